From an optimization exercise on the open Yosys and OpenROAD flow, aimed at small area, a short achievable clock period and few clock cycles per item; shortcuts taken in it are not production practice. RTL that was checked went through simulation tests only; none was proved equivalent to the original. Order is by start time. A run may have started before the one above it ended, and the first run may already hold edits. Not every run is shown, and edits may drop behaviour that the tests do not exercise. No functional check of the RTL was part of runs 2 to 9, 13 to 15, 22, 24, 28, 29, 31 and 37. Power figures rest on the tool's default switching activity, not on a simulated workload.

===== design/flow/design.v =====
`timescale 1ns/100ps
package conv_cfg_pkg;
    localparam int INPUT_HEIGHT  = 4;
    localparam int KERNEL_HEIGHT = 3;
    localparam int KERNEL_WIDTH  = 2;
    localparam int OUT_ROWS      = INPUT_HEIGHT - KERNEL_HEIGHT + 1;
    localparam int NUM_STEPS     = KERNEL_HEIGHT * KERNEL_WIDTH + 1;  
    localparam int NUM_CHANNELS  = 2;
    localparam int WORD_WIDTH = 16;
    localparam int ACC_WIDTH  = 32;
    typedef logic signed [WORD_WIDTH-1:0]     word_t;   
    typedef logic signed [ACC_WIDTH-1:0]      acc_t;    
    typedef logic [$clog2(NUM_STEPS)-1:0]     step_t;   
    localparam word_t WORD_MAX = 16'sh7fff;
    localparam logic [NUM_CHANNELS*NUM_STEPS*WORD_WIDTH-1:0] CONV_WEIGHTS = {
        -16'sd3,   
        -16'sd1,   
        16'sd2,   
        16'sd0,   
        16'sd1,   
        16'sd1,   
        -16'sd2,   
        16'sd5,   
        16'sd1,   
        16'sd0,   
        16'sd3,   
        -16'sd1,   
        16'sd2,   
        16'sd1    
    };
endpackage
`timescale 1ns/100ps
package conv_if_pkg;
    localparam int IF_INPUT_HEIGHT = 4;
    localparam int IF_KERNEL_WIDTH = 2;
    localparam int IF_OUT_ROWS     = 2;
    localparam int IF_WORD_WIDTH   = 16;
    localparam int IF_ACC_WIDTH    = 32;
    typedef struct packed {
        logic signed [IF_INPUT_HEIGHT-1:0][IF_KERNEL_WIDTH-1:0][IF_WORD_WIDTH-1:0] pixels;
    } window_t;
    typedef struct packed {
        logic signed [IF_OUT_ROWS-1:0][IF_ACC_WIDTH-1:0] sums;
    } channel_out_t;
    typedef struct packed {
        logic signed [IF_OUT_ROWS-1:0][IF_WORD_WIDTH-1:0] rows;
    } result_t;
    typedef logic [1:0] credit_cnt_t;
    localparam credit_cnt_t IN_CREDITS  = 2'd2;
    localparam credit_cnt_t OUT_CREDITS = 2'd2;
endpackage
`timescale 1ns/100ps
module conv_pair_top (
    input  logic                 clk_i,
    input  logic                 reset_i,
    input  logic                 win_valid_i,
    input  logic [127:0]         win_i,            
    output logic                 credit_o,
    input  logic                 credit_i,
    output logic                 result_valid_o,
    output logic [31:0]          result_o          
);
    logic [1:0][14:0] row_sat;
    for (genvar i = 0; i < 2; i++) begin : g_row
        logic signed [15:0] p0;    
        logic signed [15:0] p1;    
        logic signed [15:0] q1;    
        logic signed [15:0] r0;    
        logic signed [19:0] sum;
        assign p0 = win_i[(2 * i) * 16 +: 16];
        assign p1 = win_i[(2 * i + 1) * 16 +: 16];
        assign q1 = win_i[(2 * i + 3) * 16 +: 16];
        assign r0 = win_i[(2 * i + 4) * 16 +: 16];
        assign sum = 20'sd2 - 20'(p0) + 20'sd3 * (20'(p1) + 20'(q1)) + 20'sd2 * 20'(r0);
        assign row_sat[i] = sum[19]           ? 15'd0 :
                            (|sum[18:15])     ? 15'h7fff :
                                                sum[14:0];
    end
    logic [1:0][29:0] entry;
    logic [1:0]       entry_valid;
    logic             wr_ptr;
    logic             rd_ptr;
    logic [1:0]       out_credits;
    logic             send;
    logic [29:0]      head;
    assign send           = entry_valid[rd_ptr] && (out_credits != 2'd0);
    assign result_valid_o = send;
    assign credit_o       = send;
    assign head           = entry[rd_ptr];
    assign result_o       = {1'b0, head[29:15], 1'b0, head[14:0]};
    always_ff @(posedge clk_i) begin
        if (reset_i) begin
            entry_valid <= 2'b00;
            wr_ptr      <= 1'b0;
            rd_ptr      <= 1'b0;
            out_credits <= 2'd2;
        end else begin
            if (win_valid_i) begin
                entry_valid[wr_ptr] <= 1'b1;
                wr_ptr              <= !wr_ptr;
            end
            if (send) begin
                entry_valid[rd_ptr] <= 1'b0;
                rd_ptr              <= !rd_ptr;
            end
            case ({send, credit_i})
                2'b10:   out_credits <= out_credits - 1'b1;
                2'b01:   out_credits <= out_credits + 1'b1;
                default: out_credits <= out_credits;
            endcase
        end
    end
    always_ff @(posedge clk_i) begin
        if (win_valid_i) begin
            entry[wr_ptr] <= row_sat;
        end
    end
endmodule

===== design/flow/run.sh =====
#!/bin/bash
# synth_recipe.tcl (not shown) runs the flow's synth.tcl, then flattens the netlist and writes it again
# the make line also repeats each setting of config.mk as NAME=value (left out here)
make -C /OpenROAD-flow-scripts/flow DESIGN_CONFIG=/design/flow/config.mk WORK_HOME=/design/flow/orfs CLKGATE_MAP_FILE= SYNTH_SCRIPT=/design/flow/synth_recipe.tcl finish

===== design/flow/config.mk =====
export PLATFORM = sky130hd
export DESIGN_NAME = conv_pair_top
export DESIGN_NICKNAME = conv_pair_top
export VERILOG_FILES = /design/flow/design.v
export SDC_FILE = /design/flow/constraint.sdc
export NUM_CORES = 4
export LEC_CHECK = 0
export CAP_MARGIN = 20
export CORE_MARGIN = 2
export CORE_UTILIZATION = 40
export SLEW_MARGIN = 20

===== design/flow/constraint.sdc =====
create_clock -name core_clock -period 10.0 [get_ports {clk_i}]
set_input_delay 2.0000 -clock core_clock [delete_from_list [all_inputs] [get_ports {clk_i}]]
set_output_delay 2.0000 -clock core_clock [all_outputs]
set_load 0.01 [all_outputs]

==> results of run 1 <==
-- power breakdown --
part           switching (mW)  leakage (nW)  total, mW  internal, mW
clock network           0.119         0.148      0.308         0.189
logic                    1.59          4.15       2.89          1.30
registers              0.0245         0.615      0.563         0.538
total                    1.74          4.91       3.76          2.03
-- worst reg2reg max path: stages (launching register included) --
cell and delay, ps:
dfxtp_1 310, buf_4 400, o22a_1 270, o21ai_0 150, ha_1 360, o21ai_0 160
or3b_2 450
-- worst paths after layout --
kind,slack [ps],to,depth (start not counted)
worst max-delay path,1650,flop,22
worst min register to register,500,entry_valid[0]$_SDFF_PP0_,2
worst min-delay path,500,entry_valid[0]$_SDFF_PP0_,2
worst max register to register,7770,out_credits[1]$_SDFFE_PP1P_,6
-- area by class of cell --
| cell class | count | area (um2) |
|---|---|---|
| Clock buffer | 12 | 267.8 |
| Fill cell | 2009 | 10360 |
| Timing Repair Buffer | 151 | 1501 |
| Sequential cell | 66 | 1922 |
| Inverter | 213 | 799.5 |
| Multi-Input combinational cell | 620 | 5798 |
| Antenna cell | 2 | 5.005 |
| Tap cell | 275 | 344.1 |
| Clock inverter | 4 | 22.52 |
-- cells in the final DEF, fill, tap and decap left out, types with 4 or more instances in the layout --
master / n
a2111oi_0: 4
a211o_1: 4
a211oi_1: 8
a21boi_0: 8
a21o_1: 23
a21oi_1: 43
a311oi_1: 4
and2_1: 5
and3_1: 4
buf_4: 4
clkbuf_16: 10
clkdlybuf4s50_1: 147
dfxtp_1: 6
edfxtp_1: 60
fa_1: 71
ha_1: 103
inv_1: 213
mux2_2: 30
nand2_1: 23
nand2b_1: 7
nand3_1: 12
nor2_1: 51
nor2b_1: 6
nor3_1: 17
o211a_1: 4
o211ai_1: 8
o21a_1: 32
o21ai_0: 20
o21ai_1: 8
o21bai_1: 4
or2_2: 4
or3_1: 6
xnor2_1: 42
xor2_1: 19
-- metal layers --
metal	wire length (um)	share of wire (%)	global-route usage, %
met5	13	0.068	0
met4	210	1.1	4.104
met3	1157	6.1	3.242
met2	8230	43	27.00
met1	9438	50	24.75
-- kinds of logic after synthesis --
kind of cell | share of synthesized area [%]
buffers and inverters | 10.20
AO/OA/AOI/OAI | 16.60
adder cells (fa/ha/maj) | 31.59
AND/OR/NAND/NOR | 8.766
flip-flops | 22.40
XOR/XNOR | 6.228
multiplexers | 4.171
other | 0.04372
-- through the flow --
stage	cells	power [mW]	setup slack [ps]
CTS	1341	3.775	1676
global route	1341	4.154	1209
floorplan	912	2.734	2641
global placement	1325	3.398	1407
finish	1343	3.761	1647
detailed placement	1325	3.438	1357
==> flow_summary_export.csv, run 1 <==
group,metric,value,unit
status,status,"no timing/DRC/antenna violations",
setup_path,critPathBufInv,3,
sta,hold_violations,0,
logic_synthesis,yosys_warnings,1,
floorplan,ioPinCount,166,
place,io_buffers,147,
sta,slew_violations,0,
final_layout,final_area,10660,um2
setup_path,crit_family,"compound AO/OA/AOI/OAI gates",
place,place_hpwl,16010,um
logic_synthesis,synth_top_area_share,21.00,%
worst_hold_path,hold_path.class,"flop to flop",
final_layout,area_delta_synth_final,24.27,%
clock_network,cts.htree.levels,3,
sta,max-slew-margin-rel,47.73,%
setup_path,worstSetupEndpointType,"flop",
drt,dr.pass1.iters,4,
logic_synthesis,ys_async_sr_fraction,0,%
drt,viasPerCell,4.875,
sta,setup_tns,0,ps
clock_network,cts.path.max_buffers,2,
global_route,grt_pass1_wl,30750,um
clock_network,clockRootBuffer,"clkbuf_16",
power_and_ir_drop,ir_drop,0.1505,mV
floorplan,core-area,21020,um2
setup_path,crit_path_max_fanout,18,
clock_network,clock-sinks,66,
clock_network,numCtsBuffers,9,
place,place_area,10360,um2
clock_network,hold_buffers,0,
drt,ant_nets,0,
logic_synthesis,synth_area,8578,um2
setup_path,critPathArrivalTime,8480,ps
logic_synthesis,synth_cell_types,67,
setup_path,crit_chain,"clkdlybuf4s50_1 > ha_1 > a21o_1 > a21oi_1 > o21ai_1 > a311oi_1 > nor4_1 > a2111oi_1 > xor2_1 > ha_1 > fa_1 > inv_1 > fa_1 > ha_1 > a21o_1 > a21o_1 > or4_1 > nand3_1 > a211oi_2 > xor2_1 > buf_4 > a21boi_0",
place,gp_congestion,0.8875,
sta,fmax,0.1197,GHz
worst_hold_path,hold_start,"entry_valid[0]$_SDFF_PP0_",
global_route,grt_pass1_vias,6251,
logic_synthesis,ys_seq_elements,66,
final_layout,nets,1367,
sta,tightest_slew,782.2,ps
global_route,antenna_found_initial,2,
clock_network,post_cts_buffers,0,
drt,dr_total_vias,6547,
setup_path,required,10120,ps
drt,wl,19050,um
floorplan,initial_core_util,40.81,%
logic_synthesis,ys_seq_area_share,22.40,%
clock_network,clock_latency,330,ps
setup_path,slowest_stage,"clkdlybuf4s50_1",
power_and_ir_drop,leakagePower,4.913,nW
global_route,grt.total_usage,17.27,%
final_layout,fin_util,50.71,%
logic_synthesis,synth_edf_count,60,
logic_synthesis,synthTopCellsByCount,"inv_1, ha_1, fa_1",
global_route,overflow,0,
setup_path,start_kind,"input pin",
sta,setup-violations-final,0,
global_route,grt_max_degree,36,
power_and_ir_drop,power_density,352.8,nW/um2
clock_network,cts-resized-gates,0,
drt,drtIter0Drc,345,
sta,fin_skew,4.625,ps
drt,wire_per_inst,14.19,um
setup_path,critPathMaxStageDelay,600,ps
logic_synthesis,syn_inst,911,
sta,fin_crit_sh,83.53,%
logic_synthesis,synth_top_cell_by_area,"edfxtp_1",
floorplan,die_h,150.4,um
setup_path,crit_start,"win_i[49]",
setup_path,worstSetupPathType,"input pin to flop",
floorplan,die_w,150.4,um
logic_synthesis,synth_most_common_cell,"inv_1",
logic_synthesis,synthTopCellsByArea,"edfxtp_1, fa_1, ha_1",
clock_network,cts_tree,"done",
clock_network,clkSlewWorstSetupHoldPaths,50,ps
final_layout,final_layout_size_suffix_gt1_share,6.379,%
setup_path,timing.rr.start,"rd_ptr$_SDFFE_PP0P_",
sta,layout_min_cycle_time,8353,ps
sta,fin_hold_ws,504.8,ps
logic_synthesis,syn_area_per_cell,9.416,um2
run,maxCapViolations,0,
floorplan,num_rows,53,
sta,rsz0062_at_grt,"false",
floorplan,die_area,22630,um2
drt,post-route-drc-count,0,
logic_synthesis,synth_flop_cell,"edfxtp_1",
Testbench counts, summed over its fixed seeds: cycles 968, items 960.
==> run 2, diff against run 1 <==
--- a/design/flow/design.v
+++ b/design/flow/design.v
@@ -61,21 +61,904 @@
     output logic [31:0]          result_o          
 );
     logic [1:0][14:0] row_sat;
-    for (genvar i = 0; i < 2; i++) begin : g_row
-        logic signed [15:0] p0;    
-        logic signed [15:0] p1;    
-        logic signed [15:0] q1;    
-        logic signed [15:0] r0;    
-        logic signed [19:0] sum;
-        assign p0 = win_i[(2 * i) * 16 +: 16];
-        assign p1 = win_i[(2 * i + 1) * 16 +: 16];
-        assign q1 = win_i[(2 * i + 3) * 16 +: 16];
-        assign r0 = win_i[(2 * i + 4) * 16 +: 16];
-        assign sum = 20'sd2 - 20'(p0) + 20'sd3 * (20'(p1) + 20'(q1)) + 20'sd2 * 20'(r0);
-        assign row_sat[i] = sum[19]           ? 15'd0 :
-                            (|sum[18:15])     ? 15'h7fff :
-                                                sum[14:0];
-    end
+    logic [15:0] pa0, pb0, pc0, pd0;
+    logic s0_1;
+    logic c0_2;
+    logic s0_3;
+    logic c0_4;
+    logic s0_5;
+    logic c0_6;
+    logic s0_7;
+    logic c0_8;
+    logic s0_9;
+    logic c0_10;
+    logic s0_11;
+    logic c0_12;
+    logic s0_13;
+    logic c0_14;
+    logic s0_15;
+    logic c0_16;
+    logic s0_17;
+    logic c0_18;
+    logic s0_19;
+    logic c0_20;
+    logic s0_21;
+    logic c0_22;
+    logic s0_23;
+    logic c0_24;
+    logic s0_25;
+    logic c0_26;
+    logic s0_27;
+    logic c0_28;
+    logic s0_29;
+    logic c0_30;
+    logic s0_31;
+    logic c0_32;
+    logic s0_33;
+    logic c0_34;
+    logic s0_35;
+    logic c0_36;
+    logic s0_37;
+    logic c0_38;
+    logic s0_39;
+    logic c0_40;
+    logic s0_41;
+    logic c0_42;
+    logic s0_43;
+    logic c0_44;
+    logic s0_45;
+    logic c0_46;
+    logic s0_47;
+    logic c0_48;
+    logic s0_49;
+    logic c0_50;
+    logic s0_51;
+    logic c0_52;
+    logic s0_53;
+    logic c0_54;
+    logic s0_55;
+    logic c0_56;
+    logic s0_57;
+    logic c0_58;
+    logic s0_59;
+    logic c0_60;
+    logic s0_61;
+    logic c0_62;
+    logic s0_63;
+    logic c0_64;
+    logic s0_65;
+    logic c0_66;
+    logic s0_67;
+    logic c0_68;
+    logic s0_69;
+    logic c0_70;
+    logic s0_71;
+    logic c0_72;
+    logic s0_73;
+    logic c0_74;
+    logic s0_75;
+    logic c0_76;
+    logic s0_77;
+    logic c0_78;
+    logic s0_79;
+    logic c0_80;
+    logic s0_81;
+    logic c0_82;
+    logic s0_83;
+    logic c0_84;
+    logic s0_85;
+    logic c0_86;
+    logic s0_87;
+    logic c0_88;
+    logic s0_89;
+    logic c0_90;
+    logic s0_91;
+    logic c0_92;
+    logic s0_93;
+    logic c0_94;
+    logic s0_95;
+    logic c0_96;
+    logic s0_97;
+    logic c0_98;
+    logic s0_99;
+    logic c0_100;
+    logic s0_101;
+    logic c0_102;
+    logic s0_103;
+    logic c0_104;
+    logic s0_105;
+    logic c0_106;
+    logic s0_107;
+    logic c0_108;
+    logic s0_109;
+    logic c0_110;
+    logic s0_111;
+    logic c0_112;
+    logic s0_113;
+    logic c0_114;
+    logic s0_115;
+    logic c0_116;
+    logic s0_117;
+    logic c0_118;
+    logic s0_119;
+    logic c0_120;
+    logic s0_121;
+    logic c0_122;
+    logic s0_123;
+    logic c0_124;
+    logic s0_125;
+    logic c0_126;
+    logic s0_127;
+    logic c0_128;
+    logic s0_129;
+    logic c0_130;
+    logic s0_131;
+    logic c0_132;
+    logic s0_133;
+    logic c0_134;
+    logic s0_135;
+    logic c0_136;
+    logic s0_137;
+    logic c0_138;
+    logic s0_139;
+    logic c0_140;
+    logic s0_141;
+    logic c0_142;
+    logic s0_143;
+    logic c0_144;
+    logic s0_145;
+    logic c0_146;
+    logic s0_147;
+    logic c0_148;
+    logic s0_149;
+    logic c0_150;
+    logic s0_151;
+    logic c0_152;
+    logic s0_153;
+    logic c0_154;
+    logic s0_155;
+    logic c0_156;
+    logic s0_157;
+    logic c0_158;
+    logic s0_159;
+    logic c0_160;
+    logic s0_161;
+    logic c0_162;
+    logic s0_163;
+    logic c0_164;
+    logic [19:0] x0, y0, sum0;
+    logic [19:0] g0, p0, gg0;
+    logic G0_165;
+    logic P0_166;
+    logic G0_167;
+    logic P0_168;
+    logic G0_169;
+    logic P0_170;
+    logic G0_171;
+    logic P0_172;
+    logic G0_173;
+    logic P0_174;
+    logic G0_175;
+    logic P0_176;
+    logic G0_177;
+    logic P0_178;
+    logic G0_179;
+    logic P0_180;
+    logic G0_181;
+    logic P0_182;
+    logic G0_183;
+    logic P0_184;
+    logic G0_185;
+    logic P0_186;
+    logic G0_187;
+    logic P0_188;
+    logic G0_189;
+    logic P0_190;
+    logic G0_191;
+    logic P0_192;
+    logic G0_193;
+    logic P0_194;
+    logic G0_195;
+    logic P0_196;
+    logic G0_197;
+    logic P0_198;
+    logic G0_199;
+    logic P0_200;
+    logic G0_201;
+    logic P0_202;
+    logic G0_203;
+    logic P0_204;
+    logic G0_205;
+    logic P0_206;
+    logic G0_207;
+    logic P0_208;
+    logic G0_209;
+    logic P0_210;
+    logic G0_211;
+    logic P0_212;
+    logic G0_213;
+    logic P0_214;
+    logic G0_215;
+    logic P0_216;
+    logic G0_217;
+    logic P0_218;
+    logic G0_219;
+    logic P0_220;
+    logic G0_221;
+    logic P0_222;
+    logic G0_223;
+    logic P0_224;
+    logic G0_225;
+    logic P0_226;
+    logic G0_227;
+    logic P0_228;
+    logic G0_229;
+    logic P0_230;
+    logic [15:0] pa1, pb1, pc1, pd1;
+    logic s1_231;
+    logic c1_232;
+    logic s1_233;
+    logic c1_234;
+    logic s1_235;
+    logic c1_236;
+    logic s1_237;
+    logic c1_238;
+    logic s1_239;
+    logic c1_240;
+    logic s1_241;
+    logic c1_242;
+    logic s1_243;
+    logic c1_244;
+    logic s1_245;
+    logic c1_246;
+    logic s1_247;
+    logic c1_248;
+    logic s1_249;
+    logic c1_250;
+    logic s1_251;
+    logic c1_252;
+    logic s1_253;
+    logic c1_254;
+    logic s1_255;
+    logic c1_256;
+    logic s1_257;
+    logic c1_258;
+    logic s1_259;
+    logic c1_260;
+    logic s1_261;
+    logic c1_262;
+    logic s1_263;
+    logic c1_264;
+    logic s1_265;
+    logic c1_266;
+    logic s1_267;
+    logic c1_268;
+    logic s1_269;
+    logic c1_270;
+    logic s1_271;
+    logic c1_272;
+    logic s1_273;
+    logic c1_274;
+    logic s1_275;
+    logic c1_276;
+    logic s1_277;
+    logic c1_278;
+    logic s1_279;
+    logic c1_280;
+    logic s1_281;
+    logic c1_282;
+    logic s1_283;
+    logic c1_284;
+    logic s1_285;
+    logic c1_286;
+    logic s1_287;
+    logic c1_288;
+    logic s1_289;
+    logic c1_290;
+    logic s1_291;
+    logic c1_292;
+    logic s1_293;
+    logic c1_294;
+    logic s1_295;
+    logic c1_296;
+    logic s1_297;
+    logic c1_298;
+    logic s1_299;
+    logic c1_300;
+    logic s1_301;
+    logic c1_302;
+    logic s1_303;
+    logic c1_304;
+    logic s1_305;
+    logic c1_306;
+    logic s1_307;
+    logic c1_308;
+    logic s1_309;
+    logic c1_310;
+    logic s1_311;
+    logic c1_312;
+    logic s1_313;
+    logic c1_314;
+    logic s1_315;
+    logic c1_316;
+    logic s1_317;
+    logic c1_318;
+    logic s1_319;
+    logic c1_320;
+    logic s1_321;
+    logic c1_322;
+    logic s1_323;
+    logic c1_324;
+    logic s1_325;
+    logic c1_326;
+    logic s1_327;
+    logic c1_328;
+    logic s1_329;
+    logic c1_330;
+    logic s1_331;
+    logic c1_332;
+    logic s1_333;
+    logic c1_334;
+    logic s1_335;
+    logic c1_336;
+    logic s1_337;
+    logic c1_338;
+    logic s1_339;
+    logic c1_340;
+    logic s1_341;
+    logic c1_342;
+    logic s1_343;
+    logic c1_344;
+    logic s1_345;
+    logic c1_346;
+    logic s1_347;
+    logic c1_348;
+    logic s1_349;
+    logic c1_350;
+    logic s1_351;
+    logic c1_352;
+    logic s1_353;
+    logic c1_354;
+    logic s1_355;
+    logic c1_356;
+    logic s1_357;
+    logic c1_358;
+    logic s1_359;
+    logic c1_360;
+    logic s1_361;
+    logic c1_362;
+    logic s1_363;
+    logic c1_364;
+    logic s1_365;
+    logic c1_366;
+    logic s1_367;
+    logic c1_368;
+    logic s1_369;
+    logic c1_370;
+    logic s1_371;
+    logic c1_372;
+    logic s1_373;
+    logic c1_374;
+    logic s1_375;
+    logic c1_376;
+    logic s1_377;
+    logic c1_378;
+    logic s1_379;
+    logic c1_380;
+    logic s1_381;
+    logic c1_382;
+    logic s1_383;
+    logic c1_384;
+    logic s1_385;
+    logic c1_386;
+    logic s1_387;
+    logic c1_388;
+    logic s1_389;
+    logic c1_390;
+    logic s1_391;
+    logic c1_392;
+    logic s1_393;
+    logic c1_394;
+    logic [19:0] x1, y1, sum1;
+    logic [19:0] g1, p1, gg1;
+    logic G1_395;
+    logic P1_396;
+    logic G1_397;
+    logic P1_398;
+    logic G1_399;
+    logic P1_400;
+    logic G1_401;
+    logic P1_402;
+    logic G1_403;
+    logic P1_404;
+    logic G1_405;
+    logic P1_406;
+    logic G1_407;
+    logic P1_408;
+    logic G1_409;
+    logic P1_410;
+    logic G1_411;
+    logic P1_412;
+    logic G1_413;
+    logic P1_414;
+    logic G1_415;
+    logic P1_416;
+    logic G1_417;
+    logic P1_418;
+    logic G1_419;
+    logic P1_420;
+    logic G1_421;
+    logic P1_422;
+    logic G1_423;
+    logic P1_424;
+    logic G1_425;
+    logic P1_426;
+    logic G1_427;
+    logic P1_428;
+    logic G1_429;
+    logic P1_430;
+    logic G1_431;
+    logic P1_432;
+    logic G1_433;
+    logic P1_434;
+    logic G1_435;
+    logic P1_436;
+    logic G1_437;
+    logic P1_438;
+    logic G1_439;
+    logic P1_440;
+    logic G1_441;
+    logic P1_442;
+    logic G1_443;
+    logic P1_444;
+    logic G1_445;
+    logic P1_446;
+    logic G1_447;
+    logic P1_448;
+    logic G1_449;
+    logic P1_450;
+    logic G1_451;
+    logic P1_452;
+    logic G1_453;
+    logic P1_454;
+    logic G1_455;
+    logic P1_456;
+    logic G1_457;
+    logic P1_458;
+    logic G1_459;
+    logic P1_460;
+    assign pa0 = win_i[0 +: 16];       
+    assign pb0 = win_i[16 +: 16];     
+    assign pc0 = win_i[48 +: 16];     
+    assign pd0 = win_i[64 +: 16];     
+    conv_ha i_s0_1 (.a(~pa0[1]), .b(pb0[1]), .s(s0_1), .co(c0_2));
+    conv_ha i_s0_3 (.a(~pa0[2]), .b(pb0[2]), .s(s0_3), .co(c0_4));
+    conv_ha i_s0_5 (.a(~pa0[3]), .b(pb0[3]), .s(s0_5), .co(c0_6));
+    conv_ha i_s0_7 (.a(~pa0[4]), .b(pb0[4]), .s(s0_7), .co(c0_8));
+    conv_ha i_s0_9 (.a(~pa0[5]), .b(pb0[5]), .s(s0_9), .co(c0_10));
+    conv_ha i_s0_11 (.a(~pa0[6]), .b(pb0[6]), .s(s0_11), .co(c0_12));
+    conv_ha i_s0_13 (.a(~pa0[7]), .b(pb0[7]), .s(s0_13), .co(c0_14));
+    conv_ha i_s0_15 (.a(~pa0[8]), .b(pb0[8]), .s(s0_15), .co(c0_16));
+    conv_ha i_s0_17 (.a(~pa0[9]), .b(pb0[9]), .s(s0_17), .co(c0_18));
+    conv_ha i_s0_19 (.a(~pa0[10]), .b(pb0[10]), .s(s0_19), .co(c0_20));
+    conv_ha i_s0_21 (.a(~pa0[11]), .b(pb0[11]), .s(s0_21), .co(c0_22));
+    conv_ha i_s0_23 (.a(~pa0[12]), .b(pb0[12]), .s(s0_23), .co(c0_24));
+    conv_ha i_s0_25 (.a(~pa0[13]), .b(pb0[13]), .s(s0_25), .co(c0_26));
+    conv_ha i_s0_27 (.a(~pa0[14]), .b(pb0[14]), .s(s0_27), .co(c0_28));
+    conv_fa i_s0_29 (.a(pa0[15]), .b(~pb0[15]), .c(pb0[14]), .s(s0_29), .co(c0_30));
+    conv_fa i_s0_31 (.a(s0_1), .b(pb0[0]), .c(pc0[1]), .s(s0_31), .co(c0_32));
+    conv_fa i_s0_33 (.a(s0_3), .b(pb0[1]), .c(pc0[2]), .s(s0_33), .co(c0_34));
+    conv_ha i_s0_35 (.a(pc0[1]), .b(pd0[1]), .s(s0_35), .co(c0_36));
+    conv_fa i_s0_37 (.a(s0_5), .b(pb0[2]), .c(pc0[3]), .s(s0_37), .co(c0_38));
+    conv_fa i_s0_39 (.a(pc0[2]), .b(pd0[2]), .c(c0_4), .s(s0_39), .co(c0_40));
+    conv_fa i_s0_41 (.a(s0_7), .b(pb0[3]), .c(pc0[4]), .s(s0_41), .co(c0_42));
+    conv_fa i_s0_43 (.a(pc0[3]), .b(pd0[3]), .c(c0_6), .s(s0_43), .co(c0_44));
+    conv_fa i_s0_45 (.a(s0_9), .b(pb0[4]), .c(pc0[5]), .s(s0_45), .co(c0_46));
+    conv_fa i_s0_47 (.a(pc0[4]), .b(pd0[4]), .c(c0_8), .s(s0_47), .co(c0_48));
+    conv_fa i_s0_49 (.a(s0_11), .b(pb0[5]), .c(pc0[6]), .s(s0_49), .co(c0_50));
+    conv_fa i_s0_51 (.a(pc0[5]), .b(pd0[5]), .c(c0_10), .s(s0_51), .co(c0_52));
+    conv_fa i_s0_53 (.a(s0_13), .b(pb0[6]), .c(pc0[7]), .s(s0_53), .co(c0_54));
+    conv_fa i_s0_55 (.a(pc0[6]), .b(pd0[6]), .c(c0_12), .s(s0_55), .co(c0_56));
+    conv_fa i_s0_57 (.a(s0_15), .b(pb0[7]), .c(pc0[8]), .s(s0_57), .co(c0_58));
+    conv_fa i_s0_59 (.a(pc0[7]), .b(pd0[7]), .c(c0_14), .s(s0_59), .co(c0_60));
+    conv_fa i_s0_61 (.a(s0_17), .b(pb0[8]), .c(pc0[9]), .s(s0_61), .co(c0_62));
+    conv_fa i_s0_63 (.a(pc0[8]), .b(pd0[8]), .c(c0_16), .s(s0_63), .co(c0_64));
+    conv_fa i_s0_65 (.a(s0_19), .b(pb0[9]), .c(pc0[10]), .s(s0_65), .co(c0_66));
+    conv_fa i_s0_67 (.a(pc0[9]), .b(pd0[9]), .c(c0_18), .s(s0_67), .co(c0_68));
+    conv_fa i_s0_69 (.a(s0_21), .b(pb0[10]), .c(pc0[11]), .s(s0_69), .co(c0_70));
+    conv_fa i_s0_71 (.a(pc0[10]), .b(pd0[10]), .c(c0_20), .s(s0_71), .co(c0_72));
+    conv_fa i_s0_73 (.a(s0_23), .b(pb0[11]), .c(pc0[12]), .s(s0_73), .co(c0_74));
+    conv_fa i_s0_75 (.a(pc0[11]), .b(pd0[11]), .c(c0_22), .s(s0_75), .co(c0_76));
+    conv_fa i_s0_77 (.a(s0_25), .b(pb0[12]), .c(pc0[13]), .s(s0_77), .co(c0_78));
+    conv_fa i_s0_79 (.a(pc0[12]), .b(pd0[12]), .c(c0_24), .s(s0_79), .co(c0_80));
+    conv_fa i_s0_81 (.a(s0_27), .b(pb0[13]), .c(pc0[14]), .s(s0_81), .co(c0_82));
+    conv_fa i_s0_83 (.a(pc0[13]), .b(pd0[13]), .c(c0_26), .s(s0_83), .co(c0_84));
+    conv_fa i_s0_85 (.a(s0_29), .b(~pc0[15]), .c(pc0[14]), .s(s0_85), .co(c0_86));
+    conv_fa i_s0_87 (.a(pd0[14]), .b(1'b1), .c(c0_28), .s(s0_87), .co(c0_88));
+    conv_fa i_s0_89 (.a(~pb0[15]), .b(~pc0[15]), .c(~pd0[15]), .s(s0_89), .co(c0_90));
+    conv_ha i_s0_91 (.a(1'b1), .b(c0_30), .s(s0_91), .co(c0_92));
+    conv_ha i_s0_93 (.a(~pa0[0]), .b(pb0[0]), .s(s0_93), .co(c0_94));
+    conv_fa i_s0_95 (.a(s0_31), .b(pc0[0]), .c(pd0[0]), .s(s0_95), .co(c0_96));
+    conv_fa i_s0_97 (.a(s0_33), .b(s0_35), .c(c0_2), .s(s0_97), .co(c0_98));
+    conv_fa i_s0_99 (.a(s0_37), .b(s0_39), .c(c0_34), .s(s0_99), .co(c0_100));
+    conv_fa i_s0_101 (.a(s0_41), .b(s0_43), .c(c0_38), .s(s0_101), .co(c0_102));
+    conv_fa i_s0_103 (.a(s0_45), .b(s0_47), .c(c0_42), .s(s0_103), .co(c0_104));
+    conv_fa i_s0_105 (.a(s0_49), .b(s0_51), .c(c0_46), .s(s0_105), .co(c0_106));
+    conv_fa i_s0_107 (.a(s0_53), .b(s0_55), .c(c0_50), .s(s0_107), .co(c0_108));
+    conv_fa i_s0_109 (.a(s0_57), .b(s0_59), .c(c0_54), .s(s0_109), .co(c0_110));
+    conv_fa i_s0_111 (.a(s0_61), .b(s0_63), .c(c0_58), .s(s0_111), .co(c0_112));
+    conv_fa i_s0_113 (.a(s0_65), .b(s0_67), .c(c0_62), .s(s0_113), .co(c0_114));
+    conv_fa i_s0_115 (.a(s0_69), .b(s0_71), .c(c0_66), .s(s0_115), .co(c0_116));
+    conv_fa i_s0_117 (.a(s0_73), .b(s0_75), .c(c0_70), .s(s0_117), .co(c0_118));
+    conv_fa i_s0_119 (.a(s0_77), .b(s0_79), .c(c0_74), .s(s0_119), .co(c0_120));
+    conv_fa i_s0_121 (.a(s0_81), .b(s0_83), .c(c0_78), .s(s0_121), .co(c0_122));
+    conv_fa i_s0_123 (.a(s0_85), .b(s0_87), .c(c0_82), .s(s0_123), .co(c0_124));
+    conv_fa i_s0_125 (.a(s0_89), .b(s0_91), .c(c0_86), .s(s0_125), .co(c0_126));
+    conv_ha i_s0_127 (.a(1'b1), .b(c0_90), .s(s0_127), .co(c0_128));
+    conv_ha i_s0_129 (.a(s0_93), .b(pc0[0]), .s(s0_129), .co(c0_130));
+    conv_fa i_s0_131 (.a(s0_95), .b(1'b1), .c(c0_94), .s(s0_131), .co(c0_132));
+    conv_fa i_s0_133 (.a(s0_97), .b(c0_32), .c(c0_96), .s(s0_133), .co(c0_134));
+    conv_fa i_s0_135 (.a(s0_99), .b(c0_36), .c(c0_98), .s(s0_135), .co(c0_136));
+    conv_fa i_s0_137 (.a(s0_101), .b(c0_40), .c(c0_100), .s(s0_137), .co(c0_138));
+    conv_fa i_s0_139 (.a(s0_103), .b(c0_44), .c(c0_102), .s(s0_139), .co(c0_140));
+    conv_fa i_s0_141 (.a(s0_105), .b(c0_48), .c(c0_104), .s(s0_141), .co(c0_142));
+    conv_fa i_s0_143 (.a(s0_107), .b(c0_52), .c(c0_106), .s(s0_143), .co(c0_144));
+    conv_fa i_s0_145 (.a(s0_109), .b(c0_56), .c(c0_108), .s(s0_145), .co(c0_146));
+    conv_fa i_s0_147 (.a(s0_111), .b(c0_60), .c(c0_110), .s(s0_147), .co(c0_148));
+    conv_fa i_s0_149 (.a(s0_113), .b(c0_64), .c(c0_112), .s(s0_149), .co(c0_150));
+    conv_fa i_s0_151 (.a(s0_115), .b(c0_68), .c(c0_114), .s(s0_151), .co(c0_152));
+    conv_fa i_s0_153 (.a(s0_117), .b(c0_72), .c(c0_116), .s(s0_153), .co(c0_154));
+    conv_fa i_s0_155 (.a(s0_119), .b(c0_76), .c(c0_118), .s(s0_155), .co(c0_156));
+    conv_fa i_s0_157 (.a(s0_121), .b(c0_80), .c(c0_120), .s(s0_157), .co(c0_158));
+    conv_fa i_s0_159 (.a(s0_123), .b(c0_84), .c(c0_122), .s(s0_159), .co(c0_160));
+    conv_fa i_s0_161 (.a(s0_125), .b(c0_88), .c(c0_124), .s(s0_161), .co(c0_162));
+    conv_fa i_s0_163 (.a(s0_127), .b(c0_92), .c(c0_126), .s(s0_163), .co(c0_164));
+    assign x0[0] = s0_129;
+    assign y0[0] = 1'b1;
+    assign x0[1] = s0_131;
+    assign y0[1] = c0_130;
+    assign x0[2] = s0_133;
+    assign y0[2] = c0_132;
+    assign x0[3] = s0_135;
+    assign y0[3] = c0_134;
+    assign x0[4] = s0_137;
+    assign y0[4] = c0_136;
+    assign x0[5] = s0_139;
+    assign y0[5] = c0_138;
+    assign x0[6] = s0_141;
+    assign y0[6] = c0_140;
+    assign x0[7] = s0_143;
+    assign y0[7] = c0_142;
+    assign x0[8] = s0_145;
+    assign y0[8] = c0_144;
+    assign x0[9] = s0_147;
+    assign y0[9] = c0_146;
+    assign x0[10] = s0_149;
+    assign y0[10] = c0_148;
+    assign x0[11] = s0_151;
+    assign y0[11] = c0_150;
+    assign x0[12] = s0_153;
+    assign y0[12] = c0_152;
+    assign x0[13] = s0_155;
+    assign y0[13] = c0_154;
+    assign x0[14] = s0_157;
+    assign y0[14] = c0_156;
+    assign x0[15] = s0_159;
+    assign y0[15] = c0_158;
+    assign x0[16] = s0_161;
+    assign y0[16] = c0_160;
+    assign x0[17] = s0_163;
+    assign y0[17] = c0_162;
+    assign x0[18] = c0_128;
+    assign y0[18] = c0_164;
+    assign x0[19] = 1'b1;
+    assign y0[19] = 1'b0;
+    assign g0 = x0 & y0;
+    assign p0 = x0 ^ y0;
+    assign G0_165 = g0[1] | (p0[1] & g0[0]);
+    assign P0_166 = p0[1] & p0[0];
+    assign G0_167 = g0[3] | (p0[3] & g0[2]);
+    assign P0_168 = p0[3] & p0[2];
+    assign G0_169 = g0[5] | (p0[5] & g0[4]);
+    assign P0_170 = p0[5] & p0[4];
+    assign G0_171 = g0[7] | (p0[7] & g0[6]);
+    assign P0_172 = p0[7] & p0[6];
+    assign G0_173 = g0[9] | (p0[9] & g0[8]);
+    assign P0_174 = p0[9] & p0[8];
+    assign G0_175 = g0[11] | (p0[11] & g0[10]);
+    assign P0_176 = p0[11] & p0[10];
+    assign G0_177 = g0[13] | (p0[13] & g0[12]);
+    assign P0_178 = p0[13] & p0[12];
+    assign G0_179 = g0[15] | (p0[15] & g0[14]);
+    assign P0_180 = p0[15] & p0[14];
+    assign G0_181 = g0[17] | (p0[17] & g0[16]);
+    assign P0_182 = p0[17] & p0[16];
+    assign G0_183 = g0[19] | (p0[19] & g0[18]);
+    assign P0_184 = p0[19] & p0[18];
+    assign G0_185 = G0_167 | (P0_168 & G0_165);
+    assign P0_186 = P0_168 & P0_166;
+    assign G0_187 = G0_171 | (P0_172 & G0_169);
+    assign P0_188 = P0_172 & P0_170;
+    assign G0_189 = G0_175 | (P0_176 & G0_173);
+    assign P0_190 = P0_176 & P0_174;
+    assign G0_191 = G0_179 | (P0_180 & G0_177);
+    assign P0_192 = P0_180 & P0_178;
+    assign G0_193 = G0_183 | (P0_184 & G0_181);
+    assign P0_194 = P0_184 & P0_182;
+    assign G0_195 = G0_187 | (P0_188 & G0_185);
+    assign P0_196 = P0_188 & P0_186;
+    assign G0_197 = G0_191 | (P0_192 & G0_189);
+    assign P0_198 = P0_192 & P0_190;
+    assign G0_199 = G0_197 | (P0_198 & G0_195);
+    assign P0_200 = P0_198 & P0_196;
+    assign G0_201 = G0_189 | (P0_190 & G0_195);
+    assign P0_202 = P0_190 & P0_196;
+    assign G0_203 = G0_193 | (P0_194 & G0_199);
+    assign P0_204 = P0_194 & P0_200;
+    assign G0_205 = G0_169 | (P0_170 & G0_185);
+    assign P0_206 = P0_170 & P0_186;
+    assign G0_207 = G0_173 | (P0_174 & G0_195);
+    assign P0_208 = P0_174 & P0_196;
+    assign G0_209 = G0_177 | (P0_178 & G0_201);
+    assign P0_210 = P0_178 & P0_202;
+    assign G0_211 = G0_181 | (P0_182 & G0_199);
+    assign P0_212 = P0_182 & P0_200;
+    assign G0_213 = g0[2] | (p0[2] & G0_165);
+    assign P0_214 = p0[2] & P0_166;
+    assign G0_215 = g0[4] | (p0[4] & G0_185);
+    assign P0_216 = p0[4] & P0_186;
+    assign G0_217 = g0[6] | (p0[6] & G0_205);
+    assign P0_218 = p0[6] & P0_206;
+    assign G0_219 = g0[8] | (p0[8] & G0_195);
+    assign P0_220 = p0[8] & P0_196;
+    assign G0_221 = g0[10] | (p0[10] & G0_207);
+    assign P0_222 = p0[10] & P0_208;
+    assign G0_223 = g0[12] | (p0[12] & G0_201);
+    assign P0_224 = p0[12] & P0_202;
+    assign G0_225 = g0[14] | (p0[14] & G0_209);
+    assign P0_226 = p0[14] & P0_210;
+    assign G0_227 = g0[16] | (p0[16] & G0_199);
+    assign P0_228 = p0[16] & P0_200;
+    assign G0_229 = g0[18] | (p0[18] & G0_211);
+    assign P0_230 = p0[18] & P0_212;
+    assign gg0[0] = g0[0];
+    assign gg0[1] = G0_165;
+    assign gg0[2] = G0_213;
+    assign gg0[3] = G0_185;
+    assign gg0[4] = G0_215;
+    assign gg0[5] = G0_205;
+    assign gg0[6] = G0_217;
+    assign gg0[7] = G0_195;
+    assign gg0[8] = G0_219;
+    assign gg0[9] = G0_207;
+    assign gg0[10] = G0_221;
+    assign gg0[11] = G0_201;
+    assign gg0[12] = G0_223;
+    assign gg0[13] = G0_209;
+    assign gg0[14] = G0_225;
+    assign gg0[15] = G0_199;
+    assign gg0[16] = G0_227;
+    assign gg0[17] = G0_211;
+    assign gg0[18] = G0_229;
+    assign gg0[19] = G0_203;
+    assign sum0 = p0 ^ {gg0[18:0], 1'b0};
+    assign row_sat[0] = sum0[19] ? 15'd0 : (|sum0[18:15]) ? 15'h7fff : sum0[14:0];
+    assign pa1 = win_i[32 +: 16];       
+    assign pb1 = win_i[48 +: 16];     
+    assign pc1 = win_i[80 +: 16];     
+    assign pd1 = win_i[96 +: 16];     
+    conv_ha i_s1_231 (.a(~pa1[1]), .b(pb1[1]), .s(s1_231), .co(c1_232));
+    conv_ha i_s1_233 (.a(~pa1[2]), .b(pb1[2]), .s(s1_233), .co(c1_234));
+    conv_ha i_s1_235 (.a(~pa1[3]), .b(pb1[3]), .s(s1_235), .co(c1_236));
+    conv_ha i_s1_237 (.a(~pa1[4]), .b(pb1[4]), .s(s1_237), .co(c1_238));
+    conv_ha i_s1_239 (.a(~pa1[5]), .b(pb1[5]), .s(s1_239), .co(c1_240));
+    conv_ha i_s1_241 (.a(~pa1[6]), .b(pb1[6]), .s(s1_241), .co(c1_242));
+    conv_ha i_s1_243 (.a(~pa1[7]), .b(pb1[7]), .s(s1_243), .co(c1_244));
+    conv_ha i_s1_245 (.a(~pa1[8]), .b(pb1[8]), .s(s1_245), .co(c1_246));
+    conv_ha i_s1_247 (.a(~pa1[9]), .b(pb1[9]), .s(s1_247), .co(c1_248));
+    conv_ha i_s1_249 (.a(~pa1[10]), .b(pb1[10]), .s(s1_249), .co(c1_250));
+    conv_ha i_s1_251 (.a(~pa1[11]), .b(pb1[11]), .s(s1_251), .co(c1_252));
+    conv_ha i_s1_253 (.a(~pa1[12]), .b(pb1[12]), .s(s1_253), .co(c1_254));
+    conv_ha i_s1_255 (.a(~pa1[13]), .b(pb1[13]), .s(s1_255), .co(c1_256));
+    conv_ha i_s1_257 (.a(~pa1[14]), .b(pb1[14]), .s(s1_257), .co(c1_258));
+    conv_fa i_s1_259 (.a(pa1[15]), .b(~pb1[15]), .c(pb1[14]), .s(s1_259), .co(c1_260));
+    conv_fa i_s1_261 (.a(s1_231), .b(pb1[0]), .c(pc1[1]), .s(s1_261), .co(c1_262));
+    conv_fa i_s1_263 (.a(s1_233), .b(pb1[1]), .c(pc1[2]), .s(s1_263), .co(c1_264));
+    conv_ha i_s1_265 (.a(pc1[1]), .b(pd1[1]), .s(s1_265), .co(c1_266));
+    conv_fa i_s1_267 (.a(s1_235), .b(pb1[2]), .c(pc1[3]), .s(s1_267), .co(c1_268));
+    conv_fa i_s1_269 (.a(pc1[2]), .b(pd1[2]), .c(c1_234), .s(s1_269), .co(c1_270));
+    conv_fa i_s1_271 (.a(s1_237), .b(pb1[3]), .c(pc1[4]), .s(s1_271), .co(c1_272));
+    conv_fa i_s1_273 (.a(pc1[3]), .b(pd1[3]), .c(c1_236), .s(s1_273), .co(c1_274));
+    conv_fa i_s1_275 (.a(s1_239), .b(pb1[4]), .c(pc1[5]), .s(s1_275), .co(c1_276));
+    conv_fa i_s1_277 (.a(pc1[4]), .b(pd1[4]), .c(c1_238), .s(s1_277), .co(c1_278));
+    conv_fa i_s1_279 (.a(s1_241), .b(pb1[5]), .c(pc1[6]), .s(s1_279), .co(c1_280));
+    conv_fa i_s1_281 (.a(pc1[5]), .b(pd1[5]), .c(c1_240), .s(s1_281), .co(c1_282));
+    conv_fa i_s1_283 (.a(s1_243), .b(pb1[6]), .c(pc1[7]), .s(s1_283), .co(c1_284));
+    conv_fa i_s1_285 (.a(pc1[6]), .b(pd1[6]), .c(c1_242), .s(s1_285), .co(c1_286));
+    conv_fa i_s1_287 (.a(s1_245), .b(pb1[7]), .c(pc1[8]), .s(s1_287), .co(c1_288));
+    conv_fa i_s1_289 (.a(pc1[7]), .b(pd1[7]), .c(c1_244), .s(s1_289), .co(c1_290));
+    conv_fa i_s1_291 (.a(s1_247), .b(pb1[8]), .c(pc1[9]), .s(s1_291), .co(c1_292));
+    conv_fa i_s1_293 (.a(pc1[8]), .b(pd1[8]), .c(c1_246), .s(s1_293), .co(c1_294));
+    conv_fa i_s1_295 (.a(s1_249), .b(pb1[9]), .c(pc1[10]), .s(s1_295), .co(c1_296));
+    conv_fa i_s1_297 (.a(pc1[9]), .b(pd1[9]), .c(c1_248), .s(s1_297), .co(c1_298));
+    conv_fa i_s1_299 (.a(s1_251), .b(pb1[10]), .c(pc1[11]), .s(s1_299), .co(c1_300));
+    conv_fa i_s1_301 (.a(pc1[10]), .b(pd1[10]), .c(c1_250), .s(s1_301), .co(c1_302));
+    conv_fa i_s1_303 (.a(s1_253), .b(pb1[11]), .c(pc1[12]), .s(s1_303), .co(c1_304));
+    conv_fa i_s1_305 (.a(pc1[11]), .b(pd1[11]), .c(c1_252), .s(s1_305), .co(c1_306));
+    conv_fa i_s1_307 (.a(s1_255), .b(pb1[12]), .c(pc1[13]), .s(s1_307), .co(c1_308));
+    conv_fa i_s1_309 (.a(pc1[12]), .b(pd1[12]), .c(c1_254), .s(s1_309), .co(c1_310));
+    conv_fa i_s1_311 (.a(s1_257), .b(pb1[13]), .c(pc1[14]), .s(s1_311), .co(c1_312));
+    conv_fa i_s1_313 (.a(pc1[13]), .b(pd1[13]), .c(c1_256), .s(s1_313), .co(c1_314));
+    conv_fa i_s1_315 (.a(s1_259), .b(~pc1[15]), .c(pc1[14]), .s(s1_315), .co(c1_316));
+    conv_fa i_s1_317 (.a(pd1[14]), .b(1'b1), .c(c1_258), .s(s1_317), .co(c1_318));
+    conv_fa i_s1_319 (.a(~pb1[15]), .b(~pc1[15]), .c(~pd1[15]), .s(s1_319), .co(c1_320));
+    conv_ha i_s1_321 (.a(1'b1), .b(c1_260), .s(s1_321), .co(c1_322));
+    conv_ha i_s1_323 (.a(~pa1[0]), .b(pb1[0]), .s(s1_323), .co(c1_324));
+    conv_fa i_s1_325 (.a(s1_261), .b(pc1[0]), .c(pd1[0]), .s(s1_325), .co(c1_326));
+    conv_fa i_s1_327 (.a(s1_263), .b(s1_265), .c(c1_232), .s(s1_327), .co(c1_328));
+    conv_fa i_s1_329 (.a(s1_267), .b(s1_269), .c(c1_264), .s(s1_329), .co(c1_330));
+    conv_fa i_s1_331 (.a(s1_271), .b(s1_273), .c(c1_268), .s(s1_331), .co(c1_332));
+    conv_fa i_s1_333 (.a(s1_275), .b(s1_277), .c(c1_272), .s(s1_333), .co(c1_334));
+    conv_fa i_s1_335 (.a(s1_279), .b(s1_281), .c(c1_276), .s(s1_335), .co(c1_336));
+    conv_fa i_s1_337 (.a(s1_283), .b(s1_285), .c(c1_280), .s(s1_337), .co(c1_338));
+    conv_fa i_s1_339 (.a(s1_287), .b(s1_289), .c(c1_284), .s(s1_339), .co(c1_340));
+    conv_fa i_s1_341 (.a(s1_291), .b(s1_293), .c(c1_288), .s(s1_341), .co(c1_342));
+    conv_fa i_s1_343 (.a(s1_295), .b(s1_297), .c(c1_292), .s(s1_343), .co(c1_344));
+    conv_fa i_s1_345 (.a(s1_299), .b(s1_301), .c(c1_296), .s(s1_345), .co(c1_346));
+    conv_fa i_s1_347 (.a(s1_303), .b(s1_305), .c(c1_300), .s(s1_347), .co(c1_348));
+    conv_fa i_s1_349 (.a(s1_307), .b(s1_309), .c(c1_304), .s(s1_349), .co(c1_350));
+    conv_fa i_s1_351 (.a(s1_311), .b(s1_313), .c(c1_308), .s(s1_351), .co(c1_352));
+    conv_fa i_s1_353 (.a(s1_315), .b(s1_317), .c(c1_312), .s(s1_353), .co(c1_354));
+    conv_fa i_s1_355 (.a(s1_319), .b(s1_321), .c(c1_316), .s(s1_355), .co(c1_356));
+    conv_ha i_s1_357 (.a(1'b1), .b(c1_320), .s(s1_357), .co(c1_358));
+    conv_ha i_s1_359 (.a(s1_323), .b(pc1[0]), .s(s1_359), .co(c1_360));
+    conv_fa i_s1_361 (.a(s1_325), .b(1'b1), .c(c1_324), .s(s1_361), .co(c1_362));
+    conv_fa i_s1_363 (.a(s1_327), .b(c1_262), .c(c1_326), .s(s1_363), .co(c1_364));
+    conv_fa i_s1_365 (.a(s1_329), .b(c1_266), .c(c1_328), .s(s1_365), .co(c1_366));
+    conv_fa i_s1_367 (.a(s1_331), .b(c1_270), .c(c1_330), .s(s1_367), .co(c1_368));
+    conv_fa i_s1_369 (.a(s1_333), .b(c1_274), .c(c1_332), .s(s1_369), .co(c1_370));
+    conv_fa i_s1_371 (.a(s1_335), .b(c1_278), .c(c1_334), .s(s1_371), .co(c1_372));
+    conv_fa i_s1_373 (.a(s1_337), .b(c1_282), .c(c1_336), .s(s1_373), .co(c1_374));
+    conv_fa i_s1_375 (.a(s1_339), .b(c1_286), .c(c1_338), .s(s1_375), .co(c1_376));
+    conv_fa i_s1_377 (.a(s1_341), .b(c1_290), .c(c1_340), .s(s1_377), .co(c1_378));
+    conv_fa i_s1_379 (.a(s1_343), .b(c1_294), .c(c1_342), .s(s1_379), .co(c1_380));
+    conv_fa i_s1_381 (.a(s1_345), .b(c1_298), .c(c1_344), .s(s1_381), .co(c1_382));
+    conv_fa i_s1_383 (.a(s1_347), .b(c1_302), .c(c1_346), .s(s1_383), .co(c1_384));
+    conv_fa i_s1_385 (.a(s1_349), .b(c1_306), .c(c1_348), .s(s1_385), .co(c1_386));
+    conv_fa i_s1_387 (.a(s1_351), .b(c1_310), .c(c1_350), .s(s1_387), .co(c1_388));
+    conv_fa i_s1_389 (.a(s1_353), .b(c1_314), .c(c1_352), .s(s1_389), .co(c1_390));
+    conv_fa i_s1_391 (.a(s1_355), .b(c1_318), .c(c1_354), .s(s1_391), .co(c1_392));
+    conv_fa i_s1_393 (.a(s1_357), .b(c1_322), .c(c1_356), .s(s1_393), .co(c1_394));
+    assign x1[0] = s1_359;
+    assign y1[0] = 1'b1;
+    assign x1[1] = s1_361;
+    assign y1[1] = c1_360;
+    assign x1[2] = s1_363;
+    assign y1[2] = c1_362;
+    assign x1[3] = s1_365;
+    assign y1[3] = c1_364;
+    assign x1[4] = s1_367;
+    assign y1[4] = c1_366;
+    assign x1[5] = s1_369;
+    assign y1[5] = c1_368;
+    assign x1[6] = s1_371;
+    assign y1[6] = c1_370;
+    assign x1[7] = s1_373;
+    assign y1[7] = c1_372;
+    assign x1[8] = s1_375;
+    assign y1[8] = c1_374;
+    assign x1[9] = s1_377;
+    assign y1[9] = c1_376;
+    assign x1[10] = s1_379;
+    assign y1[10] = c1_378;
+    assign x1[11] = s1_381;
+    assign y1[11] = c1_380;
+    assign x1[12] = s1_383;
+    assign y1[12] = c1_382;
+    assign x1[13] = s1_385;
+    assign y1[13] = c1_384;
+    assign x1[14] = s1_387;
+    assign y1[14] = c1_386;
+    assign x1[15] = s1_389;
+    assign y1[15] = c1_388;
+    assign x1[16] = s1_391;
+    assign y1[16] = c1_390;
+    assign x1[17] = s1_393;
+    assign y1[17] = c1_392;
+    assign x1[18] = c1_358;
+    assign y1[18] = c1_394;
+    assign x1[19] = 1'b1;
+    assign y1[19] = 1'b0;
+    assign g1 = x1 & y1;
+    assign p1 = x1 ^ y1;
+    assign G1_395 = g1[1] | (p1[1] & g1[0]);
+    assign P1_396 = p1[1] & p1[0];
+    assign G1_397 = g1[3] | (p1[3] & g1[2]);
+    assign P1_398 = p1[3] & p1[2];
+    assign G1_399 = g1[5] | (p1[5] & g1[4]);
+    assign P1_400 = p1[5] & p1[4];
+    assign G1_401 = g1[7] | (p1[7] & g1[6]);
+    assign P1_402 = p1[7] & p1[6];
+    assign G1_403 = g1[9] | (p1[9] & g1[8]);
+    assign P1_404 = p1[9] & p1[8];
+    assign G1_405 = g1[11] | (p1[11] & g1[10]);
+    assign P1_406 = p1[11] & p1[10];
+    assign G1_407 = g1[13] | (p1[13] & g1[12]);
+    assign P1_408 = p1[13] & p1[12];
+    assign G1_409 = g1[15] | (p1[15] & g1[14]);
+    assign P1_410 = p1[15] & p1[14];
+    assign G1_411 = g1[17] | (p1[17] & g1[16]);
+    assign P1_412 = p1[17] & p1[16];
+    assign G1_413 = g1[19] | (p1[19] & g1[18]);
+    assign P1_414 = p1[19] & p1[18];
+    assign G1_415 = G1_397 | (P1_398 & G1_395);
+    assign P1_416 = P1_398 & P1_396;
+    assign G1_417 = G1_401 | (P1_402 & G1_399);
+    assign P1_418 = P1_402 & P1_400;
+    assign G1_419 = G1_405 | (P1_406 & G1_403);
+    assign P1_420 = P1_406 & P1_404;
+    assign G1_421 = G1_409 | (P1_410 & G1_407);
+    assign P1_422 = P1_410 & P1_408;
+    assign G1_423 = G1_413 | (P1_414 & G1_411);
+    assign P1_424 = P1_414 & P1_412;
+    assign G1_425 = G1_417 | (P1_418 & G1_415);
+    assign P1_426 = P1_418 & P1_416;
+    assign G1_427 = G1_421 | (P1_422 & G1_419);
+    assign P1_428 = P1_422 & P1_420;
+    assign G1_429 = G1_427 | (P1_428 & G1_425);
+    assign P1_430 = P1_428 & P1_426;
+    assign G1_431 = G1_419 | (P1_420 & G1_425);
+    assign P1_432 = P1_420 & P1_426;
+    assign G1_433 = G1_423 | (P1_424 & G1_429);
+    assign P1_434 = P1_424 & P1_430;
+    assign G1_435 = G1_399 | (P1_400 & G1_415);
+    assign P1_436 = P1_400 & P1_416;
+    assign G1_437 = G1_403 | (P1_404 & G1_425);
+    assign P1_438 = P1_404 & P1_426;
+    assign G1_439 = G1_407 | (P1_408 & G1_431);
+    assign P1_440 = P1_408 & P1_432;
+    assign G1_441 = G1_411 | (P1_412 & G1_429);
+    assign P1_442 = P1_412 & P1_430;
+    assign G1_443 = g1[2] | (p1[2] & G1_395);
+    assign P1_444 = p1[2] & P1_396;
+    assign G1_445 = g1[4] | (p1[4] & G1_415);
+    assign P1_446 = p1[4] & P1_416;
+    assign G1_447 = g1[6] | (p1[6] & G1_435);
+    assign P1_448 = p1[6] & P1_436;
+    assign G1_449 = g1[8] | (p1[8] & G1_425);
+    assign P1_450 = p1[8] & P1_426;
+    assign G1_451 = g1[10] | (p1[10] & G1_437);
+    assign P1_452 = p1[10] & P1_438;
+    assign G1_453 = g1[12] | (p1[12] & G1_431);
+    assign P1_454 = p1[12] & P1_432;
+    assign G1_455 = g1[14] | (p1[14] & G1_439);
+    assign P1_456 = p1[14] & P1_440;
+    assign G1_457 = g1[16] | (p1[16] & G1_429);
+    assign P1_458 = p1[16] & P1_430;
+    assign G1_459 = g1[18] | (p1[18] & G1_441);
+    assign P1_460 = p1[18] & P1_442;
+    assign gg1[0] = g1[0];
+    assign gg1[1] = G1_395;
+    assign gg1[2] = G1_443;
+    assign gg1[3] = G1_415;
+    assign gg1[4] = G1_445;
+    assign gg1[5] = G1_435;
+    assign gg1[6] = G1_447;
+    assign gg1[7] = G1_425;
+    assign gg1[8] = G1_449;
+    assign gg1[9] = G1_437;
+    assign gg1[10] = G1_451;
+    assign gg1[11] = G1_431;
+    assign gg1[12] = G1_453;
+    assign gg1[13] = G1_439;
+    assign gg1[14] = G1_455;
+    assign gg1[15] = G1_429;
+    assign gg1[16] = G1_457;
+    assign gg1[17] = G1_441;
+    assign gg1[18] = G1_459;
+    assign gg1[19] = G1_433;
+    assign sum1 = p1 ^ {gg1[18:0], 1'b0};
+    assign row_sat[1] = sum1[19] ? 15'd0 : (|sum1[18:15]) ? 15'h7fff : sum1[14:0];
     logic [1:0][29:0] entry;
     logic [1:0]       entry_valid;
     logic             wr_ptr;
@@ -116,3 +999,22 @@
         end
     end
 endmodule
+module conv_fa (
+    input  logic a,
+    input  logic b,
+    input  logic c,
+    output logic s,
+    output logic co
+);
+    assign s  = a ^ b ^ c;
+    assign co = (a & b) | (a & c) | (b & c);
+endmodule
+module conv_ha (
+    input  logic a,
+    input  logic b,
+    output logic s,
+    output logic co
+);
+    assign s  = a ^ b;
+    assign co = a & b;
+endmodule
==> design/flow/flow/run.sh (new file) <==
#!/bin/bash
# Standard layout, except that the port buffers are buf_2 cells instead of the delay buffers
# buffer_ports picks by default. Each tool's output is in orfs/logs; make's own output in make.log.
set -euo pipefail
bash standard.sh BUFFER_PORTS_ARGS="-buffer_cell sky130_fd_sc_hd__buf_2" finish > make.log 2>&1
==> design/flow/standard.sh (new file) <==
#!/bin/bash
# synth_recipe.tcl (not shown) runs the flow's synth.tcl, then flattens the netlist and writes it again
# the make line also repeats each setting of config.mk as NAME=value (left out here)
make -C /OpenROAD-flow-scripts/flow DESIGN_CONFIG=/design/flow/config.mk WORK_HOME=/design/flow/orfs CLKGATE_MAP_FILE= SYNTH_SCRIPT=/design/flow/synth_recipe.tcl "${@:-finish}"
--- a/design/flow/config.mk
+++ b/design/flow/config.mk
@@ -9,3 +9,5 @@
 export CORE_MARGIN = 2
 export CORE_UTILIZATION = 40
 export SLEW_MARGIN = 20
+export SYNTH_HIERARCHICAL = 1
+export SYNTH_MINIMUM_KEEP_SIZE = 0
removed: design/flow/run.sh
==> run 2 against run 1 <==
  * Clock skew is 2.2 ps higher
  * Sequential power is 21% lower
  * Global-route usage is 0.85 points lower
  * Sequential share of layout area is 4.0 points higher
  * Final cell count is 31% lower
  * Synthesized cell count is 41% lower
  * Largest power group unchanged
==> flow_summary_export.csv, run 2 <==
group,metric,value,unit
sta,fin_skew,6.837,ps
setup_path,crit_path_max_fanout,15,
clock_network,cts.htree.levels,3,
drt,wl,15050,um
sta,tightest_slew,1040,ps
logic_synthesis,ys_seq_area_share,25.80,%
drt,ant_nets,0,
logic_synthesis,synth_top_cell_by_area,"fa_1",
setup_path,timing.rr.start,"rd_ptr$_SDFFE_PP0P_",
place,gp_congestion,0.8245,
floorplan,num_rows,49,
setup_path,crit_chain,"buf_2 > inv_1 > ha_1 > fa_1 > fa_1 > fa_1 > inv_1 > fa_1 > nand2b_1 > a21oi_1 > o2111ai_2 > o21ai_1 > o31a_1 > fa_1 > nor4b_4 > a21boi_0",
setup_path,r2r-end,"out_credits[1]$_SDFFE_PP1P_",
clock_network,hold_buffers,0,
setup_path,rr_worst_depth,7,
sta,fin_crit_sh,72.58,%
setup_path,critPathBufInv,3,
sta,max-slew-margin-rel,30.39,%
final_layout,final_cell_mix,"buf_2, fa_1, inv_1, ha_1, edfxtp_1",
sta,layout_min_cycle_time,7258,ps
setup_path,r2r_setup_slack,7680,ps
clock_network,numCtsBuffers,9,
logic_synthesis,syn_area_per_cell,13.87,um2
floorplan,die_h,140.5,um
clock_network,clkSlewWorstSetupHoldPaths,50,ps
final_layout,multi_input_area,5210,um2
clock_network,cts-resized-gates,0,
worst_hold_path,hold_path.class,"flop to flop",
status,status,"no timing/DRC/antenna violations",
clock_network,clockRootBuffer,"clkbuf_16",
floorplan,die_w,140.5,um
setup_path,worstSetupEndpointType,"flop",
drt,drtIter0Drc,156,
final_layout,ff_latch_area,1922,um2
global_route,grt_pass1_vias,5191,
logic_synthesis,synthTopCellsByCount,"fa_1, inv_1, ha_1",
sta,setup_tns,0,ps
final_layout,num-fill-cells,1662,
clock_network,clock-sinks,66,
sta,fmax,0.1378,GHz
logic_synthesis,yosys_warnings,7,
power_and_ir_drop,leakagePower,3.928,nW
power_and_ir_drop,power,2.374,mW
logic_synthesis,synth_cell_types,47,
setup_path,path_common_cell,"fa_1",
logic_synthesis,synth_edf_count,60,
logic_synthesis,synth_top_area_share,39.24,%
clock_network,cts.path.max_buffers,2,
power_and_ir_drop,power_density,271.7,nW/um2
drt,post-route-drc-count,0,
drt,dr_total_vias,4512,
drt,viasPerCell,4.852,
final_layout,area_delta_synth_final,17.29,%
logic_synthesis,syn_inst,537,
final_layout,nets,1044,
logic_synthesis,synth_flop_cell,"edfxtp_1",
logic_synthesis,synth_most_common_cell,"fa_1",
sta,setup-violations-final,0,
final_layout,final_layout_size_suffix_gt1_share,30.71,%
setup_path,worstSetupPathType,"input pin to flop",
setup_path,start_kind,"input pin",
global_route,grt_max_degree,27,
clock_network,post_cts_buffers,0,
clock_network,cts_tree,"done",
logic_synthesis,synthTopCellsByArea,"fa_1, edfxtp_1, ha_1",
setup_path,critPathMaxStageDelay,930,ps
drt,dr.pass1.iters,15,
run,maxCapViolations,0,
sta,slew_violations,0,
worst_hold_path,hold_depth,2,
final_layout,mostFrequentLayoutCell,"buf_2",
power_and_ir_drop,ir_drop,0.1033,mV
logic_synthesis,ys_seq_elements,66,
worst_hold_path,hold_start,"entry_valid[0]$_SDFF_PP0_",
logic_synthesis,synth_area,7448,um2
global_route,overflow,0,
final_layout,fin_util,48.14,%
setup_path,critPathArrivalTime,7270,ps
floorplan,initial_core_util,41.04,%
sta,fin_ws,2742,ps
global_route,antenna_found_initial,0,
global_route,grt.total_usage,16.42,%
logic_synthesis,ys_async_sr_fraction,0,%
sta,rsz0062_at_grt,"false",
clock_network,clock_latency,330,ps
global_route,grt_pass1_wl,25320,um
floorplan,core-area,18150,um2
floorplan,ioPinCount,166,
setup_path,crit_family,"adder cells",
worst_hold_path,hold_end,"rd_ptr$_SDFFE_PP0P_",
floorplan,die_area,19730,um2
setup_path,required,10010,ps
drt,wire_per_inst,16.18,um
sta,hold_violations,0,
place,place_hpwl,13280,um
place,pre_cts_slack,2340,ps
place,io_buffers,147,
setup_path,slowest_stage,"nor4b_4",
==> run 2: cell types whose count changed after synthesis, sizes merged, moves of 11 or more <==
cell    delta
inv      -139
fa        +75
nor2      -43
xnor2     -33
ha        -32
o21a      -31
a21oi     -30
o21ai     -22
a21boi    +21
a21o      -18
nor3      -17
nand2     -12
nand3     -11
==> run 2: final cells by class <==
class                   count  share of cell area (%)
diodes                      1                 0.02865
clock buffers              12                   2.707
clock inverters             4                  0.4870
inverters                  74                   3.180
multi-input cells         394                   59.64
flip-flops and latches     66                   22.00
well taps                 229                   3.280
repair buffers            150                   8.679
==> run 2: routing by layer <==
metal	track usage (%)	share of wire [%]	vias to the layer above
met4	5.000	1.5	0
met1	21.17	43	2241
met5	0	0	-
met3	2.462	5.4	18
met2	28.79	50	130
li1	-	-	2123
==> run 2: logic make-up after synthesis <==
group,Yosys count,share of synthesized area [%]
adders and majority gates,217,51.17
muxes,30,4.535
xor gates and xnor gates,19,2.234
and+or+nand+nor,42,3.343
AOI/OAI and AO/OA,76,8.130
DFF,66,25.80
other,2,0.1008
buffers and inverters,85,4.687
==> run 2: report_power, final <==
| part | internal, mW | total, mW | switching [mW] |
|---|---|---|---|
| registers | 0.428 | 0.447 | 0.0192 |
| clock network | 0.191 | 0.300 | 0.109 |
| logic | 0.737 | 1.63 | 0.889 |
| total | 1.36 | 2.37 | 1.02 |
==> run 2: metrics by stage <==
stage | hold WS (ps) | cell area, um2 | std cells
final | 507.0 | 8736 | 930
after global placement | 479.3 | 8454 | 913
after detailed placement | 504.7 | 8454 | 913
after global routing | 537.3 | 8733 | 929
after floorplan | 460.7 | 7478 | 545
after CTS | 512.9 | 8733 | 929
==> run 2: worst max path at each step <==
stage | from | to | cells past startpoint
2_1_floorplan | win_i[33] | flop | 16
3_3_place_gp | win_i[1] | flop | 17
3_5_place_dp | win_i[1] | flop | 17
4_1_cts | win_i[1] | flop | 17
5_1_grt | win_i[17] | flop | 16
6_report | win_i[1] | flop | 16
==> run 2: worst register-to-register path: stages (launching register included) <==
cell and delay, ps:
dfxtp_1 550, buf_4 440, inv_1 110, o22ai_1 260
or2_2 200, ha_1 260, or3_1 360, nand3_1 90
==> run 2: modules after synthesis, one instance, submodules excluded <==
| module | times used | cells |
|---|---|---|
| conv_fa | 126 | 1 |
| conv_ha | 38 | 1 |
| conv_pair_top | 1 | 373 |
==> run 3, diff against run 2 <==
==> design/flow/run.sh (new file) <==
#!/bin/bash
# synth_recipe.tcl (not shown) runs the flow's synth.tcl, then flattens the netlist and writes it again
# the make line also repeats each setting of config.mk as NAME=value (left out here)
make -C /OpenROAD-flow-scripts/flow DESIGN_CONFIG=/design/flow/config.mk WORK_HOME=/design/flow/orfs CLKGATE_MAP_FILE= SYNTH_SCRIPT=/design/flow/synth_recipe.tcl finish
removed: design/flow/flow/run.sh
removed: design/flow/standard.sh
==> run 3 against run 2 <==
  * Still clean on timing, DRC and antenna
  * Via count increased by 0.47%
  * Clock power increased by 2%
  * Largest cell class unchanged
  * Final cell count decreased by 0.11%
  * Worst hold slack got worse by 8.0 ps
==> flow_summary_export.csv, run 3 <==
group,metric,value,unit
status,status,"no timing/DRC/antenna violations",
final_layout,nets,1044,
floorplan,ioPinCount,166,
drt,dr.pass1.iters,20,
sta,fin_crit_sh,76.32,%
setup_path,required,10010,ps
setup_path,rr_worst_depth,7,
power_and_ir_drop,p_switching,1.031,mW
power_and_ir_drop,power_density,260.3,nW/um2
logic_synthesis,synthTopCellsByCount,"fa_1, inv_1, ha_1",
setup_path,start_kind,"input pin",
global_route,grt_pass1_vias,5344,
clock_network,post_cts_buffers,0,
final_layout,area_delta_synth_final,27.26,%
worst_hold_path,hold_path.class,"flop to flop",
final_layout,num-fill-cells,1548,
floorplan,die_w,140.5,um
power_and_ir_drop,ir_drop,0.09794,mV
floorplan,die_h,140.5,um
clock_network,cts_tree,"done",
sta,fin_skew,3.466,ps
logic_synthesis,synth_xor_area_share,2.234,%
logic_synthesis,synth_top_cell_by_area,"fa_1",
final_layout,final_layout_size_suffix_gt1_share,9.857,%
final_layout,fin_util,52.23,%
logic_synthesis,syn_area_per_cell,13.87,um2
sta,max-slew-margin-rel,29.92,%
final_layout,mostFrequentLayoutCell,"clkdlybuf4s50_1",
clock_network,cts.path.max_buffers,2,
run,maxCapViolations,0,
setup_path,critPathArrivalTime,7640,ps
logic_synthesis,synth_flop_cell,"edfxtp_1",
global_route,grt_pass1_wl,25700,um
drt,wire_per_inst,16.40,um
setup_path,r2r_setup_slack,7920,ps
power_and_ir_drop,switching_share,41.78,%
global_route,antenna_found_initial,0,
sta,rsz0062_at_grt,"false",
floorplan,initial_core_util,41.04,%
place,io_buffers,147,
sta,fmax,0.1310,GHz
worst_hold_path,hold_end,"rd_ptr$_SDFFE_PP0P_",
global_route,overflow,0,
clock_network,cts.htree.levels,3,
logic_synthesis,synth_comb_area_leader,"adder cells",
logic_synthesis,synth_compound_area_share,8.130,%
global_route,grt_max_degree,35,
logic_synthesis,synth_area,7448,um2
setup_path,timing.rr.start,"rd_ptr$_SDFFE_PP0P_",
logic_synthesis,ys_seq_elements,66,
setup_path,worstSetupPathType,"input pin to flop",
logic_synthesis,synth_fa_ha_area_share,51.17,%
logic_synthesis,syn_inst,537,
sta,setup-violations-final,0,
floorplan,die_area,19730,um2
logic_synthesis,yosys_warnings,7,
logic_synthesis,synth_edf_count,60,
clock_network,hold_buffers,0,
power_and_ir_drop,power_frac_clock,12.4,%
clock_network,clkSlewWorstSetupHoldPaths,50,ps
sta,tightest_slew,1047,ps
setup_path,worstSetupEndpointType,"flop",
clock_network,clock-sinks,66,
power_and_ir_drop,leakagePower,3.918,nW
place,pre_cts_slack,1998,ps
sta,hold_violations,0,
sta,fin_ws,2368,ps
final_layout,final_area,9479,um2
floorplan,core-area,18150,um2
logic_synthesis,yosys.area_share.simple,3.343,%
clock_network,cts-resized-gates,0,
place,post-place-cells,913,
drt,dr_total_vias,4533,
drt,viasPerCell,4.879,
final_layout,n_antenna_cell,0,
worst_hold_path,hold_start,"entry_valid[0]$_SDFF_PP0_",
drt,ant_nets,0,
global_route,grt.total_usage,16.61,%
power_and_ir_drop,p_int,1.436,mW
logic_synthesis,synthTopCellsByArea,"fa_1, edfxtp_1, ha_1",
final_layout,final_cell_mix,"clkdlybuf4s50_1, fa_1, inv_1, ha_1, edfxtp_1",
logic_synthesis,synth_top_area_share,39.24,%
clock_network,clockRootBuffer,"clkbuf_16",
place,gp_congestion,0.8424,
logic_synthesis,ys_seq_area_share,25.80,%
place,place_area,9190,um2
logic_synthesis,synth_most_common_cell,"fa_1",
place,place_hpwl,13280,um
logic_synthesis,ys_async_sr_fraction,0,%
final_layout,fin_cells,929,
logic_synthesis,synth_mux_area_share,4.536,%
sta,layout_min_cycle_time,7632,ps
clock_network,numCtsBuffers,9,
sta,setup_tns,0,ps
worst_hold_path,hold_depth,2,
drt,wl,15230,um
drt,post-route-drc-count,0,
clock_network,clock_latency,330,ps
power_and_ir_drop,combPwrFrac,69.5,%
setup_path,crit_path_max_fanout,15,
drt,drtIter0Drc,192,
floorplan,num_rows,49,
sta,slew_violations,0,
setup_path,r2r-end,"out_credits[1]$_SDFFE_PP1P_",
power_and_ir_drop,p_seq_share,18.0,%
logic_synthesis,synth_cell_types,47,
## run 3: cell counts after synthesis
No cell type changed its count.
## run 3: cell type report
cell class | instances | area, um2 | share of cell area (%)
multi-input combinational | 394 | 5210 | 54.96
inverter | 74 | 277.8 | 2.930
clock inverter | 3 | 38.79 | 0.4092
tap | 229 | 286.5 | 3.023
clock buffer | 13 | 250.2 | 2.640
sequential | 66 | 1922 | 20.27
timing repair buffer | 150 | 1494 | 15.76
## run 3: metal layers
layer  vias up  routed length [um]  GRT usage (%)
met5         -                   0              0
met4         0                 121          3.737
met3         7                 743          2.667
met2       125                7952          30.65
met1      2280                6417          20.53
li1       2121                   -              -
## run 3: modules after synthesis, one instance, submodules excluded
| module | copies in the design | cells | area (um2) | flops+latches |
|---|---|---|---|---|
| conv_pair_top | 1 | 373 | 4451 | 66 |
| conv_fa | 126 | 1 | 20.02 | 0 |
| conv_ha | 38 | 1 | 12.51 | 0 |
## run 3: cell families (layout without fill, tap and decap cells)
logic type                 Yosys count  after routing
adders and majority gates          217            217
buffers and inverters               85            240
AOI/OAI and AO/OA                   76             76
DFF                                 66             66
and+or+nand+nor                     42             42
muxes                               30             30
xor gates and xnor gates            19             19
other                                2             10
## run 3: worst max-delay path, cell delays in order
cell and delay, ps:
clkdlybuf4s50_1 460, inv_1 40, ha_1 300, fa_1 510, fa_1 520, fa_1 540, inv_1 50, fa_1 390
nand2b_1 180, a21oi_1 240, o2111ai_2 220, o21ai_1 290, a21oi_1 130, fa_1 390, xnor2_1 170, nor4b_4 910
a21boi_0 290
## run 3: power by group through the flow
| stage | sequential, mW | combinational, mW | clock, mW |
|---|---|---|---|
| after floorplan | 0.444 | 1.29 | 0 |
| after global placement | 0.447 | 1.68 | 0 |
| after detailed placement | 0.451 | 1.74 | 0 |
| after CTS | 0.446 | 1.75 | 0.313 |
| after global routing | 0.451 | 1.97 | 0.324 |
| final | 0.445 | 1.72 | 0.307 |
## run 3: how the worst max path moves through the flow
stage	to	slack, ps	from
after floorplan	flop	3420	win_i[33]
after global placement	flop	2120	win_i[1]
after detailed placement	flop	2000	win_i[49]
after CTS	flop	2320	win_i[49]
after global routing	flop	1910	win_i[1]
final	flop	2370	win_i[1]
## run 3: metrics by stage
step,total power [mW],hold slack [ps]
3_3_place_gp,2.125,479.3
6_report,2.467,499.0
3_5_place_dp,2.191,494.7
4_1_cts,2.511,500.8
2_1_floorplan,1.735,460.7
5_1_grt,2.744,531.8
==> run 4, diff against run 3 <==
==> design/flow/flow/run.sh (new file) <==
#!/bin/bash
# Standard layout (standard.sh, all ORFS steps), except that the port buffers are
# buf_2 cells instead of the delay buffers buffer_ports picks by default.
# Each tool's full output is in orfs/logs/; make's own output is in make.log.
set -euo pipefail
bash standard.sh BUFFER_PORTS_ARGS="-buffer_cell sky130_fd_sc_hd__buf_2" finish > make.log 2>&1
==> design/flow/standard.sh (new file) <==
#!/bin/bash
# synth_recipe.tcl (not shown) runs the flow's synth.tcl, then flattens the netlist and writes it again
# the make line also repeats each setting of config.mk as NAME=value (left out here)
make -C /OpenROAD-flow-scripts/flow DESIGN_CONFIG=/design/flow/config.mk WORK_HOME=/design/flow/orfs CLKGATE_MAP_FILE= SYNTH_SCRIPT=/design/flow/synth_recipe.tcl "${@:-finish}"
--- a/design/flow/config.mk
+++ b/design/flow/config.mk
@@ -8,6 +8,7 @@
 export CAP_MARGIN = 20
 export CORE_MARGIN = 2
 export CORE_UTILIZATION = 40
+export SETUP_SLACK_MARGIN = 3.5
 export SLEW_MARGIN = 20
 export SYNTH_HIERARCHICAL = 1
 export SYNTH_MINIMUM_KEEP_SIZE = 0
removed: design/flow/run.sh
==> run 4 against run 3 <==
  * First-iteration DRC count fell by 36%
  * Die area did not move
  * Count of clock-buffer cells in the layout fell by 3
  * Power rose by 13%
  * Global-route usage barely moved
  * Flip-flop and latch count did not move
  * Core utilization fell by 1.1 points
  * Clock skew fell by 0.65 ps
  * Critical path depth rose by 2
  * Clock power fell by 2%
==> flow_summary_export.csv, run 4 <==
group,metric,value,unit
logic_synthesis,synthTopCellsByArea,"fa_1, edfxtp_1, ha_1",
floorplan,core-area,18150,um2
floorplan,die_h,140.5,um
power_and_ir_drop,power_frac_clock,10.9,%
clock_network,numCtsBuffers,9,
power_and_ir_drop,p_switching,1.173,mW
logic_synthesis,ys_seq_elements,66,
logic_synthesis,synth_edf_count,60,
sta,setup-violations-final,0,
logic_synthesis,synth_area,7448,um2
clock_network,clock-sinks,66,
floorplan,num_rows,49,
setup_path,critPathArrivalTime,6450,ps
logic_synthesis,synthTopCellsByCount,"fa_1, inv_1, ha_1",
clock_network,clkSlewWorstSetupHoldPaths,50,ps
setup_path,slowest_stage,"fa_1",
setup_path,rr_worst_depth,2,
setup_path,critPathMaxStageDelay,550,ps
final_layout,final_cell_mix,"buf_2, fa_1, inv_1, ha_1, edfxtp_1",
sta,max-slew-margin-rel,40.79,%
global_route,overflow,0,
sta,rsz0062_at_grt,"true",
setup_path,critPathBufInv,4,
sta,fin_skew,2.818,ps
drt,dr_total_vias,4590,
floorplan,ioPinCount,166,
worst_hold_path,hold_depth,2,
clock_network,clock_latency,330,ps
run,maxCapViolations,0,
place,gp_congestion,0.8235,
setup_path,worstSetupEndpointType,"flop",
floorplan,die_area,19730,um2
drt,ant_nets,0,
sta,hold_violations,0,
final_layout,num-fill-cells,1613,
power_and_ir_drop,p_int,1.607,mW
power_and_ir_drop,power_density,299.7,nW/um2
power_and_ir_drop,combPwrFrac,73.1,%
logic_synthesis,ys_async_sr_fraction,0,%
setup_path,required,10090,ps
drt,dr.pass1.iters,4,
final_layout,ff_latch_area,1922,um2
sta,fmax,0.1572,GHz
setup_path,r2r_setup_slack,8150,ps
drt,wire_per_inst,16.11,um
logic_synthesis,yosys_warnings,7,
final_layout,nets,1060,
drt,drtIter0Drc,122,
final_layout,final_layout_size_suffix_gt1_share,38.13,%
global_route,antenna_found_initial,2,
clock_network,cts.path.max_buffers,2,
status,status,"no timing/DRC/antenna violations",
global_route,grt_pass1_wl,25830,um
place,io_buffers,147,
setup_path,crit_chain,"buf_12 > ha_4 > fa_1 > fa_1 > fa_1 > inv_2 > fa_2 > nand2b_4 > a21oi_4 > o2111ai_4 > o21ai_4 > a31oi_4 > fa_2 > xnor2_2 > nor4b_4 > buf_4 > buf_12 > a21boi_4 > and2_1",
place,place_hpwl,12980,um
clock_network,clockRootBuffer,"clkbuf_16",
setup_path,start_kind,"input pin",
floorplan,die_w,140.5,um
global_route,grt_max_degree,31,
sta,fin_crit_sh,63.60,%
drt,post-route-drc-count,0,
place,post-place-cells,913,
setup_path,crit_path_max_fanout,8,
logic_synthesis,syn_inst,537,
power_and_ir_drop,p_seq_share,16.0,%
power_and_ir_drop,leakagePower,4.071,nW
drt,wl,15310,um
sta,tightest_slew,884.2,ps
final_layout,area_delta_synth_final,24.56,%
sta,layout_min_cycle_time,6360,ps
final_layout,mostFrequentLayoutCell,"buf_2",
sta,fin_hold_ws,496.8,ps
logic_synthesis,ys_seq_area_share,25.80,%
logic_synthesis,synth_flop_cell,"edfxtp_1",
floorplan,initial_core_util,41.04,%
setup_path,worstSetupPathType,"input pin to flop",
logic_synthesis,synth_top_area_share,39.24,%
worst_hold_path,hold_start,"entry_valid[0]$_SDFF_PP0_",
setup_path,path_common_cell,"fa_1",
sta,setup_tns,0,ps
worst_hold_path,hold_end,"rd_ptr$_SDFFE_PP0P_",
final_layout,fin_cells,950,
logic_synthesis,synth_top_cell_by_area,"fa_1",
clock_network,cts.htree.levels,3,
global_route,grt_pass1_vias,5409,
power_and_ir_drop,switching_share,42.19,%
setup_path,crit_family,"adder cells",
global_route,grt.total_usage,16.61,%
setup_path,worst-path-stages,19,
logic_synthesis,synth_most_common_cell,"fa_1",
clock_network,hold_buffers,0,
power_and_ir_drop,ir_drop,0.1184,mV
drt,viasPerCell,4.832,
logic_synthesis,syn_area_per_cell,13.87,um2
logic_synthesis,synth_cell_types,47,
setup_path,timing.rr.start,"wr_ptr$_SDFFE_PP0P_",
sta,slew_violations,0,
worst_hold_path,hold_path.class,"flop to flop",
clock_network,cts_tree,"done",
final_layout,multi_input_area,5523,um2
-- run 4: cell counts after synthesis --
Identical to the previous run, type by type.
-- run 4: tightest hold or removal path, cell delays in order (launching register included) --
cell     delay, ps
dfxtp_1        320
nand2_1         70
a21oi_1         60
-- run 4: area by class of cell --
cell class | count | area share [%]
antenna | 5 | 0.1349
multi-input combinational | 394 | 59.53
clock buffer | 10 | 2.468
inverter | 74 | 3.061
clock inverter | 6 | 0.6204
sequential | 66 | 20.71
tap | 229 | 3.088
timing repair buffer | 166 | 10.38
-- run 4: metal layers --
layer  GRT usage (%)  share of wire, %  vias to the layer above
met5               0                 0                        -
met4           3.579               1.2                        0
met3           3.282               5.7                       13
met2           29.57                51                      127
met1           21.13                42                     2291
li1                -                 -                     2159
-- run 4: cell families (layout without fill, tap and decap cells) --
group	after synthesis	in the layout	share of synthesized area (%)
buf+inv	85	256	4.687
simple gates	42	42	3.343
mux	30	30	4.535
compound gates	76	76	8.130
other cells	2	15	0.1008
xor+xnor	19	19	2.234
flops	66	66	25.80
fa+ha+maj	217	217	51.17
-- run 4: Yosys stat by module, one instance, submodules excluded --
| module | area [um2] | flip-flops and latches | cells |
|---|---|---|---|
| conv_fa | 20.02 | 0 | 1 |
| conv_ha | 12.51 | 0 | 1 |
| conv_pair_top | 4451 | 66 | 373 |
-- run 4: repair_timing --
action / 4_1_cts / 5_1_grt
setup endpoints to repair: 60 / 60
setup buffers: 9 / 5
cloned: 1 / 1
hold endpoints to repair: 0 / 0
gates resized for setup: 10 / 58
pin swaps: 16 / 57
-- run 4: worst max path at each step --
| stage | from | end | slack (ps) |
|---|---|---|---|
| 3_5_place_dp | win_i[17] | flop | 2510 |
| 3_3_place_gp | win_i[1] | flop | 2600 |
| 4_1_cts | win_i[59] | flop | 3510 |
| 5_1_grt | win_i[63] | flop | 3430 |
| 6_report | win_i[49] | flop | 3640 |
| 2_1_floorplan | win_i[33] | flop | 3510 |
-- run 4: stage by stage --
stage / util [%] / setup WS (ps) / total power [mW] / cell area, um2
floorplan: - / 3506 / 1.758 / 7507
CTS: 49.39 / 3508 / 2.607 / 8964
detailed placement: 46.75 / 2511 / 2.123 / 8483
global route: 51.05 / 3432 / 3.070 / 9265
finish: 51.12 / 3640 / 2.780 / 9278
global placement: 46.75 / 2598 / 2.068 / 8483
-- run 4: power by group through the flow --
stage / clock network (mW) / registers, mW / logic, mW
6_report: 0.302 / 0.446 / 2.03
5_1_grt: 0.320 / 0.453 / 2.30
4_1_cts: 0.310 / 0.447 / 1.85
3_5_place_dp: 0 / 0.452 / 1.67
3_3_place_gp: 0 / 0.448 / 1.62
2_1_floorplan: 0 / 0.444 / 1.31
==> run 5, diff against run 4 <==
--- a/design/flow/config.mk
+++ b/design/flow/config.mk
@@ -5,6 +5,7 @@
 export SDC_FILE = /design/flow/constraint.sdc
 export NUM_CORES = 4
 export LEC_CHECK = 0
+export ABC_CLOCK_PERIOD_IN_PS = 4000
 export CAP_MARGIN = 20
 export CORE_MARGIN = 2
 export CORE_UTILIZATION = 40
==> run 5 against run 4 <==
  * Critical path depth did not move
  * Non-clock buffer count did not move
  * Setup slack did not move
  * First-iteration DRC count did not move
  * Clock skew did not move
  * Fmax did not move
  * Worst hold slack did not move
  * Global-route usage did not move
  * Final area did not move
==> flow_summary_export.csv, run 5 <==
group,metric,value,unit
logic_synthesis,ys_seq_area_share,25.80,%
worst_hold_path,hold_path.class,"flop to flop",
drt,dr.pass1.iters,4,
setup_path,worstSetupEndpointType,"flop",
setup_path,path_common_cell,"fa_1",
final_layout,nets,1060,
drt,post-route-drc-count,0,
logic_synthesis,syn_inst,537,
floorplan,core-area,18150,um2
status,status,"no timing/DRC/antenna violations",
final_layout,mostFrequentLayoutCell,"buf_2",
clock_network,numCtsBuffers,9,
drt,viasPerCell,4.832,
sta,fin_crit_sh,63.60,%
logic_synthesis,synth_top_area_share,39.24,%
drt,wl,15310,um
setup_path,rr_worst_depth,2,
drt,ant_nets,0,
logic_synthesis,synth_most_common_cell,"fa_1",
setup_path,critPathArrivalTime,6450,ps
setup_path,crit_family,"adder cells",
logic_synthesis,yosys_warnings,7,
sta,fin_skew,2.818,ps
floorplan,num_rows,49,
logic_synthesis,synth_cell_types,47,
global_route,grt_max_degree,31,
sta,rsz0062_at_grt,"true",
clock_network,hold_buffers,0,
setup_path,critPathMaxStageDelay,550,ps
setup_path,start_kind,"input pin",
logic_synthesis,synth_area,7448,um2
final_layout,area_delta_synth_final,24.56,%
power_and_ir_drop,leakagePower,4.071,nW
floorplan,die_area,19730,um2
logic_synthesis,synth_flop_cell,"edfxtp_1",
power_and_ir_drop,power_density,299.7,nW/um2
place,place_hpwl,12980,um
final_layout,final_layout_size_suffix_gt1_share,38.13,%
clock_network,cts.path.max_buffers,2,
logic_synthesis,syn_area_per_cell,13.87,um2
run,maxCapViolations,0,
sta,setup-violations-final,0,
setup_path,crit_chain,"buf_12 > ha_4 > fa_1 > fa_1 > fa_1 > inv_2 > fa_2 > nand2b_4 > a21oi_4 > o2111ai_4 > o21ai_4 > a31oi_4 > fa_2 > xnor2_2 > nor4b_4 > buf_4 > buf_12 > a21boi_4 > and2_1",
sta,hold_violations,0,
setup_path,slowest_stage,"fa_1",
sta,setup_tns,0,ps
drt,dr_total_vias,4590,
drt,drtIter0Drc,122,
place,io_buffers,147,
final_layout,final_cell_mix,"buf_2, fa_1, inv_1, ha_1, edfxtp_1",
clock_network,clkSlewWorstSetupHoldPaths,50,ps
setup_path,required,10090,ps
setup_path,crit_path_max_fanout,8,
floorplan,ioPinCount,166,
global_route,grt.total_usage,16.61,%
setup_path,worstSetupPathType,"input pin to flop",
global_route,grt_pass1_vias,5409,
logic_synthesis,ys_async_sr_fraction,0,%
sta,layout_min_cycle_time,6360,ps
logic_synthesis,ys_seq_elements,66,
setup_path,worst-path-stages,19,
setup_path,critPathBufInv,4,
sta,tightest_slew,884.2,ps
sta,fin_hold_ws,496.8,ps
worst_hold_path,hold_depth,2,
global_route,grt_pass1_wl,25830,um
global_route,antenna_found_initial,2,
power_and_ir_drop,ir_drop,0.1184,mV
drt,wire_per_inst,16.11,um
logic_synthesis,synthTopCellsByCount,"fa_1, inv_1, ha_1",
floorplan,die_h,140.5,um
clock_network,clock_latency,330,ps
logic_synthesis,synth_edf_count,60,
clock_network,cts_tree,"done",
sta,max-slew-margin-rel,40.79,%
logic_synthesis,synthTopCellsByArea,"fa_1, edfxtp_1, ha_1",
floorplan,initial_core_util,41.04,%
place,gp_congestion,0.8235,
sta,fmax,0.1572,GHz
floorplan,die_w,140.5,um
clock_network,clock-sinks,66,
clock_network,cts.htree.levels,3,
logic_synthesis,synth_top_cell_by_area,"fa_1",
sta,slew_violations,0,
clock_network,clockRootBuffer,"clkbuf_16",
global_route,overflow,0,
==> run 5: cell counts after synthesis <==
Identical to the previous run, type by type.
==> run 5: kinds of logic (layout without fill, tap and decap cells) <==
| kind of cell | Yosys count | after routing | share of synthesized area (%) |
|---|---|---|---|
| AND/OR/NAND/NOR | 42 | 42 | 3.343 |
| adder cells (fa/ha/maj) | 217 | 217 | 51.17 |
| buffers and inverters | 85 | 256 | 4.687 |
| multiplexers | 30 | 30 | 4.535 |
| flip-flops | 66 | 66 | 25.80 |
| AO/OA/AOI/OAI | 76 | 76 | 8.130 |
| XOR/XNOR | 19 | 19 | 2.234 |
| other | 2 | 15 | 0.1008 |
==> run 5: power by group <==
part	internal [mW]	switching [mW]
clock	0.191	0.112
combinational	0.989	1.04
sequential	0.427	0.0185
==> run 5: worst paths after layout <==
check	slack, ps	to	start
setup / recovery	3640	flop	win_i[49]
hold / removal	500	rd_ptr$_SDFFE_PP0P_	entry_valid[0]$_SDFF_PP0_
setup reg to reg	8150	flop	wr_ptr$_SDFFE_PP0P_
hold reg to reg	500	rd_ptr$_SDFFE_PP0P_	entry_valid[0]$_SDFF_PP0_
==> run 5: routing by layer <==
layer  GRT usage (%)  wire length [um]  up-vias
li1                -                 -     2159
met3           3.282               865       13
met5               0                 0        -
met4           3.579               181        0
met1           21.13              6476     2291
met2           29.57              7786      127
==> run 5: per-module statistics from Yosys (local to each module, per instance) <==
module / cells inside / copies in the design / area [um2] / flops+latches
conv_ha: 1 / 38 / 12.51 / 0
conv_pair_top: 373 / 1 / 4451 / 66
conv_fa: 1 / 126 / 20.02 / 0
==> run 5: tightest hold or removal path: stages, from the launching register on <==
cell     delay [ps]
dfxtp_1         320
nand2_1          70
a21oi_1          60
==> run 5: repair_timing <==
action | 4_1_cts | 5_1_grt
gates cloned | 1 | 1
setup buffers | 9 | 5
pin swaps | 16 | 57
setup endpoints to repair | 60 | 60
resized for setup | 10 | 58
endpoints found under the hold margin | 0 | 0
==> run 5: final cells by class <==
type / count / area [um2]
Timing Repair Buffer: 166 / 963.4
Sequential cell: 66 / 1922
Multi-Input combinational cell: 394 / 5523
Inverter: 74 / 284.0
Fill cell: 1613 / 8870
Clock buffer: 10 / 229.0
Antenna cell: 5 / 12.51
Clock inverter: 6 / 57.56
Tap cell: 229 / 286.5
==> run 5: per-stage QoR <==
stage               std cells  utilization (%)  total power [mW]  setup WS, ps  instance area [um2]
floorplan                 545                -             1.758          3506                 7507
global placement          913            46.75             2.068          2598                 8483
detailed placement        913            46.75             2.123          2511                 8483
CTS                       939            49.39             2.607          3508                 8964
global route              945            51.05             3.070          3432                 9265
finish                    950            51.12             2.780          3640                 9278
==> run 6, diff against run 5 <==
==> design/flow/design.v (replaced) <==
`timescale 1ns/100ps
package conv_cfg_pkg;
    localparam int INPUT_HEIGHT  = 4;
    localparam int KERNEL_HEIGHT = 3;
    localparam int KERNEL_WIDTH  = 2;
    localparam int OUT_ROWS      = INPUT_HEIGHT - KERNEL_HEIGHT + 1;
    localparam int NUM_STEPS     = KERNEL_HEIGHT * KERNEL_WIDTH + 1;  
    localparam int NUM_CHANNELS  = 2;
    localparam int WORD_WIDTH = 16;
    localparam int ACC_WIDTH  = 32;
    typedef logic signed [WORD_WIDTH-1:0]     word_t;   
    typedef logic signed [ACC_WIDTH-1:0]      acc_t;    
    typedef logic [$clog2(NUM_STEPS)-1:0]     step_t;   
    localparam word_t WORD_MAX = 16'sh7fff;
    localparam logic [NUM_CHANNELS*NUM_STEPS*WORD_WIDTH-1:0] CONV_WEIGHTS = {
        -16'sd3,   
        -16'sd1,   
        16'sd2,   
        16'sd0,   
        16'sd1,   
        16'sd1,   
        -16'sd2,   
        16'sd5,   
        16'sd1,   
        16'sd0,   
        16'sd3,   
        -16'sd1,   
        16'sd2,   
        16'sd1    
    };
endpackage
`timescale 1ns/100ps
package conv_if_pkg;
    localparam int IF_INPUT_HEIGHT = 4;
    localparam int IF_KERNEL_WIDTH = 2;
    localparam int IF_OUT_ROWS     = 2;
    localparam int IF_WORD_WIDTH   = 16;
    localparam int IF_ACC_WIDTH    = 32;
    typedef struct packed {
        logic signed [IF_INPUT_HEIGHT-1:0][IF_KERNEL_WIDTH-1:0][IF_WORD_WIDTH-1:0] pixels;
    } window_t;
    typedef struct packed {
        logic signed [IF_OUT_ROWS-1:0][IF_ACC_WIDTH-1:0] sums;
    } channel_out_t;
    typedef struct packed {
        logic signed [IF_OUT_ROWS-1:0][IF_WORD_WIDTH-1:0] rows;
    } result_t;
    typedef logic [1:0] credit_cnt_t;
    localparam credit_cnt_t IN_CREDITS  = 2'd2;
    localparam credit_cnt_t OUT_CREDITS = 2'd2;
endpackage
`timescale 1ns/100ps
module conv_pair_top (
    input  logic                 clk_i,
    input  logic                 reset_i,
    input  logic                 win_valid_i,
    input  logic [127:0]         win_i,            
    output logic                 credit_o,
    input  logic                 credit_i,
    output logic                 result_valid_o,
    output logic [31:0]          result_o          
);
    logic [1:0][16:0] row_raw;     
    logic [127:0]     win_d;       
    logic             win_valid_d;
    logic [15:0] pa0, pb0, pc0, pd0;
    logic s0_1;
    logic c0_2;
    logic s0_3;
    logic c0_4;
    logic s0_5;
    logic c0_6;
    logic s0_7;
    logic c0_8;
    logic s0_9;
    logic c0_10;
    logic s0_11;
    logic c0_12;
    logic s0_13;
    logic c0_14;
    logic s0_15;
    logic c0_16;
    logic s0_17;
    logic c0_18;
    logic s0_19;
    logic c0_20;
    logic s0_21;
    logic c0_22;
    logic s0_23;
    logic c0_24;
    logic s0_25;
    logic c0_26;
    logic s0_27;
    logic c0_28;
    logic s0_29;
    logic c0_30;
    logic s0_31;
    logic c0_32;
    logic s0_33;
    logic c0_34;
    logic s0_35;
    logic c0_36;
    logic s0_37;
    logic c0_38;
    logic s0_39;
    logic c0_40;
    logic s0_41;
    logic c0_42;
    logic s0_43;
    logic c0_44;
    logic s0_45;
    logic c0_46;
    logic s0_47;
    logic c0_48;
    logic s0_49;
    logic c0_50;
    logic s0_51;
    logic c0_52;
    logic s0_53;
    logic c0_54;
    logic s0_55;
    logic c0_56;
    logic s0_57;
    logic c0_58;
    logic s0_59;
    logic c0_60;
    logic s0_61;
    logic c0_62;
    logic s0_63;
    logic c0_64;
    logic s0_65;
    logic c0_66;
    logic s0_67;
    logic c0_68;
    logic s0_69;
    logic c0_70;
    logic s0_71;
    logic c0_72;
    logic s0_73;
    logic c0_74;
    logic s0_75;
    logic c0_76;
    logic s0_77;
    logic c0_78;
    logic s0_79;
    logic c0_80;
    logic s0_81;
    logic c0_82;
    logic s0_83;
    logic c0_84;
    logic s0_85;
    logic c0_86;
    logic s0_87;
    logic c0_88;
    logic s0_89;
    logic c0_90;
    logic s0_91;
    logic c0_92;
    logic s0_93;
    logic c0_94;
    logic s0_95;
    logic c0_96;
    logic s0_97;
    logic c0_98;
    logic s0_99;
    logic c0_100;
    logic s0_101;
    logic c0_102;
    logic s0_103;
    logic c0_104;
    logic s0_105;
    logic c0_106;
    logic s0_107;
    logic c0_108;
    logic s0_109;
    logic c0_110;
    logic s0_111;
    logic c0_112;
    logic s0_113;
    logic c0_114;
    logic s0_115;
    logic c0_116;
    logic s0_117;
    logic c0_118;
    logic s0_119;
    logic c0_120;
    logic s0_121;
    logic c0_122;
    logic s0_123;
    logic c0_124;
    logic s0_125;
    logic c0_126;
    logic s0_127;
    logic c0_128;
    logic s0_129;
    logic c0_130;
    logic s0_131;
    logic c0_132;
    logic s0_133;
    logic c0_134;
    logic s0_135;
    logic c0_136;
    logic s0_137;
    logic c0_138;
    logic s0_139;
    logic c0_140;
    logic s0_141;
    logic c0_142;
    logic s0_143;
    logic c0_144;
    logic s0_145;
    logic c0_146;
    logic s0_147;
    logic c0_148;
    logic s0_149;
    logic c0_150;
    logic s0_151;
    logic c0_152;
    logic s0_153;
    logic c0_154;
    logic s0_155;
    logic c0_156;
    logic s0_157;
    logic c0_158;
    logic s0_159;
    logic c0_160;
    logic s0_161;
    logic c0_162;
    logic s0_163;
    logic c0_164;
    logic [19:0] x0, y0, sum0;
    logic [15:0] pa1, pb1, pc1, pd1;
    logic s1_165;
    logic c1_166;
    logic s1_167;
    logic c1_168;
    logic s1_169;
    logic c1_170;
    logic s1_171;
    logic c1_172;
    logic s1_173;
    logic c1_174;
    logic s1_175;
    logic c1_176;
    logic s1_177;
    logic c1_178;
    logic s1_179;
    logic c1_180;
    logic s1_181;
    logic c1_182;
    logic s1_183;
    logic c1_184;
    logic s1_185;
    logic c1_186;
    logic s1_187;
    logic c1_188;
    logic s1_189;
    logic c1_190;
    logic s1_191;
    logic c1_192;
    logic s1_193;
    logic c1_194;
    logic s1_195;
    logic c1_196;
    logic s1_197;
    logic c1_198;
    logic s1_199;
    logic c1_200;
    logic s1_201;
    logic c1_202;
    logic s1_203;
    logic c1_204;
    logic s1_205;
    logic c1_206;
    logic s1_207;
    logic c1_208;
    logic s1_209;
    logic c1_210;
    logic s1_211;
    logic c1_212;
    logic s1_213;
    logic c1_214;
    logic s1_215;
    logic c1_216;
    logic s1_217;
    logic c1_218;
    logic s1_219;
    logic c1_220;
    logic s1_221;
    logic c1_222;
    logic s1_223;
    logic c1_224;
    logic s1_225;
    logic c1_226;
    logic s1_227;
    logic c1_228;
    logic s1_229;
    logic c1_230;
    logic s1_231;
    logic c1_232;
    logic s1_233;
    logic c1_234;
    logic s1_235;
    logic c1_236;
    logic s1_237;
    logic c1_238;
    logic s1_239;
    logic c1_240;
    logic s1_241;
    logic c1_242;
    logic s1_243;
    logic c1_244;
    logic s1_245;
    logic c1_246;
    logic s1_247;
    logic c1_248;
    logic s1_249;
    logic c1_250;
    logic s1_251;
    logic c1_252;
    logic s1_253;
    logic c1_254;
    logic s1_255;
    logic c1_256;
    logic s1_257;
    logic c1_258;
    logic s1_259;
    logic c1_260;
    logic s1_261;
    logic c1_262;
    logic s1_263;
    logic c1_264;
    logic s1_265;
    logic c1_266;
    logic s1_267;
    logic c1_268;
    logic s1_269;
    logic c1_270;
    logic s1_271;
    logic c1_272;
    logic s1_273;
    logic c1_274;
    logic s1_275;
    logic c1_276;
    logic s1_277;
    logic c1_278;
    logic s1_279;
    logic c1_280;
    logic s1_281;
    logic c1_282;
    logic s1_283;
    logic c1_284;
    logic s1_285;
    logic c1_286;
    logic s1_287;
    logic c1_288;
    logic s1_289;
    logic c1_290;
    logic s1_291;
    logic c1_292;
    logic s1_293;
    logic c1_294;
    logic s1_295;
    logic c1_296;
    logic s1_297;
    logic c1_298;
    logic s1_299;
    logic c1_300;
    logic s1_301;
    logic c1_302;
    logic s1_303;
    logic c1_304;
    logic s1_305;
    logic c1_306;
    logic s1_307;
    logic c1_308;
    logic s1_309;
    logic c1_310;
    logic s1_311;
    logic c1_312;
    logic s1_313;
    logic c1_314;
    logic s1_315;
    logic c1_316;
    logic s1_317;
    logic c1_318;
    logic s1_319;
    logic c1_320;
    logic s1_321;
    logic c1_322;
    logic s1_323;
    logic c1_324;
    logic s1_325;
    logic c1_326;
    logic s1_327;
    logic c1_328;
    logic [19:0] x1, y1, sum1;
    assign win_d       = win_i;
    assign win_valid_d = win_valid_i;
    assign pa0 = win_d[0 +: 16];       
    assign pb0 = win_d[16 +: 16];     
    assign pc0 = win_d[48 +: 16];     
    assign pd0 = win_d[64 +: 16];     
    conv_ha i_s0_1 (.a(~pa0[1]), .b(pb0[1]), .s(s0_1), .co(c0_2));
    conv_ha i_s0_3 (.a(~pa0[2]), .b(pb0[2]), .s(s0_3), .co(c0_4));
    conv_ha i_s0_5 (.a(~pa0[3]), .b(pb0[3]), .s(s0_5), .co(c0_6));
    conv_ha i_s0_7 (.a(~pa0[4]), .b(pb0[4]), .s(s0_7), .co(c0_8));
    conv_ha i_s0_9 (.a(~pa0[5]), .b(pb0[5]), .s(s0_9), .co(c0_10));
    conv_ha i_s0_11 (.a(~pa0[6]), .b(pb0[6]), .s(s0_11), .co(c0_12));
    conv_ha i_s0_13 (.a(~pa0[7]), .b(pb0[7]), .s(s0_13), .co(c0_14));
    conv_ha i_s0_15 (.a(~pa0[8]), .b(pb0[8]), .s(s0_15), .co(c0_16));
    conv_ha i_s0_17 (.a(~pa0[9]), .b(pb0[9]), .s(s0_17), .co(c0_18));
    conv_ha i_s0_19 (.a(~pa0[10]), .b(pb0[10]), .s(s0_19), .co(c0_20));
    conv_ha i_s0_21 (.a(~pa0[11]), .b(pb0[11]), .s(s0_21), .co(c0_22));
    conv_ha i_s0_23 (.a(~pa0[12]), .b(pb0[12]), .s(s0_23), .co(c0_24));
    conv_ha i_s0_25 (.a(~pa0[13]), .b(pb0[13]), .s(s0_25), .co(c0_26));
    conv_ha i_s0_27 (.a(~pa0[14]), .b(pb0[14]), .s(s0_27), .co(c0_28));
    conv_fa i_s0_29 (.a(pa0[15]), .b(~pb0[15]), .c(pb0[14]), .s(s0_29), .co(c0_30));
    conv_fa i_s0_31 (.a(s0_1), .b(pb0[0]), .c(pc0[1]), .s(s0_31), .co(c0_32));
    conv_fa i_s0_33 (.a(s0_3), .b(pb0[1]), .c(pc0[2]), .s(s0_33), .co(c0_34));
    conv_ha i_s0_35 (.a(pc0[1]), .b(pd0[1]), .s(s0_35), .co(c0_36));
    conv_fa i_s0_37 (.a(s0_5), .b(pb0[2]), .c(pc0[3]), .s(s0_37), .co(c0_38));
    conv_fa i_s0_39 (.a(pc0[2]), .b(pd0[2]), .c(c0_4), .s(s0_39), .co(c0_40));
    conv_fa i_s0_41 (.a(s0_7), .b(pb0[3]), .c(pc0[4]), .s(s0_41), .co(c0_42));
    conv_fa i_s0_43 (.a(pc0[3]), .b(pd0[3]), .c(c0_6), .s(s0_43), .co(c0_44));
    conv_fa i_s0_45 (.a(s0_9), .b(pb0[4]), .c(pc0[5]), .s(s0_45), .co(c0_46));
    conv_fa i_s0_47 (.a(pc0[4]), .b(pd0[4]), .c(c0_8), .s(s0_47), .co(c0_48));
    conv_fa i_s0_49 (.a(s0_11), .b(pb0[5]), .c(pc0[6]), .s(s0_49), .co(c0_50));
    conv_fa i_s0_51 (.a(pc0[5]), .b(pd0[5]), .c(c0_10), .s(s0_51), .co(c0_52));
    conv_fa i_s0_53 (.a(s0_13), .b(pb0[6]), .c(pc0[7]), .s(s0_53), .co(c0_54));
    conv_fa i_s0_55 (.a(pc0[6]), .b(pd0[6]), .c(c0_12), .s(s0_55), .co(c0_56));
    conv_fa i_s0_57 (.a(s0_15), .b(pb0[7]), .c(pc0[8]), .s(s0_57), .co(c0_58));
    conv_fa i_s0_59 (.a(pc0[7]), .b(pd0[7]), .c(c0_14), .s(s0_59), .co(c0_60));
    conv_fa i_s0_61 (.a(s0_17), .b(pb0[8]), .c(pc0[9]), .s(s0_61), .co(c0_62));
    conv_fa i_s0_63 (.a(pc0[8]), .b(pd0[8]), .c(c0_16), .s(s0_63), .co(c0_64));
    conv_fa i_s0_65 (.a(s0_19), .b(pb0[9]), .c(pc0[10]), .s(s0_65), .co(c0_66));
    conv_fa i_s0_67 (.a(pc0[9]), .b(pd0[9]), .c(c0_18), .s(s0_67), .co(c0_68));
    conv_fa i_s0_69 (.a(s0_21), .b(pb0[10]), .c(pc0[11]), .s(s0_69), .co(c0_70));
    conv_fa i_s0_71 (.a(pc0[10]), .b(pd0[10]), .c(c0_20), .s(s0_71), .co(c0_72));
    conv_fa i_s0_73 (.a(s0_23), .b(pb0[11]), .c(pc0[12]), .s(s0_73), .co(c0_74));
    conv_fa i_s0_75 (.a(pc0[11]), .b(pd0[11]), .c(c0_22), .s(s0_75), .co(c0_76));
    conv_fa i_s0_77 (.a(s0_25), .b(pb0[12]), .c(pc0[13]), .s(s0_77), .co(c0_78));
    conv_fa i_s0_79 (.a(pc0[12]), .b(pd0[12]), .c(c0_24), .s(s0_79), .co(c0_80));
    conv_fa i_s0_81 (.a(s0_27), .b(pb0[13]), .c(pc0[14]), .s(s0_81), .co(c0_82));
    conv_fa i_s0_83 (.a(pc0[13]), .b(pd0[13]), .c(c0_26), .s(s0_83), .co(c0_84));
    conv_fa i_s0_85 (.a(s0_29), .b(~pc0[15]), .c(pc0[14]), .s(s0_85), .co(c0_86));
    assign s0_87 = ~(pd0[14] ^ c0_28);
    assign c0_88 = pd0[14] | c0_28;
    conv_fa i_s0_89 (.a(~pb0[15]), .b(~pc0[15]), .c(~pd0[15]), .s(s0_89), .co(c0_90));
    assign s0_91 = ~c0_30;
    assign c0_92 = c0_30;
    conv_ha i_s0_93 (.a(~pa0[0]), .b(pb0[0]), .s(s0_93), .co(c0_94));
    conv_fa i_s0_95 (.a(s0_31), .b(pc0[0]), .c(pd0[0]), .s(s0_95), .co(c0_96));
    conv_fa i_s0_97 (.a(s0_33), .b(s0_35), .c(c0_2), .s(s0_97), .co(c0_98));
    conv_fa i_s0_99 (.a(s0_37), .b(s0_39), .c(c0_34), .s(s0_99), .co(c0_100));
    conv_fa i_s0_101 (.a(s0_41), .b(s0_43), .c(c0_38), .s(s0_101), .co(c0_102));
    conv_fa i_s0_103 (.a(s0_45), .b(s0_47), .c(c0_42), .s(s0_103), .co(c0_104));
    conv_fa i_s0_105 (.a(s0_49), .b(s0_51), .c(c0_46), .s(s0_105), .co(c0_106));
    conv_fa i_s0_107 (.a(s0_53), .b(s0_55), .c(c0_50), .s(s0_107), .co(c0_108));
    conv_fa i_s0_109 (.a(s0_57), .b(s0_59), .c(c0_54), .s(s0_109), .co(c0_110));
    conv_fa i_s0_111 (.a(s0_61), .b(s0_63), .c(c0_58), .s(s0_111), .co(c0_112));
    conv_fa i_s0_113 (.a(s0_65), .b(s0_67), .c(c0_62), .s(s0_113), .co(c0_114));
    conv_fa i_s0_115 (.a(s0_69), .b(s0_71), .c(c0_66), .s(s0_115), .co(c0_116));
    conv_fa i_s0_117 (.a(s0_73), .b(s0_75), .c(c0_70), .s(s0_117), .co(c0_118));
    conv_fa i_s0_119 (.a(s0_77), .b(s0_79), .c(c0_74), .s(s0_119), .co(c0_120));
    conv_fa i_s0_121 (.a(s0_81), .b(s0_83), .c(c0_78), .s(s0_121), .co(c0_122));
    conv_fa i_s0_123 (.a(s0_85), .b(s0_87), .c(c0_82), .s(s0_123), .co(c0_124));
    conv_fa i_s0_125 (.a(s0_89), .b(s0_91), .c(c0_86), .s(s0_125), .co(c0_126));
    assign s0_127 = ~c0_90;
    assign c0_128 = c0_90;
    conv_ha i_s0_129 (.a(s0_93), .b(pc0[0]), .s(s0_129), .co(c0_130));
    assign s0_131 = ~(s0_95 ^ c0_94);
    assign c0_132 = s0_95 | c0_94;
    conv_fa i_s0_133 (.a(s0_97), .b(c0_32), .c(c0_96), .s(s0_133), .co(c0_134));
    conv_fa i_s0_135 (.a(s0_99), .b(c0_36), .c(c0_98), .s(s0_135), .co(c0_136));
    conv_fa i_s0_137 (.a(s0_101), .b(c0_40), .c(c0_100), .s(s0_137), .co(c0_138));
    conv_fa i_s0_139 (.a(s0_103), .b(c0_44), .c(c0_102), .s(s0_139), .co(c0_140));
    conv_fa i_s0_141 (.a(s0_105), .b(c0_48), .c(c0_104), .s(s0_141), .co(c0_142));
    conv_fa i_s0_143 (.a(s0_107), .b(c0_52), .c(c0_106), .s(s0_143), .co(c0_144));
    conv_fa i_s0_145 (.a(s0_109), .b(c0_56), .c(c0_108), .s(s0_145), .co(c0_146));
    conv_fa i_s0_147 (.a(s0_111), .b(c0_60), .c(c0_110), .s(s0_147), .co(c0_148));
    conv_fa i_s0_149 (.a(s0_113), .b(c0_64), .c(c0_112), .s(s0_149), .co(c0_150));
    conv_fa i_s0_151 (.a(s0_115), .b(c0_68), .c(c0_114), .s(s0_151), .co(c0_152));
    conv_fa i_s0_153 (.a(s0_117), .b(c0_72), .c(c0_116), .s(s0_153), .co(c0_154));
    conv_fa i_s0_155 (.a(s0_119), .b(c0_76), .c(c0_118), .s(s0_155), .co(c0_156));
    conv_fa i_s0_157 (.a(s0_121), .b(c0_80), .c(c0_120), .s(s0_157), .co(c0_158));
    conv_fa i_s0_159 (.a(s0_123), .b(c0_84), .c(c0_122), .s(s0_159), .co(c0_160));
    conv_fa i_s0_161 (.a(s0_125), .b(c0_88), .c(c0_124), .s(s0_161), .co(c0_162));
    conv_fa i_s0_163 (.a(s0_127), .b(c0_92), .c(c0_126), .s(s0_163), .co(c0_164));
    assign x0[0] = s0_129;
    assign y0[0] = 1'b1;
    assign x0[1] = s0_131;
    assign y0[1] = c0_130;
    assign x0[2] = s0_133;
    assign y0[2] = c0_132;
    assign x0[3] = s0_135;
    assign y0[3] = c0_134;
    assign x0[4] = s0_137;
    assign y0[4] = c0_136;
    assign x0[5] = s0_139;
    assign y0[5] = c0_138;
    assign x0[6] = s0_141;
    assign y0[6] = c0_140;
    assign x0[7] = s0_143;
    assign y0[7] = c0_142;
    assign x0[8] = s0_145;
    assign y0[8] = c0_144;
    assign x0[9] = s0_147;
    assign y0[9] = c0_146;
    assign x0[10] = s0_149;
    assign y0[10] = c0_148;
    assign x0[11] = s0_151;
    assign y0[11] = c0_150;
    assign x0[12] = s0_153;
    assign y0[12] = c0_152;
    assign x0[13] = s0_155;
    assign y0[13] = c0_154;
    assign x0[14] = s0_157;
    assign y0[14] = c0_156;
    assign x0[15] = s0_159;
    assign y0[15] = c0_158;
    assign x0[16] = s0_161;
    assign y0[16] = c0_160;
    assign x0[17] = s0_163;
    assign y0[17] = c0_162;
    assign x0[18] = c0_128;
    assign y0[18] = c0_164;
    assign x0[19] = 1'b1;
    assign y0[19] = 1'b0;
    assign sum0 = x0 + y0;
    assign row_raw[0] = {sum0[19], |sum0[18:15], sum0[14:0]};   
    assign pa1 = win_d[32 +: 16];       
    assign pb1 = win_d[48 +: 16];     
    assign pc1 = win_d[80 +: 16];     
    assign pd1 = win_d[96 +: 16];     
    conv_ha i_s1_165 (.a(~pa1[1]), .b(pb1[1]), .s(s1_165), .co(c1_166));
    conv_ha i_s1_167 (.a(~pa1[2]), .b(pb1[2]), .s(s1_167), .co(c1_168));
    conv_ha i_s1_169 (.a(~pa1[3]), .b(pb1[3]), .s(s1_169), .co(c1_170));
    conv_ha i_s1_171 (.a(~pa1[4]), .b(pb1[4]), .s(s1_171), .co(c1_172));
    conv_ha i_s1_173 (.a(~pa1[5]), .b(pb1[5]), .s(s1_173), .co(c1_174));
    conv_ha i_s1_175 (.a(~pa1[6]), .b(pb1[6]), .s(s1_175), .co(c1_176));
    conv_ha i_s1_177 (.a(~pa1[7]), .b(pb1[7]), .s(s1_177), .co(c1_178));
    conv_ha i_s1_179 (.a(~pa1[8]), .b(pb1[8]), .s(s1_179), .co(c1_180));
    conv_ha i_s1_181 (.a(~pa1[9]), .b(pb1[9]), .s(s1_181), .co(c1_182));
    conv_ha i_s1_183 (.a(~pa1[10]), .b(pb1[10]), .s(s1_183), .co(c1_184));
    conv_ha i_s1_185 (.a(~pa1[11]), .b(pb1[11]), .s(s1_185), .co(c1_186));
    conv_ha i_s1_187 (.a(~pa1[12]), .b(pb1[12]), .s(s1_187), .co(c1_188));
    conv_ha i_s1_189 (.a(~pa1[13]), .b(pb1[13]), .s(s1_189), .co(c1_190));
    conv_ha i_s1_191 (.a(~pa1[14]), .b(pb1[14]), .s(s1_191), .co(c1_192));
    conv_fa i_s1_193 (.a(pa1[15]), .b(~pb1[15]), .c(pb1[14]), .s(s1_193), .co(c1_194));
    conv_fa i_s1_195 (.a(s1_165), .b(pb1[0]), .c(pc1[1]), .s(s1_195), .co(c1_196));
    conv_fa i_s1_197 (.a(s1_167), .b(pb1[1]), .c(pc1[2]), .s(s1_197), .co(c1_198));
    conv_ha i_s1_199 (.a(pc1[1]), .b(pd1[1]), .s(s1_199), .co(c1_200));
    conv_fa i_s1_201 (.a(s1_169), .b(pb1[2]), .c(pc1[3]), .s(s1_201), .co(c1_202));
    conv_fa i_s1_203 (.a(pc1[2]), .b(pd1[2]), .c(c1_168), .s(s1_203), .co(c1_204));
    conv_fa i_s1_205 (.a(s1_171), .b(pb1[3]), .c(pc1[4]), .s(s1_205), .co(c1_206));
    conv_fa i_s1_207 (.a(pc1[3]), .b(pd1[3]), .c(c1_170), .s(s1_207), .co(c1_208));
    conv_fa i_s1_209 (.a(s1_173), .b(pb1[4]), .c(pc1[5]), .s(s1_209), .co(c1_210));
    conv_fa i_s1_211 (.a(pc1[4]), .b(pd1[4]), .c(c1_172), .s(s1_211), .co(c1_212));
    conv_fa i_s1_213 (.a(s1_175), .b(pb1[5]), .c(pc1[6]), .s(s1_213), .co(c1_214));
    conv_fa i_s1_215 (.a(pc1[5]), .b(pd1[5]), .c(c1_174), .s(s1_215), .co(c1_216));
    conv_fa i_s1_217 (.a(s1_177), .b(pb1[6]), .c(pc1[7]), .s(s1_217), .co(c1_218));
    conv_fa i_s1_219 (.a(pc1[6]), .b(pd1[6]), .c(c1_176), .s(s1_219), .co(c1_220));
    conv_fa i_s1_221 (.a(s1_179), .b(pb1[7]), .c(pc1[8]), .s(s1_221), .co(c1_222));
    conv_fa i_s1_223 (.a(pc1[7]), .b(pd1[7]), .c(c1_178), .s(s1_223), .co(c1_224));
    conv_fa i_s1_225 (.a(s1_181), .b(pb1[8]), .c(pc1[9]), .s(s1_225), .co(c1_226));
    conv_fa i_s1_227 (.a(pc1[8]), .b(pd1[8]), .c(c1_180), .s(s1_227), .co(c1_228));
    conv_fa i_s1_229 (.a(s1_183), .b(pb1[9]), .c(pc1[10]), .s(s1_229), .co(c1_230));
    conv_fa i_s1_231 (.a(pc1[9]), .b(pd1[9]), .c(c1_182), .s(s1_231), .co(c1_232));
    conv_fa i_s1_233 (.a(s1_185), .b(pb1[10]), .c(pc1[11]), .s(s1_233), .co(c1_234));
    conv_fa i_s1_235 (.a(pc1[10]), .b(pd1[10]), .c(c1_184), .s(s1_235), .co(c1_236));
    conv_fa i_s1_237 (.a(s1_187), .b(pb1[11]), .c(pc1[12]), .s(s1_237), .co(c1_238));
    conv_fa i_s1_239 (.a(pc1[11]), .b(pd1[11]), .c(c1_186), .s(s1_239), .co(c1_240));
    conv_fa i_s1_241 (.a(s1_189), .b(pb1[12]), .c(pc1[13]), .s(s1_241), .co(c1_242));
    conv_fa i_s1_243 (.a(pc1[12]), .b(pd1[12]), .c(c1_188), .s(s1_243), .co(c1_244));
    conv_fa i_s1_245 (.a(s1_191), .b(pb1[13]), .c(pc1[14]), .s(s1_245), .co(c1_246));
    conv_fa i_s1_247 (.a(pc1[13]), .b(pd1[13]), .c(c1_190), .s(s1_247), .co(c1_248));
    conv_fa i_s1_249 (.a(s1_193), .b(~pc1[15]), .c(pc1[14]), .s(s1_249), .co(c1_250));
    assign s1_251 = ~(pd1[14] ^ c1_192);
    assign c1_252 = pd1[14] | c1_192;
    conv_fa i_s1_253 (.a(~pb1[15]), .b(~pc1[15]), .c(~pd1[15]), .s(s1_253), .co(c1_254));
    assign s1_255 = ~c1_194;
    assign c1_256 = c1_194;
    conv_ha i_s1_257 (.a(~pa1[0]), .b(pb1[0]), .s(s1_257), .co(c1_258));
    conv_fa i_s1_259 (.a(s1_195), .b(pc1[0]), .c(pd1[0]), .s(s1_259), .co(c1_260));
    conv_fa i_s1_261 (.a(s1_197), .b(s1_199), .c(c1_166), .s(s1_261), .co(c1_262));
    conv_fa i_s1_263 (.a(s1_201), .b(s1_203), .c(c1_198), .s(s1_263), .co(c1_264));
    conv_fa i_s1_265 (.a(s1_205), .b(s1_207), .c(c1_202), .s(s1_265), .co(c1_266));
    conv_fa i_s1_267 (.a(s1_209), .b(s1_211), .c(c1_206), .s(s1_267), .co(c1_268));
    conv_fa i_s1_269 (.a(s1_213), .b(s1_215), .c(c1_210), .s(s1_269), .co(c1_270));
    conv_fa i_s1_271 (.a(s1_217), .b(s1_219), .c(c1_214), .s(s1_271), .co(c1_272));
    conv_fa i_s1_273 (.a(s1_221), .b(s1_223), .c(c1_218), .s(s1_273), .co(c1_274));
    conv_fa i_s1_275 (.a(s1_225), .b(s1_227), .c(c1_222), .s(s1_275), .co(c1_276));
    conv_fa i_s1_277 (.a(s1_229), .b(s1_231), .c(c1_226), .s(s1_277), .co(c1_278));
    conv_fa i_s1_279 (.a(s1_233), .b(s1_235), .c(c1_230), .s(s1_279), .co(c1_280));
    conv_fa i_s1_281 (.a(s1_237), .b(s1_239), .c(c1_234), .s(s1_281), .co(c1_282));
    conv_fa i_s1_283 (.a(s1_241), .b(s1_243), .c(c1_238), .s(s1_283), .co(c1_284));
    conv_fa i_s1_285 (.a(s1_245), .b(s1_247), .c(c1_242), .s(s1_285), .co(c1_286));
    conv_fa i_s1_287 (.a(s1_249), .b(s1_251), .c(c1_246), .s(s1_287), .co(c1_288));
    conv_fa i_s1_289 (.a(s1_253), .b(s1_255), .c(c1_250), .s(s1_289), .co(c1_290));
    assign s1_291 = ~c1_254;
    assign c1_292 = c1_254;
    conv_ha i_s1_293 (.a(s1_257), .b(pc1[0]), .s(s1_293), .co(c1_294));
    assign s1_295 = ~(s1_259 ^ c1_258);
    assign c1_296 = s1_259 | c1_258;
    conv_fa i_s1_297 (.a(s1_261), .b(c1_196), .c(c1_260), .s(s1_297), .co(c1_298));
    conv_fa i_s1_299 (.a(s1_263), .b(c1_200), .c(c1_262), .s(s1_299), .co(c1_300));
    conv_fa i_s1_301 (.a(s1_265), .b(c1_204), .c(c1_264), .s(s1_301), .co(c1_302));
    conv_fa i_s1_303 (.a(s1_267), .b(c1_208), .c(c1_266), .s(s1_303), .co(c1_304));
    conv_fa i_s1_305 (.a(s1_269), .b(c1_212), .c(c1_268), .s(s1_305), .co(c1_306));
    conv_fa i_s1_307 (.a(s1_271), .b(c1_216), .c(c1_270), .s(s1_307), .co(c1_308));
    conv_fa i_s1_309 (.a(s1_273), .b(c1_220), .c(c1_272), .s(s1_309), .co(c1_310));
    conv_fa i_s1_311 (.a(s1_275), .b(c1_224), .c(c1_274), .s(s1_311), .co(c1_312));
    conv_fa i_s1_313 (.a(s1_277), .b(c1_228), .c(c1_276), .s(s1_313), .co(c1_314));
    conv_fa i_s1_315 (.a(s1_279), .b(c1_232), .c(c1_278), .s(s1_315), .co(c1_316));
    conv_fa i_s1_317 (.a(s1_281), .b(c1_236), .c(c1_280), .s(s1_317), .co(c1_318));
    conv_fa i_s1_319 (.a(s1_283), .b(c1_240), .c(c1_282), .s(s1_319), .co(c1_320));
    conv_fa i_s1_321 (.a(s1_285), .b(c1_244), .c(c1_284), .s(s1_321), .co(c1_322));
    conv_fa i_s1_323 (.a(s1_287), .b(c1_248), .c(c1_286), .s(s1_323), .co(c1_324));
    conv_fa i_s1_325 (.a(s1_289), .b(c1_252), .c(c1_288), .s(s1_325), .co(c1_326));
    conv_fa i_s1_327 (.a(s1_291), .b(c1_256), .c(c1_290), .s(s1_327), .co(c1_328));
    assign x1[0] = s1_293;
    assign y1[0] = 1'b1;
    assign x1[1] = s1_295;
    assign y1[1] = c1_294;
    assign x1[2] = s1_297;
    assign y1[2] = c1_296;
    assign x1[3] = s1_299;
    assign y1[3] = c1_298;
    assign x1[4] = s1_301;
    assign y1[4] = c1_300;
    assign x1[5] = s1_303;
    assign y1[5] = c1_302;
    assign x1[6] = s1_305;
    assign y1[6] = c1_304;
    assign x1[7] = s1_307;
    assign y1[7] = c1_306;
    assign x1[8] = s1_309;
    assign y1[8] = c1_308;
    assign x1[9] = s1_311;
    assign y1[9] = c1_310;
    assign x1[10] = s1_313;
    assign y1[10] = c1_312;
    assign x1[11] = s1_315;
    assign y1[11] = c1_314;
    assign x1[12] = s1_317;
    assign y1[12] = c1_316;
    assign x1[13] = s1_319;
    assign y1[13] = c1_318;
    assign x1[14] = s1_321;
    assign y1[14] = c1_320;
    assign x1[15] = s1_323;
    assign y1[15] = c1_322;
    assign x1[16] = s1_325;
    assign y1[16] = c1_324;
    assign x1[17] = s1_327;
    assign y1[17] = c1_326;
    assign x1[18] = c1_292;
    assign y1[18] = c1_328;
    assign x1[19] = 1'b1;
    assign y1[19] = 1'b0;
    assign sum1 = x1 + y1;
    assign row_raw[1] = {sum1[19], |sum1[18:15], sum1[14:0]};   
    logic [1:0][33:0] entry;
    logic [1:0]       entry_valid;
    logic             wr_ptr;
    logic             rd_ptr;
    logic [1:0]       out_credits;
    logic             send;
    logic [33:0]      head;
    logic [1:0][14:0] head_sat;
    assign send           = entry_valid[rd_ptr] && (out_credits != 2'd0);
    assign result_valid_o = send;
    assign credit_o       = send;
    assign head           = entry[rd_ptr];
    for (genvar r = 0; r < 2; r++) begin : g_sat
        assign head_sat[r] = head[17 * r + 16] ? 15'd0 : head[17 * r + 15] ? 15'h7fff : head[17 * r +: 15];
    end
    assign result_o       = {1'b0, head_sat[1], 1'b0, head_sat[0]};
    always_ff @(posedge clk_i) begin
        if (reset_i) begin
            entry_valid <= 2'b00;
            wr_ptr      <= 1'b0;
            rd_ptr      <= 1'b0;
            out_credits <= 2'd2;
        end else begin
            if (win_valid_d) begin
                entry_valid[wr_ptr] <= 1'b1;
                wr_ptr              <= !wr_ptr;
            end
            if (send) begin
                entry_valid[rd_ptr] <= 1'b0;
                rd_ptr              <= !rd_ptr;
            end
            case ({send, credit_i})
                2'b10:   out_credits <= out_credits - 1'b1;
                2'b01:   out_credits <= out_credits + 1'b1;
                default: out_credits <= out_credits;
            endcase
        end
    end
    always_ff @(posedge clk_i) begin
        if (win_valid_d) begin
            entry[wr_ptr] <= row_raw;
        end
    end
endmodule
module conv_fa (
    input  logic a,
    input  logic b,
    input  logic c,
    output logic s,
    output logic co
);
    assign s  = a ^ b ^ c;
    assign co = (a & b) | (a & c) | (b & c);
endmodule
module conv_ha (
    input  logic a,
    input  logic b,
    output logic s,
    output logic co
);
    assign s  = a ^ b;
    assign co = a & b;
endmodule
--- a/design/flow/config.mk
+++ b/design/flow/config.mk
@@ -5,7 +5,6 @@
 export SDC_FILE = /design/flow/constraint.sdc
 export NUM_CORES = 4
 export LEC_CHECK = 0
-export ABC_CLOCK_PERIOD_IN_PS = 4000
 export CAP_MARGIN = 20
 export CORE_MARGIN = 2
 export CORE_UTILIZATION = 40
==> run 6 against run 5 <==
  * Still clean
  * Area after synthesis is 11% higher
  * Core utilization is 3.4 points lower
  * Combinational power hardly changed
  * Worst hold slack worse by 14 ps
==> flow_summary_export.csv, run 6 <==
group,metric,value,unit
floorplan,initial_core_util,40.81,%
logic_synthesis,synth_edf_count,68,
clock_network,numCtsBuffers,9,
place,io_buffers,147,
drt,ant_nets,0,
sta,setup-violations-final,0,
sta,fin_ws,3803,ps
clock_network,hold_buffers,0,
clock_network,cts_tree,"done",
setup_path,critPathArrivalTime,6270,ps
logic_synthesis,ys_seq_elements,74,
final_layout,fin_cells,1139,
drt,viasPerCell,5.014,
sta,fin_hold_ws,483.0,ps
worst_hold_path,hold_path.class,"flop to flop",
drt,wl,17460,um
place,pre_cts_slack,3469,ps
logic_synthesis,synth_cell_types,61,
logic_synthesis,synth_top_area_share,30.07,%
final_layout,mostFrequentLayoutCell,"buf_2",
clock_network,cts.htree.levels,3,
sta,fin_skew,4.739,ps
final_layout,final_cell_mix,"buf_2, fa_1, ha_1, inv_1, edfxtp_1",
run,maxCapViolations,0,
logic_synthesis,synth_flop_cell,"edfxtp_1",
logic_synthesis,synth_most_common_cell,"fa_1",
setup_path,critPathMaxStageDelay,560,ps
drt,drtIter0Drc,338,
power_and_ir_drop,ir_drop,0.1089,mV
clock_network,cts.path.max_buffers,2,
floorplan,num_rows,52,
setup_path,crit_chain,"buf_2 > inv_1 > ha_1 > fa_1 > fa_1 > fa_1 > ha_1 > nand3_1 > a2111oi_1 > o31ai_1 > a21boi_1 > o211ai_1 > a211oi_1 > a31oi_1",
logic_synthesis,synth_top_cell_by_area,"fa_1",
sta,rsz0062_at_grt,"false",
setup_path,start_kind,"input pin",
sta,hold_violations,0,
final_layout,final_layout_size_suffix_gt1_share,22.24,%
setup_path,r2r_setup_slack,7450,ps
logic_synthesis,syn_area_per_cell,11.47,um2
setup_path,rr_worst_depth,7,
clock_network,clock_latency,340,ps
logic_synthesis,synth_area,8257,um2
global_route,grt_pass1_vias,5749,
floorplan,ioPinCount,166,
setup_path,slowest_stage,"a2111oi_1",
final_layout,area_delta_synth_final,16.90,%
setup_path,worstSetupPathType,"input pin to flop",
drt,post-route-drc-count,0,
place,post-place-cells,1122,
place,place_area,9283,um2
logic_synthesis,syn_inst,720,
sta,slew_violations,0,
sta,fmax,0.1614,GHz
setup_path,path_common_cell,"fa_1",
sta,layout_min_cycle_time,6197,ps
status,status,"no timing/DRC/antenna violations",
logic_synthesis,ys_async_sr_fraction,0,%
setup_path,worstSetupEndpointType,"flop",
sta,setup_tns,0,ps
final_layout,nets,1194,
setup_path,crit_path_max_fanout,7,
floorplan,die_area,21810,um2
place,gp_congestion,0.8349,
logic_synthesis,synthTopCellsByCount,"fa_1, ha_1, edfxtp_1, inv_1, a21oi_1",
clock_network,clock-sinks,74,
global_route,grt.total_usage,16.84,%
global_route,antenna_found_initial,2,
logic_synthesis,ys_seq_area_share,26.19,%
logic_synthesis,yosys_warnings,7,
clock_network,post_cts_buffers,0,
drt,wire_per_inst,15.33,um
sta,fin_crit_sh,61.97,%
global_route,overflow,0,
sta,max-slew-margin-rel,43.17,%
clock_network,clockRootBuffer,"clkbuf_16",
drt,dr_total_vias,5711,
power_and_ir_drop,power_density,308.4,nW/um2
power_and_ir_drop,leakagePower,4.207,nW
sta,tightest_slew,848.5,ps
logic_synthesis,synthTopCellsByArea,"fa_1, edfxtp_1, ha_1",
final_layout,final_area,9652,um2
place,place_hpwl,14440,um
drt,dr.pass1.iters,5,
floorplan,core-area,20230,um2
floorplan,die_w,147.7,um
floorplan,die_h,147.7,um
clock_network,cts-resized-gates,0,
global_route,grt_pass1_wl,28680,um
global_route,grt_max_degree,28,
clock_network,clkSlewWorstSetupHoldPaths,60,ps
setup_path,timing.rr.start,"wr_ptr$_SDFFE_PP0P_",
setup_path,required,10070,ps
setup_path,crit_start,"win_i[9]",
-- run 6: layout make-up --
class / instances / area, um2
multi-input cells: 556 / 5738
inverters: 68 / 255.2
flip-flops and latches: 74 / 2163
clock buffers: 9 / 225.2
repair buffers: 154 / 788.3
clock inverters: 7 / 141.4
fillers: 1894 / 10580
diodes: 1 / 2.502
well taps: 270 / 337.8
-- run 6: how the worst min path moves through the flow --
| stage | from | cells after the start | end | slack [ps] |
|---|---|---|---|---|
| floorplan | entry_valid[0]$_SDFF_PP0_ | 2 | rd_ptr$_SDFFE_PP0P_ | 450 |
| global placement | entry_valid[0]$_SDFF_PP0_ | 2 | rd_ptr$_SDFFE_PP0P_ | 470 |
| detailed placement | entry_valid[0]$_SDFF_PP0_ | 2 | rd_ptr$_SDFFE_PP0P_ | 470 |
| CTS | entry_valid[0]$_SDFF_PP0_ | 2 | rd_ptr$_SDFFE_PP0P_ | 480 |
| global route | entry_valid[0]$_SDFF_PP0_ | 2 | rd_ptr$_SDFFE_PP0P_ | 520 |
| finish | entry_valid[0]$_SDFF_PP0_ | 2 | rd_ptr$_SDFFE_PP0P_ | 480 |
-- run 6: stage by stage --
step,power (mW),util [%]
2_1_floorplan,2.130,-
3_3_place_gp,2.558,45.88
3_5_place_dp,2.581,45.88
4_1_cts,2.988,47.69
5_1_grt,3.269,47.69
6_report,2.977,47.70
-- run 6: worst max-delay path: cells and delay by family --
family	cells	cell delay, ps
AO/OA/AOI/OAI	6	1700
adder cells (fa/ha/maj)	5	2270
buffers and inverters	2	110
AND/OR/NAND/NOR	1	190
-- run 6: power breakdown --
group	internal (mW)	leakage, nW	total [mW]	switching, mW
sequential	0.503	0.694	0.531	0.0278
combinational	0.882	3.34	2.05	1.16
clock	0.269	0.176	0.399	0.130
-- run 6: modules after synthesis (local to each module, per instance) --
module,flops+latches,cells,cell area [um2],times used
conv_pair_top,74,564,5389,1
conv_ha,0,1,12.51,34
conv_fa,0,1,20.02,122
-- run 6: cells by family after synthesis --
logic type                 synth area share [%]
adders and majority gates                 41.43
other                                   0.04542
buffers and inverters                     4.395
muxes                                     4.152
DFF                                       26.19
AOI/OAI and AO/OA                         11.43
and+or+nand+nor                           9.396
xor gates and xnor gates                  2.970
-- run 6: per-layer routing --
metal / share of wire (%) / vias to the layer above / GRT usage, %
met3: 5.7 / 15 / 2.593
met1: 46 / 2758 / 23.13
li1: - / 2784 / -
met2: 47 / 152 / 27.86
met5: 0.074 / - / 0
met4: 1.5 / 2 / 4.808
## Run 7: large edit since run 6, in outline
design/flow/design.v: 726 -> 1036 lines; modules unchanged: 2
  conv_pair_top: edited, 655 -> 965 lines, shown in part
==> module conv_pair_top, changes in run 7, first 86 of 723 lines <==
@@ -177,73 +177,74 @@
     logic s0_163;
     logic c0_164;
     logic [19:0] x0, y0, sum0;
+    logic [19:0] g0, p0, gg0;
+    logic G0_165;
+    logic P0_166;
+    logic G0_167;
+    logic P0_168;
+    logic G0_169;
+    logic P0_170;
+    logic G0_171;
+    logic P0_172;
+    logic G0_173;
+    logic P0_174;
+    logic G0_175;
+    logic P0_176;
+    logic G0_177;
+    logic P0_178;
+    logic G0_179;
+    logic P0_180;
+    logic G0_181;
+    logic P0_182;
+    logic G0_183;
+    logic P0_184;
+    logic G0_185;
+    logic P0_186;
+    logic G0_187;
+    logic P0_188;
+    logic G0_189;
+    logic P0_190;
+    logic G0_191;
+    logic P0_192;
+    logic G0_193;
+    logic P0_194;
+    logic G0_195;
+    logic P0_196;
+    logic G0_197;
+    logic P0_198;
+    logic G0_199;
+    logic P0_200;
+    logic G0_201;
+    logic P0_202;
+    logic G0_203;
+    logic P0_204;
+    logic G0_205;
+    logic P0_206;
+    logic G0_207;
+    logic P0_208;
+    logic G0_209;
+    logic P0_210;
+    logic G0_211;
+    logic P0_212;
+    logic G0_213;
+    logic P0_214;
+    logic G0_215;
+    logic P0_216;
+    logic G0_217;
+    logic P0_218;
+    logic G0_219;
+    logic P0_220;
+    logic G0_221;
+    logic P0_222;
+    logic G0_223;
+    logic P0_224;
+    logic G0_225;
+    logic P0_226;
+    logic G0_227;
+    logic P0_228;
+    logic G0_229;
+    logic P0_230;
     logic [15:0] pa1, pb1, pc1, pd1;
-    logic s1_165;
-    logic c1_166;
-    logic s1_167;
-    logic c1_168;
-    logic s1_169;
-    logic c1_170;
-    logic s1_171;
-    logic c1_172;
-    logic s1_173;
-    logic c1_174;
-    logic s1_175;
-    logic c1_176;
-    logic s1_177;
-    logic c1_178;
==> run 7 against run 6 <==
  * Routed wire length is 9.7% lower
  * Worst hold slack gained 27 ps
  * Sequential share of layout area is 0.88 points higher
  * Sequential power grew 2%
  * Fmax decreased by 1.9%
  * Clock skew increased by 1.7 ps
  * Critical path type unchanged
  * Die area fell by 4.5%
  * Non-clock buffer count decreased by 2
  * Via count down 14%
  * Register-to-register slack gained 160 ps
  * Highest routed layer is now met4
  * First-iteration DRC count is 62% lower
==> flow_summary_export.csv, run 7 <==
group,metric,value,unit
status,status,"no timing/DRC/antenna violations",
global_route,grt_pass1_wl,26270,um
sta,fin_crit_sh,63.17,%
power_and_ir_drop,power_frac_clock,13.4,%
sta,fin_skew,6.457,ps
clock_network,numCtsBuffers,9,
floorplan,die_area,20830,um2
clock_network,hold_buffers,0,
setup_path,crit_chain,"buf_2 > ha_1 > fa_1 > fa_1 > fa_1 > ha_1 > o211ai_1 > o21a_2 > a211o_1 > a31oi_1 > fa_1 > or4_1 > and2_1",
clock_network,clock-sinks,74,
global_route,grt_max_degree,70,
logic_synthesis,syn_area_per_cell,12.66,um2
global_route,grt_pass1_vias,5603,
final_layout,fin_util,47.95,%
setup_path,path_common_cell,"fa_1",
power_and_ir_drop,ir_drop,0.1171,mV
clock_network,clockRootBuffer,"clkbuf_16",
setup_path,critPathMaxStageDelay,540,ps
setup_path,start_kind,"input pin",
logic_synthesis,yosys_warnings,7,
sta,rsz0062_at_grt,"false",
setup_path,critPathArrivalTime,6400,ps
floorplan,die_w,144.3,um
sta,fin_ws,3683,ps
final_layout,final_area,9301,um2
final_layout,final_layout_size_suffix_gt1_share,24.19,%
final_layout,nets,1113,
floorplan,num_rows,51,
power_and_ir_drop,p_seq_share,19.6,%
sta,layout_min_cycle_time,6317,ps
logic_synthesis,synth_edf_count,68,
sta,fmax,0.1583,GHz
global_route,grt.total_usage,16.19,%
sta,tightest_slew,1040,ps
place,place_area,8897,um2
setup_path,worstSetupPathType,"input pin to flop",
floorplan,die_h,144.3,um
sta,setup-violations-final,0,
run,maxCapViolations,0,
setup_path,slowest_stage,"fa_1",
sta,slew_violations,0,
clock_network,clock_latency,330,ps
logic_synthesis,synth_area,7876,um2
power_and_ir_drop,switching_share,42.09,%
global_route,use_met3,2.384,%
logic_synthesis,ys_async_sr_fraction,0,%
logic_synthesis,synth_top_area_share,36.09,%
place,io_buffers,147,
setup_path,r2r_setup_slack,7610,ps
global_route,overflow,0,
floorplan,initial_core_util,40.60,%
final_layout,n_antenna_cell,0,
floorplan,core-area,19400,um2
logic_synthesis,syn_inst,622,
logic_synthesis,synth_top_cell_by_area,"fa_1",
logic_synthesis,synth_most_common_cell,"fa_1",
setup_path,crit_path_max_fanout,4,
drt,dr.pass1.iters,4,
clock_network,cts.htree.levels,3,
power_and_ir_drop,power,2.766,mW
final_layout,num-fill-cells,1774,
final_layout,multi_input_area,5384,um2
drt,post-route-drc-count,0,
power_and_ir_drop,p_int,1.602,mW
logic_synthesis,synthTopCellsByArea,"fa_1, edfxtp_1, ha_1",
global_route,use_met2,29.91,%
place,gp_congestion,0.7806,
clock_network,clkSlewWorstSetupHoldPaths,60,ps
global_route,busiest_layer,"met2",
drt,ant_nets,0,
logic_synthesis,ys_seq_elements,74,
drt,wl,15760,um
logic_synthesis,synthTopCellsByCount,"fa_1, inv_1, ha_1",
logic_synthesis,synth_flop_cell,"edfxtp_1",
global_route,met1_usage,19.59,%
power_and_ir_drop,power_density,297.4,nW/um2
clock_network,cts_tree,"done",
sta,max-slew-margin-rel,30.54,%
drt,drtIter0Drc,129,
drt,viasPerCell,4.753,
final_layout,final_cell_mix,"buf_2, fa_1, inv_1, ha_1, edfxtp_1",
place,place_hpwl,13330,um
logic_synthesis,ys_seq_area_share,27.45,%
sta,setup_tns,0,ps
place,pre_cts_slack,3065,ps
final_layout,mostFrequentLayoutCell,"buf_2",
logic_synthesis,synth_cell_types,44,
power_and_ir_drop,combPwrFrac,67.0,%
setup_path,required,10090,ps
setup_path,worstSetupEndpointType,"flop",
final_layout,ff_latch_area,2167,um2
clock_network,cts.path.max_buffers,2,
drt,dr_total_vias,4934,
drt,wire_per_inst,15.18,um
worst_hold_path,hold_path.class,"flop to flop",
floorplan,ioPinCount,166,
power_and_ir_drop,p_switching,1.164,mW
sta,hold_violations,0,
global_route,antenna_found_initial,0,
final_layout,area_delta_synth_final,18.09,%
power_and_ir_drop,leakagePower,4.096,nW
[run 7: power groups by stage]
| stage | combinational (mW) | clock, mW | sequential (mW) |
|---|---|---|---|
| final | 1.85 | 0.372 | 0.542 |
| after global placement | 1.80 | 0 | 0.544 |
| after detailed placement | 1.86 | 0 | 0.550 |
| after floorplan | 1.34 | 0 | 0.534 |
| after CTS | 1.87 | 0.379 | 0.544 |
| after global routing | 2.13 | 0.389 | 0.553 |
[run 7: critical path, delay by kind of cell]
kind	cells	cell delay [ps]
buffers and inverters	1	150
AO/OA/AOI/OAI	4	870
adder cells (fa/ha/maj)	6	2670
AND/OR/NAND/NOR	2	700
[run 7: layout make-up]
class / count / share of cell area, %
Clock inverter: 7 / 1.332
Inverter: 78 / 3.188
Tap cell: 265 / 3.565
Multi-Input combinational cell: 453 / 57.88
Clock buffer: 9 / 2.421
Timing Repair Buffer: 152 / 8.313
Sequential cell: 74 / 23.30
[run 7: Yosys stat by module, one instance, submodules excluded]
module,cells inside,copies in the design,flops+latches,area (um2)
conv_fa,1,122,0,20.02
conv_ha,1,34,0,12.51
conv_pair_top,466,1,74,5009
[run 7: worst paths after layout]
check / startpoint / endpoint / depth (start not counted)
worst max-delay path: win_i[52] / flop / 13
worst min-delay path: entry_valid[0]$_SDFF_PP0_ / entry_valid[0]$_SDFF_PP0_ / 2
worst max register to register: rd_ptr$_SDFFE_PP0P_ / out_credits[1]$_SDFFE_PP1P_ / 7
worst min register to register: entry_valid[0]$_SDFF_PP0_ / entry_valid[0]$_SDFF_PP0_ / 2
[run 7: kinds of logic after synthesis]
family	count (synthesis)	synth area share [%]
AOI/OAI and AO/OA	88	7.022
xor gates and xnor gates	19	2.113
adders and majority gates	213	47.37
buffers and inverters	96	4.813
DFF	74	27.45
muxes	34	4.353
other	1	0.04761
and+or+nand+nor	97	6.831
[run 7: repair_timing]
action,in CTS,in global routing
resized for setup,3,6
pin swaps,0,4
setup buffers,0,2
setup endpoints to repair,1,2
[run 7: metrics by stage]
stage                     hold slack [ps]  cells
after global placement              487.6   1020
after floorplan                     465.5    623
final                               509.9   1038
after CTS                           509.1   1036
after global routing                533.0   1038
after detailed placement            501.6   1020
[run 7: per-layer routing]
layer | vias to the layer above | routed length, um | part of all wire [%]
met5 | - | 0 | 0
li1 | 2368 | - | -
met2 | 118 | 8155 | 52
met4 | 0 | 315 | 2.0
met3 | 20 | 588 | 3.7
met1 | 2428 | 6703 | 43
==> run 8, diff against run 7 <==
--- a/design/flow/config.mk
+++ b/design/flow/config.mk
@@ -8,7 +8,7 @@
 export CAP_MARGIN = 20
 export CORE_MARGIN = 2
 export CORE_UTILIZATION = 40
-export SETUP_SLACK_MARGIN = 3.5
+export SETUP_SLACK_MARGIN = 4.5
 export SLEW_MARGIN = 20
 export SYNTH_HIERARCHICAL = 1
 export SYNTH_MINIMUM_KEEP_SIZE = 0
==> run 8 against run 7 <==
  * Critical path depth grew 1
  * Sequential power is essentially flat
  * Flip-flop and latch count is the same
  * Area after synthesis is the same
  * Combinational power grew 28%
  * First-iteration DRC count grew 21%
  * Register-to-register slack is essentially flat
  * Clock power shrank 17%
  * Routed wire length grew 5.7%
  * Setup slack gained 200 ps
  * Final cell count grew 1.7%
  * Fmax grew 3.3%
  * Critical path type unchanged
==> flow_summary_export.csv, run 8 <==
group,metric,value,unit
final_layout,n_antenna_cell,0,
global_route,grt.total_usage,16.83,%
floorplan,die_area,20830,um2
sta,layout_min_cycle_time,6118,ps
logic_synthesis,ys_async_sr_fraction,0,%
floorplan,ioPinCount,166,
clock_network,cts.htree.levels,3,
sta,slew_violations,0,
final_layout,num-fill-cells,1728,
setup_path,start_kind,"input pin",
setup_path,crit_family,"adder cells",
worst_hold_path,hold_depth,1,
setup_path,r2r-end,"out_credits[1]$_SDFFE_PP1P_",
sta,hold_violations,0,
logic_synthesis,synth_cell_types,44,
final_layout,nets,1133,
floorplan,die_h,144.3,um
setup_path,slowest_stage,"fa_2",
logic_synthesis,syn_area_per_cell,12.66,um2
setup_path,crit_chain,"buf_6 > inv_4 > ha_4 > fa_2 > fa_1 > fa_1 > ha_1 > o211ai_1 > o21a_2 > a211o_4 > a31oi_4 > fa_2 > or4_4 > and2_4",
setup_path,worstSetupPathType,"input pin to flop",
final_layout,mostFrequentLayoutCell,"buf_2",
worst_hold_path,hold_path.class,"flop to flop",
logic_synthesis,ys_seq_area_share,27.45,%
clock_network,clock_latency,330,ps
drt,post-route-drc-count,0,
final_layout,final_layout_size_suffix_gt1_share,37.17,%
logic_synthesis,synth_area,7876,um2
sta,tightest_slew,966.6,ps
final_layout,multi_input_area,5992,um2
sta,fmax,0.1635,GHz
clock_network,cts_tree,"done",
run,maxCapViolations,0,
final_layout,ff_latch_area,2167,um2
global_route,grt_pass1_vias,5692,
logic_synthesis,synthTopCellsByCount,"fa_1, inv_1, ha_1",
status,status,"no timing/DRC/antenna violations",
floorplan,core-area,19400,um2
drt,ant_nets,0,
power_and_ir_drop,power_density,316.8,nW/um2
global_route,grt_pass1_wl,27230,um
setup_path,required,10080,ps
drt,drtIter0Drc,156,
sta,rsz0062_at_grt,"true",
sta,max-slew-margin-rel,34.28,%
final_layout,final_cell_mix,"buf_2, fa_1, edfxtp_1, inv_1, ha_1",
clock_network,cts.path.max_buffers,2,
clock_network,clock-sinks,74,
power_and_ir_drop,ir_drop,0.1242,mV
sta,fin_crit_sh,61.18,%
global_route,grt_max_degree,70,
worst_hold_path,hold_start,"entry_valid[1]$_SDFF_PP0_",
logic_synthesis,synth_top_area_share,36.09,%
drt,dr_total_vias,5079,
setup_path,r2r_setup_slack,7610,ps
drt,wl,16670,um
logic_synthesis,yosys_warnings,7,
floorplan,num_rows,51,
logic_synthesis,synthTopCellsByArea,"fa_1, edfxtp_1, ha_1",
setup_path,timing.rr.start,"rd_ptr$_SDFFE_PP0P_",
logic_synthesis,synth_top_cell_by_area,"fa_1",
final_layout,fin_cells,1056,
place,io_buffers,147,
power_and_ir_drop,leakagePower,4.223,nW
place,gp_congestion,0.7766,
setup_path,critPathArrivalTime,6200,ps
setup_path,critPathMaxStageDelay,570,ps
global_route,antenna_found_initial,0,
sta,fin_skew,3.874,ps
floorplan,initial_core_util,40.60,%
setup_path,critPathBufInv,2,
drt,wire_per_inst,15.78,um
clock_network,clockRootBuffer,"clkbuf_16",
clock_network,clkSlewWorstSetupHoldPaths,60,ps
sta,setup_tns,0,ps
setup_path,worstSetupEndpointType,"flop",
setup_path,rr_worst_depth,7,
global_route,overflow,0,
floorplan,die_w,144.3,um
logic_synthesis,ys_seq_elements,74,
logic_synthesis,synth_most_common_cell,"fa_1",
clock_network,hold_buffers,0,
drt,dr.pass1.iters,4,
drt,viasPerCell,4.810,
clock_network,numCtsBuffers,9,
logic_synthesis,synth_flop_cell,"edfxtp_1",
sta,setup-violations-final,0,
worst_hold_path,hold_end,"entry_valid[1]$_SDFF_PP0_",
place,post-place-cells,1020,
logic_synthesis,synth_edf_count,68,
place,place_hpwl,13450,um
logic_synthesis,syn_inst,622,
final_layout,area_delta_synth_final,28.40,%
setup_path,crit_path_max_fanout,4,
## run 8: changes by cell type in the layout (fill, tap and decap cells not counted), sizes merged
cell | previous run | this run
bufinv | 3 | 1
buf | 152 | 171
inv | 79 | 77
clkinvlp | 2 | 4
clkbuf | 9 | 10
## run 8: worst max path at each step
stage	from	endpoint	slack (ps)	cells past startpoint
after floorplan	win_i[63]	flop	3700	13
after global placement	win_i[63]	flop	3340	14
after detailed placement	win_i[63]	flop	3260	14
after CTS	win_i[36]	flop	3850	14
after global routing	win_i[51]	flop	3780	13
final	win_i[36]	flop	3880	14
## run 8: worst reg2reg max path, stage by stage, from the launching register on
cell and delay, ps:
dfxtp_2 310, buf_4 530, o22a_1 300, o21ai_0 150, ha_1 240, xor2_1 150
o21ai_0 150, or3b_2 450
## run 8: repair_timing
item                                    in CTS  in global routing
setup buffers                               11                 10
pin swaps                                   31                 35
endpoints found under the setup margin      24                 36
gates resized for setup                     44                 52
## run 8: modules after synthesis, one instance, submodules excluded
module,times used,flip-flops and latches
conv_fa,122,0
conv_ha,34,0
conv_pair_top,1,74
## run 8: cell type report
class / count / share of cell area, %
clock buffer: 9 / 2.227
clock inverter: 5 / 0.5691
inverter: 78 / 3.180
multi-input combinational: 453 / 59.25
sequential: 74 / 21.43
tap: 265 / 3.279
timing repair buffer: 172 / 10.07
## run 8: power by group
group | switching (mW) | internal, mW
clock | 0.118 | 0.190
sequential | 0.0297 | 0.511
combinational | 1.20 | 1.16
## run 8: layer usage
metal / part of all wire (%) / track usage, % / vias up / wire, um
li1: - / - / 2410 / -
met1: 42 / 21.13 / 2546 / 6967
met2: 54 / 31.28 / 113 / 9041
met3: 3.2 / 1.821 / 10 / 526
met4: 0.77 / 3.730 / 0 / 129
met5: 0 / 0 / - / 0
## run 8: logic make-up after synthesis
logic type               share of synthesized area (%)
AO/OA/AOI/OAI                                    7.022
XOR/XNOR                                         2.113
adder cells (fa/ha/maj)                          47.37
buffers and inverters                            4.813
flip-flops                                       27.45
multiplexers                                     4.353
other                                          0.04761
AND/OR/NAND/NOR                                  6.831
## run 8: stage by stage
stage	worst slack [ps]	instance area, um2	power (mW)	utilization (%)	hold WS (ps)
3_5_place_dp	3259	9146	2.497	47.15	505.8
6_report	3882	10110	3.204	52.13	518.4
2_1_floorplan	3705	8129	1.949	-	465.5
3_3_place_gp	3342	9146	2.438	47.15	487.9
5_1_grt	3777	10110	3.511	52.13	560.7
4_1_cts	3849	9736	2.991	50.19	517.7
==> run 9, diff against run 8 <==
--- a/design/flow/config.mk
+++ b/design/flow/config.mk
@@ -8,7 +8,7 @@
 export CAP_MARGIN = 20
 export CORE_MARGIN = 2
 export CORE_UTILIZATION = 40
-export SETUP_SLACK_MARGIN = 4.5
+export SETUP_SLACK_MARGIN = 4.0
 export SLEW_MARGIN = 20
 export SYNTH_HIERARCHICAL = 1
 export SYNTH_MINIMUM_KEEP_SIZE = 0
==> run 9 against run 8 <==
  * Still clean
  * Worst hold slack better by 38 ps
  * Area after synthesis unchanged
  * Register-to-register slack about the same
  * Sequential power about the same
  * Fmax down 0.50%
  * Via count up 1.3%
  * Critical path depth unchanged
  * Non-clock buffer count down 3
  * Highest routed layer unchanged
==> flow_summary_export.csv, run 9 <==
group,metric,value,unit
floorplan,die_h,144.3,um
logic_synthesis,synthTopCellsByCount,"fa_1, inv_1, ha_1",
floorplan,core-area,19400,um2
setup_path,required,10080,ps
global_route,overflow,0,
setup_path,critPathArrivalTime,6220,ps
clock_network,clockRootBuffer,"clkbuf_16",
sta,setup-violations-final,0,
final_layout,mostFrequentLayoutCell,"buf_2",
place,place_area,8901,um2
sta,layout_min_cycle_time,6149,ps
run,maxCapViolations,0,
final_layout,final_layout_size_suffix_gt1_share,32.70,%
setup_path,r2r-end,"out_credits[1]$_SDFFE_PP1P_",
floorplan,die_w,144.3,um
sta,fmax,0.1626,GHz
power_and_ir_drop,power,3.069,mW
logic_synthesis,yosys_warnings,7,
final_layout,multi_input_area,5888,um2
logic_synthesis,synth_edf_count,68,
sta,tightest_slew,1035,ps
logic_synthesis,synth_compound_area_share,7.021,%
final_layout,nets,1130,
place,io_buffers,147,
logic_synthesis,synth_top_area_share,36.09,%
power_and_ir_drop,p_int,1.761,mW
logic_synthesis,yosys.area_share.simple,6.831,%
sta,slew_violations,0,
logic_synthesis,synthTopCellsByArea,"fa_1, edfxtp_1, ha_1",
setup_path,r2r_setup_slack,7620,ps
floorplan,die_area,20830,um2
power_and_ir_drop,ir_drop,0.1466,mV
power_and_ir_drop,p_seq_share,17.7,%
final_layout,num-fill-cells,1728,
global_route,grt_pass1_wl,27460,um
power_and_ir_drop,combPwrFrac,73.2,%
logic_synthesis,synth_most_common_cell,"fa_1",
worst_hold_path,hold_depth,1,
global_route,grt_pass1_vias,5742,
logic_synthesis,syn_inst,622,
setup_path,worstSetupEndpointType,"flop",
drt,wire_per_inst,15.88,um
logic_synthesis,synth_area,7876,um2
logic_synthesis,syn_area_per_cell,12.66,um2
logic_synthesis,ys_async_sr_fraction,0,%
setup_path,timing.rr.start,"rd_ptr$_SDFFE_PP0P_",
setup_path,rr_worst_depth,7,
final_layout,final_cell_mix,"buf_2, fa_1, inv_1, edfxtp_1, ha_1",
setup_path,start_kind,"input pin",
clock_network,cts.path.max_buffers,2,
global_route,grt_max_degree,70,
logic_synthesis,synth_cell_types,44,
drt,post-route-drc-count,0,
final_layout,final_area,9925,um2
setup_path,worstSetupPathType,"input pin to flop",
power_and_ir_drop,switching_share,42.63,%
setup_path,crit_path_max_fanout,4,
logic_synthesis,synth_xor_area_share,2.113,%
worst_hold_path,hold_path.class,"flop to flop",
floorplan,initial_core_util,40.60,%
clock_network,hold_buffers,0,
sta,fin_skew,5.057,ps
final_layout,area_delta_synth_final,26.00,%
logic_synthesis,synth_fa_ha_area_share,47.37,%
clock_network,numCtsBuffers,9,
global_route,grt.total_usage,16.81,%
place,gp_congestion,0.7880,
power_and_ir_drop,power_frac_clock,9.1,%
worst_hold_path,hold_end,"entry_valid[1]$_SDFF_PP0_",
sta,fin_crit_sh,61.49,%
drt,wl,16740,um
clock_network,clock-sinks,74,
logic_synthesis,synth_top_cell_by_area,"fa_1",
logic_synthesis,ys_seq_area_share,27.45,%
sta,hold_violations,0,
clock_network,cts_tree,"done",
final_layout,ff_latch_area,2167,um2
power_and_ir_drop,power_density,309.3,nW/um2
worst_hold_path,hold_start,"entry_valid[1]$_SDFF_PP0_",
logic_synthesis,synth_mux_area_share,4.353,%
sta,setup_tns,0,ps
floorplan,ioPinCount,166,
sta,rsz0062_at_grt,"true",
drt,dr.pass1.iters,4,
clock_network,clock_latency,320,ps
global_route,antenna_found_initial,0,
status,status,"no timing/DRC/antenna violations",
logic_synthesis,ys_seq_elements,74,
logic_synthesis,synth_comb_area_leader,"adder cells",
power_and_ir_drop,leakagePower,4.175,nW
drt,drtIter0Drc,167,
drt,ant_nets,0,
logic_synthesis,synth_flop_cell,"edfxtp_1",
power_and_ir_drop,p_switching,1.308,mW
sta,fin_hold_ws,556.6,ps
clock_network,cts.htree.levels,3,
sta,max-slew-margin-rel,30.84,%
place,place_hpwl,13520,um
final_layout,n_antenna_cell,0,
final_layout,fin_util,51.16,%
floorplan,num_rows,51,
drt,dr_total_vias,5147,
drt,viasPerCell,4.883,
clock_network,clkSlewWorstSetupHoldPaths,60,ps
==> run 9: per-stage QoR <==
stage | setup WS, ps | std cells
after floorplan | 3692 | 623
after CTS | 3871 | 1051
final | 3851 | 1054
after global placement | 3197 | 1020
after detailed placement | 3124 | 1020
after global routing | 3774 | 1054
==> run 9: worst max path at each step <==
stage,start,end
detailed placement,win_i[53],flop
floorplan,win_i[63],flop
CTS,win_i[34],flop
finish,win_i[37],flop
global route,win_i[56],flop
global placement,win_i[53],flop
==> run 9: worst max-delay path, cell delays in order <==
cell and delay, ps:
buf_6 90, inv_2 60, ha_4 190, fa_1 460, fa_1 530, fa_1 470, ha_4 310, o211ai_1 90
o21a_2 270, a211o_4 380, a31oi_4 210, fa_2 440, or4_4 560, and2_1 150
==> run 9: final cells by class <==
cell class / instances / share of cell area [%]
clock buffers: 10 / 2.307
clock inverters: 5 / 0.3278
inverters: 78 / 2.988
multi-input cells: 453 / 59.33
flip-flops and latches: 74 / 21.84
well taps: 265 / 3.341
repair buffers: 169 / 9.871
==> run 9: routing by layer <==
| metal | global-route usage [%] | vias to the layer above | wire length [um] | share of wire (%) |
|---|---|---|---|---|
| met5 | 0 | - | 0 | 0 |
| met1 | 21.68 | 2608 | 7173 | 43 |
| met4 | 3.168 | 0 | 182 | 1.1 |
| met3 | 1.755 | 13 | 528 | 3.2 |
| li1 | - | 2402 | - | - |
| met2 | 30.88 | 124 | 8851 | 53 |
==> run 9: what timing repair did <==
| item | in CTS | in global routing |
|---|---|---|
| setup endpoints to repair | 9 | 4 |
| endpoints found under the hold margin | 0 | 0 |
| cloned | 0 | 0 |
| resized for setup | 69 | 31 |
| pin swaps | 76 | 22 |
| setup buffers | 16 | 3 |
==> run 9: cells by family (layout without fill, tap and decap cells) <==
kind of cell    after synthesis  in the layout
other cells                   1              2
compound gates               88             88
fa+ha+maj                   213            213
xor+xnor                     19             19
flops                        74             74
buf+inv                      96            262
simple gates                 97             97
mux                          34             34
==> run 9: power groups by stage <==
stage	clock network [mW]	logic [mW]	registers, mW
6_report	0.281	2.25	0.543
5_1_grt	0.294	2.50	0.554
4_1_cts	0.283	2.14	0.545
3_5_place_dp	0	1.85	0.550
3_3_place_gp	0	1.80	0.545
2_1_floorplan	0	1.34	0.534
==> run 9: modules after synthesis, one instance, submodules excluded <==
module / cell area (um2) / copies in the design / flops+latches / cells
conv_fa: 20.02 / 122 / 0 / 1
conv_pair_top: 5009 / 1 / 74 / 466
conv_ha: 12.51 / 34 / 0 / 1
==> run 10, diff against run 9 <==
==> design/flow/design.v (replaced) <==
`timescale 1ns/100ps
package conv_cfg_pkg;
    localparam int INPUT_HEIGHT  = 4;
    localparam int KERNEL_HEIGHT = 3;
    localparam int KERNEL_WIDTH  = 2;
    localparam int OUT_ROWS      = INPUT_HEIGHT - KERNEL_HEIGHT + 1;
    localparam int NUM_STEPS     = KERNEL_HEIGHT * KERNEL_WIDTH + 1;  
    localparam int NUM_CHANNELS  = 2;
    localparam int WORD_WIDTH = 16;
    localparam int ACC_WIDTH  = 32;
    typedef logic signed [WORD_WIDTH-1:0]     word_t;   
    typedef logic signed [ACC_WIDTH-1:0]      acc_t;    
    typedef logic [$clog2(NUM_STEPS)-1:0]     step_t;   
    localparam word_t WORD_MAX = 16'sh7fff;
    localparam logic [NUM_CHANNELS*NUM_STEPS*WORD_WIDTH-1:0] CONV_WEIGHTS = {
        -16'sd3,   
        -16'sd1,   
        16'sd2,   
        16'sd0,   
        16'sd1,   
        16'sd1,   
        -16'sd2,   
        16'sd5,   
        16'sd1,   
        16'sd0,   
        16'sd3,   
        -16'sd1,   
        16'sd2,   
        16'sd1    
    };
endpackage
`timescale 1ns/100ps
package conv_if_pkg;
    localparam int IF_INPUT_HEIGHT = 4;
    localparam int IF_KERNEL_WIDTH = 2;
    localparam int IF_OUT_ROWS     = 2;
    localparam int IF_WORD_WIDTH   = 16;
    localparam int IF_ACC_WIDTH    = 32;
    typedef struct packed {
        logic signed [IF_INPUT_HEIGHT-1:0][IF_KERNEL_WIDTH-1:0][IF_WORD_WIDTH-1:0] pixels;
    } window_t;
    typedef struct packed {
        logic signed [IF_OUT_ROWS-1:0][IF_ACC_WIDTH-1:0] sums;
    } channel_out_t;
    typedef struct packed {
        logic signed [IF_OUT_ROWS-1:0][IF_WORD_WIDTH-1:0] rows;
    } result_t;
    typedef logic [1:0] credit_cnt_t;
    localparam credit_cnt_t IN_CREDITS  = 2'd2;
    localparam credit_cnt_t OUT_CREDITS = 2'd2;
endpackage
`timescale 1ns/100ps
module conv_pair_top (
    input  logic                 clk_i,
    input  logic                 reset_i,
    input  logic                 win_valid_i,
    input  logic [127:0]         win_i,            
    output logic                 credit_o,
    input  logic                 credit_i,
    output logic                 result_valid_o,
    output logic [31:0]          result_o          
);
    logic [1:0][16:0] row_raw;     
    logic [15:0] pa0;
    logic [15:0] pb0;
    logic [15:0] pc0;
    logic [15:0] pd0;
    logic [3:0] u0;
    logic s0_1;
    logic k0_2;
    logic s0_3;
    logic k0_4;
    logic s0_5;
    logic k0_6;
    logic s0_7;
    logic k0_8;
    logic s0_9;
    logic k0_10;
    logic s0_11;
    logic k0_12;
    logic s0_13;
    logic k0_14;
    logic s0_15;
    logic k0_16;
    logic s0_17;
    logic k0_18;
    logic s0_19;
    logic k0_20;
    logic s0_21;
    logic k0_22;
    logic s0_23;
    logic k0_24;
    logic s0_25;
    logic k0_26;
    logic s0_27;
    logic k0_28;
    logic s0_29;
    logic k0_30;
    logic s0_31;
    logic k0_32;
    logic s0_33;
    logic k0_34;
    logic s0_35;
    logic k0_36;
    logic s0_37;
    logic k0_38;
    logic s0_39;
    logic k0_40;
    logic s0_41;
    logic k0_42;
    logic s0_43;
    logic k0_44;
    logic s0_45;
    logic k0_46;
    logic s0_47;
    logic k0_48;
    logic s0_49;
    logic k0_50;
    logic s0_51;
    logic k0_52;
    logic s0_53;
    logic k0_54;
    logic s0_55;
    logic k0_56;
    logic s0_57;
    logic k0_58;
    logic s0_59;
    logic k0_60;
    logic s0_61;
    logic k0_62;
    logic s0_63;
    logic k0_64;
    logic s0_65;
    logic k0_66;
    logic s0_67;
    logic k0_68;
    logic s0_69;
    logic k0_70;
    logic s0_71;
    logic k0_72;
    logic s0_73;
    logic k0_74;
    logic s0_75;
    logic k0_76;
    logic s0_77;
    logic k0_78;
    logic s0_79;
    logic k0_80;
    logic s0_81;
    logic k0_82;
    logic s0_83;
    logic k0_84;
    logic s0_85;
    logic k0_86;
    logic s0_87;
    logic k0_88;
    logic s0_89;
    logic k0_90;
    logic s0_91;
    logic k0_92;
    logic s0_93;
    logic k0_94;
    logic s0_95;
    logic k0_96;
    logic s0_97;
    logic k0_98;
    logic s0_99;
    logic k0_100;
    logic s0_101;
    logic k0_102;
    logic s0_103;
    logic k0_104;
    logic s0_105;
    logic k0_106;
    logic s0_107;
    logic k0_108;
    logic s0_109;
    logic k0_110;
    logic s0_111;
    logic k0_112;
    logic s0_113;
    logic k0_114;
    logic s0_115;
    logic k0_116;
    logic [19:0] x0, y0;
    logic [4:0] z0;
    logic [14:0] lo0;
    logic [14:0] g0, p0;
    logic [15:0] cy0;    
    logic G0_117;
    logic P0_118;
    logic G0_119;
    logic P0_120;
    logic G0_121;
    logic P0_122;
    logic G0_123;
    logic P0_124;
    logic G0_125;
    logic P0_126;
    logic G0_127;
    logic P0_128;
    logic G0_129;
    logic P0_130;
    logic G0_131;
    logic P0_132;
    logic G0_133;
    logic P0_134;
    logic G0_135;
    logic P0_136;
    logic G0_137;
    logic P0_138;
    logic G0_139;
    logic P0_140;
    logic G0_141;
    logic P0_142;
    logic G0_143;
    logic P0_144;
    logic G0_145;
    logic P0_146;
    logic G0_147;
    logic P0_148;
    logic G0_149;
    logic P0_150;
    logic G0_151;
    logic P0_152;
    logic G0_153;
    logic P0_154;
    logic G0_155;
    logic P0_156;
    logic G0_157;
    logic P0_158;
    logic G0_159;
    logic P0_160;
    logic [4:0] hi0_0, hi1_0;
    logic neg0, nz0;
    logic [15:0] pa1;
    logic [15:0] pb1;
    logic [15:0] pc1;
    logic [15:0] pd1;
    logic [3:0] u1;
    logic s1_161;
    logic k1_162;
    logic s1_163;
    logic k1_164;
    logic s1_165;
    logic k1_166;
    logic s1_167;
    logic k1_168;
    logic s1_169;
    logic k1_170;
    logic s1_171;
    logic k1_172;
    logic s1_173;
    logic k1_174;
    logic s1_175;
    logic k1_176;
    logic s1_177;
    logic k1_178;
    logic s1_179;
    logic k1_180;
    logic s1_181;
    logic k1_182;
    logic s1_183;
    logic k1_184;
    logic s1_185;
    logic k1_186;
    logic s1_187;
    logic k1_188;
    logic s1_189;
    logic k1_190;
    logic s1_191;
    logic k1_192;
    logic s1_193;
    logic k1_194;
    logic s1_195;
    logic k1_196;
    logic s1_197;
    logic k1_198;
    logic s1_199;
    logic k1_200;
    logic s1_201;
    logic k1_202;
    logic s1_203;
    logic k1_204;
    logic s1_205;
    logic k1_206;
    logic s1_207;
    logic k1_208;
    logic s1_209;
    logic k1_210;
    logic s1_211;
    logic k1_212;
    logic s1_213;
    logic k1_214;
    logic s1_215;
    logic k1_216;
    logic s1_217;
    logic k1_218;
    logic s1_219;
    logic k1_220;
    logic s1_221;
    logic k1_222;
    logic s1_223;
    logic k1_224;
    logic s1_225;
    logic k1_226;
    logic s1_227;
    logic k1_228;
    logic s1_229;
    logic k1_230;
    logic s1_231;
    logic k1_232;
    logic s1_233;
    logic k1_234;
    logic s1_235;
    logic k1_236;
    logic s1_237;
    logic k1_238;
    logic s1_239;
    logic k1_240;
    logic s1_241;
    logic k1_242;
    logic s1_243;
    logic k1_244;
    logic s1_245;
    logic k1_246;
    logic s1_247;
    logic k1_248;
    logic s1_249;
    logic k1_250;
    logic s1_251;
    logic k1_252;
    logic s1_253;
    logic k1_254;
    logic s1_255;
    logic k1_256;
    logic s1_257;
    logic k1_258;
    logic s1_259;
    logic k1_260;
    logic s1_261;
    logic k1_262;
    logic s1_263;
    logic k1_264;
    logic s1_265;
    logic k1_266;
    logic s1_267;
    logic k1_268;
    logic s1_269;
    logic k1_270;
    logic s1_271;
    logic k1_272;
    logic s1_273;
    logic k1_274;
    logic s1_275;
    logic k1_276;
    logic [19:0] x1, y1;
    logic [4:0] z1;
    logic [14:0] lo1;
    logic [14:0] g1, p1;
    logic [15:0] cy1;    
    logic G1_277;
    logic P1_278;
    logic G1_279;
    logic P1_280;
    logic G1_281;
    logic P1_282;
    logic G1_283;
    logic P1_284;
    logic G1_285;
    logic P1_286;
    logic G1_287;
    logic P1_288;
    logic G1_289;
    logic P1_290;
    logic G1_291;
    logic P1_292;
    logic G1_293;
    logic P1_294;
    logic G1_295;
    logic P1_296;
    logic G1_297;
    logic P1_298;
    logic G1_299;
    logic P1_300;
    logic G1_301;
    logic P1_302;
    logic G1_303;
    logic P1_304;
    logic G1_305;
    logic P1_306;
    logic G1_307;
    logic P1_308;
    logic G1_309;
    logic P1_310;
    logic G1_311;
    logic P1_312;
    logic G1_313;
    logic P1_314;
    logic G1_315;
    logic P1_316;
    logic G1_317;
    logic P1_318;
    logic G1_319;
    logic P1_320;
    logic [4:0] hi0_1, hi1_1;
    logic neg1, nz1;
    assign pa0 = win_i[0 +: 16];   
    assign pb0 = win_i[16 +: 16];   
    assign pc0 = win_i[48 +: 16];   
    assign pd0 = win_i[64 +: 16];   
    assign u0 = 4'd1 - {3'd0, pa0[15]} + 4'd3 * {3'd0, pb0[15]} + 4'd3 * {3'd0, pc0[15]} + 4'd2 * {3'd0, pd0[15]};
    assign s0_1 = ~(pb0[0] ^ pc0[0]);
    assign k0_2 = pb0[0] | pc0[0];
    assign s0_3 = ~(pb0[1] ^ pb0[0]);
    assign k0_4 = pb0[1] | pb0[0];
    conv_fa i_s0_5 (.a(pc0[1]), .b(pc0[0]), .c(pd0[0]), .s(s0_5), .co(k0_6));
    conv_fa i_s0_7 (.a(~pa0[1]), .b(k0_2), .c(s0_3), .s(s0_7), .co(k0_8));
    conv_fa i_s0_9 (.a(pb0[2]), .b(pb0[1]), .c(pc0[2]), .s(s0_9), .co(k0_10));
    conv_fa i_s0_11 (.a(pc0[1]), .b(pd0[1]), .c(~pa0[2]), .s(s0_11), .co(k0_12));
    conv_fa i_s0_13 (.a(k0_4), .b(k0_6), .c(s0_9), .s(s0_13), .co(k0_14));
    conv_fa i_s0_15 (.a(s0_11), .b(k0_8), .c(s0_13), .s(s0_15), .co(k0_16));
    conv_fa i_s0_17 (.a(pb0[3]), .b(pb0[2]), .c(pc0[3]), .s(s0_17), .co(k0_18));
    conv_fa i_s0_19 (.a(pc0[2]), .b(pd0[2]), .c(~pa0[3]), .s(s0_19), .co(k0_20));
    conv_fa i_s0_21 (.a(k0_10), .b(k0_12), .c(s0_17), .s(s0_21), .co(k0_22));
    conv_fa i_s0_23 (.a(s0_19), .b(k0_14), .c(s0_21), .s(s0_23), .co(k0_24));
    conv_fa i_s0_25 (.a(pb0[4]), .b(pb0[3]), .c(pc0[4]), .s(s0_25), .co(k0_26));
    conv_fa i_s0_27 (.a(pc0[3]), .b(pd0[3]), .c(~pa0[4]), .s(s0_27), .co(k0_28));
    conv_fa i_s0_29 (.a(k0_18), .b(k0_20), .c(s0_25), .s(s0_29), .co(k0_30));
    conv_fa i_s0_31 (.a(s0_27), .b(k0_22), .c(s0_29), .s(s0_31), .co(k0_32));
    conv_fa i_s0_33 (.a(pb0[5]), .b(pb0[4]), .c(pc0[5]), .s(s0_33), .co(k0_34));
    conv_fa i_s0_35 (.a(pc0[4]), .b(pd0[4]), .c(~pa0[5]), .s(s0_35), .co(k0_36));
    conv_fa i_s0_37 (.a(k0_26), .b(k0_28), .c(s0_33), .s(s0_37), .co(k0_38));
    conv_fa i_s0_39 (.a(s0_35), .b(k0_30), .c(s0_37), .s(s0_39), .co(k0_40));
    conv_fa i_s0_41 (.a(pb0[6]), .b(pb0[5]), .c(pc0[6]), .s(s0_41), .co(k0_42));
    conv_fa i_s0_43 (.a(pc0[5]), .b(pd0[5]), .c(~pa0[6]), .s(s0_43), .co(k0_44));
    conv_fa i_s0_45 (.a(k0_34), .b(k0_36), .c(s0_41), .s(s0_45), .co(k0_46));
    conv_fa i_s0_47 (.a(s0_43), .b(k0_38), .c(s0_45), .s(s0_47), .co(k0_48));
    conv_fa i_s0_49 (.a(pb0[7]), .b(pb0[6]), .c(pc0[7]), .s(s0_49), .co(k0_50));
    conv_fa i_s0_51 (.a(pc0[6]), .b(pd0[6]), .c(~pa0[7]), .s(s0_51), .co(k0_52));
    conv_fa i_s0_53 (.a(k0_42), .b(k0_44), .c(s0_49), .s(s0_53), .co(k0_54));
    conv_fa i_s0_55 (.a(s0_51), .b(k0_46), .c(s0_53), .s(s0_55), .co(k0_56));
    conv_fa i_s0_57 (.a(pb0[8]), .b(pb0[7]), .c(pc0[8]), .s(s0_57), .co(k0_58));
    conv_fa i_s0_59 (.a(pc0[7]), .b(pd0[7]), .c(~pa0[8]), .s(s0_59), .co(k0_60));
    conv_fa i_s0_61 (.a(k0_50), .b(k0_52), .c(s0_57), .s(s0_61), .co(k0_62));
    conv_fa i_s0_63 (.a(s0_59), .b(k0_54), .c(s0_61), .s(s0_63), .co(k0_64));
    conv_fa i_s0_65 (.a(pb0[9]), .b(pb0[8]), .c(pc0[9]), .s(s0_65), .co(k0_66));
    conv_fa i_s0_67 (.a(pc0[8]), .b(pd0[8]), .c(~pa0[9]), .s(s0_67), .co(k0_68));
    conv_fa i_s0_69 (.a(k0_58), .b(k0_60), .c(s0_65), .s(s0_69), .co(k0_70));
    conv_fa i_s0_71 (.a(s0_67), .b(k0_62), .c(s0_69), .s(s0_71), .co(k0_72));
    conv_fa i_s0_73 (.a(pb0[10]), .b(pb0[9]), .c(pc0[10]), .s(s0_73), .co(k0_74));
    conv_fa i_s0_75 (.a(pc0[9]), .b(pd0[9]), .c(~pa0[10]), .s(s0_75), .co(k0_76));
    conv_fa i_s0_77 (.a(k0_66), .b(k0_68), .c(s0_73), .s(s0_77), .co(k0_78));
    conv_fa i_s0_79 (.a(s0_75), .b(k0_70), .c(s0_77), .s(s0_79), .co(k0_80));
    conv_fa i_s0_81 (.a(pb0[11]), .b(pb0[10]), .c(pc0[11]), .s(s0_81), .co(k0_82));
    conv_fa i_s0_83 (.a(pc0[10]), .b(pd0[10]), .c(~pa0[11]), .s(s0_83), .co(k0_84));
    conv_fa i_s0_85 (.a(k0_74), .b(k0_76), .c(s0_81), .s(s0_85), .co(k0_86));
    conv_fa i_s0_87 (.a(s0_83), .b(k0_78), .c(s0_85), .s(s0_87), .co(k0_88));
    conv_fa i_s0_89 (.a(pb0[12]), .b(pb0[11]), .c(pc0[12]), .s(s0_89), .co(k0_90));
    conv_fa i_s0_91 (.a(pc0[11]), .b(pd0[11]), .c(~pa0[12]), .s(s0_91), .co(k0_92));
    conv_fa i_s0_93 (.a(k0_82), .b(k0_84), .c(s0_89), .s(s0_93), .co(k0_94));
    conv_fa i_s0_95 (.a(s0_91), .b(k0_86), .c(s0_93), .s(s0_95), .co(k0_96));
    conv_fa i_s0_97 (.a(pb0[13]), .b(pb0[12]), .c(pc0[13]), .s(s0_97), .co(k0_98));
    conv_fa i_s0_99 (.a(pc0[12]), .b(pd0[12]), .c(~pa0[13]), .s(s0_99), .co(k0_100));
    conv_fa i_s0_101 (.a(k0_90), .b(k0_92), .c(s0_97), .s(s0_101), .co(k0_102));
    conv_fa i_s0_103 (.a(s0_99), .b(k0_94), .c(s0_101), .s(s0_103), .co(k0_104));
    conv_fa i_s0_105 (.a(pb0[14]), .b(pb0[13]), .c(pc0[14]), .s(s0_105), .co(k0_106));
    conv_fa i_s0_107 (.a(pc0[13]), .b(pd0[13]), .c(~pa0[14]), .s(s0_107), .co(k0_108));
    conv_fa i_s0_109 (.a(k0_98), .b(k0_100), .c(s0_105), .s(s0_109), .co(k0_110));
    conv_fa i_s0_111 (.a(s0_107), .b(k0_102), .c(s0_109), .s(s0_111), .co(k0_112));
    conv_fa i_s0_113 (.a(pb0[14]), .b(pc0[14]), .c(pd0[14]), .s(s0_113), .co(k0_114));
    conv_fa i_s0_115 (.a(k0_106), .b(k0_108), .c(s0_113), .s(s0_115), .co(k0_116));
    assign x0[0] = ~pa0[0];
    assign y0[0] = s0_1;
    assign x0[1] = s0_5;
    assign y0[1] = s0_7;
    assign x0[2] = s0_15;
    assign y0[2] = 1'b0;
    assign x0[3] = k0_16;
    assign y0[3] = s0_23;
    assign x0[4] = k0_24;
    assign y0[4] = s0_31;
    assign x0[5] = k0_32;
    assign y0[5] = s0_39;
    assign x0[6] = k0_40;
    assign y0[6] = s0_47;
    assign x0[7] = k0_48;
    assign y0[7] = s0_55;
    assign x0[8] = k0_56;
    assign y0[8] = s0_63;
    assign x0[9] = k0_64;
    assign y0[9] = s0_71;
    assign x0[10] = k0_72;
    assign y0[10] = s0_79;
    assign x0[11] = k0_80;
    assign y0[11] = s0_87;
    assign x0[12] = k0_88;
    assign y0[12] = s0_95;
    assign x0[13] = k0_96;
    assign y0[13] = s0_103;
    assign x0[14] = k0_104;
    assign y0[14] = s0_111;
    assign x0[15] = k0_110;
    assign y0[15] = s0_115;
    assign z0[0] = k0_112;
    assign x0[16] = k0_114;
    assign y0[16] = k0_116;
    assign z0[1] = 1'b0;
    assign x0[17] = 1'b0;
    assign y0[17] = 1'b0;
    assign z0[2] = 1'b0;
    assign x0[18] = 1'b0;
    assign y0[18] = 1'b0;
    assign z0[3] = 1'b0;
    assign x0[19] = 1'b0;
    assign y0[19] = 1'b0;
    assign z0[4] = 1'b0;
    assign g0 = x0[14:0] & y0[14:0];
    assign p0 = x0[14:0] ^ y0[14:0];
    assign G0_117 = g0[1] | (p0[1] & g0[0]);
    assign P0_118 = p0[1] & p0[0];
    assign G0_119 = g0[3] | (p0[3] & g0[2]);
    assign P0_120 = p0[3] & p0[2];
    assign G0_121 = g0[5] | (p0[5] & g0[4]);
    assign P0_122 = p0[5] & p0[4];
    assign G0_123 = g0[7] | (p0[7] & g0[6]);
    assign P0_124 = p0[7] & p0[6];
    assign G0_125 = g0[9] | (p0[9] & g0[8]);
    assign P0_126 = p0[9] & p0[8];
    assign G0_127 = g0[11] | (p0[11] & g0[10]);
    assign P0_128 = p0[11] & p0[10];
    assign G0_129 = g0[13] | (p0[13] & g0[12]);
    assign P0_130 = p0[13] & p0[12];
    assign G0_131 = G0_119 | (P0_120 & G0_117);
    assign P0_132 = P0_120 & P0_118;
    assign G0_133 = G0_123 | (P0_124 & G0_121);
    assign P0_134 = P0_124 & P0_122;
    assign G0_135 = G0_127 | (P0_128 & G0_125);
    assign P0_136 = P0_128 & P0_126;
    assign G0_137 = G0_133 | (P0_134 & G0_131);
    assign P0_138 = P0_134 & P0_132;
    assign G0_139 = G0_135 | (P0_136 & G0_137);
    assign P0_140 = P0_136 & P0_138;
    assign G0_141 = G0_121 | (P0_122 & G0_131);
    assign P0_142 = P0_122 & P0_132;
    assign G0_143 = G0_125 | (P0_126 & G0_137);
    assign P0_144 = P0_126 & P0_138;
    assign G0_145 = G0_129 | (P0_130 & G0_139);
    assign P0_146 = P0_130 & P0_140;
    assign G0_147 = g0[2] | (p0[2] & G0_117);
    assign P0_148 = p0[2] & P0_118;
    assign G0_149 = g0[4] | (p0[4] & G0_131);
    assign P0_150 = p0[4] & P0_132;
    assign G0_151 = g0[6] | (p0[6] & G0_141);
    assign P0_152 = p0[6] & P0_142;
    assign G0_153 = g0[8] | (p0[8] & G0_137);
    assign P0_154 = p0[8] & P0_138;
    assign G0_155 = g0[10] | (p0[10] & G0_143);
    assign P0_156 = p0[10] & P0_144;
    assign G0_157 = g0[12] | (p0[12] & G0_139);
    assign P0_158 = p0[12] & P0_140;
    assign G0_159 = g0[14] | (p0[14] & G0_145);
    assign P0_160 = p0[14] & P0_146;
    assign cy0[0] = 1'b0;
    assign cy0[1] = g0[0];
    assign cy0[2] = G0_117;
    assign cy0[3] = G0_147;
    assign cy0[4] = G0_131;
    assign cy0[5] = G0_149;
    assign cy0[6] = G0_141;
    assign cy0[7] = G0_151;
    assign cy0[8] = G0_137;
    assign cy0[9] = G0_153;
    assign cy0[10] = G0_143;
    assign cy0[11] = G0_155;
    assign cy0[12] = G0_139;
    assign cy0[13] = G0_157;
    assign cy0[14] = G0_145;
    assign cy0[15] = G0_159;
    assign lo0 = p0 ^ cy0[14:0];
    assign hi0_0 = x0[19:15] + y0[19:15] + z0;
    assign hi1_0 = x0[19:15] + y0[19:15] + z0 + 1'b1;
    assign neg0 = cy0[15] ? (hi1_0 < {1'b0, u0}) : (hi0_0 < {1'b0, u0});
    assign nz0 = cy0[15] ? (hi1_0 != {1'b0, u0}) : (hi0_0 != {1'b0, u0});
    assign row_raw[0] = {neg0, nz0, lo0};
    assign pa1 = win_i[32 +: 16];   
    assign pb1 = win_i[48 +: 16];   
    assign pc1 = win_i[80 +: 16];   
    assign pd1 = win_i[96 +: 16];   
    assign u1 = 4'd1 - {3'd0, pa1[15]} + 4'd3 * {3'd0, pb1[15]} + 4'd3 * {3'd0, pc1[15]} + 4'd2 * {3'd0, pd1[15]};
    assign s1_161 = ~(pb1[0] ^ pc1[0]);
    assign k1_162 = pb1[0] | pc1[0];
    assign s1_163 = ~(pb1[1] ^ pb1[0]);
    assign k1_164 = pb1[1] | pb1[0];
    conv_fa i_s1_165 (.a(pc1[1]), .b(pc1[0]), .c(pd1[0]), .s(s1_165), .co(k1_166));
    conv_fa i_s1_167 (.a(~pa1[1]), .b(k1_162), .c(s1_163), .s(s1_167), .co(k1_168));
    conv_fa i_s1_169 (.a(pb1[2]), .b(pb1[1]), .c(pc1[2]), .s(s1_169), .co(k1_170));
    conv_fa i_s1_171 (.a(pc1[1]), .b(pd1[1]), .c(~pa1[2]), .s(s1_171), .co(k1_172));
    conv_fa i_s1_173 (.a(k1_164), .b(k1_166), .c(s1_169), .s(s1_173), .co(k1_174));
    conv_fa i_s1_175 (.a(s1_171), .b(k1_168), .c(s1_173), .s(s1_175), .co(k1_176));
    conv_fa i_s1_177 (.a(pb1[3]), .b(pb1[2]), .c(pc1[3]), .s(s1_177), .co(k1_178));
    conv_fa i_s1_179 (.a(pc1[2]), .b(pd1[2]), .c(~pa1[3]), .s(s1_179), .co(k1_180));
    conv_fa i_s1_181 (.a(k1_170), .b(k1_172), .c(s1_177), .s(s1_181), .co(k1_182));
    conv_fa i_s1_183 (.a(s1_179), .b(k1_174), .c(s1_181), .s(s1_183), .co(k1_184));
    conv_fa i_s1_185 (.a(pb1[4]), .b(pb1[3]), .c(pc1[4]), .s(s1_185), .co(k1_186));
    conv_fa i_s1_187 (.a(pc1[3]), .b(pd1[3]), .c(~pa1[4]), .s(s1_187), .co(k1_188));
    conv_fa i_s1_189 (.a(k1_178), .b(k1_180), .c(s1_185), .s(s1_189), .co(k1_190));
    conv_fa i_s1_191 (.a(s1_187), .b(k1_182), .c(s1_189), .s(s1_191), .co(k1_192));
    conv_fa i_s1_193 (.a(pb1[5]), .b(pb1[4]), .c(pc1[5]), .s(s1_193), .co(k1_194));
    conv_fa i_s1_195 (.a(pc1[4]), .b(pd1[4]), .c(~pa1[5]), .s(s1_195), .co(k1_196));
    conv_fa i_s1_197 (.a(k1_186), .b(k1_188), .c(s1_193), .s(s1_197), .co(k1_198));
    conv_fa i_s1_199 (.a(s1_195), .b(k1_190), .c(s1_197), .s(s1_199), .co(k1_200));
    conv_fa i_s1_201 (.a(pb1[6]), .b(pb1[5]), .c(pc1[6]), .s(s1_201), .co(k1_202));
    conv_fa i_s1_203 (.a(pc1[5]), .b(pd1[5]), .c(~pa1[6]), .s(s1_203), .co(k1_204));
    conv_fa i_s1_205 (.a(k1_194), .b(k1_196), .c(s1_201), .s(s1_205), .co(k1_206));
    conv_fa i_s1_207 (.a(s1_203), .b(k1_198), .c(s1_205), .s(s1_207), .co(k1_208));
    conv_fa i_s1_209 (.a(pb1[7]), .b(pb1[6]), .c(pc1[7]), .s(s1_209), .co(k1_210));
    conv_fa i_s1_211 (.a(pc1[6]), .b(pd1[6]), .c(~pa1[7]), .s(s1_211), .co(k1_212));
    conv_fa i_s1_213 (.a(k1_202), .b(k1_204), .c(s1_209), .s(s1_213), .co(k1_214));
    conv_fa i_s1_215 (.a(s1_211), .b(k1_206), .c(s1_213), .s(s1_215), .co(k1_216));
    conv_fa i_s1_217 (.a(pb1[8]), .b(pb1[7]), .c(pc1[8]), .s(s1_217), .co(k1_218));
    conv_fa i_s1_219 (.a(pc1[7]), .b(pd1[7]), .c(~pa1[8]), .s(s1_219), .co(k1_220));
    conv_fa i_s1_221 (.a(k1_210), .b(k1_212), .c(s1_217), .s(s1_221), .co(k1_222));
    conv_fa i_s1_223 (.a(s1_219), .b(k1_214), .c(s1_221), .s(s1_223), .co(k1_224));
    conv_fa i_s1_225 (.a(pb1[9]), .b(pb1[8]), .c(pc1[9]), .s(s1_225), .co(k1_226));
    conv_fa i_s1_227 (.a(pc1[8]), .b(pd1[8]), .c(~pa1[9]), .s(s1_227), .co(k1_228));
    conv_fa i_s1_229 (.a(k1_218), .b(k1_220), .c(s1_225), .s(s1_229), .co(k1_230));
    conv_fa i_s1_231 (.a(s1_227), .b(k1_222), .c(s1_229), .s(s1_231), .co(k1_232));
    conv_fa i_s1_233 (.a(pb1[10]), .b(pb1[9]), .c(pc1[10]), .s(s1_233), .co(k1_234));
    conv_fa i_s1_235 (.a(pc1[9]), .b(pd1[9]), .c(~pa1[10]), .s(s1_235), .co(k1_236));
    conv_fa i_s1_237 (.a(k1_226), .b(k1_228), .c(s1_233), .s(s1_237), .co(k1_238));
    conv_fa i_s1_239 (.a(s1_235), .b(k1_230), .c(s1_237), .s(s1_239), .co(k1_240));
    conv_fa i_s1_241 (.a(pb1[11]), .b(pb1[10]), .c(pc1[11]), .s(s1_241), .co(k1_242));
    conv_fa i_s1_243 (.a(pc1[10]), .b(pd1[10]), .c(~pa1[11]), .s(s1_243), .co(k1_244));
    conv_fa i_s1_245 (.a(k1_234), .b(k1_236), .c(s1_241), .s(s1_245), .co(k1_246));
    conv_fa i_s1_247 (.a(s1_243), .b(k1_238), .c(s1_245), .s(s1_247), .co(k1_248));
    conv_fa i_s1_249 (.a(pb1[12]), .b(pb1[11]), .c(pc1[12]), .s(s1_249), .co(k1_250));
    conv_fa i_s1_251 (.a(pc1[11]), .b(pd1[11]), .c(~pa1[12]), .s(s1_251), .co(k1_252));
    conv_fa i_s1_253 (.a(k1_242), .b(k1_244), .c(s1_249), .s(s1_253), .co(k1_254));
    conv_fa i_s1_255 (.a(s1_251), .b(k1_246), .c(s1_253), .s(s1_255), .co(k1_256));
    conv_fa i_s1_257 (.a(pb1[13]), .b(pb1[12]), .c(pc1[13]), .s(s1_257), .co(k1_258));
    conv_fa i_s1_259 (.a(pc1[12]), .b(pd1[12]), .c(~pa1[13]), .s(s1_259), .co(k1_260));
    conv_fa i_s1_261 (.a(k1_250), .b(k1_252), .c(s1_257), .s(s1_261), .co(k1_262));
    conv_fa i_s1_263 (.a(s1_259), .b(k1_254), .c(s1_261), .s(s1_263), .co(k1_264));
    conv_fa i_s1_265 (.a(pb1[14]), .b(pb1[13]), .c(pc1[14]), .s(s1_265), .co(k1_266));
    conv_fa i_s1_267 (.a(pc1[13]), .b(pd1[13]), .c(~pa1[14]), .s(s1_267), .co(k1_268));
    conv_fa i_s1_269 (.a(k1_258), .b(k1_260), .c(s1_265), .s(s1_269), .co(k1_270));
    conv_fa i_s1_271 (.a(s1_267), .b(k1_262), .c(s1_269), .s(s1_271), .co(k1_272));
    conv_fa i_s1_273 (.a(pb1[14]), .b(pc1[14]), .c(pd1[14]), .s(s1_273), .co(k1_274));
    conv_fa i_s1_275 (.a(k1_266), .b(k1_268), .c(s1_273), .s(s1_275), .co(k1_276));
    assign x1[0] = ~pa1[0];
    assign y1[0] = s1_161;
    assign x1[1] = s1_165;
    assign y1[1] = s1_167;
    assign x1[2] = s1_175;
    assign y1[2] = 1'b0;
    assign x1[3] = k1_176;
    assign y1[3] = s1_183;
    assign x1[4] = k1_184;
    assign y1[4] = s1_191;
    assign x1[5] = k1_192;
    assign y1[5] = s1_199;
    assign x1[6] = k1_200;
    assign y1[6] = s1_207;
    assign x1[7] = k1_208;
    assign y1[7] = s1_215;
    assign x1[8] = k1_216;
    assign y1[8] = s1_223;
    assign x1[9] = k1_224;
    assign y1[9] = s1_231;
    assign x1[10] = k1_232;
    assign y1[10] = s1_239;
    assign x1[11] = k1_240;
    assign y1[11] = s1_247;
    assign x1[12] = k1_248;
    assign y1[12] = s1_255;
    assign x1[13] = k1_256;
    assign y1[13] = s1_263;
    assign x1[14] = k1_264;
    assign y1[14] = s1_271;
    assign x1[15] = k1_270;
    assign y1[15] = s1_275;
    assign z1[0] = k1_272;
    assign x1[16] = k1_274;
    assign y1[16] = k1_276;
    assign z1[1] = 1'b0;
    assign x1[17] = 1'b0;
    assign y1[17] = 1'b0;
    assign z1[2] = 1'b0;
    assign x1[18] = 1'b0;
    assign y1[18] = 1'b0;
    assign z1[3] = 1'b0;
    assign x1[19] = 1'b0;
    assign y1[19] = 1'b0;
    assign z1[4] = 1'b0;
    assign g1 = x1[14:0] & y1[14:0];
    assign p1 = x1[14:0] ^ y1[14:0];
    assign G1_277 = g1[1] | (p1[1] & g1[0]);
    assign P1_278 = p1[1] & p1[0];
    assign G1_279 = g1[3] | (p1[3] & g1[2]);
    assign P1_280 = p1[3] & p1[2];
    assign G1_281 = g1[5] | (p1[5] & g1[4]);
    assign P1_282 = p1[5] & p1[4];
    assign G1_283 = g1[7] | (p1[7] & g1[6]);
    assign P1_284 = p1[7] & p1[6];
    assign G1_285 = g1[9] | (p1[9] & g1[8]);
    assign P1_286 = p1[9] & p1[8];
    assign G1_287 = g1[11] | (p1[11] & g1[10]);
    assign P1_288 = p1[11] & p1[10];
    assign G1_289 = g1[13] | (p1[13] & g1[12]);
    assign P1_290 = p1[13] & p1[12];
    assign G1_291 = G1_279 | (P1_280 & G1_277);
    assign P1_292 = P1_280 & P1_278;
    assign G1_293 = G1_283 | (P1_284 & G1_281);
    assign P1_294 = P1_284 & P1_282;
    assign G1_295 = G1_287 | (P1_288 & G1_285);
    assign P1_296 = P1_288 & P1_286;
    assign G1_297 = G1_293 | (P1_294 & G1_291);
    assign P1_298 = P1_294 & P1_292;
    assign G1_299 = G1_295 | (P1_296 & G1_297);
    assign P1_300 = P1_296 & P1_298;
    assign G1_301 = G1_281 | (P1_282 & G1_291);
    assign P1_302 = P1_282 & P1_292;
    assign G1_303 = G1_285 | (P1_286 & G1_297);
    assign P1_304 = P1_286 & P1_298;
    assign G1_305 = G1_289 | (P1_290 & G1_299);
    assign P1_306 = P1_290 & P1_300;
    assign G1_307 = g1[2] | (p1[2] & G1_277);
    assign P1_308 = p1[2] & P1_278;
    assign G1_309 = g1[4] | (p1[4] & G1_291);
    assign P1_310 = p1[4] & P1_292;
    assign G1_311 = g1[6] | (p1[6] & G1_301);
    assign P1_312 = p1[6] & P1_302;
    assign G1_313 = g1[8] | (p1[8] & G1_297);
    assign P1_314 = p1[8] & P1_298;
    assign G1_315 = g1[10] | (p1[10] & G1_303);
    assign P1_316 = p1[10] & P1_304;
    assign G1_317 = g1[12] | (p1[12] & G1_299);
    assign P1_318 = p1[12] & P1_300;
    assign G1_319 = g1[14] | (p1[14] & G1_305);
    assign P1_320 = p1[14] & P1_306;
    assign cy1[0] = 1'b0;
    assign cy1[1] = g1[0];
    assign cy1[2] = G1_277;
    assign cy1[3] = G1_307;
    assign cy1[4] = G1_291;
    assign cy1[5] = G1_309;
    assign cy1[6] = G1_301;
    assign cy1[7] = G1_311;
    assign cy1[8] = G1_297;
    assign cy1[9] = G1_313;
    assign cy1[10] = G1_303;
    assign cy1[11] = G1_315;
    assign cy1[12] = G1_299;
    assign cy1[13] = G1_317;
    assign cy1[14] = G1_305;
    assign cy1[15] = G1_319;
    assign lo1 = p1 ^ cy1[14:0];
    assign hi0_1 = x1[19:15] + y1[19:15] + z1;
    assign hi1_1 = x1[19:15] + y1[19:15] + z1 + 1'b1;
    assign neg1 = cy1[15] ? (hi1_1 < {1'b0, u1}) : (hi0_1 < {1'b0, u1});
    assign nz1 = cy1[15] ? (hi1_1 != {1'b0, u1}) : (hi0_1 != {1'b0, u1});
    assign row_raw[1] = {neg1, nz1, lo1};
    logic [1:0][33:0] entry;
    logic [1:0]       entry_valid;
    logic             wr_ptr;
    logic             rd_ptr;
    logic [1:0]       out_credits;
    logic             send;
    logic [33:0]      head;
    logic [1:0][14:0] head_sat;
    assign send           = entry_valid[rd_ptr] && (out_credits != 2'd0);
    assign result_valid_o = send;
    assign credit_o       = send;
    assign head           = entry[rd_ptr];
    for (genvar r = 0; r < 2; r++) begin : g_sat
        assign head_sat[r] = head[17 * r + 16] ? 15'd0 : head[17 * r + 15] ? 15'h7fff : head[17 * r +: 15];
    end
    assign result_o = {1'b0, head_sat[1], 1'b0, head_sat[0]};
    always_ff @(posedge clk_i) begin
        if (reset_i) begin
            entry_valid <= 2'b00;
            wr_ptr      <= 1'b0;
            rd_ptr      <= 1'b0;
            out_credits <= 2'd2;
        end else begin
            if (win_valid_i) begin
                entry_valid[wr_ptr] <= 1'b1;
                wr_ptr              <= !wr_ptr;
            end
            if (send) begin
                entry_valid[rd_ptr] <= 1'b0;
                rd_ptr              <= !rd_ptr;
            end
            case ({send, credit_i})
                2'b10:   out_credits <= out_credits - 1'b1;
                2'b01:   out_credits <= out_credits + 1'b1;
                default: out_credits <= out_credits;
            endcase
        end
    end
    always_ff @(posedge clk_i) begin
        if (win_valid_i) begin
            entry[wr_ptr] <= row_raw;
        end
    end
endmodule
module conv_fa (
    input  logic a,
    input  logic b,
    input  logic c,
    output logic s,
    output logic co
);
    assign s  = a ^ b ^ c;
    assign co = (a & b) | (a & c) | (b & c);
endmodule
--- a/design/flow/config.mk
+++ b/design/flow/config.mk
@@ -8,7 +8,7 @@
 export CAP_MARGIN = 20
 export CORE_MARGIN = 2
 export CORE_UTILIZATION = 40
-export SETUP_SLACK_MARGIN = 4.0
+export SETUP_SLACK_MARGIN = 3.5
 export SLEW_MARGIN = 20
 export SYNTH_HIERARCHICAL = 1
 export SYNTH_MINIMUM_KEEP_SIZE = 0
==> run 10 against run 9 <==
  * Sequential share of layout area rose by 2.9 points
  * Non-clock buffer count fell by 18
  * Still clean
  * Final area fell by 12%
  * Routed wire length fell by 8.1%
  * First-iteration DRC count rose by 46%
  * Critical path depth fell by 1
  * Setup slack improved by 540 ps
  * Critical path type unchanged
  * Final cell count fell by 7.1%
  * Largest power group unchanged
  * Clock power rose by 8.9%
  * Global-route usage fell by 0.11 points
==> flow_summary_export.csv, run 10 <==
group,metric,value,unit
status,status,"no timing/DRC/antenna violations",
logic_synthesis,yosys_warnings,7,
setup_path,r2r-end,"out_credits[1]$_SDFFE_PP1P_",
sta,fmax,0.1782,GHz
setup_path,start_kind,"input pin",
setup_path,r2r_setup_slack,7880,ps
final_layout,multi_input_area,4856,um2
sta,tightest_slew,903.2,ps
final_layout,n_antenna_cell,0,
logic_synthesis,synth_cell_types,44,
logic_synthesis,synth_fa_ha_area_share,44.49,%
final_layout,final_cell_mix,"buf_2, fa_1, inv_1, edfxtp_1, ha_1",
clock_network,cts.htree.levels,3,
power_and_ir_drop,leakagePower,3.916,nW
setup_path,crit_path_max_fanout,4,
global_route,antenna_found_initial,0,
logic_synthesis,syn_inst,601,
logic_synthesis,synth_top_area_share,35.94,%
clock_network,clock_latency,330,ps
clock_network,numCtsBuffers,9,
logic_synthesis,ys_seq_elements,74,
sta,slew_violations,0,
drt,wire_per_inst,15.71,um
logic_synthesis,synth_compound_area_share,6.185,%
global_route,grt_max_degree,47,
final_layout,final_layout_size_suffix_gt1_share,23.33,%
drt,ant_nets,0,
setup_path,critPathArrivalTime,5680,ps
logic_synthesis,synth_xor_area_share,1.995,%
drt,post-route-drc-count,0,
sta,max-slew-margin-rel,38.60,%
floorplan,die_h,140.6,um
setup_path,timing.rr.start,"rd_ptr$_SDFFE_PP0P_",
drt,dr_total_vias,4725,
logic_synthesis,synth_area,7465,um2
place,gp_congestion,0.7654,
final_layout,ff_latch_area,2163,um2
logic_synthesis,ys_async_sr_fraction,0,%
logic_synthesis,synth_flop_cell,"edfxtp_1",
sta,fin_skew,4.445,ps
setup_path,path_common_cell,"fa_1",
floorplan,initial_core_util,41.13,%
power_and_ir_drop,ir_drop,0.1098,mV
floorplan,num_rows,49,
logic_synthesis,synth_edf_count,68,
place,place_hpwl,12830,um
floorplan,die_w,140.6,um
sta,hold_violations,0,
clock_network,cts.path.max_buffers,2,
clock_network,post_cts_buffers,0,
setup_path,required,10070,ps
global_route,grt_pass1_vias,5489,
clock_network,clkSlewWorstSetupHoldPaths,60,ps
logic_synthesis,synth_mux_area_share,4.794,%
sta,rsz0062_at_grt,"false",
logic_synthesis,synthTopCellsByArea,"fa_1, edfxtp_1, ha_1",
final_layout,num-fill-cells,1668,
drt,viasPerCell,4.826,
global_route,overflow,0,
worst_hold_path,hold_path.class,"flop to flop",
clock_network,clockRootBuffer,"clkbuf_16",
setup_path,rr_worst_depth,6,
sta,fin_crit_sh,56.11,%
place,place_area,8424,um2
sta,setup_tns,0,ps
clock_network,cts-resized-gates,0,
place,io_buffers,147,
logic_synthesis,synth_most_common_cell,"fa_1",
run,maxCapViolations,0,
sta,layout_min_cycle_time,5611,ps
drt,dr.pass1.iters,15,
clock_network,cts_tree,"done",
setup_path,crit_start,"win_i[49]",
setup_path,worstSetupEndpointType,"flop",
logic_synthesis,syn_area_per_cell,12.42,um2
sta,setup-violations-final,0,
logic_synthesis,synthTopCellsByCount,"fa_1, inv_1, edfxtp_1",
logic_synthesis,ys_seq_area_share,28.96,%
global_route,grt.total_usage,16.69,%
final_layout,area_delta_synth_final,16.95,%
global_route,grt_pass1_wl,26190,um
setup_path,worstSetupPathType,"input pin to flop",
logic_synthesis,yosys.area_share.simple,7.392,%
logic_synthesis,synth_top_cell_by_area,"fa_1",
floorplan,core-area,18150,um2
drt,wl,15380,um
clock_network,hold_buffers,0,
final_layout,mostFrequentLayoutCell,"buf_2",
floorplan,die_area,19770,um2
final_layout,final_area,8730,um2
setup_path,slowest_stage,"fa_1",
power_and_ir_drop,power_density,258.9,nW/um2
final_layout,nets,1063,
logic_synthesis,synth_comb_area_leader,"adder cells",
clock_network,clock-sinks,74,
setup_path,crit_chain,"buf_2 > fa_1 > fa_1 > fa_1 > ha_1 > nand3b_1 > o2bb2ai_1 > o211ai_1 > a31oi_1 > fa_1 > nand2b_1 > o22ai_1 > nor2_1",
drt,drtIter0Drc,243,
setup_path,critPathMaxStageDelay,530,ps
floorplan,ioPinCount,166,
-- run 10: critical path, delay by kind of cell --
family | cells | cell delay, ps
compound gates | 4 | 980
buf+inv | 1 | 150
fa+ha+maj | 5 | 2180
simple gates | 3 | 370
-- run 10: cells by family after synthesis --
logic type | after synthesis
adders and majority gates | 185
other | 1
xor gates and xnor gates | 17
DFF | 74
AOI/OAI and AO/OA | 74
and+or+nand+nor | 102
buffers and inverters | 114
muxes | 34
-- run 10: area by class of cell --
type                            instances  share of cell area, %
Clock buffer                           10                  2.623
Clock inverter                          5                 0.6450
Inverter                               96                  4.128
Multi-Input combinational cell        414                  55.63
Sequential cell                        74                  24.78
Tap cell                              229                  3.282
Timing Repair Buffer                  151                  8.915
-- run 10: per-layer routing --
layer	routed length (um)	track usage, %
met5	0	0
met4	167	3.579
met3	577	2.344
met2	8324	31.01
met1	6310	20.76
-- run 10: worst min-delay path by stage --
stage / start / endpoint / slack [ps] / cells after the start
2_1_floorplan: entry_valid[0]$_SDFF_PP0_ / rd_ptr$_SDFFE_PP0P_ / 470 / 2
3_3_place_gp: entry_valid[1]$_SDFF_PP0_ / entry_valid[1]$_SDFF_PP0_ / 490 / 2
3_5_place_dp: entry_valid[1]$_SDFF_PP0_ / entry_valid[1]$_SDFF_PP0_ / 500 / 2
4_1_cts: entry_valid[1]$_SDFF_PP0_ / entry_valid[1]$_SDFF_PP0_ / 510 / 2
5_1_grt: entry_valid[1]$_SDFF_PP0_ / entry_valid[1]$_SDFF_PP0_ / 540 / 2
6_report: entry_valid[1]$_SDFF_PP0_ / entry_valid[1]$_SDFF_PP0_ / 500 / 2
-- run 10: through the flow --
stage	utilization [%]	hold slack, ps	power [mW]	setup slack (ps)	instances
final	48.10	501.4	2.260	4389	979
after global routing	48.10	542.9	2.498	4158	979
after CTS	47.99	507.1	2.301	4332	978
after detailed placement	46.42	499.1	1.987	4004	963
after global placement	46.42	492.8	1.921	4020	963
after floorplan	-	467.0	1.530	4507	602
-- run 10: modules after synthesis, one instance, submodules excluded --
| module | cells inside | area (um2) | times used |
|---|---|---|---|
| conv_pair_top | 489 | 5223 | 1 |
| conv_fa | 1 | 20.02 | 112 |
-- run 10: power breakdown --
part / internal, mW / switching, mW
clock: 0.191 / 0.115
sequential: 0.491 / 0.0233
combinational: 0.647 / 0.792
total: 1.33 / 0.931
Testbench counts for the RTL of run 10, summed over its fixed seeds: cycles 968, items 960.
==> run 11, diff against run 10 <==
--- a/design/flow/config.mk
+++ b/design/flow/config.mk
@@ -8,7 +8,7 @@
 export CAP_MARGIN = 20
 export CORE_MARGIN = 2
 export CORE_UTILIZATION = 40
-export SETUP_SLACK_MARGIN = 3.5
+export SETUP_SLACK_MARGIN = 4.0
 export SLEW_MARGIN = 20
 export SYNTH_HIERARCHICAL = 1
 export SYNTH_MINIMUM_KEEP_SIZE = 0
==> run 11 against run 10 <==
  * Combinational power hardly changed
  * Area after synthesis stayed put
  * Routed wire length did not move
  * Setup slack unchanged
  * Power unchanged
  * Final cell count unchanged
  * Core utilization unchanged
  * Critical path depth unchanged
  * Critical path type unchanged
==> flow_summary_export.csv, run 11 <==
group,metric,value,unit
clock_network,clock-sinks,74,
logic_synthesis,synthTopCellsByCount,"fa_1, inv_1, edfxtp_1",
global_route,grt_pass1_vias,5489,
sta,layout_min_cycle_time,5611,ps
place,gp_congestion,0.7654,
sta,fmax,0.1782,GHz
setup_path,crit_path_max_fanout,4,
drt,dr_total_vias,4725,
clock_network,numCtsBuffers,9,
logic_synthesis,synthTopCellsByArea,"fa_1, edfxtp_1, ha_1",
global_route,overflow,0,
place,io_buffers,147,
clock_network,post_cts_buffers,0,
logic_synthesis,syn_area_per_cell,12.42,um2
floorplan,initial_core_util,41.13,%
sta,hold_violations,0,
clock_network,hold_buffers,0,
setup_path,start_kind,"input pin",
setup_path,r2r_setup_slack,7880,ps
logic_synthesis,synth_top_cell_by_area,"fa_1",
logic_synthesis,syn_inst,601,
place,place_area,8424,um2
sta,rsz0062_at_grt,"false",
setup_path,worstSetupEndpointType,"flop",
final_layout,nets,1063,
clock_network,clkSlewWorstSetupHoldPaths,60,ps
global_route,grt_max_degree,47,
logic_synthesis,synth_most_common_cell,"fa_1",
sta,fin_skew,4.445,ps
drt,ant_nets,0,
clock_network,cts_tree,"done",
floorplan,die_h,140.6,um
final_layout,mostFrequentLayoutCell,"buf_2",
sta,tightest_slew,903.2,ps
clock_network,clockRootBuffer,"clkbuf_16",
setup_path,crit_family,"adder cells",
logic_synthesis,synth_area,7465,um2
setup_path,worstSetupPathType,"input pin to flop",
floorplan,die_w,140.6,um
logic_synthesis,synth_cell_types,44,
power_and_ir_drop,ir_drop,0.1098,mV
sta,setup_tns,0,ps
logic_synthesis,synth_flop_cell,"edfxtp_1",
drt,wire_per_inst,15.71,um
logic_synthesis,ys_seq_area_share,28.96,%
sta,setup-violations-final,0,
setup_path,critPathMaxStageDelay,530,ps
clock_network,cts-resized-gates,0,
drt,drtIter0Drc,243,
final_layout,fin_cells,979,
drt,viasPerCell,4.826,
clock_network,clock_latency,330,ps
sta,slew_violations,0,
place,post-place-cells,963,
global_route,grt_pass1_wl,26190,um
logic_synthesis,ys_seq_elements,74,
global_route,grt.total_usage,16.69,%
logic_synthesis,synth_edf_count,68,
final_layout,area_delta_synth_final,16.95,%
global_route,antenna_found_initial,0,
setup_path,path_common_cell,"fa_1",
place,place_hpwl,12830,um
floorplan,num_rows,49,
logic_synthesis,synth_top_area_share,35.94,%
setup_path,required,10070,ps
floorplan,core-area,18150,um2
setup_path,slowest_stage,"fa_1",
sta,fin_crit_sh,56.11,%
setup_path,crit_chain,"buf_2 > fa_1 > fa_1 > fa_1 > ha_1 > nand3b_1 > o2bb2ai_1 > o211ai_1 > a31oi_1 > fa_1 > nand2b_1 > o22ai_1 > nor2_1",
logic_synthesis,yosys_warnings,7,
drt,post-route-drc-count,0,
status,status,"no timing/DRC/antenna violations",
final_layout,final_area,8730,um2
clock_network,cts.path.max_buffers,2,
drt,dr.pass1.iters,15,
final_layout,final_layout_size_suffix_gt1_share,23.33,%
power_and_ir_drop,power_density,258.9,nW/um2
floorplan,die_area,19770,um2
power_and_ir_drop,leakagePower,3.916,nW
setup_path,critPathBufInv,1,
drt,wl,15380,um
worst_hold_path,hold_path.class,"flop to flop",
run,maxCapViolations,0,
logic_synthesis,ys_async_sr_fraction,0,%
final_layout,n_antenna_cell,0,
final_layout,num-fill-cells,1668,
final_layout,final_cell_mix,"buf_2, fa_1, inv_1, edfxtp_1, ha_1",
sta,max-slew-margin-rel,38.60,%
floorplan,ioPinCount,166,
setup_path,critPathArrivalTime,5680,ps
clock_network,cts.htree.levels,3,
power_and_ir_drop,power,2.260,mW
-- run 11: final timing paths --
path,from,endpoint,depth (start not counted)
worst min register to register,entry_valid[1]$_SDFF_PP0_,entry_valid[1]$_SDFF_PP0_,2
worst max-delay path,win_i[49],flop,13
worst max register to register,rd_ptr$_SDFFE_PP0P_,out_credits[1]$_SDFFE_PP1P_,6
worst min-delay path,entry_valid[1]$_SDFF_PP0_,entry_valid[1]$_SDFF_PP0_,2
-- run 11: kinds of logic after synthesis --
family	Yosys count	synth area share [%]
fa+ha+maj	185	44.49
buf+inv	114	6.135
simple gates	102	7.392
compound gates	74	6.185
flops	74	28.96
mux	34	4.794
xor+xnor	17	1.995
other cells	1	0.05024
-- run 11: metrics by stage --
stage	setup slack [ps]	util (%)	hold slack, ps
after floorplan	4507	-	467.0
after global placement	4020	46.42	492.8
after detailed placement	4004	46.42	499.1
after CTS	4332	47.99	507.1
after global routing	4158	48.10	542.9
final	4389	48.10	501.4
-- run 11: per-module statistics from Yosys, one instance, submodules excluded --
module / copies in the design / cells inside / flops+latches / area (um2)
conv_fa: 112 / 1 / 0 / 20.02
conv_pair_top: 1 / 489 / 74 / 5223
-- run 11: layout make-up --
cell class | instances | area, um2 | share of cell area [%]
repair buffers | 151 | 778.2 | 8.915
inverters | 96 | 360.3 | 4.128
flip-flops and latches | 74 | 2163 | 24.78
clock buffers | 10 | 229.0 | 2.623
well taps | 229 | 286.5 | 3.282
clock inverters | 5 | 56.30 | 0.6450
multi-input cells | 414 | 4856 | 55.63
-- run 11: worst register-to-register path, delay by kind of cell, from the launching register on --
family,cells,cell delay (ps)
AOI/OAI and AO/OA,1,210
adders and majority gates,1,320
buffers and inverters,1,530
DFF,1,410
and+or+nand+nor,3,600
-- run 11: routing by layer --
metal  routed length [um]  part of all wire [%]  track usage, %
met5                    0                     0               0
met1                 6310                    41           20.76
met3                  577                   3.8           2.344
met2                 8324                    54           31.01
met4                  167                   1.1           3.579
-- run 11: power breakdown --
part | leakage [nW] | switching [mW] | internal [mW]
logic | 3.08 | 0.792 | 0.647
registers | 0.696 | 0.0233 | 0.491
clock network | 0.138 | 0.115 | 0.191
total | 3.92 | 0.931 | 1.33
==> run 12, diff against run 11 <==
==> design/flow/flow/run.sh (replaced) <==
#!/bin/bash
# Standard layout (standard.sh, all ORFS steps), except that the port buffers are
# buf_1 cells instead of the delay buffers buffer_ports picks by default.
# Each tool's full output is in orfs/logs/; make's own output is in make.log.
set -euo pipefail
bash standard.sh BUFFER_PORTS_ARGS="-buffer_cell sky130_fd_sc_hd__buf_1" finish > make.log 2>&1
--- a/design/flow/config.mk
+++ b/design/flow/config.mk
@@ -7,7 +7,8 @@
 export LEC_CHECK = 0
 export CAP_MARGIN = 20
 export CORE_MARGIN = 2
-export CORE_UTILIZATION = 40
+export CORE_UTILIZATION = 65
+export CTS_BUF_LIST = sky130_fd_sc_hd__clkbuf_4 sky130_fd_sc_hd__clkbuf_8
 export SETUP_SLACK_MARGIN = 4.0
 export SLEW_MARGIN = 20
 export SYNTH_HIERARCHICAL = 1
==> run 12 against run 11 <==
  * Sequential share of layout area grew 1.2 points
  * Critical path depth did not move
  * Fmax decreased by 2.3%
  * Sequential power about the same
  * Count of clock-buffer cells in the layout decreased by 1
  * Non-clock buffer count is 1 lower
  * Final cell count decreased by 8.8%
  * Flip-flop and latch count stayed put
  * Critical path type unchanged
  * Largest power group unchanged
==> flow_summary_export.csv, run 12 <==
group,metric,value,unit
logic_synthesis,synth_edf_count,68,
floorplan,num_rows,39,
logic_synthesis,synth_area,7465,um2
setup_path,start_kind,"input pin",
final_layout,multi_input_area,4856,um2
logic_synthesis,yosys_warnings,7,
setup_path,crit_path_max_fanout,4,
place,gp_congestion,0.8387,
drt,ant_nets,0,
final_layout,ff_latch_area,2163,um2
setup_path,slowest_stage,"fa_1",
setup_path,path_common_cell,"fa_1",
place,pre_cts_slack,3897,ps
final_layout,nets,1062,
floorplan,die_h,111.2,um
clock_network,cts_tree,"done",
setup_path,critPathMaxStageDelay,510,ps
final_layout,area_delta_synth_final,11.41,%
global_route,grt.total_usage,24.73,%
sta,setup_tns,0,ps
logic_synthesis,ys_async_sr_fraction,0,%
final_layout,final_cell_mix,"buf_1, fa_1, inv_1, edfxtp_1, ha_1",
clock_network,cts.path.max_buffers,2,
setup_path,timing.rr.start,"rd_ptr$_SDFFE_PP0P_",
sta,setup-violations-final,0,
setup_path,critPathArrivalTime,5820,ps
sta,layout_min_cycle_time,5744,ps
floorplan,die_area,12360,um2
global_route,use_met3,3.007,%
sta,fmax,0.1741,GHz
sta,slew_violations,0,
floorplan,die_w,111.2,um
setup_path,rr_worst_depth,6,
drt,post-route-drc-count,0,
global_route,grt_pass1_wl,24500,um
clock_network,hold_buffers,0,
clock_network,clkSlewWorstSetupHoldPaths,80,ps
global_route,busiest_layer,"met2",
global_route,antenna_found_initial,0,
logic_synthesis,synthTopCellsByArea,"fa_1, edfxtp_1, ha_1",
drt,drtIter0Drc,245,
clock_network,clock_latency,340,ps
global_route,use_met2,45.00,%
setup_path,r2r_setup_slack,7980,ps
sta,hold_violations,0,
global_route,grt_pass1_vias,5243,
drt,dr_total_vias,4753,
final_layout,final_layout_size_suffix_gt1_share,3.600,%
power_and_ir_drop,leakagePower,3.443,nW
logic_synthesis,synth_cell_types,44,
logic_synthesis,synthTopCellsByCount,"fa_1, inv_1, edfxtp_1",
logic_synthesis,syn_area_per_cell,12.42,um2
place,place_hpwl,11630,um
logic_synthesis,synth_flop_cell,"edfxtp_1",
clock_network,post_cts_buffers,0,
setup_path,crit_start,"win_i[51]",
setup_path,crit_chain,"buf_1 > fa_1 > fa_1 > fa_1 > ha_1 > nand3b_1 > o2bb2ai_1 > o211ai_1 > a31oi_1 > fa_1 > nand2b_1 > o22ai_1 > nor2_1",
final_layout,n_antenna_cell,0,
floorplan,ioPinCount,166,
setup_path,r2r-end,"out_credits[1]$_SDFFE_PP1P_",
global_route,overflow,0,
logic_synthesis,ys_seq_area_share,28.96,%
floorplan,core-area,11320,um2
floorplan,initial_core_util,65.94,%
final_layout,mostFrequentLayoutCell,"buf_1",
clock_network,cts.htree.levels,3,
sta,max-slew-margin-rel,31.78,%
place,place_area,8133,um2
final_layout,num-fill-cells,852,
sta,rsz0062_at_grt,"false",
logic_synthesis,ys_seq_elements,74,
run,maxCapViolations,0,
clock_network,cts-resized-gates,0,
global_route,grt_max_degree,47,
final_layout,final_area,8317,um2
global_route,met1_usage,32.32,%
logic_synthesis,synth_top_area_share,35.94,%
logic_synthesis,syn_inst,601,
logic_synthesis,synth_top_cell_by_area,"fa_1",
worst_hold_path,hold_path.class,"flop to flop",
setup_path,worstSetupPathType,"input pin to flop",
drt,viasPerCell,5.323,
status,status,"no timing/DRC/antenna violations",
sta,tightest_slew,1021,ps
place,io_buffers,147,
drt,wl,14060,um
sta,fin_crit_sh,57.44,%
sta,fin_skew,6.411,ps
setup_path,worstSetupEndpointType,"flop",
sta,fin_ws,4256,ps
setup_path,required,10080,ps
clock_network,numCtsBuffers,9,
power_and_ir_drop,power_density,258.6,nW/um2
drt,dr.pass1.iters,4,
power_and_ir_drop,ir_drop,0.2093,mV
drt,wire_per_inst,15.74,um
clock_network,clock-sinks,74,
logic_synthesis,synth_most_common_cell,"fa_1",
clock_network,clockRootBuffer,"clkbuf_8",
run 12: changes by cell type in the layout (fill, tap and decap cells not counted), sizes merged:
cell / delta
buf: -1
clkbuf: -1
clkinv: +2
run 12: area by class of cell:
cell class | instances | share of cell area, %
Clock inverter | 7 | 0.7221
Sequential cell | 74 | 26.01
Timing Repair Buffer | 150 | 6.905
Tap cell | 143 | 2.151
Inverter | 96 | 4.333
Clock buffer | 9 | 1.489
Multi-Input combinational cell | 414 | 58.39
run 12: report_power, final:
part / leakage, nW / switching [mW] / internal [mW]
clock: 0.0939 / 0.106 / 0.112
combinational: 2.65 / 0.798 / 0.621
sequential: 0.696 / 0.0221 / 0.491
run 12: per-layer routing:
| layer | part of all wire [%] | wire (um) |
|---|---|---|
| met1 | 41 | 5782 |
| met2 | 53 | 7458 |
| met3 | 4.2 | 589 |
| met4 | 1.6 | 229 |
| met5 | 0 | 0 |
run 12: per-module statistics from Yosys (local to each module, per instance):
module         flip-flops and latches  cells
conv_fa                             0      1
conv_pair_top                      74    489
run 12: through the flow:
step,hold slack (ps),util [%],instances,total power [mW]
floorplan,467.0,-,602,1.530
global placement,483.5,71.84,877,1.889
detailed placement,501.2,71.84,877,1.952
CTS,511.6,73.46,893,2.174
global route,542.2,73.46,893,2.370
finish,508.4,73.46,893,2.151
run 12: cells by family (layout without fill, tap and decap cells):
family / Yosys count / count (layout) / synth area share [%]
AND/OR/NAND/NOR: 102 / 102 / 7.392
adder cells (fa/ha/maj): 185 / 185 / 44.49
other: 1 / 2 / 0.05024
XOR/XNOR: 17 / 17 / 1.995
AO/OA/AOI/OAI: 74 / 74 / 6.185
multiplexers: 34 / 34 / 4.794
flip-flops: 74 / 74 / 28.96
buffers and inverters: 114 / 262 / 6.135
run 12: worst min path at each step:
stage | startpoint | endpoint | slack [ps] | cells past startpoint
2_1_floorplan | entry_valid[0]$_SDFF_PP0_ | rd_ptr$_SDFFE_PP0P_ | 470 | 2
3_3_place_gp | entry_valid[1]$_SDFF_PP0_ | entry_valid[1]$_SDFF_PP0_ | 480 | 2
3_5_place_dp | entry_valid[1]$_SDFF_PP0_ | entry_valid[1]$_SDFF_PP0_ | 500 | 2
4_1_cts | entry_valid[1]$_SDFF_PP0_ | entry_valid[1]$_SDFF_PP0_ | 510 | 2
5_1_grt | entry_valid[1]$_SDFF_PP0_ | entry_valid[1]$_SDFF_PP0_ | 540 | 2
6_report | entry_valid[1]$_SDFF_PP0_ | entry_valid[1]$_SDFF_PP0_ | 510 | 2
run 12: critical path, delay by kind of cell:
| kind | cells | cell delay (ps) |
|---|---|---|
| adders and majority gates | 5 | 2180 |
| buffers and inverters | 1 | 270 |
| and+or+nand+nor | 3 | 380 |
| AOI/OAI and AO/OA | 4 | 990 |
## Run 13: large edit since run 12, in outline
design/flow/design.v: 817 -> 1181 lines; modules unchanged: 1
  conv_pair_top: edited, 755 -> 1066 lines, shown in part
  conv_sign_word: new, 29 lines, not shown
  conv_nand2: new, 3 lines, not shown
  conv_nor2: new, 3 lines
  conv_xor2: new, 3 lines
  conv_xnor2: new, 3 lines, not shown
  conv_inv: new, 3 lines
  conv_aoi21: new, 3 lines, not shown
  conv_oai21: new, 3 lines, not shown
  conv_mux2: new, 3 lines, not shown
==> module conv_pair_top, changes in run 13, first 20 of 1146 lines <==
@@ -13,6 +13,7 @@
     logic [15:0] pb0;
     logic [15:0] pc0;
     logic [15:0] pd0;
+    logic [4:0] v0;
     logic [3:0] u0;
     logic s0_1;
     logic k0_2;
@@ -130,110 +131,112 @@
     logic k0_114;
     logic s0_115;
     logic k0_116;
+    logic s0_117;
+    logic k0_118;
+    logic s0_119;
+    logic k0_120;
     logic [19:0] x0, y0;
     logic [4:0] z0;
     logic [14:0] lo0;
-    logic [14:0] g0, p0;
==> module conv_nor2 as of run 13 <==
module conv_nor2 (input logic a, input logic b, output logic y);
    assign y = ~(a | b);
endmodule
==> module conv_xor2 as of run 13 <==
module conv_xor2 (input logic a, input logic b, output logic y);
    assign y = a ^ b;
endmodule
==> module conv_inv as of run 13 <==
module conv_inv (input logic a, output logic y);
    assign y = ~a;
endmodule
==> design/flow/flow/run.sh (replaced) <==
#!/bin/bash
# Standard layout (standard.sh, all ORFS steps), except that the port buffers are
# buf_2 cells instead of the delay buffers buffer_ports picks by default.
# Each tool's full output is in orfs/logs/; make's own output is in make.log.
set -euo pipefail
bash standard.sh BUFFER_PORTS_ARGS="-buffer_cell sky130_fd_sc_hd__buf_2" finish > make.log 2>&1
--- a/design/flow/config.mk
+++ b/design/flow/config.mk
@@ -9,7 +9,7 @@
 export CORE_MARGIN = 2
 export CORE_UTILIZATION = 65
 export CTS_BUF_LIST = sky130_fd_sc_hd__clkbuf_4 sky130_fd_sc_hd__clkbuf_8
-export SETUP_SLACK_MARGIN = 4.0
+export SETUP_SLACK_MARGIN = 5.0
 export SLEW_MARGIN = 20
 export SYNTH_HIERARCHICAL = 1
 export SYNTH_MINIMUM_KEEP_SIZE = 0
==> run 13 against run 12 <==
  * Count of clock-buffer cells in the layout unchanged
  * Highest routed layer unchanged
  * Clock power up 17%
  * Area after synthesis up 0.89%
  * Synthesized cell count up 13%
  * Worst hold slack better by 3.2 ps
  * Critical path type unchanged
  * Power up 4.4%
  * Die area up 0.86%
  * Setup slack better by 910 ps
  * Core utilization up 2.9 points
  * Sequential power up 17%
==> flow_summary_export.csv, run 13 <==
group,metric,value,unit
status,status,"no timing/DRC/antenna violations",
power_and_ir_drop,combPwrFrac,61.9,%
final_layout,reg_top3,"entry: 68 flops, entry_valid: 2 flops, out_credits: 2 flops",
sta,slew_violations,0,
logic_synthesis,yosys_warnings,8,
drt,wl,14830,um
final_layout,num-fill-cells,799,
place,gp_congestion,0.8569,
final_layout,regMostFlops,"entry",
setup_path,worstSetupEndpointType,"flop",
clock_network,clock-sinks,74,
power_and_ir_drop,p_int,1.286,mW
logic_synthesis,synth_most_common_cell,"fa_1",
logic_synthesis,ys_seq_area_share,28.71,%
power_and_ir_drop,p_switching,0.9601,mW
global_route,grt.total_usage,25.20,%
clock_network,clkSlewWorstSetupHoldPaths,70,ps
sta,setup-violations-final,0,
logic_synthesis,synthTopCellsByArea,"fa_1, edfxtp_1, xor2_1",
logic_synthesis,synth_mux_area_share,5.616,%
drt,wire_per_inst,14.99,um
logic_synthesis,ys_async_sr_fraction,0,%
final_layout,mostFrequentLayoutCell,"buf_2",
floorplan,die_w,111.6,um
place,post-place-cells,967,
clock_network,cts.htree.levels,3,
power_and_ir_drop,leakagePower,3.779,nW
floorplan,ioPinCount,166,
logic_synthesis,syn_inst,677,
clock_network,cts.path.max_buffers,2,
drt,drtIter0Drc,238,
floorplan,die_h,111.6,um
global_route,overflow,0,
sta,max-slew-margin-rel,38.31,%
setup_path,start_kind,"input pin",
logic_synthesis,syn_area_per_cell,11.12,um2
setup_path,crit_path_max_fanout,5,
sta,setup_tns,0,ps
global_route,grt_pass1_vias,5455,
drt,dr_total_vias,5256,
sta,tightest_slew,907.4,ps
drt,viasPerCell,5.314,
run,maxCapViolations,0,
logic_synthesis,synth_top_area_share,30.84,%
logic_synthesis,synth_compound_area_share,9.520,%
final_layout,fin_util,76.35,%
sta,fin_crit_sh,48.36,%
global_route,grt_max_degree,36,
sta,layout_min_cycle_time,4836,ps
logic_synthesis,synthTopCellsByCount,"fa_1, inv_1, edfxtp_1, nor2_1, xor2_1",
logic_synthesis,ys_seq_elements,74,
logic_synthesis,synth_area,7531,um2
logic_synthesis,synth_fa_ha_area_share,32.66,%
logic_synthesis,synth_cell_types,38,
logic_synthesis,synth_top_cell_by_area,"fa_1",
power_and_ir_drop,ir_drop,0.1439,mV
floorplan,num_rows,39,
logic_synthesis,yosys.area_share.simple,7.211,%
clock_network,numCtsBuffers,9,
worst_hold_path,hold_path.class,"flop to flop",
final_layout,nets,1099,
final_layout,fin_cells,989,
global_route,grt_pass1_wl,24830,um
clock_network,clockRootBuffer,"clkbuf_8",
final_layout,final_cell_mix,"buf_2, fa_1, inv_1, edfxtp_1",
final_layout,final_layout_size_suffix_gt1_share,26.39,%
sta,fmax,0.2068,GHz
floorplan,die_area,12460,um2
drt,dr.pass1.iters,4,
sta,fin_skew,7.628,ps
power_and_ir_drop,switching_share,42.74,%
power_and_ir_drop,p_seq_share,26.7,%
floorplan,initial_core_util,66.24,%
power_and_ir_drop,power_frac_clock,11.4,%
floorplan,core-area,11370,um2
logic_synthesis,synth_flop_cell,"edfxtp_1",
power_and_ir_drop,power_density,258.7,nW/um2
sta,hold_violations,0,
drt,post-route-drc-count,0,
logic_synthesis,synth_edf_count,68,
final_layout,largest_reg_flops,68,
drt,ant_nets,0,
clock_network,cts_tree,"done",
place,io_buffers,147,
setup_path,r2r_setup_slack,8380,ps
final_layout,area_delta_synth_final,15.27,%
place,place_hpwl,12230,um
global_route,antenna_found_initial,1,
setup_path,worstSetupPathType,"input pin to flop",
setup_path,required,10100,ps
logic_synthesis,synth_xor_area_share,9.885,%
setup_path,critPathArrivalTime,4940,ps
logic_synthesis,synth_comb_area_leader,"adder cells",
clock_network,clock_latency,370,ps
sta,rsz0062_at_grt,"false",
[run 13: cell count changes in the layout (fill, tap and decap cells not counted), moves of 12 or more]
cell	before	now
conb_1	2	16
xor2_1	9	66
nor2_1	24	66
fa_1	134	116
a21oi_1	39	21
o21ai_1	4	39
a21oi_2	0	33
ha_1	51	11
and2_1	34	0
nor2b_1	12	0
nand2_1	7	52
buf_1	147	0
buf_2	0	147
[run 13: modules after synthesis (local to each module, per instance)]
module	cell area, um2	flip-flops and latches	copies in the design
conv_pair_top	3302	74	1
conv_nand2	3.754	0	48
conv_xor2	8.758	0	56
conv_aoi21	8.758	0	22
conv_sign_word	160.2	0	2
conv_fa	20.02	0	116
conv_inv	3.754	0	36
conv_xnor2	8.758	0	14
conv_nor2	3.754	0	60
conv_mux2	15.01	0	2
conv_oai21	5.005	0	42
[run 13: metrics by stage]
step	power, mW	instance area (um2)	worst slack [ps]	hold WS (ps)
2_1_floorplan	1.657	7595	5038	473.0
5_1_grt	2.440	8681	5013	535.0
6_report	2.246	8681	5164	511.6
4_1_cts	2.226	8623	5018	516.8
3_5_place_dp	1.948	8383	4493	506.4
3_3_place_gp	1.879	8383	4612	485.2
[run 13: critical path: stages]
cell	delay, ps
buf_2	160
fa_1	570
fa_1	430
fa_1	550
nor2_1	90
nor2_1	180
nand2_1	120
o21ai_4	240
inv_1	80
o21ai_2	190
inv_1	60
o21ai_1	160
xor2_1	90
[run 13: layout make-up]
class / instances / area (um2) / area share (%)
diodes: 1 / 2.502 / 0.02883
clock buffers: 9 / 123.9 / 1.427
clock inverters: 7 / 93.84 / 1.081
inverters: 89 / 334.1 / 3.848
multi-input cells: 513 / 4991 / 57.49
flip-flops and latches: 74 / 2163 / 24.92
well taps: 143 / 178.9 / 2.061
repair buffers: 153 / 793.3 / 9.138
[run 13: logic make-up (layout without fill, tap and decap cells)]
kind of cell | after synthesis | after routing
compound gates | 112 | 112
xor+xnor | 85 | 85
fa+ha+maj | 127 | 127
buf+inv | 105 | 258
flops | 74 | 74
mux | 38 | 38
other cells | 1 | 17
simple gates | 135 | 135
[run 13: repair_timing]
action | CTS | global route
hold buffers | 0 | 0
setup buffers | 1 | 3
resized for setup | 2 | 4
pin swaps | 1 | 1
endpoints found under the setup margin | 8 | 8
[run 13: worst paths after layout]
kind                                   from                        end  cells after the start
hold / removal    entry_valid[1]$_SDFF_PP0_  entry_valid[1]$_SDFF_PP0_                      2
hold reg to reg   entry_valid[1]$_SDFF_PP0_  entry_valid[1]$_SDFF_PP0_                      2
setup reg to reg        wr_ptr$_SDFFE_PP0P_  entry_valid[1]$_SDFF_PP0_                      3
setup / recovery                  win_i[54]        entry[33]$_DFFE_PP_                     13
[run 13: power by group through the flow]
stage,registers [mW],logic [mW],clock network (mW)
global placement,0.602,1.28,0
floorplan,0.595,1.06,0
global route,0.610,1.56,0.272
finish,0.601,1.39,0.255
detailed placement,0.608,1.34,0
CTS,0.602,1.37,0.258
[run 13: routing by layer]
| layer | global-route usage [%] | part of all wire [%] | vias to the layer above |
|---|---|---|---|
| li1 | - | - | 2513 |
| met1 | 30.93 | 39 | 2556 |
| met2 | 45.05 | 54 | 167 |
| met3 | 5.063 | 5.1 | 20 |
| met4 | 7.984 | 2.0 | 0 |
| met5 | 0 | 0 | - |
## Run 14: large edit since run 13, in outline
design/flow/design.v: 1181 -> 1257 lines; modules unchanged: 10
  conv_pair_top: edited, 1066 -> 1142 lines, shown in part
==> module conv_pair_top, changes in run 14, first 82 of 1050 lines <==
@@ -219,9 +219,6 @@
     logic n0_198;
     logic n0_199;
     logic n0_200;
-    logic [4:0] hi0_0, hi1_0;
-    logic neg0_0, neg1_0, nz0_0, nz1_0;
-    logic [4:0] hgn0, htn0, hp0;
     logic n0_201;
     logic n0_202;
     logic n0_203;
@@ -230,6 +227,28 @@
     logic n0_206;
     logic n0_207;
     logic n0_208;
+    logic n0_209;
+    logic n0_210;
+    logic n0_211;
+    logic n0_212;
+    logic n0_213;
+    logic n0_214;
+    logic n0_215;
+    logic n0_216;
+    logic n0_217;
+    logic n0_218;
+    logic n0_219;
+    logic n0_220;
+    logic [4:0] hi0_0, hi1_0;
+    logic neg0_0, neg1_0, nz0_0, nz1_0;
+    logic [4:0] hgn0, htn0, hp0;
+    logic n0_221;
+    logic n0_222;
+    logic n0_223;
+    logic n0_224;
+    logic n0_225;
+    logic n0_226;
+    logic n0_227;
     logic neg0, nz0;
     logic [15:0] pa1;
     logic [15:0] pb1;
@@ -237,149 +256,130 @@
     logic [15:0] pd1;
     logic [4:0] v1;
     logic [3:0] u1;
-    logic s1_209;
-    logic k1_210;
-    logic s1_211;
-    logic k1_212;
-    logic s1_213;
-    logic k1_214;
-    logic s1_215;
-    logic k1_216;
-    logic s1_217;
-    logic k1_218;
-    logic s1_219;
-    logic k1_220;
-    logic s1_221;
-    logic k1_222;
-    logic s1_223;
-    logic k1_224;
-    logic s1_225;
-    logic k1_226;
-    logic s1_227;
-    logic k1_228;
-    logic s1_229;
-    logic k1_230;
-    logic s1_231;
-    logic k1_232;
-    logic s1_233;
-    logic k1_234;
-    logic s1_235;
-    logic k1_236;
-    logic s1_237;
-    logic k1_238;
-    logic s1_239;
-    logic k1_240;
-    logic s1_241;
-    logic k1_242;
-    logic s1_243;
-    logic k1_244;
-    logic s1_245;
-    logic k1_246;
-    logic s1_247;
==> run 14 against run 13 <==
  * Final cell count is 4.3% higher
  * Core utilization is 1.4 points lower
  * Routed wire length is 8.4% higher
  * Non-clock buffer count is 3 lower
  * Final area is 2.5% higher
  * Sequential share of layout area is 0.60 points lower
  * Fmax is 0.73% higher
  * Clock skew hardly changed
  * Worst hold slack worse by 2.9 ps
  * Power is 7.5% higher
  * Die area is 3.5% higher
  * Synthesized cell count is 6.2% higher
  * Critical path type unchanged
  * Critical endpoint is now entry[15]$_DFFE_PP_
==> flow_summary_export.csv, run 14 <==
group,metric,value,unit
setup_path,crit_path_max_fanout,3,
sta,fin_hold_ws,508.7,ps
power_and_ir_drop,ir_drop,0.1042,mV
sta,hold_violations,0,
global_route,grt_pass1_vias,5661,
global_route,grt.total_usage,26.81,%
drt,wire_per_inst,15.58,um
power_and_ir_drop,power,2.414,mW
final_layout,reg_top3,"entry: 68 flops, entry_valid: 2 flops, out_credits: 2 flops",
setup_path,worstSetupPathType,"input pin to flop",
power_and_ir_drop,p_seq_share,25.1,%
drt,dr_total_vias,5523,
logic_synthesis,synth_most_common_cell,"fa_1",
final_layout,regMostFlops,"entry",
logic_synthesis,synth_edf_count,68,
final_layout,ff_latch_area,2163,um2
worst_hold_path,hold_path.class,"flop to flop",
floorplan,initial_core_util,65.81,%
drt,post-route-drc-count,0,
power_and_ir_drop,p_int,1.327,mW
power_and_ir_drop,power_frac_clock,10.8,%
clock_network,clkSlewWorstSetupHoldPaths,80,ps
place,gp_congestion,0.9743,
setup_path,worstSetupEndpointType,"flop",
place,place_hpwl,13870,um
clock_network,post_cts_buffers,0,
global_route,grt_pass1_wl,26870,um
place,io_buffers,147,
drt,dr.pass1.iters,5,
final_layout,multi_input_area,5326,um2
logic_synthesis,yosys_warnings,8,
logic_synthesis,syn_inst,719,
final_layout,area_delta_synth_final,13.94,%
run,maxCapViolations,0,
drt,ant_nets,0,
sta,tightest_slew,792.6,ps
logic_synthesis,synthTopCellsByCount,"fa_1, nor2_1, edfxtp_1",
final_layout,fin_util,74.99,%
floorplan,die_area,12900,um2
drt,viasPerCell,5.352,
clock_network,hold_buffers,0,
sta,layout_min_cycle_time,4801,ps
status,status,"no timing/DRC/antenna violations",
setup_path,start_kind,"input pin",
final_layout,final_layout_size_suffix_gt1_share,26.58,%
sta,max-slew-margin-rel,46.11,%
clock_network,cts.path.max_buffers,2,
sta,setup-violations-final,0,
drt,wl,16080,um
floorplan,core-area,11860,um2
clock_network,cts.htree.levels,3,
power_and_ir_drop,switching_share,45.02,%
clock_network,cts_tree,"done",
floorplan,die_w,113.6,um
logic_synthesis,synth_flop_cell,"edfxtp_1",
clock_network,clock-sinks,74,
logic_synthesis,syn_area_per_cell,10.86,um2
clock_network,clockRootBuffer,"clkbuf_8",
drt,drtIter0Drc,453,
final_layout,largest_reg_flops,68,
setup_path,critPathArrivalTime,4900,ps
logic_synthesis,ys_async_sr_fraction,0,%
sta,fin_skew,7.562,ps
sta,slew_violations,0,
logic_synthesis,synth_area,7806,um2
floorplan,ioPinCount,166,
global_route,overflow,0,
power_and_ir_drop,power_density,271.4,nW/um2
floorplan,num_rows,40,
logic_synthesis,synth_top_area_share,29.75,%
power_and_ir_drop,leakagePower,3.739,nW
final_layout,num-fill-cells,838,
floorplan,die_h,113.6,um
sta,rsz0062_at_grt,"false",
power_and_ir_drop,combPwrFrac,64.1,%
clock_network,cts-resized-gates,0,
clock_network,numCtsBuffers,9,
logic_synthesis,ys_seq_area_share,27.70,%
logic_synthesis,ys_seq_elements,74,
final_layout,mostFrequentLayoutCell,"buf_2",
global_route,grt_max_degree,36,
sta,fin_crit_sh,48.01,%
power_and_ir_drop,p_switching,1.087,mW
logic_synthesis,synth_top_cell_by_area,"fa_1",
final_layout,final_cell_mix,"buf_2, fa_1, nor2_1, edfxtp_1, nand2_1",
final_layout,nets,1138,
setup_path,required,10100,ps
global_route,antenna_found_initial,1,
logic_synthesis,synth_cell_types,38,
logic_synthesis,synthTopCellsByArea,"fa_1, edfxtp_1, xor2_1",
sta,setup_tns,0,ps
clock_network,clock_latency,350,ps
sta,fmax,0.2083,GHz
[run 14: changes by cell type in the layout (fill, tap and decap cells not counted), sizes merged, moves of 4 or more]
cell | before | now
a21oi | 54 | 74
inv | 89 | 66
nand2 | 54 | 68
nor2 | 68 | 88
o21ai | 49 | 63
xnor2 | 19 | 23
xor2 | 66 | 62
[run 14: layout make-up]
class                           instances  area share [%]
Timing Repair Buffer                  150           8.524
Sequential cell                        74           24.32
Multi-Input combinational cell        581           59.88
Clock buffer                           10           1.547
Antenna cell                            1         0.02813
Clock inverter                          6          0.9706
Inverter                               63           2.659
Tap cell                              147           2.068
[run 14: final timing paths]
path / startpoint / end / slack, ps / cells after the start
min reg2reg: out_credits[1]$_SDFFE_PP1P_ / out_credits[1]$_SDFFE_PP1P_ / 510 / 2
min: out_credits[1]$_SDFFE_PP1P_ / out_credits[1]$_SDFFE_PP1P_ / 510 / 2
max: win_i[18] / entry[15]$_DFFE_PP_ / 5200 / 10
max reg2reg: rd_ptr$_SDFFE_PP0P_ / out_credits[1]$_SDFFE_PP1P_ / 8200 / 5
[run 14: per-stage QoR]
| step | cell area [um2] | instances | worst slack, ps |
|---|---|---|---|
| 6_report | 8895 | 1032 | 5199 |
| 5_1_grt | 8892 | 1031 | 5080 |
| 4_1_cts | 8889 | 1031 | 5215 |
| 3_5_place_dp | 8665 | 1015 | 4840 |
| 3_3_place_gp | 8665 | 1015 | 4861 |
| 2_1_floorplan | 7863 | 734 | 5267 |
[run 14: per-module statistics from Yosys (local to each module, per instance), excerpt]
| module | flops+latches | cells inside |
|---|---|---|
| conv_mux2 | 0 | 1 |
| conv_xor2 | 0 | 1 |
| conv_sign_word | 0 | 22 |
| conv_nor2 | 0 | 1 |
| conv_nand2 | 0 | 1 |
| conv_oai21 | 0 | 1 |
| conv_fa | 0 | 1 |
| conv_pair_top | 74 | 237 |
| conv_inv | 0 | 1 |
| conv_xnor2 | 0 | 1 |
[run 14: power by group through the flow]
| stage | sequential (mW) | combinational [mW] | clock (mW) |
|---|---|---|---|
| 3_3_place_gp | 0.607 | 1.50 | 0 |
| 4_1_cts | 0.607 | 1.55 | 0.266 |
| 2_1_floorplan | 0.598 | 1.20 | 0 |
| 5_1_grt | 0.616 | 1.73 | 0.282 |
| 6_report | 0.606 | 1.55 | 0.261 |
| 3_5_place_dp | 0.614 | 1.54 | 0 |
[run 14: logic make-up after synthesis]
group / count (synthesis) / synth area share, %
AND/OR/NAND/NOR: 169 / 8.591
AO/OA/AOI/OAI: 146 / 12.33
adder cells (fa/ha/maj): 127 / 31.51
XOR/XNOR: 85 / 9.537
buffers and inverters: 79 / 4.873
flip-flops: 74 / 27.70
multiplexers: 38 / 5.417
other: 1 / 0.04804
[run 14: per-layer routing]
metal | part of all wire (%) | wire length, um | GRT usage [%]
met3 | 6.1 | 986 | 4.357
met2 | 48 | 7759 | 44.91
met4 | 1.6 | 263 | 6.504
met1 | 44 | 7070 | 37.33
met5 | 0 | 0 | 0
[run 14: worst max-delay path, stage by stage]
cell	delay (ps)
buf_2	130
fa_1	560
fa_1	430
fa_1	510
nor2_1	190
o21ai_1	120
a21oi_2	240
o21ai_1	170
a21oi_2	230
mux2_4	330
==> run 15, diff against run 14 <==
==> design/flow/design.v: back to that of run 13 <==
--- a/design/flow/config.mk
+++ b/design/flow/config.mk
@@ -9,7 +9,7 @@
 export CORE_MARGIN = 2
 export CORE_UTILIZATION = 65
 export CTS_BUF_LIST = sky130_fd_sc_hd__clkbuf_4 sky130_fd_sc_hd__clkbuf_8
-export SETUP_SLACK_MARGIN = 5.0
+export SETUP_SLACK_MARGIN = 4.5
 export SLEW_MARGIN = 20
 export SYNTH_HIERARCHICAL = 1
 export SYNTH_MINIMUM_KEEP_SIZE = 0
==> run 15 against run 14 <==
  * Still clean on timing, DRC and antenna
  * Setup slack got worse by 490 ps
  * Non-clock buffer count decreased by 1
  * Final cell count decreased by 4.3%
  * Critical path depth grew 3
  * Count of clock-buffer cells in the layout is 1 higher
==> flow_summary_export.csv, run 15 <==
group,metric,value,unit
logic_synthesis,synth_top_cell_by_area,"fa_1",
final_layout,largest_reg_flops,68,
status,status,"no timing/DRC/antenna violations",
run,maxCapViolations,0,
drt,post-route-drc-count,0,
global_route,grt_max_degree,36,
clock_network,cts.path.max_buffers,2,
sta,fin_crit_sh,52.86,%
clock_network,clock_latency,350,ps
global_route,grt_pass1_vias,5571,
drt,drtIter0Drc,260,
final_layout,area_delta_synth_final,14.21,%
logic_synthesis,ys_seq_area_share,28.71,%
logic_synthesis,synth_top_area_share,30.84,%
logic_synthesis,synthTopCellsByCount,"fa_1, inv_1, edfxtp_1, nor2_1, xor2_1",
logic_synthesis,ys_seq_elements,74,
setup_path,critPathArrivalTime,5380,ps
global_route,grt_pass1_wl,25060,um
global_route,antenna_found_initial,3,
setup_path,crit_path_max_fanout,8,
place,place_hpwl,12290,um
setup_path,crit_chain,"buf_2 > fa_1 > fa_1 > fa_1 > nor2_1 > nor2_1 > nand2_1 > o21ai_1 > inv_1 > o21ai_1 > inv_1 > o21ai_1 > xor2_1",
clock_network,clockRootBuffer,"clkbuf_8",
clock_network,numCtsBuffers,9,
drt,dr_total_vias,5155,
final_layout,final_cell_mix,"buf_2, fa_1, inv_1, nor2_1, edfxtp_1",
final_layout,multi_input_area,4960,um2
drt,dr.pass1.iters,4,
worst_hold_path,hold_depth,2,
place,io_buffers,147,
sta,setup-violations-final,0,
final_layout,nets,1095,
clock_network,clock-sinks,74,
global_route,grt.total_usage,25.28,%
floorplan,ioPinCount,166,
setup_path,required,10090,ps
sta,slew_violations,0,
sta,fin_skew,5.683,ps
power_and_ir_drop,ir_drop,0.1463,mV
final_layout,final_layout_size_suffix_gt1_share,25.56,%
logic_synthesis,syn_area_per_cell,11.12,um2
floorplan,num_rows,39,
setup_path,worst-path-stages,13,
sta,max-slew-margin-rel,37.72,%
place,gp_congestion,0.8916,
logic_synthesis,synth_flop_cell,"edfxtp_1",
logic_synthesis,synth_cell_types,38,
clock_network,clkSlewWorstSetupHoldPaths,80,ps
sta,setup_tns,0,ps
logic_synthesis,synthTopCellsByArea,"fa_1, edfxtp_1, xor2_1",
setup_path,rr_worst_depth,6,
clock_network,cts.htree.levels,3,
final_layout,reg_top3,"entry: 68 flops, entry_valid: 2 flops, out_credits: 2 flops",
worst_hold_path,hold_path.class,"flop to flop",
logic_synthesis,yosys_warnings,8,
setup_path,worstSetupPathType,"input pin to flop",
final_layout,ff_latch_area,2163,um2
final_layout,regMostFlops,"entry",
power_and_ir_drop,power,2.157,mW
floorplan,initial_core_util,66.24,%
power_and_ir_drop,power_density,250.8,nW/um2
drt,ant_nets,0,
drt,viasPerCell,5.218,
logic_synthesis,ys_async_sr_fraction,0,%
sta,fin_hold_ws,512.0,ps
setup_path,critPathMaxStageDelay,600,ps
sta,layout_min_cycle_time,5286,ps
setup_path,start_kind,"input pin",
clock_network,cts_tree,"done",
final_layout,mostFrequentLayoutCell,"buf_2",
logic_synthesis,synth_edf_count,68,
power_and_ir_drop,leakagePower,3.744,nW
sta,hold_violations,0,
floorplan,core-area,11370,um2
sta,tightest_slew,916.0,ps
drt,wl,14820,um
floorplan,die_h,111.6,um
setup_path,critPathBufInv,3,
setup_path,worstSetupEndpointType,"flop",
sta,fmax,0.1892,GHz
clock_network,post_cts_buffers,0,
logic_synthesis,synth_area,7531,um2
sta,rsz0062_at_grt,"false",
place,post-place-cells,967,
setup_path,slowest_stage,"o21ai_1",
logic_synthesis,synth_most_common_cell,"fa_1",
place,pre_cts_slack,4339,ps
floorplan,die_area,12460,um2
final_layout,fin_cells,988,
drt,wire_per_inst,15.00,um
global_route,overflow,0,
floorplan,die_w,111.6,um
sta,fin_ws,4714,ps
final_layout,num-fill-cells,832,
setup_path,crit_family,"adder cells",
logic_synthesis,syn_inst,677,
==> run 15: cell count changes after synthesis <==
| cell | before | now |
|---|---|---|
| xnor2_1 | 23 | 19 |
| nand2_1 | 66 | 52 |
| a21oi_2 | 53 | 33 |
| xor2_1 | 62 | 66 |
| nor2_1 | 88 | 68 |
| inv_1 | 63 | 89 |
| o21ai_1 | 57 | 43 |
==> run 15: metrics by stage <==
| stage | utilization (%) | area [um2] |
|---|---|---|
| after floorplan | - | 7587 |
| after global placement | 73.67 | 8376 |
| after detailed placement | 73.67 | 8376 |
| after CTS | 75.28 | 8559 |
| after global routing | 75.62 | 8598 |
| final | 75.65 | 8601 |
==> run 15: timing repair <==
| item | 4_1_cts | 5_1_grt |
|---|---|---|
| endpoints found under the setup margin | 0 | 4 |
| hold endpoints to repair | 0 | 0 |
| resized for setup | 0 | 1 |
| hold buffers | 0 | 0 |
==> run 15: area by class of cell <==
cell class              count  area share (%)
flip-flops and latches     74           25.15
inverters                  89           3.884
clock buffers              11           1.688
repair buffers            149           8.961
clock inverters             5          0.4510
diodes                      4          0.1164
well taps                 143           2.080
multi-input cells         513           57.67
==> run 15: final timing paths <==
path	from	endpoint	slack [ps]
min	entry_valid[1]$_SDFF_PP0_	entry_valid[1]$_SDFF_PP0_	510
min reg2reg	entry_valid[1]$_SDFF_PP0_	entry_valid[1]$_SDFF_PP0_	510
max reg2reg	out_credits[0]$_SDFFE_PP0P_	out_credits[1]$_SDFFE_PP1P_	8360
max	win_i[52]	entry[33]$_DFFE_PP_	4710
==> run 15: routing by layer <==
layer,share of wire (%),up-vias,track usage [%]
li1,-,2499,-
met4,2.3,0,9.218
met1,40,2480,31.24
met5,0,-,0
met3,4.8,26,4.736
met2,53,150,44.65
==> run 15: kinds of logic (layout without fill, tap and decap cells) <==
group                    count (synthesis)  in the layout  synth area share (%)
flip-flops                              74             74                 28.71
other                                    1             20               0.04979
AND/OR/NAND/NOR                        135            135                 7.210
multiplexers                            38             38                 5.615
XOR/XNOR                                85             85                 9.885
adder cells (fa/ha/maj)                127            127                 32.66
AO/OA/AOI/OAI                          112            112                 9.520
buffers and inverters                  105            254                 6.347
==> run 15: per-module statistics from Yosys (local to each module, per instance), a selection <==
module	cells	area, um2	times used	flops+latches
conv_sign_word	22	160.2	2	0
conv_aoi21	1	8.758	22	0
conv_fa	1	20.02	116	0
conv_oai21	1	5.005	42	0
conv_pair_top	237	3302	1	74
conv_xor2	1	8.758	56	0
conv_inv	1	3.754	36	0
==> run 15: power by group <==
| group | switching, mW | internal, mW | leakage, nW |
|---|---|---|---|
| Sequential | 0.0316 | 0.569 | 0.682 |
| Combinational | 0.793 | 0.548 | 2.97 |
| Clock | 0.115 | 0.101 | 0.0933 |
| Total | 0.940 | 1.22 | 3.74 |
==> run 15: worst min-delay path, cell delays in order, from the launching register on <==
cell and delay (ps):
dfxtp_1 320, nor2_1 100, a211oi_1 50
==> run 16, diff against run 15 <==
--- a/design/flow/design.v
+++ b/design/flow/design.v
@@ -618,51 +618,51 @@
     assign x0[19] = v0[4];
     assign y0[19] = 1'b0;
     assign z0[4] = 1'b0;
-    conv_nand2 i_gn0_0 (.a(x0[0]), .b(y0[0]), .y(gn0[0]));
-    conv_nor2 i_tn0_0 (.a(x0[0]), .b(y0[0]), .y(tn0[0]));
-    conv_xor2 i_p0_0 (.a(x0[0]), .b(y0[0]), .y(p0[0]));
-    conv_nand2 i_gn0_1 (.a(x0[1]), .b(y0[1]), .y(gn0[1]));
-    conv_nor2 i_tn0_1 (.a(x0[1]), .b(y0[1]), .y(tn0[1]));
-    conv_xor2 i_p0_1 (.a(x0[1]), .b(y0[1]), .y(p0[1]));
-    conv_nand2 i_gn0_2 (.a(x0[2]), .b(y0[2]), .y(gn0[2]));
-    conv_nor2 i_tn0_2 (.a(x0[2]), .b(y0[2]), .y(tn0[2]));
-    conv_xor2 i_p0_2 (.a(x0[2]), .b(y0[2]), .y(p0[2]));
-    conv_nand2 i_gn0_3 (.a(x0[3]), .b(y0[3]), .y(gn0[3]));
-    conv_nor2 i_tn0_3 (.a(x0[3]), .b(y0[3]), .y(tn0[3]));
-    conv_xor2 i_p0_3 (.a(x0[3]), .b(y0[3]), .y(p0[3]));
-    conv_nand2 i_gn0_4 (.a(x0[4]), .b(y0[4]), .y(gn0[4]));
-    conv_nor2 i_tn0_4 (.a(x0[4]), .b(y0[4]), .y(tn0[4]));
-    conv_xor2 i_p0_4 (.a(x0[4]), .b(y0[4]), .y(p0[4]));
-    conv_nand2 i_gn0_5 (.a(x0[5]), .b(y0[5]), .y(gn0[5]));
-    conv_nor2 i_tn0_5 (.a(x0[5]), .b(y0[5]), .y(tn0[5]));
-    conv_xor2 i_p0_5 (.a(x0[5]), .b(y0[5]), .y(p0[5]));
-    conv_nand2 i_gn0_6 (.a(x0[6]), .b(y0[6]), .y(gn0[6]));
-    conv_nor2 i_tn0_6 (.a(x0[6]), .b(y0[6]), .y(tn0[6]));
-    conv_xor2 i_p0_6 (.a(x0[6]), .b(y0[6]), .y(p0[6]));
-    conv_nand2 i_gn0_7 (.a(x0[7]), .b(y0[7]), .y(gn0[7]));
-    conv_nor2 i_tn0_7 (.a(x0[7]), .b(y0[7]), .y(tn0[7]));
-    conv_xor2 i_p0_7 (.a(x0[7]), .b(y0[7]), .y(p0[7]));
-    conv_nand2 i_gn0_8 (.a(x0[8]), .b(y0[8]), .y(gn0[8]));
-    conv_nor2 i_tn0_8 (.a(x0[8]), .b(y0[8]), .y(tn0[8]));
-    conv_xor2 i_p0_8 (.a(x0[8]), .b(y0[8]), .y(p0[8]));
-    conv_nand2 i_gn0_9 (.a(x0[9]), .b(y0[9]), .y(gn0[9]));
-    conv_nor2 i_tn0_9 (.a(x0[9]), .b(y0[9]), .y(tn0[9]));
-    conv_xor2 i_p0_9 (.a(x0[9]), .b(y0[9]), .y(p0[9]));
-    conv_nand2 i_gn0_10 (.a(x0[10]), .b(y0[10]), .y(gn0[10]));
-    conv_nor2 i_tn0_10 (.a(x0[10]), .b(y0[10]), .y(tn0[10]));
-    conv_xor2 i_p0_10 (.a(x0[10]), .b(y0[10]), .y(p0[10]));
-    conv_nand2 i_gn0_11 (.a(x0[11]), .b(y0[11]), .y(gn0[11]));
-    conv_nor2 i_tn0_11 (.a(x0[11]), .b(y0[11]), .y(tn0[11]));
-    conv_xor2 i_p0_11 (.a(x0[11]), .b(y0[11]), .y(p0[11]));
-    conv_nand2 i_gn0_12 (.a(x0[12]), .b(y0[12]), .y(gn0[12]));
-    conv_nor2 i_tn0_12 (.a(x0[12]), .b(y0[12]), .y(tn0[12]));
-    conv_xor2 i_p0_12 (.a(x0[12]), .b(y0[12]), .y(p0[12]));
-    conv_nand2 i_gn0_13 (.a(x0[13]), .b(y0[13]), .y(gn0[13]));
-    conv_nor2 i_tn0_13 (.a(x0[13]), .b(y0[13]), .y(tn0[13]));
-    conv_xor2 i_p0_13 (.a(x0[13]), .b(y0[13]), .y(p0[13]));
-    conv_nand2 i_gn0_14 (.a(x0[14]), .b(y0[14]), .y(gn0[14]));
-    conv_nor2 i_tn0_14 (.a(x0[14]), .b(y0[14]), .y(tn0[14]));
-    conv_xor2 i_p0_14 (.a(x0[14]), .b(y0[14]), .y(p0[14]));
+    conv_nand2 i_gn0_0 (.a(~pa0[0]), .b(s0_1), .y(gn0[0]));
+    conv_nor2 i_tn0_0 (.a(~pa0[0]), .b(s0_1), .y(tn0[0]));
+    conv_xor2 i_p0_0 (.a(~pa0[0]), .b(s0_1), .y(p0[0]));
+    conv_nand2 i_gn0_1 (.a(s0_5), .b(s0_7), .y(gn0[1]));
+    conv_nor2 i_tn0_1 (.a(s0_5), .b(s0_7), .y(tn0[1]));
+    conv_xor2 i_p0_1 (.a(s0_5), .b(s0_7), .y(p0[1]));
+    assign gn0[2] = ~(s0_15 & 1'b0);
+    assign tn0[2] = ~(s0_15 | 1'b0);
+    assign p0[2] = s0_15 ^ 1'b0;
+    conv_nand2 i_gn0_3 (.a(k0_16), .b(s0_23), .y(gn0[3]));
+    conv_nor2 i_tn0_3 (.a(k0_16), .b(s0_23), .y(tn0[3]));
+    conv_xor2 i_p0_3 (.a(k0_16), .b(s0_23), .y(p0[3]));
+    conv_nand2 i_gn0_4 (.a(k0_24), .b(s0_31), .y(gn0[4]));
+    conv_nor2 i_tn0_4 (.a(k0_24), .b(s0_31), .y(tn0[4]));
+    conv_xor2 i_p0_4 (.a(k0_24), .b(s0_31), .y(p0[4]));
+    conv_nand2 i_gn0_5 (.a(k0_32), .b(s0_39), .y(gn0[5]));
+    conv_nor2 i_tn0_5 (.a(k0_32), .b(s0_39), .y(tn0[5]));
+    conv_xor2 i_p0_5 (.a(k0_32), .b(s0_39), .y(p0[5]));
+    conv_nand2 i_gn0_6 (.a(k0_40), .b(s0_47), .y(gn0[6]));
+    conv_nor2 i_tn0_6 (.a(k0_40), .b(s0_47), .y(tn0[6]));
+    conv_xor2 i_p0_6 (.a(k0_40), .b(s0_47), .y(p0[6]));
+    conv_nand2 i_gn0_7 (.a(k0_48), .b(s0_55), .y(gn0[7]));
+    conv_nor2 i_tn0_7 (.a(k0_48), .b(s0_55), .y(tn0[7]));
+    conv_xor2 i_p0_7 (.a(k0_48), .b(s0_55), .y(p0[7]));
+    conv_nand2 i_gn0_8 (.a(k0_56), .b(s0_63), .y(gn0[8]));
+    conv_nor2 i_tn0_8 (.a(k0_56), .b(s0_63), .y(tn0[8]));
+    conv_xor2 i_p0_8 (.a(k0_56), .b(s0_63), .y(p0[8]));
+    conv_nand2 i_gn0_9 (.a(k0_64), .b(s0_71), .y(gn0[9]));
+    conv_nor2 i_tn0_9 (.a(k0_64), .b(s0_71), .y(tn0[9]));
+    conv_xor2 i_p0_9 (.a(k0_64), .b(s0_71), .y(p0[9]));
+    conv_nand2 i_gn0_10 (.a(k0_72), .b(s0_79), .y(gn0[10]));
+    conv_nor2 i_tn0_10 (.a(k0_72), .b(s0_79), .y(tn0[10]));
+    conv_xor2 i_p0_10 (.a(k0_72), .b(s0_79), .y(p0[10]));
+    conv_nand2 i_gn0_11 (.a(k0_80), .b(s0_87), .y(gn0[11]));
+    conv_nor2 i_tn0_11 (.a(k0_80), .b(s0_87), .y(tn0[11]));
+    conv_xor2 i_p0_11 (.a(k0_80), .b(s0_87), .y(p0[11]));
+    conv_nand2 i_gn0_12 (.a(k0_88), .b(s0_95), .y(gn0[12]));
+    conv_nor2 i_tn0_12 (.a(k0_88), .b(s0_95), .y(tn0[12]));
+    conv_xor2 i_p0_12 (.a(k0_88), .b(s0_95), .y(p0[12]));
+    conv_nand2 i_gn0_13 (.a(k0_96), .b(s0_103), .y(gn0[13]));
+    conv_nor2 i_tn0_13 (.a(k0_96), .b(s0_103), .y(tn0[13]));
+    conv_xor2 i_p0_13 (.a(k0_96), .b(s0_103), .y(p0[13]));
+    conv_nand2 i_gn0_14 (.a(k0_104), .b(s0_111), .y(gn0[14]));
+    conv_nor2 i_tn0_14 (.a(k0_104), .b(s0_111), .y(tn0[14]));
+    conv_xor2 i_p0_14 (.a(k0_104), .b(s0_111), .y(p0[14]));
     conv_oai21 i_n0_121 (.a1(tn0[1]), .a2(gn0[0]), .b1(gn0[1]), .y(n0_121));
     conv_nor2 i_n0_122 (.a(tn0[1]), .b(tn0[0]), .y(n0_122));
     conv_oai21 i_n0_123 (.a1(tn0[3]), .a2(gn0[2]), .b1(gn0[3]), .y(n0_123));
@@ -758,21 +758,21 @@
     conv_xor2 i_lo0_12 (.a(p0[12]), .b(n0_189), .y(lo0[12]));
     conv_xnor2 i_lo0_13 (.a(p0[13]), .b(n0_191), .y(lo0[13]));
     conv_xor2 i_lo0_14 (.a(p0[14]), .b(n0_195), .y(lo0[14]));
-    conv_nand2 i_hgn0_0 (.a(x0[15]), .b(y0[15]), .y(hgn0[0]));
-    conv_nor2 i_htn0_0 (.a(x0[15]), .b(y0[15]), .y(htn0[0]));
-    conv_xor2 i_hp0_0 (.a(x0[15]), .b(y0[15]), .y(hp0[0]));
-    conv_nand2 i_hgn0_1 (.a(x0[16]), .b(y0[16]), .y(hgn0[1]));
-    conv_nor2 i_htn0_1 (.a(x0[16]), .b(y0[16]), .y(htn0[1]));
-    conv_xor2 i_hp0_1 (.a(x0[16]), .b(y0[16]), .y(hp0[1]));
-    conv_nand2 i_hgn0_2 (.a(x0[17]), .b(y0[17]), .y(hgn0[2]));
-    conv_nor2 i_htn0_2 (.a(x0[17]), .b(y0[17]), .y(htn0[2]));
-    conv_xor2 i_hp0_2 (.a(x0[17]), .b(y0[17]), .y(hp0[2]));
-    conv_nand2 i_hgn0_3 (.a(x0[18]), .b(y0[18]), .y(hgn0[3]));
-    conv_nor2 i_htn0_3 (.a(x0[18]), .b(y0[18]), .y(htn0[3]));
-    conv_xor2 i_hp0_3 (.a(x0[18]), .b(y0[18]), .y(hp0[3]));
-    conv_nand2 i_hgn0_4 (.a(x0[19]), .b(y0[19]), .y(hgn0[4]));
-    conv_nor2 i_htn0_4 (.a(x0[19]), .b(y0[19]), .y(htn0[4]));
-    conv_xor2 i_hp0_4 (.a(x0[19]), .b(y0[19]), .y(hp0[4]));
+    conv_nand2 i_hgn0_0 (.a(k0_112), .b(s0_117), .y(hgn0[0]));
+    conv_nor2 i_htn0_0 (.a(k0_112), .b(s0_117), .y(htn0[0]));
+    conv_xor2 i_hp0_0 (.a(k0_112), .b(s0_117), .y(hp0[0]));
+    conv_nand2 i_hgn0_1 (.a(k0_118), .b(s0_119), .y(hgn0[1]));
+    conv_nor2 i_htn0_1 (.a(k0_118), .b(s0_119), .y(htn0[1]));
+    conv_xor2 i_hp0_1 (.a(k0_118), .b(s0_119), .y(hp0[1]));
+    conv_nand2 i_hgn0_2 (.a(v0[2]), .b(k0_120), .y(hgn0[2]));
+    conv_nor2 i_htn0_2 (.a(v0[2]), .b(k0_120), .y(htn0[2]));
+    conv_xor2 i_hp0_2 (.a(v0[2]), .b(k0_120), .y(hp0[2]));
+    assign hgn0[3] = ~(v0[3] & 1'b0);
+    assign htn0[3] = ~(v0[3] | 1'b0);
+    assign hp0[3] = v0[3] ^ 1'b0;
+    assign hgn0[4] = ~(v0[4] & 1'b0);
+    assign htn0[4] = ~(v0[4] | 1'b0);
+    assign hp0[4] = v0[4] ^ 1'b0;
     conv_oai21 i_n0_201 (.a1(htn0[1]), .a2(hgn0[0]), .b1(hgn0[1]), .y(n0_201));
     conv_nor2 i_n0_202 (.a(htn0[1]), .b(htn0[0]), .y(n0_202));
     conv_oai21 i_n0_203 (.a1(htn0[3]), .a2(hgn0[2]), .b1(hgn0[3]), .y(n0_203));
@@ -899,51 +899,51 @@
     assign x1[19] = v1[4];
     assign y1[19] = 1'b0;
     assign z1[4] = 1'b0;
-    conv_nand2 i_gn1_0 (.a(x1[0]), .b(y1[0]), .y(gn1[0]));
-    conv_nor2 i_tn1_0 (.a(x1[0]), .b(y1[0]), .y(tn1[0]));
-    conv_xor2 i_p1_0 (.a(x1[0]), .b(y1[0]), .y(p1[0]));
-    conv_nand2 i_gn1_1 (.a(x1[1]), .b(y1[1]), .y(gn1[1]));
-    conv_nor2 i_tn1_1 (.a(x1[1]), .b(y1[1]), .y(tn1[1]));
-    conv_xor2 i_p1_1 (.a(x1[1]), .b(y1[1]), .y(p1[1]));
-    conv_nand2 i_gn1_2 (.a(x1[2]), .b(y1[2]), .y(gn1[2]));
-    conv_nor2 i_tn1_2 (.a(x1[2]), .b(y1[2]), .y(tn1[2]));
-    conv_xor2 i_p1_2 (.a(x1[2]), .b(y1[2]), .y(p1[2]));
-    conv_nand2 i_gn1_3 (.a(x1[3]), .b(y1[3]), .y(gn1[3]));
-    conv_nor2 i_tn1_3 (.a(x1[3]), .b(y1[3]), .y(tn1[3]));
-    conv_xor2 i_p1_3 (.a(x1[3]), .b(y1[3]), .y(p1[3]));
-    conv_nand2 i_gn1_4 (.a(x1[4]), .b(y1[4]), .y(gn1[4]));
-    conv_nor2 i_tn1_4 (.a(x1[4]), .b(y1[4]), .y(tn1[4]));
-    conv_xor2 i_p1_4 (.a(x1[4]), .b(y1[4]), .y(p1[4]));
-    conv_nand2 i_gn1_5 (.a(x1[5]), .b(y1[5]), .y(gn1[5]));
-    conv_nor2 i_tn1_5 (.a(x1[5]), .b(y1[5]), .y(tn1[5]));
-    conv_xor2 i_p1_5 (.a(x1[5]), .b(y1[5]), .y(p1[5]));
-    conv_nand2 i_gn1_6 (.a(x1[6]), .b(y1[6]), .y(gn1[6]));
-    conv_nor2 i_tn1_6 (.a(x1[6]), .b(y1[6]), .y(tn1[6]));
-    conv_xor2 i_p1_6 (.a(x1[6]), .b(y1[6]), .y(p1[6]));
-    conv_nand2 i_gn1_7 (.a(x1[7]), .b(y1[7]), .y(gn1[7]));
-    conv_nor2 i_tn1_7 (.a(x1[7]), .b(y1[7]), .y(tn1[7]));
-    conv_xor2 i_p1_7 (.a(x1[7]), .b(y1[7]), .y(p1[7]));
-    conv_nand2 i_gn1_8 (.a(x1[8]), .b(y1[8]), .y(gn1[8]));
-    conv_nor2 i_tn1_8 (.a(x1[8]), .b(y1[8]), .y(tn1[8]));
-    conv_xor2 i_p1_8 (.a(x1[8]), .b(y1[8]), .y(p1[8]));
-    conv_nand2 i_gn1_9 (.a(x1[9]), .b(y1[9]), .y(gn1[9]));
-    conv_nor2 i_tn1_9 (.a(x1[9]), .b(y1[9]), .y(tn1[9]));
-    conv_xor2 i_p1_9 (.a(x1[9]), .b(y1[9]), .y(p1[9]));
-    conv_nand2 i_gn1_10 (.a(x1[10]), .b(y1[10]), .y(gn1[10]));
-    conv_nor2 i_tn1_10 (.a(x1[10]), .b(y1[10]), .y(tn1[10]));
-    conv_xor2 i_p1_10 (.a(x1[10]), .b(y1[10]), .y(p1[10]));
-    conv_nand2 i_gn1_11 (.a(x1[11]), .b(y1[11]), .y(gn1[11]));
-    conv_nor2 i_tn1_11 (.a(x1[11]), .b(y1[11]), .y(tn1[11]));
-    conv_xor2 i_p1_11 (.a(x1[11]), .b(y1[11]), .y(p1[11]));
-    conv_nand2 i_gn1_12 (.a(x1[12]), .b(y1[12]), .y(gn1[12]));
-    conv_nor2 i_tn1_12 (.a(x1[12]), .b(y1[12]), .y(tn1[12]));
-    conv_xor2 i_p1_12 (.a(x1[12]), .b(y1[12]), .y(p1[12]));
-    conv_nand2 i_gn1_13 (.a(x1[13]), .b(y1[13]), .y(gn1[13]));
-    conv_nor2 i_tn1_13 (.a(x1[13]), .b(y1[13]), .y(tn1[13]));
-    conv_xor2 i_p1_13 (.a(x1[13]), .b(y1[13]), .y(p1[13]));
-    conv_nand2 i_gn1_14 (.a(x1[14]), .b(y1[14]), .y(gn1[14]));
-    conv_nor2 i_tn1_14 (.a(x1[14]), .b(y1[14]), .y(tn1[14]));
-    conv_xor2 i_p1_14 (.a(x1[14]), .b(y1[14]), .y(p1[14]));
+    conv_nand2 i_gn1_0 (.a(~pa1[0]), .b(s1_209), .y(gn1[0]));
+    conv_nor2 i_tn1_0 (.a(~pa1[0]), .b(s1_209), .y(tn1[0]));
+    conv_xor2 i_p1_0 (.a(~pa1[0]), .b(s1_209), .y(p1[0]));
+    conv_nand2 i_gn1_1 (.a(s1_213), .b(s1_215), .y(gn1[1]));
+    conv_nor2 i_tn1_1 (.a(s1_213), .b(s1_215), .y(tn1[1]));
+    conv_xor2 i_p1_1 (.a(s1_213), .b(s1_215), .y(p1[1]));
+    assign gn1[2] = ~(s1_223 & 1'b0);
+    assign tn1[2] = ~(s1_223 | 1'b0);
+    assign p1[2] = s1_223 ^ 1'b0;
+    conv_nand2 i_gn1_3 (.a(k1_224), .b(s1_231), .y(gn1[3]));
+    conv_nor2 i_tn1_3 (.a(k1_224), .b(s1_231), .y(tn1[3]));
+    conv_xor2 i_p1_3 (.a(k1_224), .b(s1_231), .y(p1[3]));
+    conv_nand2 i_gn1_4 (.a(k1_232), .b(s1_239), .y(gn1[4]));
+    conv_nor2 i_tn1_4 (.a(k1_232), .b(s1_239), .y(tn1[4]));
+    conv_xor2 i_p1_4 (.a(k1_232), .b(s1_239), .y(p1[4]));
+    conv_nand2 i_gn1_5 (.a(k1_240), .b(s1_247), .y(gn1[5]));
+    conv_nor2 i_tn1_5 (.a(k1_240), .b(s1_247), .y(tn1[5]));
+    conv_xor2 i_p1_5 (.a(k1_240), .b(s1_247), .y(p1[5]));
+    conv_nand2 i_gn1_6 (.a(k1_248), .b(s1_255), .y(gn1[6]));
+    conv_nor2 i_tn1_6 (.a(k1_248), .b(s1_255), .y(tn1[6]));
+    conv_xor2 i_p1_6 (.a(k1_248), .b(s1_255), .y(p1[6]));
+    conv_nand2 i_gn1_7 (.a(k1_256), .b(s1_263), .y(gn1[7]));
+    conv_nor2 i_tn1_7 (.a(k1_256), .b(s1_263), .y(tn1[7]));
+    conv_xor2 i_p1_7 (.a(k1_256), .b(s1_263), .y(p1[7]));
+    conv_nand2 i_gn1_8 (.a(k1_264), .b(s1_271), .y(gn1[8]));
+    conv_nor2 i_tn1_8 (.a(k1_264), .b(s1_271), .y(tn1[8]));
+    conv_xor2 i_p1_8 (.a(k1_264), .b(s1_271), .y(p1[8]));
+    conv_nand2 i_gn1_9 (.a(k1_272), .b(s1_279), .y(gn1[9]));
+    conv_nor2 i_tn1_9 (.a(k1_272), .b(s1_279), .y(tn1[9]));
+    conv_xor2 i_p1_9 (.a(k1_272), .b(s1_279), .y(p1[9]));
+    conv_nand2 i_gn1_10 (.a(k1_280), .b(s1_287), .y(gn1[10]));
+    conv_nor2 i_tn1_10 (.a(k1_280), .b(s1_287), .y(tn1[10]));
+    conv_xor2 i_p1_10 (.a(k1_280), .b(s1_287), .y(p1[10]));
+    conv_nand2 i_gn1_11 (.a(k1_288), .b(s1_295), .y(gn1[11]));
+    conv_nor2 i_tn1_11 (.a(k1_288), .b(s1_295), .y(tn1[11]));
+    conv_xor2 i_p1_11 (.a(k1_288), .b(s1_295), .y(p1[11]));
+    conv_nand2 i_gn1_12 (.a(k1_296), .b(s1_303), .y(gn1[12]));
+    conv_nor2 i_tn1_12 (.a(k1_296), .b(s1_303), .y(tn1[12]));
+    conv_xor2 i_p1_12 (.a(k1_296), .b(s1_303), .y(p1[12]));
+    conv_nand2 i_gn1_13 (.a(k1_304), .b(s1_311), .y(gn1[13]));
+    conv_nor2 i_tn1_13 (.a(k1_304), .b(s1_311), .y(tn1[13]));
+    conv_xor2 i_p1_13 (.a(k1_304), .b(s1_311), .y(p1[13]));
+    conv_nand2 i_gn1_14 (.a(k1_312), .b(s1_319), .y(gn1[14]));
+    conv_nor2 i_tn1_14 (.a(k1_312), .b(s1_319), .y(tn1[14]));
+    conv_xor2 i_p1_14 (.a(k1_312), .b(s1_319), .y(p1[14]));
     conv_oai21 i_n1_329 (.a1(tn1[1]), .a2(gn1[0]), .b1(gn1[1]), .y(n1_329));
     conv_nor2 i_n1_330 (.a(tn1[1]), .b(tn1[0]), .y(n1_330));
     conv_oai21 i_n1_331 (.a1(tn1[3]), .a2(gn1[2]), .b1(gn1[3]), .y(n1_331));
@@ -1039,21 +1039,21 @@
     conv_xor2 i_lo1_12 (.a(p1[12]), .b(n1_397), .y(lo1[12]));
     conv_xnor2 i_lo1_13 (.a(p1[13]), .b(n1_399), .y(lo1[13]));
     conv_xor2 i_lo1_14 (.a(p1[14]), .b(n1_403), .y(lo1[14]));
-    conv_nand2 i_hgn1_0 (.a(x1[15]), .b(y1[15]), .y(hgn1[0]));
-    conv_nor2 i_htn1_0 (.a(x1[15]), .b(y1[15]), .y(htn1[0]));
-    conv_xor2 i_hp1_0 (.a(x1[15]), .b(y1[15]), .y(hp1[0]));
-    conv_nand2 i_hgn1_1 (.a(x1[16]), .b(y1[16]), .y(hgn1[1]));
-    conv_nor2 i_htn1_1 (.a(x1[16]), .b(y1[16]), .y(htn1[1]));
-    conv_xor2 i_hp1_1 (.a(x1[16]), .b(y1[16]), .y(hp1[1]));
-    conv_nand2 i_hgn1_2 (.a(x1[17]), .b(y1[17]), .y(hgn1[2]));
-    conv_nor2 i_htn1_2 (.a(x1[17]), .b(y1[17]), .y(htn1[2]));
-    conv_xor2 i_hp1_2 (.a(x1[17]), .b(y1[17]), .y(hp1[2]));
-    conv_nand2 i_hgn1_3 (.a(x1[18]), .b(y1[18]), .y(hgn1[3]));
-    conv_nor2 i_htn1_3 (.a(x1[18]), .b(y1[18]), .y(htn1[3]));
-    conv_xor2 i_hp1_3 (.a(x1[18]), .b(y1[18]), .y(hp1[3]));
-    conv_nand2 i_hgn1_4 (.a(x1[19]), .b(y1[19]), .y(hgn1[4]));
-    conv_nor2 i_htn1_4 (.a(x1[19]), .b(y1[19]), .y(htn1[4]));
-    conv_xor2 i_hp1_4 (.a(x1[19]), .b(y1[19]), .y(hp1[4]));
+    conv_nand2 i_hgn1_0 (.a(k1_320), .b(s1_325), .y(hgn1[0]));
+    conv_nor2 i_htn1_0 (.a(k1_320), .b(s1_325), .y(htn1[0]));
+    conv_xor2 i_hp1_0 (.a(k1_320), .b(s1_325), .y(hp1[0]));
+    conv_nand2 i_hgn1_1 (.a(k1_326), .b(s1_327), .y(hgn1[1]));
+    conv_nor2 i_htn1_1 (.a(k1_326), .b(s1_327), .y(htn1[1]));
+    conv_xor2 i_hp1_1 (.a(k1_326), .b(s1_327), .y(hp1[1]));
+    conv_nand2 i_hgn1_2 (.a(v1[2]), .b(k1_328), .y(hgn1[2]));
+    conv_nor2 i_htn1_2 (.a(v1[2]), .b(k1_328), .y(htn1[2]));
+    conv_xor2 i_hp1_2 (.a(v1[2]), .b(k1_328), .y(hp1[2]));
+    assign hgn1[3] = ~(v1[3] & 1'b0);
+    assign htn1[3] = ~(v1[3] | 1'b0);
+    assign hp1[3] = v1[3] ^ 1'b0;
+    assign hgn1[4] = ~(v1[4] & 1'b0);
+    assign htn1[4] = ~(v1[4] | 1'b0);
+    assign hp1[4] = v1[4] ^ 1'b0;
     conv_oai21 i_n1_409 (.a1(htn1[1]), .a2(hgn1[0]), .b1(hgn1[1]), .y(n1_409));
     conv_nor2 i_n1_410 (.a(htn1[1]), .b(htn1[0]), .y(n1_410));
     conv_oai21 i_n1_411 (.a1(htn1[3]), .a2(hgn1[2]), .b1(hgn1[3]), .y(n1_411));
--- a/design/flow/config.mk
+++ b/design/flow/config.mk
@@ -9,7 +9,7 @@
 export CORE_MARGIN = 2
 export CORE_UTILIZATION = 65
 export CTS_BUF_LIST = sky130_fd_sc_hd__clkbuf_4 sky130_fd_sc_hd__clkbuf_8
-export SETUP_SLACK_MARGIN = 4.5
+export SETUP_SLACK_MARGIN = 5.0
 export SLEW_MARGIN = 20
 export SYNTH_HIERARCHICAL = 1
 export SYNTH_MINIMUM_KEEP_SIZE = 0
==> run 16 against run 15 <==
  * Via count up 0.48%
  * Synthesized cell count down 1.6%
  * Combinational power up 6%
  * Area after synthesis down 0.88%
  * Clock skew up 3.5 ps
  * Sequential power about the same
  * Core utilization up 0.64 points
  * First-iteration DRC count down 30%
  * Final area up 0.41%
  * Power up 7.0%
  * Register-to-register slack worse by 30 ps
  * Die area down 0.85%
  * Critical path type unchanged
  * Highest routed layer is now met5
==> flow_summary_export.csv, run 16 <==
group,metric,value,unit
setup_path,required,10170,ps
sta,hold_violations,0,
clock_network,cts.path.max_buffers,2,
final_layout,final_layout_size_suffix_gt1_share,27.54,%
logic_synthesis,synth_edf_count,68,
logic_synthesis,synthTopCellsByCount,"fa_1, inv_1, edfxtp_1",
clock_network,clockRootBuffer,"clkbuf_8",
floorplan,die_area,12360,um2
setup_path,critPathArrivalTime,5040,ps
floorplan,ioPinCount,166,
power_and_ir_drop,power_frac_clock,12.3,%
logic_synthesis,synth_area,7465,um2
sta,layout_min_cycle_time,4875,ps
drt,wl,15220,um
power_and_ir_drop,switching_share,42.27,%
floorplan,die_w,111.2,um
sta,max-slew-margin-rel,39.28,%
logic_synthesis,ys_async_sr_fraction,0,%
logic_synthesis,syn_area_per_cell,11.21,um2
place,gp_congestion,0.8801,
setup_path,timing.rr.start,"out_credits[0]$_SDFFE_PP0P_",
final_layout,mostFrequentLayoutCell,"buf_2",
place,io_buffers,147,
logic_synthesis,syn_inst,666,
clock_network,cts_tree,"done",
sta,tightest_slew,893.1,ps
clock_network,clock_latency,360,ps
sta,fmax,0.2051,GHz
setup_path,critPathBufInv,3,
setup_path,crit_chain,"buf_2 > fa_1 > fa_1 > fa_1 > nor2_1 > nor2_1 > nand2_1 > o21ai_4 > inv_1 > o21ai_2 > inv_1 > o21ai_1 > xor2_1",
final_layout,n_antenna_cell,0,
final_layout,largest_reg_flops,68,
sta,fin_crit_sh,48.75,%
final_layout,fin_util,76.28,%
global_route,overflow,0,
setup_path,slowest_stage,"fa_1",
sta,fin_skew,9.216,ps
power_and_ir_drop,power_density,267.3,nW/um2
final_layout,area_delta_synth_final,15.69,%
logic_synthesis,ys_seq_elements,74,
status,status,"no timing/DRC/antenna violations",
setup_path,rr_worst_depth,6,
power_and_ir_drop,p_int,1.332,mW
clock_network,clock-sinks,74,
final_layout,reg_top3,"entry: 68 flops, entry_valid: 2 flops, out_credits: 2 flops",
drt,viasPerCell,5.335,
logic_synthesis,synth_flop_cell,"edfxtp_1",
clock_network,numCtsBuffers,9,
logic_synthesis,synth_most_common_cell,"fa_1",
global_route,grt_pass1_vias,5520,
global_route,grt.total_usage,25.75,%
global_route,grt_pass1_wl,25130,um
floorplan,core-area,11320,um2
setup_path,worstSetupEndpointType,"flop",
setup_path,r2r-end,"out_credits[1]$_SDFFE_PP1P_",
logic_synthesis,synth_top_cell_by_area,"fa_1",
setup_path,worst-path-stages,13,
clock_network,hold_buffers,0,
final_layout,nets,1084,
clock_network,cts.htree.levels,3,
worst_hold_path,hold_path.class,"flop to flop",
setup_path,crit_path_max_fanout,4,
drt,post-route-drc-count,0,
sta,slew_violations,0,
sta,rsz0062_at_grt,"false",
drt,ant_nets,0,
power_and_ir_drop,p_switching,0.9756,mW
power_and_ir_drop,p_seq_share,26.0,%
drt,wire_per_inst,15.67,um
setup_path,crit_family,"adder cells",
final_layout,final_cell_mix,"buf_2, fa_1, inv_1, edfxtp_1, nor2_1",
setup_path,crit_path_end,"entry[33]$_DFFE_PP_",
logic_synthesis,synth_cell_types,38,
setup_path,r2r_setup_slack,8330,ps
logic_synthesis,yosys_warnings,8,
power_and_ir_drop,leakagePower,3.749,nW
floorplan,initial_core_util,65.94,%
clock_network,clkSlewWorstSetupHoldPaths,80,ps
setup_path,start_kind,"input pin",
global_route,antenna_found_initial,2,
setup_path,crit_start,"win_i[54]",
power_and_ir_drop,ir_drop,0.1470,mV
floorplan,die_h,111.2,um
sta,setup-violations-final,0,
drt,dr_total_vias,5180,
setup_path,critPathMaxStageDelay,560,ps
floorplan,num_rows,39,
final_layout,regMostFlops,"entry",
setup_path,worstSetupPathType,"input pin to flop",
drt,drtIter0Drc,183,
logic_synthesis,synthTopCellsByArea,"fa_1, edfxtp_1, xor2_1",
power_and_ir_drop,combPwrFrac,61.7,%
drt,dr.pass1.iters,4,
setup_path,path_common_cell,"fa_1",
logic_synthesis,synth_top_area_share,31.11,%
place,place_hpwl,12590,um
global_route,grt_max_degree,36,
logic_synthesis,ys_seq_area_share,28.96,%
sta,setup_tns,0,ps
run,maxCapViolations,0,
==> run 16: cells by family after synthesis <==
| family | Yosys count | share of synthesized area, % |
|---|---|---|
| AOI/OAI and AO/OA | 112 | 9.605 |
| xor gates and xnor gates | 77 | 9.035 |
| adders and majority gates | 129 | 33.29 |
| buffers and inverters | 109 | 6.604 |
| DFF | 74 | 28.96 |
| muxes | 38 | 5.665 |
| other | 2 | 0.1006 |
| and+or+nand+nor | 125 | 6.738 |
==> run 16: per-module statistics from Yosys (local to each module, per instance), a selection <==
module	flops+latches	times used	cells
conv_xor2	0	50	1
conv_pair_top	74	1	240
conv_oai21	0	42	1
conv_inv	0	36	1
conv_fa	0	116	1
conv_nand2	0	44	1
conv_mux2	0	2	1
==> run 16: timing repair <==
action / CTS / global route
resized for setup: 2 / 6
setup endpoints to repair: 8 / 10
gates cloned: 0 / 0
pin swaps: 1 / 1
setup buffers: 1 / 5
==> run 16: metal layers <==
layer  track usage, %  vias to the layer above  share of wire, %
li1                 -                     2463                 -
met1            31.53                     2532                39
met2            46.18                      153                53
met3            5.796                       28               5.8
met4            6.996                        4               1.9
met5                0                        -              0.18
==> run 16: worst register-to-register path, delay by kind of cell, from the launching register on <==
kind / cells / cell delay [ps]
AND/OR/NAND/NOR: 3 / 520
adder cells (fa/ha/maj): 1 / 350
AO/OA/AOI/OAI: 2 / 350
flip-flops: 1 / 390
==> run 16: worst min path at each step <==
stage	start	to	cells after the start
floorplan	entry_valid[1]$_SDFF_PP0_	entry_valid[1]$_SDFF_PP0_	2
global placement	out_credits[1]$_SDFFE_PP1P_	out_credits[1]$_SDFFE_PP1P_	2
detailed placement	entry_valid[1]$_SDFF_PP0_	entry_valid[1]$_SDFF_PP0_	2
CTS	entry_valid[1]$_SDFF_PP0_	entry_valid[1]$_SDFF_PP0_	2
global route	entry_valid[1]$_SDFF_PP0_	entry_valid[1]$_SDFF_PP0_	2
finish	entry_valid[1]$_SDFF_PP0_	entry_valid[1]$_SDFF_PP0_	2
==> run 16: per-stage QoR <==
stage / hold slack [ps] / area (um2) / instances / power (mW) / worst slack (ps)
floorplan: 473.0 / 7495 / 672 / 1.651 / 5038
global placement: 489.1 / 8289 / 948 / 1.879 / 4619
detailed placement: 493.1 / 8289 / 948 / 1.952 / 4521
CTS: 503.6 / 8559 / 965 / 2.268 / 5038
global route: 539.3 / 8636 / 971 / 2.488 / 4972
finish: 506.6 / 8636 / 971 / 2.308 / 5125
==> run 16: area by class of cell <==
cell class	instances	area (um2)
Sequential cell	74	2163
Multi-Input combinational cell	489	4881
Clock buffer	11	145.1
Tap cell	143	178.9
Fill cell	787	2685
Clock inverter	5	102.6
Timing Repair Buffer	156	815.8
Inverter	93	349.1
==> run 16: power by group through the flow <==
stage          sequential (mW)  combinational [mW]  clock, mW
2_1_floorplan            0.594                1.06          0
5_1_grt                  0.610                1.58      0.300
3_5_place_dp             0.609                1.34          0
6_report                 0.601                1.42      0.284
4_1_cts                  0.602                1.38      0.290
3_3_place_gp             0.600                1.28          0
Testbench counts for the RTL of run 16, summed over its fixed seeds: cycles 968, items 960.
==> run 17, diff against run 16 <==
==> design/flow/flow/run.sh (replaced) <==
#!/bin/bash
set -euo pipefail
bash standard.sh SETUP_SLACK_MARGIN=5.5 BUFFER_PORTS_ARGS="-buffer_cell sky130_fd_sc_hd__buf_2" finish > make.log 2>&1
==> run 17 against run 16 <==
  * Routed wire length up 22%
  * Final area is 11% higher
  * Still clean on timing, DRC and antenna
  * Sequential power is essentially flat
  * Global-route usage up 1.2 points
  * Core utilization up 8.7 points
  * Register-to-register slack about the same
  * Sequential share of layout area decreased by 2.6 points
==> flow_summary_export.csv, run 17 <==
group,metric,value,unit
status,status,"no timing/DRC/antenna violations",
power_and_ir_drop,power_density,296.9,nW/um2
clock_network,hold_buffers,0,
logic_synthesis,ys_seq_area_share,28.96,%
global_route,grt.total_usage,26.91,%
sta,layout_min_cycle_time,4754,ps
logic_synthesis,synthTopCellsByArea,"fa_1, edfxtp_1, xor2_1",
clock_network,clock_latency,370,ps
logic_synthesis,synth_area,7465,um2
logic_synthesis,synthTopCellsByCount,"fa_1, inv_1, edfxtp_1",
final_layout,final_cell_mix,"buf_2, fa_1, inv_1, edfxtp_1, xor2_1",
logic_synthesis,synth_top_area_share,31.11,%
global_route,grt_max_degree,36,
final_layout,largest_reg_flops,68,
floorplan,die_h,111.2,um
setup_path,critPathArrivalTime,4860,ps
global_route,antenna_found_initial,0,
setup_path,crit_path_max_fanout,3,
clock_network,clockRootBuffer,"clkbuf_8",
final_layout,n_antenna_cell,0,
logic_synthesis,syn_inst,666,
setup_path,required,10110,ps
drt,dr.pass1.iters,5,
power_and_ir_drop,ir_drop,0.1690,mV
sta,fin_crit_sh,47.54,%
floorplan,ioPinCount,166,
setup_path,crit_chain,"buf_8 > fa_1 > fa_1 > fa_2 > nor2_4 > nor2_4 > nand2_2 > o21ai_4 > inv_2 > o21ai_4 > mux2_4",
setup_path,worstSetupEndpointType,"flop",
setup_path,critPathMaxStageDelay,620,ps
clock_network,clock-sinks,74,
run,maxCapViolations,0,
drt,drtIter0Drc,322,
final_layout,ff_latch_area,2163,um2
final_layout,area_delta_synth_final,28.85,%
floorplan,core-area,11320,um2
clock_network,numCtsBuffers,9,
clock_network,cts.htree.levels,3,
logic_synthesis,synth_edf_count,68,
drt,viasPerCell,5.602,
drt,wire_per_inst,18.30,um
worst_hold_path,hold_path.class,"flop to flop",
logic_synthesis,yosys_warnings,8,
clock_network,cts_tree,"done",
sta,setup-violations-final,0,
final_layout,nets,1131,
logic_synthesis,ys_seq_elements,74,
sta,fmax,0.2104,GHz
sta,rsz0062_at_grt,"true",
final_layout,reg_top3,"entry: 68 flops, entry_valid: 2 flops, out_credits: 2 flops",
place,gp_congestion,0.8983,
setup_path,worstSetupPathType,"input pin to flop",
final_layout,regMostFlops,"entry",
sta,setup_tns,0,ps
final_layout,num-fill-cells,582,
global_route,grt_pass1_wl,26190,um
power_and_ir_drop,leakagePower,4.069,nW
sta,fin_hold_ws,520.7,ps
place,place_hpwl,12200,um
sta,fin_skew,14.30,ps
floorplan,die_w,111.2,um
floorplan,die_area,12360,um2
final_layout,multi_input_area,5401,um2
clock_network,clkSlewWorstSetupHoldPaths,80,ps
drt,post-route-drc-count,0,
logic_synthesis,ys_async_sr_fraction,0,%
setup_path,start_kind,"input pin",
global_route,grt_pass1_vias,5729,
sta,max-slew-margin-rel,28.13,%
sta,tightest_slew,1076,ps
final_layout,final_layout_size_suffix_gt1_share,42.97,%
floorplan,num_rows,39,
floorplan,initial_core_util,65.94,%
logic_synthesis,synth_cell_types,38,
logic_synthesis,syn_area_per_cell,11.21,um2
sta,hold_violations,0,
drt,ant_nets,0,
logic_synthesis,synth_most_common_cell,"fa_1",
sta,slew_violations,0,
drt,dr_total_vias,5703,
place,io_buffers,147,
setup_path,slowest_stage,"fa_2",
logic_synthesis,synth_flop_cell,"edfxtp_1",
final_layout,mostFrequentLayoutCell,"buf_2",
clock_network,cts.path.max_buffers,2,
global_route,overflow,0,
logic_synthesis,synth_top_cell_by_area,"fa_1",
drt,wl,18630,um
## run 17: cell types whose count changed in the layout (fill, tap and decap cells not counted), moves of 11 or more
cell | before | now
buf_6 | 0 | 19
nor2_4 | 0 | 20
inv_1 | 93 | 82
fa_2 | 0 | 23
fa_1 | 116 | 93
o21ai_1 | 38 | 17
nand2_1 | 48 | 37
buf_2 | 147 | 126
o21ai_2 | 5 | 20
nor2_1 | 59 | 30
buf_4 | 8 | 49
## run 17: where the power goes
| group | leakage [nW] | total, mW | internal [mW] | switching [mW] |
|---|---|---|---|---|
| clock | 0.0796 | 0.211 | 0.0926 | 0.118 |
| combinational | 3.31 | 2.04 | 0.906 | 1.14 |
| sequential | 0.684 | 0.603 | 0.568 | 0.0355 |
| total | 4.07 | 2.86 | 1.57 | 1.29 |
## run 17: critical path, delay by kind of cell
| kind | cells | cell delay, ps |
|---|---|---|
| AO/OA/AOI/OAI | 2 | 430 |
| adder cells (fa/ha/maj) | 3 | 1660 |
| buffers and inverters | 2 | 180 |
| multiplexers | 1 | 320 |
| AND/OR/NAND/NOR | 3 | 280 |
## run 17: per-stage QoR
step	instance area, um2	power (mW)	instances	setup WS (ps)	util, %
2_1_floorplan	7522	1.671	672	5107	-
3_3_place_gp	8317	1.900	948	4762	73.46
3_5_place_dp	8317	1.969	948	4682	73.46
4_1_cts	8881	2.381	991	5316	78.45
5_1_grt	9618	3.019	1018	5163	84.96
6_report	9618	2.856	1018	5246	84.96
## run 17: modules after synthesis (local to each module, per instance)
| module | times used | area (um2) |
|---|---|---|
| conv_sign_word | 2 | 160.2 |
| conv_xnor2 | 14 | 8.758 |
| conv_oai21 | 42 | 5.005 |
| conv_fa | 116 | 20.02 |
| conv_nand2 | 44 | 3.754 |
| conv_pair_top | 1 | 3318 |
| conv_mux2 | 2 | 15.01 |
| conv_inv | 36 | 3.754 |
| conv_xor2 | 50 | 8.758 |
| conv_aoi21 | 22 | 8.758 |
| conv_nor2 | 56 | 3.754 |
## run 17: area by class of cell
class                   instances  area share, %
clock inverters                 6         0.4553
repair buffers                203          13.98
well taps                     143          1.860
flip-flops and latches         74          22.49
inverters                      93          3.682
clock buffers                  10          1.366
multi-input cells             489          56.16
## run 17: cell families after synthesis
kind of cell               count (synthesis)  share of synthesized area (%)
AOI/OAI and AO/OA                        112                          9.605
and+or+nand+nor                          125                          6.738
DFF                                       74                          28.96
muxes                                     38                          5.665
adders and majority gates                129                          33.29
buffers and inverters                    109                          6.604
xor gates and xnor gates                  77                          9.035
other                                      2                         0.1006
## run 17: metal layers
metal | global-route usage (%) | part of all wire [%] | up-vias
met5 | 0 | 0 | -
met4 | 10.45 | 4.1 | 0
met3 | 5.577 | 5.2 | 71
met2 | 47.72 | 55 | 250
met1 | 32.34 | 36 | 2821
li1 | - | - | 2561
## run 17: what timing repair did
action,4_1_cts,5_1_grt
pin swaps,50,64
gates resized for setup,55,151
setup endpoints to repair,42,48
setup buffers,27,27
## run 17: path summary, 6_finish.rpt
kind | from | to | slack (ps) | cells past startpoint
worst min register to register | entry_valid[1]$_SDFF_PP0_ | entry_valid[1]$_SDFF_PP0_ | 520 | 2
worst min-delay path | entry_valid[1]$_SDFF_PP0_ | entry_valid[1]$_SDFF_PP0_ | 520 | 2
worst max register to register | out_credits[0]$_SDFFE_PP0P_ | out_credits[1]$_SDFFE_PP1P_ | 8330 | 6
worst max-delay path | win_i[19] | entry[15]$_DFFE_PP_ | 5250 | 11
==> run 18, diff against run 17 <==
==> design/flow/flow/run.sh (replaced) <==
#!/bin/bash
set -euo pipefail
bash standard.sh SETUP_SLACK_MARGIN=6.0 BUFFER_PORTS_ARGS="-buffer_cell sky130_fd_sc_hd__buf_2" finish > make.log 2>&1
==> run 18 against run 17 <==
  * Still clean on timing, DRC and antenna
  * Clock power increased by 4%
  * Setup slack improved by 48 ps
  * Core utilization decreased by 0.12 points
  * Count of clock-buffer cells in the layout increased by 1
  * Combinational power decreased by 3%
  * Non-clock buffer count decreased by 6
  * Register-to-register slack got worse by 120 ps
  * Area after synthesis unchanged
  * Routed wire length decreased by 1.7%
  * Clock skew decreased by 2.9 ps
  * Power decreased by 2.1%
  * Fmax increased by 1.0%
  * Critical endpoint is now entry[49]$_DFFE_PP_
  * Highest routed layer unchanged
==> flow_summary_export.csv, run 18 <==
group,metric,value,unit
power_and_ir_drop,leakagePower,4.069,nW
setup_path,crit_chain,"buf_8 > fa_1 > fa_1 > fa_2 > nor2_4 > nor2_4 > nand2_2 > o21ai_4 > inv_2 > o21ai_4 > mux2_4",
place,place_hpwl,12130,um
setup_path,crit_path_max_fanout,3,
sta,hold_violations,0,
clock_network,cts.path.max_buffers,2,
drt,wire_per_inst,18.10,um
logic_synthesis,synth_top_area_share,31.11,%
logic_synthesis,yosys_warnings,8,
sta,rsz0062_at_grt,"true",
sta,fmax,0.2125,GHz
final_layout,multi_input_area,5349,um2
sta,setup_tns,0,ps
sta,fin_hold_ws,507.9,ps
setup_path,start_kind,"input pin",
final_layout,area_delta_synth_final,28.66,%
floorplan,die_h,111.2,um
worst_hold_path,hold_path.class,"flop to flop",
logic_synthesis,synth_cell_types,38,
logic_synthesis,synth_most_common_cell,"fa_1",
logic_synthesis,synth_area,7465,um2
drt,dr.max_layer_used,"met4",
place,gp_congestion,0.9365,
final_layout,num-fill-cells,595,
drt,wl_met3,966,um
drt,met1Wirelength,6479,um
logic_synthesis,synth_top_cell_by_area,"fa_1",
drt,post-route-drc-count,0,
logic_synthesis,synth_edf_count,68,
logic_synthesis,synthTopCellsByArea,"fa_1, edfxtp_1, xor2_1",
setup_path,worstSetupPathType,"input pin to flop",
clock_network,numCtsBuffers,9,
final_layout,n_antenna_cell,0,
sta,max-slew-margin-rel,41.01,%
final_layout,mostFrequentLayoutCell,"buf_2",
power_and_ir_drop,power_density,291.1,nW/um2
power_and_ir_drop,ir_drop,0.1561,mV
final_layout,final_layout_size_suffix_gt1_share,42.46,%
floorplan,core-area,11320,um2
logic_synthesis,ys_async_sr_fraction,0,%
floorplan,die_w,111.2,um
final_layout,regMostFlops,"entry",
floorplan,num_rows,39,
setup_path,critPathBufInv,2,
power_and_ir_drop,power_frac_clock,7.8,%
final_layout,reg_top3,"entry: 68 flops, entry_valid: 2 flops, out_credits: 2 flops",
drt,wl,18310,um
floorplan,die_area,12360,um2
sta,slew_violations,0,
floorplan,initial_core_util,65.94,%
setup_path,required,10110,ps
power_and_ir_drop,combPwrFrac,70.7,%
logic_synthesis,syn_inst,666,
drt,route.met2.wl,10290,um
global_route,grt.total_usage,26.89,%
sta,tightest_slew,867.6,ps
clock_network,cts.htree.levels,3,
logic_synthesis,ys_seq_elements,74,
setup_path,critPathArrivalTime,4810,ps
drt,viasPerCell,5.513,
sta,setup-violations-final,0,
power_and_ir_drop,switching_share,44.46,%
place,io_buffers,147,
global_route,antenna_found_initial,0,
clock_network,clockRootBuffer,"clkbuf_8",
power_and_ir_drop,p_switching,1.243,mW
clock_network,clock-sinks,74,
clock_network,clkSlewWorstSetupHoldPaths,80,ps
drt,ant_nets,0,
run,maxCapViolations,0,
status,status,"no timing/DRC/antenna violations",
floorplan,ioPinCount,166,
drt,drtIter0Drc,304,
power_and_ir_drop,p_int,1.553,mW
logic_synthesis,syn_area_per_cell,11.21,um2
global_route,overflow,0,
drt,dr_total_vias,5579,
clock_network,cts_tree,"done",
final_layout,nets,1125,
sta,fin_crit_sh,47.06,%
final_layout,largest_reg_flops,68,
clock_network,clock_latency,360,ps
setup_path,worstSetupEndpointType,"flop",
power_and_ir_drop,power,2.796,mW
drt,dr.pass1.iters,5,
logic_synthesis,synth_flop_cell,"edfxtp_1",
sta,fin_skew,11.41,ps
logic_synthesis,synthTopCellsByCount,"fa_1, inv_1, edfxtp_1",
setup_path,slowest_stage,"fa_2",
power_and_ir_drop,p_seq_share,21.5,%
setup_path,crit_family,"adder cells",
setup_path,critPathMaxStageDelay,610,ps
sta,layout_min_cycle_time,4706,ps
final_layout,ff_latch_area,2163,um2
final_layout,fin_util,84.84,%
global_route,grt_max_degree,40,
global_route,grt_pass1_vias,5804,
final_layout,final_cell_mix,"buf_2, fa_1, inv_1, edfxtp_1, xor2_1",
global_route,grt_pass1_wl,26220,um
logic_synthesis,ys_seq_area_share,28.96,%
==> run 18: worst reg2reg max path: cells and delay by family (launching register included) <==
family | cells | cell delay (ps)
AND/OR/NAND/NOR | 2 | 430
AO/OA/AOI/OAI | 2 | 410
buffers and inverters | 1 | 210
flip-flops | 1 | 350
adder cells (fa/ha/maj) | 1 | 350
==> run 18: power groups by stage <==
stage	Combinational, mW	Sequential (mW)	Clock (mW)
final	1.98	0.601	0.219
after CTS	1.62	0.598	0.220
after global routing	2.12	0.611	0.233
after detailed placement	1.36	0.604	0
after global placement	1.30	0.597	0
after floorplan	1.08	0.594	0
==> run 18: path summary, 6_finish.rpt <==
path                        startpoint                     endpoint  slack (ps)  cells after the start
max reg2reg        rd_ptr$_SDFFE_PP0P_  out_credits[1]$_SDFFE_PP1P_        8210                      6
min          entry_valid[1]$_SDFF_PP0_    entry_valid[1]$_SDFF_PP0_         510                      2
max                          win_i[20]          entry[49]$_DFFE_PP_        5290                     11
min reg2reg  entry_valid[1]$_SDFF_PP0_    entry_valid[1]$_SDFF_PP0_         510                      2
==> run 18: metal layers <==
layer	up-vias	global-route usage (%)
met1	2764	31.86
met2	221	48.74
met3	47	3.827
li1	2547	-
met5	-	0
met4	0	11.93
==> run 18: logic make-up (layout without fill, tap and decap cells) <==
logic type      after synthesis  after routing  share of synthesized area [%]
xor+xnor                     77             77                          9.035
buf+inv                     109            306                          6.604
other cells                   2              8                         0.1006
simple gates                125            125                          6.738
compound gates              112            112                          9.605
fa+ha+maj                   129            129                          33.29
flops                        74             74                          28.96
mux                          38             38                          5.665
==> run 18: cell type report <==
type	count	area share, %
multi-input combinational	489	55.69
sequential	74	22.52
timing repair buffer	197	14.37
inverter	93	3.635
tap	143	1.863
clock buffer	11	1.511
clock inverter	5	0.4039
==> run 18: per-stage QoR <==
step / cell area [um2] / setup WS (ps) / instances
after floorplan: 7527 / 5107 / 672
after global placement: 8322 / 4770 / 948
after detailed placement: 8322 / 4731 / 948
after CTS: 8984 / 5345 / 989
after global routing: 9604 / 5205 / 1012
final: 9604 / 5294 / 1012
==> run 18: repair_timing <==
action | CTS | global route
gates resized for setup | 83 | 116
setup buffers | 25 | 22
pin swaps | 55 | 80
hold endpoints to repair | 0 | 0
endpoints found under the setup margin | 81 | 71
gates cloned | 0 | 0
hold buffers | 0 | 0
==> run 18: modules after synthesis, one instance, submodules excluded <==
module | cells | area (um2) | times used | flops+latches
conv_pair_top | 240 | 3318 | 1 | 74
conv_sign_word | 22 | 160.2 | 2 | 0
conv_fa | 1 | 20.02 | 116 | 0
conv_mux2 | 1 | 15.01 | 2 | 0
conv_aoi21 | 1 | 8.758 | 22 | 0
conv_xnor2 | 1 | 8.758 | 14 | 0
conv_xor2 | 1 | 8.758 | 50 | 0
conv_oai21 | 1 | 5.005 | 42 | 0
conv_inv | 1 | 3.754 | 36 | 0
conv_nand2 | 1 | 3.754 | 44 | 0
conv_nor2 | 1 | 3.754 | 56 | 0
==> run 19: too many edits to list; what changed since run 18 <==
design/flow/design.v: 1181 -> 1252 lines; modules unchanged: 10
  conv_pair_top: edited, 1066 -> 1134 lines, shown in part
  conv_mux2i: new, 3 lines
==> module conv_pair_top, changes in run 19, first 47 of 1154 lines <==
@@ -219,9 +219,6 @@
     logic n0_198;
     logic n0_199;
     logic n0_200;
-    logic [4:0] hi0_0, hi1_0;
-    logic neg0_0, neg1_0, nz0_0, nz1_0;
-    logic [4:0] hgn0, htn0, hp0;
     logic n0_201;
     logic n0_202;
     logic n0_203;
@@ -230,6 +227,26 @@
     logic n0_206;
     logic n0_207;
     logic n0_208;
+    logic n0_209;
+    logic n0_210;
+    logic n0_211;
+    logic n0_212;
+    logic n0_213;
+    logic n0_214;
+    logic n0_215;
+    logic n0_216;
+    logic n0_217;
+    logic n0_218;
+    logic [4:0] hi0_0, hi1_0;
+    logic neg0_0, neg1_0, nz0_0, nz1_0;
+    logic [4:0] hgn0, htn0, hp0;
+    logic n0_219;
+    logic n0_220;
+    logic n0_221;
+    logic n0_222;
+    logic n0_223;
+    logic n0_224;
+    logic n0_225;
     logic neg0, nz0;
     logic [15:0] pa1;
     logic [15:0] pb1;
@@ -237,147 +254,130 @@
     logic [15:0] pd1;
     logic [4:0] v1;
     logic [3:0] u1;
-    logic s1_209;
-    logic k1_210;
-    logic s1_211;
-    logic k1_212;
-    logic s1_213;
-    logic k1_214;
==> module conv_mux2i as of run 19 <==
module conv_mux2i (input logic a0, input logic a1, input logic s, output logic y);
    assign y = ~(s ? a1 : a0);
endmodule
==> design/flow/flow/run.sh (replaced) <==
#!/bin/bash
set -euo pipefail
bash standard.sh SETUP_SLACK_MARGIN=5.5 BUFFER_PORTS_ARGS="-buffer_cell sky130_fd_sc_hd__buf_2" finish > make.log 2>&1
--- a/design/flow/config.mk
+++ b/design/flow/config.mk
@@ -7,7 +7,7 @@
 export LEC_CHECK = 0
 export CAP_MARGIN = 20
 export CORE_MARGIN = 2
-export CORE_UTILIZATION = 65
+export CORE_UTILIZATION = 50
 export CTS_BUF_LIST = sky130_fd_sc_hd__clkbuf_4 sky130_fd_sc_hd__clkbuf_8
 export SETUP_SLACK_MARGIN = 5.0
 export SLEW_MARGIN = 20
==> run 19 against run 18 <==
  * Largest power group unchanged
  * Flip-flop and latch count unchanged
  * Critical path depth unchanged
  * Highest routed layer unchanged
  * Final area increased by 0.23%
  * Clock power increased by 32%
  * Power increased by 0.64%
  * First-iteration DRC count decreased by 23%
  * Routed wire length decreased by 3.9%
  * Clock skew decreased by 7.4 ps
  * Sequential share of layout area about the same
  * Critical endpoint is now entry[50]$_DFFE_PP_
==> flow_summary_export.csv, run 19 <==
group,metric,value,unit
final_layout,reg_top3,"entry: 68 flops, entry_valid: 2 flops, out_credits: 2 flops",
clock_network,numCtsBuffers,9,
worst_hold_path,hold_start,"entry_valid[1]$_SDFF_PP0_",
clock_network,cts.path.max_buffers,2,
logic_synthesis,ys_seq_area_share,28.14,%
drt,dr.pass1.iters,4,
setup_path,slowest_stage,"fa_1",
floorplan,core-area,15090,um2
sta,fin_skew,3.990,ps
drt,wire_per_inst,16.44,um
global_route,overflow,0,
setup_path,r2r_setup_slack,8350,ps
global_route,grt_max_degree,36,
setup_path,timing.rr.start,"rd_ptr$_SDFFE_PP0P_",
final_layout,final_layout_size_suffix_gt1_share,41.45,%
final_layout,regMostFlops,"entry",
place,post-place-cells,1034,
logic_synthesis,synth_top_area_share,30.22,%
clock_network,cts.htree.levels,3,
drt,drtIter0Drc,235,
setup_path,start_kind,"input pin",
run,maxCapViolations,0,
sta,setup-violations-final,0,
sta,setup_tns,0,ps
drt,ant_nets,0,
clock_network,cts_tree,"done",
setup_path,critPathArrivalTime,4650,ps
worst_hold_path,hold_end,"entry_valid[1]$_SDFF_PP0_",
logic_synthesis,ys_seq_elements,74,
sta,rsz0062_at_grt,"true",
final_layout,largest_reg_flops,68,
floorplan,num_rows,45,
power_and_ir_drop,power_density,292.3,nW/um2
final_layout,n_antenna_cell,0,
place,place_hpwl,14290,um
logic_synthesis,synth_flop_cell,"edfxtp_1",
final_layout,fin_cells,1071,
setup_path,worstSetupPathType,"input pin to flop",
status,status,"no timing/DRC/antenna violations",
global_route,grt_pass1_wl,28350,um
global_route,grt.total_usage,22.09,%
setup_path,rr_worst_depth,5,
clock_network,clock_latency,350,ps
setup_path,worstSetupEndpointType,"flop",
clock_network,clkSlewWorstSetupHoldPaths,80,ps
logic_synthesis,synth_top_cell_by_area,"fa_1",
floorplan,die_area,16380,um2
final_layout,nets,1139,
final_layout,num-fill-cells,1243,
sta,slew_violations,0,
clock_network,hold_buffers,0,
logic_synthesis,synth_edf_count,68,
logic_synthesis,synthTopCellsByArea,"fa_1, edfxtp_1, xor2_1",
final_layout,final_cell_mix,"buf_2, fa_1, edfxtp_1, inv_1, nand2_1",
clock_network,clock-sinks,74,
worst_hold_path,hold_depth,2,
logic_synthesis,syn_inst,705,
worst_hold_path,hold_path.class,"flop to flop",
setup_path,r2r-end,"out_credits[1]$_SDFFE_PP1P_",
setup_path,critPathMaxStageDelay,510,ps
setup_path,critPathBufInv,1,
power_and_ir_drop,power,2.814,mW
logic_synthesis,synth_most_common_cell,"fa_1",
floorplan,die_h,128.0,um
sta,max-slew-margin-rel,64.84,%
logic_synthesis,ys_async_sr_fraction,0,%
power_and_ir_drop,ir_drop,0.1119,mV
logic_synthesis,syn_area_per_cell,10.90,um2
sta,hold_violations,0,
logic_synthesis,synth_area,7684,um2
logic_synthesis,synth_cell_types,35,
power_and_ir_drop,leakagePower,3.882,nW
global_route,grt_pass1_vias,5832,
logic_synthesis,synthTopCellsByCount,"fa_1, nor2_1, edfxtp_1",
sta,layout_min_cycle_time,4548,ps
setup_path,crit_chain,"buf_8 > fa_1 > fa_1 > fa_2 > nor2_4 > o21ai_4 > a21oi_2 > o21ai_2 > a21oi_2 > o21ai_2 > xor2_1",
drt,post-route-drc-count,0,
logic_synthesis,yosys_warnings,8,
drt,dr_total_vias,5554,
setup_path,crit_path_max_fanout,3,
setup_path,crit_family,"adder cells",
place,io_buffers,147,
drt,viasPerCell,5.186,
floorplan,die_w,128.0,um
floorplan,initial_core_util,50.92,%
clock_network,clockRootBuffer,"clkbuf_8",
sta,fmax,0.2199,GHz
final_layout,mostFrequentLayoutCell,"buf_2",
sta,tightest_slew,527.4,ps
setup_path,required,10100,ps
sta,fin_crit_sh,45.48,%
floorplan,ioPinCount,166,
place,gp_congestion,0.9060,
global_route,antenna_found_initial,0,
final_layout,area_delta_synth_final,25.29,%
drt,wl,17600,um
==> run 19: timing repair <==
item                                    CTS  global route
pin swaps                                28            45
endpoints found under the setup margin   20            45
setup buffers                            10            11
endpoints found under the hold margin     0             0
gates resized for setup                  42           139
==> run 19: where the power goes <==
part / total, mW / internal, mW / switching [mW]
combinational: 1.92 / 0.814 / 1.11
clock: 0.290 / 0.175 / 0.115
sequential: 0.604 / 0.570 / 0.0335
total: 2.81 / 1.56 / 1.25
==> run 19: layout make-up <==
class | count | area (um2) | area share [%]
clock buffer | 11 | 145.1 | 1.508
clock inverter | 5 | 101.3 | 1.053
inverter | 65 | 246.5 | 2.560
multi-input combinational | 557 | 5690 | 59.11
sequential | 74 | 2166 | 22.50
tap | 188 | 235.2 | 2.443
timing repair buffer | 171 | 1042 | 10.83
==> run 19: worst register-to-register path, stage by stage, from the launching register on <==
cell,delay [ps]
dfxtp_4,450
a21oi_1,240
o21ai_0,130
ha_1,340
or3_1,350
nand3_1,80
==> run 19: worst max-delay path by stage <==
stage               startpoint                   to  slack [ps]  depth (start not counted)
global placement     win_i[52]  entry[33]$_DFFE_PP_        4980                         11
detailed placement   win_i[52]  entry[33]$_DFFE_PP_        4960                         11
floorplan            win_i[21]  entry[16]$_DFFE_PP_        5400                         10
finish               win_i[20]  entry[50]$_DFFE_PP_        5450                         11
global route         win_i[18]  entry[16]$_DFFE_PP_        5380                         11
CTS                  win_i[19]  entry[16]$_DFFE_PP_        5410                         11
==> run 19: per-stage QoR <==
| step | worst slack (ps) | cell area (um2) | util, % | hold slack, ps |
|---|---|---|---|---|
| 2_1_floorplan | 5396 | 7736 | - | 473.0 |
| 3_3_place_gp | 4985 | 8608 | 57.05 | 486.6 |
| 3_5_place_dp | 4961 | 8608 | 57.05 | 497.4 |
| 4_1_cts | 5414 | 9057 | 60.02 | 508.2 |
| 5_1_grt | 5376 | 9627 | 63.80 | 530.5 |
| 6_report | 5452 | 9627 | 63.80 | 503.2 |
==> run 19: routing by layer <==
| metal | global-route usage, % | vias to the layer above | wire (um) |
|---|---|---|---|
| met5 | 0 | - | 0 |
| met4 | 4.913 | 0 | 224 |
| met3 | 3.130 | 11 | 982 |
| met2 | 35.80 | 174 | 8255 |
| met1 | 31.99 | 2674 | 8141 |
| li1 | - | 2695 | - |
==> run 19: cell families (layout without fill, tap and decap cells) <==
| kind of cell | count (synthesis) | count (layout) | share of synthesized area, % |
|---|---|---|---|
| adder cells (fa/ha/maj) | 129 | 129 | 32.34 |
| AO/OA/AOI/OAI | 146 | 146 | 12.47 |
| other | 2 | 8 | 0.09774 |
| buffers and inverters | 80 | 252 | 4.804 |
| flip-flops | 74 | 74 | 28.14 |
| multiplexers | 38 | 38 | 5.195 |
| XOR/XNOR | 77 | 77 | 8.777 |
| AND/OR/NAND/NOR | 159 | 159 | 8.175 |
==> run 19: Yosys stat by module (local to each module, per instance), excerpt <==
module	times used	flip-flops and latches	cell area, um2	cells inside
conv_mux2i	2	0	10.01	1
conv_sign_word	2	0	160.2	22
conv_aoi21	42	0	8.758	1
conv_pair_top	1	74	3279	239
conv_xnor2	18	0	8.758	1
conv_fa	116	0	20.02	1
Testbench counts for the RTL of run 19, summed over its fixed seeds: cycles 968, items 960.
==> run 20, diff against run 19 <==
==> design/flow/flow/run.sh (replaced) <==
#!/bin/bash
# Standard layout (standard.sh, all ORFS steps), except that the port buffers are
# buf_2 cells instead of the delay buffers buffer_ports picks by default.
# Each tool's full output is in orfs/logs/; make's own output is in make.log.
set -euo pipefail
bash standard.sh BUFFER_PORTS_ARGS="-buffer_cell sky130_fd_sc_hd__buf_2" finish > make.log 2>&1
--- a/design/flow/config.mk
+++ b/design/flow/config.mk
@@ -7,7 +7,7 @@
 export LEC_CHECK = 0
 export CAP_MARGIN = 20
 export CORE_MARGIN = 2
-export CORE_UTILIZATION = 50
+export CORE_UTILIZATION = 65
 export CTS_BUF_LIST = sky130_fd_sc_hd__clkbuf_4 sky130_fd_sc_hd__clkbuf_8
 export SETUP_SLACK_MARGIN = 5.0
 export SLEW_MARGIN = 20
==> run 20 against run 19 <==
  * Register-to-register slack got worse by 90 ps
  * Synthesized cell count did not move
  * Combinational power is 19% lower
  * Critical path type unchanged
  * Die area fell by 22%
  * Non-clock buffer count shrank 21
  * Worst hold slack better by 5.1 ps
  * Final cell count is 6.2% lower
  * Highest routed layer unchanged
  * Count of clock-buffer cells in the layout unchanged
  * Still clean
  * Routed wire length shrank 6.8%
  * Core utilization is 12 points higher
  * Largest cell class unchanged
==> flow_summary_export.csv, run 20 <==
group,metric,value,unit
sta,slew_violations,0,
logic_synthesis,synth_top_cell_by_area,"fa_1",
drt,dr_total_vias,5526,
clock_network,post_cts_buffers,0,
logic_synthesis,synth_area,7684,um2
worst_hold_path,hold_end,"entry_valid[1]$_SDFF_PP0_",
power_and_ir_drop,power_density,276.3,nW/um2
setup_path,critPathMaxStageDelay,560,ps
place,pre_cts_slack,4866,ps
clock_network,clockRootBuffer,"clkbuf_8",
clock_network,clkSlewWorstSetupHoldPaths,70,ps
setup_path,worstSetupPathType,"input pin to flop",
clock_network,cts_tree,"done",
clock_network,clock-sinks,74,
sta,setup-violations-final,0,
place,post-place-cells,989,
clock_network,cts.path.max_buffers,2,
setup_path,worstSetupEndpointType,"flop",
global_route,antenna_found_initial,0,
setup_path,crit_family,"adder cells",
sta,fmax,0.2085,GHz
floorplan,die_w,112.7,um
final_layout,n_antenna_cell,0,
logic_synthesis,yosys.area_share.simple,8.175,%
logic_synthesis,synth_compound_area_share,12.47,%
drt,viasPerCell,5.499,
logic_synthesis,synth_flop_cell,"edfxtp_1",
logic_synthesis,synth_fa_ha_area_share,32.34,%
floorplan,core-area,11470,um2
logic_synthesis,ys_async_sr_fraction,0,%
logic_synthesis,synth_cell_types,35,
setup_path,r2r_setup_slack,8260,ps
logic_synthesis,synth_most_common_cell,"fa_1",
final_layout,mostFrequentLayoutCell,"buf_2",
worst_hold_path,hold_path.class,"flop to flop",
setup_path,required,10110,ps
logic_synthesis,ys_seq_area_share,28.14,%
sta,hold_violations,0,
global_route,grt_pass1_wl,27170,um
final_layout,area_delta_synth_final,13.78,%
setup_path,critPathArrivalTime,4900,ps
logic_synthesis,synth_comb_area_leader,"adder cells",
sta,tightest_slew,518.6,ps
final_layout,reg_top3,"entry: 68 flops, entry_valid: 2 flops, out_credits: 2 flops",
final_layout,largest_reg_flops,68,
logic_synthesis,ys_seq_elements,74,
floorplan,initial_core_util,67.00,%
global_route,grt.total_usage,27.52,%
final_layout,nets,1118,
floorplan,ioPinCount,166,
logic_synthesis,synthTopCellsByArea,"fa_1, edfxtp_1, xor2_1",
final_layout,fin_cells,1005,
floorplan,die_h,112.7,um
status,status,"no timing/DRC/antenna violations",
setup_path,timing.rr.start,"rd_ptr$_SDFFE_PP0P_",
setup_path,crit_path_max_fanout,4,
setup_path,r2r-end,"out_credits[1]$_SDFFE_PP1P_",
logic_synthesis,syn_area_per_cell,10.90,um2
floorplan,num_rows,39,
drt,wire_per_inst,16.33,um
sta,rsz0062_at_grt,"false",
sta,layout_min_cycle_time,4797,ps
logic_synthesis,synth_edf_count,68,
run,maxCapViolations,0,
drt,drtIter0Drc,316,
sta,setup_tns,0,ps
sta,max-slew-margin-rel,65.43,%
logic_synthesis,synth_top_area_share,30.22,%
setup_path,rr_worst_depth,5,
drt,wl,16410,um
clock_network,clock_latency,360,ps
logic_synthesis,synthTopCellsByCount,"fa_1, nor2_1, edfxtp_1",
sta,fin_hold_ws,508.4,ps
final_layout,regMostFlops,"entry",
place,io_buffers,147,
drt,ant_nets,0,
setup_path,slowest_stage,"fa_1",
setup_path,start_kind,"input pin",
place,place_hpwl,13850,um
worst_hold_path,hold_start,"entry_valid[1]$_SDFF_PP0_",
place,place_area,8522,um2
sta,fin_ws,5203,ps
drt,post-route-drc-count,0,
global_route,grt_pass1_vias,5858,
final_layout,final_area,8742,um2
floorplan,die_area,12710,um2
clock_network,numCtsBuffers,9,
sta,fin_skew,4.066,ps
setup_path,critPathBufInv,1,
logic_synthesis,synth_xor_area_share,8.777,%
worst_hold_path,hold_depth,2,
setup_path,crit_chain,"buf_2 > fa_1 > fa_1 > fa_1 > nor2_1 > o21ai_1 > a21oi_2 > o21ai_1 > a21oi_2 > o21ai_1 > xor2_1",
place,gp_congestion,0.9409,
logic_synthesis,yosys_warnings,8,
clock_network,cts.htree.levels,3,
logic_synthesis,synth_mux_area_share,5.195,%
final_layout,final_cell_mix,"buf_2, fa_1, nor2_1, edfxtp_1, inv_1",
clock_network,hold_buffers,0,
sta,fin_crit_sh,47.97,%
global_route,grt_max_degree,36,
logic_synthesis,syn_inst,705,
power_and_ir_drop,ir_drop,0.1742,mV
drt,dr.pass1.iters,5,
final_layout,final_layout_size_suffix_gt1_share,26.80,%
power_and_ir_drop,leakagePower,3.654,nW
global_route,overflow,0,
==> run 20: per-stage QoR <==
stage | power [mW] | util [%]
after floorplan | 1.787 | -
after global placement | 2.099 | 74.32
after detailed placement | 2.147 | 74.32
after CTS | 2.414 | 76.21
after global routing | 2.612 | 76.24
final | 2.415 | 76.24
==> run 20: cell type report <==
type                            count  area, um2
Multi-Input combinational cell    557       5180
Fill cell                         825       2725
Sequential cell                    74       2163
Timing Repair Buffer              150      758.2
Inverter                           65      244.0
Tap cell                          143      178.9
Clock buffer                       11      138.9
Clock inverter                      5      78.83
==> run 20: how the worst max path moves through the flow <==
| stage | start | end | slack (ps) | depth (start not counted) |
|---|---|---|---|---|
| 2_1_floorplan | win_i[20] | entry[16]$_DFFE_PP_ | 5350 | 10 |
| 4_1_cts | win_i[51] | entry[67]$_DFFE_PP_ | 5240 | 11 |
| 6_report | win_i[52] | entry[67]$_DFFE_PP_ | 5200 | 11 |
| 3_5_place_dp | win_i[51] | entry[33]$_DFFE_PP_ | 4870 | 11 |
| 3_3_place_gp | win_i[51] | entry[33]$_DFFE_PP_ | 4920 | 11 |
| 5_1_grt | win_i[52] | entry[67]$_DFFE_PP_ | 5030 | 11 |
==> run 20: Yosys stat by module (local to each module, per instance), excerpt <==
module          flip-flops and latches  area [um2]
conv_aoi21                           0       8.758
conv_xnor2                           0       8.758
conv_nor2                            0       3.754
conv_sign_word                       0       160.2
conv_pair_top                       74        3279
conv_oai21                           0       5.005
conv_inv                             0       3.754
conv_xor2                            0       8.758
==> run 20: worst reg2reg max path, cell delays in order (launching register included) <==
cell     delay [ps]
dfxtp_2         640
a21oi_1         180
o21ai_0         130
ha_1            290
or3_1           360
nand3_1          80
==> run 20: layer usage <==
metal / part of all wire (%) / global-route usage (%)
met1: 44 / 37.53
met2: 47 / 45.35
met3: 6.5 / 4.874
met4: 2.4 / 9.350
met5: 0 / 0
==> run 20: cell families (layout without fill, tap and decap cells) <==
kind of cell             after synthesis  count (layout)
AND/OR/NAND/NOR                      159             159
AO/OA/AOI/OAI                        146             146
adder cells (fa/ha/maj)              129             129
buffers and inverters                 80             231
XOR/XNOR                              77              77
flip-flops                            74              74
multiplexers                          38              38
other                                  2               8
==> run 20: repair_timing <==
item / 4_1_cts / 5_1_grt
setup endpoints to repair: 0 / 2
gates resized for setup: 0 / 1
hold endpoints to repair: 0 / 0
==> run 20: where the power goes <==
group          switching, mW  internal [mW]
clock                  0.111          0.146
sequential            0.0329          0.570
combinational          0.950          0.605
total                   1.09           1.32
==> run 21, diff against run 20 <==
==> design/flow/flow/run.sh (replaced) <==
#!/bin/bash
# Standard layout (standard.sh, all ORFS steps), except that the port buffers are
# buf_1 cells instead of the delay buffers buffer_ports picks by default.
# Each tool's full output is in orfs/logs/; make's own output is in make.log.
set -euo pipefail
bash standard.sh BUFFER_PORTS_ARGS="-buffer_cell sky130_fd_sc_hd__buf_1" finish > make.log 2>&1
==> run 21 against run 20 <==
  * Routed wire length grew 0.26%
  * Synthesized cell count is the same
  * Flip-flop and latch count is the same
  * Area after synthesis is the same
  * Final cell count is the same
  * First-iteration DRC count grew 16%
  * Power shrank 1.7%
  * Final area shrank 2.3%
  * Clock skew grew 3.8 ps
  * Largest cell class unchanged
==> flow_summary_export.csv, run 21 <==
group,metric,value,unit
drt,post-route-drc-count,0,
logic_synthesis,synth_area,7684,um2
sta,fin_hold_ws,515.2,ps
sta,fin_crit_sh,48.00,%
global_route,met1_usage,39.83,%
drt,viasPerCell,5.463,
final_layout,reg_top3,"entry: 68 flops, entry_valid: 2 flops, out_credits: 2 flops",
drt,dr.pass1.iters,5,
logic_synthesis,synth_top_cell_by_area,"fa_1",
clock_network,post_cts_buffers,0,
power_and_ir_drop,ir_drop,0.1687,mV
logic_synthesis,synth_xor_area_share,8.777,%
place,io_buffers,147,
drt,dr_total_vias,5490,
sta,tightest_slew,609.2,ps
place,pre_cts_slack,4712,ps
setup_path,slowest_stage,"fa_1",
power_and_ir_drop,p_seq_share,25.4,%
clock_network,cts-resized-gates,0,
final_layout,largest_reg_flops,68,
logic_synthesis,syn_area_per_cell,10.90,um2
floorplan,num_rows,39,
power_and_ir_drop,power_density,278.1,nW/um2
global_route,antenna_found_initial,0,
setup_path,crit_chain,"clkbuf_2 > fa_1 > fa_1 > fa_1 > nor2_1 > o21ai_1 > a21oi_2 > o21ai_1 > a21oi_2 > o21ai_1 > xor2_1",
final_layout,n_antenna_cell,0,
floorplan,die_w,112.7,um
setup_path,rr_worst_depth,5,
logic_synthesis,synthTopCellsByArea,"fa_1, edfxtp_1, xor2_1",
global_route,grt_pass1_wl,27550,um
place,gp_congestion,0.9399,
logic_synthesis,synth_mux_area_share,5.195,%
final_layout,fin_cells,1005,
clock_network,clock-sinks,74,
clock_network,cts.path.max_buffers,2,
setup_path,timing.rr.start,"rd_ptr$_SDFFE_PP0P_",
setup_path,critPathMaxStageDelay,580,ps
global_route,grt.total_usage,27.82,%
logic_synthesis,synth_most_common_cell,"fa_1",
final_layout,nets,1118,
logic_synthesis,synth_cell_types,35,
final_layout,regMostFlops,"entry",
floorplan,initial_core_util,67.00,%
clock_network,clkSlewWorstSetupHoldPaths,80,ps
global_route,grt_pass1_vias,5859,
clock_network,cts.htree.levels,3,
sta,setup_tns,0,ps
logic_synthesis,synth_comb_area_leader,"adder cells",
setup_path,start_kind,"input pin",
power_and_ir_drop,leakagePower,3.247,nW
sta,slew_violations,0,
final_layout,final_layout_size_suffix_gt1_share,10.21,%
sta,fin_ws,5200,ps
final_layout,mostFrequentLayoutCell,"buf_1",
final_layout,area_delta_synth_final,11.12,%
clock_network,cts_tree,"done",
setup_path,critPathArrivalTime,4910,ps
global_route,use_met2,45.03,%
logic_synthesis,ys_async_sr_fraction,0,%
clock_network,hold_buffers,0,
final_layout,final_area,8538,um2
setup_path,r2r_setup_slack,8250,ps
setup_path,required,10110,ps
setup_path,worstSetupPathType,"input pin to flop",
sta,max-slew-margin-rel,59.39,%
floorplan,die_area,12710,um2
global_route,use_met3,3.749,%
drt,wl,16460,um
place,post-place-cells,989,
power_and_ir_drop,switching_share,46.35,%
place,place_hpwl,14000,um
logic_synthesis,synth_flop_cell,"edfxtp_1",
sta,fmax,0.2084,GHz
sta,fin_skew,7.852,ps
drt,drtIter0Drc,365,
logic_synthesis,syn_inst,705,
global_route,busiest_layer,"met2",
clock_network,clock_latency,360,ps
setup_path,r2r-end,"out_credits[1]$_SDFFE_PP1P_",
worst_hold_path,hold_end,"out_credits[1]$_SDFFE_PP1P_",
floorplan,die_h,112.7,um
global_route,grt_max_degree,36,
power_and_ir_drop,power_frac_clock,9.9,%
worst_hold_path,hold_path.class,"flop to flop",
final_layout,fin_util,74.46,%
logic_synthesis,synth_edf_count,68,
floorplan,ioPinCount,166,
setup_path,crit_path_max_fanout,4,
logic_synthesis,synth_top_area_share,30.22,%
setup_path,crit_start,"win_i[52]",
clock_network,clockRootBuffer,"clkbuf_8",
sta,rsz0062_at_grt,"false",
worst_hold_path,hold_depth,2,
logic_synthesis,yosys.area_share.simple,8.175,%
global_route,overflow,0,
logic_synthesis,yosys_warnings,8,
sta,setup-violations-final,0,
place,place_area,8338,um2
logic_synthesis,synthTopCellsByCount,"fa_1, nor2_1, edfxtp_1",
clock_network,numCtsBuffers,9,
logic_synthesis,ys_seq_area_share,28.14,%
setup_path,worstSetupEndpointType,"flop",
logic_synthesis,synth_compound_area_share,12.47,%
run,maxCapViolations,0,
status,status,"no timing/DRC/antenna violations",
power_and_ir_drop,power,2.374,mW
worst_hold_path,hold_start,"out_credits[1]$_SDFFE_PP1P_",
power_and_ir_drop,p_int,1.274,mW
drt,wire_per_inst,16.37,um
power_and_ir_drop,combPwrFrac,64.7,%
sta,layout_min_cycle_time,4800,ps
final_layout,final_cell_mix,"buf_1, fa_1, nor2_1, edfxtp_1, inv_1",
logic_synthesis,ys_seq_elements,74,
floorplan,core-area,11470,um2
power_and_ir_drop,p_switching,1.101,mW
logic_synthesis,synth_fa_ha_area_share,32.34,%
drt,ant_nets,0,
sta,hold_violations,0,
==> run 21: worst max-delay path: cells and delay by family <==
family | cells | cell delay, ps
buffers and inverters | 1 | 170
XOR/XNOR | 1 | 170
AO/OA/AOI/OAI | 5 | 790
AND/OR/NAND/NOR | 1 | 240
adder cells (fa/ha/maj) | 3 | 1520
==> run 21: Yosys stat by module, one instance, submodules excluded <==
module          flip-flops and latches  cells inside  area [um2]  copies in the design
conv_nor2                            0             1       3.754                    76
conv_inv                             0             1       3.754                     8
conv_xnor2                           0             1       8.758                    18
conv_mux2i                           0             1       10.01                     2
conv_fa                              0             1       20.02                   116
conv_nand2                           0             1       3.754                    58
conv_xor2                            0             1       8.758                    46
conv_oai21                           0             1       5.005                    56
conv_pair_top                       74           239        3279                     1
conv_sign_word                       0            22       160.2                     2
conv_aoi21                           0             1       8.758                    42
==> run 21: cell families (layout without fill, tap and decap cells) <==
| family | Yosys count | count (layout) |
|---|---|---|
| DFF | 74 | 74 |
| and+or+nand+nor | 159 | 159 |
| muxes | 38 | 38 |
| buffers and inverters | 80 | 231 |
| xor gates and xnor gates | 77 | 77 |
| AOI/OAI and AO/OA | 146 | 146 |
| adders and majority gates | 129 | 129 |
| other | 2 | 8 |
==> run 21: worst max path at each step <==
stage | slack (ps) | end | depth (start not counted)
after detailed placement | 4710 | entry[16]$_DFFE_PP_ | 11
final | 5200 | entry[67]$_DFFE_PP_ | 11
after floorplan | 5350 | entry[16]$_DFFE_PP_ | 10
after global routing | 5020 | entry[67]$_DFFE_PP_ | 11
after CTS | 5090 | entry[50]$_DFFE_PP_ | 11
after global placement | 4720 | entry[16]$_DFFE_PP_ | 11
==> run 21: layer usage <==
metal | routed length, um | part of all wire, %
met1 | 7532 | 46
met2 | 7769 | 47
met3 | 830 | 5.0
met4 | 323 | 2.0
met5 | 0 | 0
==> run 21: final cells by class <==
cell class | count | area [um2]
flip-flops and latches | 74 | 2163
fillers | 815 | 2929
multi-input cells | 557 | 5177
clock inverters | 5 | 55.05
well taps | 143 | 178.9
inverters | 65 | 244.0
repair buffers | 150 | 580.6
clock buffers | 11 | 138.9
==> run 21: power groups by stage <==
stage / registers (mW) / logic (mW) / clock network, mW
5_1_grt: 0.615 / 1.71 / 0.249
2_1_floorplan: 0.596 / 1.19 / 0
3_5_place_dp: 0.612 / 1.52 / 0
3_3_place_gp: 0.604 / 1.48 / 0
4_1_cts: 0.606 / 1.53 / 0.239
6_report: 0.604 / 1.54 / 0.234
--- run 22: outline of the changes from run 21 ---
design/flow/design.v: 1252 -> 1252 lines; modules unchanged: 11
  conv_pair_top: edited, 1134 -> 1134 lines, shown in part
==> module conv_pair_top as of run 22, first 64 of 1134 lines <==
module conv_pair_top (
    input  logic                 clk_i,
    input  logic                 reset_i,
    input  logic                 win_valid_i,
    input  logic [127:0]         win_i,            
    output logic                 credit_o,
    input  logic                 credit_i,
    output logic                 result_valid_o,
    output logic [31:0]          result_o          
);
    logic [1:0][16:0] row_raw;     
    logic [15:0] pa0;
    logic [15:0] pb0;
    logic [15:0] pc0;
    logic [15:0] pd0;
    logic [4:0] v0;
    logic [3:0] u0;
    logic s0_1;
    logic k0_2;
    logic s0_3;
    logic k0_4;
    logic s0_5;
    logic k0_6;
    logic s0_7;
    logic k0_8;
    logic s0_9;
    logic k0_10;
    logic s0_11;
    logic k0_12;
    logic s0_13;
    logic k0_14;
    logic s0_15;
    logic k0_16;
    logic s0_17;
    logic k0_18;
    logic s0_19;
    logic k0_20;
    logic s0_21;
    logic k0_22;
    logic s0_23;
    logic k0_24;
    logic s0_25;
    logic k0_26;
    logic s0_27;
    logic k0_28;
    logic s0_29;
    logic k0_30;
    logic s0_31;
    logic k0_32;
    logic s0_33;
    logic k0_34;
    logic s0_35;
    logic k0_36;
    logic s0_37;
    logic k0_38;
    logic s0_39;
    logic k0_40;
    logic s0_41;
    logic k0_42;
    logic s0_43;
    logic k0_44;
    logic s0_45;
    logic k0_46;
    logic s0_47;
--- a/design/flow/config.mk
+++ b/design/flow/config.mk
@@ -7,7 +7,7 @@
 export LEC_CHECK = 0
 export CAP_MARGIN = 20
 export CORE_MARGIN = 2
-export CORE_UTILIZATION = 65
+export CORE_UTILIZATION = 55
 export CTS_BUF_LIST = sky130_fd_sc_hd__clkbuf_4 sky130_fd_sc_hd__clkbuf_8
 export SETUP_SLACK_MARGIN = 5.0
 export SLEW_MARGIN = 20
==> run 22 against run 21 <==
  * Critical endpoint unchanged
  * Non-clock buffer count is the same
  * Via count shrank 1.2%
  * Final area grew 1.3%
  * Sequential share of layout area shrank 0.34 points
  * Routed wire length shrank 0.38%
==> flow_summary_export.csv, run 22 <==
group,metric,value,unit
logic_synthesis,synthTopCellsByArea,"fa_1, edfxtp_1, xor2_1",
clock_network,clkSlewWorstSetupHoldPaths,80,ps
setup_path,crit_chain,"buf_1 > fa_1 > fa_1 > fa_1 > nor2_1 > nor2_1 > nand2_1 > o21ai_1 > a21oi_2 > mux2i_1",
final_layout,largest_reg_flops,68,
global_route,grt.total_usage,23.28,%
worst_hold_path,hold_path.class,"flop to flop",
logic_synthesis,ys_seq_elements,74,
power_and_ir_drop,p_seq_share,25.0,%
drt,dr.pass1.iters,4,
sta,fin_hold_ws,533.6,ps
floorplan,die_h,122.5,um
place,gp_congestion,0.9027,
global_route,antenna_found_initial,0,
floorplan,core-area,13830,um2
clock_network,hold_buffers,0,
sta,max-slew-margin-rel,45.82,%
power_and_ir_drop,combPwrFrac,64.4,%
clock_network,cts-resized-gates,0,
place,place_hpwl,13970,um
drt,route.met2.wl,7649,um
final_layout,num-fill-cells,1180,
setup_path,path_common_cell,"fa_1",
setup_path,crit_family,"adder cells",
run,maxCapViolations,0,
sta,fmax,0.2100,GHz
logic_synthesis,ys_async_sr_fraction,0,%
floorplan,initial_core_util,55.89,%
clock_network,clock-sinks,74,
logic_synthesis,synth_edf_count,68,
final_layout,final_cell_mix,"buf_1, fa_1, nor2_1, edfxtp_1",
power_and_ir_drop,p_int,1.303,mW
logic_synthesis,yosys_warnings,8,
power_and_ir_drop,switching_share,45.66,%
setup_path,critPathMaxStageDelay,570,ps
final_layout,area_delta_synth_final,11.98,%
power_and_ir_drop,p_switching,1.094,mW
logic_synthesis,ys_seq_area_share,27.98,%
place,pre_cts_slack,4765,ps
sta,setup-violations-final,0,
setup_path,crit_path_max_fanout,4,
clock_network,cts.path.max_buffers,2,
logic_synthesis,synth_top_area_share,30.05,%
clock_network,cts_tree,"done",
clock_network,cts.htree.levels,3,
global_route,grt_pass1_vias,5702,
logic_synthesis,synth_most_common_cell,"fa_1",
drt,ant_nets,0,
global_route,grt_pass1_wl,26880,um
global_route,overflow,0,
clock_network,clock_latency,350,ps
power_and_ir_drop,leakagePower,3.265,nW
final_layout,final_layout_size_suffix_gt1_share,10.02,%
logic_synthesis,synth_flop_cell,"edfxtp_1",
floorplan,die_w,122.5,um
final_layout,n_antenna_cell,0,
clock_network,clockRootBuffer,"clkbuf_8",
sta,hold_violations,0,
setup_path,worstSetupPathType,"input pin to flop",
place,io_buffers,147,
drt,dr_total_vias,5425,
floorplan,num_rows,43,
power_and_ir_drop,ir_drop,0.09006,mV
final_layout,fin_cells,1048,
final_layout,mostFrequentLayoutCell,"buf_1",
final_layout,fin_util,62.58,%
place,place_area,8433,um2
global_route,grt_max_degree,39,
power_and_ir_drop,power_density,277.0,nW/um2
sta,fin_skew,8.021,ps
setup_path,critPathBufInv,1,
logic_synthesis,synth_top_cell_by_area,"fa_1",
drt,drtIter0Drc,255,
sta,layout_min_cycle_time,4762,ps
status,status,"no timing/DRC/antenna violations",
final_layout,nets,1124,
floorplan,die_area,15010,um2
setup_path,rr_worst_depth,8,
clock_network,numCtsBuffers,9,
drt,wl_met3,868,um
logic_synthesis,synth_area,7727,um2
sta,setup_tns,0,ps
sta,slew_violations,0,
drt,dr.max_layer_used,"met4",
setup_path,start_kind,"input pin",
place,post-place-cells,1032,
logic_synthesis,syn_inst,711,
power_and_ir_drop,power_frac_clock,10.6,%
drt,viasPerCell,5.177,
setup_path,required,10100,ps
clock_network,post_cts_buffers,0,
final_layout,regMostFlops,"entry",
drt,wire_per_inst,15.64,um
worst_hold_path,hold_depth,2,
final_layout,reg_top3,"entry: 68 flops, entry_valid: 2 flops, out_credits: 2 flops",
setup_path,critPathArrivalTime,4860,ps
setup_path,worst-path-stages,10,
logic_synthesis,synthTopCellsByCount,"fa_1, nor2_1, edfxtp_1",
power_and_ir_drop,power,2.397,mW
final_layout,final_area,8653,um2
drt,wl,16390,um
drt,met1Wirelength,7624,um
setup_path,slowest_stage,"fa_1",
sta,fin_crit_sh,47.62,%
setup_path,worstSetupEndpointType,"flop",
drt,post-route-drc-count,0,
sta,fin_ws,5238,ps
floorplan,ioPinCount,166,
logic_synthesis,syn_area_per_cell,10.87,um2
sta,rsz0062_at_grt,"false",
logic_synthesis,synth_cell_types,35,
sta,tightest_slew,796.9,ps
==> run 22: cell types whose count changed after synthesis, moves of 2 or more <==
cell	before	now
a21oi_1	22	20
buf_4	5	8
buf_6	6	4
mux2_2	3	1
mux2i_1	32	34
nand2_1	62	65
nor2_1	82	84
nor3_1	2	4
o21ai_1	56	54
xnor2_1	23	25
==> run 22: layout make-up <==
type	count	area [um2]	area share, %
multi-input combinational	563	5226	60.40
clock inverter	7	91.34	1.056
inverter	65	244.0	2.820
clock buffer	9	123.9	1.431
sequential	74	2163	25.00
tap	180	225.2	2.603
timing repair buffer	150	579.3	6.695
==> run 22: power groups by stage <==
stage                     sequential [mW]  combinational [mW]  clock, mW
after global routing                0.610                1.72      0.272
after detailed placement            0.608                1.54          0
after CTS                           0.600                1.55      0.261
after floorplan                     0.599                1.20          0
final                               0.599                1.54      0.254
after global placement              0.601                1.52          0
==> run 22: cell families after synthesis <==
| group | count (synthesis) | share of synthesized area (%) |
|---|---|---|
| adder cells (fa/ha/maj) | 129 | 32.16 |
| AND/OR/NAND/NOR | 165 | 8.436 |
| flip-flops | 74 | 27.98 |
| XOR/XNOR | 79 | 8.954 |
| AO/OA/AOI/OAI | 142 | 12.06 |
| buffers and inverters | 80 | 4.712 |
| other | 2 | 0.09719 |
| multiplexers | 40 | 5.602 |
==> run 22: Yosys stat by module (local to each module, per instance) <==
module          cells inside  flip-flops and latches  times used  area [um2]
conv_xor2                  1                       0          44       8.758
conv_oai21                 1                       0          54       5.005
conv_fa                    1                       0         116       20.02
conv_aoi21                 1                       0          42       8.758
conv_xnor2                 1                       0          18       8.758
conv_pair_top            247                      74           1        3331
conv_nor2                  1                       0          76       3.754
conv_mux2i                 1                       0           4       10.01
conv_nand2                 1                       0          58       3.754
conv_sign_word            22                       0           2       160.2
conv_inv                   1                       0           8       3.754
==> run 22: path summary, 6_finish.rpt <==
| check | slack, ps | start | endpoint |
|---|---|---|---|
| min reg2reg | 530 | entry_valid[1]$_SDFF_PP0_ | entry_valid[1]$_SDFF_PP0_ |
| max reg2reg | 7750 | rd_ptr$_SDFFE_PP0P_ | out_credits[1]$_SDFFE_PP1P_ |
| min | 530 | entry_valid[1]$_SDFF_PP0_ | entry_valid[1]$_SDFF_PP0_ |
| max | 5240 | win_i[50] | entry[67]$_DFFE_PP_ |
==> run 22: routing by layer <==
metal | vias up | global-route usage, %
met5 | - | 0
met4 | 0 | 6.034
met3 | 16 | 3.810
met2 | 159 | 38.26
met1 | 2580 | 32.48
li1 | 2670 | -
==> run 22: tightest hold or removal path, cell delays in order (launching register included) <==
cell and delay, ps:
dfxtp_1 320, nor2_1 110, nor3_1 60
--- run 23: outline of the changes from run 22 ---
design/flow/design.v: 1252 -> 1140 lines; modules unchanged: 11
  conv_pair_top: edited, 1134 -> 1022 lines, shown in part
==> module conv_pair_top, changes in run 23, first 82 of 992 lines <==
@@ -209,43 +209,15 @@
     logic n0_188;
     logic n0_189;
     logic n0_190;
+    logic [4:0] hi0_0, hi1_0;
+    logic neg0_0, neg1_0, nz0_0, nz1_0;
+    logic [4:0] hgn0, htn0, hp0;
     logic n0_191;
     logic n0_192;
     logic n0_193;
     logic n0_194;
     logic n0_195;
     logic n0_196;
-    logic n0_197;
-    logic n0_198;
-    logic n0_199;
-    logic n0_200;
-    logic n0_201;
-    logic n0_202;
-    logic n0_203;
-    logic n0_204;
-    logic n0_205;
-    logic n0_206;
-    logic n0_207;
-    logic n0_208;
-    logic n0_209;
-    logic n0_210;
-    logic n0_211;
-    logic n0_212;
-    logic n0_213;
-    logic n0_214;
-    logic n0_215;
-    logic n0_216;
-    logic n0_217;
-    logic n0_218;
-    logic [4:0] hi0_0, hi1_0;
-    logic neg0_0, neg1_0, nz0_0, nz1_0;
-    logic [4:0] hgn0, htn0, hp0;
-    logic n0_219;
-    logic n0_220;
-    logic n0_221;
-    logic n0_222;
-    logic n0_223;
-    logic n0_224;
     logic neg0, nz0;
     logic [15:0] pa1;
     logic [15:0] pb1;
@@ -253,6 +225,34 @@
     logic [15:0] pd1;
     logic [4:0] v1;
     logic [3:0] u1;
+    logic s1_197;
+    logic k1_198;
+    logic s1_199;
+    logic k1_200;
+    logic s1_201;
+    logic k1_202;
+    logic s1_203;
+    logic k1_204;
+    logic s1_205;
+    logic k1_206;
+    logic s1_207;
+    logic k1_208;
+    logic s1_209;
+    logic k1_210;
+    logic s1_211;
+    logic k1_212;
+    logic s1_213;
+    logic k1_214;
+    logic s1_215;
+    logic k1_216;
+    logic s1_217;
+    logic k1_218;
+    logic s1_219;
+    logic k1_220;
+    logic s1_221;
+    logic k1_222;
+    logic s1_223;
+    logic k1_224;
     logic s1_225;
     logic k1_226;
     logic s1_227;
==> run 23 against run 22 <==
  * Via count decreased by 8.7%
  * Global-route usage decreased by 2.3 points
  * Count of clock-buffer cells in the layout increased by 3
  * Still clean on timing, DRC and antenna
  * Sequential power about the same
  * Setup slack got worse by 61 ps
  * Synthesized cell count decreased by 7.6%
  * Combinational power decreased by 14%
  * Fmax decreased by 1.3%
  * Critical endpoint is now entry[15]$_DFFE_PP_
  * Sequential share of layout area increased by 0.84 points
==> flow_summary_export.csv, run 23 <==
group,metric,value,unit
floorplan,die_h,120.1,um
power_and_ir_drop,p_switching,0.9286,mW
drt,viasPerCell,5.012,
status,status,"no timing/DRC/antenna violations",
logic_synthesis,ys_async_sr_fraction,0,%
clock_network,hold_buffers,0,
floorplan,num_rows,42,
drt,post-route-drc-count,0,
floorplan,ioPinCount,166,
setup_path,crit_start,"win_i[22]",
drt,wl,14270,um
setup_path,required,10180,ps
global_route,antenna_found_initial,0,
place,place_hpwl,12050,um
global_route,grt_pass1_vias,5297,
clock_network,numCtsBuffers,9,
logic_synthesis,synth_edf_count,68,
final_layout,fin_util,63.48,%
clock_network,clkSlewWorstSetupHoldPaths,80,ps
logic_synthesis,synthTopCellsByArea,"fa_1, edfxtp_1, xor2_1",
sta,layout_min_cycle_time,4824,ps
place,pre_cts_slack,4304,ps
floorplan,initial_core_util,56.16,%
logic_synthesis,syn_inst,657,
logic_synthesis,synth_top_cell_by_area,"fa_1",
sta,fin_skew,6.433,ps
final_layout,largest_reg_flops,68,
logic_synthesis,synth_flop_cell,"edfxtp_1",
final_layout,area_delta_synth_final,13.04,%
sta,tightest_slew,1072,ps
power_and_ir_drop,switching_share,42.50,%
drt,dr_total_vias,4952,
sta,fin_crit_sh,48.24,%
sta,slew_violations,0,
global_route,use_met2,37.32,%
sta,fmax,0.2073,GHz
global_route,overflow,0,
final_layout,fin_cells,988,
final_layout,mostFrequentLayoutCell,"buf_1",
final_layout,reg_top3,"entry: 68 flops, entry_valid: 2 flops, out_credits: 2 flops",
drt,ant_nets,0,
logic_synthesis,ys_seq_elements,74,
clock_network,clock_latency,350,ps
global_route,grt_pass1_wl,23690,um
sta,hold_violations,0,
clock_network,cts_tree,"done",
sta,max-slew-margin-rel,28.40,%
logic_synthesis,synth_cell_types,35,
place,gp_congestion,0.8475,
logic_synthesis,synthTopCellsByCount,"fa_1, inv_1, edfxtp_1",
power_and_ir_drop,power_frac_clock,12.0,%
global_route,busiest_layer,"met2",
clock_network,cts.htree.levels,3,
power_and_ir_drop,ir_drop,0.1089,mV
final_layout,num-fill-cells,1116,
global_route,grt.total_usage,21.02,%
floorplan,die_area,14410,um2
run,maxCapViolations,0,
drt,dr.pass1.iters,6,
power_and_ir_drop,p_int,1.256,mW
power_and_ir_drop,leakagePower,3.241,nW
floorplan,core-area,13190,um2
setup_path,critPathArrivalTime,5000,ps
logic_synthesis,yosys_warnings,8,
clock_network,clock-sinks,74,
worst_hold_path,hold_path.class,"flop to flop",
logic_synthesis,synth_area,7407,um2
sta,rsz0062_at_grt,"false",
place,place_area,8099,um2
setup_path,crit_path_max_fanout,5,
final_layout,n_antenna_cell,0,
clock_network,post_cts_buffers,0,
power_and_ir_drop,combPwrFrac,60.6,%
worst_hold_path,hold_start,"entry_valid[1]$_SDFF_PP0_",
setup_path,timing.rr.start,"rd_ptr$_SDFFE_PP0P_",
global_route,grt_max_degree,36,
sta,setup-violations-final,0,
final_layout,final_area,8373,um2
global_route,met1_usage,26.19,%
place,post-place-cells,972,
power_and_ir_drop,p_seq_share,27.4,%
final_layout,final_layout_size_suffix_gt1_share,9.360,%
clock_network,clockRootBuffer,"clkbuf_8",
sta,fin_ws,5176,ps
setup_path,worstSetupEndpointType,"flop",
logic_synthesis,synth_most_common_cell,"fa_1",
setup_path,start_kind,"input pin",
setup_path,worstSetupPathType,"input pin to flop",
logic_synthesis,syn_area_per_cell,11.27,um2
global_route,use_met3,4.420,%
drt,wire_per_inst,14.44,um
logic_synthesis,synth_top_area_share,31.35,%
logic_synthesis,ys_seq_area_share,29.19,%
drt,drtIter0Drc,202,
final_layout,final_cell_mix,"buf_1, fa_1, inv_1, edfxtp_1, nor2_1",
final_layout,regMostFlops,"entry",
power_and_ir_drop,power_density,261.0,nW/um2
place,io_buffers,147,
sta,setup_tns,0,ps
clock_network,cts.path.max_buffers,2,
final_layout,nets,1068,
floorplan,die_w,120.1,um
-- run 23: cell types whose count changed in the layout (fill, tap and decap cells not counted), moves of 3 or more --
cell | previous run | this run
inv_1 | 65 | 79
nor2_1 | 84 | 62
xor2_1 | 54 | 58
a21oi_2 | 52 | 32
buf_2 | 0 | 4
xnor2_1 | 25 | 21
o21ai_1 | 54 | 36
buf_1 | 143 | 140
nand2_1 | 65 | 51
-- run 23: through the flow --
step           total power [mW]  hold WS [ps]
2_1_floorplan             1.636         468.4
3_3_place_gp              1.866         480.0
3_5_place_dp              1.908         501.1
4_1_cts                   2.195         513.0
5_1_grt                   2.384         536.9
6_report                  2.185         510.8
-- run 23: worst max-delay path: stages --
cell and delay [ps]:
buf_1 130, fa_1 580, fa_1 430, fa_1 540, nor2_1 90, nor2_1 180, nand2_1 120, o21ai_4 250
inv_1 150, o21ai_2 240, mux2i_2 290
-- run 23: cells by family after synthesis --
kind of cell | Yosys count | share of synthesized area [%]
AO/OA/AOI/OAI | 108 | 9.274
flip-flops | 74 | 29.19
multiplexers | 40 | 5.845
XOR/XNOR | 79 | 9.341
buffers and inverters | 94 | 5.625
adder cells (fa/ha/maj) | 129 | 33.55
other | 2 | 0.1014
AND/OR/NAND/NOR | 131 | 7.078
-- run 23: metal layers --
layer	vias to the layer above	routed length (um)
li1	2442	-
met4	0	185
met3	11	761
met5	-	0
met1	2371	5940
met2	128	7379
-- run 23: what timing repair did --
item                       CTS  global route
setup endpoints to repair   18            14
gates resized for setup      8             8
pin swaps                    0             0
-- run 23: cell type report --
| class | count | area [um2] | area share, % |
|---|---|---|---|
| Clock inverter | 4 | 73.82 | 0.8816 |
| Timing Repair Buffer | 148 | 568.0 | 6.784 |
| Sequential cell | 74 | 2163 | 25.84 |
| Inverter | 79 | 296.5 | 3.542 |
| Tap cell | 176 | 220.2 | 2.630 |
| Clock buffer | 12 | 152.6 | 1.823 |
| Multi-Input combinational cell | 495 | 4898 | 58.50 |
-- run 23: path summary, 6_finish.rpt --
check | to | slack (ps) | cells past startpoint
setup / recovery | entry[15]$_DFFE_PP_ | 5180 | 11
hold / removal | entry_valid[1]$_SDFF_PP0_ | 510 | 2
hold reg to reg | entry_valid[1]$_SDFF_PP0_ | 510 | 2
setup reg to reg | out_credits[1]$_SDFFE_PP1P_ | 7630 | 8
-- run 23: power groups by stage --
stage / clock, mW / combinational (mW) / sequential, mW
after floorplan: 0 / 1.04 / 0.596
after global placement: 0 / 1.26 / 0.602
after detailed placement: 0 / 1.30 / 0.606
after CTS: 0.271 / 1.33 / 0.599
after global routing: 0.283 / 1.49 / 0.608
final: 0.263 / 1.32 / 0.598
-- run 23: Yosys stat by module (local to each module, per instance) --
module,flip-flops and latches,cells
conv_pair_top,74,247
conv_sign_word,0,22
conv_fa,0,1
conv_mux2i,0,1
conv_aoi21,0,1
conv_xnor2,0,1
conv_xor2,0,1
conv_oai21,0,1
conv_inv,0,1
conv_nand2,0,1
conv_nor2,0,1
Testbench counts for the RTL of run 23, summed over its fixed seeds: cycles 968, items 960.
==> run 24, diff against run 23 <==
==> design/flow/design.v: back to that of run 22 <==
==> design/flow/flow/run.sh (replaced) <==
#!/bin/bash
set -euo pipefail
bash standard.sh SETUP_SLACK_MARGIN=5.3 BUFFER_PORTS_ARGS="-buffer_cell sky130_fd_sc_hd__buf_1" finish > make.log 2>&1
==> run 24 against run 23 <==
  * Clock skew up 2.1 ps
  * Combinational power up about 20%
  * Via count up 9.9%
  * Highest routed layer is now met5
==> flow_summary_export.csv, run 24 <==
group,metric,value,unit
logic_synthesis,synth_most_common_cell,"fa_1",
logic_synthesis,ys_seq_elements,74,
sta,slew_violations,0,
floorplan,die_area,15010,um2
clock_network,cts.htree.levels,3,
global_route,grt.total_usage,23.28,%
sta,fin_skew,8.573,ps
sta,setup_tns,0,ps
logic_synthesis,synth_top_cell_by_area,"fa_1",
logic_synthesis,synth_area,7727,um2
floorplan,ioPinCount,166,
setup_path,crit_path_max_fanout,3,
logic_synthesis,syn_inst,711,
clock_network,numCtsBuffers,9,
logic_synthesis,synthTopCellsByArea,"fa_1, edfxtp_1, xor2_1",
final_layout,area_delta_synth_final,13.34,%
final_layout,fin_cells,1050,
worst_hold_path,hold_depth,2,
drt,dr_total_vias,5442,
final_layout,mostFrequentLayoutCell,"buf_1",
drt,post-route-drc-count,0,
floorplan,num_rows,43,
setup_path,crit_chain,"buf_1 > fa_1 > fa_1 > fa_1 > nand2_1 > o21ai_1 > a21oi_2 > buf_4 > o21ai_1 > a21oi_2 > xnor2_1",
place,post-place-cells,1032,
final_layout,num-fill-cells,1181,
power_and_ir_drop,ir_drop,0.09533,mV
global_route,grt_max_degree,39,
power_and_ir_drop,power_density,278.2,nW/um2
setup_path,crit_family,"adder cells",
final_layout,largest_reg_flops,68,
floorplan,initial_core_util,55.89,%
sta,max-slew-margin-rel,45.88,%
logic_synthesis,ys_async_sr_fraction,0,%
final_layout,final_layout_size_suffix_gt1_share,14.14,%
logic_synthesis,synth_compound_area_share,12.06,%
setup_path,critPathArrivalTime,4760,ps
sta,setup-violations-final,0,
clock_network,clkSlewWorstSetupHoldPaths,80,ps
clock_network,clockRootBuffer,"clkbuf_8",
sta,tightest_slew,796.1,ps
final_layout,final_cell_mix,"buf_1, fa_1, nor2_1, edfxtp_1",
floorplan,die_h,122.5,um
final_layout,reg_top3,"entry: 68 flops, entry_valid: 2 flops, out_credits: 2 flops",
global_route,antenna_found_initial,1,
logic_synthesis,synth_comb_area_leader,"adder cells",
logic_synthesis,synth_fa_ha_area_share,32.16,%
setup_path,worstSetupEndpointType,"flop",
setup_path,worstSetupPathType,"input pin to flop",
floorplan,die_w,122.5,um
place,place_hpwl,13970,um
setup_path,rr_worst_depth,8,
sta,fmax,0.2177,GHz
logic_synthesis,synth_edf_count,68,
drt,viasPerCell,5.183,
drt,ant_nets,0,
logic_synthesis,yosys.area_share.simple,8.436,%
logic_synthesis,synth_cell_types,35,
clock_network,clock_latency,360,ps
run,maxCapViolations,0,
drt,wire_per_inst,15.59,um
global_route,overflow,0,
logic_synthesis,synth_xor_area_share,8.954,%
sta,layout_min_cycle_time,4594,ps
final_layout,regMostFlops,"entry",
setup_path,critPathBufInv,2,
worst_hold_path,hold_path.class,"flop to flop",
drt,dr.pass1.iters,4,
clock_network,cts_tree,"done",
drt,wl,16370,um
drt,drtIter0Drc,239,
sta,hold_violations,0,
logic_synthesis,synthTopCellsByCount,"fa_1, nor2_1, edfxtp_1",
setup_path,required,10160,ps
setup_path,slowest_stage,"fa_1",
setup_path,path_common_cell,"fa_1",
logic_synthesis,synth_flop_cell,"edfxtp_1",
logic_synthesis,synth_top_area_share,30.05,%
power_and_ir_drop,leakagePower,3.319,nW
logic_synthesis,syn_area_per_cell,10.87,um2
global_route,grt_pass1_vias,5702,
place,gp_congestion,0.9027,
place,io_buffers,147,
floorplan,core-area,13830,um2
final_layout,nets,1126,
status,status,"no timing/DRC/antenna violations",
logic_synthesis,synth_mux_area_share,5.602,%
setup_path,worst-path-stages,11,
clock_network,cts.path.max_buffers,2,
logic_synthesis,ys_seq_area_share,27.98,%
sta,fin_crit_sh,45.94,%
logic_synthesis,yosys_warnings,8,
global_route,grt_pass1_wl,26880,um
setup_path,critPathMaxStageDelay,570,ps
clock_network,clock-sinks,74,
final_layout,n_antenna_cell,0,
sta,rsz0062_at_grt,"false",
setup_path,start_kind,"input pin",
## run 24: changes by cell type in the layout (fill, tap and decap cells not counted), sizes merged
cell    change
buf         -4
xnor2       +4
nand2      +14
clkinv      +2
xor2        -4
inv        -13
clkbuf      +5
nor2       +20
a21oi      +20
o21ai      +14
## run 24: cells by family (layout without fill, tap and decap cells)
logic type               Yosys count  count (layout)
AO/OA/AOI/OAI                    142             142
XOR/XNOR                          79              79
adder cells (fa/ha/maj)          129             129
buffers and inverters             80             233
flip-flops                        74              74
multiplexers                      40              40
other                              2               8
AND/OR/NAND/NOR                  165             165
## run 24: power breakdown
group / leakage (nW) / switching, mW / internal [mW]
Combinational: 2.52 / 0.971 / 0.613
Clock: 0.114 / 0.113 / 0.140
Sequential: 0.687 / 0.0274 / 0.572
## run 24: stage by stage
| stage | cell area, um2 | hold WS [ps] | utilization, % | total power [mW] | setup slack [ps] |
|---|---|---|---|---|---|
| 4_1_cts | 8657 | 546.5 | 62.61 | 2.414 | 5339 |
| 6_report | 8758 | 534.8 | 63.34 | 2.437 | 5406 |
| 3_5_place_dp | 8433 | 529.0 | 60.99 | 2.149 | 4765 |
| 5_1_grt | 8758 | 541.6 | 63.34 | 2.649 | 5302 |
| 3_3_place_gp | 8433 | 478.2 | 60.99 | 2.117 | 4806 |
| 2_1_floorplan | 7750 | 468.4 | - | 1.800 | 5459 |
## run 24: per-layer routing
| layer | up-vias | wire, um | GRT usage [%] |
|---|---|---|---|
| met4 | 2 | 249 | 6.034 |
| met1 | 2578 | 7485 | 32.48 |
| met3 | 18 | 936 | 3.810 |
| li1 | 2678 | - | - |
| met2 | 166 | 7684 | 38.26 |
| met5 | - | 13 | 0 |
## run 24: modules after synthesis, one instance, submodules excluded, excerpt
module / cells inside / area (um2) / flops+latches
conv_inv: 1 / 3.754 / 0
conv_sign_word: 22 / 160.2 / 0
conv_xor2: 1 / 8.758 / 0
conv_pair_top: 247 / 3331 / 74
conv_xnor2: 1 / 8.758 / 0
conv_aoi21: 1 / 8.758 / 0
conv_mux2i: 1 / 10.01 / 0
## run 24: path summary, 6_finish.rpt
| path | start | to | slack (ps) |
|---|---|---|---|
| worst max-delay path | win_i[19] | entry[45]$_DFFE_PP_ | 5410 |
| worst min-delay path | entry_valid[1]$_SDFF_PP0_ | entry_valid[1]$_SDFF_PP0_ | 530 |
| worst max register to register | rd_ptr$_SDFFE_PP0P_ | out_credits[1]$_SDFFE_PP1P_ | 7750 |
| worst min register to register | entry_valid[1]$_SDFF_PP0_ | entry_valid[1]$_SDFF_PP0_ | 530 |
## run 24: layout make-up
| cell class | instances | area [um2] | area share [%] |
|---|---|---|---|
| Clock buffer | 9 | 123.9 | 1.414 |
| Clock inverter | 7 | 91.34 | 1.043 |
| Inverter | 65 | 244.0 | 2.786 |
| Multi-Input combinational cell | 563 | 5298 | 60.49 |
| Sequential cell | 74 | 2163 | 24.70 |
| Tap cell | 180 | 225.2 | 2.571 |
| Timing Repair Buffer | 152 | 613.1 | 7.000 |
## run 24: timing repair
item	4_1_cts	5_1_grt
setup buffers	0	2
hold buffers	0	0
resized for setup	7	34
endpoints found under the setup margin	16	24
pin swaps	0	6
## run 24: tightest hold or removal path: cells and delay by family (launching register included)
family,cells,cell delay (ps)
AND/OR/NAND/NOR,2,170
flip-flops,1,320
==> run 25, diff against run 24 <==
==> design/flow/design.v: back to that of run 23 <==
==> design/flow/flow/run.sh (replaced) <==
#!/bin/bash
set -euo pipefail
bash standard.sh SETUP_SLACK_MARGIN=5.6 BUFFER_PORTS_ARGS="-buffer_cell sky130_fd_sc_hd__buf_1" finish > make.log 2>&1
==> run 25 against run 24 <==
  * Still clean
  * Clock power up 11%
  * Sequential share of layout area down 1.7 points
  * Non-clock buffer count up 40
  * Clock skew down 1.4 ps
  * First-iteration DRC count down 9.6%
  * Die area down 4.0%
  * Power up 12%
  * Flip-flop and latch count unchanged
  * Count of clock-buffer cells in the layout up 1
  * Largest power group unchanged
  * Highest routed layer is now met4
==> flow_summary_export.csv, run 25 <==
group,metric,value,unit
power_and_ir_drop,ir_drop,0.1392,mV
clock_network,clock-sinks,74,
power_and_ir_drop,switching_share,42.66,%
place,place_hpwl,12320,um
power_and_ir_drop,power_frac_clock,10.3,%
logic_synthesis,syn_area_per_cell,11.27,um2
final_layout,final_cell_mix,"buf_1, fa_1, inv_1, edfxtp_1, xor2_1",
global_route,use_met2,41.97,%
final_layout,largest_reg_flops,68,
sta,layout_min_cycle_time,4572,ps
floorplan,num_rows,42,
logic_synthesis,synth_top_cell_by_area,"fa_1",
final_layout,reg_top3,"entry: 68 flops, entry_valid: 2 flops, out_credits: 2 flops",
global_route,use_met3,3.850,%
logic_synthesis,synthTopCellsByCount,"fa_1, inv_1, edfxtp_1",
floorplan,die_h,120.1,um
global_route,grt_pass1_vias,5630,
final_layout,final_layout_size_suffix_gt1_share,27.80,%
global_route,grt_pass1_wl,26220,um
drt,wl,16430,um
clock_network,numCtsBuffers,9,
drt,ant_nets,0,
final_layout,regMostFlops,"entry",
sta,fin_skew,7.175,ps
setup_path,worstSetupEndpointType,"flop",
sta,fmax,0.2187,GHz
logic_synthesis,synthTopCellsByArea,"fa_1, edfxtp_1, xor2_1",
drt,viasPerCell,5.128,
power_and_ir_drop,leakagePower,3.637,nW
final_layout,area_delta_synth_final,27.04,%
drt,dr_total_vias,5292,
logic_synthesis,ys_async_sr_fraction,0,%
sta,fin_crit_sh,45.72,%
power_and_ir_drop,combPwrFrac,67.6,%
drt,dr.pass1.iters,4,
final_layout,mostFrequentLayoutCell,"buf_1",
logic_synthesis,synth_top_area_share,31.35,%
global_route,grt_max_degree,36,
sta,slew_violations,0,
setup_path,worstSetupPathType,"input pin to flop",
power_and_ir_drop,power_density,289.8,nW/um2
floorplan,die_area,14410,um2
final_layout,final_area,9410,um2
global_route,grt.total_usage,23.37,%
clock_network,cts.path.max_buffers,2,
logic_synthesis,ys_seq_elements,74,
setup_path,start_kind,"input pin",
clock_network,clock_latency,360,ps
final_layout,fin_util,71.34,%
final_layout,n_antenna_cell,0,
logic_synthesis,yosys_warnings,8,
logic_synthesis,synth_flop_cell,"edfxtp_1",
clock_network,clockRootBuffer,"clkbuf_8",
sta,hold_violations,0,
floorplan,die_w,120.1,um
setup_path,slowest_stage,"fa_2",
floorplan,ioPinCount,166,
drt,drtIter0Drc,216,
setup_path,critPathMaxStageDelay,620,ps
place,io_buffers,147,
floorplan,initial_core_util,56.16,%
sta,setup-violations-final,0,
clock_network,clkSlewWorstSetupHoldPaths,80,ps
clock_network,cts_tree,"done",
global_route,busiest_layer,"met2",
setup_path,required,10190,ps
sta,rsz0062_at_grt,"true",
floorplan,core-area,13190,um2
drt,wire_per_inst,15.92,um
logic_synthesis,ys_seq_area_share,29.19,%
setup_path,crit_chain,"buf_8 > fa_1 > fa_1 > fa_2 > nor2_4 > nor2_4 > nand2_2 > o21ai_4 > inv_4 > o21ai_4 > mux2i_2",
setup_path,critPathArrivalTime,4770,ps
logic_synthesis,synth_cell_types,35,
run,maxCapViolations,0,
power_and_ir_drop,p_int,1.564,mW
final_layout,num-fill-cells,973,
logic_synthesis,syn_inst,657,
logic_synthesis,synth_most_common_cell,"fa_1",
global_route,antenna_found_initial,0,
place,place_area,8147,um2
sta,max-slew-margin-rel,38.01,%
worst_hold_path,hold_path.class,"flop to flop",
global_route,met1_usage,29.11,%
global_route,overflow,0,
setup_path,crit_path_max_fanout,4,
sta,tightest_slew,929.9,ps
final_layout,nets,1112,
power_and_ir_drop,p_switching,1.163,mW
clock_network,cts.htree.levels,3,
drt,post-route-drc-count,0,
status,status,"no timing/DRC/antenna violations",
logic_synthesis,synth_area,7407,um2
power_and_ir_drop,p_seq_share,22.0,%
logic_synthesis,synth_edf_count,68,
sta,setup_tns,0,ps
place,gp_congestion,0.8209,
[run 25: changes by cell type in the layout (fill, tap and decap cells not counted), moves of 24 or more]
cell     change
nor2_1      -42
a21oi_2     -26
nand2_1     -24
buf_4       +30
o21ai_1     -29
[run 25: cell families (layout without fill, tap and decap cells)]
family / count (synthesis) / in the layout / share of synthesized area [%]
buf+inv: 94 / 287 / 5.625
compound gates: 108 / 108 / 9.274
simple gates: 131 / 131 / 7.078
fa+ha+maj: 129 / 129 / 33.55
flops: 74 / 74 / 29.19
mux: 40 / 40 / 5.845
other cells: 2 / 8 / 0.1014
xor+xnor: 79 / 79 / 9.341
[run 25: power groups by stage]
stage	Clock [mW]	Combinational (mW)	Sequential, mW
4_1_cts	0.288	1.56	0.602
6_report	0.282	1.84	0.601
3_3_place_gp	0	1.30	0.602
2_1_floorplan	0	1.07	0.596
5_1_grt	0.298	2.01	0.611
3_5_place_dp	0	1.35	0.608
[run 25: path summary, 6_finish.rpt]
path / depth (start not counted) / end / slack [ps] / start
hold reg to reg: 2 / entry_valid[1]$_SDFF_PP0_ / 500 / entry_valid[1]$_SDFF_PP0_
hold / removal: 2 / entry_valid[1]$_SDFF_PP0_ / 500 / entry_valid[1]$_SDFF_PP0_
setup reg to reg: 6 / out_credits[1]$_SDFFE_PP1P_ / 8110 / rd_ptr$_SDFFE_PP0P_
setup / recovery: 11 / entry[15]$_DFFE_PP_ / 5430 / win_i[23]
[run 25: worst max-delay path: cells and delay by family]
| family | cells | cell delay, ps |
|---|---|---|
| fa+ha+maj | 3 | 1680 |
| simple gates | 3 | 270 |
| buf+inv | 2 | 180 |
| compound gates | 2 | 390 |
| mux | 1 | 250 |
[run 25: what timing repair did]
item | in CTS | in global routing
setup endpoints to repair | 63 | 49
pin swaps | 59 | 83
setup buffers | 23 | 20
hold buffers | 0 | 0
resized for setup | 86 | 126
[run 25: final cells by class]
| class | instances | area (um2) | area share (%) |
|---|---|---|---|
| Clock buffer | 10 | 131.4 | 1.396 |
| Multi-Input combinational cell | 495 | 5370 | 57.07 |
| Inverter | 79 | 304.0 | 3.231 |
| Tap cell | 176 | 220.2 | 2.340 |
| Timing Repair Buffer | 192 | 1116 | 11.86 |
| Clock inverter | 6 | 105.1 | 1.117 |
| Sequential cell | 74 | 2163 | 22.99 |
[run 25: routing by layer]
metal  up-vias  part of all wire (%)
met5         -                     0
met4         0                   1.7
met3        19                   4.5
met2       145                    54
met1      2602                    39
li1       2526                     -
[run 25: metrics by stage]
stage / worst slack [ps] / hold slack [ps] / cells / power, mW
floorplan: 5345 / 468.4 / 663 / 1.671
global placement: 4731 / 478.2 / 972 / 1.904
detailed placement: 4695 / 482.8 / 972 / 1.953
CTS: 5431 / 497.8 / 1011 / 2.448
global route: 5340 / 536.3 / 1032 / 2.924
finish: 5428 / 504.8 / 1032 / 2.727
[run 25: per-module statistics from Yosys (local to each module, per instance)]
module	flip-flops and latches	times used	area [um2]
conv_nand2	0	44	3.754
conv_pair_top	74	1	3331
conv_fa	0	116	20.02
conv_xor2	0	48	8.758
conv_sign_word	0	2	160.2
conv_oai21	0	40	5.005
conv_aoi21	0	22	8.758
conv_mux2i	0	4	10.01
conv_xnor2	0	14	8.758
conv_nor2	0	56	3.754
conv_inv	0	22	3.754
Testbench counts for the RTL of run 25, summed over its fixed seeds: cycles 968, items 960.
==> run 26, diff against run 25 <==
==> design/flow/flow/run.sh (replaced) <==
#!/bin/bash
set -euo pipefail
bash standard.sh SETUP_SLACK_MARGIN=5.3 BUFFER_PORTS_ARGS="-buffer_cell sky130_fd_sc_hd__buf_1" finish > make.log 2>&1
==> run 26 against run 25 <==
  * Still clean on timing, DRC and antenna
  * Non-clock buffer count fell by 30
  * Sequential power about the same
  * Register-to-register slack lost 340 ps
  * Area after synthesis is the same
  * Fmax fell by 1.6%
  * Core utilization fell by 6.4 points
  * Flip-flop and latch count is the same
  * Routed wire length shrank 10%
  * Sequential share of layout area grew 2.3 points
  * Clock skew shrank 1.5 ps
  * Synthesized cell count did not move
  * Critical path type unchanged
  * Critical endpoint is now entry[11]$_DFFE_PP_
  * Highest routed layer unchanged
==> flow_summary_export.csv, run 26 <==
group,metric,value,unit
sta,slew_violations,0,
setup_path,crit_path_max_fanout,4,
setup_path,path_common_cell,"fa_1",
logic_synthesis,synth_top_area_share,31.35,%
logic_synthesis,synthTopCellsByArea,"fa_1, edfxtp_1, xor2_1",
final_layout,reg_top3,"entry: 68 flops, entry_valid: 2 flops, out_credits: 2 flops",
setup_path,crit_chain,"buf_1 > fa_1 > fa_1 > fa_1 > nor2_2 > nor2_1 > buf_4 > a21oi_2 > o21ai_4 > buf_4 > a21oi_2 > xnor2_1",
clock_network,cts_tree,"done",
drt,dr.max_layer_used,"met4",
final_layout,mostFrequentLayoutCell,"buf_1",
sta,setup-violations-final,0,
logic_synthesis,synth_top_cell_by_area,"fa_1",
sta,tightest_slew,860.9,ps
drt,ant_nets,0,
drt,dr_total_vias,5083,
floorplan,num_rows,42,
final_layout,n_antenna_cell,0,
floorplan,die_w,120.1,um
logic_synthesis,synth_cell_types,35,
status,status,"no timing/DRC/antenna violations",
power_and_ir_drop,power_density,266.5,nW/um2
drt,wl_met3,713,um
drt,dr.pass1.iters,4,
floorplan,die_area,14410,um2
setup_path,slowest_stage,"fa_1",
clock_network,hold_buffers,0,
final_layout,multi_input_area,4976,um2
setup_path,worst-path-stages,12,
power_and_ir_drop,power,2.283,mW
final_layout,num-fill-cells,1094,
logic_synthesis,synth_edf_count,68,
place,gp_congestion,0.8038,
setup_path,worstSetupEndpointType,"flop",
drt,viasPerCell,5.073,
logic_synthesis,synth_most_common_cell,"fa_1",
run,maxCapViolations,0,
setup_path,crit_start,"win_i[22]",
place,io_buffers,147,
floorplan,die_h,120.1,um
drt,wire_per_inst,14.71,um
clock_network,clockRootBuffer,"clkbuf_8",
final_layout,final_cell_mix,"buf_1, fa_1, inv_1, edfxtp_1, xor2_1",
drt,post-route-drc-count,0,
final_layout,final_layout_size_suffix_gt1_share,14.53,%
power_and_ir_drop,ir_drop,0.09128,mV
floorplan,initial_core_util,56.16,%
final_layout,nets,1082,
sta,hold_violations,0,
clock_network,clkSlewWorstSetupHoldPaths,80,ps
global_route,grt_pass1_vias,5446,
sta,layout_min_cycle_time,4647,ps
global_route,grt_pass1_wl,24740,um
final_layout,fin_util,64.96,%
setup_path,crit_family,"adder cells",
logic_synthesis,yosys_warnings,8,
drt,wl,14740,um
setup_path,crit_path_end,"entry[11]$_DFFE_PP_",
floorplan,ioPinCount,166,
logic_synthesis,ys_async_sr_fraction,0,%
logic_synthesis,ys_seq_elements,74,
setup_path,required,10090,ps
setup_path,worstSetupPathType,"input pin to flop",
setup_path,r2r_setup_slack,7770,ps
setup_path,rr_worst_depth,7,
worst_hold_path,hold_path.class,"flop to flop",
clock_network,cts.htree.levels,3,
power_and_ir_drop,leakagePower,3.327,nW
setup_path,r2r-end,"out_credits[1]$_SDFFE_PP1P_",
final_layout,final_area,8568,um2
global_route,grt_max_degree,36,
final_layout,area_delta_synth_final,15.68,%
setup_path,critPathMaxStageDelay,610,ps
setup_path,critPathArrivalTime,4740,ps
final_layout,largest_reg_flops,68,
sta,max-slew-margin-rel,41.47,%
global_route,grt.total_usage,21.94,%
clock_network,clock-sinks,74,
clock_network,cts.path.max_buffers,2,
logic_synthesis,synth_flop_cell,"edfxtp_1",
place,place_hpwl,12130,um
floorplan,core-area,13190,um2
final_layout,regMostFlops,"entry",
logic_synthesis,synthTopCellsByCount,"fa_1, inv_1, edfxtp_1",
sta,setup_tns,0,ps
clock_network,clock_latency,360,ps
drt,met1Wirelength,6172,um
place,place_area,8134,um2
logic_synthesis,syn_area_per_cell,11.27,um2
sta,fin_skew,5.707,ps
global_route,antenna_found_initial,0,
clock_network,numCtsBuffers,9,
sta,fmax,0.2152,GHz
drt,drtIter0Drc,203,
logic_synthesis,synth_area,7407,um2
setup_path,critPathBufInv,3,
setup_path,timing.rr.start,"rd_ptr$_SDFFE_PP0P_",
logic_synthesis,syn_inst,657,
sta,rsz0062_at_grt,"true",
drt,route.met2.wl,7538,um
final_layout,ff_latch_area,2163,um2
setup_path,start_kind,"input pin",
sta,fin_crit_sh,46.47,%
sta,fin_hold_ws,500.6,ps
global_route,overflow,0,
logic_synthesis,ys_seq_area_share,29.19,%
## run 26: what timing repair did
item | CTS | global route
gates cloned | 0 | 0
resized for setup | 16 | 26
setup buffers | 2 | 11
endpoints found under the setup margin | 24 | 32
pin swaps | 4 | 17
hold endpoints to repair | 0 | 0
## run 26: layout make-up
type | count | share of cell area, %
multi-input combinational | 495 | 58.08
sequential | 74 | 25.25
timing repair buffer | 162 | 8.163
inverter | 79 | 3.461
tap | 176 | 2.570
clock buffer | 11 | 1.767
clock inverter | 5 | 0.7155
## run 26: worst min-delay path by stage
stage / start / endpoint / slack [ps] / cells past startpoint
floorplan: entry_valid[1]$_SDFF_PP0_ / entry_valid[1]$_SDFF_PP0_ / 470 / 2
detailed placement: entry_valid[1]$_SDFF_PP0_ / entry_valid[1]$_SDFF_PP0_ / 480 / 2
global placement: entry_valid[1]$_SDFF_PP0_ / entry_valid[1]$_SDFF_PP0_ / 480 / 2
CTS: entry_valid[1]$_SDFF_PP0_ / entry_valid[1]$_SDFF_PP0_ / 500 / 2
finish: entry_valid[1]$_SDFF_PP0_ / entry_valid[1]$_SDFF_PP0_ / 500 / 2
global route: entry_valid[1]$_SDFF_PP0_ / entry_valid[1]$_SDFF_PP0_ / 560 / 2
## run 26: cell families after synthesis
logic type | Yosys count | share of synthesized area, %
XOR/XNOR | 79 | 9.341
multiplexers | 40 | 5.845
buffers and inverters | 94 | 5.625
flip-flops | 74 | 29.19
other | 2 | 0.1014
AND/OR/NAND/NOR | 131 | 7.078
adder cells (fa/ha/maj) | 129 | 33.55
AO/OA/AOI/OAI | 108 | 9.274
## run 26: worst register-to-register path: cells and delay by family (launching register included)
kind,cells,cell delay [ps]
DFF,1,500
buffers and inverters,1,500
and+or+nand+nor,2,410
AOI/OAI and AO/OA,2,320
xor gates and xnor gates,1,200
adders and majority gates,1,190
## run 26: power breakdown
part | internal (mW) | total [mW] | switching, mW | leakage, nW
Clock | 0.130 | 0.247 | 0.118 | 0.0982
Sequential | 0.569 | 0.601 | 0.0316 | 0.687
Combinational | 0.600 | 1.43 | 0.835 | 2.54
Total | 1.30 | 2.28 | 0.984 | 3.33
## run 26: modules after synthesis (local to each module, per instance)
module	flip-flops and latches	cell area, um2	times used	cells inside
conv_sign_word	0	160.2	2	22
conv_inv	0	3.754	22	1
conv_oai21	0	5.005	40	1
conv_xnor2	0	8.758	14	1
conv_nor2	0	3.754	56	1
conv_fa	0	20.02	116	1
conv_aoi21	0	8.758	22	1
conv_pair_top	74	3331	1	247
conv_nand2	0	3.754	44	1
conv_mux2i	0	10.01	4	1
conv_xor2	0	8.758	48	1
## run 26: through the flow
step / setup slack (ps) / std cells
after floorplan: 5306 / 663
after global placement: 4677 / 972
after detailed placement: 4611 / 972
after CTS: 5310 / 990
after global routing: 5287 / 1002
final: 5353 / 1002
## run 26: metal layers
layer  global-route usage, %  vias up
met5                       0        -
met4                   7.574        0
met3                   3.565       19
met2                   37.68      138
met1                   28.34     2464
li1                        -     2462
==> run 27, diff against run 26 <==
==> design/flow/flow/run.sh (replaced) <==
#!/bin/bash
set -euo pipefail
bash standard.sh SETUP_SLACK_MARGIN=5.4 BUFFER_PORTS_ARGS="-buffer_cell sky130_fd_sc_hd__buf_1" finish > make.log 2>&1
==> run 27 against run 26 <==
  * Core utilization grew 1.8 points
  * Combinational power rose by 6%
  * Critical path depth is 1 lower
  * Synthesized cell count unchanged
  * Largest cell class unchanged
  * Largest power group unchanged
  * Highest routed layer unchanged
==> flow_summary_export.csv, run 27 <==
group,metric,value,unit
status,status,"no timing/DRC/antenna violations",
place,place_hpwl,12230,um
sta,fin_crit_sh,46.15,%
power_and_ir_drop,power_density,274.0,nW/um2
global_route,overflow,0,
clock_network,cts.path.max_buffers,2,
final_layout,mostFrequentLayoutCell,"buf_1",
sta,rsz0062_at_grt,"true",
final_layout,final_cell_mix,"buf_1, fa_1, inv_1, edfxtp_1, xor2_1",
sta,tightest_slew,942.7,ps
floorplan,die_area,14410,um2
sta,layout_min_cycle_time,4615,ps
final_layout,fin_util,66.74,%
final_layout,largest_reg_flops,68,
clock_network,clockRootBuffer,"clkbuf_8",
final_layout,multi_input_area,5092,um2
drt,wl,15020,um
logic_synthesis,synthTopCellsByArea,"fa_1, edfxtp_1, xor2_1",
final_layout,final_layout_size_suffix_gt1_share,18.24,%
clock_network,hold_buffers,0,
drt,drtIter0Drc,259,
final_layout,nets,1084,
drt,ant_nets,0,
setup_path,rr_worst_depth,6,
power_and_ir_drop,switching_share,42.21,%
worst_hold_path,hold_path.class,"flop to flop",
setup_path,critPathBufInv,2,
final_layout,reg_top3,"entry: 68 flops, entry_valid: 2 flops, out_credits: 2 flops",
power_and_ir_drop,combPwrFrac,63.1,%
clock_network,clock_latency,360,ps
final_layout,ff_latch_area,2163,um2
logic_synthesis,synth_most_common_cell,"fa_1",
logic_synthesis,ys_seq_elements,74,
setup_path,critPathMaxStageDelay,600,ps
drt,wire_per_inst,14.96,um
worst_hold_path,hold_depth,2,
floorplan,core-area,13190,um2
final_layout,n_antenna_cell,0,
place,place_area,8134,um2
setup_path,crit_chain,"buf_2 > fa_1 > fa_1 > fa_2 > nor2_4 > nor2_2 > nand2_2 > o21ai_4 > inv_2 > o21ai_4 > mux2i_2",
global_route,grt.total_usage,22.01,%
power_and_ir_drop,power_frac_clock,12.0,%
clock_network,numCtsBuffers,9,
floorplan,ioPinCount,166,
final_layout,final_area,8803,um2
global_route,antenna_found_initial,0,
setup_path,crit_path_max_fanout,4,
logic_synthesis,synth_top_cell_by_area,"fa_1",
drt,dr.pass1.iters,4,
power_and_ir_drop,p_int,1.394,mW
place,io_buffers,147,
logic_synthesis,syn_area_per_cell,11.27,um2
sta,hold_violations,0,
setup_path,critPathArrivalTime,4800,ps
place,gp_congestion,0.8106,
sta,setup-violations-final,0,
clock_network,cts_tree,"done",
setup_path,crit_family,"adder cells",
clock_network,clock-sinks,74,
setup_path,slowest_stage,"fa_2",
logic_synthesis,synth_area,7407,um2
floorplan,num_rows,42,
run,maxCapViolations,0,
floorplan,die_h,120.1,um
drt,viasPerCell,5.086,
logic_synthesis,ys_seq_area_share,29.19,%
sta,fin_ws,5385,ps
logic_synthesis,yosys_warnings,8,
sta,setup_tns,0,ps
global_route,grt_pass1_vias,5454,
setup_path,required,10190,ps
power_and_ir_drop,ir_drop,0.1286,mV
logic_synthesis,synthTopCellsByCount,"fa_1, inv_1, edfxtp_1",
logic_synthesis,ys_async_sr_fraction,0,%
sta,max-slew-margin-rel,37.15,%
drt,dr_total_vias,5106,
power_and_ir_drop,p_switching,1.018,mW
global_route,grt_pass1_wl,24760,um
logic_synthesis,synth_flop_cell,"edfxtp_1",
setup_path,worstSetupEndpointType,"flop",
sta,fin_skew,6.313,ps
logic_synthesis,synth_top_area_share,31.35,%
clock_network,clkSlewWorstSetupHoldPaths,70,ps
final_layout,num-fill-cells,1079,
final_layout,area_delta_synth_final,18.85,%
final_layout,regMostFlops,"entry",
setup_path,worst-path-stages,11,
global_route,grt_max_degree,36,
setup_path,start_kind,"input pin",
logic_synthesis,syn_inst,657,
clock_network,cts.htree.levels,3,
floorplan,die_w,120.1,um
setup_path,worstSetupPathType,"input pin to flop",
sta,fmax,0.2167,GHz
drt,post-route-drc-count,0,
logic_synthesis,synth_cell_types,35,
sta,slew_violations,0,
floorplan,initial_core_util,56.16,%
power_and_ir_drop,leakagePower,3.423,nW
logic_synthesis,synth_edf_count,68,
power_and_ir_drop,p_seq_share,24.9,%
place,pre_cts_slack,4672,ps
-- run 27: logic make-up after synthesis --
kind of cell	after synthesis	synth area share, %
multiplexers	40	5.845
XOR/XNOR	79	9.341
AO/OA/AOI/OAI	108	9.274
adder cells (fa/ha/maj)	129	33.55
AND/OR/NAND/NOR	131	7.078
flip-flops	74	29.19
other	2	0.1014
buffers and inverters	94	5.625
-- run 27: layout make-up --
class / count / share of cell area (%)
clock buffer: 12 / 1.734
clock inverter: 4 / 1.123
inverter: 79 / 3.397
multi-input combinational: 495 / 57.85
sequential: 74 / 24.57
tap: 176 / 2.501
timing repair buffer: 164 / 8.826
-- run 27: final timing paths --
check	from	end	slack, ps
max	win_i[21]	entry[49]$_DFFE_PP_	5380
min	entry_valid[1]$_SDFF_PP0_	entry_valid[1]$_SDFF_PP0_	500
max reg2reg	rd_ptr$_SDFFE_PP0P_	out_credits[1]$_SDFFE_PP1P_	7730
min reg2reg	entry_valid[1]$_SDFF_PP0_	entry_valid[1]$_SDFF_PP0_	500
-- run 27: worst reg2reg max path: stages (launching register included) --
cell and delay [ps]:
dfxtp_2 520, buf_4 520, o21ai_0 200, o21ai_0 110, ha_1 280, o21ai_0 160, or3b_1 360
-- run 27: power by group through the flow --
stage	logic (mW)	registers (mW)	clock network [mW]
floorplan	1.07	0.596	0
global placement	1.30	0.602	0
detailed placement	1.34	0.607	0
CTS	1.39	0.600	0.299
global route	1.69	0.610	0.308
finish	1.52	0.600	0.290
-- run 27: routing by layer --
layer	share of wire, %	GRT usage, %	vias to the layer above
met5	0	0	-
met4	2.4	8.162	0
met3	4.2	2.804	25
met2	51	38.14	147
met1	42	28.41	2465
li1	-	-	2469
-- run 27: Yosys stat by module, one instance, submodules excluded --
module | flops+latches | copies in the design | cells inside
conv_fa | 0 | 116 | 1
conv_oai21 | 0 | 40 | 1
conv_mux2i | 0 | 4 | 1
conv_xor2 | 0 | 48 | 1
conv_nand2 | 0 | 44 | 1
conv_inv | 0 | 22 | 1
conv_sign_word | 0 | 2 | 22
conv_aoi21 | 0 | 22 | 1
conv_pair_top | 74 | 1 | 247
conv_xnor2 | 0 | 14 | 1
conv_nor2 | 0 | 56 | 1
-- run 27: through the flow --
stage,power (mW),hold slack (ps),cells
6_report,2.412,504.6,1004
5_1_grt,2.610,548.0,1004
4_1_cts,2.293,504.5,992
3_5_place_dp,1.947,489.3,972
3_3_place_gp,1.898,477.6,972
2_1_floorplan,1.665,468.4,663
-- run 27: what timing repair did --
item	4_1_cts	5_1_grt
pin swaps	5	36
gates cloned	0	0
gates resized for setup	21	77
setup endpoints to repair	36	51
setup buffers	4	11
--- run 28: outline of the changes from run 27 ---
design/flow/design.v: 1140 -> 1068 lines; modules unchanged: 11
  conv_pair_top: edited, 1022 -> 950 lines, shown in part
==> module conv_pair_top, changes in run 28, first 72 of 816 lines <==
@@ -191,33 +191,15 @@
     logic n0_170;
     logic n0_171;
     logic n0_172;
+    logic [4:0] hi0_0, hi1_0;
+    logic neg0_0, neg1_0, nz0_0, nz1_0;
+    logic [4:0] hgn0, htn0, hp0;
     logic n0_173;
     logic n0_174;
     logic n0_175;
     logic n0_176;
     logic n0_177;
     logic n0_178;
-    logic n0_179;
-    logic n0_180;
-    logic n0_181;
-    logic n0_182;
-    logic n0_183;
-    logic n0_184;
-    logic n0_185;
-    logic n0_186;
-    logic n0_187;
-    logic n0_188;
-    logic n0_189;
-    logic n0_190;
-    logic [4:0] hi0_0, hi1_0;
-    logic neg0_0, neg1_0, nz0_0, nz1_0;
-    logic [4:0] hgn0, htn0, hp0;
-    logic n0_191;
-    logic n0_192;
-    logic n0_193;
-    logic n0_194;
-    logic n0_195;
-    logic n0_196;
     logic neg0, nz0;
     logic [15:0] pa1;
     logic [15:0] pb1;
@@ -225,6 +207,24 @@
     logic [15:0] pd1;
     logic [4:0] v1;
     logic [3:0] u1;
+    logic s1_179;
+    logic k1_180;
+    logic s1_181;
+    logic k1_182;
+    logic s1_183;
+    logic k1_184;
+    logic s1_185;
+    logic k1_186;
+    logic s1_187;
+    logic k1_188;
+    logic s1_189;
+    logic k1_190;
+    logic s1_191;
+    logic k1_192;
+    logic s1_193;
+    logic k1_194;
+    logic s1_195;
+    logic k1_196;
     logic s1_197;
     logic k1_198;
     logic s1_199;
@@ -327,28 +327,28 @@
     logic k1_296;
     logic s1_297;
     logic k1_298;
-    logic s1_299;
-    logic k1_300;
-    logic s1_301;
-    logic k1_302;
-    logic s1_303;
-    logic k1_304;
==> design/flow/flow/run.sh (replaced) <==
#!/bin/bash
set -euo pipefail
bash standard.sh SETUP_SLACK_MARGIN=5.2 BUFFER_PORTS_ARGS="-buffer_cell sky130_fd_sc_hd__buf_1" finish > make.log 2>&1
==> run 28 against run 27 <==
  * Highest routed layer unchanged
  * Critical endpoint is now entry[50]$_DFFE_PP_
  * Global-route usage grew 0.17 points
  * Routed wire length decreased by 0.80%
  * Sequential power is 1% lower
  * Critical path type unchanged
  * Still clean on timing, DRC and antenna
  * Final cell count shrank 3.3%
  * First-iteration DRC count decreased by 14%
  * Register-to-register slack worse by 20 ps
  * Largest cell class unchanged
==> flow_summary_export.csv, run 28 <==
group,metric,value,unit
final_layout,regMostFlops,"entry",
drt,dr.pass1.iters,4,
final_layout,final_area,8576,um2
run,maxCapViolations,0,
setup_path,critPathArrivalTime,5010,ps
power_and_ir_drop,power_density,261.5,nW/um2
logic_synthesis,synth_most_common_cell,"fa_1",
setup_path,start_kind,"input pin",
global_route,antenna_found_initial,0,
logic_synthesis,syn_area_per_cell,11.66,um2
setup_path,required,10210,ps
final_layout,final_cell_mix,"buf_1, fa_1, edfxtp_1, inv_1, xor2_1",
drt,viasPerCell,5.032,
final_layout,ff_latch_area,2163,um2
power_and_ir_drop,switching_share,42.37,%
logic_synthesis,synthTopCellsByCount,"fa_1, edfxtp_1, inv_1",
logic_synthesis,synth_cell_types,35,
logic_synthesis,syn_inst,619,
sta,setup_tns,0,ps
global_route,grt_max_degree,38,
sta,fin_hold_ws,502.6,ps
floorplan,core-area,12720,um2
drt,drtIter0Drc,223,
final_layout,final_layout_size_suffix_gt1_share,16.40,%
sta,tightest_slew,979.6,ps
place,gp_congestion,0.8212,
clock_network,clock-sinks,74,
sta,hold_violations,0,
logic_synthesis,ys_async_sr_fraction,0,%
final_layout,multi_input_area,4875,um2
setup_path,worstSetupEndpointType,"flop",
sta,layout_min_cycle_time,4807,ps
place,place_hpwl,11650,um
floorplan,die_h,118.6,um
final_layout,reg_top3,"entry: 68 flops, entry_valid: 2 flops, out_credits: 2 flops",
floorplan,ioPinCount,166,
clock_network,clockRootBuffer,"clkbuf_8",
sta,slew_violations,0,
global_route,overflow,0,
floorplan,initial_core_util,56.75,%
power_and_ir_drop,power_frac_clock,11.1,%
place,io_buffers,147,
drt,dr_total_vias,4886,
final_layout,mostFrequentLayoutCell,"buf_1",
drt,ant_nets,0,
clock_network,cts.path.max_buffers,2,
logic_synthesis,synth_top_area_share,32.17,%
status,status,"no timing/DRC/antenna violations",
global_route,grt_pass1_vias,5140,
floorplan,num_rows,41,
final_layout,num-fill-cells,1022,
logic_synthesis,ys_seq_area_share,29.95,%
final_layout,n_antenna_cell,0,
power_and_ir_drop,leakagePower,3.333,nW
power_and_ir_drop,ir_drop,0.1775,mV
logic_synthesis,synth_flop_cell,"edfxtp_1",
sta,fmax,0.2080,GHz
drt,wl,14900,um
floorplan,die_w,118.6,um
floorplan,die_area,14060,um2
worst_hold_path,hold_path.class,"flop to flop",
setup_path,worstSetupPathType,"input pin to flop",
logic_synthesis,synth_top_cell_by_area,"fa_1",
setup_path,crit_path_max_fanout,3,
logic_synthesis,synthTopCellsByArea,"fa_1, edfxtp_1, xor2_1",
drt,post-route-drc-count,0,
sta,fin_skew,3.627,ps
clock_network,cts.htree.levels,3,
sta,setup-violations-final,0,
logic_synthesis,synth_area,7219,um2
sta,rsz0062_at_grt,"true",
clock_network,hold_buffers,0,
global_route,grt.total_usage,22.18,%
clock_network,clock_latency,360,ps
power_and_ir_drop,power,2.242,mW
sta,fin_crit_sh,48.07,%
global_route,grt_pass1_wl,24180,um
power_and_ir_drop,p_seq_share,26.5,%
place,place_area,7929,um2
drt,wire_per_inst,15.34,um
final_layout,nets,1055,
logic_synthesis,synth_edf_count,68,
logic_synthesis,yosys_warnings,8,
power_and_ir_drop,combPwrFrac,62.5,%
clock_network,clkSlewWorstSetupHoldPaths,90,ps
power_and_ir_drop,p_switching,0.9500,mW
sta,max-slew-margin-rel,34.69,%
clock_network,numCtsBuffers,9,
power_and_ir_drop,p_int,1.292,mW
clock_network,cts_tree,"done",
logic_synthesis,ys_seq_elements,74,
final_layout,largest_reg_flops,68,
final_layout,area_delta_synth_final,18.79,%
run 28: final cells by class:
type / count / share of cell area, %
inverters: 65 / 2.845
multi-input cells: 471 / 56.84
clock buffers: 9 / 1.444
well taps: 172 / 2.509
flip-flops and latches: 74 / 25.23
clock inverters: 7 / 0.9629
repair buffers: 173 / 10.17
run 28: power groups by stage:
stage / Clock, mW / Combinational [mW] / Sequential, mW
2_1_floorplan: 0 / 0.953 / 0.594
3_3_place_gp: 0 / 1.18 / 0.597
3_5_place_dp: 0 / 1.21 / 0.600
4_1_cts: 0.256 / 1.31 / 0.593
5_1_grt: 0.272 / 1.56 / 0.604
6_report: 0.248 / 1.40 / 0.593
run 28: worst max-delay path, cell delays in order:
cell and delay [ps]:
clkbuf_4 140, fa_2 460, fa_1 510, fa_1 570
nor2_2 70, nor2_2 160, a21oi_4 100, o21ai_4 190
inv_2 70, o21ai_4 180, a21oi_4 110, o21ai_2 210
mux2i_1 240
run 28: path summary, 6_finish.rpt:
kind / start / to / slack, ps / cells past startpoint
setup / recovery: win_i[18] / entry[50]$_DFFE_PP_ / 5190 / 13
hold / removal: entry_valid[1]$_SDFF_PP0_ / entry_valid[1]$_SDFF_PP0_ / 500 / 2
setup reg to reg: rd_ptr$_SDFFE_PP0P_ / out_credits[1]$_SDFFE_PP1P_ / 7710 / 7
hold reg to reg: entry_valid[1]$_SDFF_PP0_ / entry_valid[1]$_SDFF_PP0_ / 500 / 2
run 28: kinds of logic after synthesis:
kind of cell	share of synthesized area [%]
XOR/XNOR	9.584
AO/OA/AOI/OAI	8.267
AND/OR/NAND/NOR	6.638
other	0.1040
multiplexers	5.996
buffers and inverters	5.043
adder cells (fa/ha/maj)	34.42
flip-flops	29.95
run 28: timing repair:
| action | 4_1_cts | 5_1_grt |
|---|---|---|
| endpoints found under the hold margin | 0 | 0 |
| setup buffers | 11 | 13 |
| pin swaps | 20 | 45 |
| resized for setup | 26 | 57 |
| endpoints found under the setup margin | 18 | 22 |
run 28: per-module statistics from Yosys, one instance, submodules excluded, excerpt:
module          copies in the design  flops+latches  cells
conv_pair_top                      1             74    247
conv_sign_word                     2              0     22
conv_fa                          116              0      1
conv_mux2i                         4              0      1
conv_xnor2                        10              0      1
conv_aoi21                        14              0      1
conv_oai21                        36              0      1
conv_inv                           8              0      1
conv_nor2                         48              0      1
conv_nand2                        40              0      1
run 28: routing by layer:
metal  wire, um  track usage (%)  vias up
li1           -                -     2379
met5          0                0        -
met4        178            6.548        0
met1       6201            28.76     2371
met2       7710            37.79      123
met3        808            4.488       13
run 28: through the flow:
stage	setup WS, ps	std cells	util, %
after floorplan	5118	625	-
after global placement	4444	930	62.32
after detailed placement	4401	930	62.32
after CTS	5178	957	65.20
after global routing	5073	971	67.41
final	5193	971	67.41
==> run 29, diff against run 28 <==
==> design/flow/flow/run.sh (replaced) <==
#!/bin/bash
set -euo pipefail
bash standard.sh SETUP_SLACK_MARGIN=5.3 BUFFER_PORTS_ARGS="-buffer_cell sky130_fd_sc_hd__buf_1" finish > make.log 2>&1
==> run 29 against run 28 <==
  * Still clean
  * Worst hold slack better by 2.4 ps
  * Non-clock buffer count stayed put
  * Setup slack better by 19 ps
  * Global-route usage fell by 0.34 points
  * Largest cell class unchanged
==> flow_summary_export.csv, run 29 <==
group,metric,value,unit
floorplan,ioPinCount,166,
final_layout,final_layout_size_suffix_gt1_share,17.27,%
final_layout,area_delta_synth_final,19.24,%
final_layout,reg_top3,"entry: 68 flops, entry_valid: 2 flops, out_credits: 2 flops",
drt,post-route-drc-count,0,
logic_synthesis,synth_flop_cell,"edfxtp_1",
drt,wl,14580,um
sta,fin_skew,9.885,ps
clock_network,cts_tree,"done",
power_and_ir_drop,combPwrFrac,63.2,%
logic_synthesis,syn_inst,619,
setup_path,worstSetupPathType,"input pin to flop",
clock_network,cts.htree.levels,3,
setup_path,r2r_setup_slack,7940,ps
global_route,overflow,0,
run,maxCapViolations,0,
setup_path,critPathMaxStageDelay,570,ps
power_and_ir_drop,p_int,1.327,mW
power_and_ir_drop,power_density,265.9,nW/um2
place,place_hpwl,11850,um
global_route,grt_pass1_wl,24080,um
sta,layout_min_cycle_time,4788,ps
logic_synthesis,synth_most_common_cell,"fa_1",
final_layout,regMostFlops,"entry",
global_route,grt_pass1_vias,5282,
floorplan,core-area,12720,um2
logic_synthesis,synth_cell_types,35,
final_layout,mostFrequentLayoutCell,"buf_1",
logic_synthesis,ys_seq_area_share,29.95,%
sta,setup-violations-final,0,
logic_synthesis,ys_seq_elements,74,
global_route,grt_max_degree,36,
logic_synthesis,ys_async_sr_fraction,0,%
sta,rsz0062_at_grt,"true",
setup_path,slowest_stage,"fa_1",
setup_path,crit_path_max_fanout,4,
final_layout,ff_latch_area,2163,um2
drt,drtIter0Drc,180,
drt,viasPerCell,5.087,
clock_network,hold_buffers,0,
clock_network,clkSlewWorstSetupHoldPaths,90,ps
clock_network,clock_latency,360,ps
sta,setup_tns,0,ps
floorplan,initial_core_util,56.75,%
logic_synthesis,synth_edf_count,68,
floorplan,num_rows,41,
setup_path,path_common_cell,"fa_1",
power_and_ir_drop,power,2.289,mW
power_and_ir_drop,power_frac_clock,10.7,%
power_and_ir_drop,switching_share,42.02,%
final_layout,fin_cells,971,
status,status,"no timing/DRC/antenna violations",
logic_synthesis,synth_top_cell_by_area,"fa_1",
power_and_ir_drop,p_switching,0.9619,mW
sta,tightest_slew,917.4,ps
final_layout,nets,1055,
sta,hold_violations,0,
global_route,antenna_found_initial,0,
sta,slew_violations,0,
logic_synthesis,synthTopCellsByArea,"fa_1, edfxtp_1, xor2_1",
logic_synthesis,synth_area,7219,um2
setup_path,critPathArrivalTime,4970,ps
logic_synthesis,yosys_warnings,8,
logic_synthesis,synth_top_area_share,32.17,%
drt,dr.pass1.iters,4,
floorplan,die_area,14060,um2
clock_network,cts.path.max_buffers,2,
clock_network,clockRootBuffer,"clkbuf_8",
worst_hold_path,hold_depth,2,
clock_network,clock-sinks,74,
drt,ant_nets,0,
power_and_ir_drop,ir_drop,0.1295,mV
power_and_ir_drop,leakagePower,3.333,nW
final_layout,n_antenna_cell,0,
final_layout,largest_reg_flops,68,
floorplan,die_w,118.6,um
place,gp_congestion,0.8746,
setup_path,worstSetupEndpointType,"flop",
setup_path,start_kind,"input pin",
sta,fmax,0.2088,GHz
clock_network,numCtsBuffers,9,
final_layout,multi_input_area,4933,um2
sta,fin_crit_sh,47.88,%
place,io_buffers,147,
sta,max-slew-margin-rel,38.84,%
final_layout,num-fill-cells,1070,
setup_path,crit_chain,"buf_12 > fa_1 > fa_1 > fa_1 > nor2_2 > nor2_2 > nand2_1 > o21ai_2 > inv_2 > o21ai_4 > a21oi_2 > o21ai_2 > mux2i_2",
drt,dr_total_vias,4939,
worst_hold_path,hold_path.class,"flop to flop",
place,post-place-cells,930,
setup_path,required,10180,ps
global_route,grt.total_usage,21.84,%
final_layout,final_cell_mix,"buf_1, fa_1, edfxtp_1, xor2_1, inv_1",
power_and_ir_drop,p_seq_share,26.1,%
floorplan,die_h,118.6,um
final_layout,fin_util,67.66,%
logic_synthesis,synthTopCellsByCount,"fa_1, edfxtp_1, inv_1",
setup_path,rr_worst_depth,7,
logic_synthesis,syn_area_per_cell,11.66,um2
drt,wire_per_inst,15.02,um
-- run 29: final cells by class --
| cell class | instances | share of cell area (%) |
|---|---|---|
| Clock buffer | 10 | 1.599 |
| Clock inverter | 6 | 0.8285 |
| Inverter | 65 | 2.834 |
| Multi-Input combinational cell | 471 | 57.31 |
| Sequential cell | 74 | 25.13 |
| Tap cell | 172 | 2.500 |
| Timing Repair Buffer | 173 | 9.797 |
-- run 29: layer usage --
layer | GRT usage [%] | vias up | wire, um
li1 | - | 2369 | -
met2 | 38.65 | 129 | 7609
met1 | 27.47 | 2421 | 6114
met3 | 4.054 | 20 | 578
met4 | 6.027 | 0 | 279
met5 | 0 | - | 0
-- run 29: final timing paths --
check                                  from                          end
hold reg to reg   entry_valid[1]$_SDFF_PP0_    entry_valid[1]$_SDFF_PP0_
hold / removal    entry_valid[1]$_SDFF_PP0_    entry_valid[1]$_SDFF_PP0_
setup reg to reg        rd_ptr$_SDFFE_PP0P_  out_credits[1]$_SDFFE_PP1P_
setup / recovery                  win_i[54]          entry[33]$_DFFE_PP_
-- run 29: power groups by stage --
stage	clock (mW)	combinational, mW	sequential, mW
floorplan	0	0.953	0.594
global placement	0	1.17	0.601
detailed placement	0	1.21	0.606
CTS	0.248	1.36	0.600
global route	0.258	1.59	0.612
finish	0.244	1.45	0.598
-- run 29: per-module statistics from Yosys, one instance, submodules excluded, a selection --
module	copies in the design	flip-flops and latches
conv_aoi21	14	0
conv_sign_word	2	0
conv_nor2	48	0
conv_pair_top	1	74
conv_mux2i	4	0
conv_xnor2	10	0
conv_fa	116	0
conv_xor2	52	0
-- run 29: critical path, delay by kind of cell --
| kind | cells | cell delay, ps |
|---|---|---|
| simple gates | 3 | 300 |
| fa+ha+maj | 3 | 1570 |
| buf+inv | 2 | 180 |
| compound gates | 4 | 630 |
| mux | 1 | 280 |
-- run 29: cells by family (layout without fill, tap and decap cells) --
group / count (synthesis) / after routing / share of synthesized area, %
multiplexers: 40 / 40 / 5.996
adder cells (fa/ha/maj): 129 / 129 / 34.42
AND/OR/NAND/NOR: 119 / 119 / 6.638
XOR/XNOR: 79 / 79 / 9.584
buffers and inverters: 80 / 254 / 5.043
other: 2 / 8 / 0.1040
flip-flops: 74 / 74 / 29.95
AO/OA/AOI/OAI: 96 / 96 / 8.267
-- run 29: what timing repair did --
action / CTS / global route
setup buffers: 17 / 7
setup endpoints to repair: 43 / 26
resized for setup: 41 / 43
cloned: 0 / 0
pin swaps: 32 / 29
-- run 29: stage by stage --
stage / worst slack (ps) / hold slack (ps) / cell area (um2)
after floorplan: 5118 / 468.4 / 7264
after global placement: 4454 / 480.1 / 7929
after detailed placement: 4371 / 496.6 / 7929
after CTS: 5160 / 510.4 / 8414
after global routing: 5112 / 545.7 / 8608
final: 5212 / 504.9 / 8608
==> run 30, diff against run 29 <==
==> design/flow/design.v: back to that of run 23 <==
--- a/design/flow/config.mk
+++ b/design/flow/config.mk
@@ -7,7 +7,7 @@
 export LEC_CHECK = 0
 export CAP_MARGIN = 20
 export CORE_MARGIN = 2
-export CORE_UTILIZATION = 55
+export CORE_UTILIZATION = 60
 export CTS_BUF_LIST = sky130_fd_sc_hd__clkbuf_4 sky130_fd_sc_hd__clkbuf_8
 export SETUP_SLACK_MARGIN = 5.0
 export SLEW_MARGIN = 20
==> run 30 against run 29 <==
  * Count of clock-buffer cells in the layout is 1 higher
  * Power is 0.61% lower
  * Register-to-register slack better by 300 ps
  * Sequential share of layout area is 0.26 points higher
  * Critical path type unchanged
  * Critical endpoint is now entry[11]$_DFFE_PP_
  * Largest cell class unchanged
  * Largest power group unchanged
==> flow_summary_export.csv, run 30 <==
group,metric,value,unit
status,status,"no timing/DRC/antenna violations",
floorplan,die_area,13250,um2
logic_synthesis,ys_seq_elements,74,
drt,viasPerCell,5.250,
sta,fin_crit_sh,46.21,%
sta,max-slew-margin-rel,28.66,%
setup_path,start_kind,"input pin",
setup_path,critPathArrivalTime,4710,ps
global_route,overflow,0,
floorplan,initial_core_util,61.67,%
setup_path,worstSetupPathType,"input pin to flop",
final_layout,final_layout_size_suffix_gt1_share,14.62,%
drt,drtIter0Drc,174,
drt,wire_per_inst,15.09,um
final_layout,regMostFlops,"entry",
power_and_ir_drop,combPwrFrac,62.9,%
drt,dr.max_layer_used,"met4",
worst_hold_path,hold_path.class,"flop to flop",
final_layout,multi_input_area,4989,um2
drt,dr_total_vias,5082,
floorplan,die_h,115.1,um
drt,wl_met3,618,um
floorplan,num_rows,40,
logic_synthesis,syn_inst,657,
final_layout,mostFrequentLayoutCell,"buf_1",
final_layout,fin_util,70.93,%
logic_synthesis,synth_flop_cell,"edfxtp_1",
logic_synthesis,syn_area_per_cell,11.27,um2
global_route,grt_pass1_vias,5481,
power_and_ir_drop,power_frac_clock,10.7,%
clock_network,cts.htree.levels,3,
clock_network,cts.path.max_buffers,2,
global_route,antenna_found_initial,0,
sta,slew_violations,0,
clock_network,clkSlewWorstSetupHoldPaths,80,ps
floorplan,ioPinCount,166,
logic_synthesis,synth_comb_area_leader,"adder cells",
final_layout,nets,1077,
run,maxCapViolations,0,
sta,rsz0062_at_grt,"true",
logic_synthesis,synth_top_area_share,31.35,%
sta,hold_violations,0,
global_route,grt.total_usage,23.43,%
global_route,grt_pass1_wl,24310,um
drt,met1Wirelength,6047,um
logic_synthesis,yosys.area_share.simple,7.078,%
power_and_ir_drop,power_density,267.0,nW/um2
final_layout,n_antenna_cell,0,
sta,fmax,0.2164,GHz
final_layout,ff_latch_area,2163,um2
drt,ant_nets,0,
clock_network,clockRootBuffer,"clkbuf_8",
sta,setup_tns,0,ps
final_layout,area_delta_synth_final,15.02,%
setup_path,worstSetupEndpointType,"flop",
sta,tightest_slew,1068,ps
place,place_hpwl,12130,um
final_layout,num-fill-cells,965,
drt,route.met2.wl,7706,um
power_and_ir_drop,ir_drop,0.1282,mV
logic_synthesis,synth_compound_area_share,9.274,%
power_and_ir_drop,p_int,1.287,mW
final_layout,reg_top3,"entry: 68 flops, entry_valid: 2 flops, out_credits: 2 flops",
logic_synthesis,synth_cell_types,35,
floorplan,core-area,12010,um2
logic_synthesis,synth_top_cell_by_area,"fa_1",
power_and_ir_drop,switching_share,43.42,%
sta,setup-violations-final,0,
sta,layout_min_cycle_time,4621,ps
setup_path,crit_path_max_fanout,4,
clock_network,clock_latency,340,ps
sta,fin_skew,4.287,ps
logic_synthesis,synthTopCellsByArea,"fa_1, edfxtp_1, xor2_1",
clock_network,clock-sinks,74,
power_and_ir_drop,leakagePower,3.312,nW
floorplan,die_w,115.1,um
logic_synthesis,synth_most_common_cell,"fa_1",
clock_network,numCtsBuffers,9,
power_and_ir_drop,p_seq_share,26.3,%
global_route,grt_max_degree,36,
clock_network,cts_tree,"done",
logic_synthesis,synth_edf_count,68,
clock_network,hold_buffers,0,
power_and_ir_drop,p_switching,0.9879,mW
logic_synthesis,synth_area,7407,um2
place,io_buffers,147,
logic_synthesis,synth_fa_ha_area_share,33.55,%
drt,wl,14610,um
setup_path,required,10080,ps
final_layout,largest_reg_flops,68,
logic_synthesis,synth_xor_area_share,9.341,%
final_layout,final_cell_mix,"buf_1, fa_1, inv_1, edfxtp_1, xor2_1",
drt,dr.pass1.iters,4,
logic_synthesis,yosys_warnings,8,
place,gp_congestion,0.8750,
logic_synthesis,ys_seq_area_share,29.19,%
logic_synthesis,synth_mux_area_share,5.845,%
logic_synthesis,synthTopCellsByCount,"fa_1, inv_1, edfxtp_1",
logic_synthesis,ys_async_sr_fraction,0,%
drt,post-route-drc-count,0,
==> run 30: cell count changes after synthesis <==
cell / change
a21oi_2: +8
inv_1: +14
nand2_1: +4
nor2_1: +8
o21ai_1: +4
xnor2_1: +4
xor2_1: -4
==> run 30: metal layers <==
layer,vias to the layer above,global-route usage [%]
met5,-,0
li1,2453,-
met3,21,3.374
met1,2472,30.05
met4,0,6.185
met2,136,42.00
==> run 30: cell families after synthesis <==
kind of cell	Yosys count
muxes	40
DFF	74
and+or+nand+nor	131
AOI/OAI and AO/OA	108
xor gates and xnor gates	79
other	2
adders and majority gates	129
buffers and inverters	94
==> run 30: cell type report <==
class / instances / share of cell area, %
Inverter: 79 / 3.510
Multi-Input combinational cell: 495 / 58.55
Clock buffer: 11 / 1.777
Clock inverter: 5 / 0.7196
Sequential cell: 74 / 25.39
Tap cell: 147 / 2.159
Timing Repair Buffer: 157 / 7.887
==> run 30: path summary, 6_finish.rpt <==
| kind | from | endpoint | slack [ps] | cells after the start |
|---|---|---|---|---|
| worst min-delay path | entry_valid[1]$_SDFF_PP0_ | entry_valid[1]$_SDFF_PP0_ | 510 | 2 |
| worst min register to register | entry_valid[1]$_SDFF_PP0_ | entry_valid[1]$_SDFF_PP0_ | 510 | 2 |
| worst max register to register | rd_ptr$_SDFFE_PP0P_ | out_credits[1]$_SDFFE_PP1P_ | 8240 | 7 |
| worst max-delay path | win_i[54] | entry[11]$_DFFE_PP_ | 5380 | 11 |
==> run 30: what timing repair did <==
item,CTS,global route
pin swaps,4,28
setup buffers,2,6
endpoints found under the setup margin,24,32
gates resized for setup,16,41
==> run 30: power groups by stage <==
stage	Sequential (mW)	Combinational (mW)	Clock (mW)
after global routing	0.609	1.60	0.264
after global placement	0.601	1.29	0
after CTS	0.600	1.36	0.249
after detailed placement	0.607	1.34	0
final	0.599	1.43	0.244
after floorplan	0.596	1.07	0
==> run 30: metrics by stage <==
stage	hold slack (ps)	std cells	power [mW]	setup WS (ps)	area [um2]
floorplan	468.4	663	1.662	5306	7465
global placement	478.6	944	1.890	4724	8104
detailed placement	502.4	944	1.944	4622	8104
CTS	517.2	962	2.211	5306	8356
finish	514.5	968	2.275	5379	8519
global route	537.2	968	2.473	5274	8519
==> run 30: critical path: stages <==
cell,delay [ps]
buf_2,180
fa_1,460
fa_1,520
fa_1,460
nor2_1,260
nor2_2,100
a21oi_2,190
o21ai_4,100
buf_4,170
a21oi_2,140
xnor2_1,110
==> run 30: per-module statistics from Yosys (local to each module, per instance), excerpt <==
module / area, um2 / cells inside
conv_sign_word: 160.2 / 22
conv_nand2: 3.754 / 1
conv_aoi21: 8.758 / 1
conv_oai21: 5.005 / 1
conv_mux2i: 10.01 / 1
conv_inv: 3.754 / 1
conv_fa: 20.02 / 1
conv_pair_top: 3331 / 247
conv_xor2: 8.758 / 1
Testbench counts for the RTL of run 30, summed over its fixed seeds: cycles 968, items 960.
==> run 31, diff against run 30 <==
--- a/design/flow/design.v
+++ b/design/flow/design.v
@@ -600,7 +600,7 @@
     conv_nand2 i_gn0_1 (.a(s0_5), .b(s0_7), .y(gn0[1]));
     conv_nor2 i_tn0_1 (.a(s0_5), .b(s0_7), .y(tn0[1]));
     conv_xor2 i_p0_1 (.a(s0_5), .b(s0_7), .y(p0[1]));
-    assign gn0[2] = ~(s0_15 & 1'b0);
+    assign gn0[2] = 1'b1;
     assign tn0[2] = ~(s0_15 | 1'b0);
     assign p0[2] = s0_15 ^ 1'b0;
     conv_nand2 i_gn0_3 (.a(k0_16), .b(s0_23), .y(gn0[3]));
@@ -641,7 +641,7 @@
     conv_xor2 i_p0_14 (.a(k0_104), .b(s0_111), .y(p0[14]));
     conv_oai21 i_n0_121 (.a1(tn0[1]), .a2(gn0[0]), .b1(gn0[1]), .y(n0_121));
     conv_nor2 i_n0_122 (.a(tn0[1]), .b(tn0[0]), .y(n0_122));
-    conv_oai21 i_n0_123 (.a1(tn0[3]), .a2(gn0[2]), .b1(gn0[3]), .y(n0_123));
+    assign n0_123 = ~((tn0[3] | 1'b1) & gn0[3]);
     conv_nor2 i_n0_124 (.a(tn0[3]), .b(tn0[2]), .y(n0_124));
     conv_oai21 i_n0_125 (.a1(tn0[5]), .a2(gn0[4]), .b1(gn0[5]), .y(n0_125));
     conv_nor2 i_n0_126 (.a(tn0[5]), .b(tn0[4]), .y(n0_126));
@@ -655,7 +655,7 @@
     conv_nor2 i_n0_134 (.a(tn0[13]), .b(tn0[12]), .y(n0_134));
     conv_inv i_n0_135 (.a(n0_121), .y(n0_135));
     conv_inv i_n0_136 (.a(n0_122), .y(n0_136));
-    conv_oai21 i_n0_137 (.a1(tn0[2]), .a2(n0_135), .b1(gn0[2]), .y(n0_137));
+    assign n0_137 = ~((tn0[2] | n0_135) & 1'b1);
     conv_nor2 i_n0_138 (.a(tn0[2]), .b(n0_136), .y(n0_138));
     conv_aoi21 i_n0_139 (.a1(n0_124), .a2(n0_121), .b1(n0_123), .y(n0_139));
     conv_nand2 i_n0_140 (.a(n0_124), .b(n0_122), .y(n0_140));
@@ -733,15 +733,15 @@
     conv_nand2 i_hgn0_2 (.a(v0[2]), .b(k0_120), .y(hgn0[2]));
     conv_nor2 i_htn0_2 (.a(v0[2]), .b(k0_120), .y(htn0[2]));
     conv_xor2 i_hp0_2 (.a(v0[2]), .b(k0_120), .y(hp0[2]));
-    assign hgn0[3] = ~(v0[3] & 1'b0);
+    assign hgn0[3] = 1'b1;
     assign htn0[3] = ~(v0[3] | 1'b0);
     assign hp0[3] = v0[3] ^ 1'b0;
-    assign hgn0[4] = ~(v0[4] & 1'b0);
+    assign hgn0[4] = 1'b1;
     assign htn0[4] = ~(v0[4] | 1'b0);
     assign hp0[4] = v0[4] ^ 1'b0;
     conv_oai21 i_n0_191 (.a1(htn0[1]), .a2(hgn0[0]), .b1(hgn0[1]), .y(n0_191));
     conv_nor2 i_n0_192 (.a(htn0[1]), .b(htn0[0]), .y(n0_192));
-    conv_oai21 i_n0_193 (.a1(htn0[3]), .a2(hgn0[2]), .b1(hgn0[3]), .y(n0_193));
+    assign n0_193 = ~((htn0[3] | hgn0[2]) & 1'b1);
     conv_nor2 i_n0_194 (.a(htn0[3]), .b(htn0[2]), .y(n0_194));
     conv_aoi21 i_n0_195 (.a1(n0_194), .a2(n0_191), .b1(n0_193), .y(n0_195));
     conv_nand2 i_n0_196 (.a(n0_194), .b(n0_192), .y(n0_196));
@@ -871,7 +871,7 @@
     conv_nand2 i_gn1_1 (.a(s1_201), .b(s1_203), .y(gn1[1]));
     conv_nor2 i_tn1_1 (.a(s1_201), .b(s1_203), .y(tn1[1]));
     conv_xor2 i_p1_1 (.a(s1_201), .b(s1_203), .y(p1[1]));
-    assign gn1[2] = ~(s1_211 & 1'b0);
+    assign gn1[2] = 1'b1;
     assign tn1[2] = ~(s1_211 | 1'b0);
     assign p1[2] = s1_211 ^ 1'b0;
     conv_nand2 i_gn1_3 (.a(k1_212), .b(s1_219), .y(gn1[3]));
@@ -912,7 +912,7 @@
     conv_xor2 i_p1_14 (.a(k1_300), .b(s1_307), .y(p1[14]));
     conv_oai21 i_n1_317 (.a1(tn1[1]), .a2(gn1[0]), .b1(gn1[1]), .y(n1_317));
     conv_nor2 i_n1_318 (.a(tn1[1]), .b(tn1[0]), .y(n1_318));
-    conv_oai21 i_n1_319 (.a1(tn1[3]), .a2(gn1[2]), .b1(gn1[3]), .y(n1_319));
+    assign n1_319 = ~((tn1[3] | 1'b1) & gn1[3]);
     conv_nor2 i_n1_320 (.a(tn1[3]), .b(tn1[2]), .y(n1_320));
     conv_oai21 i_n1_321 (.a1(tn1[5]), .a2(gn1[4]), .b1(gn1[5]), .y(n1_321));
     conv_nor2 i_n1_322 (.a(tn1[5]), .b(tn1[4]), .y(n1_322));
@@ -926,7 +926,7 @@
     conv_nor2 i_n1_330 (.a(tn1[13]), .b(tn1[12]), .y(n1_330));
     conv_inv i_n1_331 (.a(n1_317), .y(n1_331));
     conv_inv i_n1_332 (.a(n1_318), .y(n1_332));
-    conv_oai21 i_n1_333 (.a1(tn1[2]), .a2(n1_331), .b1(gn1[2]), .y(n1_333));
+    assign n1_333 = ~((tn1[2] | n1_331) & 1'b1);
     conv_nor2 i_n1_334 (.a(tn1[2]), .b(n1_332), .y(n1_334));
     conv_aoi21 i_n1_335 (.a1(n1_320), .a2(n1_317), .b1(n1_319), .y(n1_335));
     conv_nand2 i_n1_336 (.a(n1_320), .b(n1_318), .y(n1_336));
@@ -1004,15 +1004,15 @@
     conv_nand2 i_hgn1_2 (.a(v1[2]), .b(k1_316), .y(hgn1[2]));
     conv_nor2 i_htn1_2 (.a(v1[2]), .b(k1_316), .y(htn1[2]));
     conv_xor2 i_hp1_2 (.a(v1[2]), .b(k1_316), .y(hp1[2]));
-    assign hgn1[3] = ~(v1[3] & 1'b0);
+    assign hgn1[3] = 1'b1;
     assign htn1[3] = ~(v1[3] | 1'b0);
     assign hp1[3] = v1[3] ^ 1'b0;
-    assign hgn1[4] = ~(v1[4] & 1'b0);
+    assign hgn1[4] = 1'b1;
     assign htn1[4] = ~(v1[4] | 1'b0);
     assign hp1[4] = v1[4] ^ 1'b0;
     conv_oai21 i_n1_387 (.a1(htn1[1]), .a2(hgn1[0]), .b1(hgn1[1]), .y(n1_387));
     conv_nor2 i_n1_388 (.a(htn1[1]), .b(htn1[0]), .y(n1_388));
-    conv_oai21 i_n1_389 (.a1(htn1[3]), .a2(hgn1[2]), .b1(hgn1[3]), .y(n1_389));
+    assign n1_389 = ~((htn1[3] | hgn1[2]) & 1'b1);
     conv_nor2 i_n1_390 (.a(htn1[3]), .b(htn1[2]), .y(n1_390));
     conv_aoi21 i_n1_391 (.a1(n1_390), .a2(n1_387), .b1(n1_389), .y(n1_391));
     conv_nand2 i_n1_392 (.a(n1_390), .b(n1_388), .y(n1_392));
==> run 31 against run 30 <==
  * Final cell count shrank 0.72%
  * Via count grew 0.39%
  * Worst hold slack lost 4.3 ps
  * Count of clock-buffer cells in the layout grew 1
  * Core utilization shrank 0.17 points
  * Area after synthesis shrank 0.29%
  * Flip-flop and latch count is the same
==> flow_summary_export.csv, run 31 <==
group,metric,value,unit
status,status,"no timing/DRC/antenna violations",
run,maxCapViolations,0,
setup_path,rr_worst_depth,6,
final_layout,largest_reg_flops,68,
setup_path,required,10110,ps
final_layout,final_area,8499,um2
logic_synthesis,synth_cell_types,37,
setup_path,critPathMaxStageDelay,580,ps
logic_synthesis,synth_edf_count,68,
power_and_ir_drop,ir_drop,0.1171,mV
worst_hold_path,hold_start,"entry_valid[1]$_SDFF_PP0_",
sta,setup_tns,0,ps
global_route,grt.total_usage,23.75,%
setup_path,critPathArrivalTime,4750,ps
clock_network,clockRootBuffer,"clkbuf_8",
setup_path,timing.rr.start,"rd_ptr$_SDFFE_PP0P_",
worst_hold_path,hold_path.class,"flop to flop",
clock_network,numCtsBuffers,9,
power_and_ir_drop,p_int,1.371,mW
logic_synthesis,ys_seq_elements,74,
final_layout,nets,1070,
logic_synthesis,synth_flop_cell,"edfxtp_1",
logic_synthesis,ys_async_sr_fraction,0,%
sta,layout_min_cycle_time,4648,ps
global_route,grt_pass1_vias,5230,
logic_synthesis,synthTopCellsByCount,"fa_1, inv_1, edfxtp_1",
sta,hold_violations,0,
floorplan,ioPinCount,166,
setup_path,worstSetupEndpointType,"flop",
logic_synthesis,syn_inst,655,
power_and_ir_drop,power_density,283.0,nW/um2
setup_path,r2r-end,"out_credits[1]$_SDFFE_PP1P_",
sta,rsz0062_at_grt,"true",
clock_network,clock_latency,360,ps
final_layout,fin_util,70.76,%
drt,post-route-drc-count,0,
logic_synthesis,synth_top_cell_by_area,"fa_1",
setup_path,path_common_cell,"fa_1",
power_and_ir_drop,p_seq_share,25.3,%
floorplan,die_area,13210,um2
logic_synthesis,ys_seq_area_share,29.27,%
logic_synthesis,synthTopCellsByArea,"fa_1, edfxtp_1, xor2_1",
logic_synthesis,yosys_warnings,8,
clock_network,clkSlewWorstSetupHoldPaths,80,ps
worst_hold_path,hold_depth,2,
final_layout,reg_top3,"entry: 68 flops, entry_valid: 2 flops, out_credits: 2 flops",
power_and_ir_drop,combPwrFrac,62.4,%
sta,setup-violations-final,0,
global_route,overflow,0,
global_route,antenna_found_initial,0,
setup_path,crit_path_max_fanout,4,
final_layout,area_delta_synth_final,15.08,%
power_and_ir_drop,p_switching,1.035,mW
final_layout,final_layout_size_suffix_gt1_share,13.51,%
drt,drtIter0Drc,180,
power_and_ir_drop,leakagePower,3.360,nW
drt,dr.pass1.iters,4,
clock_network,clock-sinks,74,
setup_path,worstSetupPathType,"input pin to flop",
floorplan,initial_core_util,61.49,%
clock_network,cts.htree.levels,3,
setup_path,critPathBufInv,2,
drt,dr_total_vias,5102,
drt,wl,15060,um
place,gp_congestion,0.8655,
clock_network,cts_tree,"done",
final_layout,mostFrequentLayoutCell,"buf_1",
setup_path,start_kind,"input pin",
place,io_buffers,147,
floorplan,die_w,115.0,um
place,place_hpwl,12170,um
final_layout,n_antenna_cell,0,
floorplan,core-area,12010,um2
global_route,grt_pass1_wl,23920,um
final_layout,final_cell_mix,"buf_1, fa_1, inv_1, edfxtp_1, xor2_1",
worst_hold_path,hold_end,"entry_valid[1]$_SDFF_PP0_",
drt,ant_nets,0,
sta,max-slew-margin-rel,37.34,%
sta,fin_skew,12.83,ps
sta,fin_crit_sh,46.48,%
logic_synthesis,synth_top_area_share,31.44,%
sta,fmax,0.2152,GHz
global_route,grt_max_degree,40,
logic_synthesis,syn_area_per_cell,11.28,um2
logic_synthesis,synth_most_common_cell,"fa_1",
final_layout,num-fill-cells,923,
logic_synthesis,synth_area,7386,um2
floorplan,die_h,115.0,um
floorplan,num_rows,40,
drt,viasPerCell,5.309,
clock_network,cts.path.max_buffers,2,
drt,wire_per_inst,15.67,um
setup_path,crit_family,"adder cells",
sta,slew_violations,0,
place,place_area,8040,um2
setup_path,worst-path-stages,11,
final_layout,regMostFlops,"entry",
power_and_ir_drop,switching_share,43.01,%
sta,tightest_slew,939.8,ps
setup_path,crit_chain,"clkbuf_4 > fa_1 > fa_1 > fa_1 > nor2_1 > nor2_4 > a21oi_2 > o21ai_4 > buf_4 > a21oi_2 > xnor2_1",
power_and_ir_drop,power_frac_clock,12.2,%
setup_path,slowest_stage,"fa_1",
setup_path,r2r_setup_slack,7940,ps
run 31: cell count changes after synthesis, moves of 2 or more:
cell,previous run,this run
a21oi_1,20,31
a21oi_2,32,23
o21ai_1,40,34
buf_4,8,4
buf_2,1,3
buf_6,4,6
inv_1,79,81
nor2_1,64,66
nor3_1,4,2
run 31: timing repair:
action,CTS,global route
endpoints found under the setup margin,20,32
cloned,0,0
hold buffers,0,0
gates resized for setup,14,32
pin swaps,4,19
endpoints found under the hold margin,0,0
setup buffers,3,6
run 31: logic make-up (layout without fill, tap and decap cells):
| logic type | after synthesis | count (layout) | share of synthesized area, % |
|---|---|---|---|
| buf+inv | 97 | 255 | 5.980 |
| compound gates | 104 | 104 | 8.657 |
| simple gates | 131 | 131 | 7.115 |
| xor+xnor | 79 | 79 | 9.368 |
| other cells | 1 | 2 | 0.05077 |
| mux | 40 | 40 | 5.912 |
| flops | 74 | 74 | 29.27 |
| fa+ha+maj | 129 | 129 | 33.64 |
run 31: routing by layer:
layer | track usage, % | vias up | part of all wire, %
li1 | - | 2439 | -
met1 | 29.77 | 2492 | 40
met2 | 41.88 | 149 | 53
met3 | 3.321 | 22 | 4.8
met4 | 9.478 | 0 | 2.3
met5 | 0 | - | 0
run 31: worst max path at each step:
stage          slack (ps)                   to       from
2_1_floorplan        5310  entry[15]$_DFFE_PP_  win_i[22]
3_3_place_gp         4720  entry[16]$_DFFE_PP_  win_i[54]
3_5_place_dp         4660  entry[67]$_DFFE_PP_  win_i[51]
4_1_cts              5310  entry[33]$_DFFE_PP_  win_i[52]
5_1_grt              5260  entry[64]$_DFFE_PP_  win_i[54]
6_report             5350  entry[28]$_DFFE_PP_  win_i[54]
run 31: through the flow:
step	instances	worst slack, ps	hold slack (ps)	total power, mW
floorplan	656	5306	473.0	1.707
global placement	935	4722	488.6	1.949
detailed placement	935	4659	503.6	2.005
CTS	954	5305	514.7	2.335
global route	961	5261	537.8	2.584
finish	961	5352	510.2	2.406
run 31: final cells by class:
class,instances,area (um2),area share [%]
Multi-Input combinational cell,485,4915,57.82
Sequential cell,74,2163,25.45
Timing Repair Buffer,158,679.4,7.994
Inverter,81,306.5,3.607
Tap cell,147,183.9,2.164
Clock buffer,12,152.6,1.796
Clock inverter,4,98.84,1.163
run 31: worst min-delay path, stage by stage (launching register included):
cell	delay [ps]
dfxtp_1	320
nor2_1	100
a211oi_1	50
run 31: power groups by stage:
stage | logic [mW] | clock network [mW] | registers, mW
6_report | 1.50 | 0.295 | 0.610
5_1_grt | 1.65 | 0.311 | 0.618
4_1_cts | 1.42 | 0.301 | 0.611
3_5_place_dp | 1.39 | 0 | 0.618
3_3_place_gp | 1.34 | 0 | 0.610
2_1_floorplan | 1.10 | 0 | 0.606
run 31: Yosys stat by module (local to each module, per instance):
module	area (um2)	copies in the design	cells inside	flip-flops and latches
conv_fa	20.02	116	1	0
conv_xor2	8.758	48	1	0
conv_inv	3.754	22	1	0
conv_nand2	3.754	44	1	0
conv_nor2	3.754	56	1	0
conv_aoi21	8.758	22	1	0
conv_sign_word	160.2	2	22	0
conv_oai21	5.005	34	1	0
conv_mux2i	10.01	4	1	0
conv_pair_top	3339	1	251	74
conv_xnor2	8.758	14	1	0
==> run 32, diff against run 31 <==
--- a/design/flow/design.v
+++ b/design/flow/design.v
@@ -66,7 +66,6 @@
     logic [15:0] pc0;
     logic [15:0] pd0;
     logic [4:0] v0;
-    logic [3:0] u0;
     logic s0_1;
     logic k0_2;
     logic s0_3;
@@ -276,7 +275,6 @@
     logic [15:0] pc1;
     logic [15:0] pd1;
     logic [4:0] v1;
-    logic [3:0] u1;
     logic s1_197;
     logic k1_198;
     logic s1_199;
@@ -486,7 +484,6 @@
     assign pc0 = win_i[48 +: 16];   
     assign pd0 = win_i[64 +: 16];   
     conv_sign_word i_v0 (.a15(pa0[15]), .b15(pb0[15]), .c15(pc0[15]), .d15(pd0[15]), .v(v0));
-    assign u0 = 4'd1 - {3'd0, pa0[15]} + 4'd3 * {3'd0, pb0[15]} + 4'd3 * {3'd0, pc0[15]} + 4'd2 * {3'd0, pd0[15]};
     assign s0_1 = ~(pb0[0] ^ pc0[0]);
     assign k0_2 = pb0[0] | pc0[0];
     assign s0_3 = ~(pb0[1] ^ pb0[0]);
@@ -757,7 +754,6 @@
     assign pc1 = win_i[80 +: 16];   
     assign pd1 = win_i[96 +: 16];   
     conv_sign_word i_v1 (.a15(pa1[15]), .b15(pb1[15]), .c15(pc1[15]), .d15(pd1[15]), .v(v1));
-    assign u1 = 4'd1 - {3'd0, pa1[15]} + 4'd3 * {3'd0, pb1[15]} + 4'd3 * {3'd0, pc1[15]} + 4'd2 * {3'd0, pd1[15]};
     assign s1_197 = ~(pb1[0] ^ pc1[0]);
     assign k1_198 = pb1[0] | pc1[0];
     assign s1_199 = ~(pb1[1] ^ pb1[0]);
--- a/design/flow/config.mk
+++ b/design/flow/config.mk
@@ -9,6 +9,7 @@
 export CORE_MARGIN = 2
 export CORE_UTILIZATION = 60
 export CTS_BUF_LIST = sky130_fd_sc_hd__clkbuf_4 sky130_fd_sc_hd__clkbuf_8
+export PLACE_DENSITY = 0.7
 export SETUP_SLACK_MARGIN = 5.0
 export SLEW_MARGIN = 20
 export SYNTH_HIERARCHICAL = 1
==> run 32 against run 31 <==
  * Largest cell class unchanged
  * Flip-flop and latch count stayed put
  * Die area stayed put
  * Critical path depth stayed put
  * Sequential share of layout area is 0.11 points higher
  * Power is 1.6% lower
  * Sequential power hardly changed
  * Routed wire length is 2.1% lower
  * Global-route usage hardly changed
  * Non-clock buffer count is 4 lower
  * Synthesized cell count stayed put
  * Via count is 0.61% lower
==> flow_summary_export.csv, run 32 <==
group,metric,value,unit
sta,fin_crit_sh,46.09,%
final_layout,multi_input_area,4932,um2
setup_path,required,10100,ps
sta,max-slew-margin-rel,40.58,%
setup_path,crit_family,"adder cells",
setup_path,crit_start,"win_i[51]",
logic_synthesis,synth_flop_cell,"edfxtp_1",
sta,fmax,0.2170,GHz
floorplan,core-area,12010,um2
sta,layout_min_cycle_time,4609,ps
drt,dr.pass1.iters,7,
logic_synthesis,synth_edf_count,68,
clock_network,cts_tree,"done",
drt,route.met2.wl,7761,um
final_layout,area_delta_synth_final,14.60,%
floorplan,die_h,115.0,um
final_layout,reg_top3,"entry: 68 flops, entry_valid: 2 flops, out_credits: 2 flops",
final_layout,final_layout_size_suffix_gt1_share,13.35,%
run,maxCapViolations,0,
setup_path,worstSetupEndpointType,"flop",
drt,dr_total_vias,5071,
final_layout,n_antenna_cell,0,
worst_hold_path,hold_start,"entry_valid[1]$_SDFF_PP0_",
clock_network,hold_buffers,0,
setup_path,worstSetupPathType,"input pin to flop",
global_route,overflow,0,
drt,dr.max_layer_used,"met5",
drt,ant_nets,0,
logic_synthesis,synth_area,7386,um2
final_layout,nets,1066,
place,io_buffers,147,
logic_synthesis,synth_most_common_cell,"fa_1",
logic_synthesis,syn_area_per_cell,11.28,um2
clock_network,numCtsBuffers,9,
place,place_hpwl,12090,um
clock_network,clockRootBuffer,"clkbuf_8",
logic_synthesis,synth_top_area_share,31.44,%
logic_synthesis,ys_async_sr_fraction,0,%
logic_synthesis,ys_seq_area_share,29.27,%
final_layout,mostFrequentLayoutCell,"buf_1",
drt,drtIter0Drc,193,
clock_network,clock_latency,350,ps
final_layout,num-fill-cells,919,
sta,tightest_slew,891.3,ps
final_layout,fin_util,70.47,%
setup_path,critPathArrivalTime,4710,ps
sta,slew_violations,0,
logic_synthesis,synth_top_cell_by_area,"fa_1",
global_route,antenna_found_initial,1,
clock_network,cts.htree.levels,3,
logic_synthesis,synthTopCellsByArea,"fa_1, edfxtp_1, xor2_1",
place,gp_congestion,0.8788,
sta,setup-violations-final,0,
drt,wire_per_inst,15.43,um
global_route,grt_pass1_wl,24100,um
floorplan,ioPinCount,166,
drt,met1Wirelength,5854,um
global_route,grt_max_degree,41,
setup_path,critPathMaxStageDelay,540,ps
global_route,grt.total_usage,23.71,%
sta,rsz0062_at_grt,"true",
setup_path,crit_path_max_fanout,4,
logic_synthesis,ys_seq_elements,74,
power_and_ir_drop,power_density,279.8,nW/um2
setup_path,slowest_stage,"fa_1",
place,post-place-cells,935,
final_layout,fin_cells,956,
setup_path,start_kind,"input pin",
power_and_ir_drop,ir_drop,0.1158,mV
final_layout,final_cell_mix,"buf_1, fa_1, inv_1, edfxtp_1, xor2_1",
sta,fin_hold_ws,508.2,ps
power_and_ir_drop,power,2.368,mW
clock_network,clkSlewWorstSetupHoldPaths,80,ps
floorplan,num_rows,40,
status,status,"no timing/DRC/antenna violations",
floorplan,die_w,115.0,um
clock_network,clock-sinks,74,
sta,setup_tns,0,ps
logic_synthesis,synth_cell_types,37,
drt,wl_met3,791,um
final_layout,regMostFlops,"entry",
worst_hold_path,hold_path.class,"flop to flop",
logic_synthesis,synthTopCellsByCount,"fa_1, inv_1, edfxtp_1",
setup_path,path_common_cell,"fa_1",
setup_path,timing.rr.start,"rd_ptr$_SDFFE_PP0P_",
final_layout,ff_latch_area,2163,um2
clock_network,cts.path.max_buffers,2,
setup_path,crit_chain,"buf_2 > fa_1 > fa_1 > fa_1 > nand2_1 > o21ai_4 > a21oi_2 > o21ai_4 > buf_4 > a21oi_2 > xnor2_1",
setup_path,critPathBufInv,2,
logic_synthesis,syn_inst,655,
drt,viasPerCell,5.304,
drt,wl,14750,um
floorplan,die_area,13210,um2
global_route,grt_pass1_vias,5311,
sta,fin_skew,10.82,ps
logic_synthesis,yosys_warnings,8,
sta,hold_violations,0,
drt,post-route-drc-count,0,
power_and_ir_drop,leakagePower,3.334,nW
floorplan,initial_core_util,61.49,%
final_layout,largest_reg_flops,68,
-- run 32: changes by cell type in the layout (fill, tap and decap cells not counted), moves of 2 or more --
cell	before	now
nor2_1	55	50
nor2_2	10	15
buf_4	10	6
buf_2	10	12
clkbuf_2	7	5
clkbuf_4	3	1
-- run 32: timing repair --
action,CTS,global route
setup buffers,2,3
gates resized for setup,12,36
endpoints found under the setup margin,20,34
pin swaps,2,13
-- run 32: worst min-delay path, cell delays in order, from the launching register on --
cell	delay, ps
dfxtp_1	320
nor2_1	90
a211oi_1	50
-- run 32: final cells by class --
| cell class | count | share of cell area [%] |
|---|---|---|
| multi-input combinational | 485 | 58.27 |
| sequential | 74 | 25.56 |
| timing repair buffer | 154 | 7.627 |
| inverter | 81 | 3.592 |
| tap | 147 | 2.173 |
| clock buffer | 10 | 1.552 |
| clock inverter | 5 | 1.227 |
-- run 32: power by group --
group / switching [mW] / total (mW) / internal (mW)
Combinational: 0.883 / 1.49 / 0.603
Sequential: 0.0309 / 0.608 / 0.578
Clock: 0.107 / 0.274 / 0.167
-- run 32: layer usage --
layer,GRT usage [%],vias to the layer above
met1,29.53,2474
li1,-,2426
met5,0,-
met4,7.550,2
met2,41.92,144
met3,4.692,25
-- run 32: worst paths after layout --
check	end	slack, ps	cells past startpoint
max	entry[10]$_DFFE_PP_	5390	11
min reg2reg	entry_valid[1]$_SDFF_PP0_	510	2
min	entry_valid[1]$_SDFF_PP0_	510	2
max reg2reg	out_credits[1]$_SDFFE_PP1P_	8010	6
-- run 32: through the flow --
stage	cell area (um2)	worst slack, ps
detailed placement	8040	4732
finish	8464	5391
floorplan	7425	5306
CTS	8305	5308
global route	8464	5268
global placement	8040	4793
-- run 32: logic make-up after synthesis --
family / synth area share (%)
AND/OR/NAND/NOR: 7.115
multiplexers: 5.912
other: 0.05077
XOR/XNOR: 9.368
buffers and inverters: 5.980
flip-flops: 29.27
adder cells (fa/ha/maj): 33.64
AO/OA/AOI/OAI: 8.657
-- run 32: Yosys stat by module, one instance, submodules excluded, a selection --
module	flops+latches	cell area (um2)	cells
conv_sign_word	0	160.2	22
conv_fa	0	20.02	1
conv_inv	0	3.754	1
conv_oai21	0	5.005	1
conv_pair_top	74	3339	251
conv_nand2	0	3.754	1
conv_xor2	0	8.758	1
conv_mux2i	0	10.01	1
conv_aoi21	0	8.758	1
Testbench counts for the RTL of run 32, summed over its fixed seeds: cycles 968, items 960.
==> run 33, diff against run 32 <==
--- a/design/flow/config.mk
+++ b/design/flow/config.mk
@@ -7,9 +7,9 @@
 export LEC_CHECK = 0
 export CAP_MARGIN = 20
 export CORE_MARGIN = 2
-export CORE_UTILIZATION = 60
+export CORE_UTILIZATION = 45
 export CTS_BUF_LIST = sky130_fd_sc_hd__clkbuf_4 sky130_fd_sc_hd__clkbuf_8
-export PLACE_DENSITY = 0.7
+export PLACE_DENSITY = 0.85
 export SETUP_SLACK_MARGIN = 5.0
 export SLEW_MARGIN = 20
 export SYNTH_HIERARCHICAL = 1
==> run 33 against run 32 <==
  * Combinational power about the same
  * Worst hold slack worse by 7.6 ps
  * Sequential power hardly changed
  * Via count rose by 1.0%
  * Clock power fell by 13%
  * Largest cell class unchanged
  * Highest routed layer is now met4
==> flow_summary_export.csv, run 33 <==
group,metric,value,unit
clock_network,clkSlewWorstSetupHoldPaths,80,ps
setup_path,timing.rr.start,"rd_ptr$_SDFFE_PP0P_",
setup_path,crit_path_max_fanout,4,
sta,layout_min_cycle_time,4635,ps
setup_path,start_kind,"input pin",
final_layout,fin_cells,1026,
worst_hold_path,hold_start,"entry_valid[1]$_SDFF_PP0_",
logic_synthesis,synth_compound_area_share,8.657,%
logic_synthesis,synth_mux_area_share,5.912,%
logic_synthesis,syn_area_per_cell,11.28,um2
logic_synthesis,synth_top_area_share,31.44,%
setup_path,worstSetupEndpointType,"flop",
final_layout,final_cell_mix,"buf_1, fa_1, inv_1, edfxtp_1, xor2_1",
sta,tightest_slew,1002,ps
drt,ant_nets,0,
place,place_hpwl,12590,um
drt,post-route-drc-count,0,
logic_synthesis,yosys_warnings,8,
drt,wire_per_inst,14.96,um
power_and_ir_drop,leakagePower,3.335,nW
setup_path,required,10090,ps
clock_network,cts_tree,"done",
logic_synthesis,synth_edf_count,68,
final_layout,final_area,8536,um2
logic_synthesis,synth_most_common_cell,"fa_1",
logic_synthesis,synthTopCellsByCount,"fa_1, inv_1, edfxtp_1",
logic_synthesis,syn_inst,655,
place,post-place-cells,1004,
power_and_ir_drop,power_density,274.4,nW/um2
power_and_ir_drop,ir_drop,0.1104,mV
sta,fin_ws,5365,ps
logic_synthesis,yosys.area_share.simple,7.115,%
floorplan,die_h,132.1,um
final_layout,nets,1066,
logic_synthesis,ys_seq_elements,74,
drt,drtIter0Drc,298,
setup_path,r2r_setup_slack,7980,ps
setup_path,crit_chain,"clkbuf_2 > fa_1 > fa_1 > fa_1 > nor2_1 > o21ai_2 > a21oi_2 > o21ai_4 > buf_4 > a21oi_2 > xnor2_2",
floorplan,core-area,15940,um2
logic_synthesis,synth_comb_area_leader,"adder cells",
clock_network,numCtsBuffers,9,
run,maxCapViolations,0,
drt,dr_total_vias,5124,
clock_network,cts.path.max_buffers,2,
logic_synthesis,synthTopCellsByArea,"fa_1, edfxtp_1, xor2_1",
global_route,grt.total_usage,18.16,%
sta,max-slew-margin-rel,31.88,%
floorplan,die_area,17450,um2
sta,rsz0062_at_grt,"false",
setup_path,rr_worst_depth,6,
floorplan,ioPinCount,166,
clock_network,cts.htree.levels,3,
global_route,grt_max_degree,41,
final_layout,final_layout_size_suffix_gt1_share,14.20,%
worst_hold_path,hold_path.class,"flop to flop",
final_layout,mostFrequentLayoutCell,"buf_1",
sta,slew_violations,0,
place,gp_congestion,0.8535,
drt,viasPerCell,4.994,
logic_synthesis,synth_top_cell_by_area,"fa_1",
setup_path,path_common_cell,"fa_1",
sta,fin_crit_sh,46.35,%
global_route,overflow,0,
final_layout,fin_util,53.54,%
global_route,antenna_found_initial,0,
status,status,"no timing/DRC/antenna violations",
setup_path,r2r-end,"out_credits[1]$_SDFFE_PP1P_",
logic_synthesis,synth_xor_area_share,9.368,%
logic_synthesis,synth_fa_ha_area_share,33.64,%
final_layout,reg_top3,"entry: 68 flops, entry_valid: 2 flops, out_credits: 2 flops",
logic_synthesis,synth_cell_types,37,
logic_synthesis,ys_seq_area_share,29.27,%
place,io_buffers,147,
sta,fin_skew,6.633,ps
sta,setup-violations-final,0,
logic_synthesis,synth_area,7386,um2
final_layout,area_delta_synth_final,15.57,%
sta,hold_violations,0,
logic_synthesis,ys_async_sr_fraction,0,%
clock_network,clock_latency,350,ps
clock_network,clockRootBuffer,"clkbuf_8",
worst_hold_path,hold_depth,2,
setup_path,critPathMaxStageDelay,580,ps
logic_synthesis,synth_flop_cell,"edfxtp_1",
worst_hold_path,hold_end,"entry_valid[1]$_SDFF_PP0_",
global_route,grt_pass1_vias,5278,
setup_path,slowest_stage,"fa_1",
sta,setup_tns,0,ps
setup_path,critPathArrivalTime,4730,ps
final_layout,n_antenna_cell,0,
final_layout,regMostFlops,"entry",
floorplan,die_w,132.1,um
clock_network,clock-sinks,74,
floorplan,initial_core_util,46.33,%
place,place_area,8127,um2
sta,fmax,0.2157,GHz
floorplan,num_rows,46,
drt,dr.pass1.iters,4,
setup_path,worstSetupPathType,"input pin to flop",
final_layout,largest_reg_flops,68,
global_route,grt_pass1_wl,25010,um
drt,wl,15350,um
place,pre_cts_slack,4662,ps
run 33: routing by layer:
layer  up-vias  GRT usage, %  wire length, um
met1      2461         22.60             6305
li1       2441             -                -
met3        29         3.691              967
met2       193         31.25             7654
met5         -             0                0
met4         0         6.944              425
run 33: Yosys stat by module (local to each module, per instance), a selection:
module	copies in the design	cells	area, um2	flip-flops and latches
conv_aoi21	22	1	8.758	0
conv_fa	116	1	20.02	0
conv_inv	22	1	3.754	0
conv_mux2i	4	1	10.01	0
conv_nand2	44	1	3.754	0
conv_pair_top	1	251	3339	74
conv_sign_word	2	22	160.2	0
conv_xor2	48	1	8.758	0
run 33: worst max-delay path by stage:
stage | from | to | slack (ps)
6_report | win_i[20] | entry[44]$_DFFE_PP_ | 5360
5_1_grt | win_i[57] | entry[15]$_DFFE_PP_ | 5240
4_1_cts | win_i[23] | entry[15]$_DFFE_PP_ | 5310
3_5_place_dp | win_i[53] | entry[15]$_DFFE_PP_ | 4660
3_3_place_gp | win_i[53] | entry[33]$_DFFE_PP_ | 4730
2_1_floorplan | win_i[22] | entry[15]$_DFFE_PP_ | 5310
run 33: per-stage QoR:
step	power, mW	hold WS [ps]
after global routing	2.541	542.3
final	2.343	500.6
after global placement	1.941	488.5
after detailed placement	2.001	491.8
after floorplan	1.707	473.0
after CTS	2.263	502.7
run 33: power breakdown:
group          internal, mW  total (mW)  switching [mW]
combinational         0.611        1.50           0.887
sequential            0.577       0.606          0.0287
clock                 0.128       0.238           0.110
run 33: what timing repair did:
action / 4_1_cts / 5_1_grt
endpoints found under the setup margin: 20 / 22
setup buffers: 2 / 3
pin swaps: 2 / 23
gates resized for setup: 14 / 41
hold buffers: 0 / 0
run 33: kinds of logic (layout without fill, tap and decap cells):
| logic type | after synthesis | after routing |
|---|---|---|
| AO/OA/AOI/OAI | 104 | 104 |
| XOR/XNOR | 79 | 79 |
| adder cells (fa/ha/maj) | 129 | 129 |
| buffers and inverters | 97 | 251 |
| flip-flops | 74 | 74 |
| multiplexers | 40 | 40 |
| other | 1 | 2 |
| AND/OR/NAND/NOR | 131 | 131 |
run 33: cell type report:
type | count | area (um2)
clock inverters | 5 | 51.30
fillers | 1359 | 7407
repair buffers | 154 | 649.4
inverters | 81 | 306.5
multi-input cells | 485 | 4943
flip-flops and latches | 74 | 2163
clock buffers | 11 | 151.4
well taps | 216 | 270.3
run 33: critical path: cells and delay by family:
kind            cells  cell delay [ps]
simple gates        1              230
xor+xnor            1              100
buf+inv             2              310
fa+ha+maj           3             1500
compound gates      4              570
==> run 34, diff against run 33 <==
--- a/design/flow/config.mk
+++ b/design/flow/config.mk
@@ -7,7 +7,7 @@
 export LEC_CHECK = 0
 export CAP_MARGIN = 20
 export CORE_MARGIN = 2
-export CORE_UTILIZATION = 45
+export CORE_UTILIZATION = 50
 export CTS_BUF_LIST = sky130_fd_sc_hd__clkbuf_4 sky130_fd_sc_hd__clkbuf_8
 export PLACE_DENSITY = 0.85
 export SETUP_SLACK_MARGIN = 5.0
==> run 34 against run 33 <==
  * Register-to-register slack is essentially flat
  * Fmax grew 0.66%
  * Global-route usage grew 0.99 points
  * Power grew 2.0%
  * Count of clock-buffer cells in the layout shrank 1
  * Area after synthesis is the same
  * Sequential power is essentially flat
  * Critical path depth is the same
  * Critical endpoint is now entry[50]$_DFFE_PP_
==> flow_summary_export.csv, run 34 <==
group,metric,value,unit
power_and_ir_drop,switching_share,43.67,%
power_and_ir_drop,leakagePower,3.352,nW
sta,fmax,0.2172,GHz
setup_path,slowest_stage,"fa_1",
clock_network,numCtsBuffers,9,
place,gp_congestion,0.8581,
final_layout,final_layout_size_suffix_gt1_share,14.37,%
logic_synthesis,syn_area_per_cell,11.28,um2
worst_hold_path,hold_path.class,"flop to flop",
logic_synthesis,synth_area,7386,um2
final_layout,num-fill-cells,1173,
logic_synthesis,synth_most_common_cell,"fa_1",
power_and_ir_drop,ir_drop,0.1138,mV
final_layout,n_antenna_cell,0,
global_route,grt_pass1_vias,5096,
sta,setup_tns,0,ps
drt,dr.pass1.iters,4,
power_and_ir_drop,power,2.390,mW
power_and_ir_drop,power_density,279.4,nW/um2
sta,rsz0062_at_grt,"false",
global_route,grt.total_usage,19.15,%
setup_path,critPathMaxStageDelay,570,ps
setup_path,required,10090,ps
final_layout,final_cell_mix,"buf_1, fa_1, inv_1, edfxtp_1, xor2_1",
sta,layout_min_cycle_time,4605,ps
logic_synthesis,synthTopCellsByCount,"fa_1, inv_1, edfxtp_1",
final_layout,ff_latch_area,2163,um2
sta,slew_violations,0,
clock_network,cts_tree,"done",
final_layout,largest_reg_flops,68,
setup_path,worstSetupEndpointType,"flop",
run,maxCapViolations,0,
sta,setup-violations-final,0,
floorplan,ioPinCount,166,
setup_path,rr_worst_depth,6,
final_layout,regMostFlops,"entry",
logic_synthesis,synth_top_area_share,31.44,%
final_layout,area_delta_synth_final,15.81,%
setup_path,worstSetupPathType,"input pin to flop",
power_and_ir_drop,p_seq_share,25.3,%
drt,wire_per_inst,14.74,um
setup_path,crit_path_max_fanout,3,
setup_path,crit_start,"win_i[24]",
floorplan,initial_core_util,51.01,%
drt,viasPerCell,5.109,
drt,post-route-drc-count,0,
setup_path,crit_chain,"buf_1 > fa_1 > fa_1 > fa_1 > nor2_2 > o21ai_1 > a21oi_2 > inv_1 > a21oi_2 > o21ai_4 > mux2i_2",
clock_network,cts.path.max_buffers,2,
worst_hold_path,hold_start,"entry_valid[1]$_SDFF_PP0_",
floorplan,core-area,14480,um2
clock_network,clock_latency,350,ps
final_layout,mostFrequentLayoutCell,"buf_1",
logic_synthesis,yosys_warnings,8,
floorplan,num_rows,44,
clock_network,clkSlewWorstSetupHoldPaths,80,ps
final_layout,multi_input_area,4949,um2
drt,ant_nets,0,
global_route,grt_max_degree,40,
global_route,grt_pass1_wl,23980,um
drt,drtIter0Drc,321,
setup_path,timing.rr.start,"rd_ptr$_SDFFE_PP0P_",
setup_path,critPathArrivalTime,4700,ps
final_layout,fin_util,59.07,%
power_and_ir_drop,combPwrFrac,64.0,%
clock_network,cts.htree.levels,3,
power_and_ir_drop,p_int,1.346,mW
power_and_ir_drop,power_frac_clock,10.7,%
sta,fin_crit_sh,46.05,%
logic_synthesis,synth_flop_cell,"edfxtp_1",
sta,hold_violations,0,
logic_synthesis,synth_edf_count,68,
logic_synthesis,syn_inst,655,
place,io_buffers,147,
place,place_hpwl,11930,um
power_and_ir_drop,p_switching,1.044,mW
global_route,antenna_found_initial,1,
logic_synthesis,synthTopCellsByArea,"fa_1, edfxtp_1, xor2_1",
setup_path,path_common_cell,"fa_1",
clock_network,clock-sinks,74,
drt,wl,14710,um
clock_network,clockRootBuffer,"clkbuf_8",
sta,fin_skew,8.490,ps
sta,tightest_slew,996.6,ps
worst_hold_path,hold_depth,2,
status,status,"no timing/DRC/antenna violations",
logic_synthesis,synth_cell_types,37,
floorplan,die_w,125.5,um
sta,max-slew-margin-rel,32.24,%
logic_synthesis,ys_seq_area_share,29.27,%
logic_synthesis,ys_async_sr_fraction,0,%
floorplan,die_area,15760,um2
setup_path,start_kind,"input pin",
floorplan,die_h,125.5,um
final_layout,nets,1070,
drt,dr_total_vias,5099,
logic_synthesis,synth_top_cell_by_area,"fa_1",
logic_synthesis,ys_seq_elements,74,
global_route,overflow,0,
final_layout,reg_top3,"entry: 68 flops, entry_valid: 2 flops, out_credits: 2 flops",
## run 34: cell counts after synthesis
Identical to the previous run, type by type.
## run 34: kinds of logic after synthesis
| logic type | count (synthesis) | share of synthesized area [%] |
|---|---|---|
| adder cells (fa/ha/maj) | 129 | 33.64 |
| XOR/XNOR | 79 | 9.368 |
| flip-flops | 74 | 29.27 |
| buffers and inverters | 97 | 5.980 |
| multiplexers | 40 | 5.912 |
| AND/OR/NAND/NOR | 131 | 7.115 |
| other | 1 | 0.05077 |
| AO/OA/AOI/OAI | 104 | 8.657 |
## run 34: routing by layer
metal	global-route usage, %	wire length (um)
met5	0	12
met4	6.732	382
met3	2.696	764
met2	32.24	7399
met1	25.58	6147
## run 34: timing repair
action,in CTS,in global routing
setup endpoints to repair,20,22
pin swaps,3,25
cloned,0,0
gates resized for setup,13,47
setup buffers,2,7
hold buffers,0,0
## run 34: cell type report
cell class,instances,area share (%)
multi-input combinational,485,57.86
sequential,74,25.29
timing repair buffer,158,7.987
inverter,81,3.584
tap,184,2.692
clock buffer,10,1.536
clock inverter,6,1.053
## run 34: through the flow
step | setup slack (ps) | area (um2) | std cells | hold WS (ps)
CTS | 5302 | 8344 | 990 | 502.9
finish | 5395 | 8553 | 998 | 500.6
global route | 5279 | 8553 | 998 | 547.0
global placement | 4706 | 8087 | 972 | 488.3
floorplan | 5306 | 7425 | 656 | 473.0
detailed placement | 4660 | 8087 | 972 | 490.8
## run 34: power groups by stage
stage	combinational (mW)	sequential, mW	clock (mW)
2_1_floorplan	1.10	0.606	0
3_3_place_gp	1.35	0.608	0
3_5_place_dp	1.39	0.613	0
4_1_cts	1.42	0.607	0.259
5_1_grt	1.70	0.617	0.273
6_report	1.53	0.606	0.255
## run 34: path summary, 6_finish.rpt
kind	slack, ps	end
min	500	entry_valid[1]$_SDFF_PP0_
max	5400	entry[50]$_DFFE_PP_
min reg2reg	500	entry_valid[1]$_SDFF_PP0_
max reg2reg	7970	out_credits[1]$_SDFFE_PP1P_
## run 34: critical path, delay by kind of cell
kind | cells | cell delay [ps]
adder cells (fa/ha/maj) | 3 | 1530
multiplexers | 1 | 170
AND/OR/NAND/NOR | 1 | 180
AO/OA/AOI/OAI | 4 | 610
buffers and inverters | 2 | 220
## run 34: per-module statistics from Yosys, one instance, submodules excluded, excerpt
module / cells / flip-flops and latches
conv_sign_word: 22 / 0
conv_nor2: 1 / 0
conv_aoi21: 1 / 0
conv_xor2: 1 / 0
conv_nand2: 1 / 0
conv_oai21: 1 / 0
conv_pair_top: 251 / 74
conv_fa: 1 / 0
==> run 35, diff against run 34 <==
--- a/design/flow/config.mk
+++ b/design/flow/config.mk
@@ -9,7 +9,7 @@
 export CORE_MARGIN = 2
 export CORE_UTILIZATION = 50
 export CTS_BUF_LIST = sky130_fd_sc_hd__clkbuf_4 sky130_fd_sc_hd__clkbuf_8
-export PLACE_DENSITY = 0.85
+export PLACE_DENSITY = 0.75
 export SETUP_SLACK_MARGIN = 5.0
 export SLEW_MARGIN = 20
 export SYNTH_HIERARCHICAL = 1
==> run 35 against run 34 <==
  * Worst hold slack improved by 0.67 ps
  * Critical path depth unchanged
  * Register-to-register slack improved by 200 ps
  * Largest cell class unchanged
==> flow_summary_export.csv, run 35 <==
group,metric,value,unit
power_and_ir_drop,leakagePower,3.310,nW
global_route,grt.total_usage,19.27,%
logic_synthesis,synth_most_common_cell,"fa_1",
setup_path,slowest_stage,"fa_1",
clock_network,numCtsBuffers,9,
setup_path,crit_family,"adder cells",
drt,ant_nets,0,
setup_path,crit_path_max_fanout,4,
logic_synthesis,synth_area,7386,um2
sta,setup_tns,0,ps
floorplan,die_h,125.5,um
worst_hold_path,hold_start,"entry_valid[1]$_SDFF_PP0_",
worst_hold_path,hold_end,"entry_valid[1]$_SDFF_PP0_",
logic_synthesis,synth_top_area_share,31.44,%
logic_synthesis,synth_flop_cell,"edfxtp_1",
floorplan,die_w,125.5,um
clock_network,hold_buffers,0,
final_layout,final_layout_size_suffix_gt1_share,13.09,%
setup_path,critPathArrivalTime,4660,ps
global_route,antenna_found_initial,0,
logic_synthesis,ys_seq_area_share,29.27,%
drt,drtIter0Drc,227,
logic_synthesis,synth_top_cell_by_area,"fa_1",
final_layout,nets,1066,
floorplan,initial_core_util,51.01,%
floorplan,core-area,14480,um2
final_layout,regMostFlops,"entry",
sta,rsz0062_at_grt,"true",
power_and_ir_drop,power,2.284,mW
logic_synthesis,syn_inst,655,
logic_synthesis,syn_area_per_cell,11.28,um2
logic_synthesis,yosys_warnings,8,
floorplan,num_rows,44,
logic_synthesis,synthTopCellsByCount,"fa_1, inv_1, edfxtp_1",
clock_network,clockRootBuffer,"clkbuf_8",
place,io_buffers,147,
clock_network,cts.htree.levels,3,
status,status,"no timing/DRC/antenna violations",
global_route,grt_pass1_wl,24090,um
final_layout,largest_reg_flops,68,
drt,viasPerCell,4.993,
setup_path,critPathMaxStageDelay,540,ps
sta,max-slew-margin-rel,29.27,%
clock_network,cts_tree,"done",
final_layout,n_antenna_cell,0,
worst_hold_path,hold_path.class,"flop to flop",
sta,setup-violations-final,0,
setup_path,worstSetupEndpointType,"flop",
sta,fin_crit_sh,45.74,%
setup_path,worstSetupPathType,"input pin to flop",
power_and_ir_drop,power_density,270.9,nW/um2
sta,slew_violations,0,
setup_path,rr_worst_depth,5,
run,maxCapViolations,0,
drt,post-route-drc-count,0,
floorplan,die_area,15760,um2
sta,fmax,0.2186,GHz
setup_path,r2r_setup_slack,8170,ps
drt,wire_per_inst,14.49,um
logic_synthesis,synthTopCellsByArea,"fa_1, edfxtp_1, xor2_1",
final_layout,final_cell_mix,"buf_1, fa_1, inv_1, edfxtp_1, xor2_1",
final_layout,area_delta_synth_final,14.16,%
drt,wl,14400,um
place,place_hpwl,12030,um
setup_path,timing.rr.start,"rd_ptr$_SDFFE_PP0P_",
logic_synthesis,synth_cell_types,37,
sta,layout_min_cycle_time,4574,ps
logic_synthesis,synth_edf_count,68,
sta,fin_skew,6.831,ps
drt,dr.pass1.iters,4,
sta,hold_violations,0,
final_layout,num-fill-cells,1261,
setup_path,r2r-end,"out_credits[1]$_SDFFE_PP1P_",
final_layout,reg_top3,"entry: 68 flops, entry_valid: 2 flops, out_credits: 2 flops",
setup_path,crit_chain,"buf_2 > fa_1 > fa_1 > fa_1 > nor2_2 > o21ai_2 > a21oi_2 > inv_1 > a21oi_2 > o21ai_4 > mux2i_2",
logic_synthesis,ys_seq_elements,74,
setup_path,critPathBufInv,2,
logic_synthesis,ys_async_sr_fraction,0,%
setup_path,path_common_cell,"fa_1",
global_route,grt_max_degree,36,
floorplan,ioPinCount,166,
power_and_ir_drop,ir_drop,0.1078,mV
sta,tightest_slew,1059,ps
global_route,grt_pass1_vias,5144,
clock_network,clock_latency,350,ps
global_route,overflow,0,
final_layout,mostFrequentLayoutCell,"buf_1",
setup_path,start_kind,"input pin",
clock_network,clkSlewWorstSetupHoldPaths,70,ps
clock_network,clock-sinks,74,
drt,dr_total_vias,4963,
place,gp_congestion,0.8751,
clock_network,cts.path.max_buffers,2,
worst_hold_path,hold_depth,2,
setup_path,required,10090,ps
run 35: cell types whose count changed in the layout (fill, tap and decap cells not counted), moves of 2 or more:
cell / delta
fa_2: -2
buf_4: -2
buf_2: +3
buf_6: -2
fa_1: +2
nor2_2: +3
mux2i_2: -2
nor2_4: -3
nand2_1: +2
nand2_2: -2
run 35: what timing repair did:
action / in CTS / in global routing
setup endpoints to repair: 20 / 38
pin swaps: 2 / 12
setup buffers: 2 / 3
resized for setup: 13 / 32
run 35: layout make-up:
class,instances,area (um2),share of cell area [%]
Tap cell,184,230.2,2.730
Clock inverter,5,55.05,0.6529
Clock buffer,11,138.9,1.647
Sequential cell,74,2163,25.66
Timing Repair Buffer,154,628.1,7.449
Multi-Input combinational cell,485,4912,58.26
Inverter,81,304.0,3.606
run 35: kinds of logic after synthesis:
family          Yosys count  synth area share [%]
simple gates            131                 7.115
fa+ha+maj               129                 33.64
compound gates          104                 8.657
buf+inv                  97                 5.980
xor+xnor                 79                 9.368
flops                    74                 29.27
mux                      40                 5.912
other cells               1               0.05077
run 35: tightest hold or removal path: cells and delay by family, from the launching register on:
family | cells | cell delay (ps)
simple gates | 1 | 90
compound gates | 1 | 50
flops | 1 | 310
run 35: where the power goes:
group          total [mW]  internal [mW]  switching, mW
registers           0.613          0.577         0.0354
logic                1.44          0.595          0.846
clock network       0.230          0.120          0.110
run 35: stage by stage:
stage	instance area (um2)	util [%]	std cells	setup slack (ps)	hold slack, ps
floorplan	7425	-	656	5306	473.0
global placement	8093	55.89	973	4804	493.9
detailed placement	8093	55.89	973	4738	491.7
CTS	8320	57.47	991	5312	501.5
global route	8432	58.24	994	5294	548.0
finish	8432	58.24	994	5426	501.2
run 35: modules after synthesis, one instance, submodules excluded:
module,cells inside,cell area (um2)
conv_pair_top,251,3339
conv_sign_word,22,160.2
conv_fa,1,20.02
conv_mux2i,1,10.01
conv_aoi21,1,8.758
conv_xnor2,1,8.758
conv_xor2,1,8.758
conv_oai21,1,5.005
conv_inv,1,3.754
conv_nand2,1,3.754
conv_nor2,1,3.754
run 35: how the worst max path moves through the flow:
stage | startpoint | to | slack [ps] | cells after the start
CTS | win_i[84] | entry[33]$_DFFE_PP_ | 5310 | 11
global route | win_i[55] | entry[49]$_DFFE_PP_ | 5290 | 11
finish | win_i[55] | entry[50]$_DFFE_PP_ | 5430 | 11
global placement | win_i[51] | entry[33]$_DFFE_PP_ | 4800 | 11
floorplan | win_i[22] | entry[15]$_DFFE_PP_ | 5310 | 10
detailed placement | win_i[55] | entry[15]$_DFFE_PP_ | 4740 | 11
run 35: metal layers:
layer / part of all wire (%) / vias to the layer above / global-route usage [%]
met4: 1.1 / 0 / 4.510
met3: 5.2 / 8 / 2.739
li1: - / 2423 / -
met5: 0 / - / 0
met1: 44 / 2389 / 26.07
met2: 50 / 143 / 33.16
==> run 36, diff against run 35 <==
==> design/flow/flow/run.sh (replaced) <==
#!/bin/bash
set -euo pipefail
bash standard.sh SETUP_SLACK_MARGIN=5.4 BUFFER_PORTS_ARGS="-buffer_cell sky130_fd_sc_hd__buf_1" finish > make.log 2>&1
==> run 36 against run 35 <==
  * Synthesized cell count did not move
  * Core utilization rose by 2.0 points
  * Flip-flop and latch count did not move
  * Via count rose by 2.1%
  * Final cell count rose by 1.0%
  * Clock power barely moved
  * Setup slack improved by 35 ps
  * Combinational power rose by 9%
  * Sequential share of layout area fell by 0.85 points
  * Critical path type unchanged
  * Highest routed layer unchanged
==> flow_summary_export.csv, run 36 <==
group,metric,value,unit
place,io_buffers,147,
global_route,grt_pass1_wl,25500,um
logic_synthesis,ys_seq_area_share,29.27,%
floorplan,num_rows,44,
setup_path,required,10180,ps
sta,fin_crit_sh,45.39,%
clock_network,clock_latency,350,ps
sta,slew_violations,0,
drt,dr_total_vias,5065,
global_route,grt.total_usage,20.37,%
final_layout,n_antenna_cell,0,
clock_network,cts.path.max_buffers,2,
logic_synthesis,synth_top_area_share,31.44,%
setup_path,crit_family,"adder cells",
logic_synthesis,ys_async_sr_fraction,0,%
setup_path,crit_chain,"buf_12 > fa_1 > fa_1 > fa_2 > nor2_4 > nor2_4 > nand2_2 > o21ai_4 > inv_4 > o21ai_4 > mux2i_1",
final_layout,area_delta_synth_final,18.09,%
drt,drtIter0Drc,230,
sta,tightest_slew,596.4,ps
global_route,antenna_found_initial,0,
floorplan,die_h,125.5,um
logic_synthesis,synth_most_common_cell,"fa_1",
drt,ant_nets,0,
worst_hold_path,hold_path.class,"flop to flop",
worst_hold_path,hold_start,"entry_valid[1]$_SDFF_PP0_",
clock_network,clkSlewWorstSetupHoldPaths,70,ps
final_layout,nets,1076,
logic_synthesis,syn_inst,655,
logic_synthesis,synth_area,7386,um2
sta,max-slew-margin-rel,60.24,%
clock_network,clock-sinks,74,
place,place_hpwl,12280,um
setup_path,worstSetupEndpointType,"flop",
place,pre_cts_slack,4760,ps
sta,fmax,0.2203,GHz
final_layout,final_cell_mix,"buf_1, fa_1, inv_1, edfxtp_1, xor2_1",
power_and_ir_drop,ir_drop,0.1065,mV
setup_path,worstSetupPathType,"input pin to flop",
floorplan,die_w,125.5,um
sta,fin_skew,10.32,ps
global_route,grt_pass1_vias,5439,
clock_network,numCtsBuffers,9,
status,status,"no timing/DRC/antenna violations",
power_and_ir_drop,leakagePower,3.421,nW
setup_path,slowest_stage,"fa_2",
sta,hold_violations,0,
logic_synthesis,ys_seq_elements,74,
logic_synthesis,synthTopCellsByCount,"fa_1, inv_1, edfxtp_1",
floorplan,die_area,15760,um2
run,maxCapViolations,0,
setup_path,critPathBufInv,2,
sta,setup-violations-final,0,
sta,setup_tns,0,ps
floorplan,ioPinCount,166,
clock_network,hold_buffers,0,
drt,viasPerCell,5.045,
drt,post-route-drc-count,0,
clock_network,clockRootBuffer,"clkbuf_8",
place,gp_congestion,0.8608,
setup_path,critPathArrivalTime,4720,ps
power_and_ir_drop,power_density,276.8,nW/um2
setup_path,start_kind,"input pin",
logic_synthesis,yosys_warnings,8,
setup_path,r2r_setup_slack,8160,ps
drt,dr.pass1.iters,5,
logic_synthesis,synth_edf_count,68,
logic_synthesis,synth_cell_types,37,
floorplan,core-area,14480,um2
logic_synthesis,synth_top_cell_by_area,"fa_1",
clock_network,cts.htree.levels,3,
logic_synthesis,synth_flop_cell,"edfxtp_1",
setup_path,critPathMaxStageDelay,610,ps
drt,wl,15250,um
global_route,overflow,0,
setup_path,timing.rr.start,"rd_ptr$_SDFFE_PP0P_",
drt,wire_per_inst,15.19,um
final_layout,final_layout_size_suffix_gt1_share,17.93,%
global_route,grt_max_degree,36,
logic_synthesis,syn_area_per_cell,11.28,um2
setup_path,crit_path_max_fanout,4,
logic_synthesis,synthTopCellsByArea,"fa_1, edfxtp_1, xor2_1",
sta,rsz0062_at_grt,"true",
final_layout,mostFrequentLayoutCell,"buf_1",
sta,fin_ws,5461,ps
sta,fin_hold_ws,514.8,ps
setup_path,crit_start,"win_i[52]",
clock_network,cts_tree,"done",
final_layout,reg_top3,"entry: 68 flops, entry_valid: 2 flops, out_credits: 2 flops",
final_layout,regMostFlops,"entry",
floorplan,initial_core_util,51.01,%
final_layout,largest_reg_flops,68,
sta,layout_min_cycle_time,4539,ps
## run 36: cell counts after synthesis
No cell type changed its count.
## run 36: final timing paths
kind	end	cells past startpoint
hold / removal	entry_valid[1]$_SDFF_PP0_	2
hold reg to reg	entry_valid[1]$_SDFF_PP0_	2
setup reg to reg	out_credits[1]$_SDFFE_PP1P_	5
setup / recovery	entry[66]$_DFFE_PP_	11
## run 36: what timing repair did
item                       4_1_cts  5_1_grt
setup endpoints to repair       32       48
pin swaps                        2       47
setup buffers                    2       12
gates cloned                     0        0
resized for setup               17       97
## run 36: where the power goes
| part | internal (mW) | total (mW) | switching, mW |
|---|---|---|---|
| clock network | 0.115 | 0.229 | 0.115 |
| registers | 0.577 | 0.614 | 0.0371 |
| logic | 0.661 | 1.57 | 0.910 |
| total | 1.35 | 2.41 | 1.06 |
## run 36: logic make-up (layout without fill, tap and decap cells)
kind of cell	count (synthesis)	count (layout)	share of synthesized area (%)
AND/OR/NAND/NOR	131	131	7.115
adder cells (fa/ha/maj)	129	129	33.64
AO/OA/AOI/OAI	104	104	8.657
multiplexers	40	40	5.912
other	1	2	0.05077
buffers and inverters	97	261	5.980
XOR/XNOR	79	79	9.368
flip-flops	74	74	29.27
## run 36: through the flow
stage          instances  instance area, um2  utilization [%]  total power [mW]
2_1_floorplan        656                7425                -             1.710
3_3_place_gp         973                8093            55.89             1.948
3_5_place_dp         973                8093            55.89             2.000
4_1_cts              991                8330            57.54             2.259
5_1_grt             1004                8722            60.24             2.626
6_report            1004                8722            60.24             2.415
## run 36: layer usage
metal / wire length (um) / vias to the layer above / global-route usage, %
met1: 6131 / 2430 / 25.77
met4: 203 / 0 / 4.248
met5: 0 / - / 0
met2: 7927 / 169 / 36.18
li1: - / 2453 / -
met3: 990 / 13 / 4.407
## run 36: area by class of cell
class | instances | area, um2
Clock inverter | 7 | 70.07
Sequential cell | 74 | 2163
Timing Repair Buffer | 164 | 788.3
Fill cell | 1217 | 5757
Clock buffer | 9 | 123.9
Inverter | 81 | 309.0
Tap cell | 184 | 230.2
Multi-Input combinational cell | 485 | 5037
## run 36: per-module statistics from Yosys, one instance, submodules excluded, a selection
| module | flops+latches | area [um2] |
|---|---|---|
| conv_sign_word | 0 | 160.2 |
| conv_fa | 0 | 20.02 |
| conv_aoi21 | 0 | 8.758 |
| conv_xnor2 | 0 | 8.758 |
| conv_xor2 | 0 | 8.758 |
| conv_inv | 0 | 3.754 |
| conv_nand2 | 0 | 3.754 |
## run 36: worst min-delay path, cell delays in order, from the launching register on
cell and delay, ps:
dfxtp_1 310, nor2_1 100, a211oi_1 60
--- run 37: outline of the changes from run 36 ---
design/flow/design.v: 1136 -> 1248 lines; modules unchanged: 11
  conv_pair_top: edited, 1018 -> 1130 lines, shown in part
==> module conv_pair_top, changes in run 37, first 72 of 989 lines <==
@@ -208,49 +208,49 @@
     logic n0_188;
     logic n0_189;
     logic n0_190;
-    logic [4:0] hi0_0, hi1_0;
-    logic neg0_0, neg1_0, nz0_0, nz1_0;
-    logic [4:0] hgn0, htn0, hp0;
     logic n0_191;
     logic n0_192;
     logic n0_193;
     logic n0_194;
     logic n0_195;
     logic n0_196;
+    logic n0_197;
+    logic n0_198;
+    logic n0_199;
+    logic n0_200;
+    logic n0_201;
+    logic n0_202;
+    logic n0_203;
+    logic n0_204;
+    logic n0_205;
+    logic n0_206;
+    logic n0_207;
+    logic n0_208;
+    logic n0_209;
+    logic n0_210;
+    logic n0_211;
+    logic n0_212;
+    logic n0_213;
+    logic n0_214;
+    logic n0_215;
+    logic n0_216;
+    logic n0_217;
+    logic n0_218;
+    logic [4:0] hi0_0, hi1_0;
+    logic neg0_0, neg1_0, nz0_0, nz1_0;
+    logic [4:0] hgn0, htn0, hp0;
+    logic n0_219;
+    logic n0_220;
+    logic n0_221;
+    logic n0_222;
+    logic n0_223;
+    logic n0_224;
     logic neg0, nz0;
     logic [15:0] pa1;
     logic [15:0] pb1;
     logic [15:0] pc1;
     logic [15:0] pd1;
     logic [4:0] v1;
-    logic s1_197;
-    logic k1_198;
-    logic s1_199;
-    logic k1_200;
-    logic s1_201;
-    logic k1_202;
-    logic s1_203;
-    logic k1_204;
-    logic s1_205;
-    logic k1_206;
-    logic s1_207;
-    logic k1_208;
-    logic s1_209;
-    logic k1_210;
-    logic s1_211;
-    logic k1_212;
-    logic s1_213;
-    logic k1_214;
-    logic s1_215;
-    logic k1_216;
-    logic s1_217;
-    logic k1_218;
==> design/flow/flow/run.sh (replaced) <==
#!/bin/bash
set -euo pipefail
bash standard.sh SETUP_SLACK_MARGIN=5.3 BUFFER_PORTS_ARGS="-buffer_cell sky130_fd_sc_hd__buf_1" finish > make.log 2>&1
==> run 37 against run 36 <==
  * Critical endpoint is now entry[50]$_DFFE_PP_
  * Sequential share of layout area increased by 0.18 points
  * Core utilization decreased by 3.1 points
  * Power increased by 2.0%
  * Final area decreased by 0.72%
  * Non-clock buffer count decreased by 14
  * Sequential power decreased by 1%
  * Still clean on timing, DRC and antenna
  * Register-to-register slack got worse by 170 ps
  * Critical path type unchanged
  * Setup slack got worse by 82 ps
  * Clock power about the same
  * First-iteration DRC count increased by 40%
  * Count of clock-buffer cells in the layout unchanged
==> flow_summary_export.csv, run 37 <==
group,metric,value,unit
sta,hold_violations,0,
logic_synthesis,ys_seq_elements,74,
clock_network,clkSlewWorstSetupHoldPaths,80,ps
final_layout,regMostFlops,"entry",
final_layout,final_cell_mix,"buf_1, fa_1, nor2_1, edfxtp_1, inv_1",
global_route,met1_usage,30.63,%
final_layout,multi_input_area,5205,um2
floorplan,die_area,16420,um2
logic_synthesis,synthTopCellsByArea,"fa_1, edfxtp_1, xor2_1",
drt,ant_nets,0,
sta,fmax,0.2164,GHz
run,maxCapViolations,0,
logic_synthesis,synth_most_common_cell,"fa_1",
setup_path,worstSetupPathType,"input pin to flop",
sta,setup_tns,0,ps
logic_synthesis,synth_flop_cell,"edfxtp_1",
power_and_ir_drop,power_density,284.3,nW/um2
place,post-place-cells,1031,
logic_synthesis,ys_async_sr_fraction,0,%
floorplan,num_rows,45,
global_route,grt_pass1_wl,26670,um
logic_synthesis,synth_cell_types,37,
power_and_ir_drop,ir_drop,0.1145,mV
setup_path,crit_path_max_fanout,3,
sta,fin_crit_sh,46.22,%
power_and_ir_drop,switching_share,46.52,%
status,status,"no timing/DRC/antenna violations",
power_and_ir_drop,leakagePower,3.319,nW
logic_synthesis,ys_seq_area_share,28.06,%
place,io_buffers,147,
drt,viasPerCell,5.156,
sta,slew_violations,0,
setup_path,start_kind,"input pin",
final_layout,ff_latch_area,2163,um2
setup_path,worstSetupEndpointType,"flop",
sta,rsz0062_at_grt,"false",
sta,max-slew-margin-rel,35.60,%
final_layout,area_delta_synth_final,12.37,%
global_route,antenna_found_initial,0,
drt,wl,16590,um
power_and_ir_drop,power_frac_clock,9.3,%
logic_synthesis,syn_area_per_cell,10.87,um2
logic_synthesis,synthTopCellsByCount,"fa_1, nor2_1, edfxtp_1",
clock_network,cts.htree.levels,3,
logic_synthesis,synth_edf_count,68,
final_layout,fin_util,57.17,%
sta,setup-violations-final,0,
global_route,grt.total_usage,21.24,%
global_route,use_met3,3.881,%
final_layout,largest_reg_flops,68,
power_and_ir_drop,p_int,1.317,mW
sta,tightest_slew,947.3,ps
clock_network,cts_tree,"done",
final_layout,final_layout_size_suffix_gt1_share,11.74,%
global_route,busiest_layer,"met2",
clock_network,clock_latency,360,ps
final_layout,nets,1116,
clock_network,clockRootBuffer,"clkbuf_8",
worst_hold_path,hold_path.class,"flop to flop",
floorplan,die_w,128.1,um
logic_synthesis,synth_area,7706,um2
final_layout,num-fill-cells,1337,
clock_network,hold_buffers,0,
floorplan,ioPinCount,166,
power_and_ir_drop,combPwrFrac,66.0,%
drt,drtIter0Drc,321,
power_and_ir_drop,power,2.462,mW
global_route,grt_pass1_vias,5381,
drt,dr.pass1.iters,5,
power_and_ir_drop,p_switching,1.145,mW
logic_synthesis,synth_top_area_share,30.13,%
clock_network,post_cts_buffers,0,
power_and_ir_drop,p_seq_share,24.7,%
final_layout,fin_cells,1048,
drt,wire_per_inst,15.83,um
logic_synthesis,syn_inst,709,
logic_synthesis,synth_top_cell_by_area,"fa_1",
drt,post-route-drc-count,0,
place,gp_congestion,0.8941,
sta,layout_min_cycle_time,4622,ps
floorplan,initial_core_util,50.88,%
sta,fin_skew,5.015,ps
final_layout,mostFrequentLayoutCell,"buf_1",
clock_network,cts.path.max_buffers,2,
floorplan,core-area,15150,um2
clock_network,numCtsBuffers,9,
logic_synthesis,yosys_warnings,8,
final_layout,reg_top3,"entry: 68 flops, entry_valid: 2 flops, out_credits: 2 flops",
final_layout,n_antenna_cell,0,
global_route,use_met2,33.82,%
clock_network,clock-sinks,74,
floorplan,die_h,128.1,um
global_route,overflow,0,
place,place_hpwl,13700,um
setup_path,required,10110,ps
global_route,grt_max_degree,41,
drt,dr_total_vias,5404,
setup_path,critPathArrivalTime,4730,ps
-- run 37: cell families after synthesis --
family,after synthesis,share of synthesized area [%]
other cells,1,0.04866
xor+xnor,79,8.979
buf+inv,83,5.049
flops,74,28.06
compound gates,138,11.48
simple gates,165,8.475
fa+ha+maj,129,32.25
mux,40,5.667
-- run 37: area by class of cell --
type	instances	share of cell area (%)
multi-input combinational	553	60.11
sequential	74	24.98
timing repair buffer	150	7.051
inverter	67	2.904
tap	188	2.716
clock buffer	9	1.430
clock inverter	7	0.8091
-- run 37: critical path, stage by stage --
cell     delay [ps]
buf_1           150
fa_1            590
fa_1            430
fa_1            580
nor2_2           80
nor2_1          230
nand2_1         150
o21ai_2         230
a21oi_2         120
mux2i_2         170
-- run 37: timing repair --
action / in CTS / in global routing
setup endpoints to repair: 14 / 28
gates resized for setup: 7 / 19
endpoints found under the hold margin: 0 / 0
-- run 37: Yosys stat by module (local to each module, per instance), a selection --
module | cells inside | flops+latches
conv_pair_top | 251 | 74
conv_sign_word | 22 | 0
conv_fa | 1 | 0
conv_xnor2 | 1 | 0
conv_xor2 | 1 | 0
conv_oai21 | 1 | 0
conv_nand2 | 1 | 0
conv_inv | 1 | 0
conv_nor2 | 1 | 0
-- run 37: path summary, 6_finish.rpt --
path | start | to | slack, ps | cells past startpoint
setup / recovery | win_i[21] | entry[50]$_DFFE_PP_ | 5380 | 10
hold / removal | entry_valid[1]$_SDFF_PP0_ | entry_valid[1]$_SDFF_PP0_ | 500 | 2
setup reg to reg | rd_ptr$_SDFFE_PP0P_ | out_credits[1]$_SDFFE_PP1P_ | 7990 | 6
hold reg to reg | entry_valid[1]$_SDFF_PP0_ | entry_valid[1]$_SDFF_PP0_ | 500 | 2
-- run 37: power by group through the flow --
stage	logic [mW]	clock network (mW)	registers (mW)
3_3_place_gp	1.56	0	0.610
3_5_place_dp	1.58	0	0.616
5_1_grt	1.81	0.247	0.620
4_1_cts	1.60	0.234	0.609
6_report	1.62	0.229	0.608
2_1_floorplan	1.24	0	0.608
-- run 37: metrics by stage --
stage | setup slack (ps) | instance area, um2 | hold WS [ps]
detailed placement | 4788 | 8383 | 492.1
global placement | 4800 | 8383 | 487.7
floorplan | 5459 | 7710 | 473.0
finish | 5378 | 8660 | 501.4
global route | 5264 | 8660 | 532.6
CTS | 5306 | 8586 | 502.9
-- run 37: layer usage --
metal | vias to the layer above | share of wire, %
met2 | 191 | 45
met5 | - | 0
met1 | 2561 | 48
met3 | 12 | 5.8
met4 | 0 | 1.1
li1 | 2640 | -
==> run 38, diff against run 37 <==
==> design/flow/design.v: back to that of run 32 <==
==> design/flow/flow/run.sh (replaced) <==
#!/bin/bash
set -euo pipefail
bash standard.sh SETUP_SLACK_MARGIN=5.2 BUFFER_PORTS_ARGS="-buffer_cell sky130_fd_sc_hd__buf_1" finish > make.log 2>&1
==> run 38 against run 37 <==
  * Clock skew increased by 8.5 ps
  * Die area shrank 4.0%
  * Count of clock-buffer cells in the layout is 2 higher
  * Fmax shrank 1.3%
  * Sequential share of layout area increased by 0.67 points
  * Critical path type unchanged
  * Final area fell by 2.6%
  * Largest cell class unchanged
  * Flip-flop and latch count stayed put
  * Final cell count fell by 5.0%
  * Area after synthesis fell by 4.2%
  * Still clean on timing, DRC and antenna
==> flow_summary_export.csv, run 38 <==
group,metric,value,unit
floorplan,die_w,125.5,um
logic_synthesis,synth_edf_count,68,
logic_synthesis,synth_compound_area_share,8.657,%
global_route,grt_pass1_vias,5298,
floorplan,num_rows,44,
setup_path,rr_worst_depth,6,
logic_synthesis,synth_fa_ha_area_share,33.64,%
worst_hold_path,hold_depth,2,
final_layout,mostFrequentLayoutCell,"buf_1",
place,place_hpwl,12000,um
clock_network,hold_buffers,0,
clock_network,clkSlewWorstSetupHoldPaths,70,ps
sta,fin_hold_ws,504.0,ps
logic_synthesis,synth_mux_area_share,5.912,%
clock_network,clock-sinks,74,
setup_path,r2r_setup_slack,7850,ps
logic_synthesis,yosys_warnings,8,
drt,viasPerCell,5.072,
logic_synthesis,syn_inst,655,
logic_synthesis,synth_flop_cell,"edfxtp_1",
final_layout,nets,1068,
setup_path,worstSetupEndpointType,"flop",
sta,setup_tns,0,ps
global_route,grt_pass1_wl,24590,um
place,post-place-cells,973,
drt,wl,14730,um
sta,layout_min_cycle_time,4681,ps
setup_path,critPathArrivalTime,4870,ps
drt,dr.pass1.iters,4,
final_layout,largest_reg_flops,68,
logic_synthesis,ys_async_sr_fraction,0,%
sta,fin_crit_sh,46.81,%
final_layout,regMostFlops,"entry",
logic_synthesis,synthTopCellsByCount,"fa_1, inv_1, edfxtp_1",
floorplan,initial_core_util,51.01,%
logic_synthesis,synth_comb_area_leader,"adder cells",
run,maxCapViolations,0,
place,io_buffers,147,
final_layout,reg_top3,"entry: 68 flops, entry_valid: 2 flops, out_credits: 2 flops",
logic_synthesis,syn_area_per_cell,11.28,um2
global_route,antenna_found_initial,1,
clock_network,clock_latency,370,ps
sta,hold_violations,0,
floorplan,core-area,14480,um2
final_layout,n_antenna_cell,0,
drt,ant_nets,0,
power_and_ir_drop,power_density,272.7,nW/um2
logic_synthesis,synth_area,7386,um2
setup_path,crit_path_max_fanout,4,
logic_synthesis,ys_seq_area_share,29.27,%
sta,fin_skew,13.47,ps
setup_path,start_kind,"input pin",
clock_network,cts_tree,"done",
logic_synthesis,synth_top_cell_by_area,"fa_1",
drt,dr_total_vias,5052,
global_route,grt_max_degree,36,
drt,drtIter0Drc,278,
floorplan,die_area,15760,um2
clock_network,numCtsBuffers,9,
setup_path,worstSetupPathType,"input pin to flop",
sta,slew_violations,0,
power_and_ir_drop,leakagePower,3.315,nW
logic_synthesis,synth_most_common_cell,"fa_1",
logic_synthesis,synth_cell_types,37,
clock_network,cts.htree.levels,3,
sta,tightest_slew,861.5,ps
logic_synthesis,synth_xor_area_share,9.368,%
logic_synthesis,ys_seq_elements,74,
clock_network,cts.path.max_buffers,2,
drt,post-route-drc-count,0,
global_route,grt.total_usage,19.86,%
power_and_ir_drop,ir_drop,0.1020,mV
sta,setup-violations-final,0,
logic_synthesis,synth_top_area_share,31.44,%
drt,wire_per_inst,14.79,um
floorplan,ioPinCount,166,
logic_synthesis,yosys.area_share.simple,7.115,%
final_layout,area_delta_synth_final,14.16,%
setup_path,required,10190,ps
place,gp_congestion,0.8649,
final_layout,num-fill-cells,1236,
sta,rsz0062_at_grt,"true",
sta,fmax,0.2136,GHz
final_layout,final_cell_mix,"buf_1, fa_1, inv_1, edfxtp_1, nor2_1",
clock_network,clockRootBuffer,"clkbuf_8",
status,status,"no timing/DRC/antenna violations",
floorplan,die_h,125.5,um
logic_synthesis,synthTopCellsByArea,"fa_1, edfxtp_1, xor2_1",
final_layout,fin_cells,996,
final_layout,fin_util,58.24,%
sta,max-slew-margin-rel,41.43,%
global_route,overflow,0,
worst_hold_path,hold_path.class,"flop to flop",
final_layout,final_layout_size_suffix_gt1_share,11.08,%
[run 38: Yosys stat by module (local to each module, per instance)]
module / copies in the design / cells inside
conv_oai21: 34 / 1
conv_aoi21: 22 / 1
conv_xor2: 48 / 1
conv_mux2i: 4 / 1
conv_inv: 22 / 1
conv_xnor2: 14 / 1
conv_nor2: 56 / 1
conv_sign_word: 2 / 22
conv_fa: 116 / 1
conv_nand2: 44 / 1
conv_pair_top: 1 / 251
[run 38: worst max-delay path, cell delays in order]
cell     delay (ps)
buf_2           150
fa_1            560
fa_1            450
fa_1            580
nor2_1           90
nor2_2          160
nand2_1         110
o21ai_4         230
inv_2           100
o21ai_2         190
mux2i_1         240
[run 38: cell type report]
class                           count  area (um2)  area share [%]
Sequential cell                    74        2163           25.66
Timing Repair Buffer              156       656.9           7.790
Clock inverter                      5       80.08          0.9497
Multi-Input combinational cell    485        4858           57.62
Clock buffer                       11       138.9           1.647
Tap cell                          184       230.2           2.730
Inverter                           81       304.0           3.606
[run 38: path summary, 6_finish.rpt]
path                                                start                     endpoint
worst min-delay path            entry_valid[1]$_SDFF_PP0_    entry_valid[1]$_SDFF_PP0_
worst max register to register        rd_ptr$_SDFFE_PP0P_  out_credits[1]$_SDFFE_PP1P_
worst min register to register  entry_valid[1]$_SDFF_PP0_    entry_valid[1]$_SDFF_PP0_
worst max-delay path                            win_i[53]          entry[33]$_DFFE_PP_
[run 38: per-layer routing]
layer	track usage [%]	vias to the layer above	wire, um
li1	-	2435	-
met1	25.86	2411	6341
met4	7.320	2	391
met5	0	-	8
met2	33.35	173	7143
met3	3.723	31	845
[run 38: logic make-up (layout without fill, tap and decap cells)]
logic type	after synthesis	in the layout
XOR/XNOR	79	79
buffers and inverters	97	253
AND/OR/NAND/NOR	131	131
flip-flops	74	74
AO/OA/AOI/OAI	104	104
adder cells (fa/ha/maj)	129	129
multiplexers	40	40
other	1	2
[run 38: repair_timing]
action / CTS / global route
setup endpoints to repair: 20 / 22
resized for setup: 12 / 18
pin swaps: 0 / 6
hold endpoints to repair: 0 / 0
setup buffers: 0 / 6
gates cloned: 0 / 0
[run 38: report_power, final]
part,internal (mW),switching [mW],leakage (nW)
Combinational,0.594,0.835,2.52
Sequential,0.577,0.0320,0.689
Clock,0.146,0.116,0.106
[run 38: per-stage QoR]
| step | area (um2) | power [mW] | setup slack, ps |
|---|---|---|---|
| global placement | 8065 | 1.925 | 4591 |
| finish | 8432 | 2.299 | 5319 |
| detailed placement | 8065 | 1.961 | 4582 |
| floorplan | 7397 | 1.687 | 5204 |
| global route | 8432 | 2.504 | 5175 |
| CTS | 8318 | 2.252 | 5216 |
Testbench counts for the RTL of run 38, summed over its fixed seeds: cycles 968, items 960.

what the ideal ports hide:
Ports are ideal in the flow. The routed layouts listed here were re-timed in OpenROAD.
Step 1 assumes that a clkbuf_16 drives the clock port and a buf_2 every other input.
Step 2 times the ports against the registers' clock, not the clock port: input delays grow and output delays shrink by t, the midpoint of the rising clock arrivals with the driver on.
Slacks: ideal / step 1 / step 2; pairs: ideal / step 1.
| run | shift t [ns] | setup slack, ns | clock arrival spread, ns | slew at the worst register clock pin (ns) | worst slew at a driven data input, ns |
|---|---|---|---|---|---|
| run 1 | 0.364 | 1.647 / 1.635 / 1.271 | 0.007 / 0.008 | 0.06 / 0.06 | 0.08 |
| run 2 | 0.368 | 2.742 / 2.758 / 2.390 | 0.006 / 0.007 | 0.05 / 0.05 | 0.07 |
| run 3 | 0.357 | 2.368 / 2.371 / 2.014 | 0.006 / 0.006 | 0.05 / 0.05 | 0.07 |
| run 4 | 0.364 | 3.640 / 3.626 / 3.262 | 0.005 / 0.004 | 0.05 / 0.05 | 0.07 |
| run 5 | 0.364 | 3.640 / 3.626 / 3.262 | 0.005 / 0.004 | 0.05 / 0.05 | 0.07 |
| run 6 | 0.378 | 3.803 / 3.800 / 3.423 | 0.008 / 0.007 | 0.06 / 0.06 | 0.06 |
| run 7 | 0.361 | 3.683 / 3.696 / 3.334 | 0.009 / 0.009 | 0.06 / 0.06 | 0.04 |
| run 8 | 0.358 | 3.882 / 3.880 / 3.522 | 0.006 / 0.006 | 0.06 / 0.06 | 0.05 |
| run 9 | 0.357 | 3.851 / 3.842 / 3.485 | 0.008 / 0.007 | 0.06 / 0.06 | 0.08 |
| run 10 | 0.366 | 4.389 / 4.408 / 4.042 | 0.006 / 0.007 | 0.06 / 0.06 | 0.04 |
| run 11 | 0.366 | 4.389 / 4.408 / 4.042 | 0.006 / 0.007 | 0.06 / 0.06 | 0.04 |
| run 12 | 0.357 | 4.256 / 4.261 / 3.904 | 0.009 / 0.010 | 0.08 / 0.08 | 0.03 |
| run 13 | 0.397 | 5.164 / 5.180 / 4.783 | 0.008 / 0.008 | 0.08 / 0.08 | 0.07 |
| run 14 | 0.382 | 5.199 / 5.211 / 4.829 | 0.008 / 0.008 | 0.08 / 0.08 | 0.06 |
| run 15 | 0.383 | 4.714 / 4.726 / 4.343 | 0.006 / 0.006 | 0.08 / 0.08 | 0.07 |
| run 16 | 0.389 | 5.125 / 5.142 / 4.753 | 0.011 / 0.011 | 0.08 / 0.08 | 0.07 |
| run 17 | 0.397 | 5.246 / 5.229 / 4.832 | 0.015 / 0.015 | 0.09 / 0.09 | 0.08 |
| run 18 | 0.394 | 5.294 / 5.286 / 4.893 | 0.012 / 0.013 | 0.08 / 0.08 | 0.06 |
| run 19 | 0.382 | 5.452 / 5.446 / 5.064 | 0.007 / 0.007 | 0.08 / 0.08 | 0.06 |
| run 20 | 0.387 | 5.203 / 5.205 / 4.818 | 0.008 / 0.008 | 0.08 / 0.08 | 0.04 |
| run 21 | 0.392 | 5.200 / 5.205 / 4.814 | 0.011 / 0.011 | 0.08 / 0.08 | 0.04 |
| run 22 | 0.387 | 5.238 / 5.250 / 4.863 | 0.008 / 0.008 | 0.08 / 0.08 | 0.06 |
| run 23 | 0.383 | 5.176 / 5.187 / 4.804 | 0.010 / 0.010 | 0.08 / 0.08 | 0.06 |
| run 24 | 0.387 | 5.406 / 5.412 / 5.025 | 0.009 / 0.008 | 0.08 / 0.08 | 0.06 |
| run 25 | 0.390 | 5.428 / 5.420 / 5.030 | 0.010 / 0.010 | 0.08 / 0.08 | 0.08 |
| run 26 | 0.391 | 5.353 / 5.364 / 4.974 | 0.008 / 0.009 | 0.08 / 0.08 | 0.06 |
| run 27 | 0.389 | 5.385 / 5.390 / 5.001 | 0.013 / 0.012 | 0.08 / 0.08 | 0.08 |
| run 28 | 0.403 | 5.193 / 5.185 / 4.783 | 0.005 / 0.005 | 0.09 / 0.09 | 0.07 |
| run 29 | 0.384 | 5.212 / 5.196 / 4.812 | 0.009 / 0.010 | 0.09 / 0.09 | 0.06 |
| run 30 | 0.372 | 5.379 / 5.364 / 4.991 | 0.008 / 0.009 | 0.08 / 0.08 | 0.06 |
| run 31 | 0.391 | 5.352 / 5.355 / 4.964 | 0.014 / 0.014 | 0.09 / 0.09 | 0.06 |
| run 32 | 0.381 | 5.391 / 5.403 / 5.022 | 0.012 / 0.012 | 0.08 / 0.08 | 0.06 |
| run 33 | 0.381 | 5.365 / 5.379 / 4.998 | 0.009 / 0.009 | 0.08 / 0.08 | 0.06 |
| run 34 | 0.382 | 5.395 / 5.405 / 5.023 | 0.009 / 0.008 | 0.08 / 0.08 | 0.06 |
| run 35 | 0.376 | 5.426 / 5.433 / 5.057 | 0.007 / 0.008 | 0.08 / 0.08 | 0.07 |
| run 36 | 0.384 | 5.461 / 5.437 / 5.053 | 0.010 / 0.010 | 0.08 / 0.08 | 0.08 |
| run 37 | 0.389 | 5.378 / 5.389 / 5.001 | 0.007 / 0.007 | 0.08 / 0.08 | 0.05 |
| run 38 | 0.391 | 5.319 / 5.315 / 4.924 | 0.017 / 0.016 | 0.09 / 0.09 | 0.07 |
After both steps setup and hold are still met in every run listed. The setup slack of run 17, which loses most, moves by -0.017 ns with the drivers and by -0.414 ns with both steps.
